Source: an optimization exercise on an open RTL-to-GDS flow (aim: small area, a short achievable clock period and few clock cycles per item). Production flows keep margins and buffers that such runs may drop. At most, simulation tests tie the RTL to the original design; equivalence was not proved. Order is by start time. A run may have started before the one above it ended, and the first run may already hold edits. The series may have gaps, and a smaller design here may also do less where the tests do not look. No functional check of the RTL was part of runs 2 to 5, 8, 11, 12, 17 and 18.

**flow/design.v**
```verilog
package bcpg_pkg;
    localparam int COORD_W       = 16;
    localparam int IDX_W         = 6;
    localparam int STEPS_DEFAULT = 32;
    localparam int PROD_W        = COORD_W + IDX_W + 2;
    typedef struct packed {
        logic signed [COORD_W-1:0] start_x;
        logic signed [COORD_W-1:0] start_y;
        logic signed [COORD_W-1:0] first_ctrl_x;
        logic signed [COORD_W-1:0] first_ctrl_y;
        logic signed [COORD_W-1:0] second_ctrl_x;
        logic signed [COORD_W-1:0] second_ctrl_y;
        logic signed [COORD_W-1:0] end_x;
        logic signed [COORD_W-1:0] end_y;
    } in_t;
    typedef struct packed {
        logic signed [COORD_W-1:0] point_x;
        logic signed [COORD_W-1:0] point_y;
        logic [IDX_W-1:0]          step_index;
        logic                      last;
    } out_t;
    typedef struct packed {
        logic             valid;
        logic [IDX_W-1:0] idx;
        logic             last;
    } issue_t;
endpackage
import bcpg_pkg::*;
module bcpg_eval
#(
    parameter int STEPS = STEPS_DEFAULT
)
(
    input  logic   clk,
    input  logic   rst_n,
    input  bcpg_pkg::in_t    pts,
    input  bcpg_pkg::issue_t issue,
    output logic   adv,
    output logic   out_valid,
    input  logic   out_ready,
    output bcpg_pkg::out_t   out_data
);
    localparam int SH = $clog2(STEPS + 1) - 1;
    function automatic logic signed [COORD_W-1:0] lerp(
        input logic signed [COORD_W-1:0] a,
        input logic signed [COORD_W-1:0] b,
        input logic [IDX_W-1:0]          i,
        input int                        sh
    );
        logic signed [COORD_W:0]   d;
        logic signed [IDX_W:0]     m;
        logic signed [PROD_W-1:0]  p;
        d = $signed({b[COORD_W-1], b}) - $signed({a[COORD_W-1], a});
        m = $signed({1'b0, i});
        p = PROD_W'(d) * PROD_W'(m);
        p = p >>> sh;
        lerp = a + p[COORD_W-1:0];
    endfunction
    logic                      v1_reg, v2_reg, v3_reg;
    logic [IDX_W-1:0]          idx1_reg, idx2_reg;
    logic                      last1_reg, last2_reg;
    logic signed [COORD_W-1:0] qx_reg [3];
    logic signed [COORD_W-1:0] qy_reg [3];
    logic signed [COORD_W-1:0] rx_reg [2];
    logic signed [COORD_W-1:0] ry_reg [2];
    bcpg_pkg::out_t            out_reg;
    logic signed [COORD_W-1:0] qx_next [3];
    logic signed [COORD_W-1:0] qy_next [3];
    logic signed [COORD_W-1:0] rx_next [2];
    logic signed [COORD_W-1:0] ry_next [2];
    bcpg_pkg::out_t            out_next;
    assign adv = !v3_reg || out_ready;
    always_comb
    begin
        qx_next[0] = lerp(pts.start_x,       pts.first_ctrl_x,  issue.idx, SH);
        qx_next[1] = lerp(pts.first_ctrl_x,  pts.second_ctrl_x, issue.idx, SH);
        qx_next[2] = lerp(pts.second_ctrl_x, pts.end_x,         issue.idx, SH);
        qy_next[0] = lerp(pts.start_y,       pts.first_ctrl_y,  issue.idx, SH);
        qy_next[1] = lerp(pts.first_ctrl_y,  pts.second_ctrl_y, issue.idx, SH);
        qy_next[2] = lerp(pts.second_ctrl_y, pts.end_y,         issue.idx, SH);
        rx_next[0] = lerp(qx_reg[0], qx_reg[1], idx1_reg, SH);
        rx_next[1] = lerp(qx_reg[1], qx_reg[2], idx1_reg, SH);
        ry_next[0] = lerp(qy_reg[0], qy_reg[1], idx1_reg, SH);
        ry_next[1] = lerp(qy_reg[1], qy_reg[2], idx1_reg, SH);
        out_next.point_x    = lerp(rx_reg[0], rx_reg[1], idx2_reg, SH);
        out_next.point_y    = lerp(ry_reg[0], ry_reg[1], idx2_reg, SH);
        out_next.step_index = idx2_reg;
        out_next.last       = last2_reg;
    end
    always_ff @(posedge clk or negedge rst_n)
    begin
        if (!rst_n)
        begin
            v1_reg <= 1'b0;
            v2_reg <= 1'b0;
            v3_reg <= 1'b0;
        end
        else if (adv)
        begin
            v1_reg <= issue.valid;
            v2_reg <= v1_reg;
            v3_reg <= v2_reg;
        end
    end
    always_ff @(posedge clk)
    begin
        if (adv)
        begin
            qx_reg[0] <= qx_next[0];
            qx_reg[1] <= qx_next[1];
            qx_reg[2] <= qx_next[2];
            qy_reg[0] <= qy_next[0];
            qy_reg[1] <= qy_next[1];
            qy_reg[2] <= qy_next[2];
            idx1_reg  <= issue.idx;
            last1_reg <= issue.last;
            rx_reg[0] <= rx_next[0];
            rx_reg[1] <= rx_next[1];
            ry_reg[0] <= ry_next[0];
            ry_reg[1] <= ry_next[1];
            idx2_reg  <= idx1_reg;
            last2_reg <= last1_reg;
            out_reg   <= out_next;
        end
    end
    assign out_valid = v3_reg;
    assign out_data  = out_reg;
endmodule
import bcpg_pkg::*;
module cubic_bezier_point_generator
#(
    parameter int STEPS = STEPS_DEFAULT
)
(
    input  logic clk,
    input  logic rst_n,
    input  logic in_valid,
    output logic in_ready,
    input  logic [127:0] in_data,
    output logic out_valid,
    input  logic out_ready,
    output logic [38:0]  out_data
);
    localparam logic [IDX_W-1:0] LAST_IDX = IDX_W'(STEPS - 1);
    logic             busy_reg, busy_next;
    logic [IDX_W-1:0] cnt_reg, cnt_next;
    bcpg_pkg::in_t    pts_reg;
    logic             adv;
    logic             at_last;
    logic             in_take;
    bcpg_pkg::issue_t issue;
    assign at_last  = cnt_reg == LAST_IDX;
    assign in_ready = !busy_reg || (adv && at_last);
    assign in_take  = in_valid && in_ready;
    always_comb
    begin
        issue.valid = busy_reg;
        issue.idx   = cnt_reg;
        issue.last  = at_last;
    end
    always_comb
    begin
        busy_next = busy_reg;
        cnt_next  = cnt_reg;
        if (in_take)
        begin
            busy_next = 1'b1;
            cnt_next  = '0;
        end
        else if (busy_reg && adv)
        begin
            busy_next = !at_last;
            cnt_next  = cnt_reg + 1'b1;
        end
    end
    always_ff @(posedge clk or negedge rst_n)
    begin
        if (!rst_n)
        begin
            busy_reg <= 1'b0;
            cnt_reg  <= '0;
        end
        else
        begin
            busy_reg <= busy_next;
            cnt_reg  <= cnt_next;
        end
    end
    always_ff @(posedge clk)
    begin
        if (in_take)
        begin
            pts_reg <= in_data;
        end
    end
    bcpg_eval #(
        .STEPS (STEPS)
    ) u_eval (
        .clk       (clk),
        .rst_n     (rst_n),
        .pts       (pts_reg),
        .issue     (issue),
        .adv       (adv),
        .out_valid (out_valid),
        .out_ready (out_ready),
        .out_data  (out_data)
    );
endmodule
```
**flow/run.sh**
```bash
#!/bin/bash
# synth_recipe.tcl (not shown) runs the flow's synth.tcl, then flattens the netlist and writes it again
# the make line also repeats each setting of config.mk as NAME=value (left out here)
make -C /OpenROAD-flow-scripts/flow DESIGN_CONFIG=/design/flow/config.mk WORK_HOME=/design/flow/orfs CLKGATE_MAP_FILE= SYNTH_SCRIPT=/design/flow/synth_recipe.tcl finish
```
**flow/config.mk**
```make
export PLATFORM = sky130hd
export DESIGN_NAME = cubic_bezier_point_generator
export DESIGN_NICKNAME = cubic_bezier_point_generator
export VERILOG_FILES = /design/flow/design.v
export SDC_FILE = /design/flow/constraint.sdc
export NUM_CORES = 4
export LEC_CHECK = 0
export CAP_MARGIN = 20
export CORE_MARGIN = 2
export CORE_UTILIZATION = 40
export SLEW_MARGIN = 20
```
**flow/constraint.sdc**
```tcl
create_clock -name core_clock -period 8.0 [get_ports {clk}]
set_input_delay 1.6000 -clock core_clock [delete_from_list [all_inputs] [get_ports {clk}]]
set_output_delay 1.6000 -clock core_clock [all_outputs]
set_load 0.01 [all_outputs]
```
==> results.cfg, run 1 <==
[sta]
tightest_slew_ns = 1.04
skew_ns = 0.0351
relSlewSlack_pct = 30.6
finalSetupViolations = 0
finalCriticalPeriod_ns = 7.71
rsz0062_at_grt = yes
fmax_mhz = 130
finalCritPeriodShare_pct = 96.3
maxSlewViolCount = 0
hold_viol = 0

[grt]
grt_pass1_wl_um = 243000
grtUsageTotal_pct = 18.5
grt_max_degree = 163
grt_pass1_vias = 49200
antenna_found_initial = 5
grt.overflow.total = 0

[layout]
nets = 9084
largest_register_ffs = 128
drive_above_1_share_pct = 10.2
instances_no_fill = 9444
finalInstanceArea_um2 = 72900
synthToLayoutAreaGrowth_pct = 15.2
antenna_cells = 0

[die]
dieArea_um2 = 162000
start_util_pct = 40.1
die_y_um = 402
fp.dieW_um = 402
fp-row-count = 146
core_um2 = 158000
num_io_pins = 173

[clock_tree]
cts_tree = done
ctsHoldBuffers = 0
cts_root_buf = clkbuf_16
cts_buffers = 51
clock-sinks = 351
clk_path_buf_depth = 3
h-tree-depth = 2
clock_latency_ns = 0.66
path_clk_slew_ns = 0.06

[setup_path]
max_stage_delay_ns = 0.55
startpoint_type = flip-flop
end_kind = flip-flop
worst_path_most_repeated_cell = o21a_1
rr_worst_depth = 35
r2r-start = u_eval.qy_reg[1][1]$_DFFE_PP_
worstSetupPathType = reg2reg
r2r_end = u_eval.ry_reg[1][15]$_DFFE_PP_
crit_fanout = 4
cp.required_ns = 8.40
critPathSlowestCell = fa_1
worstPathArrival_ns = 8.11
r2r_slack_ns = 0.29

[logic_synthesis]
avgSynthCellArea_um2 = 9.24
synthArstFlopShare_pct = 2.85
synth-edff-count = 341
synth.area.top_cells = fa_1 24%, ha_1 17%, edfxtp_1 16%, and2_1 7.8%, inv_1 7.4%
synth-main-ff-cell = edfxtp_1
synthCells = 6853
netlist_area_um2 = 63300
yosys_warnings = 10
synthTopCellsByCount = 1,241 x inv_1, 853 x ha_1, 790 x and2_1
yosys.area.top_type = fa_1
synth_fp_nets = 8606
netlist-cell-type-count = 86
seq_area_frac_synth_pct = 16.6
synth_most_common_cell = inv_1
synth-seq-cells = 351
synth_top_area_share_pct = 24.3

[worst_hold_path]
min_from = u_eval.last2_reg$_DFFE_PP_
whs_path_depth = 0
hp-class = reg2reg
min_to = u_eval.out_reg[0]$_DFFE_PP_

[placement]
dpl-instance-area_um2 = 69600
port_buffers = 172
place_inst = 9284
dp_hpwl_um = 125000
gp_congestion = 0.851

[outcome]
status = timing/DRC/antenna clean

[detailed_routing]
first_pass_iters = 5
drtIter0Drc = 1758
vias = 46900
final_antenna_net_count = 0
via_per_inst = 4.97
drc = 0
wl_um = 150000
wl_per_cell_um = 15.9

[run]
drv_cap = 0
[stage by stage]
stage,worst slack [ns],hold WS [ns],utilization (%),setup TNS (ns)
2_1_floorplan,0.329,0.400,-,0
3_3_place_gp,-0.0683,0.416,44.1,-0.0930
3_5_place_dp,-0.158,0.417,44.1,-0.371
4_1_cts,0.00377,0.451,45.2,0
5_1_grt,-0.0916,0.460,46.2,-0.506
6_report,0.294,0.447,46.2,0
[worst max-delay path: cells and delay by family (launching register included)]
family          cells  cell delay (ns)
simple gates        6             0.57
flops               1             0.51
xor+xnor            4             0.88
fa+ha+maj           7             2.79
buf+inv             5             0.41
compound gates     13             2.30
[cells in the final DEF, fill, tap and decap left out, drive strengths merged, types with 9 or more instances in the layout]
cell,synthesis,routed
inv,1241,1245
or2,17,17
a21oi,258,258
and2,792,792
nor3,143,143
nand3,65,65
xor2,117,117
or3,37,37
clkbuf,123,58
and4,11,11
ha,853,853
xnor2,395,395
clkinv,1,22
a211oi,27,27
dfrtp,10,10
edfxtp,341,341
nand4,19,19
and3,36,36
nand2,441,441
a31o,27,27
o31ai,20,20
a21o,79,79
nor2,346,346
nand2b,67,67
a41oi,9,9
a21boi,13,13
o211ai,15,15
clkdlybuf4s50,0,172
a31oi,30,30
a211o,9,9
fa,768,768
nor2b,145,145
o21bai,55,55
a2111o,12,12
o21ai,138,138
o21a,80,80
buf,6,382
xnor3,9,9
[repair_timing]
item,CTS,global route
endpoints found under the setup margin,6,40
gates resized for setup,12,273
setup buffers,2,63
pin swaps,1,156
endpoints found under the hold margin,0,0
[routing by layer]
metal | vias up | track usage (%) | share of wire [%]
met1 | 23100 | 24.5 | 46
met3 | 160 | 2.21 | 3.3
li1 | 23100 | - | -
met5 | - | 0 | 0.018
met4 | 4 | 4.21 | 2.2
met2 | 567 | 32.2 | 48
[kinds of logic after synthesis]
| kind of cell | share of synthesized area, % |
|---|---|
| DFF | 16.6 |
| adders and majority gates | 41.1 |
| buffers and inverters | 8.14 |
| xor gates and xnor gates | 7.40 |
| muxes | 0.0830 |
| AOI/OAI and AO/OA | 8.90 |
| and+or+nand+nor | 17.8 |
[layout make-up]
cell class	instances	area, um2
fillers	15100	84900
multi-input cells	5131	48800
flip-flops and latches	351	10500
repair buffers	554	4670
inverters	1242	4670
well taps	2072	2590
clock buffers	58	1300
clock inverters	36	383
[worst max path at each step]
stage / from / slack [ns] / endpoint / cells after the start
after floorplan: pts_reg[49]$_DFFE_PP_ / 0.33 / u_eval.qx_reg[2][15]$_DFFE_PP_ / 33
after detailed placement: u_eval.qx_reg[1][0]$_DFFE_PP_ / -0.16 / u_eval.rx_reg[1][15]$_DFFE_PP_ / 35
final: u_eval.qy_reg[1][1]$_DFFE_PP_ / 0.29 / u_eval.ry_reg[1][15]$_DFFE_PP_ / 35
after global routing: pts_reg[65]$_DFFE_PP_ / -0.09 / u_eval.qy_reg[0][15]$_DFFE_PP_ / 37
after CTS: pts_reg[112]$_DFFE_PP_ / 0.004 / u_eval.qx_reg[0][15]$_DFFE_PP_ / 34
after global placement: pts_reg[65]$_DFFE_PP_ / -0.07 / u_eval.qy_reg[0][15]$_DFFE_PP_ / 35
Testbench counts, summed over its fixed seeds: cycles 16,416, points 16,384.
Power of run 1 is not shown: default switching activity piles up to over one toggle a cycle in this logic, so the estimate is an artifact.
==> run 2, diff against run 1 <==
==> flow/design.v (replaced) <==
package bcpg_pkg;
    localparam int COORD_W       = 16;
    localparam int IDX_W         = 6;
    localparam int STEPS_DEFAULT = 32;
    localparam int PROD_W        = COORD_W + IDX_W + 2;
    typedef struct packed {
        logic signed [COORD_W-1:0] start_x;
        logic signed [COORD_W-1:0] start_y;
        logic signed [COORD_W-1:0] first_ctrl_x;
        logic signed [COORD_W-1:0] first_ctrl_y;
        logic signed [COORD_W-1:0] second_ctrl_x;
        logic signed [COORD_W-1:0] second_ctrl_y;
        logic signed [COORD_W-1:0] end_x;
        logic signed [COORD_W-1:0] end_y;
    } in_t;
    typedef struct packed {
        logic signed [COORD_W-1:0] point_x;
        logic signed [COORD_W-1:0] point_y;
        logic [IDX_W-1:0]          step_index;
        logic                      last;
    } out_t;
    typedef struct packed {
        logic             valid;
        logic [IDX_W-1:0] idx;
        logic             last;
    } issue_t;
endpackage
module bcpg_tail
(
    input logic [15:0] a,
    input logic [16:0] e,
    input logic [2:0] bo,
    input logic [2:0] bt,
    input logic [1:0] bn,
    output logic [15:0] y
);
    logic n0;
    logic n1;
    logic n2;
    logic n3;
    logic n4;
    logic n5;
    logic n6;
    logic n7;
    logic n8;
    logic n9;
    logic n10;
    logic n11;
    logic n12;
    logic n13;
    logic n14;
    logic n15;
    logic n16;
    logic n17;
    logic n18;
    logic n19;
    logic n20;
    logic n21;
    logic n22;
    logic n23;
    logic n24;
    logic n25;
    logic n26;
    logic n27;
    logic n28;
    logic n29;
    logic n30;
    logic n31;
    logic n32;
    logic n33;
    logic n34;
    logic n35;
    logic n36;
    logic n37;
    logic n38;
    logic n39;
    logic n40;
    logic n41;
    logic n42;
    logic n43;
    logic n44;
    logic n45;
    logic n46;
    logic n47;
    logic n48;
    logic n49;
    logic n50;
    logic n51;
    logic n52;
    logic n53;
    logic n54;
    logic n55;
    logic n56;
    logic n57;
    logic n58;
    logic n59;
    logic n60;
    logic n61;
    logic n62;
    logic n63;
    logic n64;
    logic n65;
    logic n66;
    logic n67;
    logic n68;
    logic n69;
    logic n70;
    logic n71;
    logic n72;
    logic n73;
    logic n74;
    logic n75;
    logic n76;
    logic n77;
    logic n78;
    logic n79;
    logic n80;
    logic n81;
    logic n82;
    logic n83;
    logic n84;
    logic n85;
    logic n86;
    logic n87;
    logic n88;
    logic n89;
    logic n90;
    logic n91;
    logic n92;
    logic n93;
    logic n94;
    logic n95;
    logic n96;
    logic n97;
    logic n98;
    logic n99;
    logic n100;
    logic n101;
    logic n102;
    logic n103;
    logic n104;
    logic n105;
    logic n106;
    logic n107;
    logic n108;
    logic n109;
    logic n110;
    logic n111;
    logic n112;
    logic n113;
    logic n114;
    logic n115;
    logic n116;
    logic n117;
    logic n118;
    logic n119;
    logic n120;
    logic n121;
    logic n122;
    logic n123;
    logic n124;
    logic n125;
    logic n126;
    logic n127;
    logic n128;
    logic n129;
    logic n130;
    logic n131;
    logic n132;
    logic n133;
    logic n134;
    logic n135;
    logic n136;
    logic n137;
    logic n138;
    logic n139;
    logic n140;
    logic n141;
    logic n142;
    logic n143;
    logic n144;
    logic n145;
    logic n146;
    logic n147;
    logic n148;
    logic n149;
    logic n150;
    logic n151;
    logic n152;
    logic n153;
    logic n154;
    logic n155;
    logic n156;
    logic n157;
    logic n158;
    logic n159;
    logic n160;
    logic n161;
    logic n162;
    logic n163;
    logic n164;
    logic n165;
    logic n166;
    logic n167;
    logic n168;
    logic n169;
    logic n170;
    logic n171;
    logic n172;
    logic n173;
    logic n174;
    logic n175;
    logic n176;
    logic n177;
    logic n178;
    logic n179;
    logic n180;
    logic n181;
    logic n182;
    logic n183;
    logic n184;
    logic n185;
    logic n186;
    logic n187;
    logic n188;
    logic n189;
    logic n190;
    logic n191;
    logic n192;
    logic n193;
    logic n194;
    logic n195;
    logic n196;
    logic n197;
    logic n198;
    logic n199;
    logic n200;
    logic n201;
    logic n202;
    logic n203;
    logic n204;
    logic n205;
    logic n206;
    logic n207;
    logic n208;
    logic n209;
    logic n210;
    logic n211;
    logic n212;
    logic n213;
    logic n214;
    logic n215;
    logic n216;
    logic n217;
    logic n218;
    logic n219;
    logic n220;
    logic n221;
    logic n222;
    logic n223;
    logic n224;
    logic n225;
    logic n226;
    logic n227;
    logic n228;
    logic n229;
    logic n230;
    logic n231;
    logic n232;
    logic n233;
    logic n234;
    logic n235;
    logic n236;
    logic n237;
    logic n238;
    logic n239;
    logic n240;
    logic n241;
    logic n242;
    logic n243;
    logic n244;
    logic n245;
    logic n246;
    logic n247;
    logic n248;
    logic n249;
    logic n250;
    logic n251;
    logic n252;
    logic n253;
    logic n254;
    logic n255;
    logic n256;
    logic n257;
    logic n258;
    logic n259;
    logic n260;
    logic n261;
    logic n262;
    logic n263;
    logic n264;
    logic n265;
    logic n266;
    logic n267;
    logic n268;
    logic n269;
    logic n270;
    logic n271;
    logic n272;
    logic n273;
    logic n274;
    logic n275;
    logic n276;
    logic n277;
    logic n278;
    logic n279;
    logic n280;
    logic n281;
    logic n282;
    logic n283;
    logic n284;
    logic n285;
    logic n286;
    logic n287;
    logic n288;
    logic n289;
    logic n290;
    logic n291;
    logic n292;
    logic n293;
    logic n294;
    logic n295;
    logic n296;
    logic n297;
    logic n298;
    logic n299;
    logic n300;
    logic n301;
    logic n302;
    logic n303;
    logic n304;
    logic n305;
    logic n306;
    logic n307;
    logic n308;
    logic n309;
    logic n310;
    logic n311;
    logic n312;
    logic n313;
    logic n314;
    logic n315;
    logic n316;
    logic n317;
    logic n318;
    logic n319;
    logic n320;
    logic n321;
    logic n322;
    logic n323;
    logic n324;
    logic n325;
    logic n326;
    logic n327;
    logic n328;
    logic n329;
    logic n330;
    logic n331;
    logic n332;
    logic n333;
    assign n0 = ((bo[0] & e[0])) ^ bn[0];
    assign n1 = ((bo[0] & e[1]) | (bt[0] & e[0])) ^ bn[0];
    assign n2 = ((bo[0] & e[2]) | (bt[0] & e[1])) ^ bn[0];
    assign n3 = ((bo[0] & e[3]) | (bt[0] & e[2])) ^ bn[0];
    assign n4 = ((bo[0] & e[4]) | (bt[0] & e[3])) ^ bn[0];
    assign n5 = ((bo[0] & e[5]) | (bt[0] & e[4])) ^ bn[0];
    assign n6 = ((bo[0] & e[6]) | (bt[0] & e[5])) ^ bn[0];
    assign n7 = ((bo[0] & e[7]) | (bt[0] & e[6])) ^ bn[0];
    assign n8 = ((bo[0] & e[8]) | (bt[0] & e[7])) ^ bn[0];
    assign n9 = ((bo[0] & e[9]) | (bt[0] & e[8])) ^ bn[0];
    assign n10 = ((bo[0] & e[10]) | (bt[0] & e[9])) ^ bn[0];
    assign n11 = ((bo[0] & e[11]) | (bt[0] & e[10])) ^ bn[0];
    assign n12 = ((bo[0] & e[12]) | (bt[0] & e[11])) ^ bn[0];
    assign n13 = ((bo[0] & e[13]) | (bt[0] & e[12])) ^ bn[0];
    assign n14 = ((bo[0] & e[14]) | (bt[0] & e[13])) ^ bn[0];
    assign n15 = ((bo[0] & e[15]) | (bt[0] & e[14])) ^ bn[0];
    assign n16 = ((bo[0] & e[16]) | (bt[0] & e[15])) ^ bn[0];
    assign n17 = ((bo[0] & e[16]) | (bt[0] & e[16])) ^ bn[0];
    assign n18 = ~n17;
    assign n19 = ((bo[1] & e[0])) ^ bn[1];
    assign n20 = ((bo[1] & e[1]) | (bt[1] & e[0])) ^ bn[1];
    assign n21 = ((bo[1] & e[2]) | (bt[1] & e[1])) ^ bn[1];
    assign n22 = ((bo[1] & e[3]) | (bt[1] & e[2])) ^ bn[1];
    assign n23 = ((bo[1] & e[4]) | (bt[1] & e[3])) ^ bn[1];
    assign n24 = ((bo[1] & e[5]) | (bt[1] & e[4])) ^ bn[1];
    assign n25 = ((bo[1] & e[6]) | (bt[1] & e[5])) ^ bn[1];
    assign n26 = ((bo[1] & e[7]) | (bt[1] & e[6])) ^ bn[1];
    assign n27 = ((bo[1] & e[8]) | (bt[1] & e[7])) ^ bn[1];
    assign n28 = ((bo[1] & e[9]) | (bt[1] & e[8])) ^ bn[1];
    assign n29 = ((bo[1] & e[10]) | (bt[1] & e[9])) ^ bn[1];
    assign n30 = ((bo[1] & e[11]) | (bt[1] & e[10])) ^ bn[1];
    assign n31 = ((bo[1] & e[12]) | (bt[1] & e[11])) ^ bn[1];
    assign n32 = ((bo[1] & e[13]) | (bt[1] & e[12])) ^ bn[1];
    assign n33 = ((bo[1] & e[14]) | (bt[1] & e[13])) ^ bn[1];
    assign n34 = ((bo[1] & e[15]) | (bt[1] & e[14])) ^ bn[1];
    assign n35 = ((bo[1] & e[16]) | (bt[1] & e[15])) ^ bn[1];
    assign n36 = ((bo[1] & e[16]) | (bt[1] & e[16])) ^ bn[1];
    assign n37 = ~n36;
    assign n38 = (bo[2] & e[0]);
    assign n39 = (bo[2] & e[1]) | (bt[2] & e[0]);
    assign n40 = (bo[2] & e[2]) | (bt[2] & e[1]);
    assign n41 = (bo[2] & e[3]) | (bt[2] & e[2]);
    assign n42 = (bo[2] & e[4]) | (bt[2] & e[3]);
    assign n43 = (bo[2] & e[5]) | (bt[2] & e[4]);
    assign n44 = (bo[2] & e[6]) | (bt[2] & e[5]);
    assign n45 = (bo[2] & e[7]) | (bt[2] & e[6]);
    assign n46 = (bo[2] & e[8]) | (bt[2] & e[7]);
    assign n47 = (bo[2] & e[9]) | (bt[2] & e[8]);
    assign n48 = (bo[2] & e[10]) | (bt[2] & e[9]);
    assign n49 = (bo[2] & e[11]) | (bt[2] & e[10]);
    assign n50 = (bo[2] & e[12]) | (bt[2] & e[11]);
    assign n51 = (bo[2] & e[13]) | (bt[2] & e[12]);
    assign n52 = (bo[2] & e[14]) | (bt[2] & e[13]);
    assign n53 = (bo[2] & e[15]) | (bt[2] & e[14]);
    assign n54 = (bo[2] & e[16]) | (bt[2] & e[15]);
    assign n55 = (bo[2] & e[16]) | (bt[2] & e[16]);
    assign n56 = ~n18;
    assign n57 = ~n35;
    assign n58 = n5 ^ n22;
    assign n59 = n5 & n22;
    assign n60 = n6 ^ n23 ^ n40;
    assign n61 = (n6 & n23) | (n6 & n40) | (n23 & n40);
    assign n62 = n7 ^ n24 ^ n41;
    assign n63 = (n7 & n24) | (n7 & n41) | (n24 & n41);
    assign n64 = n8 ^ n25 ^ n42;
    assign n65 = (n8 & n25) | (n8 & n42) | (n25 & n42);
    assign n66 = n9 ^ n26 ^ n43;
    assign n67 = (n9 & n26) | (n9 & n43) | (n26 & n43);
    assign n68 = n10 ^ n27 ^ n44;
    assign n69 = (n10 & n27) | (n10 & n44) | (n27 & n44);
    assign n70 = n11 ^ n28 ^ n45;
    assign n71 = (n11 & n28) | (n11 & n45) | (n28 & n45);
    assign n72 = n12 ^ n29 ^ n46;
    assign n73 = (n12 & n29) | (n12 & n46) | (n29 & n46);
    assign n74 = n13 ^ n30 ^ n47;
    assign n75 = (n13 & n30) | (n13 & n47) | (n30 & n47);
    assign n76 = n14 ^ n31 ^ n48;
    assign n77 = (n14 & n31) | (n14 & n48) | (n31 & n48);
    assign n78 = n15 ^ n32 ^ n49;
    assign n79 = (n15 & n32) | (n15 & n49) | (n32 & n49);
    assign n80 = n16 ^ n33 ^ n50;
    assign n81 = (n16 & n33) | (n16 & n50) | (n33 & n50);
    assign n82 = n56 ^ n34 ^ n51;
    assign n83 = (n56 & n34) | (n56 & n51) | (n34 & n51);
    assign n84 = n57 ^ n52 ^ a[13];
    assign n85 = (n57 & n52) | (n57 & a[13]) | (n52 & a[13]);
    assign n86 = n37 ^ n53 ^ a[14];
    assign n87 = (n37 & n53) | (n37 & a[14]) | (n53 & a[14]);
    assign n88 = ~n54;
    assign n89 = n2 ^ n19;
    assign n90 = n2 & n19;
    assign n91 = n3 ^ n20;
    assign n92 = n3 & n20;
    assign n93 = n4 ^ n21 ^ n38;
    assign n94 = (n4 & n21) | (n4 & n38) | (n21 & n38);
    assign n95 = n58 ^ n39 ^ a[0];
    assign n96 = (n58 & n39) | (n58 & a[0]) | (n39 & a[0]);
    assign n97 = n60 ^ a[1] ^ n59;
    assign n98 = (n60 & a[1]) | (n60 & n59) | (a[1] & n59);
    assign n99 = n62 ^ a[2] ^ n61;
    assign n100 = (n62 & a[2]) | (n62 & n61) | (a[2] & n61);
    assign n101 = n64 ^ a[3] ^ n63;
    assign n102 = (n64 & a[3]) | (n64 & n63) | (a[3] & n63);
    assign n103 = n66 ^ a[4] ^ n65;
    assign n104 = (n66 & a[4]) | (n66 & n65) | (a[4] & n65);
    assign n105 = n68 ^ a[5] ^ n67;
    assign n106 = (n68 & a[5]) | (n68 & n67) | (a[5] & n67);
    assign n107 = n70 ^ a[6] ^ n69;
    assign n108 = (n70 & a[6]) | (n70 & n69) | (a[6] & n69);
    assign n109 = n72 ^ a[7] ^ n71;
    assign n110 = (n72 & a[7]) | (n72 & n71) | (a[7] & n71);
    assign n111 = n74 ^ a[8] ^ n73;
    assign n112 = (n74 & a[8]) | (n74 & n73) | (a[8] & n73);
    assign n113 = n76 ^ a[9] ^ n75;
    assign n114 = (n76 & a[9]) | (n76 & n75) | (a[9] & n75);
    assign n115 = n78 ^ a[10] ^ n77;
    assign n116 = (n78 & a[10]) | (n78 & n77) | (a[10] & n77);
    assign n117 = n80 ^ a[11] ^ n79;
    assign n118 = (n80 & a[11]) | (n80 & n79) | (a[11] & n79);
    assign n119 = n82 ^ a[12] ^ n81;
    assign n120 = (n82 & a[12]) | (n82 & n81) | (a[12] & n81);
    assign n121 = n84 ^ n18 ^ n83;
    assign n122 = (n84 & n18) | (n84 & n83) | (n18 & n83);
    assign n123 = n86 ^ n35 ^ n85;
    assign n124 = (n86 & n35) | (n86 & n85) | (n35 & n85);
    assign n125 = n88 ^ a[15] ^ n87;
    assign n126 = (n88 & a[15]) | (n88 & n87) | (a[15] & n87);
    assign n127 = n0 & bn[0];
    assign n128 = n0 ^ bn[0];
    assign n129 = n89 & bn[1];
    assign n130 = n89 ^ bn[1];
    assign n131 = n91 & n90;
    assign n132 = n91 ^ n90;
    assign n133 = n93 & n92;
    assign n134 = n93 ^ n92;
    assign n135 = n95 & n94;
    assign n136 = n95 ^ n94;
    assign n137 = n97 & n96;
    assign n138 = n97 ^ n96;
    assign n139 = n99 & n98;
    assign n140 = n99 ^ n98;
    assign n141 = n101 & n100;
    assign n142 = n101 ^ n100;
    assign n143 = n103 & n102;
    assign n144 = n103 ^ n102;
    assign n145 = n105 & n104;
    assign n146 = n105 ^ n104;
    assign n147 = n107 & n106;
    assign n148 = n107 ^ n106;
    assign n149 = n109 & n108;
    assign n150 = n109 ^ n108;
    assign n151 = n111 & n110;
    assign n152 = n111 ^ n110;
    assign n153 = n113 & n112;
    assign n154 = n113 ^ n112;
    assign n155 = n115 & n114;
    assign n156 = n115 ^ n114;
    assign n157 = n117 & n116;
    assign n158 = n117 ^ n116;
    assign n159 = n119 & n118;
    assign n160 = n119 ^ n118;
    assign n161 = n121 & n120;
    assign n162 = n121 ^ n120;
    assign n163 = n123 & n122;
    assign n164 = n123 ^ n122;
    assign n165 = n125 & n124;
    assign n166 = n125 ^ n124;
    assign n167 = n1 & n127;
    assign n168 = n1 & n128;
    assign n169 = n130 & n1;
    assign n170 = n131 | (n132 & n129);
    assign n171 = n132 & n130;
    assign n172 = n133 | (n134 & n131);
    assign n173 = n134 & n132;
    assign n174 = n135 | (n136 & n133);
    assign n175 = n136 & n134;
    assign n176 = n137 | (n138 & n135);
    assign n177 = n138 & n136;
    assign n178 = n139 | (n140 & n137);
    assign n179 = n140 & n138;
    assign n180 = n141 | (n142 & n139);
    assign n181 = n142 & n140;
    assign n182 = n143 | (n144 & n141);
    assign n183 = n144 & n142;
    assign n184 = n145 | (n146 & n143);
    assign n185 = n146 & n144;
    assign n186 = n147 | (n148 & n145);
    assign n187 = n148 & n146;
    assign n188 = n149 | (n150 & n147);
    assign n189 = n150 & n148;
    assign n190 = n151 | (n152 & n149);
    assign n191 = n152 & n150;
    assign n192 = n153 | (n154 & n151);
    assign n193 = n154 & n152;
    assign n194 = n155 | (n156 & n153);
    assign n195 = n156 & n154;
    assign n196 = n157 | (n158 & n155);
    assign n197 = n158 & n156;
    assign n198 = n159 | (n160 & n157);
    assign n199 = n160 & n158;
    assign n200 = n161 | (n162 & n159);
    assign n201 = n162 & n160;
    assign n202 = n163 | (n164 & n161);
    assign n203 = n164 & n162;
    assign n204 = n165 | (n166 & n163);
    assign n205 = n166 & n164;
    assign n206 = n129 | (n169 & n127);
    assign n207 = n169 & n128;
    assign n208 = n170 | (n171 & n167);
    assign n209 = n171 & n168;
    assign n210 = n172 | (n173 & n129);
    assign n211 = n173 & n169;
    assign n212 = n174 | (n175 & n170);
    assign n213 = n175 & n171;
    assign n214 = n176 | (n177 & n172);
    assign n215 = n177 & n173;
    assign n216 = n178 | (n179 & n174);
    assign n217 = n179 & n175;
    assign n218 = n180 | (n181 & n176);
    assign n219 = n181 & n177;
    assign n220 = n182 | (n183 & n178);
    assign n221 = n183 & n179;
    assign n222 = n184 | (n185 & n180);
    assign n223 = n185 & n181;
    assign n224 = n186 | (n187 & n182);
    assign n225 = n187 & n183;
    assign n226 = n188 | (n189 & n184);
    assign n227 = n189 & n185;
    assign n228 = n190 | (n191 & n186);
    assign n229 = n191 & n187;
    assign n230 = n192 | (n193 & n188);
    assign n231 = n193 & n189;
    assign n232 = n194 | (n195 & n190);
    assign n233 = n195 & n191;
    assign n234 = n196 | (n197 & n192);
    assign n235 = n197 & n193;
    assign n236 = n198 | (n199 & n194);
    assign n237 = n199 & n195;
    assign n238 = n200 | (n201 & n196);
    assign n239 = n201 & n197;
    assign n240 = n202 | (n203 & n198);
    assign n241 = n203 & n199;
    assign n242 = n204 | (n205 & n200);
    assign n243 = n205 & n201;
    assign n244 = n210 | (n211 & n127);
    assign n245 = n211 & n128;
    assign n246 = n212 | (n213 & n167);
    assign n247 = n213 & n168;
    assign n248 = n214 | (n215 & n206);
    assign n249 = n215 & n207;
    assign n250 = n216 | (n217 & n208);
    assign n251 = n217 & n209;
    assign n252 = n218 | (n219 & n210);
    assign n253 = n219 & n211;
    assign n254 = n220 | (n221 & n212);
    assign n255 = n221 & n213;
    assign n256 = n222 | (n223 & n214);
    assign n257 = n223 & n215;
    assign n258 = n224 | (n225 & n216);
    assign n259 = n225 & n217;
    assign n260 = n226 | (n227 & n218);
    assign n261 = n227 & n219;
    assign n262 = n228 | (n229 & n220);
    assign n263 = n229 & n221;
    assign n264 = n230 | (n231 & n222);
    assign n265 = n231 & n223;
    assign n266 = n232 | (n233 & n224);
    assign n267 = n233 & n225;
    assign n268 = n234 | (n235 & n226);
    assign n269 = n235 & n227;
    assign n270 = n236 | (n237 & n228);
    assign n271 = n237 & n229;
    assign n272 = n238 | (n239 & n230);
    assign n273 = n239 & n231;
    assign n274 = n240 | (n241 & n232);
    assign n275 = n241 & n233;
    assign n276 = n242 | (n243 & n234);
    assign n277 = n243 & n235;
    assign n278 = n252 | (n253 & n127);
    assign n279 = n253 & n128;
    assign n280 = n254 | (n255 & n167);
    assign n281 = n255 & n168;
    assign n282 = n256 | (n257 & n206);
    assign n283 = n257 & n207;
    assign n284 = n258 | (n259 & n208);
    assign n285 = n259 & n209;
    assign n286 = n260 | (n261 & n244);
    assign n287 = n261 & n245;
    assign n288 = n262 | (n263 & n246);
    assign n289 = n263 & n247;
    assign n290 = n264 | (n265 & n248);
    assign n291 = n265 & n249;
    assign n292 = n266 | (n267 & n250);
    assign n293 = n267 & n251;
    assign n294 = n268 | (n269 & n252);
    assign n295 = n269 & n253;
    assign n296 = n270 | (n271 & n254);
    assign n297 = n271 & n255;
    assign n298 = n272 | (n273 & n256);
    assign n299 = n273 & n257;
    assign n300 = n274 | (n275 & n258);
    assign n301 = n275 & n259;
    assign n302 = n276 | (n277 & n260);
    assign n303 = n277 & n261;
    assign n304 = n294 | (n295 & n127);
    assign n305 = n295 & n128;
    assign n306 = n296 | (n297 & n167);
    assign n307 = n297 & n168;
    assign n308 = n298 | (n299 & n206);
    assign n309 = n299 & n207;
    assign n310 = n300 | (n301 & n208);
    assign n311 = n301 & n209;
    assign n312 = n302 | (n303 & n244);
    assign n313 = n303 & n245;
    assign n314 = n1 ^ n127;
    assign n315 = n130 ^ n167;
    assign n316 = n132 ^ n206;
    assign n317 = n134 ^ n208;
    assign n318 = n136 ^ n244;
    assign n319 = n138 ^ n246;
    assign n320 = n140 ^ n248;
    assign n321 = n142 ^ n250;
    assign n322 = n144 ^ n278;
    assign n323 = n146 ^ n280;
    assign n324 = n148 ^ n282;
    assign n325 = n150 ^ n284;
    assign n326 = n152 ^ n286;
    assign n327 = n154 ^ n288;
    assign n328 = n156 ^ n290;
    assign n329 = n158 ^ n292;
    assign n330 = n160 ^ n304;
    assign n331 = n162 ^ n306;
    assign n332 = n164 ^ n308;
    assign n333 = n166 ^ n310;
    assign y[0] = n318;
    assign y[1] = n319;
    assign y[2] = n320;
    assign y[3] = n321;
    assign y[4] = n322;
    assign y[5] = n323;
    assign y[6] = n324;
    assign y[7] = n325;
    assign y[8] = n326;
    assign y[9] = n327;
    assign y[10] = n328;
    assign y[11] = n329;
    assign y[12] = n330;
    assign y[13] = n331;
    assign y[14] = n332;
    assign y[15] = n333;
endmodule
module bcpg_sub
(
    input logic [15:0] a,
    input logic [15:0] b,
    output logic [16:0] e
);
    logic n0;
    logic n1;
    logic n2;
    logic n3;
    logic n4;
    logic n5;
    logic n6;
    logic n7;
    logic n8;
    logic n9;
    logic n10;
    logic n11;
    logic n12;
    logic n13;
    logic n14;
    logic n15;
    logic n16;
    logic n17;
    logic n18;
    logic n19;
    logic n20;
    logic n21;
    logic n22;
    logic n23;
    logic n24;
    logic n25;
    logic n26;
    logic n27;
    logic n28;
    logic n29;
    logic n30;
    logic n31;
    logic n32;
    logic n33;
    logic n34;
    logic n35;
    logic n36;
    logic n37;
    logic n38;
    logic n39;
    logic n40;
    logic n41;
    logic n42;
    logic n43;
    logic n44;
    logic n45;
    logic n46;
    logic n47;
    logic n48;
    logic n49;
    logic n50;
    logic n51;
    logic n52;
    logic n53;
    logic n54;
    logic n55;
    logic n56;
    logic n57;
    logic n58;
    logic n59;
    logic n60;
    logic n61;
    logic n62;
    logic n63;
    logic n64;
    logic n65;
    logic n66;
    logic n67;
    logic n68;
    logic n69;
    logic n70;
    logic n71;
    logic n72;
    logic n73;
    logic n74;
    logic n75;
    logic n76;
    logic n77;
    logic n78;
    logic n79;
    logic n80;
    logic n81;
    logic n82;
    logic n83;
    logic n84;
    logic n85;
    logic n86;
    logic n87;
    logic n88;
    logic n89;
    logic n90;
    logic n91;
    logic n92;
    logic n93;
    logic n94;
    logic n95;
    logic n96;
    logic n97;
    logic n98;
    logic n99;
    logic n100;
    logic n101;
    logic n102;
    logic n103;
    logic n104;
    logic n105;
    logic n106;
    logic n107;
    logic n108;
    logic n109;
    logic n110;
    logic n111;
    logic n112;
    logic n113;
    logic n114;
    logic n115;
    logic n116;
    logic n117;
    logic n118;
    logic n119;
    logic n120;
    logic n121;
    logic n122;
    logic n123;
    logic n124;
    logic n125;
    logic n126;
    logic n127;
    logic n128;
    logic n129;
    logic n130;
    logic n131;
    logic n132;
    logic n133;
    logic n134;
    logic n135;
    logic n136;
    logic n137;
    logic n138;
    logic n139;
    logic n140;
    logic n141;
    logic n142;
    logic n143;
    logic n144;
    logic n145;
    logic n146;
    logic n147;
    logic n148;
    logic n149;
    logic n150;
    logic n151;
    logic n152;
    logic n153;
    logic n154;
    logic n155;
    logic n156;
    logic n157;
    logic n158;
    logic n159;
    logic n160;
    logic n161;
    logic n162;
    logic n163;
    logic n164;
    logic n165;
    logic n166;
    logic n167;
    logic n168;
    logic n169;
    logic n170;
    logic n171;
    logic n172;
    logic n173;
    logic n174;
    logic n175;
    assign n0 = ~b[15];
    assign n1 = ~a[0];
    assign n2 = ~a[1];
    assign n3 = ~a[2];
    assign n4 = ~a[3];
    assign n5 = ~a[4];
    assign n6 = ~a[5];
    assign n7 = ~a[6];
    assign n8 = ~a[7];
    assign n9 = ~a[8];
    assign n10 = ~a[9];
    assign n11 = ~a[10];
    assign n12 = ~a[11];
    assign n13 = ~a[12];
    assign n14 = ~a[13];
    assign n15 = ~a[14];
    assign n16 = ~a[15];
    assign n17 = ~n16;
    assign n18 = b[0] & n1;
    assign n19 = b[0] ^ n1;
    assign n20 = b[1] & n2;
    assign n21 = b[1] ^ n2;
    assign n22 = b[2] & n3;
    assign n23 = b[2] ^ n3;
    assign n24 = b[3] & n4;
    assign n25 = b[3] ^ n4;
    assign n26 = b[4] & n5;
    assign n27 = b[4] ^ n5;
    assign n28 = b[5] & n6;
    assign n29 = b[5] ^ n6;
    assign n30 = b[6] & n7;
    assign n31 = b[6] ^ n7;
    assign n32 = b[7] & n8;
    assign n33 = b[7] ^ n8;
    assign n34 = b[8] & n9;
    assign n35 = b[8] ^ n9;
    assign n36 = b[9] & n10;
    assign n37 = b[9] ^ n10;
    assign n38 = b[10] & n11;
    assign n39 = b[10] ^ n11;
    assign n40 = b[11] & n12;
    assign n41 = b[11] ^ n12;
    assign n42 = b[12] & n13;
    assign n43 = b[12] ^ n13;
    assign n44 = b[13] & n14;
    assign n45 = b[13] ^ n14;
    assign n46 = b[14] & n15;
    assign n47 = b[14] ^ n15;
    assign n48 = n0 & n17;
    assign n49 = n0 ^ n17;
    assign n50 = n18 | (n19 & 1'b1);
    assign n51 = n20 | (n21 & n50);
    assign n52 = n21 & n19;
    assign n53 = n22 | (n23 & n20);
    assign n54 = n23 & n21;
    assign n55 = n24 | (n25 & n22);
    assign n56 = n25 & n23;
    assign n57 = n26 | (n27 & n24);
    assign n58 = n27 & n25;
    assign n59 = n28 | (n29 & n26);
    assign n60 = n29 & n27;
    assign n61 = n30 | (n31 & n28);
    assign n62 = n31 & n29;
    assign n63 = n32 | (n33 & n30);
    assign n64 = n33 & n31;
    assign n65 = n34 | (n35 & n32);
    assign n66 = n35 & n33;
    assign n67 = n36 | (n37 & n34);
    assign n68 = n37 & n35;
    assign n69 = n38 | (n39 & n36);
    assign n70 = n39 & n37;
    assign n71 = n40 | (n41 & n38);
    assign n72 = n41 & n39;
    assign n73 = n42 | (n43 & n40);
    assign n74 = n43 & n41;
    assign n75 = n44 | (n45 & n42);
    assign n76 = n45 & n43;
    assign n77 = n46 | (n47 & n44);
    assign n78 = n47 & n45;
    assign n79 = n48 | (n49 & n46);
    assign n80 = n49 & n47;
    assign n81 = 1'b1 & n48;
    assign n82 = 1'b1 & n49;
    assign n83 = n53 | (n54 & n50);
    assign n84 = n54 & n19;
    assign n85 = n55 | (n56 & n51);
    assign n86 = n56 & n52;
    assign n87 = n57 | (n58 & n53);
    assign n88 = n58 & n54;
    assign n89 = n59 | (n60 & n55);
    assign n90 = n60 & n56;
    assign n91 = n61 | (n62 & n57);
    assign n92 = n62 & n58;
    assign n93 = n63 | (n64 & n59);
    assign n94 = n64 & n60;
    assign n95 = n65 | (n66 & n61);
    assign n96 = n66 & n62;
    assign n97 = n67 | (n68 & n63);
    assign n98 = n68 & n64;
    assign n99 = n69 | (n70 & n65);
    assign n100 = n70 & n66;
    assign n101 = n71 | (n72 & n67);
    assign n102 = n72 & n68;
    assign n103 = n73 | (n74 & n69);
    assign n104 = n74 & n70;
    assign n105 = n75 | (n76 & n71);
    assign n106 = n76 & n72;
    assign n107 = n77 | (n78 & n73);
    assign n108 = n78 & n74;
    assign n109 = n79 | (n80 & n75);
    assign n110 = n80 & n76;
    assign n111 = n81 | (n82 & n77);
    assign n112 = n82 & n78;
    assign n113 = n87 | (n88 & n50);
    assign n114 = n88 & n19;
    assign n115 = n89 | (n90 & n51);
    assign n116 = n90 & n52;
    assign n117 = n91 | (n92 & n83);
    assign n118 = n92 & n84;
    assign n119 = n93 | (n94 & n85);
    assign n120 = n94 & n86;
    assign n121 = n95 | (n96 & n87);
    assign n122 = n96 & n88;
    assign n123 = n97 | (n98 & n89);
    assign n124 = n98 & n90;
    assign n125 = n99 | (n100 & n91);
    assign n126 = n100 & n92;
    assign n127 = n101 | (n102 & n93);
    assign n128 = n102 & n94;
    assign n129 = n103 | (n104 & n95);
    assign n130 = n104 & n96;
    assign n131 = n105 | (n106 & n97);
    assign n132 = n106 & n98;
    assign n133 = n107 | (n108 & n99);
    assign n134 = n108 & n100;
    assign n135 = n109 | (n110 & n101);
    assign n136 = n110 & n102;
    assign n137 = n111 | (n112 & n103);
    assign n138 = n112 & n104;
    assign n139 = n121 | (n122 & n50);
    assign n140 = n122 & n19;
    assign n141 = n123 | (n124 & n51);
    assign n142 = n124 & n52;
    assign n143 = n125 | (n126 & n83);
    assign n144 = n126 & n84;
    assign n145 = n127 | (n128 & n85);
    assign n146 = n128 & n86;
    assign n147 = n129 | (n130 & n113);
    assign n148 = n130 & n114;
    assign n149 = n131 | (n132 & n115);
    assign n150 = n132 & n116;
    assign n151 = n133 | (n134 & n117);
    assign n152 = n134 & n118;
    assign n153 = n135 | (n136 & n119);
    assign n154 = n136 & n120;
    assign n155 = n137 | (n138 & n121);
    assign n156 = n138 & n122;
    assign n157 = n155 | (n156 & n50);
    assign n158 = n156 & n19;
    assign n159 = n19 ^ 1'b1;
    assign n160 = n21 ^ n50;
    assign n161 = n23 ^ n51;
    assign n162 = n25 ^ n83;
    assign n163 = n27 ^ n85;
    assign n164 = n29 ^ n113;
    assign n165 = n31 ^ n115;
    assign n166 = n33 ^ n117;
    assign n167 = n35 ^ n119;
    assign n168 = n37 ^ n139;
    assign n169 = n39 ^ n141;
    assign n170 = n41 ^ n143;
    assign n171 = n43 ^ n145;
    assign n172 = n45 ^ n147;
    assign n173 = n47 ^ n149;
    assign n174 = n49 ^ n151;
    assign n175 = 1'b1 ^ n153;
    assign e[0] = n159;
    assign e[1] = n160;
    assign e[2] = n161;
    assign e[3] = n162;
    assign e[4] = n163;
    assign e[5] = n164;
    assign e[6] = n165;
    assign e[7] = n166;
    assign e[8] = n167;
    assign e[9] = n168;
    assign e[10] = n169;
    assign e[11] = n170;
    assign e[12] = n171;
    assign e[13] = n172;
    assign e[14] = n173;
    assign e[15] = n174;
    assign e[16] = n175;
endmodule
module bcpg_wstep
(
    input logic [20:0] w,
    input logic [15:0] pa,
    input logic [15:0] pb,
    output logic [20:0] y
);
    logic n0;
    logic n1;
    logic n2;
    logic n3;
    logic n4;
    logic n5;
    logic n6;
    logic n7;
    logic n8;
    logic n9;
    logic n10;
    logic n11;
    logic n12;
    logic n13;
    logic n14;
    logic n15;
    logic n16;
    logic n17;
    logic n18;
    logic n19;
    logic n20;
    logic n21;
    logic n22;
    logic n23;
    logic n24;
    logic n25;
    logic n26;
    logic n27;
    logic n28;
    logic n29;
    logic n30;
    logic n31;
    logic n32;
    logic n33;
    logic n34;
    logic n35;
    logic n36;
    logic n37;
    logic n38;
    logic n39;
    logic n40;
    logic n41;
    logic n42;
    logic n43;
    logic n44;
    logic n45;
    logic n46;
    logic n47;
    logic n48;
    logic n49;
    logic n50;
    logic n51;
    logic n52;
    logic n53;
    logic n54;
    logic n55;
    logic n56;
    logic n57;
    logic n58;
    logic n59;
    logic n60;
    logic n61;
    logic n62;
    logic n63;
    logic n64;
    logic n65;
    logic n66;
    logic n67;
    logic n68;
    logic n69;
    logic n70;
    logic n71;
    logic n72;
    logic n73;
    logic n74;
    logic n75;
    logic n76;
    logic n77;
    logic n78;
    logic n79;
    logic n80;
    logic n81;
    logic n82;
    logic n83;
    logic n84;
    logic n85;
    logic n86;
    logic n87;
    logic n88;
    logic n89;
    logic n90;
    logic n91;
    logic n92;
    logic n93;
    logic n94;
    logic n95;
    logic n96;
    logic n97;
    logic n98;
    logic n99;
    logic n100;
    logic n101;
    logic n102;
    logic n103;
    logic n104;
    logic n105;
    logic n106;
    logic n107;
    logic n108;
    logic n109;
    logic n110;
    logic n111;
    logic n112;
    logic n113;
    logic n114;
    logic n115;
    logic n116;
    logic n117;
    logic n118;
    logic n119;
    logic n120;
    logic n121;
    logic n122;
    logic n123;
    logic n124;
    logic n125;
    logic n126;
    logic n127;
    logic n128;
    logic n129;
    logic n130;
    logic n131;
    logic n132;
    logic n133;
    logic n134;
    logic n135;
    logic n136;
    logic n137;
    logic n138;
    logic n139;
    logic n140;
    logic n141;
    logic n142;
    logic n143;
    logic n144;
    logic n145;
    logic n146;
    logic n147;
    logic n148;
    logic n149;
    logic n150;
    logic n151;
    logic n152;
    logic n153;
    logic n154;
    logic n155;
    logic n156;
    logic n157;
    logic n158;
    logic n159;
    logic n160;
    logic n161;
    logic n162;
    logic n163;
    logic n164;
    logic n165;
    logic n166;
    logic n167;
    logic n168;
    logic n169;
    logic n170;
    logic n171;
    logic n172;
    logic n173;
    logic n174;
    logic n175;
    logic n176;
    logic n177;
    logic n178;
    logic n179;
    logic n180;
    logic n181;
    logic n182;
    logic n183;
    logic n184;
    logic n185;
    logic n186;
    logic n187;
    logic n188;
    logic n189;
    logic n190;
    logic n191;
    logic n192;
    logic n193;
    logic n194;
    logic n195;
    logic n196;
    logic n197;
    logic n198;
    logic n199;
    logic n200;
    logic n201;
    logic n202;
    logic n203;
    logic n204;
    logic n205;
    logic n206;
    logic n207;
    logic n208;
    logic n209;
    logic n210;
    logic n211;
    logic n212;
    logic n213;
    logic n214;
    logic n215;
    logic n216;
    logic n217;
    logic n218;
    logic n219;
    logic n220;
    logic n221;
    logic n222;
    logic n223;
    logic n224;
    logic n225;
    logic n226;
    logic n227;
    logic n228;
    logic n229;
    logic n230;
    logic n231;
    logic n232;
    logic n233;
    logic n234;
    logic n235;
    logic n236;
    logic n237;
    logic n238;
    logic n239;
    logic n240;
    logic n241;
    logic n242;
    logic n243;
    logic n244;
    logic n245;
    logic n246;
    logic n247;
    logic n248;
    logic n249;
    logic n250;
    logic n251;
    logic n252;
    logic n253;
    logic n254;
    logic n255;
    logic n256;
    logic n257;
    logic n258;
    logic n259;
    logic n260;
    logic n261;
    logic n262;
    logic n263;
    logic n264;
    logic n265;
    logic n266;
    logic n267;
    logic n268;
    logic n269;
    logic n270;
    logic n271;
    logic n272;
    logic n273;
    logic n274;
    logic n275;
    logic n276;
    logic n277;
    logic n278;
    logic n279;
    logic n280;
    logic n281;
    logic n282;
    logic n283;
    logic n284;
    logic n285;
    logic n286;
    logic n287;
    logic n288;
    logic n289;
    logic n290;
    logic n291;
    logic n292;
    logic n293;
    logic n294;
    logic n295;
    logic n296;
    assign n0 = ~pa[15];
    assign n1 = ~pb[0];
    assign n2 = ~pb[1];
    assign n3 = ~pb[2];
    assign n4 = ~pb[3];
    assign n5 = ~pb[4];
    assign n6 = ~pb[5];
    assign n7 = ~pb[6];
    assign n8 = ~pb[7];
    assign n9 = ~pb[8];
    assign n10 = ~pb[9];
    assign n11 = ~pb[10];
    assign n12 = ~pb[11];
    assign n13 = ~pb[12];
    assign n14 = ~pb[13];
    assign n15 = ~pb[14];
    assign n16 = ~pb[15];
    assign n17 = ~n16;
    assign n18 = ~w[0];
    assign n19 = w[1] ^ pa[1];
    assign n20 = w[1] & pa[1];
    assign n21 = w[2] ^ pa[2];
    assign n22 = w[2] & pa[2];
    assign n23 = w[3] ^ pa[3];
    assign n24 = w[3] & pa[3];
    assign n25 = w[4] ^ pa[4];
    assign n26 = w[4] & pa[4];
    assign n27 = w[5] ^ pa[5];
    assign n28 = w[5] & pa[5];
    assign n29 = w[6] ^ pa[6];
    assign n30 = w[6] & pa[6];
    assign n31 = w[7] ^ pa[7];
    assign n32 = w[7] & pa[7];
    assign n33 = w[8] ^ pa[8];
    assign n34 = w[8] & pa[8];
    assign n35 = w[9] ^ pa[9];
    assign n36 = w[9] & pa[9];
    assign n37 = w[10] ^ pa[10];
    assign n38 = w[10] & pa[10];
    assign n39 = w[11] ^ pa[11];
    assign n40 = w[11] & pa[11];
    assign n41 = w[12] ^ pa[12];
    assign n42 = w[12] & pa[12];
    assign n43 = w[13] ^ pa[13];
    assign n44 = w[13] & pa[13];
    assign n45 = w[14] ^ pa[14];
    assign n46 = w[14] & pa[14];
    assign n47 = w[15] ^ n0;
    assign n48 = w[15] & n0;
    assign n49 = n18 ^ pa[0];
    assign n50 = n18 & pa[0];
    assign n51 = n19 ^ n2 ^ w[0];
    assign n52 = (n19 & n2) | (n19 & w[0]) | (n2 & w[0]);
    assign n53 = n21 ^ n3 ^ n20;
    assign n54 = (n21 & n3) | (n21 & n20) | (n3 & n20);
    assign n55 = n23 ^ n4 ^ n22;
    assign n56 = (n23 & n4) | (n23 & n22) | (n4 & n22);
    assign n57 = n25 ^ n5 ^ n24;
    assign n58 = (n25 & n5) | (n25 & n24) | (n5 & n24);
    assign n59 = n27 ^ n6 ^ n26;
    assign n60 = (n27 & n6) | (n27 & n26) | (n6 & n26);
    assign n61 = n29 ^ n7 ^ n28;
    assign n62 = (n29 & n7) | (n29 & n28) | (n7 & n28);
    assign n63 = n31 ^ n8 ^ n30;
    assign n64 = (n31 & n8) | (n31 & n30) | (n8 & n30);
    assign n65 = n33 ^ n9 ^ n32;
    assign n66 = (n33 & n9) | (n33 & n32) | (n9 & n32);
    assign n67 = n35 ^ n10 ^ n34;
    assign n68 = (n35 & n10) | (n35 & n34) | (n10 & n34);
    assign n69 = n37 ^ n11 ^ n36;
    assign n70 = (n37 & n11) | (n37 & n36) | (n11 & n36);
    assign n71 = n39 ^ n12 ^ n38;
    assign n72 = (n39 & n12) | (n39 & n38) | (n12 & n38);
    assign n73 = n41 ^ n13 ^ n40;
    assign n74 = (n41 & n13) | (n41 & n40) | (n13 & n40);
    assign n75 = n43 ^ n14 ^ n42;
    assign n76 = (n43 & n14) | (n43 & n42) | (n14 & n42);
    assign n77 = n45 ^ n15 ^ n44;
    assign n78 = (n45 & n15) | (n45 & n44) | (n15 & n44);
    assign n79 = n47 ^ n17 ^ n46;
    assign n80 = (n47 & n17) | (n47 & n46) | (n17 & n46);
    assign n81 = ~(w[16] ^ n48);
    assign n82 = w[16] | n48;
    assign n83 = ~w[17];
    assign n84 = ~w[18];
    assign n85 = ~w[19];
    assign n86 = ~w[20];
    assign n87 = n49 & n1;
    assign n88 = n49 ^ n1;
    assign n89 = n51 & n50;
    assign n90 = n51 ^ n50;
    assign n91 = n53 & n52;
    assign n92 = n53 ^ n52;
    assign n93 = n55 & n54;
    assign n94 = n55 ^ n54;
    assign n95 = n57 & n56;
    assign n96 = n57 ^ n56;
    assign n97 = n59 & n58;
    assign n98 = n59 ^ n58;
    assign n99 = n61 & n60;
    assign n100 = n61 ^ n60;
    assign n101 = n63 & n62;
    assign n102 = n63 ^ n62;
    assign n103 = n65 & n64;
    assign n104 = n65 ^ n64;
    assign n105 = n67 & n66;
    assign n106 = n67 ^ n66;
    assign n107 = n69 & n68;
    assign n108 = n69 ^ n68;
    assign n109 = n71 & n70;
    assign n110 = n71 ^ n70;
    assign n111 = n73 & n72;
    assign n112 = n73 ^ n72;
    assign n113 = n75 & n74;
    assign n114 = n75 ^ n74;
    assign n115 = n77 & n76;
    assign n116 = n77 ^ n76;
    assign n117 = n79 & n78;
    assign n118 = n79 ^ n78;
    assign n119 = n81 & n80;
    assign n120 = n81 ^ n80;
    assign n121 = n83 & n82;
    assign n122 = n83 ^ n82;
    assign n123 = n84 & w[17];
    assign n124 = n84 ^ w[17];
    assign n125 = n85 & w[18];
    assign n126 = n85 ^ w[18];
    assign n127 = n86 & w[19];
    assign n128 = n86 ^ w[19];
    assign n129 = n89 | (n90 & n87);
    assign n130 = n90 & n88;
    assign n131 = n91 | (n92 & n89);
    assign n132 = n92 & n90;
    assign n133 = n93 | (n94 & n91);
    assign n134 = n94 & n92;
    assign n135 = n95 | (n96 & n93);
    assign n136 = n96 & n94;
    assign n137 = n97 | (n98 & n95);
    assign n138 = n98 & n96;
    assign n139 = n99 | (n100 & n97);
    assign n140 = n100 & n98;
    assign n141 = n101 | (n102 & n99);
    assign n142 = n102 & n100;
    assign n143 = n103 | (n104 & n101);
    assign n144 = n104 & n102;
    assign n145 = n105 | (n106 & n103);
    assign n146 = n106 & n104;
    assign n147 = n107 | (n108 & n105);
    assign n148 = n108 & n106;
    assign n149 = n109 | (n110 & n107);
    assign n150 = n110 & n108;
    assign n151 = n111 | (n112 & n109);
    assign n152 = n112 & n110;
    assign n153 = n113 | (n114 & n111);
    assign n154 = n114 & n112;
    assign n155 = n115 | (n116 & n113);
    assign n156 = n116 & n114;
    assign n157 = n117 | (n118 & n115);
    assign n158 = n118 & n116;
    assign n159 = n119 | (n120 & n117);
    assign n160 = n120 & n118;
    assign n161 = n121 | (n122 & n119);
    assign n162 = n122 & n120;
    assign n163 = n123 | (n124 & n121);
    assign n164 = n124 & n122;
    assign n165 = n125 | (n126 & n123);
    assign n166 = n126 & n124;
    assign n167 = n127 | (n128 & n125);
    assign n168 = n128 & n126;
    assign n169 = n131 | (n132 & n87);
    assign n170 = n132 & n88;
    assign n171 = n133 | (n134 & n129);
    assign n172 = n134 & n130;
    assign n173 = n135 | (n136 & n131);
    assign n174 = n136 & n132;
    assign n175 = n137 | (n138 & n133);
    assign n176 = n138 & n134;
    assign n177 = n139 | (n140 & n135);
    assign n178 = n140 & n136;
    assign n179 = n141 | (n142 & n137);
    assign n180 = n142 & n138;
    assign n181 = n143 | (n144 & n139);
    assign n182 = n144 & n140;
    assign n183 = n145 | (n146 & n141);
    assign n184 = n146 & n142;
    assign n185 = n147 | (n148 & n143);
    assign n186 = n148 & n144;
    assign n187 = n149 | (n150 & n145);
    assign n188 = n150 & n146;
    assign n189 = n151 | (n152 & n147);
    assign n190 = n152 & n148;
    assign n191 = n153 | (n154 & n149);
    assign n192 = n154 & n150;
    assign n193 = n155 | (n156 & n151);
    assign n194 = n156 & n152;
    assign n195 = n157 | (n158 & n153);
    assign n196 = n158 & n154;
    assign n197 = n159 | (n160 & n155);
    assign n198 = n160 & n156;
    assign n199 = n161 | (n162 & n157);
    assign n200 = n162 & n158;
    assign n201 = n163 | (n164 & n159);
    assign n202 = n164 & n160;
    assign n203 = n165 | (n166 & n161);
    assign n204 = n166 & n162;
    assign n205 = n167 | (n168 & n163);
    assign n206 = n168 & n164;
    assign n207 = n173 | (n174 & n87);
    assign n208 = n174 & n88;
    assign n209 = n175 | (n176 & n129);
    assign n210 = n176 & n130;
    assign n211 = n177 | (n178 & n169);
    assign n212 = n178 & n170;
    assign n213 = n179 | (n180 & n171);
    assign n214 = n180 & n172;
    assign n215 = n181 | (n182 & n173);
    assign n216 = n182 & n174;
    assign n217 = n183 | (n184 & n175);
    assign n218 = n184 & n176;
    assign n219 = n185 | (n186 & n177);
    assign n220 = n186 & n178;
    assign n221 = n187 | (n188 & n179);
    assign n222 = n188 & n180;
    assign n223 = n189 | (n190 & n181);
    assign n224 = n190 & n182;
    assign n225 = n191 | (n192 & n183);
    assign n226 = n192 & n184;
    assign n227 = n193 | (n194 & n185);
    assign n228 = n194 & n186;
    assign n229 = n195 | (n196 & n187);
    assign n230 = n196 & n188;
    assign n231 = n197 | (n198 & n189);
    assign n232 = n198 & n190;
    assign n233 = n199 | (n200 & n191);
    assign n234 = n200 & n192;
    assign n235 = n201 | (n202 & n193);
    assign n236 = n202 & n194;
    assign n237 = n203 | (n204 & n195);
    assign n238 = n204 & n196;
    assign n239 = n205 | (n206 & n197);
    assign n240 = n206 & n198;
    assign n241 = n215 | (n216 & n87);
    assign n242 = n216 & n88;
    assign n243 = n217 | (n218 & n129);
    assign n244 = n218 & n130;
    assign n245 = n219 | (n220 & n169);
    assign n246 = n220 & n170;
    assign n247 = n221 | (n222 & n171);
    assign n248 = n222 & n172;
    assign n249 = n223 | (n224 & n207);
    assign n250 = n224 & n208;
    assign n251 = n225 | (n226 & n209);
    assign n252 = n226 & n210;
    assign n253 = n227 | (n228 & n211);
    assign n254 = n228 & n212;
    assign n255 = n229 | (n230 & n213);
    assign n256 = n230 & n214;
    assign n257 = n231 | (n232 & n215);
    assign n258 = n232 & n216;
    assign n259 = n233 | (n234 & n217);
    assign n260 = n234 & n218;
    assign n261 = n235 | (n236 & n219);
    assign n262 = n236 & n220;
    assign n263 = n237 | (n238 & n221);
    assign n264 = n238 & n222;
    assign n265 = n239 | (n240 & n223);
    assign n266 = n240 & n224;
    assign n267 = n257 | (n258 & n87);
    assign n268 = n258 & n88;
    assign n269 = n259 | (n260 & n129);
    assign n270 = n260 & n130;
    assign n271 = n261 | (n262 & n169);
    assign n272 = n262 & n170;
    assign n273 = n263 | (n264 & n171);
    assign n274 = n264 & n172;
    assign n275 = n265 | (n266 & n207);
    assign n276 = n266 & n208;
    assign n277 = n90 ^ n87;
    assign n278 = n92 ^ n129;
    assign n279 = n94 ^ n169;
    assign n280 = n96 ^ n171;
    assign n281 = n98 ^ n207;
    assign n282 = n100 ^ n209;
    assign n283 = n102 ^ n211;
    assign n284 = n104 ^ n213;
    assign n285 = n106 ^ n241;
    assign n286 = n108 ^ n243;
    assign n287 = n110 ^ n245;
    assign n288 = n112 ^ n247;
    assign n289 = n114 ^ n249;
    assign n290 = n116 ^ n251;
    assign n291 = n118 ^ n253;
    assign n292 = n120 ^ n255;
    assign n293 = n122 ^ n267;
    assign n294 = n124 ^ n269;
    assign n295 = n126 ^ n271;
    assign n296 = n128 ^ n273;
    assign y[0] = n88;
    assign y[1] = n277;
    assign y[2] = n278;
    assign y[3] = n279;
    assign y[4] = n280;
    assign y[5] = n281;
    assign y[6] = n282;
    assign y[7] = n283;
    assign y[8] = n284;
    assign y[9] = n285;
    assign y[10] = n286;
    assign y[11] = n287;
    assign y[12] = n288;
    assign y[13] = n289;
    assign y[14] = n290;
    assign y[15] = n291;
    assign y[16] = n292;
    assign y[17] = n293;
    assign y[18] = n294;
    assign y[19] = n295;
    assign y[20] = n296;
endmodule
import bcpg_pkg::*;
module cubic_bezier_point_generator
(
    input  logic clk,
    input  logic rst_n,
    input  logic in_valid,
    output logic in_ready,
    input  logic [127:0] in_data,
    output logic out_valid,
    input  logic out_ready,
    output logic [38:0]  out_data
);
    function automatic logic [7:0] booth(input logic [4:0] i);
        logic [2:0] one, two;
        logic [1:0] neg;
        logic [2:0] g;
        for (int k = 0; k < 3; k++)
        begin
            g[2] = (k < 2) ? i[2*k+1] : 1'b0;
            g[1] = i[2*k];
            g[0] = (k > 0) ? i[2*k-1] : 1'b0;
            one[k] = g[1] ^ g[0];
            two[k] = (g == 3'b100) || (g == 3'b011);
            if (k < 2)
                neg[k] = g[2];
        end
        booth = {one, two, neg};
    endfunction
    logic       a_v, b_v, c_v, d_v, o_v, s_v, rdy;
    logic [4:0] a_i, b_i, c_i, d_i;
    logic [7:0] b_bc, d_bc;
    logic       fire, a_free, o_load, d_fire;
    assign fire     = !s_v;
    assign a_free   = !a_v || (a_i == 5'd31);
    assign in_ready = rdy;
    assign o_load   = !o_v || out_ready;
    assign d_fire   = fire && d_v;
    always_ff @(posedge clk or negedge rst_n)
    begin
        if (!rst_n)
        begin
            a_v <= 1'b0;
            b_v <= 1'b0;
            c_v <= 1'b0;
            d_v <= 1'b0;
            o_v <= 1'b0;
            s_v <= 1'b0;
            rdy <= 1'b1;
        end
        else
        begin
            if (fire)
            begin
                b_v <= a_v;
                c_v <= b_v;
                d_v <= c_v;
                if (a_free)
                    a_v <= in_valid;
            end
            if (o_load)
            begin
                o_v <= s_v || d_fire;
                s_v <= 1'b0;
            end
            else if (d_fire)
                s_v <= 1'b1;
            rdy <= (o_load || (fire && !d_v)) &&
                   (fire ? (a_free ? !in_valid : (a_i == 5'd30))
                         : a_free);
        end
    end
    always_ff @(posedge clk)
    begin
        if (fire)
        begin
            b_i  <= a_i;
            b_bc <= booth(a_i);
            c_i  <= b_i;
            d_i  <= c_i;
            d_bc <= booth(c_i);
            a_i  <= a_free ? 5'd0 : a_i + 5'd1;
        end
    end
    logic [38:0] res, s_data, o_data;
    genvar c;
    generate
        for (c = 0; c < 2; c++)
        begin : g_coord
            localparam int OFS = (c == 0) ? 16 : 0;
            logic [15:0] p [4];
            logic [20:0] w [3];
            logic [20:0] wn [3];
            logic [15:0] b_q0, b_q1;
            logic [16:0] b_e0n, b_e1n, b_e0, b_e1;
            logic [15:0] c_r0n, c_r1n, c_r0, c_r1;
            logic [15:0] d_r0;
            logic [16:0] d_en, d_e;
            logic [15:0] pt;
            for (genvar k = 0; k < 3; k++)
            begin : g_q
                bcpg_wstep u_w (.w(w[k]), .pa(p[k+1]), .pb(p[k]), .y(wn[k]));
                always_ff @(posedge clk)
                begin
                    if (fire)
                    begin
                        if (a_free)
                            w[k] <= {in_data[96 - 32*k + OFS +: 16], 5'b00000};
                        else
                            w[k] <= wn[k];
                    end
                end
            end
            always_ff @(posedge clk)
            begin
                if (fire && a_free)
                begin
                    p[0] <= in_data[96 + OFS +: 16];
                    p[1] <= in_data[64 + OFS +: 16];
                    p[2] <= in_data[32 + OFS +: 16];
                    p[3] <= in_data[0 + OFS +: 16];
                end
            end
            bcpg_sub  u_e0 (.a(w[0][20:5]), .b(w[1][20:5]), .e(b_e0n));
            bcpg_sub  u_e1 (.a(w[1][20:5]), .b(w[2][20:5]), .e(b_e1n));
            bcpg_tail u_r0 (.a(b_q0), .e(b_e0), .bo(b_bc[7:5]), .bt(b_bc[4:2]), .bn(b_bc[1:0]), .y(c_r0n));
            bcpg_tail u_r1 (.a(b_q1), .e(b_e1), .bo(b_bc[7:5]), .bt(b_bc[4:2]), .bn(b_bc[1:0]), .y(c_r1n));
            bcpg_sub  u_e3 (.a(c_r0), .b(c_r1), .e(d_en));
            bcpg_tail u_pt (.a(d_r0), .e(d_e), .bo(d_bc[7:5]), .bt(d_bc[4:2]), .bn(d_bc[1:0]), .y(pt));
            always_ff @(posedge clk)
            begin
                if (fire)
                begin
                    b_q0 <= w[0][20:5];
                    b_q1 <= w[1][20:5];
                    b_e0 <= b_e0n;
                    b_e1 <= b_e1n;
                    c_r0 <= c_r0n;
                    c_r1 <= c_r1n;
                    d_r0 <= c_r0;
                    d_e  <= d_en;
                end
            end
            assign res[38 - 16*c -: 16] = pt;
        end
    endgenerate
    assign res[6:1] = {1'b0, d_i};
    assign res[0]   = (d_i == 5'd31);
    always_ff @(posedge clk)
    begin
        if (fire)
            s_data <= res;
        if (o_load)
            o_data <= s_v ? s_data : res;
    end
    assign out_valid = o_v;
    assign out_data  = o_data;
endmodule
--- a/flow/config.mk
+++ b/flow/config.mk
@@ -6,6 +6,8 @@
 export NUM_CORES = 4
 export LEC_CHECK = 0
+export ABC_CLOCK_PERIOD_IN_PS = 3500
 export CAP_MARGIN = 20
 export CORE_MARGIN = 2
 export CORE_UTILIZATION = 40
+export SETUP_SLACK_MARGIN = 4.5
 export SLEW_MARGIN = 20
==> run 2 against run 1 <==
Global-route usage up 0.54 points. Largest cell class unchanged. Synthesized area is 24% lower. Worst hold slack got worse by 0.031 ns. Cell area is 20% lower. Sequential cell count is 280 higher. First-iteration DRC count rose by 35%. Register-to-register slack improved by 3.7 ns. Critical path type unchanged. Critical path depth is 20 lower. Non-clock buffer count shrank 137. Wire length is 20% lower.
==> results.cfg, run 2 <==
[logic_synthesis]
synth.area.top_cells = edfxtp_1 36%, ha_1 12%, fa_1 12%, inv_1 4.6%, xor2_1 4.3%
synthCells = 4483
seq_area_frac_synth_pct = 38.4
synthTopCellsByCount = 596 x inv_1, 585 x edfxtp_1, 453 x ha_1
synth-main-ff-cell = edfxtp_1
synth-seq-cells = 631
synth_fp_nets = 5350
synth_most_common_cell = inv_1
netlist-cell-type-count = 95
yosys_warnings = 11
avgSynthCellArea_um2 = 10.7
synth-edff-count = 585
synthArstFlopShare_pct = 1.11
netlist_area_um2 = 48200
synth_top_area_share_pct = 36.5
yosys.area.top_type = edfxtp_1

[setup_path]
cp.required_ns = 8.34
critPathSlowestCell = fa_1
r2r-start = d_i[0]$_DFFE_PN_
worst_path_most_repeated_cell = fa_1
end_kind = flip-flop
r2r_end = o_data[37]$_DFFE_PN_
max_stage_delay_ns = 0.45
startpoint_type = flip-flop
worstSetupPathType = reg2reg
crit_chain = buf_12 > buf_8 > a22oi_2 > xor2_1 > fa_1 > inv_1 > fa_1 > ha_4 > and4_4 > nand4_1 > a21oi_2 > nor2_1 > a211o_1 > mux2i_2 > o21ai_1
crit_fanout = 7
rr_worst_depth = 15
r2r_slack_ns = 3.99
worstPathArrival_ns = 4.36

[detailed_routing]
via_per_inst = 5.29
vias = 34400
final_antenna_net_count = 0
met3_length_um = 5600
dr_wl_met2_um = 54700
drtIter0Drc = 2377
routed.top_layer = met5
wl_per_cell_um = 18.4
first_pass_iters = 5
wl_um = 120000
drc = 0
drt-met1-wl_um = 56000

[placement]
port_buffers = 172
gp_congestion = 0.882
dp_hpwl_um = 83200
place_inst = 6154

[clock_tree]
cts_tree = done
clock_latency_ns = 0.65
h-tree-depth = 3
cts_root_buf = clkbuf_16
clock-sinks = 631
clk_path_buf_depth = 3
cts_buffers = 76
ctsHoldBuffers = 0
path_clk_slew_ns = 0.06

[layout]
most-common-layout-cells = 585 x edfxtp_1, 583 x inv_1, 389 x ha_1
largest_register_ffs = 128
fillCellCount = 10700
regArea_um2 = 18500
nets = 5703
instances_no_fill = 6507
antenna_cells = 0
multi_input_area_um2 = 29300
final_common_cell = edfxtp_1
drive_above_1_share_pct = 15.8
synthToLayoutAreaGrowth_pct = 21.8

[sta]
hold_viol = 0
relSlewSlack_pct = 27.4
fmax_mhz = 249
skew_ns = 0.0344
finalCriticalPeriod_ns = 4.01
whs_ns = 0.416
tightest_slew_ns = 1.09
maxSlewViolCount = 0
tns_ns = 0
finalSetupViolations = 0
rsz0062_at_grt = yes
finalCritPeriodShare_pct = 50.2

[grt]
grt_pass1_wl_um = 186000
grt_max_degree = 170
antenna_found_initial = 5
grt_pass1_vias = 34000
grtUsageTotal_pct = 19.0
grt.overflow.total = 0

[worst_hold_path]
min_from = b_i[2]$_DFFE_PN_
whs_path_depth = 0
min_to = c_i[2]$_DFFE_PN_
hp-class = reg2reg

[die]
die_y_um = 351
fp-row-count = 127
start_util_pct = 40.3
dieArea_um2 = 123000
core_um2 = 120000
fp.dieW_um = 351
num_io_pins = 173

[run]
drv_cap = 0

[outcome]
status = timing/DRC/antenna clean
## run 2: how the worst max path moves through the flow
stage                                start                       endpoint  slack, ns  cells after the start
6_report                  d_i[0]$_DFFE_PN_           o_data[37]$_DFFE_PN_       3.99                     15
3_3_place_gp              b_i[1]$_DFFE_PN_  g_coord[1].c_r0[14]$_DFFE_PN_       3.18                     13
2_1_floorplan              s_v$_DFFE_PN0P_                  rdy$_DFF_PN1_       0.76                      4
5_1_grt        g_coord[1].d_e[5]$_DFFE_PN_           o_data[16]$_DFFE_PN_       3.82                     16
4_1_cts                  d_bc[2]$_DFFE_PN_           o_data[22]$_DFFE_PN_       4.06                     15
3_5_place_dp              b_i[1]$_DFFE_PN_  g_coord[1].c_r0[14]$_DFFE_PN_       3.15                     13
## run 2: worst max-delay path, delay by kind of cell (launching register included)
kind	cells	cell delay, ns
AND/OR/NAND/NOR	3	0.46
XOR/XNOR	1	0.24
flip-flops	1	0.44
buffers and inverters	3	0.40
multiplexers	1	0.20
adder cells (fa/ha/maj)	3	1.19
AO/OA/AOI/OAI	4	0.81
## run 2: routing by layer
metal / GRT usage [%] / vias up
met2: 30.3 / 852
met4: 5.74 / 8
met3: 2.87 / 208
met1: 26.8 / 16700
li1: - / 16600
met5: 0 / -
## run 2: cells by family (layout without fill, tap and decap cells)
family / Yosys count / in the layout / share of synthesized area [%]
AO/OA/AOI/OAI: 1108 / 1108 / 15.8
AND/OR/NAND/NOR: 798 / 798 / 7.82
buffers and inverters: 739 / 1151 / 5.78
adder cells (fa/ha/maj): 735 / 735 / 23.5
flip-flops: 631 / 631 / 38.4
XOR/XNOR: 452 / 452 / 8.22
multiplexers: 20 / 20 / 0.444
## run 2: layout make-up
type,count,area share [%]
well taps,1612,3.44
inverters,597,3.83
clock buffers,96,3.39
flip-flops and latches,631,31.6
repair buffers,417,7.19
clock inverters,41,0.640
multi-input cells,3113,50.0
## run 2: repair_timing
action | 4_1_cts | 5_1_grt
pin swaps | 117 | 197
hold endpoints to repair | 0 | 0
gates resized for setup | 198 | 213
setup buffers | 114 | 89
endpoints found under the setup margin | 145 | 151
cloned | 13 | 0
## run 2: through the flow
stage          cell area [um2]  util [%]  setup slack (ns)
2_1_floorplan            49100         -             0.764
3_3_place_gp             52200      43.7              3.18
3_5_place_dp             52200      43.7              3.15
4_1_cts                  57000      47.6              4.06
5_1_grt                  58700      49.0              3.82
6_report                 58700      49.0              3.99
Power of run 2 is left out for the same reason.
==> run 3, diff against run 2 <==
--- a/flow/config.mk
+++ b/flow/config.mk
@@ -6,8 +6,6 @@
 export NUM_CORES = 4
 export LEC_CHECK = 0
-export ABC_CLOCK_PERIOD_IN_PS = 3500
 export CAP_MARGIN = 20
 export CORE_MARGIN = 2
 export CORE_UTILIZATION = 40
-export SETUP_SLACK_MARGIN = 4.5
 export SLEW_MARGIN = 20
==> run 3 against run 2 <==
Maximum frequency decreased by 20%. Core utilization decreased by 3.5 points. Die area unchanged. Final cell count decreased by 3.1%. Non-clock buffer count decreased by 208. Clock-buffer cell count decreased by 5. Sequential cell count unchanged. Global-route usage decreased by 1.0 points. Synthesized cell count unchanged. Critical path type unchanged. Largest cell class unchanged. Highest routed layer unchanged.
==> results.cfg, run 3 <==
[setup_path]
cp.depth = 15
worstPathArrival_ns = 5.38
worstSetupPathType = reg2reg
cp.required_ns = 8.39
startpoint_type = flip-flop
max_stage_delay_ns = 0.76
crit_chain = buf_4 > a22oi_1 > xor2_1 > fa_1 > inv_1 > fa_1 > ha_1 > a21oi_1 > o21ai_0 > a31oi_4 > o21ai_2 > a221o_2 > a211oi_2 > o21bai_1 > xor2_1
end_kind = flip-flop
critPathSlowestCell = edfxtp_1
cp_num_buf_inv = 2
crit_fanout = 51
cp_top_family = compound AO/OA/AOI/OAI gates
rr_worst_depth = 15

[logic_synthesis]
netlist_area_um2 = 48200
yosys_warnings = 11
yosys.area.top_type = edfxtp_1
synth-main-ff-cell = edfxtp_1
synth-edff-count = 585
synth_top_area_share_pct = 36.5
synth.area.top_cells = edfxtp_1 36%, ha_1 12%, fa_1 12%, inv_1 4.6%, xor2_1 4.3%
synthArstFlopShare_pct = 1.11
seq_area_frac_synth_pct = 38.4
synth_most_common_cell = inv_1
avgSynthCellArea_um2 = 10.7
synthCells = 4483
synthTopCellsByCount = 596 x inv_1, 585 x edfxtp_1, 453 x ha_1
netlist-cell-type-count = 95
synth-seq-cells = 631
synth_fp_nets = 5350

[detailed_routing]
vias = 33000
drc = 0
final_antenna_net_count = 0
first_pass_iters = 6
wl_um = 111000
wl_per_cell_um = 17.6
drtIter0Drc = 2307
via_per_inst = 5.23

[die]
fp.dieW_um = 351
die_y_um = 351
dieArea_um2 = 123000
num_io_pins = 173
core_um2 = 120000
fp-row-count = 127
start_util_pct = 40.3

[sta]
finalSetupViolations = 0
finalCritPeriodShare_pct = 62.4
finalCriticalPeriod_ns = 4.99
tns_ns = 0
hold_viol = 0
fmax_mhz = 200
tightest_slew_ns = 1.01
relSlewSlack_pct = 32.7
skew_ns = 0.0507
maxSlewViolCount = 0
rsz0062_at_grt = no
setup_ws_ns = 3.01

[run]
drv_cap = 0

[grt]
grt_pass1_wl_um = 178000
grtUsageTotal_pct = 18.0
grt_pass1_vias = 32500
grt.overflow.total = 0
grt_max_degree = 144
antenna_found_initial = 6

[clock_tree]
ctsResizeCount = 0
clock-sinks = 631
ctsHoldBuffers = 0
cts_tree = done
h-tree-depth = 3
post_cts_buffers = 0
cts_root_buf = clkbuf_16
clock_latency_ns = 0.67
clk_path_buf_depth = 3
cts_buffers = 76
path_clk_slew_ns = 0.06

[layout]
fillCellCount = 11100
nets = 5495
largest_register_ffs = 128
synthToLayoutAreaGrowth_pct = 13.1
most-common-layout-cells = 595 x inv_1, 585 x edfxtp_1, 453 x ha_1
regArea_um2 = 18500
multi_input_area_um2 = 26900
finalInstanceArea_um2 = 54500
drive_above_1_share_pct = 4.94
final_common_cell = inv_1
fin_util_pct = 45.5

[placement]
dp_slack_ns = 2.91
port_buffers = 172
gp_congestion = 0.877
dp_hpwl_um = 84100
dpl-instance-area_um2 = 51700

[worst_hold_path]
hp-class = reg2reg
whs_path_depth = 0

[outcome]
status = timing/DRC/antenna clean
## run 3: path summary, 6_finish.rpt
kind                                  start                             to  slack (ns)
max in group asynchronous             rst_n                s_v$_DFFE_PN0P_        6.22
hold / removal             b_i[2]$_DFFE_PN_               c_i[2]$_DFFE_PN_        0.42
setup / recovery           b_i[0]$_DFFE_PN_  g_coord[1].c_r0[14]$_DFFE_PN_        3.01
setup reg to reg           b_i[0]$_DFFE_PN_  g_coord[1].c_r0[14]$_DFFE_PN_        3.01
hold reg to reg            b_i[2]$_DFFE_PN_               c_i[2]$_DFFE_PN_        0.42
min in group asynchronous             rst_n                a_v$_DFFE_PN0P_        1.34
## run 3: cell type report
cell class | instances | share of cell area, %
Multi-Input combinational cell | 3113 | 49.4
Sequential cell | 631 | 34.0
Inverter | 597 | 4.12
Timing Repair Buffer | 209 | 3.73
Tap cell | 1612 | 3.70
Clock buffer | 91 | 3.65
Clock inverter | 51 | 1.40
Antenna cell | 1 | 0.00459
## run 3: per-layer routing
metal / GRT usage, % / vias up / part of all wire [%]
met5: 0 / - / 0.062
met1: 26.4 / 15800 / 49
met4: 4.62 / 10 / 2.0
li1: - / 16200 / -
met3: 2.62 / 145 / 5.0
met2: 27.9 / 783 / 44
## run 3: worst register-to-register path, cell delays in order (launching register included)
cell	delay, ns
edfxtp_1	0.76
buf_4	0.58
a22oi_1	0.20
xor2_1	0.19
fa_1	0.55
inv_1	0.06
fa_1	0.47
ha_1	0.36
a21oi_1	0.15
o21ai_0	0.15
a31oi_4	0.22
o21ai_2	0.10
a221o_2	0.42
a211oi_2	0.27
o21bai_1	0.11
xor2_1	0.15
## run 3: metrics by stage
step	hold slack [ns]	cells
after floorplan	0.400	4483
after global placement	0.406	6159
after detailed placement	0.405	6159
after CTS	0.408	6301
after global routing	0.426	6304
final	0.418	6305
## run 3: kinds of logic (layout without fill, tap and decap cells)
family	Yosys count	in the layout	share of synthesized area (%)
DFF	631	631	38.4
other	0	1	0
adders and majority gates	735	735	23.5
AOI/OAI and AO/OA	1108	1108	15.8
buffers and inverters	739	948	5.78
xor gates and xnor gates	452	452	8.22
and+or+nand+nor	798	798	7.82
muxes	20	20	0.444
Power of run 3 is left out for the same reason.
==> run 4, diff against run 3 <==
--- a/flow/design.v
+++ b/flow/design.v
@@ -26,5 +26,5 @@
     } issue_t;
 endpackage
-module bcpg_tail
+module bcpg_csa
 (
     input logic [15:0] a,
@@ -33,5 +33,7 @@
     input logic [2:0] bt,
     input logic [1:0] bn,
-    output logic [15:0] y
+    output logic [15:0] s,
+    output logic [15:0] c,
+    output logic k
 );
     logic n0;
@@ -193,180 +195,4 @@
     logic n156;
     logic n157;
-    logic n158;
-    logic n159;
-    logic n160;
-    logic n161;
-    logic n162;
-    logic n163;
-    logic n164;
-    logic n165;
-    logic n166;
-    logic n167;
-    logic n168;
-    logic n169;
-    logic n170;
-    logic n171;
-    logic n172;
-    logic n173;
-    logic n174;
-    logic n175;
-    logic n176;
-    logic n177;
-    logic n178;
-    logic n179;
-    logic n180;
-    logic n181;
-    logic n182;
-    logic n183;
-    logic n184;
-    logic n185;
-    logic n186;
-    logic n187;
-    logic n188;
-    logic n189;
-    logic n190;
-    logic n191;
-    logic n192;
-    logic n193;
-    logic n194;
-    logic n195;
-    logic n196;
-    logic n197;
-    logic n198;
-    logic n199;
-    logic n200;
-    logic n201;
-    logic n202;
-    logic n203;
-    logic n204;
-    logic n205;
-    logic n206;
-    logic n207;
-    logic n208;
-    logic n209;
-    logic n210;
-    logic n211;
-    logic n212;
-    logic n213;
-    logic n214;
-    logic n215;
-    logic n216;
-    logic n217;
-    logic n218;
-    logic n219;
-    logic n220;
-    logic n221;
-    logic n222;
-    logic n223;
-    logic n224;
-    logic n225;
-    logic n226;
-    logic n227;
-    logic n228;
-    logic n229;
-    logic n230;
-    logic n231;
-    logic n232;
-    logic n233;
-    logic n234;
-    logic n235;
-    logic n236;
-    logic n237;
-    logic n238;
-    logic n239;
-    logic n240;
-    logic n241;
-    logic n242;
-    logic n243;
-    logic n244;
-    logic n245;
-    logic n246;
-    logic n247;
-    logic n248;
-    logic n249;
-    logic n250;
-    logic n251;
-    logic n252;
-    logic n253;
-    logic n254;
-    logic n255;
-    logic n256;
-    logic n257;
-    logic n258;
-    logic n259;
-    logic n260;
-    logic n261;
-    logic n262;
-    logic n263;
-    logic n264;
-    logic n265;
-    logic n266;
-    logic n267;
-    logic n268;
-    logic n269;
-    logic n270;
-    logic n271;
-    logic n272;
-    logic n273;
-    logic n274;
-    logic n275;
-    logic n276;
-    logic n277;
-    logic n278;
-    logic n279;
-    logic n280;
-    logic n281;
-    logic n282;
-    logic n283;
-    logic n284;
-    logic n285;
-    logic n286;
-    logic n287;
-    logic n288;
-    logic n289;
-    logic n290;
-    logic n291;
-    logic n292;
-    logic n293;
-    logic n294;
-    logic n295;
-    logic n296;
-    logic n297;
-    logic n298;
-    logic n299;
-    logic n300;
-    logic n301;
-    logic n302;
-    logic n303;
-    logic n304;
-    logic n305;
-    logic n306;
-    logic n307;
-    logic n308;
-    logic n309;
-    logic n310;
-    logic n311;
-    logic n312;
-    logic n313;
-    logic n314;
-    logic n315;
-    logic n316;
-    logic n317;
-    logic n318;
-    logic n319;
-    logic n320;
-    logic n321;
-    logic n322;
-    logic n323;
-    logic n324;
-    logic n325;
-    logic n326;
-    logic n327;
-    logic n328;
-    logic n329;
-    logic n330;
-    logic n331;
-    logic n332;
-    logic n333;
     assign n0 = ((bo[0] & e[0])) ^ bn[0];
     assign n1 = ((bo[0] & e[1]) | (bt[0] & e[0])) ^ bn[0];
@@ -504,219 +330,378 @@
     assign n133 = n93 & n92;
     assign n134 = n93 ^ n92;
-    assign n135 = n95 & n94;
-    assign n136 = n95 ^ n94;
-    assign n137 = n97 & n96;
-    assign n138 = n97 ^ n96;
-    assign n139 = n99 & n98;
-    assign n140 = n99 ^ n98;
-    assign n141 = n101 & n100;
-    assign n142 = n101 ^ n100;
-    assign n143 = n103 & n102;
-    assign n144 = n103 ^ n102;
-    assign n145 = n105 & n104;
-    assign n146 = n105 ^ n104;
-    assign n147 = n107 & n106;
-    assign n148 = n107 ^ n106;
-    assign n149 = n109 & n108;
-    assign n150 = n109 ^ n108;
-    assign n151 = n111 & n110;
-    assign n152 = n111 ^ n110;
-    assign n153 = n113 & n112;
-    assign n154 = n113 ^ n112;
-    assign n155 = n115 & n114;
-    assign n156 = n115 ^ n114;
-    assign n157 = n117 & n116;
-    assign n158 = n117 ^ n116;
-    assign n159 = n119 & n118;
-    assign n160 = n119 ^ n118;
-    assign n161 = n121 & n120;
-    assign n162 = n121 ^ n120;
-    assign n163 = n123 & n122;
-    assign n164 = n123 ^ n122;
-    assign n165 = n125 & n124;
-    assign n166 = n125 ^ n124;
-    assign n167 = n1 & n127;
-    assign n168 = n1 & n128;
-    assign n169 = n130 & n1;
-    assign n170 = n131 | (n132 & n129);
-    assign n171 = n132 & n130;
-    assign n172 = n133 | (n134 & n131);
-    assign n173 = n134 & n132;
-    assign n174 = n135 | (n136 & n133);
-    assign n175 = n136 & n134;
-    assign n176 = n137 | (n138 & n135);
-    assign n177 = n138 & n136;
-    assign n178 = n139 | (n140 & n137);
-    assign n179 = n140 & n138;
-    assign n180 = n141 | (n142 & n139);
-    assign n181 = n142 & n140;
-    assign n182 = n143 | (n144 & n141);
-    assign n183 = n144 & n142;
-    assign n184 = n145 | (n146 & n143);
-    assign n185 = n146 & n144;
-    assign n186 = n147 | (n148 & n145);
-    assign n187 = n148 & n146;
-    assign n188 = n149 | (n150 & n147);
-    assign n189 = n150 & n148;
-    assign n190 = n151 | (n152 & n149);
-    assign n191 = n152 & n150;
-    assign n192 = n153 | (n154 & n151);
-    assign n193 = n154 & n152;
-    assign n194 = n155 | (n156 & n153);
-    assign n195 = n156 & n154;
-    assign n196 = n157 | (n158 & n155);
-    assign n197 = n158 & n156;
-    assign n198 = n159 | (n160 & n157);
-    assign n199 = n160 & n158;
-    assign n200 = n161 | (n162 & n159);
-    assign n201 = n162 & n160;
-    assign n202 = n163 | (n164 & n161);
-    assign n203 = n164 & n162;
-    assign n204 = n165 | (n166 & n163);
-    assign n205 = n166 & n164;
-    assign n206 = n129 | (n169 & n127);
-    assign n207 = n169 & n128;
-    assign n208 = n170 | (n171 & n167);
-    assign n209 = n171 & n168;
-    assign n210 = n172 | (n173 & n129);
-    assign n211 = n173 & n169;
-    assign n212 = n174 | (n175 & n170);
-    assign n213 = n175 & n171;
-    assign n214 = n176 | (n177 & n172);
-    assign n215 = n177 & n173;
-    assign n216 = n178 | (n179 & n174);
-    assign n217 = n179 & n175;
-    assign n218 = n180 | (n181 & n176);
-    assign n219 = n181 & n177;
-    assign n220 = n182 | (n183 & n178);
-    assign n221 = n183 & n179;
-    assign n222 = n184 | (n185 & n180);
-    assign n223 = n185 & n181;
-    assign n224 = n186 | (n187 & n182);
-    assign n225 = n187 & n183;
-    assign n226 = n188 | (n189 & n184);
-    assign n227 = n189 & n185;
-    assign n228 = n190 | (n191 & n186);
-    assign n229 = n191 & n187;
-    assign n230 = n192 | (n193 & n188);
-    assign n231 = n193 & n189;
-    assign n232 = n194 | (n195 & n190);
-    assign n233 = n195 & n191;
-    assign n234 = n196 | (n197 & n192);
-    assign n235 = n197 & n193;
-    assign n236 = n198 | (n199 & n194);
-    assign n237 = n199 & n195;
-    assign n238 = n200 | (n201 & n196);
-    assign n239 = n201 & n197;
-    assign n240 = n202 | (n203 & n198);
-    assign n241 = n203 & n199;
-    assign n242 = n204 | (n205 & n200);
-    assign n243 = n205 & n201;
-    assign n244 = n210 | (n211 & n127);
-    assign n245 = n211 & n128;
-    assign n246 = n212 | (n213 & n167);
-    assign n247 = n213 & n168;
-    assign n248 = n214 | (n215 & n206);
-    assign n249 = n215 & n207;
-    assign n250 = n216 | (n217 & n208);
-    assign n251 = n217 & n209;
-    assign n252 = n218 | (n219 & n210);
-    assign n253 = n219 & n211;
-    assign n254 = n220 | (n221 & n212);
-    assign n255 = n221 & n213;
-    assign n256 = n222 | (n223 & n214);
-    assign n257 = n223 & n215;
-    assign n258 = n224 | (n225 & n216);
-    assign n259 = n225 & n217;
-    assign n260 = n226 | (n227 & n218);
-    assign n261 = n227 & n219;
-    assign n262 = n228 | (n229 & n220);
-    assign n263 = n229 & n221;
-    assign n264 = n230 | (n231 & n222);
-    assign n265 = n231 & n223;
-    assign n266 = n232 | (n233 & n224);
-    assign n267 = n233 & n225;
-    assign n268 = n234 | (n235 & n226);
-    assign n269 = n235 & n227;
-    assign n270 = n236 | (n237 & n228);
-    assign n271 = n237 & n229;
-    assign n272 = n238 | (n239 & n230);
-    assign n273 = n239 & n231;
-    assign n274 = n240 | (n241 & n232);
-    assign n275 = n241 & n233;
-    assign n276 = n242 | (n243 & n234);
-    assign n277 = n243 & n235;
-    assign n278 = n252 | (n253 & n127);
-    assign n279 = n253 & n128;
-    assign n280 = n254 | (n255 & n167);
-    assign n281 = n255 & n168;
-    assign n282 = n256 | (n257 & n206);
-    assign n283 = n257 & n207;
-    assign n284 = n258 | (n259 & n208);
-    assign n285 = n259 & n209;
-    assign n286 = n260 | (n261 & n244);
-    assign n287 = n261 & n245;
-    assign n288 = n262 | (n263 & n246);
-    assign n289 = n263 & n247;
-    assign n290 = n264 | (n265 & n248);
-    assign n291 = n265 & n249;
-    assign n292 = n266 | (n267 & n250);
-    assign n293 = n267 & n251;
-    assign n294 = n268 | (n269 & n252);
-    assign n295 = n269 & n253;
-    assign n296 = n270 | (n271 & n254);
-    assign n297 = n271 & n255;
-    assign n298 = n272 | (n273 & n256);
-    assign n299 = n273 & n257;
-    assign n300 = n274 | (n275 & n258);
-    assign n301 = n275 & n259;
-    assign n302 = n276 | (n277 & n260);
-    assign n303 = n277 & n261;
-    assign n304 = n294 | (n295 & n127);
-    assign n305 = n295 & n128;
-    assign n306 = n296 | (n297 & n167);
-    assign n307 = n297 & n168;
-    assign n308 = n298 | (n299 & n206);
-    assign n309 = n299 & n207;
-    assign n310 = n300 | (n301 & n208);
-    assign n311 = n301 & n209;
-    assign n312 = n302 | (n303 & n244);
-    assign n313 = n303 & n245;
-    assign n314 = n1 ^ n127;
-    assign n315 = n130 ^ n167;
-    assign n316 = n132 ^ n206;
-    assign n317 = n134 ^ n208;
-    assign n318 = n136 ^ n244;
-    assign n319 = n138 ^ n246;
-    assign n320 = n140 ^ n248;
-    assign n321 = n142 ^ n250;
-    assign n322 = n144 ^ n278;
-    assign n323 = n146 ^ n280;
-    assign n324 = n148 ^ n282;
-    assign n325 = n150 ^ n284;
-    assign n326 = n152 ^ n286;
-    assign n327 = n154 ^ n288;
-    assign n328 = n156 ^ n290;
-    assign n329 = n158 ^ n292;
-    assign n330 = n160 ^ n304;
-    assign n331 = n162 ^ n306;
-    assign n332 = n164 ^ n308;
-    assign n333 = n166 ^ n310;
-    assign y[0] = n318;
-    assign y[1] = n319;
-    assign y[2] = n320;
-    assign y[3] = n321;
-    assign y[4] = n322;
-    assign y[5] = n323;
-    assign y[6] = n324;
-    assign y[7] = n325;
-    assign y[8] = n326;
-    assign y[9] = n327;
-    assign y[10] = n328;
-    assign y[11] = n329;
-    assign y[12] = n330;
-    assign y[13] = n331;
-    assign y[14] = n332;
-    assign y[15] = n333;
+    assign n135 = n1 & n127;
+    assign n136 = n1 & n128;
+    assign n137 = n130 & n1;
+    assign n138 = n131 | (n132 & n129);
+    assign n139 = n132 & n130;
+    assign n140 = n133 | (n134 & n131);
+    assign n141 = n134 & n132;
+    assign n142 = 1'b0 & n133;
+    assign n143 = n129 | (n137 & n127);
+    assign n144 = n137 & n128;
+    assign n145 = n138 | (n139 & n135);
+    assign n146 = n139 & n136;
+    assign n147 = n140 | (n141 & n129);
+    assign n148 = n141 & n137;
+    assign n149 = n142 | (1'b0 & n138);
+    assign n150 = n147 | (n148 & n127);
+    assign n151 = n148 & n128;
+    assign n152 = n149 | (1'b0 & n135);
+    assign n153 = n1 ^ n127;
+    assign n154 = n130 ^ n135;
+    assign n155 = n132 ^ n143;
+    assign n156 = n134 ^ n145;
+    assign n157 = 1'b0 ^ n150;
+    assign k = n157;
+    assign s[0] = n95;
+    assign c[0] = n94;
+    assign s[1] = n97;
+    assign c[1] = n96;
+    assign s[2] = n99;
+    assign c[2] = n98;
+    assign s[3] = n101;
+    assign c[3] = n100;
+    assign s[4] = n103;
+    assign c[4] = n102;
+    assign s[5] = n105;
+    assign c[5] = n104;
+    assign s[6] = n107;
+    assign c[6] = n106;
+    assign s[7] = n109;
+    assign c[7] = n108;
+    assign s[8] = n111;
+    assign c[8] = n110;
+    assign s[9] = n113;
+    assign c[9] = n112;
+    assign s[10] = n115;
+    assign c[10] = n114;
+    assign s[11] = n117;
+    assign c[11] = n116;
+    assign s[12] = n119;
+    assign c[12] = n118;
+    assign s[13] = n121;
+    assign c[13] = n120;
+    assign s[14] = n123;
+    assign c[14] = n122;
+    assign s[15] = n125;
+    assign c[15] = n124;
+endmodule
+module bcpg_cpa
+(
+    input logic [15:0] s,
+    input logic [15:0] c,
+    input logic k,
+    output logic [15:0] y
+);
+    logic n0;
+    logic n1;
+    logic n2;
+    logic n3;
+    logic n4;
+    logic n5;
+    logic n6;
+    logic n7;
+    logic n8;
+    logic n9;
+    logic n10;
+    logic n11;
+    logic n12;
+    logic n13;
+    logic n14;
+    logic n15;
+    logic n16;
+    logic n17;
+    logic n18;
+    logic n19;
+    logic n20;
+    logic n21;
+    logic n22;
+    logic n23;
+    logic n24;
+    logic n25;
+    logic n26;
+    logic n27;
+    logic n28;
+    logic n29;
+    logic n30;
+    logic n31;
+    logic n32;
+    logic n33;
+    logic n34;
+    logic n35;
+    logic n36;
+    logic n37;
+    logic n38;
+    logic n39;
+    logic n40;
+    logic n41;
+    logic n42;
+    logic n43;
+    logic n44;
+    logic n45;
+    logic n46;
+    logic n47;
+    logic n48;
+    logic n49;
+    logic n50;
+    logic n51;
+    logic n52;
+    logic n53;
+    logic n54;
+    logic n55;
+    logic n56;
+    logic n57;
+    logic n58;
+    logic n59;
+    logic n60;
+    logic n61;
+    logic n62;
+    logic n63;
+    logic n64;
+    logic n65;
+    logic n66;
+    logic n67;
+    logic n68;
+    logic n69;
+    logic n70;
+    logic n71;
+    logic n72;
+    logic n73;
+    logic n74;
+    logic n75;
+    logic n76;
+    logic n77;
+    logic n78;
+    logic n79;
+    logic n80;
+    logic n81;
+    logic n82;
+    logic n83;
+    logic n84;
+    logic n85;
+    logic n86;
+    logic n87;
+    logic n88;
+    logic n89;
+    logic n90;
+    logic n91;
+    logic n92;
+    logic n93;
+    logic n94;
+    logic n95;
+    logic n96;
+    logic n97;
+    logic n98;
+    logic n99;
+    logic n100;
+    logic n101;
+    logic n102;
+    logic n103;
+    logic n104;
+    logic n105;
+    logic n106;
+    logic n107;
+    logic n108;
+    logic n109;
+    logic n110;
+    logic n111;
+    logic n112;
+    logic n113;
+    logic n114;
+    logic n115;
+    logic n116;
+    logic n117;
+    logic n118;
+    logic n119;
+    logic n120;
+    logic n121;
+    logic n122;
+    logic n123;
+    logic n124;
+    logic n125;
+    logic n126;
+    logic n127;
+    logic n128;
+    logic n129;
+    logic n130;
+    logic n131;
+    logic n132;
+    logic n133;
+    logic n134;
+    logic n135;
+    logic n136;
+    logic n137;
+    logic n138;
+    logic n139;
+    logic n140;
+    logic n141;
+    logic n142;
+    logic n143;
+    logic n144;
+    logic n145;
+    logic n146;
+    assign n0 = s[0] & c[0];
+    assign n1 = s[0] ^ c[0];
+    assign n2 = s[1] & c[1];
+    assign n3 = s[1] ^ c[1];
+    assign n4 = s[2] & c[2];
+    assign n5 = s[2] ^ c[2];
+    assign n6 = s[3] & c[3];
+    assign n7 = s[3] ^ c[3];
+    assign n8 = s[4] & c[4];
+    assign n9 = s[4] ^ c[4];
+    assign n10 = s[5] & c[5];
+    assign n11 = s[5] ^ c[5];
+    assign n12 = s[6] & c[6];
+    assign n13 = s[6] ^ c[6];
+    assign n14 = s[7] & c[7];
+    assign n15 = s[7] ^ c[7];
+    assign n16 = s[8] & c[8];
+    assign n17 = s[8] ^ c[8];
+    assign n18 = s[9] & c[9];
+    assign n19 = s[9] ^ c[9];
+    assign n20 = s[10] & c[10];
+    assign n21 = s[10] ^ c[10];
+    assign n22 = s[11] & c[11];
+    assign n23 = s[11] ^ c[11];
+    assign n24 = s[12] & c[12];
+    assign n25 = s[12] ^ c[12];
+    assign n26 = s[13] & c[13];
+    assign n27 = s[13] ^ c[13];
+    assign n28 = s[14] & c[14];
+    assign n29 = s[14] ^ c[14];
+    assign n30 = s[15] & c[15];
+    assign n31 = s[15] ^ c[15];
+    assign n32 = n0 | (n1 & k);
+    assign n33 = n2 | (n3 & n32);
+    assign n34 = n3 & n1;
+    assign n35 = n4 | (n5 & n2);
+    assign n36 = n5 & n3;
+    assign n37 = n6 | (n7 & n4);
+    assign n38 = n7 & n5;
+    assign n39 = n8 | (n9 & n6);
+    assign n40 = n9 & n7;
+    assign n41 = n10 | (n11 & n8);
+    assign n42 = n11 & n9;
+    assign n43 = n12 | (n13 & n10);
+    assign n44 = n13 & n11;
+    assign n45 = n14 | (n15 & n12);
+    assign n46 = n15 & n13;
+    assign n47 = n16 | (n17 & n14);
+    assign n48 = n17 & n15;
+    assign n49 = n18 | (n19 & n16);
+    assign n50 = n19 & n17;
+    assign n51 = n20 | (n21 & n18);
+    assign n52 = n21 & n19;
+    assign n53 = n22 | (n23 & n20);
+    assign n54 = n23 & n21;
+    assign n55 = n24 | (n25 & n22);
+    assign n56 = n25 & n23;
+    assign n57 = n26 | (n27 & n24);
+    assign n58 = n27 & n25;
+    assign n59 = n28 | (n29 & n26);
+    assign n60 = n29 & n27;
+    assign n61 = n30 | (n31 & n28);
+    assign n62 = n31 & n29;
+    assign n63 = n35 | (n36 & n32);
+    assign n64 = n36 & n1;
+    assign n65 = n37 | (n38 & n33);
+    assign n66 = n38 & n34;
+    assign n67 = n39 | (n40 & n35);
+    assign n68 = n40 & n36;
+    assign n69 = n41 | (n42 & n37);
+    assign n70 = n42 & n38;
+    assign n71 = n43 | (n44 & n39);
+    assign n72 = n44 & n40;
+    assign n73 = n45 | (n46 & n41);
+    assign n74 = n46 & n42;
+    assign n75 = n47 | (n48 & n43);
+    assign n76 = n48 & n44;
+    assign n77 = n49 | (n50 & n45);
+    assign n78 = n50 & n46;
+    assign n79 = n51 | (n52 & n47);
+    assign n80 = n52 & n48;
+    assign n81 = n53 | (n54 & n49);
+    assign n82 = n54 & n50;
+    assign n83 = n55 | (n56 & n51);
+    assign n84 = n56 & n52;
+    assign n85 = n57 | (n58 & n53);
+    assign n86 = n58 & n54;
+    assign n87 = n59 | (n60 & n55);
+    assign n88 = n60 & n56;
+    assign n89 = n61 | (n62 & n57);
+    assign n90 = n62 & n58;
+    assign n91 = n67 | (n68 & n32);
+    assign n92 = n68 & n1;
+    assign n93 = n69 | (n70 & n33);
+    assign n94 = n70 & n34;
+    assign n95 = n71 | (n72 & n63);
+    assign n96 = n72 & n64;
+    assign n97 = n73 | (n74 & n65);
+    assign n98 = n74 & n66;
+    assign n99 = n75 | (n76 & n67);
+    assign n100 = n76 & n68;
+    assign n101 = n77 | (n78 & n69);
+    assign n102 = n78 & n70;
+    assign n103 = n79 | (n80 & n71);
+    assign n104 = n80 & n72;
+    assign n105 = n81 | (n82 & n73);
+    assign n106 = n82 & n74;
+    assign n107 = n83 | (n84 & n75);
+    assign n108 = n84 & n76;
+    assign n109 = n85 | (n86 & n77);
+    assign n110 = n86 & n78;
+    assign n111 = n87 | (n88 & n79);
+    assign n112 = n88 & n80;
+    assign n113 = n89 | (n90 & n81);
+    assign n114 = n90 & n82;
+    assign n115 = n99 | (n100 & n32);
+    assign n116 = n100 & n1;
+    assign n117 = n101 | (n102 & n33);
+    assign n118 = n102 & n34;
+    assign n119 = n103 | (n104 & n63);
+    assign n120 = n104 & n64;
+    assign n121 = n105 | (n106 & n65);
+    assign n122 = n106 & n66;
+    assign n123 = n107 | (n108 & n91);
+    assign n124 = n108 & n92;
+    assign n125 = n109 | (n110 & n93);
+    assign n126 = n110 & n94;
+    assign n127 = n111 | (n112 & n95);
+    assign n128 = n112 & n96;
+    assign n129 = n113 | (n114 & n97);
+    assign n130 = n114 & n98;
+    assign n131 = n1 ^ k;
+    assign n132 = n3 ^ n32;
+    assign n133 = n5 ^ n33;
+    assign n134 = n7 ^ n63;
+    assign n135 = n9 ^ n65;
+    assign n136 = n11 ^ n91;
+    assign n137 = n13 ^ n93;
+    assign n138 = n15 ^ n95;
+    assign n139 = n17 ^ n97;
+    assign n140 = n19 ^ n115;
+    assign n141 = n21 ^ n117;
+    assign n142 = n23 ^ n119;
+    assign n143 = n25 ^ n121;
+    assign n144 = n27 ^ n123;
+    assign n145 = n29 ^ n125;
+    assign n146 = n31 ^ n127;
+    assign y[0] = n131;
+    assign y[1] = n132;
+    assign y[2] = n133;
+    assign y[3] = n134;
+    assign y[4] = n135;
+    assign y[5] = n136;
+    assign y[6] = n137;
+    assign y[7] = n138;
+    assign y[8] = n139;
+    assign y[9] = n140;
+    assign y[10] = n141;
+    assign y[11] = n142;
+    assign y[12] = n143;
+    assign y[13] = n144;
+    assign y[14] = n145;
+    assign y[15] = n146;
 endmodule
 module bcpg_sub
@@ -1747,13 +1732,14 @@
         booth = {one, two, neg};
     endfunction
-    logic       a_v, b_v, c_v, d_v, o_v, s_v, rdy;
-    logic [4:0] a_i, b_i, c_i, d_i;
-    logic [7:0] b_bc, d_bc;
-    logic       fire, a_free, o_load, d_fire;
+    logic       a_v, b_v, d_v, e_v, o_v, s_v, rdy;
+    logic [4:0] a_i, b_i, d_i, e_i;
+    logic [7:0] a_bc, d_bc;
+    logic       fire, a_free, o_load, e_fire;
     assign fire     = !s_v;
     assign a_free   = !a_v || (a_i == 5'd31);
     assign in_ready = rdy;
     assign o_load   = !o_v || out_ready;
-    assign d_fire   = fire && d_v;
+    assign e_fire   = fire && e_v;
+    assign a_bc     = booth(a_i);
     always_ff @(posedge clk or negedge rst_n)
     begin
@@ -1762,6 +1748,6 @@
             a_v <= 1'b0;
             b_v <= 1'b0;
-            c_v <= 1'b0;
             d_v <= 1'b0;
+            e_v <= 1'b0;
             o_v <= 1'b0;
             s_v <= 1'b0;
@@ -1773,6 +1759,6 @@
             begin
                 b_v <= a_v;
-                c_v <= b_v;
-                d_v <= c_v;
+                d_v <= b_v;
+                e_v <= d_v;
                 if (a_free)
                     a_v <= in_valid;
@@ -1780,10 +1766,10 @@
             if (o_load)
             begin
-                o_v <= s_v || d_fire;
+                o_v <= s_v || e_fire;
                 s_v <= 1'b0;
             end
-            else if (d_fire)
+            else if (e_fire)
                 s_v <= 1'b1;
-            rdy <= (o_load || (fire && !d_v)) &&
+            rdy <= (o_load || (fire && !e_v)) &&
                    (fire ? (a_free ? !in_valid : (a_i == 5'd30))
                          : a_free);
@@ -1795,8 +1781,7 @@
         begin
             b_i  <= a_i;
-            b_bc <= booth(a_i);
-            c_i  <= b_i;
-            d_i  <= c_i;
-            d_bc <= booth(c_i);
+            d_i  <= b_i;
+            d_bc <= booth(b_i);
+            e_i  <= d_i;
             a_i  <= a_free ? 5'd0 : a_i + 5'd1;
         end
@@ -1811,9 +1796,14 @@
             logic [20:0] w [3];
             logic [20:0] wn [3];
-            logic [15:0] b_q0, b_q1;
-            logic [16:0] b_e0n, b_e1n, b_e0, b_e1;
-            logic [15:0] c_r0n, c_r1n, c_r0, c_r1;
+            logic [16:0] e0, e1, e3n;
+            logic [15:0] s0n, c0n, s1n, c1n, s3n, c3n;
+            logic        k0n, k1n, k3n;
+            logic [15:0] b_s0, b_c0, b_s1, b_c1;
+            logic        b_k0, b_k1;
+            logic [15:0] r0n, r1n;
             logic [15:0] d_r0;
-            logic [16:0] d_en, d_e;
+            logic [16:0] d_e3;
+            logic [15:0] e_s, e_c;
+            logic        e_k;
             logic [15:0] pt;
             for (genvar k = 0; k < 3; k++)
@@ -1841,22 +1831,31 @@
                 end
             end
-            bcpg_sub  u_e0 (.a(w[0][20:5]), .b(w[1][20:5]), .e(b_e0n));
-            bcpg_sub  u_e1 (.a(w[1][20:5]), .b(w[2][20:5]), .e(b_e1n));
-            bcpg_tail u_r0 (.a(b_q0), .e(b_e0), .bo(b_bc[7:5]), .bt(b_bc[4:2]), .bn(b_bc[1:0]), .y(c_r0n));
-            bcpg_tail u_r1 (.a(b_q1), .e(b_e1), .bo(b_bc[7:5]), .bt(b_bc[4:2]), .bn(b_bc[1:0]), .y(c_r1n));
-            bcpg_sub  u_e3 (.a(c_r0), .b(c_r1), .e(d_en));
-            bcpg_tail u_pt (.a(d_r0), .e(d_e), .bo(d_bc[7:5]), .bt(d_bc[4:2]), .bn(d_bc[1:0]), .y(pt));
+            bcpg_sub u_e0 (.a(w[0][20:5]), .b(w[1][20:5]), .e(e0));
+            bcpg_sub u_e1 (.a(w[1][20:5]), .b(w[2][20:5]), .e(e1));
+            bcpg_csa u_m0 (.a(w[0][20:5]), .e(e0), .bo(a_bc[7:5]), .bt(a_bc[4:2]), .bn(a_bc[1:0]),
+                           .s(s0n), .c(c0n), .k(k0n));
+            bcpg_csa u_m1 (.a(w[1][20:5]), .e(e1), .bo(a_bc[7:5]), .bt(a_bc[4:2]), .bn(a_bc[1:0]),
+                           .s(s1n), .c(c1n), .k(k1n));
+            bcpg_cpa u_r0 (.s(b_s0), .c(b_c0), .k(b_k0), .y(r0n));
+            bcpg_cpa u_r1 (.s(b_s1), .c(b_c1), .k(b_k1), .y(r1n));
+            bcpg_sub u_e3 (.a(r0n), .b(r1n), .e(e3n));
+            bcpg_csa u_m3 (.a(d_r0), .e(d_e3), .bo(d_bc[7:5]), .bt(d_bc[4:2]), .bn(d_bc[1:0]),
+                           .s(s3n), .c(c3n), .k(k3n));
+            bcpg_cpa u_pt (.s(e_s), .c(e_c), .k(e_k), .y(pt));
             always_ff @(posedge clk)
             begin
                 if (fire)
                 begin
-                    b_q0 <= w[0][20:5];
-                    b_q1 <= w[1][20:5];
-                    b_e0 <= b_e0n;
-                    b_e1 <= b_e1n;
-                    c_r0 <= c_r0n;
-                    c_r1 <= c_r1n;
-                    d_r0 <= c_r0;
-                    d_e  <= d_en;
+                    b_s0 <= s0n;
+                    b_c0 <= c0n;
+                    b_k0 <= k0n;
+                    b_s1 <= s1n;
+                    b_c1 <= c1n;
+                    b_k1 <= k1n;
+                    d_r0 <= r0n;
+                    d_e3 <= e3n;
+                    e_s  <= s3n;
+                    e_c  <= c3n;
+                    e_k  <= k3n;
                 end
             end
@@ -1864,6 +1863,6 @@
         end
     endgenerate
-    assign res[6:1] = {1'b0, d_i};
-    assign res[0]   = (d_i == 5'd31);
+    assign res[6:1] = {1'b0, e_i};
+    assign res[0]   = (e_i == 5'd31);
     always_ff @(posedge clk)
     begin
--- a/flow/config.mk
+++ b/flow/config.mk
@@ -6,6 +6,8 @@
 export NUM_CORES = 4
 export LEC_CHECK = 0
+export ABC_CLOCK_PERIOD_IN_PS = 3000
 export CAP_MARGIN = 20
 export CORE_MARGIN = 2
 export CORE_UTILIZATION = 40
+export SETUP_SLACK_MARGIN = 4.5
 export SLEW_MARGIN = 20
==> run 4 against run 3 <==
Wire length rose by 11%. Worst hold slack improved by 0.045 ns. Largest cell class unchanged. Synthesized cell count rose by 1.2%. Final cell count rose by 5.8%. First-iteration DRC count rose by 7.8%. Register-to-register slack improved by 0.91 ns. Die area rose by 0.25%. Clock-buffer cell count rose by 12.
==> results.cfg, run 4 <==
[setup_path]
cp.required_ns = 8.39
worstSetupPathType = reg2reg
worst_path_most_repeated_cell = buf_6
startpoint_type = flip-flop
crit_chain = buf_6 > buf_6 > inv_6 > fa_2 > nor2b_4 > o31ai_4 > a211oi_4 > buf_6 > o2111ai_4 > a211oi_2 > nand3b_1 > buf_4 > a22oi_2 > xnor2_2 > fa_1 > inv_2 > fa_2
r2r-start = g_coord[0].w[1][6]$_DFFE_PN_
r2r_slack_ns = 3.92
end_kind = flip-flop
worstPathArrival_ns = 4.46
max_stage_delay_ns = 0.58
cp_num_buf_inv = 6
r2r_end = g_coord[0].b_s0[10]$_DFFE_PN_
rr_worst_depth = 17
crit_fanout = 5
cp_top_family = adder cells
critPathSlowestCell = fa_1

[worst_hold_path]
min_from = s_data[0]$_DFF_P_
whs_path_depth = 2
min_to = s_data[0]$_DFF_P_
hp-class = reg2reg

[die]
core_um2 = 120000
start_util_pct = 40.3
fp-row-count = 127
num_io_pins = 173
fp.dieW_um = 352
dieArea_um2 = 124000
die_y_um = 352

[layout]
fillCellCount = 10500
synthToLayoutAreaGrowth_pct = 26.0
largest_register_ffs = 128
drive_above_1_share_pct = 21.8
most-common-layout-cells = 650 x inv_1, 582 x edfxtp_1, 380 x ha_1
antenna_cells = 0
nets = 5869
final_common_cell = inv_1

[detailed_routing]
drc = 0
via_per_inst = 5.24
wl_um = 123000
first_pass_iters = 6
drtIter0Drc = 2488
final_antenna_net_count = 0
vias = 34900
wl_per_cell_um = 18.5

[sta]
skew_ns = 0.0396
maxSlewViolCount = 0
relSlewSlack_pct = 29.8
finalCritPeriodShare_pct = 50.9
tns_ns = 0
fmax_mhz = 245
hold_viol = 0
tightest_slew_ns = 1.05
rsz0062_at_grt = yes
finalCriticalPeriod_ns = 4.08
finalSetupViolations = 0

[logic_synthesis]
synth-seq-cells = 628
synthArstFlopShare_pct = 1.11
avgSynthCellArea_um2 = 10.6
synth_top_area_share_pct = 36.2
netlist-cell-type-count = 79
yosys_warnings = 11
synth-edff-count = 582
synth-main-ff-cell = edfxtp_1
seq_area_frac_synth_pct = 38.2
synth_most_common_cell = inv_1
synthCells = 4538
synthTopCellsByCount = 695 x inv_1, 582 x edfxtp_1, 447 x ha_1
synth.area.top_cells = edfxtp_1 36%, fa_1 12%, ha_1 12%, xnor2_1 5.6%, inv_1 5.4%
yosys.area.top_type = edfxtp_1
netlist_area_um2 = 48300
synth_fp_nets = 5411

[clock_tree]
cts_tree = done
ctsHoldBuffers = 0
cts_root_buf = clkbuf_16
clk_path_buf_depth = 3
path_clk_slew_ns = 0.07
h-tree-depth = 3
clock-sinks = 628
cts_buffers = 77
clock_latency_ns = 0.66

[placement]
dp_hpwl_um = 86300
gp_congestion = 0.873
port_buffers = 172

[run]
drv_cap = 0

[grt]
grt_pass1_wl_um = 191000
use_met3_pct = 3.35
grt-busiest-layer = met2
grt_pass1_vias = 34500
grt.overflow.total = 0
gr-usage-met1_pct = 27.4
use_met2_pct = 30.8
grt_max_degree = 212
antenna_found_initial = 4
grtUsageTotal_pct = 19.5

[outcome]
status = timing/DRC/antenna clean
==> run 4: changes by cell type after synthesis, sizes merged, moves of 19 or more <==
cell | previous run | this run
a22oi | 275 | 241
inv | 597 | 698
nand2 | 252 | 226
o21bai | 40 | 18
or2 | 8 | 27
xnor2 | 213 | 308
xor2 | 239 | 141
==> run 4: repair_timing <==
item | CTS | global route
endpoints found under the setup margin | 196 | 197
gates resized for setup | 440 | 309
cloned | 0 | 1
pin swaps | 205 | 232
setup buffers | 196 | 112
==> run 4: worst max-delay path by stage <==
stage | startpoint | end | slack (ns) | cells past startpoint
final | g_coord[0].w[1][6]$_DFFE_PN_ | g_coord[0].b_s0[10]$_DFFE_PN_ | 3.92 | 17
after global routing | g_coord[0].w[1][6]$_DFFE_PN_ | g_coord[0].b_s0[9]$_DFFE_PN_ | 3.79 | 18
after CTS | g_coord[1].w[0][6]$_DFFE_PN_ | g_coord[1].b_s0[10]$_DFFE_PN_ | 4.01 | 13
after detailed placement | g_coord[0].w[0][6]$_DFFE_PN_ | g_coord[0].b_s0[13]$_DFFE_PN_ | 3.64 | 12
after global placement | g_coord[0].w[0][6]$_DFFE_PN_ | g_coord[0].b_s0[13]$_DFFE_PN_ | 3.65 | 12
after floorplan | g_coord[1].w[2][5]$_DFFE_PN_ | g_coord[1].b_s1[9]$_DFFE_PN_ | 4.29 | 14
==> run 4: worst register-to-register path: cells and delay by family, from the launching register on <==
kind	cells	cell delay [ns]
compound gates	5	0.70
flops	1	0.52
fa+ha+maj	3	1.38
buf+inv	6	0.64
simple gates	2	0.37
xor+xnor	1	0.21
==> run 4: through the flow <==
stage	worst slack (ns)	cells	area (um2)	hold slack (ns)	util, %
final	3.92	6671	60900	0.463	50.8
after global routing	3.79	6671	60900	0.483	50.8
after CTS	4.01	6556	58400	0.465	48.8
after detailed placement	3.64	6218	52300	0.448	43.6
after global placement	3.65	6215	52200	0.439	43.6
after floorplan	4.29	4538	48700	0.400	-
==> run 4: cell families (layout without fill, tap and decap cells) <==
| family | count (synthesis) | count (layout) | synth area share [%] |
|---|---|---|---|
| flip-flops | 628 | 628 | 38.2 |
| AO/OA/AOI/OAI | 1102 | 1103 | 15.4 |
| buffers and inverters | 828 | 1348 | 6.43 |
| adder cells (fa/ha/maj) | 741 | 741 | 23.8 |
| XOR/XNOR | 449 | 449 | 8.16 |
| multiplexers | 21 | 21 | 0.474 |
| AND/OR/NAND/NOR | 769 | 769 | 7.64 |
==> run 4: metal layers <==
| metal | vias to the layer above | wire length (um) |
|---|---|---|
| met3 | 194 | 7140 |
| met5 | - | 36 |
| met4 | 6 | 3210 |
| met1 | 16900 | 56900 |
| li1 | 16900 | - |
| met2 | 907 | 56000 |
==> run 4: layout make-up <==
type / instances / area (um2) / share of cell area [%]
Clock buffer: 103 / 2250 / 3.71
Clock inverter: 39 / 314 / 0.516
Inverter: 699 / 2660 / 4.37
Multi-Input combinational cell: 3083 / 30600 / 50.2
Sequential cell: 628 / 18400 / 30.3
Tap cell: 1612 / 2020 / 3.31
Timing Repair Buffer: 507 / 4600 / 7.56
Power of run 4 is left out for the same reason.
==> run 5, diff against run 4 <==
--- a/flow/config.mk
+++ b/flow/config.mk
@@ -6,8 +6,8 @@
 export NUM_CORES = 4
 export LEC_CHECK = 0
-export ABC_CLOCK_PERIOD_IN_PS = 3000
+export ABC_CLOCK_PERIOD_IN_PS = 2000
 export CAP_MARGIN = 20
 export CORE_MARGIN = 2
 export CORE_UTILIZATION = 40
-export SETUP_SLACK_MARGIN = 4.5
+export SETUP_SLACK_MARGIN = 5
 export SLEW_MARGIN = 20
==> run 5 against run 4 <==
Wire length rose by 5.4%. Non-clock buffer count rose by 87. Largest cell class unchanged. Cell area rose by 4.1%.
==> results.cfg, run 5 <==
[sta]
finalSetupViolations = 0
finalCritPeriodShare_pct = 50.4
whs_ns = 0.420
hold_viol = 0
relSlewSlack_pct = 34.3
fmax_mhz = 248
rsz0062_at_grt = yes
finalCriticalPeriod_ns = 4.03
tightest_slew_ns = 0.986
skew_ns = 0.0313
maxSlewViolCount = 0
tns_ns = 0

[run]
drv_cap = 0

[setup_path]
worstPathArrival_ns = 4.40
end_kind = flip-flop
max_stage_delay_ns = 0.51
cp.required_ns = 8.37
worst_path_most_repeated_cell = fa_2
crit_fanout = 3
crit_chain = ha_4 > fa_2 > nor2b_2 > o31a_1 > o21ai_4 > o211ai_1 > buf_4 > a31oi_4 > xnor2_2 > buf_4 > a21o_1 > o211ai_1 > fa_2 > inv_2 > fa_2
startpoint_type = flip-flop
critPathSlowestCell = edfxtp_1
worstSetupPathType = reg2reg

[logic_synthesis]
synthCells = 4538
netlist_area_um2 = 48300
synth_fp_nets = 5411
synth_most_common_cell = inv_1
avgSynthCellArea_um2 = 10.6
synth_top_area_share_pct = 36.2
netlist-cell-type-count = 79
synth-edff-count = 582
synth-seq-cells = 628
synthTopCellsByCount = 695 x inv_1, 582 x edfxtp_1, 447 x ha_1
seq_area_frac_synth_pct = 38.2
synthArstFlopShare_pct = 1.11
yosys_warnings = 11
synth-main-ff-cell = edfxtp_1
synth.area.top_cells = edfxtp_1 36%, fa_1 12%, ha_1 12%, xnor2_1 5.6%, inv_1 5.4%
yosys.area.top_type = edfxtp_1

[detailed_routing]
via_per_inst = 5.31
final_antenna_net_count = 0
wl_um = 130000
drc = 0
drtIter0Drc = 2260
vias = 35900
first_pass_iters = 8
wl_per_cell_um = 19.2

[layout]
fin_util_pct = 52.9
synthToLayoutAreaGrowth_pct = 31.1
drive_above_1_share_pct = 27.6
most-common-layout-cells = 622 x inv_1, 582 x edfxtp_1, 349 x ha_1
largest_register_ffs = 128
final_common_cell = inv_1
fillCellCount = 10400
antenna_cells = 0
finalInstanceArea_um2 = 63400
nets = 5957

[clock_tree]
path_clk_slew_ns = 0.06
h-tree-depth = 3
cts_tree = done
ctsHoldBuffers = 0
clock-sinks = 628
clock_latency_ns = 0.65
clk_path_buf_depth = 3
cts_buffers = 76
cts_root_buf = clkbuf_16

[grt]
grt.overflow.total = 0
grt_pass1_vias = 35600
antenna_found_initial = 4
grt_pass1_wl_um = 200000
grt_max_degree = 159
grtUsageTotal_pct = 20.5

[die]
fp-row-count = 127
fp.dieW_um = 352
dieArea_um2 = 124000
die_y_um = 352
core_um2 = 120000
start_util_pct = 40.3
num_io_pins = 173

[placement]
dp_hpwl_um = 88100
dpl-instance-area_um2 = 53200
gp_congestion = 0.887
port_buffers = 172

[worst_hold_path]
hp-class = reg2reg

[outcome]
status = timing/DRC/antenna clean
run 5: critical path: cells and delay by family, from the launching register on:
family	cells	cell delay, ns
buffers and inverters	3	0.39
AOI/OAI and AO/OA	6	1.03
DFF	1	0.51
and+or+nand+nor	1	0.15
adders and majority gates	4	1.49
xor gates and xnor gates	1	0.17
run 5: path summary, 6_finish.rpt:
path / end / startpoint / cells past startpoint / slack (ns)
worst max register to register: g_coord[1].b_s0[12]$_DFFE_PN_ / g_coord[1].w[0][5]$_DFFE_PN_ / 15 / 3.97
worst max-delay path: g_coord[1].b_s0[12]$_DFFE_PN_ / g_coord[1].w[0][5]$_DFFE_PN_ / 15 / 3.97
worst min register to register: e_i[4]$_DFFE_PN_ / d_i[4]$_DFFE_PN_ / 0 / 0.42
max in group asynchronous: rdy$_DFF_PN1_ / rst_n / 1 / 6.46
min in group asynchronous: a_v$_DFFE_PN0P_ / rst_n / 1 / 1.24
worst min-delay path: e_i[4]$_DFFE_PN_ / d_i[4]$_DFFE_PN_ / 0 / 0.42
run 5: cell type report:
type	instances	area (um2)	share of cell area, %
clock buffers	97	2140	3.38
clock inverters	41	514	0.812
inverters	699	2670	4.21
multi-input cells	3085	32000	50.6
flip-flops and latches	628	18400	29.1
well taps	1612	2020	3.18
repair buffers	594	5550	8.76
run 5: cell families (layout without fill, tap and decap cells):
group / Yosys count / in the layout / share of synthesized area, %
fa+ha+maj: 741 / 741 / 23.8
xor+xnor: 449 / 449 / 8.16
flops: 628 / 628 / 38.2
mux: 21 / 21 / 0.474
compound gates: 1102 / 1102 / 15.4
buf+inv: 828 / 1431 / 6.43
simple gates: 769 / 772 / 7.64
run 5: metal layers:
metal / GRT usage, % / part of all wire [%] / up-vias
met2: 32.4 / 45 / 959
met3: 2.85 / 5.6 / 222
met4: 6.27 / 3.0 / 8
met1: 29.0 / 46 / 17700
li1: - / - / 17000
met5: 0 / 0.040 / -
run 5: per-stage QoR:
| step | instances | setup slack (ns) |
|---|---|---|
| 2_1_floorplan | 4538 | 4.30 |
| 3_3_place_gp | 6219 | 3.59 |
| 3_5_place_dp | 6220 | 3.46 |
| 4_1_cts | 6641 | 4.03 |
| 5_1_grt | 6756 | 3.83 |
| 6_report | 6756 | 3.97 |
run 5: repair_timing:
action	CTS	global route
setup endpoints to repair	442	522
pin swaps	387	355
cloned	6	2
setup buffers	277	112
resized for setup	588	375
Power of run 5 is left out for the same reason.
==> run 6, diff against run 5 <==
--- a/flow/design.v
+++ b/flow/design.v
@@ -1704,4 +1704,464 @@
     assign y[20] = n296;
 endmodule
+module bcpg_dstep
+(
+    input logic [20:0] w,
+    input logic [16:0] d,
+    output logic [20:0] y
+);
+    logic n0;
+    logic n1;
+    logic n2;
+    logic n3;
+    logic n4;
+    logic n5;
+    logic n6;
+    logic n7;
+    logic n8;
+    logic n9;
+    logic n10;
+    logic n11;
+    logic n12;
+    logic n13;
+    logic n14;
+    logic n15;
+    logic n16;
+    logic n17;
+    logic n18;
+    logic n19;
+    logic n20;
+    logic n21;
+    logic n22;
+    logic n23;
+    logic n24;
+    logic n25;
+    logic n26;
+    logic n27;
+    logic n28;
+    logic n29;
+    logic n30;
+    logic n31;
+    logic n32;
+    logic n33;
+    logic n34;
+    logic n35;
+    logic n36;
+    logic n37;
+    logic n38;
+    logic n39;
+    logic n40;
+    logic n41;
+    logic n42;
+    logic n43;
+    logic n44;
+    logic n45;
+    logic n46;
+    logic n47;
+    logic n48;
+    logic n49;
+    logic n50;
+    logic n51;
+    logic n52;
+    logic n53;
+    logic n54;
+    logic n55;
+    logic n56;
+    logic n57;
+    logic n58;
+    logic n59;
+    logic n60;
+    logic n61;
+    logic n62;
+    logic n63;
+    logic n64;
+    logic n65;
+    logic n66;
+    logic n67;
+    logic n68;
+    logic n69;
+    logic n70;
+    logic n71;
+    logic n72;
+    logic n73;
+    logic n74;
+    logic n75;
+    logic n76;
+    logic n77;
+    logic n78;
+    logic n79;
+    logic n80;
+    logic n81;
+    logic n82;
+    logic n83;
+    logic n84;
+    logic n85;
+    logic n86;
+    logic n87;
+    logic n88;
+    logic n89;
+    logic n90;
+    logic n91;
+    logic n92;
+    logic n93;
+    logic n94;
+    logic n95;
+    logic n96;
+    logic n97;
+    logic n98;
+    logic n99;
+    logic n100;
+    logic n101;
+    logic n102;
+    logic n103;
+    logic n104;
+    logic n105;
+    logic n106;
+    logic n107;
+    logic n108;
+    logic n109;
+    logic n110;
+    logic n111;
+    logic n112;
+    logic n113;
+    logic n114;
+    logic n115;
+    logic n116;
+    logic n117;
+    logic n118;
+    logic n119;
+    logic n120;
+    logic n121;
+    logic n122;
+    logic n123;
+    logic n124;
+    logic n125;
+    logic n126;
+    logic n127;
+    logic n128;
+    logic n129;
+    logic n130;
+    logic n131;
+    logic n132;
+    logic n133;
+    logic n134;
+    logic n135;
+    logic n136;
+    logic n137;
+    logic n138;
+    logic n139;
+    logic n140;
+    logic n141;
+    logic n142;
+    logic n143;
+    logic n144;
+    logic n145;
+    logic n146;
+    logic n147;
+    logic n148;
+    logic n149;
+    logic n150;
+    logic n151;
+    logic n152;
+    logic n153;
+    logic n154;
+    logic n155;
+    logic n156;
+    logic n157;
+    logic n158;
+    logic n159;
+    logic n160;
+    logic n161;
+    logic n162;
+    logic n163;
+    logic n164;
+    logic n165;
+    logic n166;
+    logic n167;
+    logic n168;
+    logic n169;
+    logic n170;
+    logic n171;
+    logic n172;
+    logic n173;
+    logic n174;
+    logic n175;
+    logic n176;
+    logic n177;
+    logic n178;
+    logic n179;
+    logic n180;
+    logic n181;
+    logic n182;
+    logic n183;
+    logic n184;
+    logic n185;
+    logic n186;
+    logic n187;
+    logic n188;
+    logic n189;
+    logic n190;
+    logic n191;
+    logic n192;
+    logic n193;
+    logic n194;
+    logic n195;
+    logic n196;
+    logic n197;
+    logic n198;
+    logic n199;
+    logic n200;
+    logic n201;
+    logic n202;
+    logic n203;
+    logic n204;
+    logic n205;
+    logic n206;
+    logic n207;
+    logic n208;
+    logic n209;
+    logic n210;
+    logic n211;
+    logic n212;
+    logic n213;
+    logic n214;
+    logic n215;
+    assign n0 = ~d[16];
+    assign n1 = ~w[16];
+    assign n2 = ~w[17];
+    assign n3 = ~w[18];
+    assign n4 = ~w[19];
+    assign n5 = ~w[20];
+    assign n6 = w[0] & d[0];
+    assign n7 = w[0] ^ d[0];
+    assign n8 = w[1] & d[1];
+    assign n9 = w[1] ^ d[1];
+    assign n10 = w[2] & d[2];
+    assign n11 = w[2] ^ d[2];
+    assign n12 = w[3] & d[3];
+    assign n13 = w[3] ^ d[3];
+    assign n14 = w[4] & d[4];
+    assign n15 = w[4] ^ d[4];
+    assign n16 = w[5] & d[5];
+    assign n17 = w[5] ^ d[5];
+    assign n18 = w[6] & d[6];
+    assign n19 = w[6] ^ d[6];
+    assign n20 = w[7] & d[7];
+    assign n21 = w[7] ^ d[7];
+    assign n22 = w[8] & d[8];
+    assign n23 = w[8] ^ d[8];
+    assign n24 = w[9] & d[9];
+    assign n25 = w[9] ^ d[9];
+    assign n26 = w[10] & d[10];
+    assign n27 = w[10] ^ d[10];
+    assign n28 = w[11] & d[11];
+    assign n29 = w[11] ^ d[11];
+    assign n30 = w[12] & d[12];
+    assign n31 = w[12] ^ d[12];
+    assign n32 = w[13] & d[13];
+    assign n33 = w[13] ^ d[13];
+    assign n34 = w[14] & d[14];
+    assign n35 = w[14] ^ d[14];
+    assign n36 = w[15] & d[15];
+    assign n37 = w[15] ^ d[15];
+    assign n38 = n1 & n0;
+    assign n39 = n1 ^ n0;
+    assign n40 = n2 & w[16];
+    assign n41 = n2 ^ w[16];
+    assign n42 = n3 & w[17];
+    assign n43 = n3 ^ w[17];
+    assign n44 = n4 & w[18];
+    assign n45 = n4 ^ w[18];
+    assign n46 = n5 & w[19];
+    assign n47 = n5 ^ w[19];
+    assign n48 = n8 | (n9 & n6);
+    assign n49 = n9 & n7;
+    assign n50 = n10 | (n11 & n8);
+    assign n51 = n11 & n9;
+    assign n52 = n12 | (n13 & n10);
+    assign n53 = n13 & n11;
+    assign n54 = n14 | (n15 & n12);
+    assign n55 = n15 & n13;
+    assign n56 = n16 | (n17 & n14);
+    assign n57 = n17 & n15;
+    assign n58 = n18 | (n19 & n16);
+    assign n59 = n19 & n17;
+    assign n60 = n20 | (n21 & n18);
+    assign n61 = n21 & n19;
+    assign n62 = n22 | (n23 & n20);
+    assign n63 = n23 & n21;
+    assign n64 = n24 | (n25 & n22);
+    assign n65 = n25 & n23;
+    assign n66 = n26 | (n27 & n24);
+    assign n67 = n27 & n25;
+    assign n68 = n28 | (n29 & n26);
+    assign n69 = n29 & n27;
+    assign n70 = n30 | (n31 & n28);
+    assign n71 = n31 & n29;
+    assign n72 = n32 | (n33 & n30);
+    assign n73 = n33 & n31;
+    assign n74 = n34 | (n35 & n32);
+    assign n75 = n35 & n33;
+    assign n76 = n36 | (n37 & n34);
+    assign n77 = n37 & n35;
+    assign n78 = n38 | (n39 & n36);
+    assign n79 = n39 & n37;
+    assign n80 = n40 | (n41 & n38);
+    assign n81 = n41 & n39;
+    assign n82 = n42 | (n43 & n40);
+    assign n83 = n43 & n41;
+    assign n84 = n44 | (n45 & n42);
+    assign n85 = n45 & n43;
+    assign n86 = n46 | (n47 & n44);
+    assign n87 = n47 & n45;
+    assign n88 = n50 | (n51 & n6);
+    assign n89 = n51 & n7;
+    assign n90 = n52 | (n53 & n48);
+    assign n91 = n53 & n49;
+    assign n92 = n54 | (n55 & n50);
+    assign n93 = n55 & n51;
+    assign n94 = n56 | (n57 & n52);
+    assign n95 = n57 & n53;
+    assign n96 = n58 | (n59 & n54);
+    assign n97 = n59 & n55;
+    assign n98 = n60 | (n61 & n56);
+    assign n99 = n61 & n57;
+    assign n100 = n62 | (n63 & n58);
+    assign n101 = n63 & n59;
+    assign n102 = n64 | (n65 & n60);
+    assign n103 = n65 & n61;
+    assign n104 = n66 | (n67 & n62);
+    assign n105 = n67 & n63;
+    assign n106 = n68 | (n69 & n64);
+    assign n107 = n69 & n65;
+    assign n108 = n70 | (n71 & n66);
+    assign n109 = n71 & n67;
+    assign n110 = n72 | (n73 & n68);
+    assign n111 = n73 & n69;
+    assign n112 = n74 | (n75 & n70);
+    assign n113 = n75 & n71;
+    assign n114 = n76 | (n77 & n72);
+    assign n115 = n77 & n73;
+    assign n116 = n78 | (n79 & n74);
+    assign n117 = n79 & n75;
+    assign n118 = n80 | (n81 & n76);
+    assign n119 = n81 & n77;
+    assign n120 = n82 | (n83 & n78);
+    assign n121 = n83 & n79;
+    assign n122 = n84 | (n85 & n80);
+    assign n123 = n85 & n81;
+    assign n124 = n86 | (n87 & n82);
+    assign n125 = n87 & n83;
+    assign n126 = n92 | (n93 & n6);
+    assign n127 = n93 & n7;
+    assign n128 = n94 | (n95 & n48);
+    assign n129 = n95 & n49;
+    assign n130 = n96 | (n97 & n88);
+    assign n131 = n97 & n89;
+    assign n132 = n98 | (n99 & n90);
+    assign n133 = n99 & n91;
+    assign n134 = n100 | (n101 & n92);
+    assign n135 = n101 & n93;
+    assign n136 = n102 | (n103 & n94);
+    assign n137 = n103 & n95;
+    assign n138 = n104 | (n105 & n96);
+    assign n139 = n105 & n97;
+    assign n140 = n106 | (n107 & n98);
+    assign n141 = n107 & n99;
+    assign n142 = n108 | (n109 & n100);
+    assign n143 = n109 & n101;
+    assign n144 = n110 | (n111 & n102);
+    assign n145 = n111 & n103;
+    assign n146 = n112 | (n113 & n104);
+    assign n147 = n113 & n105;
+    assign n148 = n114 | (n115 & n106);
+    assign n149 = n115 & n107;
+    assign n150 = n116 | (n117 & n108);
+    assign n151 = n117 & n109;
+    assign n152 = n118 | (n119 & n110);
+    assign n153 = n119 & n111;
+    assign n154 = n120 | (n121 & n112);
+    assign n155 = n121 & n113;
+    assign n156 = n122 | (n123 & n114);
+    assign n157 = n123 & n115;
+    assign n158 = n124 | (n125 & n116);
+    assign n159 = n125 & n117;
+    assign n160 = n134 | (n135 & n6);
+    assign n161 = n135 & n7;
+    assign n162 = n136 | (n137 & n48);
+    assign n163 = n137 & n49;
+    assign n164 = n138 | (n139 & n88);
+    assign n165 = n139 & n89;
+    assign n166 = n140 | (n141 & n90);
+    assign n167 = n141 & n91;
+    assign n168 = n142 | (n143 & n126);
+    assign n169 = n143 & n127;
+    assign n170 = n144 | (n145 & n128);
+    assign n171 = n145 & n129;
+    assign n172 = n146 | (n147 & n130);
+    assign n173 = n147 & n131;
+    assign n174 = n148 | (n149 & n132);
+    assign n175 = n149 & n133;
+    assign n176 = n150 | (n151 & n134);
+    assign n177 = n151 & n135;
+    assign n178 = n152 | (n153 & n136);
+    assign n179 = n153 & n137;
+    assign n180 = n154 | (n155 & n138);
+    assign n181 = n155 & n139;
+    assign n182 = n156 | (n157 & n140);
+    assign n183 = n157 & n141;
+    assign n184 = n158 | (n159 & n142);
+    assign n185 = n159 & n143;
+    assign n186 = n176 | (n177 & n6);
+    assign n187 = n177 & n7;
+    assign n188 = n178 | (n179 & n48);
+    assign n189 = n179 & n49;
+    assign n190 = n180 | (n181 & n88);
+    assign n191 = n181 & n89;
+    assign n192 = n182 | (n183 & n90);
+    assign n193 = n183 & n91;
+    assign n194 = n184 | (n185 & n126);
+    assign n195 = n185 & n127;
+    assign n196 = n9 ^ n6;
+    assign n197 = n11 ^ n48;
+    assign n198 = n13 ^ n88;
+    assign n199 = n15 ^ n90;
+    assign n200 = n17 ^ n126;
+    assign n201 = n19 ^ n128;
+    assign n202 = n21 ^ n130;
+    assign n203 = n23 ^ n132;
+    assign n204 = n25 ^ n160;
+    assign n205 = n27 ^ n162;
+    assign n206 = n29 ^ n164;
+    assign n207 = n31 ^ n166;
+    assign n208 = n33 ^ n168;
+    assign n209 = n35 ^ n170;
+    assign n210 = n37 ^ n172;
+    assign n211 = n39 ^ n174;
+    assign n212 = n41 ^ n186;
+    assign n213 = n43 ^ n188;
+    assign n214 = n45 ^ n190;
+    assign n215 = n47 ^ n192;
+    assign y[0] = n7;
+    assign y[1] = n196;
+    assign y[2] = n197;
+    assign y[3] = n198;
+    assign y[4] = n199;
+    assign y[5] = n200;
+    assign y[6] = n201;
+    assign y[7] = n202;
+    assign y[8] = n203;
+    assign y[9] = n204;
+    assign y[10] = n205;
+    assign y[11] = n206;
+    assign y[12] = n207;
+    assign y[13] = n208;
+    assign y[14] = n209;
+    assign y[15] = n210;
+    assign y[16] = n211;
+    assign y[17] = n212;
+    assign y[18] = n213;
+    assign y[19] = n214;
+    assign y[20] = n215;
+endmodule
 import bcpg_pkg::*;
 module cubic_bezier_point_generator
@@ -1732,14 +2192,13 @@
         booth = {one, two, neg};
     endfunction
-    logic       a_v, b_v, d_v, e_v, o_v, s_v, rdy;
-    logic [4:0] a_i, b_i, d_i, e_i;
-    logic [7:0] a_bc, d_bc;
-    logic       fire, a_free, o_load, e_fire;
+    logic       a_v, b_v, c_v, d_v, e_v, f_v, o_v, s_v, rdy;
+    logic [4:0] a_i, b_i, c_i, d_i, e_i, f_i;
+    logic [7:0] b_bc, e_bc;
+    logic       fire, a_free, o_load, f_fire;
     assign fire     = !s_v;
     assign a_free   = !a_v || (a_i == 5'd31);
     assign in_ready = rdy;
     assign o_load   = !o_v || out_ready;
-    assign e_fire   = fire && e_v;
-    assign a_bc     = booth(a_i);
+    assign f_fire   = fire && f_v;
     always_ff @(posedge clk or negedge rst_n)
     begin
@@ -1748,6 +2207,8 @@
             a_v <= 1'b0;
             b_v <= 1'b0;
+            c_v <= 1'b0;
             d_v <= 1'b0;
             e_v <= 1'b0;
+            f_v <= 1'b0;
             o_v <= 1'b0;
             s_v <= 1'b0;
@@ -1759,6 +2220,8 @@
             begin
                 b_v <= a_v;
-                d_v <= b_v;
+                c_v <= b_v;
+                d_v <= c_v;
                 e_v <= d_v;
+                f_v <= e_v;
                 if (a_free)
                     a_v <= in_valid;
@@ -1766,10 +2229,10 @@
             if (o_load)
             begin
-                o_v <= s_v || e_fire;
+                o_v <= s_v || f_fire;
                 s_v <= 1'b0;
             end
-            else if (e_fire)
+            else if (f_fire)
                 s_v <= 1'b1;
-            rdy <= (o_load || (fire && !e_v)) &&
+            rdy <= (o_load || (fire && !f_v)) &&
                    (fire ? (a_free ? !in_valid : (a_i == 5'd30))
                          : a_free);
@@ -1781,7 +2244,10 @@
         begin
             b_i  <= a_i;
-            d_i  <= b_i;
-            d_bc <= booth(b_i);
+            b_bc <= booth(a_i);
+            c_i  <= b_i;
+            d_i  <= c_i;
             e_i  <= d_i;
+            e_bc <= booth(d_i);
+            f_i  <= e_i;
             a_i  <= a_free ? 5'd0 : a_i + 5'd1;
         end
@@ -1793,21 +2259,27 @@
         begin : g_coord
             localparam int OFS = (c == 0) ? 16 : 0;
-            logic [15:0] p [4];
+            logic [16:0] d [3];
+            logic [16:0] dn [3];
             logic [20:0] w [3];
             logic [20:0] wn [3];
-            logic [16:0] e0, e1, e3n;
+            logic [16:0] e0n, e1n, e3n;
+            logic [15:0] b_q0, b_q1;
+            logic [16:0] b_e0, b_e1;
             logic [15:0] s0n, c0n, s1n, c1n, s3n, c3n;
             logic        k0n, k1n, k3n;
-            logic [15:0] b_s0, b_c0, b_s1, b_c1;
-            logic        b_k0, b_k1;
+            logic [15:0] c_s0, c_c0, c_s1, c_c1;
+            logic        c_k0, c_k1;
             logic [15:0] r0n, r1n;
-            logic [15:0] d_r0;
-            logic [16:0] d_e3;
-            logic [15:0] e_s, e_c;
-            logic        e_k;
+            logic [15:0] d_r0, d_r1;
+            logic [15:0] e_r0;
+            logic [16:0] e_e3;
+            logic [15:0] f_s, f_c;
+            logic        f_k;
             logic [15:0] pt;
             for (genvar k = 0; k < 3; k++)
             begin : g_q
-                bcpg_wstep u_w (.w(w[k]), .pa(p[k+1]), .pb(p[k]), .y(wn[k]));
+                bcpg_sub   u_d (.a(in_data[96 - 32*k + OFS +: 16]), .b(in_data[64 - 32*k + OFS +: 16]),
+                                .e(dn[k]));
+                bcpg_dstep u_w (.w(w[k]), .d(d[k]), .y(wn[k]));
                 always_ff @(posedge clk)
                 begin
@@ -1819,43 +2291,41 @@
                             w[k] <= wn[k];
                     end
+                    if (fire && a_free)
+                        d[k] <= dn[k];
                 end
             end
-            always_ff @(posedge clk)
-            begin
-                if (fire && a_free)
-                begin
-                    p[0] <= in_data[96 + OFS +: 16];
-                    p[1] <= in_data[64 + OFS +: 16];
-                    p[2] <= in_data[32 + OFS +: 16];
-                    p[3] <= in_data[0 + OFS +: 16];
-                end
-            end
-            bcpg_sub u_e0 (.a(w[0][20:5]), .b(w[1][20:5]), .e(e0));
-            bcpg_sub u_e1 (.a(w[1][20:5]), .b(w[2][20:5]), .e(e1));
-            bcpg_csa u_m0 (.a(w[0][20:5]), .e(e0), .bo(a_bc[7:5]), .bt(a_bc[4:2]), .bn(a_bc[1:0]),
+            bcpg_sub u_e0 (.a(w[0][20:5]), .b(w[1][20:5]), .e(e0n));
+            bcpg_sub u_e1 (.a(w[1][20:5]), .b(w[2][20:5]), .e(e1n));
+            bcpg_csa u_m0 (.a(b_q0), .e(b_e0), .bo(b_bc[7:5]), .bt(b_bc[4:2]), .bn(b_bc[1:0]),
                            .s(s0n), .c(c0n), .k(k0n));
-            bcpg_csa u_m1 (.a(w[1][20:5]), .e(e1), .bo(a_bc[7:5]), .bt(a_bc[4:2]), .bn(a_bc[1:0]),
+            bcpg_csa u_m1 (.a(b_q1), .e(b_e1), .bo(b_bc[7:5]), .bt(b_bc[4:2]), .bn(b_bc[1:0]),
                            .s(s1n), .c(c1n), .k(k1n));
-            bcpg_cpa u_r0 (.s(b_s0), .c(b_c0), .k(b_k0), .y(r0n));
-            bcpg_cpa u_r1 (.s(b_s1), .c(b_c1), .k(b_k1), .y(r1n));
-            bcpg_sub u_e3 (.a(r0n), .b(r1n), .e(e3n));
-            bcpg_csa u_m3 (.a(d_r0), .e(d_e3), .bo(d_bc[7:5]), .bt(d_bc[4:2]), .bn(d_bc[1:0]),
+            bcpg_cpa u_r0 (.s(c_s0), .c(c_c0), .k(c_k0), .y(r0n));
+            bcpg_cpa u_r1 (.s(c_s1), .c(c_c1), .k(c_k1), .y(r1n));
+            bcpg_sub u_e3 (.a(d_r0), .b(d_r1), .e(e3n));
+            bcpg_csa u_m3 (.a(e_r0), .e(e_e3), .bo(e_bc[7:5]), .bt(e_bc[4:2]), .bn(e_bc[1:0]),
                            .s(s3n), .c(c3n), .k(k3n));
-            bcpg_cpa u_pt (.s(e_s), .c(e_c), .k(e_k), .y(pt));
+            bcpg_cpa u_pt (.s(f_s), .c(f_c), .k(f_k), .y(pt));
             always_ff @(posedge clk)
             begin
                 if (fire)
                 begin
-                    b_s0 <= s0n;
-                    b_c0 <= c0n;
-                    b_k0 <= k0n;
-                    b_s1 <= s1n;
-                    b_c1 <= c1n;
-                    b_k1 <= k1n;
+                    b_q0 <= w[0][20:5];
+                    b_q1 <= w[1][20:5];
+                    b_e0 <= e0n;
+                    b_e1 <= e1n;
+                    c_s0 <= s0n;
+                    c_c0 <= c0n;
+                    c_k0 <= k0n;
+                    c_s1 <= s1n;
+                    c_c1 <= c1n;
+                    c_k1 <= k1n;
                     d_r0 <= r0n;
-                    d_e3 <= e3n;
-                    e_s  <= s3n;
-                    e_c  <= c3n;
-                    e_k  <= k3n;
+                    d_r1 <= r1n;
+                    e_r0 <= d_r0;
+                    e_e3 <= e3n;
+                    f_s  <= s3n;
+                    f_c  <= c3n;
+                    f_k  <= k3n;
                 end
             end
@@ -1863,6 +2333,6 @@
         end
     endgenerate
-    assign res[6:1] = {1'b0, e_i};
-    assign res[0]   = (e_i == 5'd31);
+    assign res[6:1] = {1'b0, f_i};
+    assign res[0]   = (f_i == 5'd31);
     always_ff @(posedge clk)
     begin
--- a/flow/config.mk
+++ b/flow/config.mk
@@ -6,8 +6,8 @@
 export NUM_CORES = 4
 export LEC_CHECK = 0
-export ABC_CLOCK_PERIOD_IN_PS = 2000
+export ABC_CLOCK_PERIOD_IN_PS = 2500
 export CAP_MARGIN = 20
 export CORE_MARGIN = 2
-export CORE_UTILIZATION = 40
+export CORE_UTILIZATION = 55
 export SETUP_SLACK_MARGIN = 5
 export SLEW_MARGIN = 20
==> run 6 against run 5 <==
Maximum frequency up 24%. Via count increased by 4.1%. Final cell count fell by 2.7%. Critical path type is now in2reg. Setup slack improved by 0.79 ns. Highest routed layer unchanged.
==> results.cfg, run 6 <==
[detailed_routing]
drc = 0
wl_per_cell_um = 18.1
via_per_inst = 5.68
vias = 37300
drtIter0Drc = 2595
final_antenna_net_count = 0
first_pass_iters = 5
wl_um = 119000

[logic_synthesis]
synth-main-ff-cell = edfxtp_1
synth-edff-count = 767
synth_fp_nets = 5693
synthTopCellsByCount = 767 x edfxtp_1, 576 x inv_1, 441 x ha_1
avgSynthCellArea_um2 = 11.0
yosys_warnings = 13
netlist_area_um2 = 53800
synthCells = 4910
synth-seq-cells = 815
synthArstFlopShare_pct = 1.10
synth.area.top_cells = edfxtp_1 43%, ha_1 10%, fa_1 7.8%, xor2_1 4.3%, inv_1 4.0%
synth_top_area_share_pct = 42.8
netlist-cell-type-count = 74
seq_area_frac_synth_pct = 44.7
yosys.area.top_type = edfxtp_1
synth_most_common_cell = edfxtp_1

[setup_path]
startpoint_type = input pin
crit_chain = buf_12 > ha_4 > nor2b_4 > o21ai_4 > a21boi_2 > o211ai_1 > buf_4 > a211oi_4 > o41ai_2 > or4b_4 > o311ai_4
end_kind = flip-flop
cp.required_ns = 8.50
cp_top_family = compound AO/OA/AOI/OAI gates
cp_num_buf_inv = 2
critPathSlowestCell = or4b_4
crit_fanout = 3
max_stage_delay_ns = 0.53
worstPathArrival_ns = 3.74
worstSetupPathType = in2reg

[die]
fp-row-count = 114
num_io_pins = 173
fp.dieW_um = 317
start_util_pct = 55.6
dieArea_um2 = 100000
core_um2 = 96900
die_y_um = 317

[clock_tree]
clk_path_buf_depth = 3
clock_latency_ns = 0.67
cts_tree = done
clock-sinks = 815
cts_root_buf = clkbuf_16
path_clk_slew_ns = 0.06
cts_buffers = 93
ctsHoldBuffers = 0
h-tree-depth = 3

[layout]
nets = 6002
fin_util_pct = 65.1
largest_register_ffs = 126
most-common-layout-cells = 767 x edfxtp_1, 547 x inv_1, 386 x ha_1
fillCellCount = 7627
final_common_cell = edfxtp_1
instances_no_fill = 6576
synthToLayoutAreaGrowth_pct = 17.2
drive_above_1_share_pct = 12.8
antenna_cells = 0

[grt]
grt_pass1_vias = 36800
grt.overflow.total = 0
grt_pass1_wl_um = 190000
grtUsageTotal_pct = 23.6
antenna_found_initial = 3
grt_max_degree = 120

[sta]
tns_ns = 0
finalCriticalPeriod_ns = 3.24
tightest_slew_ns = 0.986
relSlewSlack_pct = 34.3
rsz0062_at_grt = yes
finalSetupViolations = 0
whs_ns = 0.418
maxSlewViolCount = 0
skew_ns = 0.0174
fmax_mhz = 309
finalCritPeriodShare_pct = 40.5
hold_viol = 0

[outcome]
status = timing/DRC/antenna clean

[placement]
port_buffers = 172
gp_congestion = 0.884
dp_hpwl_um = 84000
place_inst = 6260

[worst_hold_path]
hp-class = reg2reg

[run]
drv_cap = 0
[run 6: cell types whose count changed in the layout (fill, tap and decap cells not counted), moves of 92 or more]
cell and change:
edfxtp_1 +185, nand2_1 +92, a22oi_1 +113, nor2_1 +94
xor2_1 +132, o21ai_0 +133, buf_4 -152
[run 6: cells by family (layout without fill, tap and decap cells)]
logic type | Yosys count | count (layout) | synth area share [%]
AO/OA/AOI/OAI | 1269 | 1269 | 15.6
AND/OR/NAND/NOR | 977 | 977 | 8.58
flip-flops | 815 | 815 | 44.7
buffers and inverters | 705 | 1095 | 4.92
adder cells (fa/ha/maj) | 651 | 651 | 18.1
XOR/XNOR | 471 | 471 | 7.67
multiplexers | 22 | 22 | 0.451
[run 6: worst paths after layout]
check,startpoint,endpoint,slack [ns],depth (start not counted)
max,in_data[81],g_coord[0].d[0][15]$_DFFE_PP_,4.76,11
min,c_i[2]$_DFFE_PN_,d_i[2]$_DFFE_PN_,0.42,0
max reg2reg,g_coord[0].w[0][6]$_DFFE_PN_,g_coord[0].b_e0[15]$_DFFE_PN_,4.92,10
min reg2reg,c_i[2]$_DFFE_PN_,d_i[2]$_DFFE_PN_,0.42,0
max in group asynchronous,rst_n,s_v$_DFFE_PN0P_,6.39,1
min in group asynchronous,rst_n,d_v$_DFFE_PN0N_,1.26,1
[run 6: timing repair]
action | 4_1_cts | 5_1_grt
gates cloned | 1 | 0
setup endpoints to repair | 530 | 358
setup buffers | 86 | 52
pin swaps | 109 | 139
resized for setup | 416 | 286
hold endpoints to repair | 0 | 0
[run 6: per-layer routing]
metal | vias to the layer above | wire length, um | GRT usage (%)
li1 | 18400 | - | -
met1 | 17900 | 53500 | 32.0
met2 | 866 | 56400 | 39.0
met3 | 202 | 5920 | 4.05
met4 | 4 | 3080 | 7.20
met5 | - | 27 | 0
[run 6: stage by stage]
step                instance area [um2]  setup slack (ns)
detailed placement                57100              3.28
global placement                  57100              3.33
CTS                               61800              4.80
floorplan                         54000              4.31
finish                            63000              4.76
global route                      63000              4.73
[run 6: final cells by class]
type                    instances  area, um2  share of cell area, %
clock buffers                 121       2590                   4.10
clock inverters                55        662                   1.05
inverters                     576       2250                   3.57
multi-input cells            3390      28800                   45.6
flip-flops and latches        815      24000                   38.1
well taps                    1276       1600                   2.53
repair buffers                343       3130                   4.96
[run 6: worst reg2reg max path, delay by kind of cell (launching register included)]
| kind | cells | cell delay [ns] |
|---|---|---|
| AND/OR/NAND/NOR | 2 | 0.61 |
| AO/OA/AOI/OAI | 6 | 1.36 |
| flip-flops | 1 | 0.55 |
| adder cells (fa/ha/maj) | 1 | 0.27 |
| buffers and inverters | 1 | 0.10 |
Testbench counts for the RTL of run 6, summed over its fixed seeds: cycles 16,440, points 16,384.
Power of run 6 is left out for the same reason.
==> run 7, diff against run 6 <==
--- a/flow/config.mk
+++ b/flow/config.mk
@@ -6,8 +6,8 @@
 export NUM_CORES = 4
 export LEC_CHECK = 0
-export ABC_CLOCK_PERIOD_IN_PS = 2500
+export ABC_CLOCK_PERIOD_IN_PS = 3000
 export CAP_MARGIN = 20
 export CORE_MARGIN = 2
-export CORE_UTILIZATION = 55
+export CORE_UTILIZATION = 40
 export SETUP_SLACK_MARGIN = 5
 export SLEW_MARGIN = 20
==> run 7 against run 6 <==
Synthesized area is the same. Final cell count grew 7.6%. Clock skew grew 0.0033 ns. Sequential share of layout area shrank 0.41 points. Setup slack gained 0.027 ns. Critical path depth shrank 1. Non-clock buffer count grew 5. Clock-buffer cell count grew 3.
==> results.cfg, run 7 <==
[outcome]
status = timing/DRC/antenna clean

[logic_synthesis]
synth-seq-cells = 815
netlist_area_um2 = 53800
netlist-cell-type-count = 74
yosys_warnings = 13
synthCells = 4910
seq_area_frac_synth_pct = 44.7
synth-main-ff-cell = edfxtp_1
synth_most_common_cell = edfxtp_1
synthTopCellsByCount = 767 x edfxtp_1, 576 x inv_1, 441 x ha_1
synthArstFlopShare_pct = 1.10
synth_fp_nets = 5693
synth.area.top_cells = edfxtp_1 43%, ha_1 10%, fa_1 7.8%, xor2_1 4.3%, inv_1 4.0%
avgSynthCellArea_um2 = 11.0
synth-edff-count = 767
yosys.area.top_type = edfxtp_1
synth_top_area_share_pct = 42.8

[worst_hold_path]
whs_path_depth = 0
hp-class = reg2reg

[detailed_routing]
final_antenna_net_count = 0
drc = 0
first_pass_iters = 8
vias = 37500
wl_per_cell_um = 17.5
wl_um = 124000
drtIter0Drc = 2752
via_per_inst = 5.29

[die]
fp.dieW_um = 371
core_um2 = 133000
dieArea_um2 = 137000
start_util_pct = 40.3
fp-row-count = 134
die_y_um = 371
num_io_pins = 173

[sta]
maxSlewViolCount = 0
skew_ns = 0.0207
tightest_slew_ns = 0.907
finalCritPeriodShare_pct = 40.1
finalCriticalPeriod_ns = 3.21
hold_viol = 0
whs_ns = 0.417
finalSetupViolations = 0
fmax_mhz = 312
tns_ns = 0
relSlewSlack_pct = 39.5
rsz0062_at_grt = yes

[clock_tree]
cts_root_buf = clkbuf_16
clock-sinks = 815
ctsHoldBuffers = 0
cts_tree = done
clk_path_buf_depth = 3
h-tree-depth = 3
cts_buffers = 99
path_clk_slew_ns = 0.06
clock_latency_ns = 0.69

[grt]
antenna_found_initial = 1
grt.overflow.total = 0
grt_max_degree = 166
grt_pass1_vias = 37000
grtUsageTotal_pct = 17.8
grt_pass1_wl_um = 198000

[setup_path]
cp.required_ns = 8.50
startpoint_type = input pin
worstPathArrival_ns = 3.71
crit_chain = buf_8 > ha_4 > nor2b_4 > o21ai_4 > a21boi_4 > o211ai_1 > a211oi_2 > o41ai_2 > or4b_1 > o311ai_1
worstSetupPathType = in2reg
rr_worst_depth = 11
end_kind = flip-flop
critPathSlowestCell = or4b_1
max_stage_delay_ns = 0.47
crit_fanout = 4

[placement]
dp_hpwl_um = 86400
gp_congestion = 0.847
dpl-instance-area_um2 = 57800
port_buffers = 172

[run]
drv_cap = 0

[layout]
synthToLayoutAreaGrowth_pct = 18.4
drive_above_1_share_pct = 12.8
largest_register_ffs = 126
nets = 6015
final_common_cell = edfxtp_1
finalInstanceArea_um2 = 63700
most-common-layout-cells = 767 x edfxtp_1, 549 x inv_1, 387 x ha_1
antenna_cells = 0
[run 7: cell types whose count changed in the layout (fill, tap and decap cells not counted), moves of 6 or more]
cell and delta:
a21oi_1 +6, a21oi_2 -9, buf_4 +12, clkbuf_2 -7
[run 7: critical path: cells and delay by family]
family	cells	cell delay, ns
compound gates	6	1.19
simple gates	2	0.59
fa+ha+maj	1	0.22
buf+inv	1	0.11
[run 7: kinds of logic (layout without fill, tap and decap cells)]
kind of cell | after synthesis | after routing | share of synthesized area [%]
AO/OA/AOI/OAI | 1269 | 1269 | 15.6
AND/OR/NAND/NOR | 977 | 979 | 8.58
flip-flops | 815 | 815 | 44.7
buffers and inverters | 705 | 1103 | 4.92
adder cells (fa/ha/maj) | 651 | 651 | 18.1
XOR/XNOR | 471 | 471 | 7.67
multiplexers | 22 | 22 | 0.451
[run 7: metrics by stage]
| step | worst slack, ns | cells | utilization (%) |
|---|---|---|---|
| floorplan | 4.31 | 4910 | - |
| global placement | 3.29 | 6745 | 43.2 |
| detailed placement | 3.25 | 6748 | 43.3 |
| CTS | 4.78 | 7023 | 46.9 |
| global route | 4.75 | 7078 | 47.7 |
| finish | 4.79 | 7078 | 47.7 |
[run 7: path summary, 6_finish.rpt]
check                                        startpoint                            end  slack, ns
setup / recovery                            in_data[65]  g_coord[1].d[0][15]$_DFFE_PP_       4.79
setup reg to reg           g_coord[1].w[1][6]$_DFFE_PN_  g_coord[1].b_e1[15]$_DFFE_PN_       5.04
hold reg to reg                        c_i[0]$_DFFE_PN_               d_i[0]$_DFFE_PN_       0.42
max in group asynchronous                         rst_n                s_v$_DFFE_PN0P_       6.31
min in group asynchronous                         rst_n                b_v$_DFFE_PN0N_       1.29
hold / removal                         c_i[0]$_DFFE_PN_               d_i[0]$_DFFE_PN_       0.42
[run 7: cell type report]
type | count | area [um2]
multi-input combinational | 3392 | 28800
fill | 12200 | 69700
tap | 1768 | 2210
clock buffer | 124 | 2690
clock inverter | 55 | 581
timing repair buffer | 348 | 3170
sequential | 815 | 24000
inverter | 576 | 2240
[run 7: repair_timing]
item / CTS / global route
pin swaps: 110 / 128
hold endpoints to repair: 0 / 0
resized for setup: 443 / 237
endpoints found under the setup margin: 310 / 278
cloned: 1 / 1
setup buffers: 95 / 52
[run 7: per-layer routing]
layer / track usage (%) / part of all wire (%)
met5: 0 / 0.011
met4: 4.83 / 2.8
met3: 2.76 / 4.7
met2: 28.8 / 45
met1: 24.8 / 47
Power of run 7 is left out for the same reason.
--- run 8: outline of the changes from run 7 ---
flow/design.v: 2346 -> 3610 lines; modules unchanged: 3
  bcpg_csa_r0: new, 388 lines
  bcpg_csa_r1: new, 458 lines, shown in part
  bcpg_sd2: new, 526 lines, not shown
  bcpg_acc21: new, 460 lines
  bcpg_acc22: new, 487 lines, not shown
  cubic_bezier_point_generator: edited, 180 -> 208 lines
  removed: bcpg_wstep, bcpg_dstep
==> module bcpg_csa_r0 as of run 8 <==
module bcpg_csa_r0
(
    input logic [15:0] a,
    input logic [16:0] e,
    input logic [4:0] x,
    input logic [2:0] bo,
    input logic [2:0] bt,
    input logic [1:0] bn,
    output logic [15:0] s,
    output logic [15:0] c,
    output logic k
);
    logic n0;
    logic n1;
    logic n2;
    logic n3;
    logic n4;
    logic n5;
    logic n6;
    logic n7;
    logic n8;
    logic n9;
    logic n10;
    logic n11;
    logic n12;
    logic n13;
    logic n14;
    logic n15;
    logic n16;
    logic n17;
    logic n18;
    logic n19;
    logic n20;
    logic n21;
    logic n22;
    logic n23;
    logic n24;
    logic n25;
    logic n26;
    logic n27;
    logic n28;
    logic n29;
    logic n30;
    logic n31;
    logic n32;
    logic n33;
    logic n34;
    logic n35;
    logic n36;
    logic n37;
    logic n38;
    logic n39;
    logic n40;
    logic n41;
    logic n42;
    logic n43;
    logic n44;
    logic n45;
    logic n46;
    logic n47;
    logic n48;
    logic n49;
    logic n50;
    logic n51;
    logic n52;
    logic n53;
    logic n54;
    logic n55;
    logic n56;
    logic n57;
    logic n58;
    logic n59;
    logic n60;
    logic n61;
    logic n62;
    logic n63;
    logic n64;
    logic n65;
    logic n66;
    logic n67;
    logic n68;
    logic n69;
    logic n70;
    logic n71;
    logic n72;
    logic n73;
    logic n74;
    logic n75;
    logic n76;
    logic n77;
    logic n78;
    logic n79;
    logic n80;
    logic n81;
    logic n82;
    logic n83;
    logic n84;
    logic n85;
    logic n86;
    logic n87;
    logic n88;
    logic n89;
    logic n90;
    logic n91;
    logic n92;
    logic n93;
    logic n94;
    logic n95;
    logic n96;
    logic n97;
    logic n98;
    logic n99;
    logic n100;
    logic n101;
    logic n102;
    logic n103;
    logic n104;
    logic n105;
    logic n106;
    logic n107;
    logic n108;
    logic n109;
    logic n110;
    logic n111;
    logic n112;
    logic n113;
    logic n114;
    logic n115;
    logic n116;
    logic n117;
    logic n118;
    logic n119;
    logic n120;
    logic n121;
    logic n122;
    logic n123;
    logic n124;
    logic n125;
    logic n126;
    logic n127;
    logic n128;
    logic n129;
    logic n130;
    logic n131;
    logic n132;
    logic n133;
    logic n134;
    logic n135;
    logic n136;
    logic n137;
    logic n138;
    logic n139;
    logic n140;
    logic n141;
    logic n142;
    logic n143;
    logic n144;
    logic n145;
    logic n146;
    logic n147;
    logic n148;
    logic n149;
    logic n150;
    logic n151;
    logic n152;
    logic n153;
    logic n154;
    logic n155;
    logic n156;
    logic n157;
    logic n158;
    logic n159;
    logic n160;
    logic n161;
    logic n162;
    logic n163;
    logic n164;
    logic n165;
    logic n166;
    logic n167;
    logic n168;
    logic n169;
    logic n170;
    assign n0 = ((bo[0] & e[0])) ^ bn[0];
    assign n1 = ((bo[0] & e[1]) | (bt[0] & e[0])) ^ bn[0];
    assign n2 = ((bo[0] & e[2]) | (bt[0] & e[1])) ^ bn[0];
    assign n3 = ((bo[0] & e[3]) | (bt[0] & e[2])) ^ bn[0];
    assign n4 = ((bo[0] & e[4]) | (bt[0] & e[3])) ^ bn[0];
    assign n5 = ((bo[0] & e[5]) | (bt[0] & e[4])) ^ bn[0];
    assign n6 = ((bo[0] & e[6]) | (bt[0] & e[5])) ^ bn[0];
    assign n7 = ((bo[0] & e[7]) | (bt[0] & e[6])) ^ bn[0];
    assign n8 = ((bo[0] & e[8]) | (bt[0] & e[7])) ^ bn[0];
    assign n9 = ((bo[0] & e[9]) | (bt[0] & e[8])) ^ bn[0];
    assign n10 = ((bo[0] & e[10]) | (bt[0] & e[9])) ^ bn[0];
    assign n11 = ((bo[0] & e[11]) | (bt[0] & e[10])) ^ bn[0];
    assign n12 = ((bo[0] & e[12]) | (bt[0] & e[11])) ^ bn[0];
    assign n13 = ((bo[0] & e[13]) | (bt[0] & e[12])) ^ bn[0];
    assign n14 = ((bo[0] & e[14]) | (bt[0] & e[13])) ^ bn[0];
    assign n15 = ((bo[0] & e[15]) | (bt[0] & e[14])) ^ bn[0];
    assign n16 = ((bo[0] & e[16]) | (bt[0] & e[15])) ^ bn[0];
    assign n17 = ((bo[0] & e[16]) | (bt[0] & e[16])) ^ bn[0];
    assign n18 = ~n17;
    assign n19 = ((bo[1] & e[0])) ^ bn[1];
    assign n20 = ((bo[1] & e[1]) | (bt[1] & e[0])) ^ bn[1];
    assign n21 = ((bo[1] & e[2]) | (bt[1] & e[1])) ^ bn[1];
    assign n22 = ((bo[1] & e[3]) | (bt[1] & e[2])) ^ bn[1];
    assign n23 = ((bo[1] & e[4]) | (bt[1] & e[3])) ^ bn[1];
    assign n24 = ((bo[1] & e[5]) | (bt[1] & e[4])) ^ bn[1];
    assign n25 = ((bo[1] & e[6]) | (bt[1] & e[5])) ^ bn[1];
    assign n26 = ((bo[1] & e[7]) | (bt[1] & e[6])) ^ bn[1];
    assign n27 = ((bo[1] & e[8]) | (bt[1] & e[7])) ^ bn[1];
    assign n28 = ((bo[1] & e[9]) | (bt[1] & e[8])) ^ bn[1];
    assign n29 = ((bo[1] & e[10]) | (bt[1] & e[9])) ^ bn[1];
    assign n30 = ((bo[1] & e[11]) | (bt[1] & e[10])) ^ bn[1];
    assign n31 = ((bo[1] & e[12]) | (bt[1] & e[11])) ^ bn[1];
    assign n32 = ((bo[1] & e[13]) | (bt[1] & e[12])) ^ bn[1];
    assign n33 = ((bo[1] & e[14]) | (bt[1] & e[13])) ^ bn[1];
    assign n34 = ((bo[1] & e[15]) | (bt[1] & e[14])) ^ bn[1];
    assign n35 = ((bo[1] & e[16]) | (bt[1] & e[15])) ^ bn[1];
    assign n36 = ((bo[1] & e[16]) | (bt[1] & e[16])) ^ bn[1];
    assign n37 = ~n36;
    assign n38 = (bo[2] & e[0]);
    assign n39 = (bo[2] & e[1]) | (bt[2] & e[0]);
    assign n40 = (bo[2] & e[2]) | (bt[2] & e[1]);
    assign n41 = (bo[2] & e[3]) | (bt[2] & e[2]);
    assign n42 = (bo[2] & e[4]) | (bt[2] & e[3]);
    assign n43 = (bo[2] & e[5]) | (bt[2] & e[4]);
    assign n44 = (bo[2] & e[6]) | (bt[2] & e[5]);
    assign n45 = (bo[2] & e[7]) | (bt[2] & e[6]);
    assign n46 = (bo[2] & e[8]) | (bt[2] & e[7]);
    assign n47 = (bo[2] & e[9]) | (bt[2] & e[8]);
    assign n48 = (bo[2] & e[10]) | (bt[2] & e[9]);
    assign n49 = (bo[2] & e[11]) | (bt[2] & e[10]);
    assign n50 = (bo[2] & e[12]) | (bt[2] & e[11]);
    assign n51 = (bo[2] & e[13]) | (bt[2] & e[12]);
    assign n52 = (bo[2] & e[14]) | (bt[2] & e[13]);
    assign n53 = (bo[2] & e[15]) | (bt[2] & e[14]);
    assign n54 = (bo[2] & e[16]) | (bt[2] & e[15]);
    assign n55 = (bo[2] & e[16]) | (bt[2] & e[16]);
    assign n56 = ~n18;
    assign n57 = ~n35;
    assign n58 = n2 ^ n19;
    assign n59 = n2 & n19;
    assign n60 = n3 ^ n20;
    assign n61 = n3 & n20;
    assign n62 = n4 ^ n21 ^ n38;
    assign n63 = (n4 & n21) | (n4 & n38) | (n21 & n38);
    assign n64 = n5 ^ n22 ^ n39;
    assign n65 = (n5 & n22) | (n5 & n39) | (n22 & n39);
    assign n66 = n6 ^ n23 ^ n40;
    assign n67 = (n6 & n23) | (n6 & n40) | (n23 & n40);
    assign n68 = n7 ^ n24 ^ n41;
    assign n69 = (n7 & n24) | (n7 & n41) | (n24 & n41);
    assign n70 = n8 ^ n25 ^ n42;
    assign n71 = (n8 & n25) | (n8 & n42) | (n25 & n42);
    assign n72 = n9 ^ n26 ^ n43;
    assign n73 = (n9 & n26) | (n9 & n43) | (n26 & n43);
    assign n74 = n10 ^ n27 ^ n44;
    assign n75 = (n10 & n27) | (n10 & n44) | (n27 & n44);
    assign n76 = n11 ^ n28 ^ n45;
    assign n77 = (n11 & n28) | (n11 & n45) | (n28 & n45);
    assign n78 = n12 ^ n29 ^ n46;
    assign n79 = (n12 & n29) | (n12 & n46) | (n29 & n46);
    assign n80 = n13 ^ n30 ^ n47;
    assign n81 = (n13 & n30) | (n13 & n47) | (n30 & n47);
    assign n82 = n14 ^ n31 ^ n48;
    assign n83 = (n14 & n31) | (n14 & n48) | (n31 & n48);
    assign n84 = n15 ^ n32 ^ n49;
    assign n85 = (n15 & n32) | (n15 & n49) | (n32 & n49);
    assign n86 = n16 ^ n33 ^ n50;
    assign n87 = (n16 & n33) | (n16 & n50) | (n33 & n50);
    assign n88 = n56 ^ n34 ^ n51;
    assign n89 = (n56 & n34) | (n56 & n51) | (n34 & n51);
    assign n90 = n57 ^ n52 ^ a[13];
    assign n91 = (n57 & n52) | (n57 & a[13]) | (n52 & a[13]);
    assign n92 = n37 ^ n53 ^ a[14];
    assign n93 = (n37 & n53) | (n37 & a[14]) | (n53 & a[14]);
    assign n94 = ~n54;
    assign n95 = n0 ^ bn[0];
    assign n96 = n0 & bn[0];
    assign n97 = n1 ^ x[1];
    assign n98 = n1 & x[1];
    assign n99 = n58 ^ bn[1] ^ x[2];
    assign n100 = (n58 & bn[1]) | (n58 & x[2]) | (bn[1] & x[2]);
    assign n101 = n60 ^ x[3] ^ n59;
    assign n102 = (n60 & x[3]) | (n60 & n59) | (x[3] & n59);
    assign n103 = n62 ^ x[4] ^ n61;
    assign n104 = (n62 & x[4]) | (n62 & n61) | (x[4] & n61);
    assign n105 = n64 ^ a[0] ^ n63;
    assign n106 = (n64 & a[0]) | (n64 & n63) | (a[0] & n63);
    assign n107 = n66 ^ a[1] ^ n65;
    assign n108 = (n66 & a[1]) | (n66 & n65) | (a[1] & n65);
    assign n109 = n68 ^ a[2] ^ n67;
    assign n110 = (n68 & a[2]) | (n68 & n67) | (a[2] & n67);
    assign n111 = n70 ^ a[3] ^ n69;
    assign n112 = (n70 & a[3]) | (n70 & n69) | (a[3] & n69);
    assign n113 = n72 ^ a[4] ^ n71;
    assign n114 = (n72 & a[4]) | (n72 & n71) | (a[4] & n71);
    assign n115 = n74 ^ a[5] ^ n73;
    assign n116 = (n74 & a[5]) | (n74 & n73) | (a[5] & n73);
    assign n117 = n76 ^ a[6] ^ n75;
    assign n118 = (n76 & a[6]) | (n76 & n75) | (a[6] & n75);
    assign n119 = n78 ^ a[7] ^ n77;
    assign n120 = (n78 & a[7]) | (n78 & n77) | (a[7] & n77);
    assign n121 = n80 ^ a[8] ^ n79;
    assign n122 = (n80 & a[8]) | (n80 & n79) | (a[8] & n79);
    assign n123 = n82 ^ a[9] ^ n81;
    assign n124 = (n82 & a[9]) | (n82 & n81) | (a[9] & n81);
    assign n125 = n84 ^ a[10] ^ n83;
    assign n126 = (n84 & a[10]) | (n84 & n83) | (a[10] & n83);
    assign n127 = n86 ^ a[11] ^ n85;
    assign n128 = (n86 & a[11]) | (n86 & n85) | (a[11] & n85);
    assign n129 = n88 ^ a[12] ^ n87;
    assign n130 = (n88 & a[12]) | (n88 & n87) | (a[12] & n87);
    assign n131 = n90 ^ n18 ^ n89;
    assign n132 = (n90 & n18) | (n90 & n89) | (n18 & n89);
    assign n133 = n92 ^ n35 ^ n91;
    assign n134 = (n92 & n35) | (n92 & n91) | (n35 & n91);
    assign n135 = n94 ^ a[15] ^ n93;
    assign n136 = (n94 & a[15]) | (n94 & n93) | (a[15] & n93);
    assign n137 = n95 & x[0];
    assign n138 = n95 ^ x[0];
    assign n139 = n97 & n96;
    assign n140 = n97 ^ n96;
    assign n141 = n99 & n98;
    assign n142 = n99 ^ n98;
    assign n143 = n101 & n100;
    assign n144 = n101 ^ n100;
    assign n145 = n103 & n102;
    assign n146 = n103 ^ n102;
    assign n147 = n139 | (n140 & n137);
    assign n148 = n140 & n138;
    assign n149 = n141 | (n142 & n139);
    assign n150 = n142 & n140;
    assign n151 = n143 | (n144 & n141);
    assign n152 = n144 & n142;
    assign n153 = n145 | (n146 & n143);
    assign n154 = n146 & n144;
    assign n155 = 1'b0 & n145;
    assign n156 = n149 | (n150 & n137);
    assign n157 = n150 & n138;
    assign n158 = n151 | (n152 & n147);
    assign n159 = n152 & n148;
    assign n160 = n153 | (n154 & n149);
    assign n161 = n154 & n150;
    assign n162 = n155 | (1'b0 & n151);
    assign n163 = n160 | (n161 & n137);
    assign n164 = n161 & n138;
    assign n165 = n162 | (1'b0 & n147);
    assign n166 = n140 ^ n137;
    assign n167 = n142 ^ n147;
    assign n168 = n144 ^ n156;
    assign n169 = n146 ^ n158;
    assign n170 = 1'b0 ^ n163;
    assign k = n170;
    assign s[0] = n105;
    assign c[0] = n104;
    assign s[1] = n107;
    assign c[1] = n106;
    assign s[2] = n109;
    assign c[2] = n108;
    assign s[3] = n111;
    assign c[3] = n110;
    assign s[4] = n113;
    assign c[4] = n112;
    assign s[5] = n115;
    assign c[5] = n114;
    assign s[6] = n117;
    assign c[6] = n116;
    assign s[7] = n119;
    assign c[7] = n118;
    assign s[8] = n121;
    assign c[8] = n120;
    assign s[9] = n123;
    assign c[9] = n122;
    assign s[10] = n125;
    assign c[10] = n124;
    assign s[11] = n127;
    assign c[11] = n126;
    assign s[12] = n129;
    assign c[12] = n128;
    assign s[13] = n131;
    assign c[13] = n130;
    assign s[14] = n133;
    assign c[14] = n132;
    assign s[15] = n135;
    assign c[15] = n134;
endmodule
==> module bcpg_csa_r1 as of run 8, first 114 of 458 lines <==
module bcpg_csa_r1
(
    input logic [15:0] a,
    input logic [15:0] a2,
    input logic cb,
    input logic [16:0] e,
    input logic [4:0] x,
    input logic [2:0] bo,
    input logic [2:0] bt,
    input logic [1:0] bn,
    output logic [15:0] s,
    output logic [15:0] c,
    output logic k
);
    logic n0;
    logic n1;
    logic n2;
    logic n3;
    logic n4;
    logic n5;
    logic n6;
    logic n7;
    logic n8;
    logic n9;
    logic n10;
    logic n11;
    logic n12;
    logic n13;
    logic n14;
    logic n15;
    logic n16;
    logic n17;
    logic n18;
    logic n19;
    logic n20;
    logic n21;
    logic n22;
    logic n23;
    logic n24;
    logic n25;
    logic n26;
    logic n27;
    logic n28;
    logic n29;
    logic n30;
    logic n31;
    logic n32;
    logic n33;
    logic n34;
    logic n35;
    logic n36;
    logic n37;
    logic n38;
    logic n39;
    logic n40;
    logic n41;
    logic n42;
    logic n43;
    logic n44;
    logic n45;
    logic n46;
    logic n47;
    logic n48;
    logic n49;
    logic n50;
    logic n51;
    logic n52;
    logic n53;
    logic n54;
    logic n55;
    logic n56;
    logic n57;
    logic n58;
    logic n59;
    logic n60;
    logic n61;
    logic n62;
    logic n63;
    logic n64;
    logic n65;
    logic n66;
    logic n67;
    logic n68;
    logic n69;
    logic n70;
    logic n71;
    logic n72;
    logic n73;
    logic n74;
    logic n75;
    logic n76;
    logic n77;
    logic n78;
    logic n79;
    logic n80;
    logic n81;
    logic n82;
    logic n83;
    logic n84;
    logic n85;
    logic n86;
    logic n87;
    logic n88;
    logic n89;
    logic n90;
    logic n91;
    logic n92;
    logic n93;
    logic n94;
    logic n95;
    logic n96;
    logic n97;
    logic n98;
    logic n99;
==> module bcpg_acc21 as of run 8 <==
module bcpg_acc21
(
    input logic [20:0] w,
    input logic [16:0] d,
    output logic [20:0] y
);
    logic n0;
    logic n1;
    logic n2;
    logic n3;
    logic n4;
    logic n5;
    logic n6;
    logic n7;
    logic n8;
    logic n9;
    logic n10;
    logic n11;
    logic n12;
    logic n13;
    logic n14;
    logic n15;
    logic n16;
    logic n17;
    logic n18;
    logic n19;
    logic n20;
    logic n21;
    logic n22;
    logic n23;
    logic n24;
    logic n25;
    logic n26;
    logic n27;
    logic n28;
    logic n29;
    logic n30;
    logic n31;
    logic n32;
    logic n33;
    logic n34;
    logic n35;
    logic n36;
    logic n37;
    logic n38;
    logic n39;
    logic n40;
    logic n41;
    logic n42;
    logic n43;
    logic n44;
    logic n45;
    logic n46;
    logic n47;
    logic n48;
    logic n49;
    logic n50;
    logic n51;
    logic n52;
    logic n53;
    logic n54;
    logic n55;
    logic n56;
    logic n57;
    logic n58;
    logic n59;
    logic n60;
    logic n61;
    logic n62;
    logic n63;
    logic n64;
    logic n65;
    logic n66;
    logic n67;
    logic n68;
    logic n69;
    logic n70;
    logic n71;
    logic n72;
    logic n73;
    logic n74;
    logic n75;
    logic n76;
    logic n77;
    logic n78;
    logic n79;
    logic n80;
    logic n81;
    logic n82;
    logic n83;
    logic n84;
    logic n85;
    logic n86;
    logic n87;
    logic n88;
    logic n89;
    logic n90;
    logic n91;
    logic n92;
    logic n93;
    logic n94;
    logic n95;
    logic n96;
    logic n97;
    logic n98;
    logic n99;
    logic n100;
    logic n101;
    logic n102;
    logic n103;
    logic n104;
    logic n105;
    logic n106;
    logic n107;
    logic n108;
    logic n109;
    logic n110;
    logic n111;
    logic n112;
    logic n113;
    logic n114;
    logic n115;
    logic n116;
    logic n117;
    logic n118;
    logic n119;
    logic n120;
    logic n121;
    logic n122;
    logic n123;
    logic n124;
    logic n125;
    logic n126;
    logic n127;
    logic n128;
    logic n129;
    logic n130;
    logic n131;
    logic n132;
    logic n133;
    logic n134;
    logic n135;
    logic n136;
    logic n137;
    logic n138;
    logic n139;
    logic n140;
    logic n141;
    logic n142;
    logic n143;
    logic n144;
    logic n145;
    logic n146;
    logic n147;
    logic n148;
    logic n149;
    logic n150;
    logic n151;
    logic n152;
    logic n153;
    logic n154;
    logic n155;
    logic n156;
    logic n157;
    logic n158;
    logic n159;
    logic n160;
    logic n161;
    logic n162;
    logic n163;
    logic n164;
    logic n165;
    logic n166;
    logic n167;
    logic n168;
    logic n169;
    logic n170;
    logic n171;
    logic n172;
    logic n173;
    logic n174;
    logic n175;
    logic n176;
    logic n177;
    logic n178;
    logic n179;
    logic n180;
    logic n181;
    logic n182;
    logic n183;
    logic n184;
    logic n185;
    logic n186;
    logic n187;
    logic n188;
    logic n189;
    logic n190;
    logic n191;
    logic n192;
    logic n193;
    logic n194;
    logic n195;
    logic n196;
    logic n197;
    logic n198;
    logic n199;
    logic n200;
    logic n201;
    logic n202;
    logic n203;
    logic n204;
    logic n205;
    logic n206;
    logic n207;
    logic n208;
    logic n209;
    logic n210;
    logic n211;
    logic n212;
    logic n213;
    logic n214;
    logic n215;
    assign n0 = ~d[16];
    assign n1 = ~w[16];
    assign n2 = ~w[17];
    assign n3 = ~w[18];
    assign n4 = ~w[19];
    assign n5 = ~w[20];
    assign n6 = w[0] & d[0];
    assign n7 = w[0] ^ d[0];
    assign n8 = w[1] & d[1];
    assign n9 = w[1] ^ d[1];
    assign n10 = w[2] & d[2];
    assign n11 = w[2] ^ d[2];
    assign n12 = w[3] & d[3];
    assign n13 = w[3] ^ d[3];
    assign n14 = w[4] & d[4];
    assign n15 = w[4] ^ d[4];
    assign n16 = w[5] & d[5];
    assign n17 = w[5] ^ d[5];
    assign n18 = w[6] & d[6];
    assign n19 = w[6] ^ d[6];
    assign n20 = w[7] & d[7];
    assign n21 = w[7] ^ d[7];
    assign n22 = w[8] & d[8];
    assign n23 = w[8] ^ d[8];
    assign n24 = w[9] & d[9];
    assign n25 = w[9] ^ d[9];
    assign n26 = w[10] & d[10];
    assign n27 = w[10] ^ d[10];
    assign n28 = w[11] & d[11];
    assign n29 = w[11] ^ d[11];
    assign n30 = w[12] & d[12];
    assign n31 = w[12] ^ d[12];
    assign n32 = w[13] & d[13];
    assign n33 = w[13] ^ d[13];
    assign n34 = w[14] & d[14];
    assign n35 = w[14] ^ d[14];
    assign n36 = w[15] & d[15];
    assign n37 = w[15] ^ d[15];
    assign n38 = n1 & n0;
    assign n39 = n1 ^ n0;
    assign n40 = n2 & w[16];
    assign n41 = n2 ^ w[16];
    assign n42 = n3 & w[17];
    assign n43 = n3 ^ w[17];
    assign n44 = n4 & w[18];
    assign n45 = n4 ^ w[18];
    assign n46 = n5 & w[19];
    assign n47 = n5 ^ w[19];
    assign n48 = n8 | (n9 & n6);
    assign n49 = n9 & n7;
    assign n50 = n10 | (n11 & n8);
    assign n51 = n11 & n9;
    assign n52 = n12 | (n13 & n10);
    assign n53 = n13 & n11;
    assign n54 = n14 | (n15 & n12);
    assign n55 = n15 & n13;
    assign n56 = n16 | (n17 & n14);
    assign n57 = n17 & n15;
    assign n58 = n18 | (n19 & n16);
    assign n59 = n19 & n17;
    assign n60 = n20 | (n21 & n18);
    assign n61 = n21 & n19;
    assign n62 = n22 | (n23 & n20);
    assign n63 = n23 & n21;
    assign n64 = n24 | (n25 & n22);
    assign n65 = n25 & n23;
    assign n66 = n26 | (n27 & n24);
    assign n67 = n27 & n25;
    assign n68 = n28 | (n29 & n26);
    assign n69 = n29 & n27;
    assign n70 = n30 | (n31 & n28);
    assign n71 = n31 & n29;
    assign n72 = n32 | (n33 & n30);
    assign n73 = n33 & n31;
    assign n74 = n34 | (n35 & n32);
    assign n75 = n35 & n33;
    assign n76 = n36 | (n37 & n34);
    assign n77 = n37 & n35;
    assign n78 = n38 | (n39 & n36);
    assign n79 = n39 & n37;
    assign n80 = n40 | (n41 & n38);
    assign n81 = n41 & n39;
    assign n82 = n42 | (n43 & n40);
    assign n83 = n43 & n41;
    assign n84 = n44 | (n45 & n42);
    assign n85 = n45 & n43;
    assign n86 = n46 | (n47 & n44);
    assign n87 = n47 & n45;
    assign n88 = n50 | (n51 & n6);
    assign n89 = n51 & n7;
    assign n90 = n52 | (n53 & n48);
    assign n91 = n53 & n49;
    assign n92 = n54 | (n55 & n50);
    assign n93 = n55 & n51;
    assign n94 = n56 | (n57 & n52);
    assign n95 = n57 & n53;
    assign n96 = n58 | (n59 & n54);
    assign n97 = n59 & n55;
    assign n98 = n60 | (n61 & n56);
    assign n99 = n61 & n57;
    assign n100 = n62 | (n63 & n58);
    assign n101 = n63 & n59;
    assign n102 = n64 | (n65 & n60);
    assign n103 = n65 & n61;
    assign n104 = n66 | (n67 & n62);
    assign n105 = n67 & n63;
    assign n106 = n68 | (n69 & n64);
    assign n107 = n69 & n65;
    assign n108 = n70 | (n71 & n66);
    assign n109 = n71 & n67;
    assign n110 = n72 | (n73 & n68);
    assign n111 = n73 & n69;
    assign n112 = n74 | (n75 & n70);
    assign n113 = n75 & n71;
    assign n114 = n76 | (n77 & n72);
    assign n115 = n77 & n73;
    assign n116 = n78 | (n79 & n74);
    assign n117 = n79 & n75;
    assign n118 = n80 | (n81 & n76);
    assign n119 = n81 & n77;
    assign n120 = n82 | (n83 & n78);
    assign n121 = n83 & n79;
    assign n122 = n84 | (n85 & n80);
    assign n123 = n85 & n81;
    assign n124 = n86 | (n87 & n82);
    assign n125 = n87 & n83;
    assign n126 = n92 | (n93 & n6);
    assign n127 = n93 & n7;
    assign n128 = n94 | (n95 & n48);
    assign n129 = n95 & n49;
    assign n130 = n96 | (n97 & n88);
    assign n131 = n97 & n89;
    assign n132 = n98 | (n99 & n90);
    assign n133 = n99 & n91;
    assign n134 = n100 | (n101 & n92);
    assign n135 = n101 & n93;
    assign n136 = n102 | (n103 & n94);
    assign n137 = n103 & n95;
    assign n138 = n104 | (n105 & n96);
    assign n139 = n105 & n97;
    assign n140 = n106 | (n107 & n98);
    assign n141 = n107 & n99;
    assign n142 = n108 | (n109 & n100);
    assign n143 = n109 & n101;
    assign n144 = n110 | (n111 & n102);
    assign n145 = n111 & n103;
    assign n146 = n112 | (n113 & n104);
    assign n147 = n113 & n105;
    assign n148 = n114 | (n115 & n106);
    assign n149 = n115 & n107;
    assign n150 = n116 | (n117 & n108);
    assign n151 = n117 & n109;
    assign n152 = n118 | (n119 & n110);
    assign n153 = n119 & n111;
    assign n154 = n120 | (n121 & n112);
    assign n155 = n121 & n113;
    assign n156 = n122 | (n123 & n114);
    assign n157 = n123 & n115;
    assign n158 = n124 | (n125 & n116);
    assign n159 = n125 & n117;
    assign n160 = n134 | (n135 & n6);
    assign n161 = n135 & n7;
    assign n162 = n136 | (n137 & n48);
    assign n163 = n137 & n49;
    assign n164 = n138 | (n139 & n88);
    assign n165 = n139 & n89;
    assign n166 = n140 | (n141 & n90);
    assign n167 = n141 & n91;
    assign n168 = n142 | (n143 & n126);
    assign n169 = n143 & n127;
    assign n170 = n144 | (n145 & n128);
    assign n171 = n145 & n129;
    assign n172 = n146 | (n147 & n130);
    assign n173 = n147 & n131;
    assign n174 = n148 | (n149 & n132);
    assign n175 = n149 & n133;
    assign n176 = n150 | (n151 & n134);
    assign n177 = n151 & n135;
    assign n178 = n152 | (n153 & n136);
    assign n179 = n153 & n137;
    assign n180 = n154 | (n155 & n138);
    assign n181 = n155 & n139;
    assign n182 = n156 | (n157 & n140);
    assign n183 = n157 & n141;
    assign n184 = n158 | (n159 & n142);
    assign n185 = n159 & n143;
    assign n186 = n176 | (n177 & n6);
    assign n187 = n177 & n7;
    assign n188 = n178 | (n179 & n48);
    assign n189 = n179 & n49;
    assign n190 = n180 | (n181 & n88);
    assign n191 = n181 & n89;
    assign n192 = n182 | (n183 & n90);
    assign n193 = n183 & n91;
    assign n194 = n184 | (n185 & n126);
    assign n195 = n185 & n127;
    assign n196 = n9 ^ n6;
    assign n197 = n11 ^ n48;
    assign n198 = n13 ^ n88;
    assign n199 = n15 ^ n90;
    assign n200 = n17 ^ n126;
    assign n201 = n19 ^ n128;
    assign n202 = n21 ^ n130;
    assign n203 = n23 ^ n132;
    assign n204 = n25 ^ n160;
    assign n205 = n27 ^ n162;
    assign n206 = n29 ^ n164;
    assign n207 = n31 ^ n166;
    assign n208 = n33 ^ n168;
    assign n209 = n35 ^ n170;
    assign n210 = n37 ^ n172;
    assign n211 = n39 ^ n174;
    assign n212 = n41 ^ n186;
    assign n213 = n43 ^ n188;
    assign n214 = n45 ^ n190;
    assign n215 = n47 ^ n192;
    assign y[0] = n7;
    assign y[1] = n196;
    assign y[2] = n197;
    assign y[3] = n198;
    assign y[4] = n199;
    assign y[5] = n200;
    assign y[6] = n201;
    assign y[7] = n202;
    assign y[8] = n203;
    assign y[9] = n204;
    assign y[10] = n205;
    assign y[11] = n206;
    assign y[12] = n207;
    assign y[13] = n208;
    assign y[14] = n209;
    assign y[15] = n210;
    assign y[16] = n211;
    assign y[17] = n212;
    assign y[18] = n213;
    assign y[19] = n214;
    assign y[20] = n215;
endmodule
==> module cubic_bezier_point_generator as of run 8 <==
module cubic_bezier_point_generator
(
    input  logic clk,
    input  logic rst_n,
    input  logic in_valid,
    output logic in_ready,
    input  logic [127:0] in_data,
    output logic out_valid,
    input  logic out_ready,
    output logic [38:0]  out_data
);
    function automatic logic [7:0] booth(input logic [4:0] i);
        logic [2:0] one, two;
        logic [1:0] neg;
        logic [2:0] g;
        for (int k = 0; k < 3; k++)
        begin
            g[2] = (k < 2) ? i[2*k+1] : 1'b0;
            g[1] = i[2*k];
            g[0] = (k > 0) ? i[2*k-1] : 1'b0;
            one[k] = g[1] ^ g[0];
            two[k] = (g == 3'b100) || (g == 3'b011);
            if (k < 2)
                neg[k] = g[2];
        end
        booth = {one, two, neg};
    endfunction
    logic       a_v, c_v, d_v, e_v, f_v, o_v, s_v, rdy;
    logic [4:0] a_i, c_i, d_i, e_i, f_i, a_in;
    logic [7:0] a_bcx, a_bcy_n, e_bcx, e_bcy_n;
    logic       fire, a_free, o_load, f_fire;
    assign fire     = !s_v;
    assign a_free   = !a_v || (a_i == 5'd31);
    assign in_ready = rdy;
    assign o_load   = !o_v || out_ready;
    assign f_fire   = fire && f_v;
    assign a_in     = a_free ? 5'd0 : a_i + 5'd1;
    always_ff @(posedge clk or negedge rst_n)
    begin
        if (!rst_n)
        begin
            a_v <= 1'b0;
            c_v <= 1'b0;
            d_v <= 1'b0;
            e_v <= 1'b0;
            f_v <= 1'b0;
            o_v <= 1'b0;
            s_v <= 1'b0;
            rdy <= 1'b1;
        end
        else
        begin
            if (fire)
            begin
                c_v <= a_v;
                d_v <= c_v;
                e_v <= d_v;
                f_v <= e_v;
                if (a_free)
                    a_v <= in_valid;
            end
            if (o_load)
            begin
                o_v <= s_v || f_fire;
                s_v <= 1'b0;
            end
            else if (f_fire)
                s_v <= 1'b1;
            rdy <= (o_load || (fire && !f_v)) &&
                   (fire ? (a_free ? !in_valid : (a_i == 5'd30))
                         : a_free);
        end
    end
    always_ff @(posedge clk)
    begin
        if (fire)
        begin
            a_i     <= a_in;
            a_bcx   <= booth(a_in);
            a_bcy_n <= ~booth(a_in);
            c_i     <= a_i;
            d_i     <= c_i;
            e_i     <= d_i;
            e_bcx   <= booth(d_i);
            e_bcy_n <= ~booth(d_i);
            f_i     <= e_i;
        end
    end
    logic [38:0] res, s_data, o_data;
    genvar c;
    generate
        for (c = 0; c < 2; c++)
        begin : g_coord
            localparam int OFS = (c == 0) ? 16 : 0;
            logic [15:0] p0, p1, p2, p3;
            logic [16:0] d0n, d1n;
            logic [17:0] g0n, g1n;
            logic [20:0] w0, w0n;
            logic [21:0] x0, x0n, x1, x1n;    
            logic [16:0] d0;
            logic [17:0] g0, g1;
            logic [7:0]  a_bc, e_bc;
            logic [5:0]  t0, t1;
            logic        b0, b1;
            logic [15:0] s0n, c0n, s1n, c1n, s3n, c3n;
            logic        k0n, k1n, k3n;
            logic [15:0] c_s0, c_c0, c_s1, c_c1;
            logic        c_k0, c_k1;
            logic [15:0] r0n, r1n;
            logic [15:0] d_r0, d_r1;
            logic [16:0] e3n;
            logic [15:0] e_r0;
            logic [16:0] e_e3;
            logic [15:0] f_s, f_c;
            logic        f_k;
            logic [15:0] pt;
            assign p0 = in_data[96 + OFS +: 16];
            assign p1 = in_data[64 + OFS +: 16];
            assign p2 = in_data[32 + OFS +: 16];
            assign p3 = in_data[0 + OFS +: 16];
            if (c == 0)
            begin : g_bx
                assign a_bc = a_bcx;
                assign e_bc = e_bcx;
            end
            else
            begin : g_by
                assign a_bc = ~a_bcy_n;
                assign e_bc = ~e_bcy_n;
            end
            bcpg_sub u_d0 (.a(p0), .b(p1), .e(d0n));
            bcpg_sub u_d1 (.a(p1), .b(p2), .e(d1n));
            bcpg_sd2 u_g0 (.a(p2), .b(p1), .c(p0), .g(g0n));
            bcpg_sd2 u_g1 (.a(p3), .b(p2), .c(p1), .g(g1n));
            bcpg_acc21 u_w0 (.w(w0), .d(d0), .y(w0n));
            bcpg_acc22 u_x0 (.w(x0), .d(g0), .y(x0n));
            bcpg_acc22 u_x1 (.w(x1), .d(g1), .y(x1n));
            always_ff @(posedge clk)
            begin
                if (fire)
                begin
                    if (a_free)
                    begin
                        w0 <= {p0, 5'b00000};
                        x0 <= {d0n, 5'b00000};
                        x1 <= {d1n, 5'b00000};
                        d0 <= d0n;
                        g0 <= g0n;
                        g1 <= g1n;
                    end
                    else
                    begin
                        w0 <= w0n;
                        x0 <= x0n;
                        x1 <= x1n;
                    end
                end
            end
            assign t0 = {1'b0, w0[4:0]} + {1'b0, x0[4:0]};
            assign t1 = {1'b0, t0[4:0]} + {1'b0, x1[4:0]};
            assign b0 = t0[5];
            assign b1 = t1[5];
            bcpg_csa_r0 u_m0 (.a(w0[20:5]), .e(x0[21:5]), .x({5{b0}} & a_i),
                              .bo(a_bc[7:5]), .bt(a_bc[4:2]), .bn(a_bc[1:0]),
                              .s(s0n), .c(c0n), .k(k0n));
            bcpg_csa_r1 u_m1 (.a(w0[20:5]), .a2(x0[20:5]), .cb(b0), .e(x1[21:5]), .x({5{b1}} & a_i),
                              .bo(a_bc[7:5]), .bt(a_bc[4:2]), .bn(a_bc[1:0]),
                              .s(s1n), .c(c1n), .k(k1n));
            bcpg_cpa u_r0 (.s(c_s0), .c(c_c0), .k(c_k0), .y(r0n));
            bcpg_cpa u_r1 (.s(c_s1), .c(c_c1), .k(c_k1), .y(r1n));
            bcpg_sub u_e3 (.a(d_r0), .b(d_r1), .e(e3n));
            bcpg_csa u_m3 (.a(e_r0), .e(e_e3), .bo(e_bc[7:5]), .bt(e_bc[4:2]), .bn(e_bc[1:0]),
                           .s(s3n), .c(c3n), .k(k3n));
            bcpg_cpa u_pt (.s(f_s), .c(f_c), .k(f_k), .y(pt));
            always_ff @(posedge clk)
            begin
                if (fire)
                begin
                    c_s0 <= s0n;
                    c_c0 <= c0n;
                    c_k0 <= k0n;
                    c_s1 <= s1n;
                    c_c1 <= c1n;
                    c_k1 <= k1n;
                    d_r0 <= r0n;
                    d_r1 <= r1n;
                    e_r0 <= d_r0;
                    e_e3 <= e3n;
                    f_s  <= s3n;
                    f_c  <= c3n;
                    f_k  <= k3n;
                end
            end
            assign res[38 - 16*c -: 16] = pt;
        end
    endgenerate
    assign res[6:1] = {1'b0, f_i};
    assign res[0]   = (f_i == 5'd31);
    always_ff @(posedge clk)
    begin
        if (fire)
            s_data <= res;
        if (o_load)
            o_data <= s_v ? s_data : res;
    end
    assign out_valid = o_v;
    assign out_data  = o_data;
endmodule
==> run 8 against run 7 <==
Global-route usage rose by 0.58 points. Core utilization is 1.4 points higher. Wire length grew 1.6%. Critical path type unchanged. Critical endpoint is now g_coord[1].g1[14]$_DFFE_PP_. Largest cell class unchanged. Highest routed layer is now met4.
==> results.cfg, run 8 <==
[outcome]
status = timing/DRC/antenna clean

[die]
die_y_um = 368
fp-row-count = 133
core_um2 = 131000
dieArea_um2 = 135000
num_io_pins = 173
fp.dieW_um = 368
start_util_pct = 40.3

[placement]
dp_hpwl_um = 91500
port_buffers = 172
gp_congestion = 0.853
dp_slack_ns = 2.81

[setup_path]
startpoint_type = input pin
critPathSlowestCell = fa_1
cp_top_family = compound AO/OA/AOI/OAI gates
r2r-start = g_coord[1].x0[0]$_SDFFCE_PN0N_
cp.required_ns = 8.41
worstSetupPathType = in2reg
crit_chain = buf_6 > ha_4 > fa_1 > ha_4 > nor2b_4 > o21ai_2 > a21boi_2 > o21a_2 > o311ai_4 > a31oi_4 > a21o_1 > a21oi_2 > xnor2_1
cp_num_buf_inv = 1
crit_fanout = 3
end_kind = flip-flop
rr_worst_depth = 14
max_stage_delay_ns = 0.54
worstPathArrival_ns = 4.19
r2r_slack_ns = 4.26
worst_path_most_repeated_cell = ha_4
r2r_end = g_coord[1].c_k1$_DFFE_PN_

[sta]
finalCriticalPeriod_ns = 3.77
tightest_slew_ns = 1.12
hold_viol = 0
finalSetupViolations = 0
finalCritPeriodShare_pct = 47.2
skew_ns = 0.0232
fmax_mhz = 265
relSlewSlack_pct = 25.5
setup_ws_ns = 4.23
maxSlewViolCount = 0
rsz0062_at_grt = yes
tns_ns = 0

[logic_synthesis]
yosys_warnings = 1
synth.area.top_cells = edfxtp_1 37%, ha_1 12%, fa_1 12%, xnor2_1 6.0%, inv_1 4.0%
seq_area_frac_synth_pct = 38.9
yosys.area.top_type = edfxtp_1
netlist-cell-type-count = 82
synth_mux_area_share_pct = 0.650
synth_most_common_cell = edfxtp_1
synth_comb_area_leader = adder cells
avgSynthCellArea_um2 = 10.9
synthTopCellsByCount = 654 x edfxtp_1, 570 x inv_1, 515 x ha_1
synth_compound_area_share_pct = 14.4
synth-edff-count = 654
synthArstFlopShare_pct = 1.14
synth-simple-area-share_pct = 8.53
synth-seq-cells = 701
yosys.area_share.xor_xnor_pct = 8.67
synth-main-ff-cell = edfxtp_1
synth-adder-area-share_pct = 23.8
synth_fp_nets = 5825
synthCells = 4870
synth_top_area_share_pct = 37.1
netlist_area_um2 = 52900

[detailed_routing]
first_pass_iters = 5
wl_um = 126000
drtIter0Drc = 2189
final_antenna_net_count = 0
drc = 0
wl_per_cell_um = 17.8
via_per_inst = 5.27
vias = 37200

[clock_tree]
clock-sinks = 701
ctsHoldBuffers = 0
cts_root_buf = clkbuf_16
path_clk_slew_ns = 0.06
cts_buffers = 85
clock_latency_ns = 0.67
clk_path_buf_depth = 3
h-tree-depth = 3
cts_tree = done

[layout]
synthToLayoutAreaGrowth_pct = 22.0
final_common_cell = edfxtp_1
fillCellCount = 11800
most-common-layout-cells = 654 x edfxtp_1, 539 x inv_1, 410 x ha_1
drive_above_1_share_pct = 17.3
nets = 6176

[worst_hold_path]
hp-class = reg2reg
min_to = f_i[4]$_DFFE_PN_
min_from = e_i[4]$_DFFE_PN_
whs_path_depth = 0

[grt]
grt_max_degree = 132
antenna_found_initial = 2
grtUsageTotal_pct = 18.4
grt.overflow.total = 0
grt_pass1_wl_um = 201000
grt_pass1_vias = 38100

[run]
drv_cap = 0
-- run 8: cell count changes after synthesis, sizes merged, moves of 87 or more --
cell,change
xnor2,+154
edfxtp,-113
o22ai,+104
o21ai,-101
xor2,-101
fa,+98
nand2,-87
-- run 8: worst max path at each step --
stage                                  endpoint  slack (ns)  cells past startpoint        start
floorplan           g_coord[1].g0[16]$_DFFE_PP_        3.78                     12  in_data[34]
global placement    g_coord[1].g1[14]$_DFFE_PP_        2.81                     13  in_data[66]
detailed placement  g_coord[1].g1[14]$_DFFE_PP_        2.81                     13  in_data[66]
CTS                 g_coord[1].g1[14]$_DFFE_PP_        4.24                     13   in_data[2]
global route        g_coord[1].g1[14]$_DFFE_PP_        4.16                     13   in_data[2]
finish              g_coord[1].g1[14]$_DFFE_PP_        4.23                     13   in_data[2]
-- run 8: worst reg2reg max path: stages, from the launching register on --
cell	delay [ns]
edfxtp_1	0.41
ha_2	0.22
fa_1	0.44
ha_1	0.29
a31o_2	0.23
a21o_1	0.16
a21o_1	0.19
a21oi_4	0.19
nor2b_2	0.07
fa_1	0.55
ha_4	0.22
a21oi_4	0.11
o21ai_2	0.07
a21o_1	0.17
a21o_1	0.18
-- run 8: logic make-up (layout without fill, tap and decap cells) --
group / Yosys count / in the layout
compound gates: 1149 / 1149
simple gates: 933 / 933
fa+ha+maj: 823 / 823
buf+inv: 708 / 1129
flops: 701 / 701
xor+xnor: 524 / 524
mux: 32 / 32
other cells: 0 / 1
-- run 8: cell type report --
cell class                 instances  area [um2]  area share [%]
multi-input combinational       3461       33000            51.0
sequential                       701       20600            31.9
timing repair buffer             395        3620            5.60
inverter                         575        2280            3.53
clock buffer                     108        2280            3.52
tap                             1755        2200            3.40
clock inverter                    49         628           0.972
timing repair inverter             2        10.0          0.0155
antenna                            1        2.50         0.00387
-- run 8: what timing repair did --
item | 4_1_cts | 5_1_grt
cloned | 3 | 0
setup endpoints to repair | 461 | 241
gates resized for setup | 711 | 271
hold endpoints to repair | 0 | 0
pin swaps | 243 | 169
setup buffers | 120 | 79
-- run 8: through the flow --
| stage | instance area [um2] | std cells | hold WS, ns | util, % |
|---|---|---|---|---|
| after global routing | 64600 | 7047 | 0.430 | 49.1 |
| final | 64600 | 7047 | 0.424 | 49.1 |
| after CTS | 63000 | 6967 | 0.424 | 47.9 |
| after floorplan | 53900 | 4870 | 0.400 | - |
| after detailed placement | 57500 | 6687 | 0.406 | 43.8 |
| after global placement | 57500 | 6687 | 0.404 | 43.8 |
-- run 8: routing by layer --
metal  GRT usage, %  up-vias  wire [um]
li1               -    18100          -
met1           25.9    18000      59100
met2           29.6      899      57300
met3           2.31      164       6240
met4           5.28        0       3070
met5              0        -          0
Power of run 8 is not shown: the default activity estimate is doubtful for this run.
==> run 9, diff against run 8 <==
==> flow/design.v (replaced) <==
package bcpg_pkg;
    localparam int COORD_W       = 16;
    localparam int IDX_W         = 6;
    localparam int STEPS_DEFAULT = 32;
    localparam int PROD_W        = COORD_W + IDX_W + 2;
    typedef struct packed {
        logic signed [COORD_W-1:0] start_x;
        logic signed [COORD_W-1:0] start_y;
        logic signed [COORD_W-1:0] first_ctrl_x;
        logic signed [COORD_W-1:0] first_ctrl_y;
        logic signed [COORD_W-1:0] second_ctrl_x;
        logic signed [COORD_W-1:0] second_ctrl_y;
        logic signed [COORD_W-1:0] end_x;
        logic signed [COORD_W-1:0] end_y;
    } in_t;
    typedef struct packed {
        logic signed [COORD_W-1:0] point_x;
        logic signed [COORD_W-1:0] point_y;
        logic [IDX_W-1:0]          step_index;
        logic                      last;
    } out_t;
    typedef struct packed {
        logic             valid;
        logic [IDX_W-1:0] idx;
        logic             last;
    } issue_t;
endpackage
module bcpg_csa
(
    input logic [15:0] a,
    input logic [16:0] e,
    input logic [2:0] bo,
    input logic [2:0] bt,
    input logic [1:0] bn,
    output logic [15:0] s,
    output logic [15:0] c,
    output logic k
);
    logic n0;
    logic n1;
    logic n2;
    logic n3;
    logic n4;
    logic n5;
    logic n6;
    logic n7;
    logic n8;
    logic n9;
    logic n10;
    logic n11;
    logic n12;
    logic n13;
    logic n14;
    logic n15;
    logic n16;
    logic n17;
    logic n18;
    logic n19;
    logic n20;
    logic n21;
    logic n22;
    logic n23;
    logic n24;
    logic n25;
    logic n26;
    logic n27;
    logic n28;
    logic n29;
    logic n30;
    logic n31;
    logic n32;
    logic n33;
    logic n34;
    logic n35;
    logic n36;
    logic n37;
    logic n38;
    logic n39;
    logic n40;
    logic n41;
    logic n42;
    logic n43;
    logic n44;
    logic n45;
    logic n46;
    logic n47;
    logic n48;
    logic n49;
    logic n50;
    logic n51;
    logic n52;
    logic n53;
    logic n54;
    logic n55;
    logic n56;
    logic n57;
    logic n58;
    logic n59;
    logic n60;
    logic n61;
    logic n62;
    logic n63;
    logic n64;
    logic n65;
    logic n66;
    logic n67;
    logic n68;
    logic n69;
    logic n70;
    logic n71;
    logic n72;
    logic n73;
    logic n74;
    logic n75;
    logic n76;
    logic n77;
    logic n78;
    logic n79;
    logic n80;
    logic n81;
    logic n82;
    logic n83;
    logic n84;
    logic n85;
    logic n86;
    logic n87;
    logic n88;
    logic n89;
    logic n90;
    logic n91;
    logic n92;
    logic n93;
    logic n94;
    logic n95;
    logic n96;
    logic n97;
    logic n98;
    logic n99;
    logic n100;
    logic n101;
    logic n102;
    logic n103;
    logic n104;
    logic n105;
    logic n106;
    logic n107;
    logic n108;
    logic n109;
    logic n110;
    logic n111;
    logic n112;
    logic n113;
    logic n114;
    logic n115;
    logic n116;
    logic n117;
    logic n118;
    logic n119;
    logic n120;
    logic n121;
    logic n122;
    logic n123;
    logic n124;
    logic n125;
    logic n126;
    logic n127;
    logic n128;
    logic n129;
    logic n130;
    logic n131;
    logic n132;
    logic n133;
    logic n134;
    logic n135;
    logic n136;
    logic n137;
    logic n138;
    logic n139;
    logic n140;
    logic n141;
    logic n142;
    logic n143;
    logic n144;
    logic n145;
    logic n146;
    logic n147;
    logic n148;
    logic n149;
    logic n150;
    logic n151;
    assign n0 = ((bo[0] & e[0])) ^ bn[0];
    assign n1 = ((bo[0] & e[1]) | (bt[0] & e[0])) ^ bn[0];
    assign n2 = ((bo[0] & e[2]) | (bt[0] & e[1])) ^ bn[0];
    assign n3 = ((bo[0] & e[3]) | (bt[0] & e[2])) ^ bn[0];
    assign n4 = ((bo[0] & e[4]) | (bt[0] & e[3])) ^ bn[0];
    assign n5 = ((bo[0] & e[5]) | (bt[0] & e[4])) ^ bn[0];
    assign n6 = ((bo[0] & e[6]) | (bt[0] & e[5])) ^ bn[0];
    assign n7 = ((bo[0] & e[7]) | (bt[0] & e[6])) ^ bn[0];
    assign n8 = ((bo[0] & e[8]) | (bt[0] & e[7])) ^ bn[0];
    assign n9 = ((bo[0] & e[9]) | (bt[0] & e[8])) ^ bn[0];
    assign n10 = ((bo[0] & e[10]) | (bt[0] & e[9])) ^ bn[0];
    assign n11 = ((bo[0] & e[11]) | (bt[0] & e[10])) ^ bn[0];
    assign n12 = ((bo[0] & e[12]) | (bt[0] & e[11])) ^ bn[0];
    assign n13 = ((bo[0] & e[13]) | (bt[0] & e[12])) ^ bn[0];
    assign n14 = ((bo[0] & e[14]) | (bt[0] & e[13])) ^ bn[0];
    assign n15 = ((bo[0] & e[15]) | (bt[0] & e[14])) ^ bn[0];
    assign n16 = ((bo[0] & e[16]) | (bt[0] & e[15])) ^ bn[0];
    assign n17 = ((bo[0] & e[16]) | (bt[0] & e[16])) ^ bn[0];
    assign n18 = ~n17;
    assign n19 = ((bo[1] & e[0])) ^ bn[1];
    assign n20 = ((bo[1] & e[1]) | (bt[1] & e[0])) ^ bn[1];
    assign n21 = ((bo[1] & e[2]) | (bt[1] & e[1])) ^ bn[1];
    assign n22 = ((bo[1] & e[3]) | (bt[1] & e[2])) ^ bn[1];
    assign n23 = ((bo[1] & e[4]) | (bt[1] & e[3])) ^ bn[1];
    assign n24 = ((bo[1] & e[5]) | (bt[1] & e[4])) ^ bn[1];
    assign n25 = ((bo[1] & e[6]) | (bt[1] & e[5])) ^ bn[1];
    assign n26 = ((bo[1] & e[7]) | (bt[1] & e[6])) ^ bn[1];
    assign n27 = ((bo[1] & e[8]) | (bt[1] & e[7])) ^ bn[1];
    assign n28 = ((bo[1] & e[9]) | (bt[1] & e[8])) ^ bn[1];
    assign n29 = ((bo[1] & e[10]) | (bt[1] & e[9])) ^ bn[1];
    assign n30 = ((bo[1] & e[11]) | (bt[1] & e[10])) ^ bn[1];
    assign n31 = ((bo[1] & e[12]) | (bt[1] & e[11])) ^ bn[1];
    assign n32 = ((bo[1] & e[13]) | (bt[1] & e[12])) ^ bn[1];
    assign n33 = ((bo[1] & e[14]) | (bt[1] & e[13])) ^ bn[1];
    assign n34 = ((bo[1] & e[15]) | (bt[1] & e[14])) ^ bn[1];
    assign n35 = ((bo[1] & e[16]) | (bt[1] & e[15])) ^ bn[1];
    assign n36 = ((bo[1] & e[16]) | (bt[1] & e[16])) ^ bn[1];
    assign n37 = ~n36;
    assign n38 = (bo[2] & e[0]);
    assign n39 = (bo[2] & e[1]) | (bt[2] & e[0]);
    assign n40 = (bo[2] & e[2]) | (bt[2] & e[1]);
    assign n41 = (bo[2] & e[3]) | (bt[2] & e[2]);
    assign n42 = (bo[2] & e[4]) | (bt[2] & e[3]);
    assign n43 = (bo[2] & e[5]) | (bt[2] & e[4]);
    assign n44 = (bo[2] & e[6]) | (bt[2] & e[5]);
    assign n45 = (bo[2] & e[7]) | (bt[2] & e[6]);
    assign n46 = (bo[2] & e[8]) | (bt[2] & e[7]);
    assign n47 = (bo[2] & e[9]) | (bt[2] & e[8]);
    assign n48 = (bo[2] & e[10]) | (bt[2] & e[9]);
    assign n49 = (bo[2] & e[11]) | (bt[2] & e[10]);
    assign n50 = (bo[2] & e[12]) | (bt[2] & e[11]);
    assign n51 = (bo[2] & e[13]) | (bt[2] & e[12]);
    assign n52 = (bo[2] & e[14]) | (bt[2] & e[13]);
    assign n53 = (bo[2] & e[15]) | (bt[2] & e[14]);
    assign n54 = (bo[2] & e[16]) | (bt[2] & e[15]);
    assign n55 = (bo[2] & e[16]) | (bt[2] & e[16]);
    assign n56 = ~n18;
    assign n57 = ~n35;
    assign n58 = n5 ^ n22;
    assign n59 = n5 & n22;
    assign n60 = n6 ^ n23 ^ n40;
    assign n61 = (n6 & n23) | (n6 & n40) | (n23 & n40);
    assign n62 = n7 ^ n24 ^ n41;
    assign n63 = (n7 & n24) | (n7 & n41) | (n24 & n41);
    assign n64 = n8 ^ n25 ^ n42;
    assign n65 = (n8 & n25) | (n8 & n42) | (n25 & n42);
    assign n66 = n9 ^ n26 ^ n43;
    assign n67 = (n9 & n26) | (n9 & n43) | (n26 & n43);
    assign n68 = n10 ^ n27 ^ n44;
    assign n69 = (n10 & n27) | (n10 & n44) | (n27 & n44);
    assign n70 = n11 ^ n28 ^ n45;
    assign n71 = (n11 & n28) | (n11 & n45) | (n28 & n45);
    assign n72 = n12 ^ n29 ^ n46;
    assign n73 = (n12 & n29) | (n12 & n46) | (n29 & n46);
    assign n74 = n13 ^ n30 ^ n47;
    assign n75 = (n13 & n30) | (n13 & n47) | (n30 & n47);
    assign n76 = n14 ^ n31 ^ n48;
    assign n77 = (n14 & n31) | (n14 & n48) | (n31 & n48);
    assign n78 = n15 ^ n32 ^ n49;
    assign n79 = (n15 & n32) | (n15 & n49) | (n32 & n49);
    assign n80 = n16 ^ n33 ^ n50;
    assign n81 = (n16 & n33) | (n16 & n50) | (n33 & n50);
    assign n82 = n56 ^ n34 ^ n51;
    assign n83 = (n56 & n34) | (n56 & n51) | (n34 & n51);
    assign n84 = n57 ^ n52 ^ a[13];
    assign n85 = (n57 & n52) | (n57 & a[13]) | (n52 & a[13]);
    assign n86 = n37 ^ n53 ^ a[14];
    assign n87 = (n37 & n53) | (n37 & a[14]) | (n53 & a[14]);
    assign n88 = ~n54;
    assign n89 = n2 ^ n19;
    assign n90 = n2 & n19;
    assign n91 = n3 ^ n20;
    assign n92 = n3 & n20;
    assign n93 = n4 ^ n21 ^ n38;
    assign n94 = (n4 & n21) | (n4 & n38) | (n21 & n38);
    assign n95 = n58 ^ n39 ^ a[0];
    assign n96 = (n58 & n39) | (n58 & a[0]) | (n39 & a[0]);
    assign n97 = n60 ^ a[1] ^ n59;
    assign n98 = (n60 & a[1]) | (n60 & n59) | (a[1] & n59);
    assign n99 = n62 ^ a[2] ^ n61;
    assign n100 = (n62 & a[2]) | (n62 & n61) | (a[2] & n61);
    assign n101 = n64 ^ a[3] ^ n63;
    assign n102 = (n64 & a[3]) | (n64 & n63) | (a[3] & n63);
    assign n103 = n66 ^ a[4] ^ n65;
    assign n104 = (n66 & a[4]) | (n66 & n65) | (a[4] & n65);
    assign n105 = n68 ^ a[5] ^ n67;
    assign n106 = (n68 & a[5]) | (n68 & n67) | (a[5] & n67);
    assign n107 = n70 ^ a[6] ^ n69;
    assign n108 = (n70 & a[6]) | (n70 & n69) | (a[6] & n69);
    assign n109 = n72 ^ a[7] ^ n71;
    assign n110 = (n72 & a[7]) | (n72 & n71) | (a[7] & n71);
    assign n111 = n74 ^ a[8] ^ n73;
    assign n112 = (n74 & a[8]) | (n74 & n73) | (a[8] & n73);
    assign n113 = n76 ^ a[9] ^ n75;
    assign n114 = (n76 & a[9]) | (n76 & n75) | (a[9] & n75);
    assign n115 = n78 ^ a[10] ^ n77;
    assign n116 = (n78 & a[10]) | (n78 & n77) | (a[10] & n77);
    assign n117 = n80 ^ a[11] ^ n79;
    assign n118 = (n80 & a[11]) | (n80 & n79) | (a[11] & n79);
    assign n119 = n82 ^ a[12] ^ n81;
    assign n120 = (n82 & a[12]) | (n82 & n81) | (a[12] & n81);
    assign n121 = n84 ^ n18 ^ n83;
    assign n122 = (n84 & n18) | (n84 & n83) | (n18 & n83);
    assign n123 = n86 ^ n35 ^ n85;
    assign n124 = (n86 & n35) | (n86 & n85) | (n35 & n85);
    assign n125 = n88 ^ a[15] ^ n87;
    assign n126 = (n88 & a[15]) | (n88 & n87) | (a[15] & n87);
    assign n127 = n0 & bn[0];
    assign n128 = n0 ^ bn[0];
    assign n129 = n89 & bn[1];
    assign n130 = n89 ^ bn[1];
    assign n131 = n91 & n90;
    assign n132 = n91 ^ n90;
    assign n133 = n93 & n92;
    assign n134 = n93 ^ n92;
    assign n135 = n1 & n127;
    assign n136 = n1 & n128;
    assign n137 = n131 | (n132 & n129);
    assign n138 = n132 & n130;
    assign n139 = 1'b0 & n133;
    assign n140 = n129 | (n130 & n135);
    assign n141 = n130 & n136;
    assign n142 = n137 | (n138 & n135);
    assign n143 = n138 & n136;
    assign n144 = n133 | (n134 & n142);
    assign n145 = n134 & n143;
    assign n146 = n139 | (1'b0 & n142);
    assign n147 = n1 ^ n127;
    assign n148 = n130 ^ n135;
    assign n149 = n132 ^ n140;
    assign n150 = n134 ^ n142;
    assign n151 = 1'b0 ^ n144;
    assign k = n151;
    assign s[0] = n95;
    assign c[0] = n94;
    assign s[1] = n97;
    assign c[1] = n96;
    assign s[2] = n99;
    assign c[2] = n98;
    assign s[3] = n101;
    assign c[3] = n100;
    assign s[4] = n103;
    assign c[4] = n102;
    assign s[5] = n105;
    assign c[5] = n104;
    assign s[6] = n107;
    assign c[6] = n106;
    assign s[7] = n109;
    assign c[7] = n108;
    assign s[8] = n111;
    assign c[8] = n110;
    assign s[9] = n113;
    assign c[9] = n112;
    assign s[10] = n115;
    assign c[10] = n114;
    assign s[11] = n117;
    assign c[11] = n116;
    assign s[12] = n119;
    assign c[12] = n118;
    assign s[13] = n121;
    assign c[13] = n120;
    assign s[14] = n123;
    assign c[14] = n122;
    assign s[15] = n125;
    assign c[15] = n124;
endmodule
module bcpg_cpa
(
    input logic [15:0] s,
    input logic [15:0] c,
    input logic k,
    output logic [15:0] y
);
    logic n0;
    logic n1;
    logic n2;
    logic n3;
    logic n4;
    logic n5;
    logic n6;
    logic n7;
    logic n8;
    logic n9;
    logic n10;
    logic n11;
    logic n12;
    logic n13;
    logic n14;
    logic n15;
    logic n16;
    logic n17;
    logic n18;
    logic n19;
    logic n20;
    logic n21;
    logic n22;
    logic n23;
    logic n24;
    logic n25;
    logic n26;
    logic n27;
    logic n28;
    logic n29;
    logic n30;
    logic n31;
    logic n32;
    logic n33;
    logic n34;
    logic n35;
    logic n36;
    logic n37;
    logic n38;
    logic n39;
    logic n40;
    logic n41;
    logic n42;
    logic n43;
    logic n44;
    logic n45;
    logic n46;
    logic n47;
    logic n48;
    logic n49;
    logic n50;
    logic n51;
    logic n52;
    logic n53;
    logic n54;
    logic n55;
    logic n56;
    logic n57;
    logic n58;
    logic n59;
    logic n60;
    logic n61;
    logic n62;
    logic n63;
    logic n64;
    logic n65;
    logic n66;
    logic n67;
    logic n68;
    logic n69;
    logic n70;
    logic n71;
    logic n72;
    logic n73;
    logic n74;
    logic n75;
    logic n76;
    logic n77;
    logic n78;
    logic n79;
    logic n80;
    logic n81;
    logic n82;
    logic n83;
    logic n84;
    logic n85;
    logic n86;
    logic n87;
    logic n88;
    logic n89;
    logic n90;
    logic n91;
    logic n92;
    logic n93;
    logic n94;
    logic n95;
    logic n96;
    logic n97;
    logic n98;
    logic n99;
    logic n100;
    logic n101;
    logic n102;
    logic n103;
    logic n104;
    logic n105;
    logic n106;
    logic n107;
    logic n108;
    logic n109;
    logic n110;
    logic n111;
    logic n112;
    assign n0 = s[0] & c[0];
    assign n1 = s[0] ^ c[0];
    assign n2 = s[1] & c[1];
    assign n3 = s[1] ^ c[1];
    assign n4 = s[2] & c[2];
    assign n5 = s[2] ^ c[2];
    assign n6 = s[3] & c[3];
    assign n7 = s[3] ^ c[3];
    assign n8 = s[4] & c[4];
    assign n9 = s[4] ^ c[4];
    assign n10 = s[5] & c[5];
    assign n11 = s[5] ^ c[5];
    assign n12 = s[6] & c[6];
    assign n13 = s[6] ^ c[6];
    assign n14 = s[7] & c[7];
    assign n15 = s[7] ^ c[7];
    assign n16 = s[8] & c[8];
    assign n17 = s[8] ^ c[8];
    assign n18 = s[9] & c[9];
    assign n19 = s[9] ^ c[9];
    assign n20 = s[10] & c[10];
    assign n21 = s[10] ^ c[10];
    assign n22 = s[11] & c[11];
    assign n23 = s[11] ^ c[11];
    assign n24 = s[12] & c[12];
    assign n25 = s[12] ^ c[12];
    assign n26 = s[13] & c[13];
    assign n27 = s[13] ^ c[13];
    assign n28 = s[14] & c[14];
    assign n29 = s[14] ^ c[14];
    assign n30 = s[15] & c[15];
    assign n31 = s[15] ^ c[15];
    assign n32 = n0 | (n1 & k);
    assign n33 = n2 | (n3 & n32);
    assign n34 = n3 & n1;
    assign n35 = n6 | (n7 & n4);
    assign n36 = n7 & n5;
    assign n37 = n10 | (n11 & n8);
    assign n38 = n11 & n9;
    assign n39 = n14 | (n15 & n12);
    assign n40 = n15 & n13;
    assign n41 = n18 | (n19 & n16);
    assign n42 = n19 & n17;
    assign n43 = n22 | (n23 & n20);
    assign n44 = n23 & n21;
    assign n45 = n26 | (n27 & n24);
    assign n46 = n27 & n25;
    assign n47 = n30 | (n31 & n28);
    assign n48 = n31 & n29;
    assign n49 = n4 | (n5 & n33);
    assign n50 = n5 & n34;
    assign n51 = n35 | (n36 & n33);
    assign n52 = n36 & n34;
    assign n53 = n12 | (n13 & n37);
    assign n54 = n13 & n38;
    assign n55 = n39 | (n40 & n37);
    assign n56 = n40 & n38;
    assign n57 = n20 | (n21 & n41);
    assign n58 = n21 & n42;
    assign n59 = n43 | (n44 & n41);
    assign n60 = n44 & n42;
    assign n61 = n28 | (n29 & n45);
    assign n62 = n29 & n46;
    assign n63 = n47 | (n48 & n45);
    assign n64 = n48 & n46;
    assign n65 = n8 | (n9 & n51);
    assign n66 = n9 & n52;
    assign n67 = n37 | (n38 & n51);
    assign n68 = n38 & n52;
    assign n69 = n53 | (n54 & n51);
    assign n70 = n54 & n52;
    assign n71 = n55 | (n56 & n51);
    assign n72 = n56 & n52;
    assign n73 = n24 | (n25 & n59);
    assign n74 = n25 & n60;
    assign n75 = n45 | (n46 & n59);
    assign n76 = n46 & n60;
    assign n77 = n61 | (n62 & n59);
    assign n78 = n62 & n60;
    assign n79 = n63 | (n64 & n59);
    assign n80 = n64 & n60;
    assign n81 = n16 | (n17 & n71);
    assign n82 = n17 & n72;
    assign n83 = n41 | (n42 & n71);
    assign n84 = n42 & n72;
    assign n85 = n57 | (n58 & n71);
    assign n86 = n58 & n72;
    assign n87 = n59 | (n60 & n71);
    assign n88 = n60 & n72;
    assign n89 = n73 | (n74 & n71);
    assign n90 = n74 & n72;
    assign n91 = n75 | (n76 & n71);
    assign n92 = n76 & n72;
    assign n93 = n77 | (n78 & n71);
    assign n94 = n78 & n72;
    assign n95 = n79 | (n80 & n71);
    assign n96 = n80 & n72;
    assign n97 = n1 ^ k;
    assign n98 = n3 ^ n32;
    assign n99 = n5 ^ n33;
    assign n100 = n7 ^ n49;
    assign n101 = n9 ^ n51;
    assign n102 = n11 ^ n65;
    assign n103 = n13 ^ n67;
    assign n104 = n15 ^ n69;
    assign n105 = n17 ^ n71;
    assign n106 = n19 ^ n81;
    assign n107 = n21 ^ n83;
    assign n108 = n23 ^ n85;
    assign n109 = n25 ^ n87;
    assign n110 = n27 ^ n89;
    assign n111 = n29 ^ n91;
    assign n112 = n31 ^ n93;
    assign y[0] = n97;
    assign y[1] = n98;
    assign y[2] = n99;
    assign y[3] = n100;
    assign y[4] = n101;
    assign y[5] = n102;
    assign y[6] = n103;
    assign y[7] = n104;
    assign y[8] = n105;
    assign y[9] = n106;
    assign y[10] = n107;
    assign y[11] = n108;
    assign y[12] = n109;
    assign y[13] = n110;
    assign y[14] = n111;
    assign y[15] = n112;
endmodule
module bcpg_sub
(
    input logic [15:0] a,
    input logic [15:0] b,
    output logic [16:0] e
);
    logic n0;
    logic n1;
    logic n2;
    logic n3;
    logic n4;
    logic n5;
    logic n6;
    logic n7;
    logic n8;
    logic n9;
    logic n10;
    logic n11;
    logic n12;
    logic n13;
    logic n14;
    logic n15;
    logic n16;
    logic n17;
    logic n18;
    logic n19;
    logic n20;
    logic n21;
    logic n22;
    logic n23;
    logic n24;
    logic n25;
    logic n26;
    logic n27;
    logic n28;
    logic n29;
    logic n30;
    logic n31;
    logic n32;
    logic n33;
    logic n34;
    logic n35;
    logic n36;
    logic n37;
    logic n38;
    logic n39;
    logic n40;
    logic n41;
    logic n42;
    logic n43;
    logic n44;
    logic n45;
    logic n46;
    logic n47;
    logic n48;
    logic n49;
    logic n50;
    logic n51;
    logic n52;
    logic n53;
    logic n54;
    logic n55;
    logic n56;
    logic n57;
    logic n58;
    logic n59;
    logic n60;
    logic n61;
    logic n62;
    logic n63;
    logic n64;
    logic n65;
    logic n66;
    logic n67;
    logic n68;
    logic n69;
    logic n70;
    logic n71;
    logic n72;
    logic n73;
    logic n74;
    logic n75;
    logic n76;
    logic n77;
    logic n78;
    logic n79;
    logic n80;
    logic n81;
    logic n82;
    logic n83;
    logic n84;
    logic n85;
    logic n86;
    logic n87;
    logic n88;
    logic n89;
    logic n90;
    logic n91;
    logic n92;
    logic n93;
    logic n94;
    logic n95;
    logic n96;
    logic n97;
    logic n98;
    logic n99;
    logic n100;
    logic n101;
    logic n102;
    logic n103;
    logic n104;
    logic n105;
    logic n106;
    logic n107;
    logic n108;
    logic n109;
    logic n110;
    logic n111;
    logic n112;
    logic n113;
    logic n114;
    logic n115;
    logic n116;
    logic n117;
    logic n118;
    logic n119;
    logic n120;
    logic n121;
    logic n122;
    logic n123;
    logic n124;
    logic n125;
    logic n126;
    logic n127;
    logic n128;
    logic n129;
    logic n130;
    logic n131;
    logic n132;
    logic n133;
    assign n0 = ~b[15];
    assign n1 = ~a[0];
    assign n2 = ~a[1];
    assign n3 = ~a[2];
    assign n4 = ~a[3];
    assign n5 = ~a[4];
    assign n6 = ~a[5];
    assign n7 = ~a[6];
    assign n8 = ~a[7];
    assign n9 = ~a[8];
    assign n10 = ~a[9];
    assign n11 = ~a[10];
    assign n12 = ~a[11];
    assign n13 = ~a[12];
    assign n14 = ~a[13];
    assign n15 = ~a[14];
    assign n16 = ~a[15];
    assign n17 = ~n16;
    assign n18 = b[0] & n1;
    assign n19 = b[0] ^ n1;
    assign n20 = b[1] & n2;
    assign n21 = b[1] ^ n2;
    assign n22 = b[2] & n3;
    assign n23 = b[2] ^ n3;
    assign n24 = b[3] & n4;
    assign n25 = b[3] ^ n4;
    assign n26 = b[4] & n5;
    assign n27 = b[4] ^ n5;
    assign n28 = b[5] & n6;
    assign n29 = b[5] ^ n6;
    assign n30 = b[6] & n7;
    assign n31 = b[6] ^ n7;
    assign n32 = b[7] & n8;
    assign n33 = b[7] ^ n8;
    assign n34 = b[8] & n9;
    assign n35 = b[8] ^ n9;
    assign n36 = b[9] & n10;
    assign n37 = b[9] ^ n10;
    assign n38 = b[10] & n11;
    assign n39 = b[10] ^ n11;
    assign n40 = b[11] & n12;
    assign n41 = b[11] ^ n12;
    assign n42 = b[12] & n13;
    assign n43 = b[12] ^ n13;
    assign n44 = b[13] & n14;
    assign n45 = b[13] ^ n14;
    assign n46 = b[14] & n15;
    assign n47 = b[14] ^ n15;
    assign n48 = n0 & n17;
    assign n49 = n0 ^ n17;
    assign n50 = n18 | (n19 & 1'b1);
    assign n51 = n20 | (n21 & n50);
    assign n52 = n21 & n19;
    assign n53 = n24 | (n25 & n22);
    assign n54 = n25 & n23;
    assign n55 = n28 | (n29 & n26);
    assign n56 = n29 & n27;
    assign n57 = n32 | (n33 & n30);
    assign n58 = n33 & n31;
    assign n59 = n36 | (n37 & n34);
    assign n60 = n37 & n35;
    assign n61 = n40 | (n41 & n38);
    assign n62 = n41 & n39;
    assign n63 = n44 | (n45 & n42);
    assign n64 = n45 & n43;
    assign n65 = n48 | (n49 & n46);
    assign n66 = n49 & n47;
    assign n67 = n22 | (n23 & n51);
    assign n68 = n23 & n52;
    assign n69 = n53 | (n54 & n51);
    assign n70 = n54 & n52;
    assign n71 = n30 | (n31 & n55);
    assign n72 = n31 & n56;
    assign n73 = n57 | (n58 & n55);
    assign n74 = n58 & n56;
    assign n75 = n38 | (n39 & n59);
    assign n76 = n39 & n60;
    assign n77 = n61 | (n62 & n59);
    assign n78 = n62 & n60;
    assign n79 = n46 | (n47 & n63);
    assign n80 = n47 & n64;
    assign n81 = n65 | (n66 & n63);
    assign n82 = n66 & n64;
    assign n83 = n26 | (n27 & n69);
    assign n84 = n27 & n70;
    assign n85 = n55 | (n56 & n69);
    assign n86 = n56 & n70;
    assign n87 = n71 | (n72 & n69);
    assign n88 = n72 & n70;
    assign n89 = n73 | (n74 & n69);
    assign n90 = n74 & n70;
    assign n91 = n42 | (n43 & n77);
    assign n92 = n43 & n78;
    assign n93 = n63 | (n64 & n77);
    assign n94 = n64 & n78;
    assign n95 = n79 | (n80 & n77);
    assign n96 = n80 & n78;
    assign n97 = n81 | (n82 & n77);
    assign n98 = n82 & n78;
    assign n99 = n34 | (n35 & n89);
    assign n100 = n35 & n90;
    assign n101 = n59 | (n60 & n89);
    assign n102 = n60 & n90;
    assign n103 = n75 | (n76 & n89);
    assign n104 = n76 & n90;
    assign n105 = n77 | (n78 & n89);
    assign n106 = n78 & n90;
    assign n107 = n91 | (n92 & n89);
    assign n108 = n92 & n90;
    assign n109 = n93 | (n94 & n89);
    assign n110 = n94 & n90;
    assign n111 = n95 | (n96 & n89);
    assign n112 = n96 & n90;
    assign n113 = n97 | (n98 & n89);
    assign n114 = n98 & n90;
    assign n115 = 1'b1 & n113;
    assign n116 = 1'b1 & n114;
    assign n117 = n19 ^ 1'b1;
    assign n118 = n21 ^ n50;
    assign n119 = n23 ^ n51;
    assign n120 = n25 ^ n67;
    assign n121 = n27 ^ n69;
    assign n122 = n29 ^ n83;
    assign n123 = n31 ^ n85;
    assign n124 = n33 ^ n87;
    assign n125 = n35 ^ n89;
    assign n126 = n37 ^ n99;
    assign n127 = n39 ^ n101;
    assign n128 = n41 ^ n103;
    assign n129 = n43 ^ n105;
    assign n130 = n45 ^ n107;
    assign n131 = n47 ^ n109;
    assign n132 = n49 ^ n111;
    assign n133 = 1'b1 ^ n113;
    assign e[0] = n117;
    assign e[1] = n118;
    assign e[2] = n119;
    assign e[3] = n120;
    assign e[4] = n121;
    assign e[5] = n122;
    assign e[6] = n123;
    assign e[7] = n124;
    assign e[8] = n125;
    assign e[9] = n126;
    assign e[10] = n127;
    assign e[11] = n128;
    assign e[12] = n129;
    assign e[13] = n130;
    assign e[14] = n131;
    assign e[15] = n132;
    assign e[16] = n133;
endmodule
module bcpg_wstep
(
    input logic [20:0] w,
    input logic [15:0] pa,
    input logic [15:0] pb,
    output logic [20:0] y
);
    logic n0;
    logic n1;
    logic n2;
    logic n3;
    logic n4;
    logic n5;
    logic n6;
    logic n7;
    logic n8;
    logic n9;
    logic n10;
    logic n11;
    logic n12;
    logic n13;
    logic n14;
    logic n15;
    logic n16;
    logic n17;
    logic n18;
    logic n19;
    logic n20;
    logic n21;
    logic n22;
    logic n23;
    logic n24;
    logic n25;
    logic n26;
    logic n27;
    logic n28;
    logic n29;
    logic n30;
    logic n31;
    logic n32;
    logic n33;
    logic n34;
    logic n35;
    logic n36;
    logic n37;
    logic n38;
    logic n39;
    logic n40;
    logic n41;
    logic n42;
    logic n43;
    logic n44;
    logic n45;
    logic n46;
    logic n47;
    logic n48;
    logic n49;
    logic n50;
    logic n51;
    logic n52;
    logic n53;
    logic n54;
    logic n55;
    logic n56;
    logic n57;
    logic n58;
    logic n59;
    logic n60;
    logic n61;
    logic n62;
    logic n63;
    logic n64;
    logic n65;
    logic n66;
    logic n67;
    logic n68;
    logic n69;
    logic n70;
    logic n71;
    logic n72;
    logic n73;
    logic n74;
    logic n75;
    logic n76;
    logic n77;
    logic n78;
    logic n79;
    logic n80;
    logic n81;
    logic n82;
    logic n83;
    logic n84;
    logic n85;
    logic n86;
    logic n87;
    logic n88;
    logic n89;
    logic n90;
    logic n91;
    logic n92;
    logic n93;
    logic n94;
    logic n95;
    logic n96;
    logic n97;
    logic n98;
    logic n99;
    logic n100;
    logic n101;
    logic n102;
    logic n103;
    logic n104;
    logic n105;
    logic n106;
    logic n107;
    logic n108;
    logic n109;
    logic n110;
    logic n111;
    logic n112;
    logic n113;
    logic n114;
    logic n115;
    logic n116;
    logic n117;
    logic n118;
    logic n119;
    logic n120;
    logic n121;
    logic n122;
    logic n123;
    logic n124;
    logic n125;
    logic n126;
    logic n127;
    logic n128;
    logic n129;
    logic n130;
    logic n131;
    logic n132;
    logic n133;
    logic n134;
    logic n135;
    logic n136;
    logic n137;
    logic n138;
    logic n139;
    logic n140;
    logic n141;
    logic n142;
    logic n143;
    logic n144;
    logic n145;
    logic n146;
    logic n147;
    logic n148;
    logic n149;
    logic n150;
    logic n151;
    logic n152;
    logic n153;
    logic n154;
    logic n155;
    logic n156;
    logic n157;
    logic n158;
    logic n159;
    logic n160;
    logic n161;
    logic n162;
    logic n163;
    logic n164;
    logic n165;
    logic n166;
    logic n167;
    logic n168;
    logic n169;
    logic n170;
    logic n171;
    logic n172;
    logic n173;
    logic n174;
    logic n175;
    logic n176;
    logic n177;
    logic n178;
    logic n179;
    logic n180;
    logic n181;
    logic n182;
    logic n183;
    logic n184;
    logic n185;
    logic n186;
    logic n187;
    logic n188;
    logic n189;
    logic n190;
    logic n191;
    logic n192;
    logic n193;
    logic n194;
    logic n195;
    logic n196;
    logic n197;
    logic n198;
    logic n199;
    logic n200;
    logic n201;
    logic n202;
    logic n203;
    logic n204;
    logic n205;
    logic n206;
    logic n207;
    logic n208;
    logic n209;
    logic n210;
    logic n211;
    logic n212;
    logic n213;
    logic n214;
    logic n215;
    logic n216;
    logic n217;
    logic n218;
    logic n219;
    logic n220;
    logic n221;
    logic n222;
    logic n223;
    logic n224;
    logic n225;
    logic n226;
    logic n227;
    logic n228;
    logic n229;
    logic n230;
    logic n231;
    logic n232;
    assign n0 = ~pa[15];
    assign n1 = ~pb[0];
    assign n2 = ~pb[1];
    assign n3 = ~pb[2];
    assign n4 = ~pb[3];
    assign n5 = ~pb[4];
    assign n6 = ~pb[5];
    assign n7 = ~pb[6];
    assign n8 = ~pb[7];
    assign n9 = ~pb[8];
    assign n10 = ~pb[9];
    assign n11 = ~pb[10];
    assign n12 = ~pb[11];
    assign n13 = ~pb[12];
    assign n14 = ~pb[13];
    assign n15 = ~pb[14];
    assign n16 = ~pb[15];
    assign n17 = ~n16;
    assign n18 = ~w[0];
    assign n19 = w[1] ^ pa[1];
    assign n20 = w[1] & pa[1];
    assign n21 = w[2] ^ pa[2];
    assign n22 = w[2] & pa[2];
    assign n23 = w[3] ^ pa[3];
    assign n24 = w[3] & pa[3];
    assign n25 = w[4] ^ pa[4];
    assign n26 = w[4] & pa[4];
    assign n27 = w[5] ^ pa[5];
    assign n28 = w[5] & pa[5];
    assign n29 = w[6] ^ pa[6];
    assign n30 = w[6] & pa[6];
    assign n31 = w[7] ^ pa[7];
    assign n32 = w[7] & pa[7];
    assign n33 = w[8] ^ pa[8];
    assign n34 = w[8] & pa[8];
    assign n35 = w[9] ^ pa[9];
    assign n36 = w[9] & pa[9];
    assign n37 = w[10] ^ pa[10];
    assign n38 = w[10] & pa[10];
    assign n39 = w[11] ^ pa[11];
    assign n40 = w[11] & pa[11];
    assign n41 = w[12] ^ pa[12];
    assign n42 = w[12] & pa[12];
    assign n43 = w[13] ^ pa[13];
    assign n44 = w[13] & pa[13];
    assign n45 = w[14] ^ pa[14];
    assign n46 = w[14] & pa[14];
    assign n47 = w[15] ^ n0;
    assign n48 = w[15] & n0;
    assign n49 = n18 ^ pa[0];
    assign n50 = n18 & pa[0];
    assign n51 = n19 ^ n2 ^ w[0];
    assign n52 = (n19 & n2) | (n19 & w[0]) | (n2 & w[0]);
    assign n53 = n21 ^ n3 ^ n20;
    assign n54 = (n21 & n3) | (n21 & n20) | (n3 & n20);
    assign n55 = n23 ^ n4 ^ n22;
    assign n56 = (n23 & n4) | (n23 & n22) | (n4 & n22);
    assign n57 = n25 ^ n5 ^ n24;
    assign n58 = (n25 & n5) | (n25 & n24) | (n5 & n24);
    assign n59 = n27 ^ n6 ^ n26;
    assign n60 = (n27 & n6) | (n27 & n26) | (n6 & n26);
    assign n61 = n29 ^ n7 ^ n28;
    assign n62 = (n29 & n7) | (n29 & n28) | (n7 & n28);
    assign n63 = n31 ^ n8 ^ n30;
    assign n64 = (n31 & n8) | (n31 & n30) | (n8 & n30);
    assign n65 = n33 ^ n9 ^ n32;
    assign n66 = (n33 & n9) | (n33 & n32) | (n9 & n32);
    assign n67 = n35 ^ n10 ^ n34;
    assign n68 = (n35 & n10) | (n35 & n34) | (n10 & n34);
    assign n69 = n37 ^ n11 ^ n36;
    assign n70 = (n37 & n11) | (n37 & n36) | (n11 & n36);
    assign n71 = n39 ^ n12 ^ n38;
    assign n72 = (n39 & n12) | (n39 & n38) | (n12 & n38);
    assign n73 = n41 ^ n13 ^ n40;
    assign n74 = (n41 & n13) | (n41 & n40) | (n13 & n40);
    assign n75 = n43 ^ n14 ^ n42;
    assign n76 = (n43 & n14) | (n43 & n42) | (n14 & n42);
    assign n77 = n45 ^ n15 ^ n44;
    assign n78 = (n45 & n15) | (n45 & n44) | (n15 & n44);
    assign n79 = n47 ^ n17 ^ n46;
    assign n80 = (n47 & n17) | (n47 & n46) | (n17 & n46);
    assign n81 = ~(w[16] ^ n48);
    assign n82 = w[16] | n48;
    assign n83 = ~w[17];
    assign n84 = ~w[18];
    assign n85 = ~w[19];
    assign n86 = ~w[20];
    assign n87 = n49 & n1;
    assign n88 = n49 ^ n1;
    assign n89 = n51 & n50;
    assign n90 = n51 ^ n50;
    assign n91 = n53 & n52;
    assign n92 = n53 ^ n52;
    assign n93 = n55 & n54;
    assign n94 = n55 ^ n54;
    assign n95 = n57 & n56;
    assign n96 = n57 ^ n56;
    assign n97 = n59 & n58;
    assign n98 = n59 ^ n58;
    assign n99 = n61 & n60;
    assign n100 = n61 ^ n60;
    assign n101 = n63 & n62;
    assign n102 = n63 ^ n62;
    assign n103 = n65 & n64;
    assign n104 = n65 ^ n64;
    assign n105 = n67 & n66;
    assign n106 = n67 ^ n66;
    assign n107 = n69 & n68;
    assign n108 = n69 ^ n68;
    assign n109 = n71 & n70;
    assign n110 = n71 ^ n70;
    assign n111 = n73 & n72;
    assign n112 = n73 ^ n72;
    assign n113 = n75 & n74;
    assign n114 = n75 ^ n74;
    assign n115 = n77 & n76;
    assign n116 = n77 ^ n76;
    assign n117 = n79 & n78;
    assign n118 = n79 ^ n78;
    assign n119 = n81 & n80;
    assign n120 = n81 ^ n80;
    assign n121 = n83 & n82;
    assign n122 = n83 ^ n82;
    assign n123 = n84 & w[17];
    assign n124 = n84 ^ w[17];
    assign n125 = n85 & w[18];
    assign n126 = n85 ^ w[18];
    assign n127 = n86 & w[19];
    assign n128 = n86 ^ w[19];
    assign n129 = n89 | (n90 & n87);
    assign n130 = n90 & n88;
    assign n131 = n93 | (n94 & n91);
    assign n132 = n94 & n92;
    assign n133 = n97 | (n98 & n95);
    assign n134 = n98 & n96;
    assign n135 = n101 | (n102 & n99);
    assign n136 = n102 & n100;
    assign n137 = n105 | (n106 & n103);
    assign n138 = n106 & n104;
    assign n139 = n109 | (n110 & n107);
    assign n140 = n110 & n108;
    assign n141 = n113 | (n114 & n111);
    assign n142 = n114 & n112;
    assign n143 = n117 | (n118 & n115);
    assign n144 = n118 & n116;
    assign n145 = n121 | (n122 & n119);
    assign n146 = n122 & n120;
    assign n147 = n125 | (n126 & n123);
    assign n148 = n126 & n124;
    assign n149 = n91 | (n92 & n129);
    assign n150 = n92 & n130;
    assign n151 = n131 | (n132 & n129);
    assign n152 = n132 & n130;
    assign n153 = n99 | (n100 & n133);
    assign n154 = n100 & n134;
    assign n155 = n135 | (n136 & n133);
    assign n156 = n136 & n134;
    assign n157 = n107 | (n108 & n137);
    assign n158 = n108 & n138;
    assign n159 = n139 | (n140 & n137);
    assign n160 = n140 & n138;
    assign n161 = n115 | (n116 & n141);
    assign n162 = n116 & n142;
    assign n163 = n143 | (n144 & n141);
    assign n164 = n144 & n142;
    assign n165 = n123 | (n124 & n145);
    assign n166 = n124 & n146;
    assign n167 = n147 | (n148 & n145);
    assign n168 = n148 & n146;
    assign n169 = n95 | (n96 & n151);
    assign n170 = n96 & n152;
    assign n171 = n133 | (n134 & n151);
    assign n172 = n134 & n152;
    assign n173 = n153 | (n154 & n151);
    assign n174 = n154 & n152;
    assign n175 = n155 | (n156 & n151);
    assign n176 = n156 & n152;
    assign n177 = n111 | (n112 & n159);
    assign n178 = n112 & n160;
    assign n179 = n141 | (n142 & n159);
    assign n180 = n142 & n160;
    assign n181 = n161 | (n162 & n159);
    assign n182 = n162 & n160;
    assign n183 = n163 | (n164 & n159);
    assign n184 = n164 & n160;
    assign n185 = n127 | (n128 & n167);
    assign n186 = n128 & n168;
    assign n187 = n103 | (n104 & n175);
    assign n188 = n104 & n176;
    assign n189 = n137 | (n138 & n175);
    assign n190 = n138 & n176;
    assign n191 = n157 | (n158 & n175);
    assign n192 = n158 & n176;
    assign n193 = n159 | (n160 & n175);
    assign n194 = n160 & n176;
    assign n195 = n177 | (n178 & n175);
    assign n196 = n178 & n176;
    assign n197 = n179 | (n180 & n175);
    assign n198 = n180 & n176;
    assign n199 = n181 | (n182 & n175);
    assign n200 = n182 & n176;
    assign n201 = n183 | (n184 & n175);
    assign n202 = n184 & n176;
    assign n203 = n119 | (n120 & n201);
    assign n204 = n120 & n202;
    assign n205 = n145 | (n146 & n201);
    assign n206 = n146 & n202;
    assign n207 = n165 | (n166 & n201);
    assign n208 = n166 & n202;
    assign n209 = n167 | (n168 & n201);
    assign n210 = n168 & n202;
    assign n211 = n185 | (n186 & n201);
    assign n212 = n186 & n202;
    assign n213 = n90 ^ n87;
    assign n214 = n92 ^ n129;
    assign n215 = n94 ^ n149;
    assign n216 = n96 ^ n151;
    assign n217 = n98 ^ n169;
    assign n218 = n100 ^ n171;
    assign n219 = n102 ^ n173;
    assign n220 = n104 ^ n175;
    assign n221 = n106 ^ n187;
    assign n222 = n108 ^ n189;
    assign n223 = n110 ^ n191;
    assign n224 = n112 ^ n193;
    assign n225 = n114 ^ n195;
    assign n226 = n116 ^ n197;
    assign n227 = n118 ^ n199;
    assign n228 = n120 ^ n201;
    assign n229 = n122 ^ n203;
    assign n230 = n124 ^ n205;
    assign n231 = n126 ^ n207;
    assign n232 = n128 ^ n209;
    assign y[0] = n88;
    assign y[1] = n213;
    assign y[2] = n214;
    assign y[3] = n215;
    assign y[4] = n216;
    assign y[5] = n217;
    assign y[6] = n218;
    assign y[7] = n219;
    assign y[8] = n220;
    assign y[9] = n221;
    assign y[10] = n222;
    assign y[11] = n223;
    assign y[12] = n224;
    assign y[13] = n225;
    assign y[14] = n226;
    assign y[15] = n227;
    assign y[16] = n228;
    assign y[17] = n229;
    assign y[18] = n230;
    assign y[19] = n231;
    assign y[20] = n232;
endmodule
module bcpg_dstep
(
    input logic [20:0] w,
    input logic [16:0] d,
    output logic [20:0] y
);
    logic n0;
    logic n1;
    logic n2;
    logic n3;
    logic n4;
    logic n5;
    logic n6;
    logic n7;
    logic n8;
    logic n9;
    logic n10;
    logic n11;
    logic n12;
    logic n13;
    logic n14;
    logic n15;
    logic n16;
    logic n17;
    logic n18;
    logic n19;
    logic n20;
    logic n21;
    logic n22;
    logic n23;
    logic n24;
    logic n25;
    logic n26;
    logic n27;
    logic n28;
    logic n29;
    logic n30;
    logic n31;
    logic n32;
    logic n33;
    logic n34;
    logic n35;
    logic n36;
    logic n37;
    logic n38;
    logic n39;
    logic n40;
    logic n41;
    logic n42;
    logic n43;
    logic n44;
    logic n45;
    logic n46;
    logic n47;
    logic n48;
    logic n49;
    logic n50;
    logic n51;
    logic n52;
    logic n53;
    logic n54;
    logic n55;
    logic n56;
    logic n57;
    logic n58;
    logic n59;
    logic n60;
    logic n61;
    logic n62;
    logic n63;
    logic n64;
    logic n65;
    logic n66;
    logic n67;
    logic n68;
    logic n69;
    logic n70;
    logic n71;
    logic n72;
    logic n73;
    logic n74;
    logic n75;
    logic n76;
    logic n77;
    logic n78;
    logic n79;
    logic n80;
    logic n81;
    logic n82;
    logic n83;
    logic n84;
    logic n85;
    logic n86;
    logic n87;
    logic n88;
    logic n89;
    logic n90;
    logic n91;
    logic n92;
    logic n93;
    logic n94;
    logic n95;
    logic n96;
    logic n97;
    logic n98;
    logic n99;
    logic n100;
    logic n101;
    logic n102;
    logic n103;
    logic n104;
    logic n105;
    logic n106;
    logic n107;
    logic n108;
    logic n109;
    logic n110;
    logic n111;
    logic n112;
    logic n113;
    logic n114;
    logic n115;
    logic n116;
    logic n117;
    logic n118;
    logic n119;
    logic n120;
    logic n121;
    logic n122;
    logic n123;
    logic n124;
    logic n125;
    logic n126;
    logic n127;
    logic n128;
    logic n129;
    logic n130;
    logic n131;
    logic n132;
    logic n133;
    logic n134;
    logic n135;
    logic n136;
    logic n137;
    logic n138;
    logic n139;
    logic n140;
    logic n141;
    logic n142;
    logic n143;
    logic n144;
    logic n145;
    logic n146;
    logic n147;
    logic n148;
    logic n149;
    logic n150;
    logic n151;
    assign n0 = ~d[16];
    assign n1 = ~w[16];
    assign n2 = ~w[17];
    assign n3 = ~w[18];
    assign n4 = ~w[19];
    assign n5 = ~w[20];
    assign n6 = w[0] & d[0];
    assign n7 = w[0] ^ d[0];
    assign n8 = w[1] & d[1];
    assign n9 = w[1] ^ d[1];
    assign n10 = w[2] & d[2];
    assign n11 = w[2] ^ d[2];
    assign n12 = w[3] & d[3];
    assign n13 = w[3] ^ d[3];
    assign n14 = w[4] & d[4];
    assign n15 = w[4] ^ d[4];
    assign n16 = w[5] & d[5];
    assign n17 = w[5] ^ d[5];
    assign n18 = w[6] & d[6];
    assign n19 = w[6] ^ d[6];
    assign n20 = w[7] & d[7];
    assign n21 = w[7] ^ d[7];
    assign n22 = w[8] & d[8];
    assign n23 = w[8] ^ d[8];
    assign n24 = w[9] & d[9];
    assign n25 = w[9] ^ d[9];
    assign n26 = w[10] & d[10];
    assign n27 = w[10] ^ d[10];
    assign n28 = w[11] & d[11];
    assign n29 = w[11] ^ d[11];
    assign n30 = w[12] & d[12];
    assign n31 = w[12] ^ d[12];
    assign n32 = w[13] & d[13];
    assign n33 = w[13] ^ d[13];
    assign n34 = w[14] & d[14];
    assign n35 = w[14] ^ d[14];
    assign n36 = w[15] & d[15];
    assign n37 = w[15] ^ d[15];
    assign n38 = n1 & n0;
    assign n39 = n1 ^ n0;
    assign n40 = n2 & w[16];
    assign n41 = n2 ^ w[16];
    assign n42 = n3 & w[17];
    assign n43 = n3 ^ w[17];
    assign n44 = n4 & w[18];
    assign n45 = n4 ^ w[18];
    assign n46 = n5 & w[19];
    assign n47 = n5 ^ w[19];
    assign n48 = n8 | (n9 & n6);
    assign n49 = n9 & n7;
    assign n50 = n12 | (n13 & n10);
    assign n51 = n13 & n11;
    assign n52 = n16 | (n17 & n14);
    assign n53 = n17 & n15;
    assign n54 = n20 | (n21 & n18);
    assign n55 = n21 & n19;
    assign n56 = n24 | (n25 & n22);
    assign n57 = n25 & n23;
    assign n58 = n28 | (n29 & n26);
    assign n59 = n29 & n27;
    assign n60 = n32 | (n33 & n30);
    assign n61 = n33 & n31;
    assign n62 = n36 | (n37 & n34);
    assign n63 = n37 & n35;
    assign n64 = n40 | (n41 & n38);
    assign n65 = n41 & n39;
    assign n66 = n44 | (n45 & n42);
    assign n67 = n45 & n43;
    assign n68 = n10 | (n11 & n48);
    assign n69 = n11 & n49;
    assign n70 = n50 | (n51 & n48);
    assign n71 = n51 & n49;
    assign n72 = n18 | (n19 & n52);
    assign n73 = n19 & n53;
    assign n74 = n54 | (n55 & n52);
    assign n75 = n55 & n53;
    assign n76 = n26 | (n27 & n56);
    assign n77 = n27 & n57;
    assign n78 = n58 | (n59 & n56);
    assign n79 = n59 & n57;
    assign n80 = n34 | (n35 & n60);
    assign n81 = n35 & n61;
    assign n82 = n62 | (n63 & n60);
    assign n83 = n63 & n61;
    assign n84 = n42 | (n43 & n64);
    assign n85 = n43 & n65;
    assign n86 = n66 | (n67 & n64);
    assign n87 = n67 & n65;
    assign n88 = n14 | (n15 & n70);
    assign n89 = n15 & n71;
    assign n90 = n52 | (n53 & n70);
    assign n91 = n53 & n71;
    assign n92 = n72 | (n73 & n70);
    assign n93 = n73 & n71;
    assign n94 = n74 | (n75 & n70);
    assign n95 = n75 & n71;
    assign n96 = n30 | (n31 & n78);
    assign n97 = n31 & n79;
    assign n98 = n60 | (n61 & n78);
    assign n99 = n61 & n79;
    assign n100 = n80 | (n81 & n78);
    assign n101 = n81 & n79;
    assign n102 = n82 | (n83 & n78);
    assign n103 = n83 & n79;
    assign n104 = n46 | (n47 & n86);
    assign n105 = n47 & n87;
    assign n106 = n22 | (n23 & n94);
    assign n107 = n23 & n95;
    assign n108 = n56 | (n57 & n94);
    assign n109 = n57 & n95;
    assign n110 = n76 | (n77 & n94);
    assign n111 = n77 & n95;
    assign n112 = n78 | (n79 & n94);
    assign n113 = n79 & n95;
    assign n114 = n96 | (n97 & n94);
    assign n115 = n97 & n95;
    assign n116 = n98 | (n99 & n94);
    assign n117 = n99 & n95;
    assign n118 = n100 | (n101 & n94);
    assign n119 = n101 & n95;
    assign n120 = n102 | (n103 & n94);
    assign n121 = n103 & n95;
    assign n122 = n38 | (n39 & n120);
    assign n123 = n39 & n121;
    assign n124 = n64 | (n65 & n120);
    assign n125 = n65 & n121;
    assign n126 = n84 | (n85 & n120);
    assign n127 = n85 & n121;
    assign n128 = n86 | (n87 & n120);
    assign n129 = n87 & n121;
    assign n130 = n104 | (n105 & n120);
    assign n131 = n105 & n121;
    assign n132 = n9 ^ n6;
    assign n133 = n11 ^ n48;
    assign n134 = n13 ^ n68;
    assign n135 = n15 ^ n70;
    assign n136 = n17 ^ n88;
    assign n137 = n19 ^ n90;
    assign n138 = n21 ^ n92;
    assign n139 = n23 ^ n94;
    assign n140 = n25 ^ n106;
    assign n141 = n27 ^ n108;
    assign n142 = n29 ^ n110;
    assign n143 = n31 ^ n112;
    assign n144 = n33 ^ n114;
    assign n145 = n35 ^ n116;
    assign n146 = n37 ^ n118;
    assign n147 = n39 ^ n120;
    assign n148 = n41 ^ n122;
    assign n149 = n43 ^ n124;
    assign n150 = n45 ^ n126;
    assign n151 = n47 ^ n128;
    assign y[0] = n7;
    assign y[1] = n132;
    assign y[2] = n133;
    assign y[3] = n134;
    assign y[4] = n135;
    assign y[5] = n136;
    assign y[6] = n137;
    assign y[7] = n138;
    assign y[8] = n139;
    assign y[9] = n140;
    assign y[10] = n141;
    assign y[11] = n142;
    assign y[12] = n143;
    assign y[13] = n144;
    assign y[14] = n145;
    assign y[15] = n146;
    assign y[16] = n147;
    assign y[17] = n148;
    assign y[18] = n149;
    assign y[19] = n150;
    assign y[20] = n151;
endmodule
import bcpg_pkg::*;
module cubic_bezier_point_generator
(
    input  logic clk,
    input  logic rst_n,
    input  logic in_valid,
    output logic in_ready,
    input  logic [127:0] in_data,
    output logic out_valid,
    input  logic out_ready,
    output logic [38:0]  out_data
);
    function automatic logic [7:0] booth(input logic [4:0] i);
        logic [2:0] one, two;
        logic [1:0] neg;
        logic [2:0] g;
        for (int k = 0; k < 3; k++)
        begin
            g[2] = (k < 2) ? i[2*k+1] : 1'b0;
            g[1] = i[2*k];
            g[0] = (k > 0) ? i[2*k-1] : 1'b0;
            one[k] = g[1] ^ g[0];
            two[k] = (g == 3'b100) || (g == 3'b011);
            if (k < 2)
                neg[k] = g[2];
        end
        booth = {one, two, neg};
    endfunction
    logic       a_v, b_v, c_v, d_v, e_v, f_v, o_v, s_v, rdy;
    logic [4:0] a_i, b_i, c_i, d_i, e_i, f_i;
    logic [7:0] b_bc, e_bc;
    logic       fire, a_free, o_load, f_fire;
    assign fire     = !s_v;
    assign a_free   = !a_v || (a_i == 5'd31);
    assign in_ready = rdy;
    assign o_load   = !o_v || out_ready;
    assign f_fire   = fire && f_v;
    always_ff @(posedge clk or negedge rst_n)
    begin
        if (!rst_n)
        begin
            a_v <= 1'b0;
            b_v <= 1'b0;
            c_v <= 1'b0;
            d_v <= 1'b0;
            e_v <= 1'b0;
            f_v <= 1'b0;
            o_v <= 1'b0;
            s_v <= 1'b0;
            rdy <= 1'b1;
        end
        else
        begin
            if (fire)
            begin
                b_v <= a_v;
                c_v <= b_v;
                d_v <= c_v;
                e_v <= d_v;
                f_v <= e_v;
                if (a_free)
                    a_v <= in_valid;
            end
            if (o_load)
            begin
                o_v <= s_v || f_fire;
                s_v <= 1'b0;
            end
            else if (f_fire)
                s_v <= 1'b1;
            rdy <= (o_load || (fire && !f_v)) &&
                   (fire ? (a_free ? !in_valid : (a_i == 5'd30))
                         : a_free);
        end
    end
    always_ff @(posedge clk)
    begin
        if (fire)
        begin
            b_i  <= a_i;
            b_bc <= booth(a_i);
            c_i  <= b_i;
            d_i  <= c_i;
            e_i  <= d_i;
            e_bc <= booth(d_i);
            f_i  <= e_i;
            a_i  <= a_free ? 5'd0 : a_i + 5'd1;
        end
    end
    logic [38:0] res, s_data, o_data;
    genvar c;
    generate
        for (c = 0; c < 2; c++)
        begin : g_coord
            localparam int OFS = (c == 0) ? 16 : 0;
            logic [16:0] d [3];
            logic [16:0] dn [3];
            logic [20:0] w [3];
            logic [20:0] wn [3];
            logic [16:0] e0n, e1n, e3n;
            logic [15:0] b_q0, b_q1;
            logic [16:0] b_e0, b_e1;
            logic [15:0] s0n, c0n, s1n, c1n, s3n, c3n;
            logic        k0n, k1n, k3n;
            logic [15:0] c_s0, c_c0, c_s1, c_c1;
            logic        c_k0, c_k1;
            logic [15:0] r0n, r1n;
            logic [15:0] d_r0, d_r1;
            logic [15:0] e_r0;
            logic [16:0] e_e3;
            logic [15:0] f_s, f_c;
            logic        f_k;
            logic [15:0] pt;
            for (genvar k = 0; k < 3; k++)
            begin : g_q
                bcpg_sub   u_d (.a(in_data[96 - 32*k + OFS +: 16]), .b(in_data[64 - 32*k + OFS +: 16]),
                                .e(dn[k]));
                bcpg_dstep u_w (.w(w[k]), .d(d[k]), .y(wn[k]));
                always_ff @(posedge clk)
                begin
                    if (fire)
                    begin
                        if (a_free)
                            w[k] <= {in_data[96 - 32*k + OFS +: 16], 5'b00000};
                        else
                            w[k] <= wn[k];
                    end
                    if (fire && a_free)
                        d[k] <= dn[k];
                end
            end
            bcpg_sub u_e0 (.a(w[0][20:5]), .b(w[1][20:5]), .e(e0n));
            bcpg_sub u_e1 (.a(w[1][20:5]), .b(w[2][20:5]), .e(e1n));
            bcpg_csa u_m0 (.a(b_q0), .e(b_e0), .bo(b_bc[7:5]), .bt(b_bc[4:2]), .bn(b_bc[1:0]),
                           .s(s0n), .c(c0n), .k(k0n));
            bcpg_csa u_m1 (.a(b_q1), .e(b_e1), .bo(b_bc[7:5]), .bt(b_bc[4:2]), .bn(b_bc[1:0]),
                           .s(s1n), .c(c1n), .k(k1n));
            bcpg_cpa u_r0 (.s(c_s0), .c(c_c0), .k(c_k0), .y(r0n));
            bcpg_cpa u_r1 (.s(c_s1), .c(c_c1), .k(c_k1), .y(r1n));
            bcpg_sub u_e3 (.a(d_r0), .b(d_r1), .e(e3n));
            bcpg_csa u_m3 (.a(e_r0), .e(e_e3), .bo(e_bc[7:5]), .bt(e_bc[4:2]), .bn(e_bc[1:0]),
                           .s(s3n), .c(c3n), .k(k3n));
            bcpg_cpa u_pt (.s(f_s), .c(f_c), .k(f_k), .y(pt));
            always_ff @(posedge clk)
            begin
                if (fire)
                begin
                    b_q0 <= w[0][20:5];
                    b_q1 <= w[1][20:5];
                    b_e0 <= e0n;
                    b_e1 <= e1n;
                    c_s0 <= s0n;
                    c_c0 <= c0n;
                    c_k0 <= k0n;
                    c_s1 <= s1n;
                    c_c1 <= c1n;
                    c_k1 <= k1n;
                    d_r0 <= r0n;
                    d_r1 <= r1n;
                    e_r0 <= d_r0;
                    e_e3 <= e3n;
                    f_s  <= s3n;
                    f_c  <= c3n;
                    f_k  <= k3n;
                end
            end
            assign res[38 - 16*c -: 16] = pt;
        end
    endgenerate
    assign res[6:1] = {1'b0, f_i};
    assign res[0]   = (f_i == 5'd31);
    always_ff @(posedge clk)
    begin
        if (fire)
            s_data <= res;
        if (o_load)
            o_data <= s_v ? s_data : res;
    end
    assign out_valid = o_v;
    assign out_data  = o_data;
endmodule
==> run 9 against run 8 <==
Still clean on timing, DRC and antenna. Sequential share of layout area increased by 8.5 points. Final cell count decreased by 14%. Die area decreased by 4.6%. Setup slack improved by 0.59 ns. Cell area decreased by 7.9%. Critical path type unchanged.
==> results.cfg, run 9 <==
[logic_synthesis]
synth_fp_nets = 4884
synth_top_area_share_pct = 45.6
synth_most_common_cell = edfxtp_1
netlist_area_um2 = 50500
avgSynthCellArea_um2 = 12.5
yosys.area.top_type = edfxtp_1
seq_area_frac_synth_pct = 47.6
synth.area.top_cells = edfxtp_1 46%, fa_1 11%, ha_1 10%, xnor2_1 5.2%, xor2_1 3.1%
yosys_warnings = 13
synth-main-ff-cell = edfxtp_1
netlist-cell-type-count = 66
synthCells = 4047
synth-edff-count = 767
synthArstFlopShare_pct = 1.10
synthTopCellsByCount = 767 x edfxtp_1, 417 x ha_1, 413 x inv_1
synth-seq-cells = 815

[setup_path]
r2r_slack_ns = 4.93
crit_fanout = 3
cp_top_family = compound AO/OA/AOI/OAI gates
end_kind = flip-flop
cp.depth = 13
cp_num_buf_inv = 4
max_stage_delay_ns = 0.34
worstPathArrival_ns = 3.60
cp.required_ns = 8.42
cp-startpoint = in_data[80]
worstSetupPathType = in2reg
critPathSlowestCell = o41a_1
r2r-start = g_coord[0].w[0][0]$_SDFFCE_PN0N_
endpoint = g_coord[0].d[0][13]$_DFFE_PP_
crit_chain = buf_12 > inv_12 > ha_4 > fa_2 > nor2b_4 > o21ai_4 > a21boi_2 > o211ai_1 > a21boi_2 > buf_4 > o41a_1 > buf_4 > xor2_1
startpoint_type = input pin
r2r_end = g_coord[0].w[0][17]$_DFFE_PN_
rr_worst_depth = 13

[sta]
finalSetupViolations = 0
tns_ns = 0
skew_ns = 0.0234
maxSlewViolCount = 0
finalCriticalPeriod_ns = 3.18
fmax_mhz = 314
finalCritPeriodShare_pct = 39.8
rsz0062_at_grt = yes
setup_ws_ns = 4.82
relSlewSlack_pct = 33.5
hold_viol = 0
tightest_slew_ns = 0.997

[die]
dieArea_um2 = 129000
fp.dieW_um = 359
die_y_um = 359
core_um2 = 125000
fp-row-count = 130
num_io_pins = 173
start_util_pct = 40.2

[layout]
fillCellCount = 11200
antenna_cells = 0
most-common-layout-cells = 767 x edfxtp_1, 384 x inv_1, 375 x ha_1
fin_util_pct = 47.5
nets = 5175
final_common_cell = edfxtp_1
drive_above_1_share_pct = 13.8
synthToLayoutAreaGrowth_pct = 18.0
largest_register_ffs = 126
instances_no_fill = 6071

[clock_tree]
clock-sinks = 815
clock_latency_ns = 0.67
cts_tree = done
h-tree-depth = 3
path_clk_slew_ns = 0.07
cts_root_buf = clkbuf_16
ctsHoldBuffers = 0
clk_path_buf_depth = 3
cts_buffers = 96

[grt]
grt.overflow.total = 0
grt_pass1_wl_um = 172000
grtUsageTotal_pct = 16.5
antenna_found_initial = 2
grt_pass1_vias = 31900
grt_max_degree = 172

[placement]
place_inst = 5773
dp_slack_ns = 3.47
gp_congestion = 0.817
port_buffers = 172
dp_hpwl_um = 74100

[detailed_routing]
drc = 0
via_per_inst = 5.12
wl_um = 107000
vias = 31100
wl_per_cell_um = 17.6
first_pass_iters = 5
drtIter0Drc = 1693
final_antenna_net_count = 0

[run]
drv_cap = 0

[outcome]
status = timing/DRC/antenna clean

[worst_hold_path]
hp-class = reg2reg
## run 9: cell types whose count changed in the layout (fill, tap and decap cells not counted), sizes merged, moves of 84 or more
cell | previous run | this run
a21oi | 220 | 136
edfxtp | 654 | 767
buf | 284 | 170
ha | 515 | 417
inv | 570 | 416
o22ai | 104 | 2
nor2 | 252 | 151
## run 9: layout make-up
| cell class | instances | area [um2] | area share, % |
|---|---|---|---|
| flip-flops and latches | 815 | 24000 | 40.4 |
| well taps | 1650 | 2060 | 3.47 |
| multi-input cells | 2695 | 25600 | 43.0 |
| inverters | 413 | 1640 | 2.75 |
| clock buffers | 126 | 2640 | 4.44 |
| repair buffers | 317 | 2820 | 4.74 |
| clock inverters | 55 | 738 | 1.24 |
## run 9: layer usage
metal / part of all wire, % / track usage, % / vias to the layer above
li1: - / - / 15100
met1: 48 / 23.3 / 15200
met2: 46 / 26.4 / 651
met3: 4.6 / 2.71 / 158
met4: 2.0 / 4.29 / 4
met5: 0.024 / 0 / -
## run 9: worst min-delay path by stage
stage | from | to | slack (ns) | cells past startpoint
2_1_floorplan | b_i[2]$_DFFE_PN_ | c_i[2]$_DFFE_PN_ | 0.40 | 0
3_3_place_gp | b_i[2]$_DFFE_PN_ | c_i[2]$_DFFE_PN_ | 0.40 | 0
3_5_place_dp | c_i[3]$_DFFE_PN_ | d_i[3]$_DFFE_PN_ | 0.40 | 0
4_1_cts | c_i[3]$_DFFE_PN_ | d_i[3]$_DFFE_PN_ | 0.41 | 0
5_1_grt | b_i[2]$_DFFE_PN_ | c_i[2]$_DFFE_PN_ | 0.42 | 0
6_report | c_i[3]$_DFFE_PN_ | d_i[3]$_DFFE_PN_ | 0.41 | 0
## run 9: what timing repair did
item | 4_1_cts | 5_1_grt
setup buffers | 56 | 59
setup endpoints to repair | 365 | 215
pin swaps | 117 | 133
gates cloned | 2 | 0
gates resized for setup | 372 | 183
## run 9: metrics by stage
stage          instance area, um2  hold slack [ns]
2_1_floorplan               50700            0.400
3_3_place_gp                54300            0.400
3_5_place_dp                54300            0.405
4_1_cts                     58600            0.413
5_1_grt                     59500            0.422
6_report                    59500            0.414
## run 9: cell families (layout without fill, tap and decap cells)
| logic type | after synthesis | count (layout) | share of synthesized area, % |
|---|---|---|---|
| DFF | 815 | 815 | 47.6 |
| adders and majority gates | 705 | 705 | 21.8 |
| muxes | 22 | 22 | 0.486 |
| xor gates and xnor gates | 481 | 481 | 8.35 |
| buffers and inverters | 539 | 911 | 4.01 |
| AOI/OAI and AO/OA | 907 | 907 | 12.3 |
| and+or+nand+nor | 578 | 580 | 5.43 |
Testbench counts for the RTL of run 9, summed over its fixed seeds: cycles 16,440, points 16,384.
Power of run 9 is left out: the tool's default activity adds up to more than one toggle a clock period on the data nets, which glitch-free logic cannot reach.
==> run 10, diff against run 9 <==
==> flow/design.v: back to that of run 6 <==
--- a/flow/config.mk
+++ b/flow/config.mk
@@ -10,4 +10,7 @@
 export CORE_MARGIN = 2
 export CORE_UTILIZATION = 40
+export CTS_BUF_LIST = sky130_fd_sc_hd__clkbuf_16
+export CTS_CLUSTER_DIAMETER = 100
+export CTS_CLUSTER_SIZE = 30
 export SETUP_SLACK_MARGIN = 5
 export SLEW_MARGIN = 20
==> run 10 against run 9 <==
Still clean. First-iteration DRC count up 52%. Die area up 6.5%. Synthesized area up 6.6%. Maximum frequency down 0.58%. Clock skew up 0.019 ns. Cell area up 4.0%. Synthesized cell count up 21%. Non-clock buffer count up 39.
==> results.cfg, run 10 <==
[layout]
finalInstanceArea_um2 = 61900
final_common_cell = edfxtp_1
synthToLayoutAreaGrowth_pct = 15.1
most-common-layout-cells = 767 x edfxtp_1, 558 x inv_1, 387 x ha_1
largest_register_ffs = 126
fin_util_pct = 46.4
nets = 5964
drive_above_1_share_pct = 11.8
fillCellCount = 12300
antenna_cells = 0

[setup_path]
crit_chain = buf_8 > ha_4 > nor2b_4 > o21ai_4 > a21boi_4 > o211ai_1 > a211oi_2 > o41ai_2 > or4b_1 > o311ai_1
r2r-start = g_coord[0].w[1][6]$_DFFE_PN_
endpoint = g_coord[1].d[0][15]$_DFFE_PP_
worstSetupPathType = in2reg
r2r_end = g_coord[0].b_e0[15]$_DFFE_PN_
cp.required_ns = 8.49
max_stage_delay_ns = 0.47
critPathSlowestCell = or4b_1
r2r_slack_ns = 4.93
end_kind = flip-flop
cp-startpoint = in_data[65]
startpoint_type = input pin
crit_fanout = 4
worstPathArrival_ns = 3.69
rr_worst_depth = 10

[detailed_routing]
wl_per_cell_um = 17.5
vias = 37200
via_per_inst = 5.32
final_antenna_net_count = 0
wl_um = 122000
first_pass_iters = 8
drc = 0
drtIter0Drc = 2573

[logic_synthesis]
synth-seq-cells = 815
seq_area_frac_synth_pct = 44.7
synth_top_area_share_pct = 42.8
synth.area.top_cells = edfxtp_1 43%, ha_1 10%, fa_1 7.8%, xor2_1 4.3%, inv_1 4.0%
synth_fp_nets = 5693
synth-edff-count = 767
synth_most_common_cell = edfxtp_1
synthCells = 4910
synthArstFlopShare_pct = 1.10
synthTopCellsByCount = 767 x edfxtp_1, 576 x inv_1, 441 x ha_1
synth-main-ff-cell = edfxtp_1
netlist_area_um2 = 53800
netlist-cell-type-count = 74
yosys.area.top_type = edfxtp_1
avgSynthCellArea_um2 = 11.0
yosys_warnings = 13

[sta]
skew_ns = 0.0429
tightest_slew_ns = 0.888
fmax_mhz = 312
finalSetupViolations = 0
rsz0062_at_grt = yes
relSlewSlack_pct = 40.8
maxSlewViolCount = 0
tns_ns = 0
finalCritPeriodShare_pct = 40.0
hold_viol = 0
finalCriticalPeriod_ns = 3.20

[grt]
grt_pass1_vias = 36400
grtUsageTotal_pct = 17.4
grt_pass1_wl_um = 194000
grt_max_degree = 166
grt.overflow.total = 0
antenna_found_initial = 1

[die]
dieArea_um2 = 137000
die_y_um = 371
start_util_pct = 40.3
fp.dieW_um = 371
num_io_pins = 173
core_um2 = 133000
fp-row-count = 134

[placement]
dpl-instance-area_um2 = 57800
dp_hpwl_um = 86400
port_buffers = 172
gp_congestion = 0.847

[outcome]
status = timing/DRC/antenna clean

[clock_tree]
clk_path_buf_depth = 3
cts_root_buf = clkbuf_16
clock-sinks = 815
h-tree-depth = 2
cts_buffers = 40
cts_tree = done
clock_latency_ns = 0.68
path_clk_slew_ns = 0.11

[run]
drv_cap = 0

[worst_hold_path]
hp-class = reg2reg
-- run 10: changes by cell type after synthesis, sizes merged, moves of 27 or more --
cell    previous run  this run
nor3              45        95
fa               288       210
a21oi            136       209
xor2             180       263
nor2b             37        64
a211oi            12        52
a31oi              5        33
a22oi            204       271
a22o              79        15
inv              413       576
nor2             151       260
o21ai            206       314
xnor2            301       208
nand2            180       312
-- run 10: timing repair --
| item | CTS | global route |
|---|---|---|
| gates resized for setup | 441 | 235 |
| cloned | 0 | 2 |
| hold buffers | 0 | 0 |
| setup buffers | 101 | 54 |
| pin swaps | 115 | 129 |
| endpoints found under the setup margin | 314 | 198 |
-- run 10: layer usage --
metal  vias up  routed length, um  track usage, %
met5         -                 13               0
met4         2               2950            4.10
met3       172               5770            2.25
met2       910              56200            28.5
met1     17800              57500            24.5
li1      18200                  -               -
-- run 10: cell families after synthesis --
kind of cell,after synthesis,share of synthesized area [%]
AO/OA/AOI/OAI,1269,15.6
adder cells (fa/ha/maj),651,18.1
buffers and inverters,705,4.92
flip-flops,815,44.7
XOR/XNOR,471,7.67
AND/OR/NAND/NOR,977,8.58
multiplexers,22,0.451
-- run 10: cell type report --
type / count / area [um2] / area share [%]
clock inverter: 32 / 377 / 0.608
multi-input combinational: 3392 / 28800 / 46.5
clock buffer: 41 / 1030 / 1.66
timing repair buffer: 356 / 3230 / 5.21
inverter: 576 / 2240 / 3.61
sequential: 815 / 24000 / 38.8
tap: 1768 / 2210 / 3.57
-- run 10: worst max-delay path, delay by kind of cell --
family,cells,cell delay [ns]
and+or+nand+nor,2,0.59
adders and majority gates,1,0.22
AOI/OAI and AO/OA,6,1.17
buffers and inverters,1,0.11
-- run 10: stage by stage --
stage	cells	hold WS [ns]	worst slack, ns
final	6980	0.432	4.80
after global routing	6980	0.441	4.75
after CTS	6922	0.432	4.84
after detailed placement	6748	0.405	3.25
after global placement	6745	0.404	3.29
after floorplan	4910	0.400	4.31
-- run 10: worst min path at each step --
| stage | from | depth (start not counted) | slack, ns | to |
|---|---|---|---|---|
| final | e_i[4]$_DFFE_PN_ | 0 | 0.43 | f_i[4]$_DFFE_PN_ |
| after global routing | e_i[4]$_DFFE_PN_ | 0 | 0.44 | f_i[4]$_DFFE_PN_ |
| after CTS | b_i[2]$_DFFE_PN_ | 0 | 0.43 | c_i[2]$_DFFE_PN_ |
| after detailed placement | b_i[2]$_DFFE_PN_ | 0 | 0.40 | c_i[2]$_DFFE_PN_ |
| after global placement | b_i[2]$_DFFE_PN_ | 0 | 0.40 | c_i[2]$_DFFE_PN_ |
| after floorplan | b_i[2]$_DFFE_PN_ | 0 | 0.40 | c_i[2]$_DFFE_PN_ |
Testbench counts for the RTL of run 10, summed over its fixed seeds: cycles 16,440, points 16,384.
Power of run 10 is left out for the same reason.
==> run 11, diff against run 10 <==
--- a/flow/design.v
+++ b/flow/design.v
@@ -189,10 +189,4 @@
     logic n150;
     logic n151;
-    logic n152;
-    logic n153;
-    logic n154;
-    logic n155;
-    logic n156;
-    logic n157;
     assign n0 = ((bo[0] & e[0])) ^ bn[0];
     assign n1 = ((bo[0] & e[1]) | (bt[0] & e[0])) ^ bn[0];
@@ -332,26 +326,20 @@
     assign n135 = n1 & n127;
     assign n136 = n1 & n128;
-    assign n137 = n130 & n1;
-    assign n138 = n131 | (n132 & n129);
-    assign n139 = n132 & n130;
-    assign n140 = n133 | (n134 & n131);
-    assign n141 = n134 & n132;
-    assign n142 = 1'b0 & n133;
-    assign n143 = n129 | (n137 & n127);
-    assign n144 = n137 & n128;
-    assign n145 = n138 | (n139 & n135);
-    assign n146 = n139 & n136;
-    assign n147 = n140 | (n141 & n129);
-    assign n148 = n141 & n137;
-    assign n149 = n142 | (1'b0 & n138);
-    assign n150 = n147 | (n148 & n127);
-    assign n151 = n148 & n128;
-    assign n152 = n149 | (1'b0 & n135);
-    assign n153 = n1 ^ n127;
-    assign n154 = n130 ^ n135;
-    assign n155 = n132 ^ n143;
-    assign n156 = n134 ^ n145;
-    assign n157 = 1'b0 ^ n150;
-    assign k = n157;
+    assign n137 = n131 | (n132 & n129);
+    assign n138 = n132 & n130;
+    assign n139 = 1'b0 & n133;
+    assign n140 = n129 | (n130 & n135);
+    assign n141 = n130 & n136;
+    assign n142 = n137 | (n138 & n135);
+    assign n143 = n138 & n136;
+    assign n144 = n133 | (n134 & n142);
+    assign n145 = n134 & n143;
+    assign n146 = n139 | (1'b0 & n142);
+    assign n147 = n1 ^ n127;
+    assign n148 = n130 ^ n135;
+    assign n149 = n132 ^ n140;
+    assign n150 = n134 ^ n142;
+    assign n151 = 1'b0 ^ n144;
+    assign k = n151;
     assign s[0] = n95;
     assign c[0] = n94;
@@ -507,38 +495,4 @@
     logic n111;
     logic n112;
-    logic n113;
-    logic n114;
-    logic n115;
-    logic n116;
-    logic n117;
-    logic n118;
-    logic n119;
-    logic n120;
-    logic n121;
-    logic n122;
-    logic n123;
-    logic n124;
-    logic n125;
-    logic n126;
-    logic n127;
-    logic n128;
-    logic n129;
-    logic n130;
-    logic n131;
-    logic n132;
-    logic n133;
-    logic n134;
-    logic n135;
-    logic n136;
-    logic n137;
-    logic n138;
-    logic n139;
-    logic n140;
-    logic n141;
-    logic n142;
-    logic n143;
-    logic n144;
-    logic n145;
-    logic n146;
     assign n0 = s[0] & c[0];
     assign n1 = s[0] ^ c[0];
@@ -576,132 +530,98 @@
     assign n33 = n2 | (n3 & n32);
     assign n34 = n3 & n1;
-    assign n35 = n4 | (n5 & n2);
-    assign n36 = n5 & n3;
-    assign n37 = n6 | (n7 & n4);
-    assign n38 = n7 & n5;
-    assign n39 = n8 | (n9 & n6);
-    assign n40 = n9 & n7;
-    assign n41 = n10 | (n11 & n8);
-    assign n42 = n11 & n9;
-    assign n43 = n12 | (n13 & n10);
-    assign n44 = n13 & n11;
-    assign n45 = n14 | (n15 & n12);
-    assign n46 = n15 & n13;
-    assign n47 = n16 | (n17 & n14);
-    assign n48 = n17 & n15;
-    assign n49 = n18 | (n19 & n16);
-    assign n50 = n19 & n17;
-    assign n51 = n20 | (n21 & n18);
-    assign n52 = n21 & n19;
-    assign n53 = n22 | (n23 & n20);
-    assign n54 = n23 & n21;
-    assign n55 = n24 | (n25 & n22);
-    assign n56 = n25 & n23;
-    assign n57 = n26 | (n27 & n24);
-    assign n58 = n27 & n25;
-    assign n59 = n28 | (n29 & n26);
-    assign n60 = n29 & n27;
-    assign n61 = n30 | (n31 & n28);
-    assign n62 = n31 & n29;
-    assign n63 = n35 | (n36 & n32);
-    assign n64 = n36 & n1;
-    assign n65 = n37 | (n38 & n33);
-    assign n66 = n38 & n34;
-    assign n67 = n39 | (n40 & n35);
-    assign n68 = n40 & n36;
-    assign n69 = n41 | (n42 & n37);
-    assign n70 = n42 & n38;
-    assign n71 = n43 | (n44 & n39);
-    assign n72 = n44 & n40;
-    assign n73 = n45 | (n46 & n41);
-    assign n74 = n46 & n42;
-    assign n75 = n47 | (n48 & n43);
-    assign n76 = n48 & n44;
-    assign n77 = n49 | (n50 & n45);
-    assign n78 = n50 & n46;
-    assign n79 = n51 | (n52 & n47);
-    assign n80 = n52 & n48;
-    assign n81 = n53 | (n54 & n49);
-    assign n82 = n54 & n50;
-    assign n83 = n55 | (n56 & n51);
-    assign n84 = n56 & n52;
-    assign n85 = n57 | (n58 & n53);
-    assign n86 = n58 & n54;
-    assign n87 = n59 | (n60 & n55);
-    assign n88 = n60 & n56;
-    assign n89 = n61 | (n62 & n57);
-    assign n90 = n62 & n58;
-    assign n91 = n67 | (n68 & n32);
-    assign n92 = n68 & n1;
-    assign n93 = n69 | (n70 & n33);
-    assign n94 = n70 & n34;
-    assign n95 = n71 | (n72 & n63);
-    assign n96 = n72 & n64;
-    assign n97 = n73 | (n74 & n65);
-    assign n98 = n74 & n66;
-    assign n99 = n75 | (n76 & n67);
-    assign n100 = n76 & n68;
-    assign n101 = n77 | (n78 & n69);
-    assign n102 = n78 & n70;
-    assign n103 = n79 | (n80 & n71);
-    assign n104 = n80 & n72;
-    assign n105 = n81 | (n82 & n73);
-    assign n106 = n82 & n74;
-    assign n107 = n83 | (n84 & n75);
-    assign n108 = n84 & n76;
-    assign n109 = n85 | (n86 & n77);
-    assign n110 = n86 & n78;
-    assign n111 = n87 | (n88 & n79);
-    assign n112 = n88 & n80;
-    assign n113 = n89 | (n90 & n81);
-    assign n114 = n90 & n82;
-    assign n115 = n99 | (n100 & n32);
-    assign n116 = n100 & n1;
-    assign n117 = n101 | (n102 & n33);
-    assign n118 = n102 & n34;
-    assign n119 = n103 | (n104 & n63);
-    assign n120 = n104 & n64;
-    assign n121 = n105 | (n106 & n65);
-    assign n122 = n106 & n66;
-    assign n123 = n107 | (n108 & n91);
-    assign n124 = n108 & n92;
-    assign n125 = n109 | (n110 & n93);
-    assign n126 = n110 & n94;
-    assign n127 = n111 | (n112 & n95);
-    assign n128 = n112 & n96;
-    assign n129 = n113 | (n114 & n97);
-    assign n130 = n114 & n98;
-    assign n131 = n1 ^ k;
-    assign n132 = n3 ^ n32;
-    assign n133 = n5 ^ n33;
-    assign n134 = n7 ^ n63;
-    assign n135 = n9 ^ n65;
-    assign n136 = n11 ^ n91;
-    assign n137 = n13 ^ n93;
-    assign n138 = n15 ^ n95;
-    assign n139 = n17 ^ n97;
-    assign n140 = n19 ^ n115;
-    assign n141 = n21 ^ n117;
-    assign n142 = n23 ^ n119;
-    assign n143 = n25 ^ n121;
-    assign n144 = n27 ^ n123;
-    assign n145 = n29 ^ n125;
-    assign n146 = n31 ^ n127;
-    assign y[0] = n131;
-    assign y[1] = n132;
-    assign y[2] = n133;
-    assign y[3] = n134;
-    assign y[4] = n135;
-    assign y[5] = n136;
-    assign y[6] = n137;
-    assign y[7] = n138;
-    assign y[8] = n139;
-    assign y[9] = n140;
-    assign y[10] = n141;
-    assign y[11] = n142;
-    assign y[12] = n143;
-    assign y[13] = n144;
-    assign y[14] = n145;
-    assign y[15] = n146;
+    assign n35 = n6 | (n7 & n4);
+    assign n36 = n7 & n5;
+    assign n37 = n10 | (n11 & n8);
+    assign n38 = n11 & n9;
+    assign n39 = n14 | (n15 & n12);
+    assign n40 = n15 & n13;
+    assign n41 = n18 | (n19 & n16);
+    assign n42 = n19 & n17;
+    assign n43 = n22 | (n23 & n20);
+    assign n44 = n23 & n21;
+    assign n45 = n26 | (n27 & n24);
+    assign n46 = n27 & n25;
+    assign n47 = n30 | (n31 & n28);
+    assign n48 = n31 & n29;
+    assign n49 = n4 | (n5 & n33);
+    assign n50 = n5 & n34;
+    assign n51 = n35 | (n36 & n33);
+    assign n52 = n36 & n34;
+    assign n53 = n12 | (n13 & n37);
+    assign n54 = n13 & n38;
+    assign n55 = n39 | (n40 & n37);
+    assign n56 = n40 & n38;
+    assign n57 = n20 | (n21 & n41);
+    assign n58 = n21 & n42;
+    assign n59 = n43 | (n44 & n41);
+    assign n60 = n44 & n42;
+    assign n61 = n28 | (n29 & n45);
+    assign n62 = n29 & n46;
+    assign n63 = n47 | (n48 & n45);
+    assign n64 = n48 & n46;
+    assign n65 = n8 | (n9 & n51);
+    assign n66 = n9 & n52;
+    assign n67 = n37 | (n38 & n51);
+    assign n68 = n38 & n52;
+    assign n69 = n53 | (n54 & n51);
+    assign n70 = n54 & n52;
+    assign n71 = n55 | (n56 & n51);
+    assign n72 = n56 & n52;
+    assign n73 = n24 | (n25 & n59);
+    assign n74 = n25 & n60;
+    assign n75 = n45 | (n46 & n59);
+    assign n76 = n46 & n60;
+    assign n77 = n61 | (n62 & n59);
+    assign n78 = n62 & n60;
+    assign n79 = n63 | (n64 & n59);
+    assign n80 = n64 & n60;
+    assign n81 = n16 | (n17 & n71);
+    assign n82 = n17 & n72;
+    assign n83 = n41 | (n42 & n71);
+    assign n84 = n42 & n72;
+    assign n85 = n57 | (n58 & n71);
+    assign n86 = n58 & n72;
+    assign n87 = n59 | (n60 & n71);
+    assign n88 = n60 & n72;
+    assign n89 = n73 | (n74 & n71);
+    assign n90 = n74 & n72;
+    assign n91 = n75 | (n76 & n71);
+    assign n92 = n76 & n72;
+    assign n93 = n77 | (n78 & n71);
+    assign n94 = n78 & n72;
+    assign n95 = n79 | (n80 & n71);
+    assign n96 = n80 & n72;
+    assign n97 = n1 ^ k;
+    assign n98 = n3 ^ n32;
+    assign n99 = n5 ^ n33;
+    assign n100 = n7 ^ n49;
+    assign n101 = n9 ^ n51;
+    assign n102 = n11 ^ n65;
+    assign n103 = n13 ^ n67;
+    assign n104 = n15 ^ n69;
+    assign n105 = n17 ^ n71;
+    assign n106 = n19 ^ n81;
+    assign n107 = n21 ^ n83;
+    assign n108 = n23 ^ n85;
+    assign n109 = n25 ^ n87;
+    assign n110 = n27 ^ n89;
+    assign n111 = n29 ^ n91;
+    assign n112 = n31 ^ n93;
+    assign y[0] = n97;
+    assign y[1] = n98;
+    assign y[2] = n99;
+    assign y[3] = n100;
+    assign y[4] = n101;
+    assign y[5] = n102;
+    assign y[6] = n103;
+    assign y[7] = n104;
+    assign y[8] = n105;
+    assign y[9] = n106;
+    assign y[10] = n107;
+    assign y[11] = n108;
+    assign y[12] = n109;
+    assign y[13] = n110;
+    assign y[14] = n111;
+    assign y[15] = n112;
 endmodule
 module bcpg_sub
@@ -845,46 +765,4 @@
     logic n132;
     logic n133;
-    logic n134;
-    logic n135;
-    logic n136;
-    logic n137;
-    logic n138;
-    logic n139;
-    logic n140;
-    logic n141;
-    logic n142;
-    logic n143;
-    logic n144;
-    logic n145;
-    logic n146;
-    logic n147;
-    logic n148;
-    logic n149;
-    logic n150;
-    logic n151;
-    logic n152;
-    logic n153;
-    logic n154;
-    logic n155;
-    logic n156;
-    logic n157;
-    logic n158;
-    logic n159;
-    logic n160;
-    logic n161;
-    logic n162;
-    logic n163;
-    logic n164;
-    logic n165;
-    logic n166;
-    logic n167;
-    logic n168;
-    logic n169;
-    logic n170;
-    logic n171;
-    logic n172;
-    logic n173;
-    logic n174;
-    logic n175;
     assign n0 = ~b[15];
     assign n1 = ~a[0];
@@ -940,144 +818,102 @@
     assign n51 = n20 | (n21 & n50);
     assign n52 = n21 & n19;
-    assign n53 = n22 | (n23 & n20);
-    assign n54 = n23 & n21;
-    assign n55 = n24 | (n25 & n22);
-    assign n56 = n25 & n23;
-    assign n57 = n26 | (n27 & n24);
-    assign n58 = n27 & n25;
-    assign n59 = n28 | (n29 & n26);
-    assign n60 = n29 & n27;
-    assign n61 = n30 | (n31 & n28);
-    assign n62 = n31 & n29;
-    assign n63 = n32 | (n33 & n30);
-    assign n64 = n33 & n31;
-    assign n65 = n34 | (n35 & n32);
-    assign n66 = n35 & n33;
-    assign n67 = n36 | (n37 & n34);
-    assign n68 = n37 & n35;
-    assign n69 = n38 | (n39 & n36);
-    assign n70 = n39 & n37;
-    assign n71 = n40 | (n41 & n38);
-    assign n72 = n41 & n39;
-    assign n73 = n42 | (n43 & n40);
-    assign n74 = n43 & n41;
-    assign n75 = n44 | (n45 & n42);
-    assign n76 = n45 & n43;
-    assign n77 = n46 | (n47 & n44);
-    assign n78 = n47 & n45;
-    assign n79 = n48 | (n49 & n46);
-    assign n80 = n49 & n47;
-    assign n81 = 1'b1 & n48;
-    assign n82 = 1'b1 & n49;
-    assign n83 = n53 | (n54 & n50);
-    assign n84 = n54 & n19;
-    assign n85 = n55 | (n56 & n51);
-    assign n86 = n56 & n52;
-    assign n87 = n57 | (n58 & n53);
-    assign n88 = n58 & n54;
-    assign n89 = n59 | (n60 & n55);
-    assign n90 = n60 & n56;
-    assign n91 = n61 | (n62 & n57);
-    assign n92 = n62 & n58;
-    assign n93 = n63 | (n64 & n59);
-    assign n94 = n64 & n60;
-    assign n95 = n65 | (n66 & n61);
-    assign n96 = n66 & n62;
-    assign n97 = n67 | (n68 & n63);
-    assign n98 = n68 & n64;
-    assign n99 = n69 | (n70 & n65);
-    assign n100 = n70 & n66;
-    assign n101 = n71 | (n72 & n67);
-    assign n102 = n72 & n68;
-    assign n103 = n73 | (n74 & n69);
-    assign n104 = n74 & n70;
-    assign n105 = n75 | (n76 & n71);
-    assign n106 = n76 & n72;
-    assign n107 = n77 | (n78 & n73);
-    assign n108 = n78 & n74;
-    assign n109 = n79 | (n80 & n75);
-    assign n110 = n80 & n76;
-    assign n111 = n81 | (n82 & n77);
-    assign n112 = n82 & n78;
-    assign n113 = n87 | (n88 & n50);
-    assign n114 = n88 & n19;
-    assign n115 = n89 | (n90 & n51);
-    assign n116 = n90 & n52;
-    assign n117 = n91 | (n92 & n83);
-    assign n118 = n92 & n84;
-    assign n119 = n93 | (n94 & n85);
-    assign n120 = n94 & n86;
-    assign n121 = n95 | (n96 & n87);
-    assign n122 = n96 & n88;
-    assign n123 = n97 | (n98 & n89);
-    assign n124 = n98 & n90;
-    assign n125 = n99 | (n100 & n91);
-    assign n126 = n100 & n92;
-    assign n127 = n101 | (n102 & n93);
-    assign n128 = n102 & n94;
-    assign n129 = n103 | (n104 & n95);
-    assign n130 = n104 & n96;
-    assign n131 = n105 | (n106 & n97);
-    assign n132 = n106 & n98;
-    assign n133 = n107 | (n108 & n99);
-    assign n134 = n108 & n100;
-    assign n135 = n109 | (n110 & n101);
-    assign n136 = n110 & n102;
-    assign n137 = n111 | (n112 & n103);
-    assign n138 = n112 & n104;
-    assign n139 = n121 | (n122 & n50);
-    assign n140 = n122 & n19;
-    assign n141 = n123 | (n124 & n51);
-    assign n142 = n124 & n52;
-    assign n143 = n125 | (n126 & n83);
-    assign n144 = n126 & n84;
-    assign n145 = n127 | (n128 & n85);
-    assign n146 = n128 & n86;
-    assign n147 = n129 | (n130 & n113);
-    assign n148 = n130 & n114;
-    assign n149 = n131 | (n132 & n115);
-    assign n150 = n132 & n116;
-    assign n151 = n133 | (n134 & n117);
-    assign n152 = n134 & n118;
-    assign n153 = n135 | (n136 & n119);
-    assign n154 = n136 & n120;
-    assign n155 = n137 | (n138 & n121);
-    assign n156 = n138 & n122;
-    assign n157 = n155 | (n156 & n50);
-    assign n158 = n156 & n19;
-    assign n159 = n19 ^ 1'b1;
-    assign n160 = n21 ^ n50;
-    assign n161 = n23 ^ n51;
-    assign n162 = n25 ^ n83;
-    assign n163 = n27 ^ n85;
-    assign n164 = n29 ^ n113;
-    assign n165 = n31 ^ n115;
-    assign n166 = n33 ^ n117;
-    assign n167 = n35 ^ n119;
-    assign n168 = n37 ^ n139;
-    assign n169 = n39 ^ n141;
-    assign n170 = n41 ^ n143;
-    assign n171 = n43 ^ n145;
-    assign n172 = n45 ^ n147;
-    assign n173 = n47 ^ n149;
-    assign n174 = n49 ^ n151;
-    assign n175 = 1'b1 ^ n153;
-    assign e[0] = n159;
-    assign e[1] = n160;
-    assign e[2] = n161;
-    assign e[3] = n162;
-    assign e[4] = n163;
-    assign e[5] = n164;
-    assign e[6] = n165;
-    assign e[7] = n166;
-    assign e[8] = n167;
-    assign e[9] = n168;
-    assign e[10] = n169;
-    assign e[11] = n170;
-    assign e[12] = n171;
-    assign e[13] = n172;
-    assign e[14] = n173;
-    assign e[15] = n174;
-    assign e[16] = n175;
+    assign n53 = n24 | (n25 & n22);
+    assign n54 = n25 & n23;
+    assign n55 = n28 | (n29 & n26);
+    assign n56 = n29 & n27;
+    assign n57 = n32 | (n33 & n30);
+    assign n58 = n33 & n31;
+    assign n59 = n36 | (n37 & n34);
+    assign n60 = n37 & n35;
+    assign n61 = n40 | (n41 & n38);
+    assign n62 = n41 & n39;
+    assign n63 = n44 | (n45 & n42);
+    assign n64 = n45 & n43;
+    assign n65 = n48 | (n49 & n46);
+    assign n66 = n49 & n47;
+    assign n67 = n22 | (n23 & n51);
+    assign n68 = n23 & n52;
+    assign n69 = n53 | (n54 & n51);
+    assign n70 = n54 & n52;
+    assign n71 = n30 | (n31 & n55);
+    assign n72 = n31 & n56;
+    assign n73 = n57 | (n58 & n55);
+    assign n74 = n58 & n56;
+    assign n75 = n38 | (n39 & n59);
+    assign n76 = n39 & n60;
+    assign n77 = n61 | (n62 & n59);
+    assign n78 = n62 & n60;
+    assign n79 = n46 | (n47 & n63);
+    assign n80 = n47 & n64;
+    assign n81 = n65 | (n66 & n63);
+    assign n82 = n66 & n64;
+    assign n83 = n26 | (n27 & n69);
+    assign n84 = n27 & n70;
+    assign n85 = n55 | (n56 & n69);
+    assign n86 = n56 & n70;
+    assign n87 = n71 | (n72 & n69);
+    assign n88 = n72 & n70;
+    assign n89 = n73 | (n74 & n69);
+    assign n90 = n74 & n70;
+    assign n91 = n42 | (n43 & n77);
+    assign n92 = n43 & n78;
+    assign n93 = n63 | (n64 & n77);
+    assign n94 = n64 & n78;
+    assign n95 = n79 | (n80 & n77);
+    assign n96 = n80 & n78;
+    assign n97 = n81 | (n82 & n77);
+    assign n98 = n82 & n78;
+    assign n99 = n34 | (n35 & n89);
+    assign n100 = n35 & n90;
+    assign n101 = n59 | (n60 & n89);
+    assign n102 = n60 & n90;
+    assign n103 = n75 | (n76 & n89);
+    assign n104 = n76 & n90;
+    assign n105 = n77 | (n78 & n89);
+    assign n106 = n78 & n90;
+    assign n107 = n91 | (n92 & n89);
+    assign n108 = n92 & n90;
+    assign n109 = n93 | (n94 & n89);
+    assign n110 = n94 & n90;
+    assign n111 = n95 | (n96 & n89);
+    assign n112 = n96 & n90;
+    assign n113 = n97 | (n98 & n89);
+    assign n114 = n98 & n90;
+    assign n115 = 1'b1 & n113;
+    assign n116 = 1'b1 & n114;
+    assign n117 = n19 ^ 1'b1;
+    assign n118 = n21 ^ n50;
+    assign n119 = n23 ^ n51;
+    assign n120 = n25 ^ n67;
+    assign n121 = n27 ^ n69;
+    assign n122 = n29 ^ n83;
+    assign n123 = n31 ^ n85;
+    assign n124 = n33 ^ n87;
+    assign n125 = n35 ^ n89;
+    assign n126 = n37 ^ n99;
+    assign n127 = n39 ^ n101;
+    assign n128 = n41 ^ n103;
+    assign n129 = n43 ^ n105;
+    assign n130 = n45 ^ n107;
+    assign n131 = n47 ^ n109;
+    assign n132 = n49 ^ n111;
+    assign n133 = 1'b1 ^ n113;
+    assign e[0] = n117;
+    assign e[1] = n118;
+    assign e[2] = n119;
+    assign e[3] = n120;
+    assign e[4] = n121;
+    assign e[5] = n122;
+    assign e[6] = n123;
+    assign e[7] = n124;
+    assign e[8] = n125;
+    assign e[9] = n126;
+    assign e[10] = n127;
+    assign e[11] = n128;
+    assign e[12] = n129;
+    assign e[13] = n130;
+    assign e[14] = n131;
+    assign e[15] = n132;
+    assign e[16] = n133;
 endmodule
 module bcpg_wstep
@@ -1321,68 +1157,4 @@
     logic n231;
     logic n232;
-    logic n233;
-    logic n234;
-    logic n235;
-    logic n236;
-    logic n237;
-    logic n238;
-    logic n239;
-    logic n240;
-    logic n241;
-    logic n242;
-    logic n243;
-    logic n244;
-    logic n245;
-    logic n246;
-    logic n247;
-    logic n248;
-    logic n249;
-    logic n250;
-    logic n251;
-    logic n252;
-    logic n253;
-    logic n254;
-    logic n255;
-    logic n256;
-    logic n257;
-    logic n258;
-    logic n259;
-    logic n260;
-    logic n261;
-    logic n262;
-    logic n263;
-    logic n264;
-    logic n265;
-    logic n266;
-    logic n267;
-    logic n268;
-    logic n269;
-    logic n270;
-    logic n271;
-    logic n272;
-    logic n273;
-    logic n274;
-    logic n275;
-    logic n276;
-    logic n277;
-    logic n278;
-    logic n279;
-    logic n280;
-    logic n281;
-    logic n282;
-    logic n283;
-    logic n284;
-    logic n285;
-    logic n286;
-    logic n287;
-    logic n288;
-    logic n289;
-    logic n290;
-    logic n291;
-    logic n292;
-    logic n293;
-    logic n294;
-    logic n295;
-    logic n296;
     assign n0 = ~pa[15];
     assign n1 = ~pb[0];
@@ -1516,191 +1288,127 @@
     assign n129 = n89 | (n90 & n87);
     assign n130 = n90 & n88;
-    assign n131 = n91 | (n92 & n89);
-    assign n132 = n92 & n90;
-    assign n133 = n93 | (n94 & n91);
-    assign n134 = n94 & n92;
-    assign n135 = n95 | (n96 & n93);
-    assign n136 = n96 & n94;
-    assign n137 = n97 | (n98 & n95);
-    assign n138 = n98 & n96;
-    assign n139 = n99 | (n100 & n97);
-    assign n140 = n100 & n98;
-    assign n141 = n101 | (n102 & n99);
-    assign n142 = n102 & n100;
-    assign n143 = n103 | (n104 & n101);
-    assign n144 = n104 & n102;
-    assign n145 = n105 | (n106 & n103);
-    assign n146 = n106 & n104;
-    assign n147 = n107 | (n108 & n105);
-    assign n148 = n108 & n106;
-    assign n149 = n109 | (n110 & n107);
-    assign n150 = n110 & n108;
-    assign n151 = n111 | (n112 & n109);
-    assign n152 = n112 & n110;
-    assign n153 = n113 | (n114 & n111);
-    assign n154 = n114 & n112;
-    assign n155 = n115 | (n116 & n113);
-    assign n156 = n116 & n114;
-    assign n157 = n117 | (n118 & n115);
-    assign n158 = n118 & n116;
-    assign n159 = n119 | (n120 & n117);
-    assign n160 = n120 & n118;
-    assign n161 = n121 | (n122 & n119);
-    assign n162 = n122 & n120;
-    assign n163 = n123 | (n124 & n121);
-    assign n164 = n124 & n122;
-    assign n165 = n125 | (n126 & n123);
-    assign n166 = n126 & n124;
-    assign n167 = n127 | (n128 & n125);
-    assign n168 = n128 & n126;
-    assign n169 = n131 | (n132 & n87);
-    assign n170 = n132 & n88;
-    assign n171 = n133 | (n134 & n129);
-    assign n172 = n134 & n130;
-    assign n173 = n135 | (n136 & n131);
-    assign n174 = n136 & n132;
-    assign n175 = n137 | (n138 & n133);
-    assign n176 = n138 & n134;
-    assign n177 = n139 | (n140 & n135);
-    assign n178 = n140 & n136;
-    assign n179 = n141 | (n142 & n137);
-    assign n180 = n142 & n138;
-    assign n181 = n143 | (n144 & n139);
-    assign n182 = n144 & n140;
-    assign n183 = n145 | (n146 & n141);
-    assign n184 = n146 & n142;
-    assign n185 = n147 | (n148 & n143);
-    assign n186 = n148 & n144;
-    assign n187 = n149 | (n150 & n145);
-    assign n188 = n150 & n146;
-    assign n189 = n151 | (n152 & n147);
-    assign n190 = n152 & n148;
-    assign n191 = n153 | (n154 & n149);
-    assign n192 = n154 & n150;
-    assign n193 = n155 | (n156 & n151);
-    assign n194 = n156 & n152;
-    assign n195 = n157 | (n158 & n153);
-    assign n196 = n158 & n154;
-    assign n197 = n159 | (n160 & n155);
-    assign n198 = n160 & n156;
-    assign n199 = n161 | (n162 & n157);
-    assign n200 = n162 & n158;
-    assign n201 = n163 | (n164 & n159);
-    assign n202 = n164 & n160;
-    assign n203 = n165 | (n166 & n161);
-    assign n204 = n166 & n162;
-    assign n205 = n167 | (n168 & n163);
-    assign n206 = n168 & n164;
-    assign n207 = n173 | (n174 & n87);
-    assign n208 = n174 & n88;
-    assign n209 = n175 | (n176 & n129);
-    assign n210 = n176 & n130;
-    assign n211 = n177 | (n178 & n169);
-    assign n212 = n178 & n170;
-    assign n213 = n179 | (n180 & n171);
-    assign n214 = n180 & n172;
-    assign n215 = n181 | (n182 & n173);
-    assign n216 = n182 & n174;
-    assign n217 = n183 | (n184 & n175);
-    assign n218 = n184 & n176;
-    assign n219 = n185 | (n186 & n177);
-    assign n220 = n186 & n178;
-    assign n221 = n187 | (n188 & n179);
-    assign n222 = n188 & n180;
-    assign n223 = n189 | (n190 & n181);
-    assign n224 = n190 & n182;
-    assign n225 = n191 | (n192 & n183);
-    assign n226 = n192 & n184;
-    assign n227 = n193 | (n194 & n185);
-    assign n228 = n194 & n186;
-    assign n229 = n195 | (n196 & n187);
-    assign n230 = n196 & n188;
-    assign n231 = n197 | (n198 & n189);
-    assign n232 = n198 & n190;
-    assign n233 = n199 | (n200 & n191);
-    assign n234 = n200 & n192;
-    assign n235 = n201 | (n202 & n193);
-    assign n236 = n202 & n194;
-    assign n237 = n203 | (n204 & n195);
-    assign n238 = n204 & n196;
-    assign n239 = n205 | (n206 & n197);
-    assign n240 = n206 & n198;
-    assign n241 = n215 | (n216 & n87);
-    assign n242 = n216 & n88;
-    assign n243 = n217 | (n218 & n129);
-    assign n244 = n218 & n130;
-    assign n245 = n219 | (n220 & n169);
-    assign n246 = n220 & n170;
-    assign n247 = n221 | (n222 & n171);
-    assign n248 = n222 & n172;
-    assign n249 = n223 | (n224 & n207);
-    assign n250 = n224 & n208;
-    assign n251 = n225 | (n226 & n209);
-    assign n252 = n226 & n210;
-    assign n253 = n227 | (n228 & n211);
-    assign n254 = n228 & n212;
-    assign n255 = n229 | (n230 & n213);
-    assign n256 = n230 & n214;
-    assign n257 = n231 | (n232 & n215);
-    assign n258 = n232 & n216;
-    assign n259 = n233 | (n234 & n217);
-    assign n260 = n234 & n218;
-    assign n261 = n235 | (n236 & n219);
-    assign n262 = n236 & n220;
-    assign n263 = n237 | (n238 & n221);
-    assign n264 = n238 & n222;
-    assign n265 = n239 | (n240 & n223);
-    assign n266 = n240 & n224;
-    assign n267 = n257 | (n258 & n87);
-    assign n268 = n258 & n88;
-    assign n269 = n259 | (n260 & n129);
-    assign n270 = n260 & n130;
-    assign n271 = n261 | (n262 & n169);
-    assign n272 = n262 & n170;
-    assign n273 = n263 | (n264 & n171);
-    assign n274 = n264 & n172;
-    assign n275 = n265 | (n266 & n207);
-    assign n276 = n266 & n208;
-    assign n277 = n90 ^ n87;
-    assign n278 = n92 ^ n129;
-    assign n279 = n94 ^ n169;
-    assign n280 = n96 ^ n171;
-    assign n281 = n98 ^ n207;
-    assign n282 = n100 ^ n209;
-    assign n283 = n102 ^ n211;
-    assign n284 = n104 ^ n213;
-    assign n285 = n106 ^ n241;
-    assign n286 = n108 ^ n243;
-    assign n287 = n110 ^ n245;
-    assign n288 = n112 ^ n247;
-    assign n289 = n114 ^ n249;
-    assign n290 = n116 ^ n251;
-    assign n291 = n118 ^ n253;
-    assign n292 = n120 ^ n255;
-    assign n293 = n122 ^ n267;
-    assign n294 = n124 ^ n269;
-    assign n295 = n126 ^ n271;
-    assign n296 = n128 ^ n273;
+    assign n131 = n93 | (n94 & n91);
+    assign n132 = n94 & n92;
+    assign n133 = n97 | (n98 & n95);
+    assign n134 = n98 & n96;
+    assign n135 = n101 | (n102 & n99);
+    assign n136 = n102 & n100;
+    assign n137 = n105 | (n106 & n103);
+    assign n138 = n106 & n104;
+    assign n139 = n109 | (n110 & n107);
+    assign n140 = n110 & n108;
+    assign n141 = n113 | (n114 & n111);
+    assign n142 = n114 & n112;
+    assign n143 = n117 | (n118 & n115);
+    assign n144 = n118 & n116;
+    assign n145 = n121 | (n122 & n119);
+    assign n146 = n122 & n120;
+    assign n147 = n125 | (n126 & n123);
+    assign n148 = n126 & n124;
+    assign n149 = n91 | (n92 & n129);
+    assign n150 = n92 & n130;
+    assign n151 = n131 | (n132 & n129);
+    assign n152 = n132 & n130;
+    assign n153 = n99 | (n100 & n133);
+    assign n154 = n100 & n134;
+    assign n155 = n135 | (n136 & n133);
+    assign n156 = n136 & n134;
+    assign n157 = n107 | (n108 & n137);
+    assign n158 = n108 & n138;
+    assign n159 = n139 | (n140 & n137);
+    assign n160 = n140 & n138;
+    assign n161 = n115 | (n116 & n141);
+    assign n162 = n116 & n142;
+    assign n163 = n143 | (n144 & n141);
+    assign n164 = n144 & n142;
+    assign n165 = n123 | (n124 & n145);
+    assign n166 = n124 & n146;
+    assign n167 = n147 | (n148 & n145);
+    assign n168 = n148 & n146;
+    assign n169 = n95 | (n96 & n151);
+    assign n170 = n96 & n152;
+    assign n171 = n133 | (n134 & n151);
+    assign n172 = n134 & n152;
+    assign n173 = n153 | (n154 & n151);
+    assign n174 = n154 & n152;
+    assign n175 = n155 | (n156 & n151);
+    assign n176 = n156 & n152;
+    assign n177 = n111 | (n112 & n159);
+    assign n178 = n112 & n160;
+    assign n179 = n141 | (n142 & n159);
+    assign n180 = n142 & n160;
+    assign n181 = n161 | (n162 & n159);
+    assign n182 = n162 & n160;
+    assign n183 = n163 | (n164 & n159);
+    assign n184 = n164 & n160;
+    assign n185 = n127 | (n128 & n167);
+    assign n186 = n128 & n168;
+    assign n187 = n103 | (n104 & n175);
+    assign n188 = n104 & n176;
+    assign n189 = n137 | (n138 & n175);
+    assign n190 = n138 & n176;
+    assign n191 = n157 | (n158 & n175);
+    assign n192 = n158 & n176;
+    assign n193 = n159 | (n160 & n175);
+    assign n194 = n160 & n176;
+    assign n195 = n177 | (n178 & n175);
+    assign n196 = n178 & n176;
+    assign n197 = n179 | (n180 & n175);
+    assign n198 = n180 & n176;
+    assign n199 = n181 | (n182 & n175);
+    assign n200 = n182 & n176;
+    assign n201 = n183 | (n184 & n175);
+    assign n202 = n184 & n176;
+    assign n203 = n119 | (n120 & n201);
+    assign n204 = n120 & n202;
+    assign n205 = n145 | (n146 & n201);
+    assign n206 = n146 & n202;
+    assign n207 = n165 | (n166 & n201);
+    assign n208 = n166 & n202;
+    assign n209 = n167 | (n168 & n201);
+    assign n210 = n168 & n202;
+    assign n211 = n185 | (n186 & n201);
+    assign n212 = n186 & n202;
+    assign n213 = n90 ^ n87;
+    assign n214 = n92 ^ n129;
+    assign n215 = n94 ^ n149;
+    assign n216 = n96 ^ n151;
+    assign n217 = n98 ^ n169;
+    assign n218 = n100 ^ n171;
+    assign n219 = n102 ^ n173;
+    assign n220 = n104 ^ n175;
+    assign n221 = n106 ^ n187;
+    assign n222 = n108 ^ n189;
+    assign n223 = n110 ^ n191;
+    assign n224 = n112 ^ n193;
+    assign n225 = n114 ^ n195;
+    assign n226 = n116 ^ n197;
+    assign n227 = n118 ^ n199;
+    assign n228 = n120 ^ n201;
+    assign n229 = n122 ^ n203;
+    assign n230 = n124 ^ n205;
+    assign n231 = n126 ^ n207;
+    assign n232 = n128 ^ n209;
     assign y[0] = n88;
-    assign y[1] = n277;
-    assign y[2] = n278;
-    assign y[3] = n279;
-    assign y[4] = n280;
-    assign y[5] = n281;
-    assign y[6] = n282;
-    assign y[7] = n283;
-    assign y[8] = n284;
-    assign y[9] = n285;
-    assign y[10] = n286;
-    assign y[11] = n287;
-    assign y[12] = n288;
-    assign y[13] = n289;
-    assign y[14] = n290;
-    assign y[15] = n291;
-    assign y[16] = n292;
-    assign y[17] = n293;
-    assign y[18] = n294;
-    assign y[19] = n295;
-    assign y[20] = n296;
+    assign y[1] = n213;
+    assign y[2] = n214;
+    assign y[3] = n215;
+    assign y[4] = n216;
+    assign y[5] = n217;
+    assign y[6] = n218;
+    assign y[7] = n219;
+    assign y[8] = n220;
+    assign y[9] = n221;
+    assign y[10] = n222;
+    assign y[11] = n223;
+    assign y[12] = n224;
+    assign y[13] = n225;
+    assign y[14] = n226;
+    assign y[15] = n227;
+    assign y[16] = n228;
+    assign y[17] = n229;
+    assign y[18] = n230;
+    assign y[19] = n231;
+    assign y[20] = n232;
 endmodule
 module bcpg_dstep
@@ -1862,68 +1570,4 @@
     logic n150;
     logic n151;
-    logic n152;
-    logic n153;
-    logic n154;
-    logic n155;
-    logic n156;
-    logic n157;
-    logic n158;
-    logic n159;
-    logic n160;
-    logic n161;
-    logic n162;
-    logic n163;
-    logic n164;
-    logic n165;
-    logic n166;
-    logic n167;
-    logic n168;
-    logic n169;
-    logic n170;
-    logic n171;
-    logic n172;
-    logic n173;
-    logic n174;
-    logic n175;
-    logic n176;
-    logic n177;
-    logic n178;
-    logic n179;
-    logic n180;
-    logic n181;
-    logic n182;
-    logic n183;
-    logic n184;
-    logic n185;
-    logic n186;
-    logic n187;
-    logic n188;
-    logic n189;
-    logic n190;
-    logic n191;
-    logic n192;
-    logic n193;
-    logic n194;
-    logic n195;
-    logic n196;
-    logic n197;
-    logic n198;
-    logic n199;
-    logic n200;
-    logic n201;
-    logic n202;
-    logic n203;
-    logic n204;
-    logic n205;
-    logic n206;
-    logic n207;
-    logic n208;
-    logic n209;
-    logic n210;
-    logic n211;
-    logic n212;
-    logic n213;
-    logic n214;
-    logic n215;
     assign n0 = ~d[16];
     assign n1 = ~w[16];
@@ -1976,191 +1620,127 @@
     assign n48 = n8 | (n9 & n6);
     assign n49 = n9 & n7;
-    assign n50 = n10 | (n11 & n8);
-    assign n51 = n11 & n9;
-    assign n52 = n12 | (n13 & n10);
-    assign n53 = n13 & n11;
-    assign n54 = n14 | (n15 & n12);
-    assign n55 = n15 & n13;
-    assign n56 = n16 | (n17 & n14);
-    assign n57 = n17 & n15;
-    assign n58 = n18 | (n19 & n16);
-    assign n59 = n19 & n17;
-    assign n60 = n20 | (n21 & n18);
-    assign n61 = n21 & n19;
-    assign n62 = n22 | (n23 & n20);
-    assign n63 = n23 & n21;
-    assign n64 = n24 | (n25 & n22);
-    assign n65 = n25 & n23;
-    assign n66 = n26 | (n27 & n24);
-    assign n67 = n27 & n25;
-    assign n68 = n28 | (n29 & n26);
-    assign n69 = n29 & n27;
-    assign n70 = n30 | (n31 & n28);
-    assign n71 = n31 & n29;
-    assign n72 = n32 | (n33 & n30);
-    assign n73 = n33 & n31;
-    assign n74 = n34 | (n35 & n32);
-    assign n75 = n35 & n33;
-    assign n76 = n36 | (n37 & n34);
-    assign n77 = n37 & n35;
-    assign n78 = n38 | (n39 & n36);
-    assign n79 = n39 & n37;
-    assign n80 = n40 | (n41 & n38);
-    assign n81 = n41 & n39;
-    assign n82 = n42 | (n43 & n40);
-    assign n83 = n43 & n41;
-    assign n84 = n44 | (n45 & n42);
-    assign n85 = n45 & n43;
-    assign n86 = n46 | (n47 & n44);
-    assign n87 = n47 & n45;
-    assign n88 = n50 | (n51 & n6);
-    assign n89 = n51 & n7;
-    assign n90 = n52 | (n53 & n48);
-    assign n91 = n53 & n49;
-    assign n92 = n54 | (n55 & n50);
-    assign n93 = n55 & n51;
-    assign n94 = n56 | (n57 & n52);
-    assign n95 = n57 & n53;
-    assign n96 = n58 | (n59 & n54);
-    assign n97 = n59 & n55;
-    assign n98 = n60 | (n61 & n56);
-    assign n99 = n61 & n57;
-    assign n100 = n62 | (n63 & n58);
-    assign n101 = n63 & n59;
-    assign n102 = n64 | (n65 & n60);
-    assign n103 = n65 & n61;
-    assign n104 = n66 | (n67 & n62);
-    assign n105 = n67 & n63;
-    assign n106 = n68 | (n69 & n64);
-    assign n107 = n69 & n65;
-    assign n108 = n70 | (n71 & n66);
-    assign n109 = n71 & n67;
-    assign n110 = n72 | (n73 & n68);
-    assign n111 = n73 & n69;
-    assign n112 = n74 | (n75 & n70);
-    assign n113 = n75 & n71;
-    assign n114 = n76 | (n77 & n72);
-    assign n115 = n77 & n73;
-    assign n116 = n78 | (n79 & n74);
-    assign n117 = n79 & n75;
-    assign n118 = n80 | (n81 & n76);
-    assign n119 = n81 & n77;
-    assign n120 = n82 | (n83 & n78);
-    assign n121 = n83 & n79;
-    assign n122 = n84 | (n85 & n80);
-    assign n123 = n85 & n81;
-    assign n124 = n86 | (n87 & n82);
-    assign n125 = n87 & n83;
-    assign n126 = n92 | (n93 & n6);
-    assign n127 = n93 & n7;
-    assign n128 = n94 | (n95 & n48);
-    assign n129 = n95 & n49;
-    assign n130 = n96 | (n97 & n88);
-    assign n131 = n97 & n89;
-    assign n132 = n98 | (n99 & n90);
-    assign n133 = n99 & n91;
-    assign n134 = n100 | (n101 & n92);
-    assign n135 = n101 & n93;
-    assign n136 = n102 | (n103 & n94);
-    assign n137 = n103 & n95;
-    assign n138 = n104 | (n105 & n96);
-    assign n139 = n105 & n97;
-    assign n140 = n106 | (n107 & n98);
-    assign n141 = n107 & n99;
-    assign n142 = n108 | (n109 & n100);
-    assign n143 = n109 & n101;
-    assign n144 = n110 | (n111 & n102);
-    assign n145 = n111 & n103;
-    assign n146 = n112 | (n113 & n104);
-    assign n147 = n113 & n105;
-    assign n148 = n114 | (n115 & n106);
-    assign n149 = n115 & n107;
-    assign n150 = n116 | (n117 & n108);
-    assign n151 = n117 & n109;
-    assign n152 = n118 | (n119 & n110);
-    assign n153 = n119 & n111;
-    assign n154 = n120 | (n121 & n112);
-    assign n155 = n121 & n113;
-    assign n156 = n122 | (n123 & n114);
-    assign n157 = n123 & n115;
-    assign n158 = n124 | (n125 & n116);
-    assign n159 = n125 & n117;
-    assign n160 = n134 | (n135 & n6);
-    assign n161 = n135 & n7;
-    assign n162 = n136 | (n137 & n48);
-    assign n163 = n137 & n49;
-    assign n164 = n138 | (n139 & n88);
-    assign n165 = n139 & n89;
-    assign n166 = n140 | (n141 & n90);
-    assign n167 = n141 & n91;
-    assign n168 = n142 | (n143 & n126);
-    assign n169 = n143 & n127;
-    assign n170 = n144 | (n145 & n128);
-    assign n171 = n145 & n129;
-    assign n172 = n146 | (n147 & n130);
-    assign n173 = n147 & n131;
-    assign n174 = n148 | (n149 & n132);
-    assign n175 = n149 & n133;
-    assign n176 = n150 | (n151 & n134);
-    assign n177 = n151 & n135;
-    assign n178 = n152 | (n153 & n136);
-    assign n179 = n153 & n137;
-    assign n180 = n154 | (n155 & n138);
-    assign n181 = n155 & n139;
-    assign n182 = n156 | (n157 & n140);
-    assign n183 = n157 & n141;
-    assign n184 = n158 | (n159 & n142);
-    assign n185 = n159 & n143;
-    assign n186 = n176 | (n177 & n6);
-    assign n187 = n177 & n7;
-    assign n188 = n178 | (n179 & n48);
-    assign n189 = n179 & n49;
-    assign n190 = n180 | (n181 & n88);
-    assign n191 = n181 & n89;
-    assign n192 = n182 | (n183 & n90);
-    assign n193 = n183 & n91;
-    assign n194 = n184 | (n185 & n126);
-    assign n195 = n185 & n127;
-    assign n196 = n9 ^ n6;
-    assign n197 = n11 ^ n48;
-    assign n198 = n13 ^ n88;
-    assign n199 = n15 ^ n90;
-    assign n200 = n17 ^ n126;
-    assign n201 = n19 ^ n128;
-    assign n202 = n21 ^ n130;
-    assign n203 = n23 ^ n132;
-    assign n204 = n25 ^ n160;
-    assign n205 = n27 ^ n162;
-    assign n206 = n29 ^ n164;
-    assign n207 = n31 ^ n166;
-    assign n208 = n33 ^ n168;
-    assign n209 = n35 ^ n170;
-    assign n210 = n37 ^ n172;
-    assign n211 = n39 ^ n174;
-    assign n212 = n41 ^ n186;
-    assign n213 = n43 ^ n188;
-    assign n214 = n45 ^ n190;
-    assign n215 = n47 ^ n192;
+    assign n50 = n12 | (n13 & n10);
+    assign n51 = n13 & n11;
+    assign n52 = n16 | (n17 & n14);
+    assign n53 = n17 & n15;
+    assign n54 = n20 | (n21 & n18);
+    assign n55 = n21 & n19;
+    assign n56 = n24 | (n25 & n22);
+    assign n57 = n25 & n23;
+    assign n58 = n28 | (n29 & n26);
+    assign n59 = n29 & n27;
+    assign n60 = n32 | (n33 & n30);
+    assign n61 = n33 & n31;
+    assign n62 = n36 | (n37 & n34);
+    assign n63 = n37 & n35;
+    assign n64 = n40 | (n41 & n38);
+    assign n65 = n41 & n39;
+    assign n66 = n44 | (n45 & n42);
+    assign n67 = n45 & n43;
+    assign n68 = n10 | (n11 & n48);
+    assign n69 = n11 & n49;
+    assign n70 = n50 | (n51 & n48);
+    assign n71 = n51 & n49;
+    assign n72 = n18 | (n19 & n52);
+    assign n73 = n19 & n53;
+    assign n74 = n54 | (n55 & n52);
+    assign n75 = n55 & n53;
+    assign n76 = n26 | (n27 & n56);
+    assign n77 = n27 & n57;
+    assign n78 = n58 | (n59 & n56);
+    assign n79 = n59 & n57;
+    assign n80 = n34 | (n35 & n60);
+    assign n81 = n35 & n61;
+    assign n82 = n62 | (n63 & n60);
+    assign n83 = n63 & n61;
+    assign n84 = n42 | (n43 & n64);
+    assign n85 = n43 & n65;
+    assign n86 = n66 | (n67 & n64);
+    assign n87 = n67 & n65;
+    assign n88 = n14 | (n15 & n70);
+    assign n89 = n15 & n71;
+    assign n90 = n52 | (n53 & n70);
+    assign n91 = n53 & n71;
+    assign n92 = n72 | (n73 & n70);
+    assign n93 = n73 & n71;
+    assign n94 = n74 | (n75 & n70);
+    assign n95 = n75 & n71;
+    assign n96 = n30 | (n31 & n78);
+    assign n97 = n31 & n79;
+    assign n98 = n60 | (n61 & n78);
+    assign n99 = n61 & n79;
+    assign n100 = n80 | (n81 & n78);
+    assign n101 = n81 & n79;
+    assign n102 = n82 | (n83 & n78);
+    assign n103 = n83 & n79;
+    assign n104 = n46 | (n47 & n86);
+    assign n105 = n47 & n87;
+    assign n106 = n22 | (n23 & n94);
+    assign n107 = n23 & n95;
+    assign n108 = n56 | (n57 & n94);
+    assign n109 = n57 & n95;
+    assign n110 = n76 | (n77 & n94);
+    assign n111 = n77 & n95;
+    assign n112 = n78 | (n79 & n94);
+    assign n113 = n79 & n95;
+    assign n114 = n96 | (n97 & n94);
+    assign n115 = n97 & n95;
+    assign n116 = n98 | (n99 & n94);
+    assign n117 = n99 & n95;
+    assign n118 = n100 | (n101 & n94);
+    assign n119 = n101 & n95;
+    assign n120 = n102 | (n103 & n94);
+    assign n121 = n103 & n95;
+    assign n122 = n38 | (n39 & n120);
+    assign n123 = n39 & n121;
+    assign n124 = n64 | (n65 & n120);
+    assign n125 = n65 & n121;
+    assign n126 = n84 | (n85 & n120);
+    assign n127 = n85 & n121;
+    assign n128 = n86 | (n87 & n120);
+    assign n129 = n87 & n121;
+    assign n130 = n104 | (n105 & n120);
+    assign n131 = n105 & n121;
+    assign n132 = n9 ^ n6;
+    assign n133 = n11 ^ n48;
+    assign n134 = n13 ^ n68;
+    assign n135 = n15 ^ n70;
+    assign n136 = n17 ^ n88;
+    assign n137 = n19 ^ n90;
+    assign n138 = n21 ^ n92;
+    assign n139 = n23 ^ n94;
+    assign n140 = n25 ^ n106;
+    assign n141 = n27 ^ n108;
+    assign n142 = n29 ^ n110;
+    assign n143 = n31 ^ n112;
+    assign n144 = n33 ^ n114;
+    assign n145 = n35 ^ n116;
+    assign n146 = n37 ^ n118;
+    assign n147 = n39 ^ n120;
+    assign n148 = n41 ^ n122;
+    assign n149 = n43 ^ n124;
+    assign n150 = n45 ^ n126;
+    assign n151 = n47 ^ n128;
     assign y[0] = n7;
-    assign y[1] = n196;
-    assign y[2] = n197;
-    assign y[3] = n198;
-    assign y[4] = n199;
-    assign y[5] = n200;
-    assign y[6] = n201;
-    assign y[7] = n202;
-    assign y[8] = n203;
-    assign y[9] = n204;
-    assign y[10] = n205;
-    assign y[11] = n206;
-    assign y[12] = n207;
-    assign y[13] = n208;
-    assign y[14] = n209;
-    assign y[15] = n210;
-    assign y[16] = n211;
-    assign y[17] = n212;
-    assign y[18] = n213;
-    assign y[19] = n214;
-    assign y[20] = n215;
+    assign y[1] = n132;
+    assign y[2] = n133;
+    assign y[3] = n134;
+    assign y[4] = n135;
+    assign y[5] = n136;
+    assign y[6] = n137;
+    assign y[7] = n138;
+    assign y[8] = n139;
+    assign y[9] = n140;
+    assign y[10] = n141;
+    assign y[11] = n142;
+    assign y[12] = n143;
+    assign y[13] = n144;
+    assign y[14] = n145;
+    assign y[15] = n146;
+    assign y[16] = n147;
+    assign y[17] = n148;
+    assign y[18] = n149;
+    assign y[19] = n150;
+    assign y[20] = n151;
 endmodule
 import bcpg_pkg::*;
@@ -2194,5 +1774,5 @@
     logic       a_v, b_v, c_v, d_v, e_v, f_v, o_v, s_v, rdy;
     logic [4:0] a_i, b_i, c_i, d_i, e_i, f_i;
-    logic [7:0] b_bc, e_bc;
+    logic [7:0] b_bcx, b_bcy_n, e_bcx, e_bcy_n;
     logic       fire, a_free, o_load, f_fire;
     assign fire     = !s_v;
@@ -2244,9 +1824,11 @@
         begin
             b_i  <= a_i;
-            b_bc <= booth(a_i);
+            b_bcx   <= booth(a_i);
+            b_bcy_n <= ~booth(a_i);
             c_i  <= b_i;
             d_i  <= c_i;
             e_i  <= d_i;
-            e_bc <= booth(d_i);
+            e_bcx   <= booth(d_i);
+            e_bcy_n <= ~booth(d_i);
             f_i  <= e_i;
             a_i  <= a_free ? 5'd0 : a_i + 5'd1;
@@ -2277,4 +1859,15 @@
             logic        f_k;
             logic [15:0] pt;
+            logic [7:0]  b_bc, e_bc;
+            if (c == 0)
+            begin : g_bx
+                assign b_bc = b_bcx;
+                assign e_bc = e_bcx;
+            end
+            else
+            begin : g_by
+                assign b_bc = ~b_bcy_n;
+                assign e_bc = ~e_bcy_n;
+            end
             for (genvar k = 0; k < 3; k++)
             begin : g_q
--- a/flow/config.mk
+++ b/flow/config.mk
@@ -10,7 +10,4 @@
 export CORE_MARGIN = 2
 export CORE_UTILIZATION = 40
-export CTS_BUF_LIST = sky130_fd_sc_hd__clkbuf_16
-export CTS_CLUSTER_DIAMETER = 100
-export CTS_CLUSTER_SIZE = 30
 export SETUP_SLACK_MARGIN = 5
 export SLEW_MARGIN = 20
==> run 11 against run 10 <==
Critical path type is now reg2reg. Die area fell by 5.8%. Via count fell by 16%. Highest routed layer unchanged. Maximum frequency fell by 7.2%. Sequential cell count rose by 16. Largest cell class unchanged.
==> results.cfg, run 11 <==
[outcome]
status = timing/DRC/antenna clean

[detailed_routing]
wl_um = 104000
wl_per_cell_um = 16.9
via_per_inst = 5.09
final_antenna_net_count = 0
first_pass_iters = 6
drc = 0
drtIter0Drc = 1896
vias = 31300

[die]
core_um2 = 126000
num_io_pins = 173
die_y_um = 360
start_util_pct = 40.3
dieArea_um2 = 130000
fp.dieW_um = 360
fp-row-count = 130

[setup_path]
r2r_end = g_coord[0].w[1][17]$_DFFE_PN_
cp_num_buf_inv = 0
max_stage_delay_ns = 0.37
crit_chain = ha_2 > fa_2 > a21o_1 > a21o_1 > a21o_1 > o31a_1 > a211oi_4 > nor2_2 > a221oi_2 > o21bai_1 > fa_2 > xor2_1 > nand2_1 > o21ai_1
r2r-start = g_coord[0].d[1][0]$_DFFE_PP_
startpoint_type = flip-flop
crit_fanout = 2
critPathSlowestCell = edfxtp_1
r2r_slack_ns = 4.55
rr_worst_depth = 14
cp_top_family = compound AO/OA/AOI/OAI gates
cp.required_ns = 8.42
worstPathArrival_ns = 3.87
worst_path_most_repeated_cell = a21o_1
worstSetupPathType = reg2reg
end_kind = flip-flop

[layout]
most-common-layout-cells = 783 x edfxtp_1, 451 x inv_1, 388 x ha_1
nets = 5259
final_common_cell = edfxtp_1
largest_register_ffs = 126
instances_no_fill = 6152
drive_above_1_share_pct = 14.1
synthToLayoutAreaGrowth_pct = 18.8
finalInstanceArea_um2 = 60200

[sta]
skew_ns = 0.0226
tightest_slew_ns = 1.08
maxSlewViolCount = 0
fmax_mhz = 290
finalCriticalPeriod_ns = 3.45
finalSetupViolations = 0
finalCritPeriodShare_pct = 43.1
relSlewSlack_pct = 28.3
tns_ns = 0
setup_ws_ns = 4.55
hold_viol = 0
rsz0062_at_grt = yes

[clock_tree]
clk_path_buf_depth = 3
path_clk_slew_ns = 0.06
cts_buffers = 97
cts_tree = done
cts_root_buf = clkbuf_16
clock-sinks = 831
clock_latency_ns = 0.67
h-tree-depth = 3

[worst_hold_path]
hp-class = reg2reg
min_from = c_i[0]$_DFFE_PN_
whs_path_depth = 0
min_to = d_i[0]$_DFFE_PN_

[placement]
place_inst = 5839
dp_slack_ns = 3.21
dp_hpwl_um = 74400
gp_congestion = 0.836
port_buffers = 172
dpl-instance-area_um2 = 54600

[logic_synthesis]
netlist-cell-type-count = 65
seq_area_frac_synth_pct = 48.4
synth-seq-cells = 831
synth_most_common_cell = edfxtp_1
avgSynthCellArea_um2 = 12.3
synthTopCellsByCount = 783 x edfxtp_1, 482 x inv_1, 417 x ha_1
synth.area.top_cells = edfxtp_1 46%, fa_1 11%, ha_1 10%, xnor2_1 5.4%, inv_1 3.6%
synth_fp_nets = 4947
yosys_warnings = 13
synth-edff-count = 783
synth_top_area_share_pct = 46.4
synthCells = 4110
synthArstFlopShare_pct = 1.08
yosys.area.top_type = edfxtp_1
synth-main-ff-cell = edfxtp_1
netlist_area_um2 = 50700

[grt]
grt_pass1_wl_um = 168000
grt_pass1_vias = 31900
grt_max_degree = 164
grtUsageTotal_pct = 16.0
antenna_found_initial = 2
grt.overflow.total = 0

[run]
drv_cap = 0
## run 11: cell types whose count changed after synthesis, sizes merged, moves of 29 or more
cell and change:
nor2 -115, inv -93, a22oi -163, nor3 -51
a211oi -29, fa +78, o22ai +135, a21o -39
nand2 -104, o21ai -99, xor2 -94, a21oi -82
xnor2 +104
## run 11: kinds of logic after synthesis
kind of cell | share of synthesized area [%]
AO/OA/AOI/OAI | 11.0
flip-flops | 48.4
adder cells (fa/ha/maj) | 21.7
AND/OR/NAND/NOR | 5.59
buffers and inverters | 4.49
XOR/XNOR | 8.31
multiplexers | 0.506
## run 11: repair_timing
action / 4_1_cts / 5_1_grt
hold buffers: 0 / 0
hold endpoints to repair: 0 / 0
setup buffers: 82 / 52
endpoints found under the setup margin: 293 / 221
gates resized for setup: 423 / 158
pin swaps: 161 / 133
## run 11: cell type report
| type | instances | area, um2 |
|---|---|---|
| diodes | 1 | 2.50 |
| repair buffers | 335 | 3080 |
| clock inverters | 61 | 696 |
| clock buffers | 117 | 2590 |
| inverters | 484 | 1900 |
| flip-flops and latches | 831 | 24500 |
| fillers | 11100 | 65500 |
| well taps | 1650 | 2060 |
| multi-input cells | 2673 | 25300 |
## run 11: how the worst max path moves through the flow
| stage | startpoint | endpoint | slack, ns | cells past startpoint |
|---|---|---|---|---|
| 6_report | g_coord[0].d[1][0]$_DFFE_PP_ | g_coord[0].w[1][17]$_DFFE_PN_ | 4.55 | 14 |
| 4_1_cts | g_coord[0].d[1][0]$_DFFE_PP_ | g_coord[0].w[1][17]$_DFFE_PN_ | 4.44 | 14 |
| 2_1_floorplan | in_data[16] | g_coord[0].d[2][15]$_DFFE_PP_ | 4.26 | 12 |
| 3_3_place_gp | in_data[82] | g_coord[0].d[1][15]$_DFFE_PP_ | 3.28 | 12 |
| 5_1_grt | g_coord[0].d[1][0]$_DFFE_PP_ | g_coord[0].w[1][17]$_DFFE_PN_ | 4.43 | 14 |
| 3_5_place_dp | in_data[48] | g_coord[0].d[2][15]$_DFFE_PP_ | 3.21 | 12 |
## run 11: through the flow
stage                     util (%)  hold slack (ns)
after CTS                     47.1            0.417
after global routing          47.9            0.423
after detailed placement      43.4            0.405
after floorplan                  -            0.400
after global placement        43.4            0.402
final                         47.9            0.416
## run 11: per-layer routing
metal,GRT usage [%],wire length (um),vias up
met5,0,14,-
met4,4.74,2390,2
met3,2.35,4470,153
met2,26.3,48600,637
met1,22.1,48700,15300
li1,-,-,15200
Power of run 11 is left out for the same reason.
==> run 12, diff against run 11 <==
--- a/flow/config.mk
+++ b/flow/config.mk
@@ -10,4 +10,7 @@
 export CORE_MARGIN = 2
 export CORE_UTILIZATION = 40
+export CTS_BUF_LIST = sky130_fd_sc_hd__clkbuf_16
+export CTS_CLUSTER_DIAMETER = 100
+export CTS_CLUSTER_SIZE = 25
 export SETUP_SLACK_MARGIN = 5
 export SLEW_MARGIN = 20
==> run 12 against run 11 <==
Still clean. Maximum frequency down 1.4%. Worst hold slack better by 0.012 ns. Final cell count down 1.7%. Sequential share of layout area up 1.3 points. Synthesized cell count unchanged. Global-route usage down 0.29 points. Non-clock buffer count unchanged. Clock skew up 0.013 ns. Critical path depth unchanged. Clock-buffer cell count down 70. Register-to-register slack worse by 0.05 ns. Via count down 1.4%.
==> results.cfg, run 12 <==
[outcome]
status = timing/DRC/antenna clean

[logic_synthesis]
synth-adder-area-share_pct = 21.7
synthTopCellsByCount = 783 x edfxtp_1, 482 x inv_1, 417 x ha_1
synth_most_common_cell = edfxtp_1
netlist-cell-type-count = 65
synthCells = 4110
synth.area.top_cells = edfxtp_1 46%, fa_1 11%, ha_1 10%, xnor2_1 5.4%, inv_1 3.6%
yosys_warnings = 13
synth-simple-area-share_pct = 5.59
synth_fp_nets = 4947
synthArstFlopShare_pct = 1.08
synth-edff-count = 783
seq_area_frac_synth_pct = 48.4
synth_top_area_share_pct = 46.4
yosys.area.top_type = edfxtp_1
synth_mux_area_share_pct = 0.506
synth_compound_area_share_pct = 11.0
yosys.area_share.xor_xnor_pct = 8.31
synth-seq-cells = 831
netlist_area_um2 = 50700
synth-main-ff-cell = edfxtp_1
synth_comb_area_leader = adder cells
avgSynthCellArea_um2 = 12.3

[sta]
rsz0062_at_grt = yes
tns_ns = 0
fmax_mhz = 286
finalSetupViolations = 0
hold_viol = 0
finalCriticalPeriod_ns = 3.50
maxSlewViolCount = 0
relSlewSlack_pct = 27.9
tightest_slew_ns = 1.08
skew_ns = 0.0360
finalCritPeriodShare_pct = 43.8

[layout]
synthToLayoutAreaGrowth_pct = 15.1
multi_input_area_um2 = 25400
final_common_cell = edfxtp_1
regArea_um2 = 24500
nets = 5206
largest_register_ffs = 126
fillCellCount = 11300
most-common-layout-cells = 783 x edfxtp_1, 462 x inv_1, 388 x ha_1
drive_above_1_share_pct = 12.6

[clock_tree]
h-tree-depth = 2
cts_tree = done
clock-sinks = 831
cts_root_buf = clkbuf_16
ctsHoldBuffers = 0
clock_latency_ns = 0.66
cts_buffers = 44
clk_path_buf_depth = 3
path_clk_slew_ns = 0.10

[die]
num_io_pins = 173
fp.dieW_um = 360
start_util_pct = 40.3
core_um2 = 126000
dieArea_um2 = 130000
fp-row-count = 130
die_y_um = 360

[grt]
grt_pass1_wl_um = 165000
grt.overflow.total = 0
grtUsageTotal_pct = 15.7
antenna_found_initial = 1
grt_max_degree = 164
grt_pass1_vias = 31100

[placement]
port_buffers = 172
dp_hpwl_um = 74400
gp_congestion = 0.836

[run]
drv_cap = 0

[setup_path]
worstSetupPathType = reg2reg
startpoint_type = flip-flop
end_kind = flip-flop
crit_fanout = 2
cp.required_ns = 8.38
worstPathArrival_ns = 3.88

[detailed_routing]
final_antenna_net_count = 0
drc = 0
via_per_inst = 5.10
wl_um = 103000
first_pass_iters = 6
vias = 30800
drtIter0Drc = 1890
wl_per_cell_um = 17.0

[worst_hold_path]
hp-class = reg2reg
==> run 12: cell counts after synthesis <==
Identical to the previous run, type by type.
==> run 12: layout make-up <==
| class | instances | share of cell area, % |
|---|---|---|
| inverter | 484 | 3.26 |
| antenna | 1 | 0.00429 |
| tap | 1650 | 3.54 |
| sequential | 831 | 42.0 |
| multi-input combinational | 2673 | 43.5 |
| clock inverter | 25 | 0.362 |
| timing repair buffer | 335 | 5.27 |
| clock buffer | 47 | 2.02 |
==> run 12: logic make-up after synthesis <==
kind of cell	count (synthesis)
xor gates and xnor gates	481
AOI/OAI and AO/OA	855
adders and majority gates	705
DFF	831
and+or+nand+nor	609
muxes	23
buffers and inverters	606
==> run 12: worst paths after layout <==
check	slack, ns	end	cells past startpoint	from
max reg2reg	4.50	g_coord[0].w[1][17]$_DFFE_PN_	14	g_coord[0].d[1][0]$_DFFE_PP_
min	0.43	d_i[0]$_DFFE_PN_	0	c_i[0]$_DFFE_PN_
min in group asynchronous	1.28	b_v$_DFFE_PN0N_	1	rst_n
max	4.50	g_coord[0].w[1][17]$_DFFE_PN_	14	g_coord[0].d[1][0]$_DFFE_PP_
max in group asynchronous	6.38	rdy$_DFF_PN1_	1	rst_n
min reg2reg	0.43	d_i[0]$_DFFE_PN_	0	c_i[0]$_DFFE_PN_
==> run 12: stage by stage <==
stage               cell area [um2]  utilization (%)  cells  setup slack (ns)  hold WS [ns]
finish                        58300             46.4   6046              4.50         0.427
global route                  58300             46.4   6046              4.41         0.435
CTS                           57300             45.6   5995              4.42         0.429
detailed placement            54600             43.4   5839              3.21         0.405
global placement              54600             43.4   5839              3.28         0.402
floorplan                     51000                -   4110              4.26         0.400
==> run 12: per-layer routing <==
layer | track usage (%) | wire length [um]
met5 | 0 | 0
met4 | 4.32 | 2360
met3 | 1.62 | 3830
met2 | 26.0 | 47900
met1 | 22.1 | 48600
==> run 12: timing repair <==
item	4_1_cts	5_1_grt
setup buffers	84	50
endpoints found under the setup margin	288	241
resized for setup	410	178
pin swaps	159	154
==> run 12: worst max-delay path, stage by stage (launching register included) <==
cell	delay, ns
edfxtp_1	0.38
ha_2	0.20
fa_2	0.34
a21o_1	0.16
a21o_1	0.18
a21o_1	0.20
o31a_1	0.29
a211oi_4	0.31
nor2_2	0.08
a221oi_2	0.33
o21bai_1	0.14
fa_2	0.35
xor2_1	0.16
nand2_1	0.06
o21ai_1	0.06
Power of run 12 is left out for the same reason.
==> run 13, diff against run 12 <==
--- a/flow/design.v
+++ b/flow/design.v
@@ -1774,5 +1774,5 @@
     logic       a_v, b_v, c_v, d_v, e_v, f_v, o_v, s_v, rdy;
     logic [4:0] a_i, b_i, c_i, d_i, e_i, f_i;
-    logic [7:0] b_bcx, b_bcy_n, e_bcx, e_bcy_n;
+    logic [7:0] b_bc, e_bc;
     logic       fire, a_free, o_load, f_fire;
     assign fire     = !s_v;
@@ -1824,11 +1824,9 @@
         begin
             b_i  <= a_i;
-            b_bcx   <= booth(a_i);
-            b_bcy_n <= ~booth(a_i);
+            b_bc <= booth(a_i);
             c_i  <= b_i;
             d_i  <= c_i;
             e_i  <= d_i;
-            e_bcx   <= booth(d_i);
-            e_bcy_n <= ~booth(d_i);
+            e_bc <= booth(d_i);
             f_i  <= e_i;
             a_i  <= a_free ? 5'd0 : a_i + 5'd1;
@@ -1859,15 +1857,4 @@
             logic        f_k;
             logic [15:0] pt;
-            logic [7:0]  b_bc, e_bc;
-            if (c == 0)
-            begin : g_bx
-                assign b_bc = b_bcx;
-                assign e_bc = e_bcx;
-            end
-            else
-            begin : g_by
-                assign b_bc = ~b_bcy_n;
-                assign e_bc = ~e_bcy_n;
-            end
             for (genvar k = 0; k < 3; k++)
             begin : g_q
--- a/flow/config.mk
+++ b/flow/config.mk
@@ -6,5 +6,5 @@
 export NUM_CORES = 4
 export LEC_CHECK = 0
-export ABC_CLOCK_PERIOD_IN_PS = 3000
+export ABC_CLOCK_PERIOD_IN_PS = 2500
 export CAP_MARGIN = 20
 export CORE_MARGIN = 2
==> run 13 against run 12 <==
Via count decreased by 0.81%. Final cell count decreased by 1.6%. Clock skew decreased by 0.013 ns. Critical path type is now in2reg. Maximum frequency increased by 9.1%. Non-clock buffer count decreased by 29. Sequential cell count decreased by 16. Clock-buffer cell count decreased by 4. Synthesized area decreased by 0.41%. Critical endpoint is now g_coord[0].d[0][8]$_DFFE_PP_. First-iteration DRC count decreased by 8.6%. Highest routed layer is now met5.
==> results.cfg, run 13 <==
[sta]
whs_ns = 0.427
fmax_mhz = 312
finalCritPeriodShare_pct = 40.1
finalSetupViolations = 0
finalCriticalPeriod_ns = 3.21
hold_viol = 0
maxSlewViolCount = 0
tightest_slew_ns = 1.00
rsz0062_at_grt = yes
setup_ws_ns = 4.79
tns_ns = 0
skew_ns = 0.0232
relSlewSlack_pct = 33.3

[setup_path]
worstPathArrival_ns = 3.61
rr_worst_depth = 13
worstSetupPathType = in2reg
cp.required_ns = 8.40
startpoint_type = input pin
cp-startpoint = in_data[80]
cp.depth = 12
end_kind = flip-flop
r2r_slack_ns = 4.93
endpoint = g_coord[0].d[0][8]$_DFFE_PP_
crit_chain = buf_12 > inv_12 > ha_4 > fa_2 > nor2b_4 > o21ai_4 > a21boi_2 > buf_4 > buf_4 > o21ai_1 > o21bai_1 > fa_2
crit_fanout = 2
cp_num_buf_inv = 4
r2r_end = g_coord[0].w[0][17]$_DFFE_PN_
max_stage_delay_ns = 0.46
cp_top_family = adder cells
r2r-start = g_coord[0].w[0][0]$_SDFFCE_PN0N_
critPathSlowestCell = fa_2

[logic_synthesis]
netlist-cell-type-count = 66
synthTopCellsByCount = 767 x edfxtp_1, 417 x ha_1, 413 x inv_1
avgSynthCellArea_um2 = 12.5
synth_fp_nets = 4884
seq_area_frac_synth_pct = 47.6
synth.area.top_cells = edfxtp_1 46%, fa_1 11%, ha_1 10%, xnor2_1 5.2%, xor2_1 3.1%
synthCells = 4047
synthArstFlopShare_pct = 1.10
synth_top_area_share_pct = 45.6
netlist_area_um2 = 50500
synth_most_common_cell = edfxtp_1
synth-edff-count = 767
yosys_warnings = 13
synth-main-ff-cell = edfxtp_1
yosys.area.top_type = edfxtp_1
synth-seq-cells = 815

[die]
start_util_pct = 40.2
dieArea_um2 = 129000
fp-row-count = 130
die_y_um = 359
fp.dieW_um = 359
num_io_pins = 173
core_um2 = 125000

[layout]
fillCellCount = 11300
largest_register_ffs = 126
synthToLayoutAreaGrowth_pct = 13.7
final_common_cell = edfxtp_1
nets = 5110
drive_above_1_share_pct = 11.9
most-common-layout-cells = 767 x edfxtp_1, 391 x inv_1, 378 x ha_1
multi_input_area_um2 = 25600
antenna_cells = 0
regArea_um2 = 24000

[run]
drv_cap = 0

[placement]
gp_congestion = 0.817
dp_slack_ns = 3.47
port_buffers = 172
dp_hpwl_um = 74100

[worst_hold_path]
min_from = c_i[0]$_DFFE_PN_
hp-class = reg2reg

[clock_tree]
cts_buffers = 42
clock-sinks = 815
clk_path_buf_depth = 3
cts_tree = done
clock_latency_ns = 0.65
path_clk_slew_ns = 0.10
cts_root_buf = clkbuf_16
ctsHoldBuffers = 0
h-tree-depth = 2

[detailed_routing]
via_per_inst = 5.14
wl_per_cell_um = 17.7
first_pass_iters = 6
final_antenna_net_count = 0
drc = 0
wl_um = 105000
drtIter0Drc = 1728
vias = 30600

[grt]
antenna_found_initial = 2
grt_max_degree = 172
grt_pass1_wl_um = 169000
grt_pass1_vias = 31100
grtUsageTotal_pct = 16.2
grt.overflow.total = 0

[outcome]
status = timing/DRC/antenna clean
[run 13: changes by cell type in the layout (fill, tap and decap cells not counted), sizes merged, moves of 19 or more]
cell           delta
a22o             +38
a22oi            +96
buf              -26
clkdlybuf4s50    -19
inv              -69
nand2            -28
nand3            -19
o22ai           -133
[run 13: final cells by class]
class	instances	share of cell area, %
inverter	413	2.86
tap	1650	3.60
clock buffer	43	1.88
timing repair buffer	306	4.77
sequential	815	41.9
clock inverter	27	0.421
multi-input combinational	2695	44.6
[run 13: how the worst min path moves through the flow]
stage	depth (start not counted)	endpoint	slack, ns
floorplan	0	c_i[2]$_DFFE_PN_	0.40
global placement	0	c_i[2]$_DFFE_PN_	0.40
detailed placement	0	d_i[3]$_DFFE_PN_	0.40
CTS	0	d_i[3]$_DFFE_PN_	0.43
global route	0	c_i[2]$_DFFE_PN_	0.43
finish	0	d_i[0]$_DFFE_PN_	0.43
[run 13: logic make-up after synthesis]
family | Yosys count | share of synthesized area, %
buf+inv | 539 | 4.01
flops | 815 | 47.6
xor+xnor | 481 | 8.35
mux | 22 | 0.486
fa+ha+maj | 705 | 21.8
compound gates | 907 | 12.3
simple gates | 578 | 5.43
[run 13: layer usage]
metal,wire length (um),global-route usage (%),up-vias
met1,50800,23.4,15000
met4,2140,3.94,4
met3,4190,1.87,112
li1,-,-,14900
met5,26,0,-
met2,48100,26.1,585
[run 13: what timing repair did]
| item | CTS | global route |
|---|---|---|
| gates resized for setup | 376 | 175 |
| gates cloned | 2 | 0 |
| endpoints found under the setup margin | 371 | 207 |
| setup buffers | 58 | 46 |
| pin swaps | 117 | 137 |
[run 13: worst reg2reg max path, stage by stage (launching register included)]
cell and delay, ns:
edfxtp_1 0.38, ha_2 0.20, fa_2 0.34, a21o_1 0.17, a21o_4 0.23, a2111oi_4 0.39
o41ai_4 0.11, nand4_2 0.11, nand2b_1 0.08, a21o_1 0.19, fa_2 0.33, xor2_1 0.16
nand2_1 0.07, o21ai_0 0.07
[run 13: per-stage QoR]
step           area, um2  util [%]  std cells
2_1_floorplan      50700         -       4047
3_3_place_gp       54300      43.3       5771
3_5_place_dp       54300      43.3       5773
4_1_cts            56600      45.1       5903
5_1_grt            57400      45.7       5949
6_report           57400      45.7       5949
Testbench counts for the RTL of run 13, summed over its fixed seeds: cycles 16,440, points 16,384.
Power of run 13 is left out for the same reason.
==> run 14, diff against run 13 <==
--- a/flow/config.mk
+++ b/flow/config.mk
@@ -6,5 +6,5 @@
 export NUM_CORES = 4
 export LEC_CHECK = 0
-export ABC_CLOCK_PERIOD_IN_PS = 2500
+export ABC_CLOCK_PERIOD_IN_PS = 3000
 export CAP_MARGIN = 20
 export CORE_MARGIN = 2
==> run 14 against run 13 <==
Still clean. Critical path depth unchanged. Wire length unchanged. Clock skew unchanged. Core utilization did not move. Die area did not move. Cell area unchanged. Synthesized cell count is the same. First-iteration DRC count unchanged. Global-route usage unchanged. Final cell count did not move. Clock-buffer cell count did not move.
==> results.cfg, run 14 <==
[clock_tree]
ctsHoldBuffers = 0
clock_latency_ns = 0.65
cts_tree = done
path_clk_slew_ns = 0.10
cts_root_buf = clkbuf_16
h-tree-depth = 2
clk_path_buf_depth = 3
cts_buffers = 42
clock-sinks = 815

[logic_synthesis]
synth-seq-cells = 815
synthArstFlopShare_pct = 1.10
synthCells = 4047
synth_most_common_cell = edfxtp_1
synth-main-ff-cell = edfxtp_1
yosys_warnings = 13
avgSynthCellArea_um2 = 12.5
synth.area.top_cells = edfxtp_1 46%, fa_1 11%, ha_1 10%, xnor2_1 5.2%, xor2_1 3.1%
seq_area_frac_synth_pct = 47.6
netlist-cell-type-count = 66
synth_top_area_share_pct = 45.6
netlist_area_um2 = 50500
yosys.area.top_type = edfxtp_1
synth_fp_nets = 4884
synthTopCellsByCount = 767 x edfxtp_1, 417 x ha_1, 413 x inv_1
synth-edff-count = 767

[placement]
dp_hpwl_um = 74100
gp_congestion = 0.817
port_buffers = 172

[sta]
finalCritPeriodShare_pct = 40.1
fmax_mhz = 312
finalCriticalPeriod_ns = 3.21
relSlewSlack_pct = 33.3
maxSlewViolCount = 0
hold_viol = 0
finalSetupViolations = 0
skew_ns = 0.0232
tightest_slew_ns = 1.00
rsz0062_at_grt = yes
tns_ns = 0

[detailed_routing]
first_pass_iters = 6
wl_um = 105000
final_antenna_net_count = 0
vias = 30600
drtIter0Drc = 1728
drc = 0
wl_per_cell_um = 17.7
via_per_inst = 5.14

[layout]
most-common-layout-cells = 767 x edfxtp_1, 391 x inv_1, 378 x ha_1
largest_register_ffs = 126
drive_above_1_share_pct = 11.9
final_common_cell = edfxtp_1
antenna_cells = 0
synthToLayoutAreaGrowth_pct = 13.7
nets = 5110

[grt]
antenna_found_initial = 2
grt_pass1_wl_um = 169000
grt.overflow.total = 0
grt_pass1_vias = 31100
grt_max_degree = 172
grtUsageTotal_pct = 16.2

[worst_hold_path]
hp-class = reg2reg

[setup_path]
cp.required_ns = 8.40
worstPathArrival_ns = 3.61
worstSetupPathType = in2reg
crit_fanout = 2
end_kind = flip-flop
startpoint_type = input pin

[die]
fp.dieW_um = 359
core_um2 = 125000
start_util_pct = 40.2
num_io_pins = 173
fp-row-count = 130
die_y_um = 359
dieArea_um2 = 129000

[outcome]
status = timing/DRC/antenna clean

[run]
drv_cap = 0
## run 14: cell counts in the layout (fill, tap and decap cells not counted)
No cell type changed its count.
## run 14: final cells by class
type / count / area [um2]
multi-input cells: 2695 / 25600
clock buffers: 43 / 1080
repair buffers: 306 / 2730
fillers: 11300 / 68100
flip-flops and latches: 815 / 24000
clock inverters: 27 / 241
well taps: 1650 / 2060
inverters: 413 / 1640
## run 14: final timing paths
path                                                  start                             to  slack [ns]  depth (start not counted)
max in group asynchronous                             rst_n                  rdy$_DFF_PN1_        6.40                          1
hold / removal                             c_i[0]$_DFFE_PN_               d_i[0]$_DFFE_PN_        0.43                          0
hold reg to reg                            c_i[0]$_DFFE_PN_               d_i[0]$_DFFE_PN_        0.43                          0
min in group asynchronous                             rst_n                c_v$_DFFE_PN0N_        1.27                          1
setup / recovery                                in_data[80]   g_coord[0].d[0][8]$_DFFE_PP_        4.79                         12
setup reg to reg           g_coord[0].w[0][0]$_SDFFCE_PN0N_  g_coord[0].w[0][17]$_DFFE_PN_        4.93                         13
## run 14: cell families after synthesis
family / Yosys count / share of synthesized area (%)
simple gates: 578 / 5.43
fa+ha+maj: 705 / 21.8
flops: 815 / 47.6
mux: 22 / 0.486
compound gates: 907 / 12.3
buf+inv: 539 / 4.01
xor+xnor: 481 / 8.35
## run 14: metrics by stage
stage                     hold slack, ns  instances  utilization, %  instance area (um2)  setup slack [ns]
final                              0.427       5949            45.7                57400              4.79
after global routing               0.432       5949            45.7                57400              4.72
after CTS                          0.428       5903            45.1                56600              4.74
after detailed placement           0.405       5773            43.3                54300              3.47
after global placement             0.400       5771            43.3                54300              3.49
after floorplan                    0.400       4047               -                50700              4.51
## run 14: critical path: stages
cell and delay (ns):
buf_12 0.10, inv_12 0.03, ha_4 0.15, fa_2 0.41
nor2b_4 0.15, o21ai_4 0.07, a21boi_2 0.16, buf_4 0.14
buf_4 0.09, o21ai_1 0.07, o21bai_1 0.19, fa_2 0.46
## run 14: what timing repair did
action | CTS | global route
pin swaps | 117 | 137
cloned | 2 | 0
endpoints found under the setup margin | 371 | 207
resized for setup | 376 | 175
setup buffers | 58 | 46
## run 14: metal layers
metal / global-route usage (%) / up-vias / routed length, um
li1: - / 14900 / -
met1: 23.4 / 15000 / 50800
met2: 26.1 / 585 / 48100
met3: 1.87 / 112 / 4190
met4: 3.94 / 4 / 2140
met5: 0 / - / 26
Power of run 14 is left out for the same reason.
==> run 15, diff against run 14 <==
--- a/flow/config.mk
+++ b/flow/config.mk
@@ -9,5 +9,5 @@
 export CAP_MARGIN = 20
 export CORE_MARGIN = 2
-export CORE_UTILIZATION = 40
+export CORE_UTILIZATION = 60
 export CTS_BUF_LIST = sky130_fd_sc_hd__clkbuf_16
 export CTS_CLUSTER_DIAMETER = 100
==> run 15 against run 14 <==
Clock skew fell by 0.0015 ns. First-iteration DRC count rose by 7.8%. Critical endpoint is now g_coord[1].d[1][8]$_DFFE_PP_. Non-clock buffer count rose by 6. Setup slack gained 0.052 ns. Sequential share of layout area grew 0.60 points. Cell area fell by 1.4%. Via count increased by 0.60%. Final cell count down 9.5%. Critical path depth shrank 1. Sequential cell count stayed put. Wire length fell by 5.5%. Largest cell class unchanged. Die area decreased by 33%.
==> results.cfg, run 15 <==
[layout]
fin_util_pct = 67.8
regArea_um2 = 24000
synthToLayoutAreaGrowth_pct = 12.0
largest_register_ffs = 126
nets = 5114
final_common_cell = edfxtp_1
drive_above_1_share_pct = 11.9
multi_input_area_um2 = 25500
most-common-layout-cells = 767 x edfxtp_1, 397 x inv_1, 373 x ha_1
fillCellCount = 6240
finalInstanceArea_um2 = 56500

[placement]
dpl-instance-area_um2 = 53600
gp_congestion = 0.850
port_buffers = 172
dp_hpwl_um = 71000

[sta]
maxSlewViolCount = 0
finalSetupViolations = 0
tightest_slew_ns = 0.928
tns_ns = 0
fmax_mhz = 317
finalCriticalPeriod_ns = 3.16
rsz0062_at_grt = yes
skew_ns = 0.0217
hold_viol = 0
whs_ns = 0.429
finalCritPeriodShare_pct = 39.4
relSlewSlack_pct = 38.1

[logic_synthesis]
synth.area.top_cells = edfxtp_1 46%, fa_1 11%, ha_1 10%, xnor2_1 5.2%, xor2_1 3.1%
netlist-cell-type-count = 66
yosys.area.top_type = edfxtp_1
synth-seq-cells = 815
avgSynthCellArea_um2 = 12.5
synthArstFlopShare_pct = 1.10
seq_area_frac_synth_pct = 47.6
yosys_warnings = 13
synthTopCellsByCount = 767 x edfxtp_1, 417 x ha_1, 413 x inv_1
synth-main-ff-cell = edfxtp_1
synth_top_area_share_pct = 45.6
synth_most_common_cell = edfxtp_1
synthCells = 4047
netlist_area_um2 = 50500
synth-edff-count = 767
synth_fp_nets = 4884

[worst_hold_path]
whs_path_depth = 0
hp-class = reg2reg

[clock_tree]
h-tree-depth = 2
clock-sinks = 815
clk_path_buf_depth = 3
cts_tree = done
cts_root_buf = clkbuf_16
path_clk_slew_ns = 0.10
cts_buffers = 40
clock_latency_ns = 0.61

[grt]
grt_pass1_vias = 31000
grt.overflow.total = 0
grtUsageTotal_pct = 23.2
grt_max_degree = 169
grt_pass1_wl_um = 160000
antenna_found_initial = 3

[die]
num_io_pins = 173
die_y_um = 294
core_um2 = 83400
fp.dieW_um = 294
start_util_pct = 60.5
dieArea_um2 = 86400
fp-row-count = 106

[setup_path]
critPathSlowestCell = fa_2
r2r_slack_ns = 4.85
max_stage_delay_ns = 0.44
end_kind = flip-flop
rr_worst_depth = 13
cp.required_ns = 8.36
cp.depth = 11
worstPathArrival_ns = 3.51
startpoint_type = input pin
crit_fanout = 2
worst_path_most_repeated_cell = fa_2
cp_top_family = adder cells
cp_num_buf_inv = 3
worstSetupPathType = in2reg
crit_chain = buf_12 > inv_12 > ha_4 > fa_2 > nor2b_2 > o21a_1 > o21ai_2 > buf_6 > a21oi_4 > a21o_1 > fa_2

[detailed_routing]
wl_um = 99500
first_pass_iters = 6
drc = 0
via_per_inst = 5.72
drtIter0Drc = 1863
final_antenna_net_count = 0
wl_per_cell_um = 18.5
vias = 30800

[run]
drv_cap = 0

[outcome]
status = timing/DRC/antenna clean
[run 15: cell counts after synthesis]
No cell type changed its count.
[run 15: worst paths after layout]
check	from	to
worst max register to register	g_coord[0].d[0][0]$_DFFE_PP_	g_coord[0].w[0][17]$_DFFE_PN_
worst min register to register	c_i[1]$_DFFE_PN_	d_i[1]$_DFFE_PN_
worst max-delay path	in_data[32]	g_coord[1].d[1][8]$_DFFE_PP_
max in group asynchronous	rst_n	s_v$_DFFE_PN0P_
worst min-delay path	c_i[1]$_DFFE_PN_	d_i[1]$_DFFE_PN_
min in group asynchronous	rst_n	b_v$_DFFE_PN0N_
[run 15: timing repair]
action | CTS | global route
endpoints found under the setup margin | 353 | 267
gates cloned | 2 | 0
setup buffers | 70 | 39
resized for setup | 397 | 157
hold buffers | 0 | 0
pin swaps | 107 | 101
[run 15: routing by layer]
metal / vias to the layer above / GRT usage, % / wire length [um]
met3: 140 / 2.27 / 3830
li1: 14900 / - / -
met5: - / 0 / 0
met4: 0 / 5.91 / 2160
met2: 603 / 39.7 / 48400
met1: 15200 / 31.9 / 45100
[run 15: final cells by class]
class                   instances  area share (%)
diodes                          3          0.0133
clock buffers                  42            1.86
clock inverters                25           0.259
inverters                     413            2.90
multi-input cells            2695            45.1
flip-flops and latches        815            42.5
well taps                    1080            2.39
repair buffers                312            4.95
[run 15: per-stage QoR]
stage,setup WS (ns),instances
2_1_floorplan,4.51,4047
3_3_place_gp,3.52,5202
3_5_place_dp,3.49,5204
4_1_cts,4.82,5343
5_1_grt,4.76,5385
6_report,4.84,5385
[run 15: kinds of logic after synthesis]
family | count (synthesis) | share of synthesized area (%)
AOI/OAI and AO/OA | 907 | 12.3
xor gates and xnor gates | 481 | 8.35
adders and majority gates | 705 | 21.8
buffers and inverters | 539 | 4.01
DFF | 815 | 47.6
muxes | 22 | 0.486
and+or+nand+nor | 578 | 5.43
Power of run 15 is left out for the same reason.
==> run 16, diff against run 15 <==
--- a/flow/config.mk
+++ b/flow/config.mk
@@ -9,5 +9,5 @@
 export CAP_MARGIN = 20
 export CORE_MARGIN = 2
-export CORE_UTILIZATION = 60
+export CORE_UTILIZATION = 70
 export CTS_BUF_LIST = sky130_fd_sc_hd__clkbuf_16
 export CTS_CLUSTER_DIAMETER = 100
==> run 16 against run 15 <==
Core utilization rose by 11 points. Cell area about the same. Clock skew grew 0.011 ns. Register-to-register slack got worse by 0.03 ns. Synthesized cell count unchanged.
==> results.cfg, run 16 <==
[setup_path]
r2r_end = g_coord[0].w[0][17]$_DFFE_PN_
r2r_slack_ns = 4.82
worstSetupPathType = in2reg
worst_path_most_repeated_cell = a211oi_2
worstPathArrival_ns = 3.66
end_kind = flip-flop
rr_worst_depth = 13
r2r-start = g_coord[0].w[0][0]$_SDFFCE_PN0N_
crit_chain = buf_12 > inv_12 > ha_4 > fa_2 > nor2b_1 > o21a_1 > o21ai_2 > a211oi_2 > o31ai_2 > buf_4 > a21oi_4 > a211oi_2 > a21o_1
crit_fanout = 3
max_stage_delay_ns = 0.36
critPathSlowestCell = fa_2
cp.required_ns = 8.37
startpoint_type = input pin

[grt]
grt.overflow.total = 0
antenna_found_initial = 3
grtUsageTotal_pct = 27.3
grt_max_degree = 167
grt_pass1_wl_um = 162000
grt_pass1_vias = 32100

[die]
dieArea_um2 = 74300
fp.dieW_um = 272
core_um2 = 71500
die_y_um = 272
start_util_pct = 70.6
fp-row-count = 98
num_io_pins = 173

[logic_synthesis]
synth-edff-count = 767
synth_top_area_share_pct = 45.6
seq_area_frac_synth_pct = 47.6
synth_most_common_cell = edfxtp_1
synth.area.top_cells = edfxtp_1 46%, fa_1 11%, ha_1 10%, xnor2_1 5.2%, xor2_1 3.1%
synth-main-ff-cell = edfxtp_1
yosys.area.top_type = edfxtp_1
avgSynthCellArea_um2 = 12.5
yosys_warnings = 13
synth-seq-cells = 815
synthCells = 4047
netlist-cell-type-count = 66
synth_fp_nets = 4884
netlist_area_um2 = 50500
synthTopCellsByCount = 767 x edfxtp_1, 417 x ha_1, 413 x inv_1
synthArstFlopShare_pct = 1.10

[detailed_routing]
final_antenna_net_count = 0
vias = 31700
wl_um = 101000
drtIter0Drc = 2256
first_pass_iters = 6
drc = 0
wl_per_cell_um = 19.3
via_per_inst = 6.04

[clock_tree]
cts_buffers = 40
cts_root_buf = clkbuf_16
cts_tree = done
ctsHoldBuffers = 0
clock-sinks = 815
h-tree-depth = 2
path_clk_slew_ns = 0.10
clk_path_buf_depth = 3
clock_latency_ns = 0.62

[run]
drv_cap = 0

[sta]
rsz0062_at_grt = yes
fmax_mhz = 304
skew_ns = 0.0325
finalCritPeriodShare_pct = 41.1
maxSlewViolCount = 0
finalSetupViolations = 0
tns_ns = 0
hold_viol = 0
tightest_slew_ns = 1.11
finalCriticalPeriod_ns = 3.29
relSlewSlack_pct = 26.0

[layout]
final_common_cell = edfxtp_1
synthToLayoutAreaGrowth_pct = 12.0
drive_above_1_share_pct = 12.1
fillCellCount = 4360
nets = 5115
largest_register_ffs = 126
most-common-layout-cells = 767 x edfxtp_1, 391 x inv_1, 375 x ha_1

[placement]
gp_congestion = 0.882
port_buffers = 172
dp_hpwl_um = 70300

[worst_hold_path]
whs_path_depth = 0
min_to = d_i[1]$_DFFE_PN_
min_from = c_i[1]$_DFFE_PN_
hp-class = reg2reg

[outcome]
status = timing/DRC/antenna clean
run 16: per-stage QoR:
stage / hold slack, ns / cells / util, % / instance area (um2) / setup WS, ns
4_1_cts: 0.428 / 5199 / 77.8 / 55600 / 4.75
2_1_floorplan: 0.400 / 4047 / - / 50700 / 4.51
3_3_place_gp: 0.401 / 5067 / 74.6 / 53400 / 3.56
5_1_grt: 0.434 / 5255 / 79.0 / 56500 / 4.67
3_5_place_dp: 0.405 / 5068 / 74.7 / 53400 / 3.48
6_report: 0.427 / 5255 / 79.0 / 56500 / 4.71
run 16: cell families after synthesis:
| family | after synthesis | synth area share [%] |
|---|---|---|
| and+or+nand+nor | 578 | 5.43 |
| xor gates and xnor gates | 481 | 8.35 |
| AOI/OAI and AO/OA | 907 | 12.3 |
| muxes | 22 | 0.486 |
| adders and majority gates | 705 | 21.8 |
| DFF | 815 | 47.6 |
| buffers and inverters | 539 | 4.01 |
run 16: worst max path at each step:
stage           startpoint                       endpoint  slack [ns]  cells past startpoint
6_report       in_data[32]  g_coord[1].d[1][14]$_DFFE_PP_        4.71                     13
3_3_place_gp   in_data[80]  g_coord[0].d[0][15]$_DFFE_PP_        3.56                     12
3_5_place_dp   in_data[48]  g_coord[0].d[2][16]$_DFFE_PP_        3.48                     11
2_1_floorplan  in_data[32]  g_coord[1].d[1][14]$_DFFE_PP_        4.51                     11
4_1_cts        in_data[32]  g_coord[1].d[2][14]$_DFFE_PP_        4.75                     12
5_1_grt        in_data[32]  g_coord[1].d[1][14]$_DFFE_PP_        4.67                     13
run 16: worst max-delay path, delay by kind of cell:
family                   cells  cell delay (ns)
AO/OA/AOI/OAI                7             1.12
adder cells (fa/ha/maj)      2             0.50
buffers and inverters        3             0.29
AND/OR/NAND/NOR              1             0.13
run 16: routing by layer:
metal / up-vias / global-route usage (%) / routed length [um]
met4: 0 / 6.81 / 2380
met2: 1056 / 47.1 / 50400
met3: 173 / 3.25 / 6190
li1: 14900 / - / -
met5: - / 0 / 0
met1: 15600 / 37.2 / 42500
run 16: repair_timing:
| action | CTS | global route |
|---|---|---|
| setup buffers | 63 | 50 |
| pin swaps | 113 | 127 |
| gates cloned | 2 | 1 |
| gates resized for setup | 401 | 166 |
| setup endpoints to repair | 401 | 269 |
run 16: layout make-up:
class | instances | area (um2) | area share [%]
antenna | 3 | 7.51 | 0.0133
clock buffer | 42 | 1050 | 1.86
clock inverter | 24 | 170 | 0.301
inverter | 413 | 1640 | 2.90
multi-input combinational | 2696 | 25600 | 45.4
sequential | 815 | 24000 | 42.5
tap | 950 | 1190 | 2.10
timing repair buffer | 312 | 2780 | 4.92
Power of run 16 is left out for the same reason.
--- run 17: outline of the changes from run 16 ---
flow/design.v: 1926 -> 2467 lines; modules unchanged: 3
  bcpg_csa_c: new, 387 lines, shown in part
  bcpg_subi: new, 376 lines
  bcpg_sub17: new, 309 lines
  bcpg_qstep: new, 275 lines
  cubic_bezier_point_generator: edited, 180 -> 201 lines
  removed: bcpg_wstep, bcpg_dstep
==> module bcpg_csa_c as of run 17, first 115 of 387 lines <==
module bcpg_csa_c
(
    input logic [15:0] a,
    input logic [17:0] e,
    input logic [4:0] x,
    input logic cb,
    input logic [2:0] bo,
    input logic [2:0] bt,
    input logic [1:0] bn,
    output logic [15:0] s,
    output logic [15:0] c,
    output logic k
);
    logic n0;
    logic n1;
    logic n2;
    logic n3;
    logic n4;
    logic n5;
    logic n6;
    logic n7;
    logic n8;
    logic n9;
    logic n10;
    logic n11;
    logic n12;
    logic n13;
    logic n14;
    logic n15;
    logic n16;
    logic n17;
    logic n18;
    logic n19;
    logic n20;
    logic n21;
    logic n22;
    logic n23;
    logic n24;
    logic n25;
    logic n26;
    logic n27;
    logic n28;
    logic n29;
    logic n30;
    logic n31;
    logic n32;
    logic n33;
    logic n34;
    logic n35;
    logic n36;
    logic n37;
    logic n38;
    logic n39;
    logic n40;
    logic n41;
    logic n42;
    logic n43;
    logic n44;
    logic n45;
    logic n46;
    logic n47;
    logic n48;
    logic n49;
    logic n50;
    logic n51;
    logic n52;
    logic n53;
    logic n54;
    logic n55;
    logic n56;
    logic n57;
    logic n58;
    logic n59;
    logic n60;
    logic n61;
    logic n62;
    logic n63;
    logic n64;
    logic n65;
    logic n66;
    logic n67;
    logic n68;
    logic n69;
    logic n70;
    logic n71;
    logic n72;
    logic n73;
    logic n74;
    logic n75;
    logic n76;
    logic n77;
    logic n78;
    logic n79;
    logic n80;
    logic n81;
    logic n82;
    logic n83;
    logic n84;
    logic n85;
    logic n86;
    logic n87;
    logic n88;
    logic n89;
    logic n90;
    logic n91;
    logic n92;
    logic n93;
    logic n94;
    logic n95;
    logic n96;
    logic n97;
    logic n98;
    logic n99;
    logic n100;
    logic n101;
==> module bcpg_subi as of run 17 <==
module bcpg_subi
(
    input logic [15:0] a,
    input logic [15:0] b,
    output logic [16:0] e
);
    logic n0;
    logic n1;
    logic n2;
    logic n3;
    logic n4;
    logic n5;
    logic n6;
    logic n7;
    logic n8;
    logic n9;
    logic n10;
    logic n11;
    logic n12;
    logic n13;
    logic n14;
    logic n15;
    logic n16;
    logic n17;
    logic n18;
    logic n19;
    logic n20;
    logic n21;
    logic n22;
    logic n23;
    logic n24;
    logic n25;
    logic n26;
    logic n27;
    logic n28;
    logic n29;
    logic n30;
    logic n31;
    logic n32;
    logic n33;
    logic n34;
    logic n35;
    logic n36;
    logic n37;
    logic n38;
    logic n39;
    logic n40;
    logic n41;
    logic n42;
    logic n43;
    logic n44;
    logic n45;
    logic n46;
    logic n47;
    logic n48;
    logic n49;
    logic n50;
    logic n51;
    logic n52;
    logic n53;
    logic n54;
    logic n55;
    logic n56;
    logic n57;
    logic n58;
    logic n59;
    logic n60;
    logic n61;
    logic n62;
    logic n63;
    logic n64;
    logic n65;
    logic n66;
    logic n67;
    logic n68;
    logic n69;
    logic n70;
    logic n71;
    logic n72;
    logic n73;
    logic n74;
    logic n75;
    logic n76;
    logic n77;
    logic n78;
    logic n79;
    logic n80;
    logic n81;
    logic n82;
    logic n83;
    logic n84;
    logic n85;
    logic n86;
    logic n87;
    logic n88;
    logic n89;
    logic n90;
    logic n91;
    logic n92;
    logic n93;
    logic n94;
    logic n95;
    logic n96;
    logic n97;
    logic n98;
    logic n99;
    logic n100;
    logic n101;
    logic n102;
    logic n103;
    logic n104;
    logic n105;
    logic n106;
    logic n107;
    logic n108;
    logic n109;
    logic n110;
    logic n111;
    logic n112;
    logic n113;
    logic n114;
    logic n115;
    logic n116;
    logic n117;
    logic n118;
    logic n119;
    logic n120;
    logic n121;
    logic n122;
    logic n123;
    logic n124;
    logic n125;
    logic n126;
    logic n127;
    logic n128;
    logic n129;
    logic n130;
    logic n131;
    logic n132;
    logic n133;
    logic n134;
    logic n135;
    logic n136;
    logic n137;
    logic n138;
    logic n139;
    logic n140;
    logic n141;
    logic n142;
    logic n143;
    logic n144;
    logic n145;
    logic n146;
    logic n147;
    logic n148;
    logic n149;
    logic n150;
    logic n151;
    logic n152;
    logic n153;
    logic n154;
    logic n155;
    logic n156;
    logic n157;
    logic n158;
    logic n159;
    logic n160;
    logic n161;
    logic n162;
    logic n163;
    logic n164;
    logic n165;
    logic n166;
    logic n167;
    logic n168;
    logic n169;
    logic n170;
    logic n171;
    logic n172;
    logic n173;
    logic n174;
    logic n175;
    assign n0 = ~b[15];
    assign n1 = ~a[0];
    assign n2 = ~a[1];
    assign n3 = ~a[2];
    assign n4 = ~a[3];
    assign n5 = ~a[4];
    assign n6 = ~a[5];
    assign n7 = ~a[6];
    assign n8 = ~a[7];
    assign n9 = ~a[8];
    assign n10 = ~a[9];
    assign n11 = ~a[10];
    assign n12 = ~a[11];
    assign n13 = ~a[12];
    assign n14 = ~a[13];
    assign n15 = ~a[14];
    assign n16 = ~a[15];
    assign n17 = ~n16;
    assign n18 = b[0] & n1;
    assign n19 = b[0] ^ n1;
    assign n20 = b[1] & n2;
    assign n21 = b[1] ^ n2;
    assign n22 = b[2] & n3;
    assign n23 = b[2] ^ n3;
    assign n24 = b[3] & n4;
    assign n25 = b[3] ^ n4;
    assign n26 = b[4] & n5;
    assign n27 = b[4] ^ n5;
    assign n28 = b[5] & n6;
    assign n29 = b[5] ^ n6;
    assign n30 = b[6] & n7;
    assign n31 = b[6] ^ n7;
    assign n32 = b[7] & n8;
    assign n33 = b[7] ^ n8;
    assign n34 = b[8] & n9;
    assign n35 = b[8] ^ n9;
    assign n36 = b[9] & n10;
    assign n37 = b[9] ^ n10;
    assign n38 = b[10] & n11;
    assign n39 = b[10] ^ n11;
    assign n40 = b[11] & n12;
    assign n41 = b[11] ^ n12;
    assign n42 = b[12] & n13;
    assign n43 = b[12] ^ n13;
    assign n44 = b[13] & n14;
    assign n45 = b[13] ^ n14;
    assign n46 = b[14] & n15;
    assign n47 = b[14] ^ n15;
    assign n48 = n0 & n17;
    assign n49 = n0 ^ n17;
    assign n50 = n18 | (n19 & 1'b1);
    assign n51 = n20 | (n21 & n50);
    assign n52 = n21 & n19;
    assign n53 = n22 | (n23 & n20);
    assign n54 = n23 & n21;
    assign n55 = n24 | (n25 & n22);
    assign n56 = n25 & n23;
    assign n57 = n26 | (n27 & n24);
    assign n58 = n27 & n25;
    assign n59 = n28 | (n29 & n26);
    assign n60 = n29 & n27;
    assign n61 = n30 | (n31 & n28);
    assign n62 = n31 & n29;
    assign n63 = n32 | (n33 & n30);
    assign n64 = n33 & n31;
    assign n65 = n34 | (n35 & n32);
    assign n66 = n35 & n33;
    assign n67 = n36 | (n37 & n34);
    assign n68 = n37 & n35;
    assign n69 = n38 | (n39 & n36);
    assign n70 = n39 & n37;
    assign n71 = n40 | (n41 & n38);
    assign n72 = n41 & n39;
    assign n73 = n42 | (n43 & n40);
    assign n74 = n43 & n41;
    assign n75 = n44 | (n45 & n42);
    assign n76 = n45 & n43;
    assign n77 = n46 | (n47 & n44);
    assign n78 = n47 & n45;
    assign n79 = n48 | (n49 & n46);
    assign n80 = n49 & n47;
    assign n81 = 1'b1 & n48;
    assign n82 = 1'b1 & n49;
    assign n83 = n53 | (n54 & n50);
    assign n84 = n54 & n19;
    assign n85 = n55 | (n56 & n51);
    assign n86 = n56 & n52;
    assign n87 = n57 | (n58 & n53);
    assign n88 = n58 & n54;
    assign n89 = n59 | (n60 & n55);
    assign n90 = n60 & n56;
    assign n91 = n61 | (n62 & n57);
    assign n92 = n62 & n58;
    assign n93 = n63 | (n64 & n59);
    assign n94 = n64 & n60;
    assign n95 = n65 | (n66 & n61);
    assign n96 = n66 & n62;
    assign n97 = n67 | (n68 & n63);
    assign n98 = n68 & n64;
    assign n99 = n69 | (n70 & n65);
    assign n100 = n70 & n66;
    assign n101 = n71 | (n72 & n67);
    assign n102 = n72 & n68;
    assign n103 = n73 | (n74 & n69);
    assign n104 = n74 & n70;
    assign n105 = n75 | (n76 & n71);
    assign n106 = n76 & n72;
    assign n107 = n77 | (n78 & n73);
    assign n108 = n78 & n74;
    assign n109 = n79 | (n80 & n75);
    assign n110 = n80 & n76;
    assign n111 = n81 | (n82 & n77);
    assign n112 = n82 & n78;
    assign n113 = n87 | (n88 & n50);
    assign n114 = n88 & n19;
    assign n115 = n89 | (n90 & n51);
    assign n116 = n90 & n52;
    assign n117 = n91 | (n92 & n83);
    assign n118 = n92 & n84;
    assign n119 = n93 | (n94 & n85);
    assign n120 = n94 & n86;
    assign n121 = n95 | (n96 & n87);
    assign n122 = n96 & n88;
    assign n123 = n97 | (n98 & n89);
    assign n124 = n98 & n90;
    assign n125 = n99 | (n100 & n91);
    assign n126 = n100 & n92;
    assign n127 = n101 | (n102 & n93);
    assign n128 = n102 & n94;
    assign n129 = n103 | (n104 & n95);
    assign n130 = n104 & n96;
    assign n131 = n105 | (n106 & n97);
    assign n132 = n106 & n98;
    assign n133 = n107 | (n108 & n99);
    assign n134 = n108 & n100;
    assign n135 = n109 | (n110 & n101);
    assign n136 = n110 & n102;
    assign n137 = n111 | (n112 & n103);
    assign n138 = n112 & n104;
    assign n139 = n121 | (n122 & n50);
    assign n140 = n122 & n19;
    assign n141 = n123 | (n124 & n51);
    assign n142 = n124 & n52;
    assign n143 = n125 | (n126 & n83);
    assign n144 = n126 & n84;
    assign n145 = n127 | (n128 & n85);
    assign n146 = n128 & n86;
    assign n147 = n129 | (n130 & n113);
    assign n148 = n130 & n114;
    assign n149 = n131 | (n132 & n115);
    assign n150 = n132 & n116;
    assign n151 = n133 | (n134 & n117);
    assign n152 = n134 & n118;
    assign n153 = n135 | (n136 & n119);
    assign n154 = n136 & n120;
    assign n155 = n137 | (n138 & n121);
    assign n156 = n138 & n122;
    assign n157 = n155 | (n156 & n50);
    assign n158 = n156 & n19;
    assign n159 = n19 ^ 1'b1;
    assign n160 = n21 ^ n50;
    assign n161 = n23 ^ n51;
    assign n162 = n25 ^ n83;
    assign n163 = n27 ^ n85;
    assign n164 = n29 ^ n113;
    assign n165 = n31 ^ n115;
    assign n166 = n33 ^ n117;
    assign n167 = n35 ^ n119;
    assign n168 = n37 ^ n139;
    assign n169 = n39 ^ n141;
    assign n170 = n41 ^ n143;
    assign n171 = n43 ^ n145;
    assign n172 = n45 ^ n147;
    assign n173 = n47 ^ n149;
    assign n174 = n49 ^ n151;
    assign n175 = 1'b1 ^ n153;
    assign e[0] = n159;
    assign e[1] = n160;
    assign e[2] = n161;
    assign e[3] = n162;
    assign e[4] = n163;
    assign e[5] = n164;
    assign e[6] = n165;
    assign e[7] = n166;
    assign e[8] = n167;
    assign e[9] = n168;
    assign e[10] = n169;
    assign e[11] = n170;
    assign e[12] = n171;
    assign e[13] = n172;
    assign e[14] = n173;
    assign e[15] = n174;
    assign e[16] = n175;
endmodule
==> module bcpg_sub17 as of run 17 <==
module bcpg_sub17
(
    input logic [16:0] a,
    input logic [16:0] b,
    output logic [17:0] e
);
    logic n0;
    logic n1;
    logic n2;
    logic n3;
    logic n4;
    logic n5;
    logic n6;
    logic n7;
    logic n8;
    logic n9;
    logic n10;
    logic n11;
    logic n12;
    logic n13;
    logic n14;
    logic n15;
    logic n16;
    logic n17;
    logic n18;
    logic n19;
    logic n20;
    logic n21;
    logic n22;
    logic n23;
    logic n24;
    logic n25;
    logic n26;
    logic n27;
    logic n28;
    logic n29;
    logic n30;
    logic n31;
    logic n32;
    logic n33;
    logic n34;
    logic n35;
    logic n36;
    logic n37;
    logic n38;
    logic n39;
    logic n40;
    logic n41;
    logic n42;
    logic n43;
    logic n44;
    logic n45;
    logic n46;
    logic n47;
    logic n48;
    logic n49;
    logic n50;
    logic n51;
    logic n52;
    logic n53;
    logic n54;
    logic n55;
    logic n56;
    logic n57;
    logic n58;
    logic n59;
    logic n60;
    logic n61;
    logic n62;
    logic n63;
    logic n64;
    logic n65;
    logic n66;
    logic n67;
    logic n68;
    logic n69;
    logic n70;
    logic n71;
    logic n72;
    logic n73;
    logic n74;
    logic n75;
    logic n76;
    logic n77;
    logic n78;
    logic n79;
    logic n80;
    logic n81;
    logic n82;
    logic n83;
    logic n84;
    logic n85;
    logic n86;
    logic n87;
    logic n88;
    logic n89;
    logic n90;
    logic n91;
    logic n92;
    logic n93;
    logic n94;
    logic n95;
    logic n96;
    logic n97;
    logic n98;
    logic n99;
    logic n100;
    logic n101;
    logic n102;
    logic n103;
    logic n104;
    logic n105;
    logic n106;
    logic n107;
    logic n108;
    logic n109;
    logic n110;
    logic n111;
    logic n112;
    logic n113;
    logic n114;
    logic n115;
    logic n116;
    logic n117;
    logic n118;
    logic n119;
    logic n120;
    logic n121;
    logic n122;
    logic n123;
    logic n124;
    logic n125;
    logic n126;
    logic n127;
    logic n128;
    logic n129;
    logic n130;
    logic n131;
    logic n132;
    logic n133;
    logic n134;
    logic n135;
    logic n136;
    logic n137;
    logic n138;
    logic n139;
    logic n140;
    logic n141;
    assign n0 = ~b[16];
    assign n1 = ~a[0];
    assign n2 = ~a[1];
    assign n3 = ~a[2];
    assign n4 = ~a[3];
    assign n5 = ~a[4];
    assign n6 = ~a[5];
    assign n7 = ~a[6];
    assign n8 = ~a[7];
    assign n9 = ~a[8];
    assign n10 = ~a[9];
    assign n11 = ~a[10];
    assign n12 = ~a[11];
    assign n13 = ~a[12];
    assign n14 = ~a[13];
    assign n15 = ~a[14];
    assign n16 = ~a[15];
    assign n17 = ~a[16];
    assign n18 = ~n17;
    assign n19 = b[0] & n1;
    assign n20 = b[0] ^ n1;
    assign n21 = b[1] & n2;
    assign n22 = b[1] ^ n2;
    assign n23 = b[2] & n3;
    assign n24 = b[2] ^ n3;
    assign n25 = b[3] & n4;
    assign n26 = b[3] ^ n4;
    assign n27 = b[4] & n5;
    assign n28 = b[4] ^ n5;
    assign n29 = b[5] & n6;
    assign n30 = b[5] ^ n6;
    assign n31 = b[6] & n7;
    assign n32 = b[6] ^ n7;
    assign n33 = b[7] & n8;
    assign n34 = b[7] ^ n8;
    assign n35 = b[8] & n9;
    assign n36 = b[8] ^ n9;
    assign n37 = b[9] & n10;
    assign n38 = b[9] ^ n10;
    assign n39 = b[10] & n11;
    assign n40 = b[10] ^ n11;
    assign n41 = b[11] & n12;
    assign n42 = b[11] ^ n12;
    assign n43 = b[12] & n13;
    assign n44 = b[12] ^ n13;
    assign n45 = b[13] & n14;
    assign n46 = b[13] ^ n14;
    assign n47 = b[14] & n15;
    assign n48 = b[14] ^ n15;
    assign n49 = b[15] & n16;
    assign n50 = b[15] ^ n16;
    assign n51 = n0 & n18;
    assign n52 = n0 ^ n18;
    assign n53 = n19 | (n20 & 1'b1);
    assign n54 = n21 | (n22 & n53);
    assign n55 = n22 & n20;
    assign n56 = n25 | (n26 & n23);
    assign n57 = n26 & n24;
    assign n58 = n29 | (n30 & n27);
    assign n59 = n30 & n28;
    assign n60 = n33 | (n34 & n31);
    assign n61 = n34 & n32;
    assign n62 = n37 | (n38 & n35);
    assign n63 = n38 & n36;
    assign n64 = n41 | (n42 & n39);
    assign n65 = n42 & n40;
    assign n66 = n45 | (n46 & n43);
    assign n67 = n46 & n44;
    assign n68 = n49 | (n50 & n47);
    assign n69 = n50 & n48;
    assign n70 = 1'b1 & n51;
    assign n71 = 1'b1 & n52;
    assign n72 = n23 | (n24 & n54);
    assign n73 = n24 & n55;
    assign n74 = n56 | (n57 & n54);
    assign n75 = n57 & n55;
    assign n76 = n31 | (n32 & n58);
    assign n77 = n32 & n59;
    assign n78 = n60 | (n61 & n58);
    assign n79 = n61 & n59;
    assign n80 = n39 | (n40 & n62);
    assign n81 = n40 & n63;
    assign n82 = n64 | (n65 & n62);
    assign n83 = n65 & n63;
    assign n84 = n47 | (n48 & n66);
    assign n85 = n48 & n67;
    assign n86 = n68 | (n69 & n66);
    assign n87 = n69 & n67;
    assign n88 = n27 | (n28 & n74);
    assign n89 = n28 & n75;
    assign n90 = n58 | (n59 & n74);
    assign n91 = n59 & n75;
    assign n92 = n76 | (n77 & n74);
    assign n93 = n77 & n75;
    assign n94 = n78 | (n79 & n74);
    assign n95 = n79 & n75;
    assign n96 = n43 | (n44 & n82);
    assign n97 = n44 & n83;
    assign n98 = n66 | (n67 & n82);
    assign n99 = n67 & n83;
    assign n100 = n84 | (n85 & n82);
    assign n101 = n85 & n83;
    assign n102 = n86 | (n87 & n82);
    assign n103 = n87 & n83;
    assign n104 = n35 | (n36 & n94);
    assign n105 = n36 & n95;
    assign n106 = n62 | (n63 & n94);
    assign n107 = n63 & n95;
    assign n108 = n80 | (n81 & n94);
    assign n109 = n81 & n95;
    assign n110 = n82 | (n83 & n94);
    assign n111 = n83 & n95;
    assign n112 = n96 | (n97 & n94);
    assign n113 = n97 & n95;
    assign n114 = n98 | (n99 & n94);
    assign n115 = n99 & n95;
    assign n116 = n100 | (n101 & n94);
    assign n117 = n101 & n95;
    assign n118 = n102 | (n103 & n94);
    assign n119 = n103 & n95;
    assign n120 = n51 | (n52 & n118);
    assign n121 = n52 & n119;
    assign n122 = n70 | (n71 & n118);
    assign n123 = n71 & n119;
    assign n124 = n20 ^ 1'b1;
    assign n125 = n22 ^ n53;
    assign n126 = n24 ^ n54;
    assign n127 = n26 ^ n72;
    assign n128 = n28 ^ n74;
    assign n129 = n30 ^ n88;
    assign n130 = n32 ^ n90;
    assign n131 = n34 ^ n92;
    assign n132 = n36 ^ n94;
    assign n133 = n38 ^ n104;
    assign n134 = n40 ^ n106;
    assign n135 = n42 ^ n108;
    assign n136 = n44 ^ n110;
    assign n137 = n46 ^ n112;
    assign n138 = n48 ^ n114;
    assign n139 = n50 ^ n116;
    assign n140 = n52 ^ n118;
    assign n141 = 1'b1 ^ n120;
    assign e[0] = n124;
    assign e[1] = n125;
    assign e[2] = n126;
    assign e[3] = n127;
    assign e[4] = n128;
    assign e[5] = n129;
    assign e[6] = n130;
    assign e[7] = n131;
    assign e[8] = n132;
    assign e[9] = n133;
    assign e[10] = n134;
    assign e[11] = n135;
    assign e[12] = n136;
    assign e[13] = n137;
    assign e[14] = n138;
    assign e[15] = n139;
    assign e[16] = n140;
    assign e[17] = n141;
endmodule
==> module bcpg_qstep as of run 17 <==
module bcpg_qstep
(
    input logic [16:0] q,
    input logic [11:0] h,
    input logic ci,
    output logic [16:0] y
);
    logic n0;
    logic n1;
    logic n2;
    logic n3;
    logic n4;
    logic n5;
    logic n6;
    logic n7;
    logic n8;
    logic n9;
    logic n10;
    logic n11;
    logic n12;
    logic n13;
    logic n14;
    logic n15;
    logic n16;
    logic n17;
    logic n18;
    logic n19;
    logic n20;
    logic n21;
    logic n22;
    logic n23;
    logic n24;
    logic n25;
    logic n26;
    logic n27;
    logic n28;
    logic n29;
    logic n30;
    logic n31;
    logic n32;
    logic n33;
    logic n34;
    logic n35;
    logic n36;
    logic n37;
    logic n38;
    logic n39;
    logic n40;
    logic n41;
    logic n42;
    logic n43;
    logic n44;
    logic n45;
    logic n46;
    logic n47;
    logic n48;
    logic n49;
    logic n50;
    logic n51;
    logic n52;
    logic n53;
    logic n54;
    logic n55;
    logic n56;
    logic n57;
    logic n58;
    logic n59;
    logic n60;
    logic n61;
    logic n62;
    logic n63;
    logic n64;
    logic n65;
    logic n66;
    logic n67;
    logic n68;
    logic n69;
    logic n70;
    logic n71;
    logic n72;
    logic n73;
    logic n74;
    logic n75;
    logic n76;
    logic n77;
    logic n78;
    logic n79;
    logic n80;
    logic n81;
    logic n82;
    logic n83;
    logic n84;
    logic n85;
    logic n86;
    logic n87;
    logic n88;
    logic n89;
    logic n90;
    logic n91;
    logic n92;
    logic n93;
    logic n94;
    logic n95;
    logic n96;
    logic n97;
    logic n98;
    logic n99;
    logic n100;
    logic n101;
    logic n102;
    logic n103;
    logic n104;
    logic n105;
    logic n106;
    logic n107;
    logic n108;
    logic n109;
    logic n110;
    logic n111;
    logic n112;
    logic n113;
    logic n114;
    logic n115;
    logic n116;
    logic n117;
    logic n118;
    logic n119;
    logic n120;
    logic n121;
    logic n122;
    logic n123;
    logic n124;
    assign n0 = ~h[11];
    assign n1 = ~q[11];
    assign n2 = ~q[12];
    assign n3 = ~q[13];
    assign n4 = ~q[14];
    assign n5 = ~q[15];
    assign n6 = ~q[16];
    assign n7 = q[0] & h[0];
    assign n8 = q[0] ^ h[0];
    assign n9 = q[1] & h[1];
    assign n10 = q[1] ^ h[1];
    assign n11 = q[2] & h[2];
    assign n12 = q[2] ^ h[2];
    assign n13 = q[3] & h[3];
    assign n14 = q[3] ^ h[3];
    assign n15 = q[4] & h[4];
    assign n16 = q[4] ^ h[4];
    assign n17 = q[5] & h[5];
    assign n18 = q[5] ^ h[5];
    assign n19 = q[6] & h[6];
    assign n20 = q[6] ^ h[6];
    assign n21 = q[7] & h[7];
    assign n22 = q[7] ^ h[7];
    assign n23 = q[8] & h[8];
    assign n24 = q[8] ^ h[8];
    assign n25 = q[9] & h[9];
    assign n26 = q[9] ^ h[9];
    assign n27 = q[10] & h[10];
    assign n28 = q[10] ^ h[10];
    assign n29 = n1 & n0;
    assign n30 = n1 ^ n0;
    assign n31 = n2 & q[11];
    assign n32 = n2 ^ q[11];
    assign n33 = n3 & q[12];
    assign n34 = n3 ^ q[12];
    assign n35 = n4 & q[13];
    assign n36 = n4 ^ q[13];
    assign n37 = n5 & q[14];
    assign n38 = n5 ^ q[14];
    assign n39 = n6 & q[15];
    assign n40 = n6 ^ q[15];
    assign n41 = n7 | (n8 & ci);
    assign n42 = n9 | (n10 & n41);
    assign n43 = n10 & n8;
    assign n44 = n13 | (n14 & n11);
    assign n45 = n14 & n12;
    assign n46 = n17 | (n18 & n15);
    assign n47 = n18 & n16;
    assign n48 = n21 | (n22 & n19);
    assign n49 = n22 & n20;
    assign n50 = n25 | (n26 & n23);
    assign n51 = n26 & n24;
    assign n52 = n29 | (n30 & n27);
    assign n53 = n30 & n28;
    assign n54 = n33 | (n34 & n31);
    assign n55 = n34 & n32;
    assign n56 = n37 | (n38 & n35);
    assign n57 = n38 & n36;
    assign n58 = n11 | (n12 & n42);
    assign n59 = n12 & n43;
    assign n60 = n44 | (n45 & n42);
    assign n61 = n45 & n43;
    assign n62 = n19 | (n20 & n46);
    assign n63 = n20 & n47;
    assign n64 = n48 | (n49 & n46);
    assign n65 = n49 & n47;
    assign n66 = n27 | (n28 & n50);
    assign n67 = n28 & n51;
    assign n68 = n52 | (n53 & n50);
    assign n69 = n53 & n51;
    assign n70 = n35 | (n36 & n54);
    assign n71 = n36 & n55;
    assign n72 = n56 | (n57 & n54);
    assign n73 = n57 & n55;
    assign n74 = n15 | (n16 & n60);
    assign n75 = n16 & n61;
    assign n76 = n46 | (n47 & n60);
    assign n77 = n47 & n61;
    assign n78 = n62 | (n63 & n60);
    assign n79 = n63 & n61;
    assign n80 = n64 | (n65 & n60);
    assign n81 = n65 & n61;
    assign n82 = n31 | (n32 & n68);
    assign n83 = n32 & n69;
    assign n84 = n54 | (n55 & n68);
    assign n85 = n55 & n69;
    assign n86 = n70 | (n71 & n68);
    assign n87 = n71 & n69;
    assign n88 = n72 | (n73 & n68);
    assign n89 = n73 & n69;
    assign n90 = n23 | (n24 & n80);
    assign n91 = n24 & n81;
    assign n92 = n50 | (n51 & n80);
    assign n93 = n51 & n81;
    assign n94 = n66 | (n67 & n80);
    assign n95 = n67 & n81;
    assign n96 = n68 | (n69 & n80);
    assign n97 = n69 & n81;
    assign n98 = n82 | (n83 & n80);
    assign n99 = n83 & n81;
    assign n100 = n84 | (n85 & n80);
    assign n101 = n85 & n81;
    assign n102 = n86 | (n87 & n80);
    assign n103 = n87 & n81;
    assign n104 = n88 | (n89 & n80);
    assign n105 = n89 & n81;
    assign n106 = n39 | (n40 & n104);
    assign n107 = n40 & n105;
    assign n108 = n8 ^ ci;
    assign n109 = n10 ^ n41;
    assign n110 = n12 ^ n42;
    assign n111 = n14 ^ n58;
    assign n112 = n16 ^ n60;
    assign n113 = n18 ^ n74;
    assign n114 = n20 ^ n76;
    assign n115 = n22 ^ n78;
    assign n116 = n24 ^ n80;
    assign n117 = n26 ^ n90;
    assign n118 = n28 ^ n92;
    assign n119 = n30 ^ n94;
    assign n120 = n32 ^ n96;
    assign n121 = n34 ^ n98;
    assign n122 = n36 ^ n100;
    assign n123 = n38 ^ n102;
    assign n124 = n40 ^ n104;
    assign y[0] = n108;
    assign y[1] = n109;
    assign y[2] = n110;
    assign y[3] = n111;
    assign y[4] = n112;
    assign y[5] = n113;
    assign y[6] = n114;
    assign y[7] = n115;
    assign y[8] = n116;
    assign y[9] = n117;
    assign y[10] = n118;
    assign y[11] = n119;
    assign y[12] = n120;
    assign y[13] = n121;
    assign y[14] = n122;
    assign y[15] = n123;
    assign y[16] = n124;
endmodule
==> module cubic_bezier_point_generator, changes in run 17 <==
@@ -95,9 +95,15 @@
             logic [16:0] d [3];
             logic [16:0] dn [3];
-            logic [20:0] w [3];
-            logic [20:0] wn [3];
-            logic [16:0] e0n, e1n, e3n;
+            logic [16:0] qh [3];
+            logic [16:0] qn [3];
+            logic [4:0]  rr [3];
+            logic [5:0]  rn [3];
+            logic        cc [3];
+            logic [17:0] e0n, e1n;
+            logic [16:0] e3n;
             logic [15:0] b_q0, b_q1;
-            logic [16:0] b_e0, b_e1;
+            logic [17:0] b_e0, b_e1;
+            logic        b_c0, b_c1, b_c2;
+            logic [4:0]  x0, x1;
             logic [15:0] s0n, c0n, s1n, c1n, s3n, c3n;
             logic        k0n, k1n, k3n;
@@ -113,7 +119,8 @@
             for (genvar k = 0; k < 3; k++)
             begin : g_q
-                bcpg_sub   u_d (.a(in_data[96 - 32*k + OFS +: 16]), .b(in_data[64 - 32*k + OFS +: 16]),
+                bcpg_subi  u_d (.a(in_data[96 - 32*k + OFS +: 16]), .b(in_data[64 - 32*k + OFS +: 16]),
                                 .e(dn[k]));
-                bcpg_dstep u_w (.w(w[k]), .d(d[k]), .y(wn[k]));
+                bcpg_qstep u_q (.q(qh[k]), .h(d[k][16:5]), .ci(cc[k]), .y(qn[k]));
+                assign rn[k] = {1'b0, rr[k]} + {1'b0, d[k][4:0]};
                 always_ff @(posedge clk)
                 begin
@@ -121,18 +128,29 @@
                     begin
                         if (a_free)
-                            w[k] <= {in_data[96 - 32*k + OFS +: 16], 5'b00000};
+                        begin
+                            qh[k] <= {in_data[96 - 32*k + OFS + 15], in_data[96 - 32*k + OFS +: 16]};
+                            rr[k] <= 5'd0;
+                            cc[k] <= 1'b0;
+                            d[k]  <= dn[k];
+                        end
                         else
-                            w[k] <= wn[k];
+                        begin
+                            qh[k] <= qn[k];
+                            rr[k] <= rn[k][4:0];
+                            cc[k] <= rn[k][5];
+                        end
                     end
-                    if (fire && a_free)
-                        d[k] <= dn[k];
                 end
             end
-            bcpg_sub u_e0 (.a(w[0][20:5]), .b(w[1][20:5]), .e(e0n));
-            bcpg_sub u_e1 (.a(w[1][20:5]), .b(w[2][20:5]), .e(e1n));
-            bcpg_csa u_m0 (.a(b_q0), .e(b_e0), .bo(b_bc[7:5]), .bt(b_bc[4:2]), .bn(b_bc[1:0]),
-                           .s(s0n), .c(c0n), .k(k0n));
-            bcpg_csa u_m1 (.a(b_q1), .e(b_e1), .bo(b_bc[7:5]), .bt(b_bc[4:2]), .bn(b_bc[1:0]),
-                           .s(s1n), .c(c1n), .k(k1n));
+            bcpg_sub17 u_e0 (.a(qh[0]), .b(qh[1]), .e(e0n));
+            bcpg_sub17 u_e1 (.a(qh[1]), .b(qh[2]), .e(e1n));
+            assign x0 = ({5{b_c0}} & ~b_i) | ({5{b_c1}} & b_i);
+            assign x1 = ({5{b_c1}} & ~b_i) | ({5{b_c2}} & b_i);
+            bcpg_csa_c u_m0 (.a(b_q0), .e(b_e0), .x(x0), .cb(b_c0),
+                             .bo(b_bc[7:5]), .bt(b_bc[4:2]), .bn(b_bc[1:0]),
+                             .s(s0n), .c(c0n), .k(k0n));
+            bcpg_csa_c u_m1 (.a(b_q1), .e(b_e1), .x(x1), .cb(b_c1),
+                             .bo(b_bc[7:5]), .bt(b_bc[4:2]), .bn(b_bc[1:0]),
+                             .s(s1n), .c(c1n), .k(k1n));
             bcpg_cpa u_r0 (.s(c_s0), .c(c_c0), .k(c_k0), .y(r0n));
             bcpg_cpa u_r1 (.s(c_s1), .c(c_c1), .k(c_k1), .y(r1n));
@@ -145,8 +163,11 @@
                 if (fire)
                 begin
-                    b_q0 <= w[0][20:5];
-                    b_q1 <= w[1][20:5];
+                    b_q0 <= qh[0][15:0];
+                    b_q1 <= qh[1][15:0];
                     b_e0 <= e0n;
                     b_e1 <= e1n;
+                    b_c0 <= cc[0];
+                    b_c1 <= cc[1];
+                    b_c2 <= cc[2];
                     c_s0 <= s0n;
                     c_c0 <= c0n;
--- a/flow/config.mk
+++ b/flow/config.mk
@@ -9,5 +9,5 @@
 export CAP_MARGIN = 20
 export CORE_MARGIN = 2
-export CORE_UTILIZATION = 70
+export CORE_UTILIZATION = 60
 export CTS_BUF_LIST = sky130_fd_sc_hd__clkbuf_16
 export CTS_CLUSTER_DIAMETER = 100
==> run 17 against run 16 <==
Synthesized area up 5.7%. Synthesized cell count up 9.0%. Global-route usage down 3.4 points. Maximum frequency up 6.5%. Setup slack better by 0.20 ns. Cell area up 7.0%. Sequential cell count up 22. Non-clock buffer count up 35. Worst hold slack worse by 0.00083 ns. Die area up 23%. Critical path type unchanged. Largest cell class unchanged.
==> results.cfg, run 17 <==
[sta]
skew_ns = 0.0257
maxSlewViolCount = 0
finalSetupViolations = 0
fmax_mhz = 324
tns_ns = 0
tightest_slew_ns = 1.08
rsz0062_at_grt = yes
relSlewSlack_pct = 28.2
finalCritPeriodShare_pct = 38.6
hold_viol = 0
finalCriticalPeriod_ns = 3.09

[setup_path]
max_stage_delay_ns = 0.33
critPathSlowestCell = ha_1
worstSetupPathType = in2reg
crit_chain = dlygate4sd2_1 > inv_1 > ha_1 > o21a_1 > o31a_1 > o211ai_1 > a21oi_2 > o21ai_2 > buf_4 > xnor2_1
crit_fanout = 4
cp.required_ns = 8.38
end_kind = flip-flop
worstPathArrival_ns = 3.46
r2r_slack_ns = 4.92
cp_num_buf_inv = 3
startpoint_type = input pin
cp_top_family = compound AO/OA/AOI/OAI gates

[logic_synthesis]
netlist-cell-type-count = 63
synth_top_area_share_pct = 44.4
seq_area_frac_synth_pct = 46.3
synthTopCellsByCount = 789 x edfxtp_1, 458 x inv_1, 431 x ha_1
avgSynthCellArea_um2 = 12.1
synth-main-ff-cell = edfxtp_1
yosys_warnings = 25
yosys.area.top_type = edfxtp_1
synth_most_common_cell = edfxtp_1
netlist_area_um2 = 53300
synth_fp_nets = 5275
synth.area.top_cells = edfxtp_1 44%, fa_1 11%, ha_1 10%, xnor2_1 5.4%, inv_1 3.2%
synthCells = 4412
synth-seq-cells = 837
synth-edff-count = 789
synthArstFlopShare_pct = 1.08

[grt]
grtUsageTotal_pct = 23.9
grt.overflow.total = 0
grt_pass1_vias = 33000
grt_max_degree = 160
antenna_found_initial = 2
grt_pass1_wl_um = 174000

[clock_tree]
ctsHoldBuffers = 0
clk_path_buf_depth = 3
cts_tree = done
path_clk_slew_ns = 0.10
clock-sinks = 837
h-tree-depth = 2
cts_buffers = 41
clock_latency_ns = 0.62
cts_root_buf = clkbuf_16

[layout]
synthToLayoutAreaGrowth_pct = 13.4
final_common_cell = edfxtp_1
nets = 5522
multi_input_area_um2 = 28000
fillCellCount = 6508
regArea_um2 = 24700
drive_above_1_share_pct = 13.3
most-common-layout-cells = 789 x edfxtp_1, 433 x inv_1, 363 x ha_1

[die]
dieArea_um2 = 91300
fp.dieW_um = 302
core_um2 = 88200
start_util_pct = 60.4
die_y_um = 302
fp-row-count = 109
num_io_pins = 173

[detailed_routing]
vias = 33900
wl_per_cell_um = 18.8
first_pass_iters = 6
final_antenna_net_count = 0
wl_um = 110000
drtIter0Drc = 2300
via_per_inst = 5.80
drc = 0

[outcome]
status = timing/DRC/antenna clean

[placement]
port_buffers = 172
dp_hpwl_um = 78500
gp_congestion = 0.873

[run]
drv_cap = 0

[worst_hold_path]
hp-class = reg2reg
[run 17: changes by cell type in the layout (fill, tap and decap cells not counted), moves of 26 or more]
| cell | previous run | this run |
|---|---|---|
| nor2b_1 | 29 | 56 |
| xnor2_1 | 299 | 325 |
| ha_4 | 25 | 54 |
| buf_4 | 121 | 147 |
| fa_1 | 251 | 277 |
| a21oi_1 | 108 | 139 |
| o21a_1 | 33 | 59 |
| o21ai_0 | 163 | 206 |
| inv_1 | 391 | 433 |
[run 17: per-layer routing]
metal / wire length (um) / vias up / GRT usage, %
li1: - / 16300 / -
met5: 13 / - / 0
met1: 49500 / 16700 / 33.9
met4: 2870 / 2 / 5.53
met3: 5170 / 161 / 2.55
met2: 52600 / 788 / 40.0
[run 17: metrics by stage]
stage	instances	util [%]	setup WS [ns]	area [um2]	hold WS (ns)
detailed placement	5636	64.5	3.54	56900	0.405
CTS	5782	67.2	4.91	59300	0.428
global route	5851	68.5	4.81	60500	0.433
floorplan	4412	-	4.54	54000	0.400
finish	5851	68.5	4.91	60500	0.426
global placement	5635	64.5	3.54	56900	0.402
[run 17: area by class of cell]
cell class / instances / area share, %
Inverter: 458 / 3.12
Multi-Input combinational cell: 2974 / 46.3
Tap cell: 1165 / 2.41
Timing Repair Buffer: 347 / 5.24
Sequential cell: 837 / 40.9
Clock buffer: 43 / 1.78
Clock inverter: 26 / 0.292
Antenna cell: 1 / 0.00414
[run 17: final timing paths]
kind | to | startpoint | depth (start not counted)
worst min-delay path | d_i[3]$_DFFE_PN_ | c_i[3]$_DFFE_PN_ | 0
worst max register to register | g_coord[1].b_e0[16]$_DFFE_PN_ | g_coord[1].qh[0][0]$_DFFE_PN_ | 12
worst min register to register | d_i[3]$_DFFE_PN_ | c_i[3]$_DFFE_PN_ | 0
max in group asynchronous | rdy$_DFF_PN1_ | rst_n | 1
min in group asynchronous | a_v$_DFFE_PN0P_ | rst_n | 1
worst max-delay path | g_coord[1].d[0][12]$_DFFE_PP_ | in_data[100] | 10
[run 17: logic make-up after synthesis]
group / synth area share, %
buf+inv: 4.23
simple gates: 6.01
compound gates: 13.0
xor+xnor: 8.06
mux: 0.978
flops: 46.3
fa+ha+maj: 21.4
[run 17: timing repair]
item                       4_1_cts  5_1_grt
setup endpoints to repair      378      193
pin swaps                      107      151
resized for setup              416      217
cloned                           2        2
setup buffers                   75       66
Power of run 17 is left out for the same reason.
==> run 18, diff against run 17 <==
--- a/flow/config.mk
+++ b/flow/config.mk
@@ -6,4 +6,5 @@
 export NUM_CORES = 4
 export LEC_CHECK = 0
+export ABC_AREA = 1
 export ABC_CLOCK_PERIOD_IN_PS = 3000
 export CAP_MARGIN = 20
==> run 18 against run 17 <==
Still clean on timing, DRC and antenna. Die area grew 5.4%. Global-route usage up 2.1 points. Sequential share of layout area decreased by 0.68 points. Synthesized area is 5.4% higher. Sequential cell count unchanged. First-iteration DRC count up 27%. Setup slack improved by 0.092 ns. Cell area rose by 1.7%. Clock skew decreased by 0.0016 ns. Critical path depth rose by 2. Maximum frequency grew 3.1%.
==> results.cfg, run 18 <==
[setup_path]
worstPathArrival_ns = 3.40
worst_path_most_repeated_cell = nand2_1
critPathSlowestCell = clkdlybuf4s50_1
cp_top_family = simple AND/OR/NAND/NOR gates
crit_fanout = 4
worstSetupPathType = in2reg
cp-startpoint = in_data[16]
crit_chain = clkdlybuf4s50_1 > inv_1 > ha_2 > fa_2 > inv_2 > nand3_1 > nand2_2 > nand2_1 > nand2_1 > nand3_2 > nand3_1 > nand2_1
startpoint_type = input pin
cp.required_ns = 8.41
cp_num_buf_inv = 3
r2r-start = b_bc[7]$_DFFE_PN_
max_stage_delay_ns = 0.45
end_kind = flip-flop

[sta]
finalCriticalPeriod_ns = 2.99
tightest_slew_ns = 1.09
fmax_mhz = 334
relSlewSlack_pct = 27.6
finalCritPeriodShare_pct = 37.4
skew_ns = 0.0241
hold_viol = 0
tns_ns = 0
setup_ws_ns = 5.01
finalSetupViolations = 0
maxSlewViolCount = 0
rsz0062_at_grt = yes

[grt]
grt_max_degree = 183
grtUsageTotal_pct = 26.0
antenna_found_initial = 0
grt-busiest-layer = met2
gr-usage-met1_pct = 34.9
grt_pass1_wl_um = 198000
use_met3_pct = 2.90
grt_pass1_vias = 38400
use_met2_pct = 44.6
grt.overflow.total = 0

[clock_tree]
clock_latency_ns = 0.65
cts_tree = done
clk_path_buf_depth = 3
ctsHoldBuffers = 0
h-tree-depth = 2
clock-sinks = 837
path_clk_slew_ns = 0.10
cts_root_buf = clkbuf_16
cts_buffers = 43

[detailed_routing]
via_per_inst = 5.47
final_antenna_net_count = 0
wl_um = 126000
drc = 0
wl_per_cell_um = 17.4
drtIter0Drc = 2930
first_pass_iters = 6
vias = 39500

[logic_synthesis]
synthArstFlopShare_pct = 1.08
synthCells = 5774
synth-edff-count = 789
synth.area.top_cells = edfxtp_1 42%, fa_1 11%, ha_1 9.6%, nand2_1 8.3%, inv_1 6.4%
synthTopCellsByCount = 1,246 x nand2_1, 962 x inv_1, 789 x edfxtp_1
synth_top_area_share_pct = 42.1
yosys_warnings = 25
synth_fp_nets = 6637
synth-main-ff-cell = edfxtp_1
synth-seq-cells = 837
netlist_area_um2 = 56200
avgSynthCellArea_um2 = 9.74
seq_area_frac_synth_pct = 43.9
synth_most_common_cell = nand2_1
netlist-cell-type-count = 46
yosys.area.top_type = edfxtp_1

[layout]
drive_above_1_share_pct = 4.21
instances_no_fill = 7212
fin_util_pct = 66.1
nets = 6795
antenna_cells = 0
synthToLayoutAreaGrowth_pct = 9.36
most-common-layout-cells = 1,230 x nand2_1, 969 x inv_1, 789 x edfxtp_1
final_common_cell = nand2_1

[worst_hold_path]
hp-class = reg2reg
min_from = c_i[1]$_DFFE_PN_

[die]
num_io_pins = 173
fp.dieW_um = 310
fp-row-count = 112
start_util_pct = 60.4
die_y_um = 310
core_um2 = 93000
dieArea_um2 = 96200

[run]
drv_cap = 0

[placement]
port_buffers = 172
gp_congestion = 0.896
dp_hpwl_um = 93600
place_inst = 7105
dp_slack_ns = 4.22

[outcome]
status = timing/DRC/antenna clean
run 18: cell count changes after synthesis, sizes merged, moves of 214 or more:
| cell | delta |
|---|---|
| nand2 | +1045 |
| inv | +513 |
| o22ai | +289 |
| xnor2 | -285 |
| nand3 | +259 |
| a22oi | -214 |
run 18: through the flow:
stage,hold slack [ns],instance area [um2]
floorplan,0.400,56300
global placement,0.401,59200
detailed placement,0.405,59200
CTS,0.427,60800
global route,0.434,61500
finish,0.422,61500
run 18: kinds of logic (layout without fill, tap and decap cells):
kind of cell / after synthesis / count (layout) / share of synthesized area, %
AO/OA/AOI/OAI: 861 / 861 / 8.88
XOR/XNOR: 377 / 377 / 5.87
adder cells (fa/ha/maj): 731 / 731 / 20.3
buffers and inverters: 1093 / 1277 / 7.55
flip-flops: 837 / 837 / 43.9
multiplexers: 1 / 1 / 0.0200
AND/OR/NAND/NOR: 1874 / 1874 / 13.5
run 18: path summary, 6_finish.rpt:
kind / end / slack, ns / cells past startpoint
max in group asynchronous: rdy$_DFF_PN1_ / 6.44 / 1
min in group asynchronous: b_v$_DFFE_PN0N_ / 1.25 / 1
setup reg to reg: g_coord[0].c_s0[7]$_DFFE_PN_ / 5.07 / 5
hold reg to reg: d_i[1]$_DFFE_PN_ / 0.42 / 0
hold / removal: d_i[1]$_DFFE_PN_ / 0.42 / 0
setup / recovery: g_coord[0].d[2][14]$_DFFE_PP_ / 5.01 / 12
run 18: worst register-to-register path: cells and delay by family, from the launching register on:
family / cells / cell delay [ns]
DFF: 1 / 0.43
adders and majority gates: 2 / 1.10
buffers and inverters: 2 / 0.81
AOI/OAI and AO/OA: 1 / 0.32
run 18: per-layer routing:
metal / up-vias / routed length (um)
met4: 0 / 4190
met5: - / 0
met1: 18600 / 53300
li1: 19500 / -
met2: 1150 / 61300
met3: 214 / 7060
run 18: area by class of cell:
cell class                      count  area (um2)
Clock buffer                       45        1130
Clock inverter                     26         215
Fill cell                        7565       31500
Inverter                          972        3720
Multi-Input combinational cell   3844       27600
Sequential cell                   837       24700
Tap cell                         1254        1570
Timing Repair Buffer              231        2520
Timing Repair inverter              3        21.3
run 18: timing repair:
item	in CTS	in global routing
hold endpoints to repair	0	0
gates cloned	2	8
setup buffers	4	22
resized for setup	91	122
pin swaps	0	11
setup endpoints to repair	262	360
Power of run 18 is not shown: the default activity estimate is doubtful for this run.
==> run 19, diff against run 18 <==
==> flow/design.v: back to that of run 9 <==
==> run 19 against run 18 <==
Still clean. Setup slack lost 0.014 ns. Synthesized area is 5.8% lower. Core utilization is 0.54 points higher. Die area is 5.7% lower. Global-route usage fell by 2.3 points. Critical path depth fell by 5. Critical endpoint is now g_coord[0].d[1][9]$_DFFE_PP_. Largest cell class unchanged.
==> results.cfg, run 19 <==
[worst_hold_path]
min_from = c_i[4]$_DFFE_PN_
hp-class = reg2reg
whs_path_depth = 0
min_to = d_i[4]$_DFFE_PN_

[grt]
grt_max_degree = 168
grt_pass1_vias = 34300
grt.overflow.total = 0
grt_pass1_wl_um = 173000
antenna_found_initial = 2
grtUsageTotal_pct = 23.7

[die]
dieArea_um2 = 90700
fp.dieW_um = 301
num_io_pins = 173
fp-row-count = 108
die_y_um = 301
core_um2 = 87200
start_util_pct = 60.8

[logic_synthesis]
yosys_warnings = 13
netlist_area_um2 = 53000
synthCells = 5122
yosys.area.top_type = edfxtp_1
synth_top_area_share_pct = 43.5
synth-main-ff-cell = edfxtp_1
synthArstFlopShare_pct = 1.10
seq_area_frac_synth_pct = 45.4
synth.area.top_cells = edfxtp_1 43%, fa_1 11%, ha_1 9.8%, nand2_1 7.1%, inv_1 6.0%
avgSynthCellArea_um2 = 10.3
synth_fp_nets = 5959
netlist-cell-type-count = 45
synth-edff-count = 767
synth_most_common_cell = nand2_1
synthTopCellsByCount = 998 x nand2_1, 843 x inv_1, 767 x edfxtp_1
synth-seq-cells = 815

[layout]
final_common_cell = nand2_1
nets = 6124
fillCellCount = 6935
largest_register_ffs = 126
synthToLayoutAreaGrowth_pct = 9.61
drive_above_1_share_pct = 7.70
fin_util_pct = 66.6
most-common-layout-cells = 987 x nand2_1, 824 x inv_1, 767 x edfxtp_1

[detailed_routing]
drc = 0
first_pass_iters = 6
final_antenna_net_count = 0
drtIter0Drc = 2168
vias = 34900
wl_um = 107000
wl_per_cell_um = 16.5
via_per_inst = 5.39

[sta]
fmax_mhz = 332
relSlewSlack_pct = 27.2
hold_viol = 0
finalCriticalPeriod_ns = 3.01
tns_ns = 0
rsz0062_at_grt = yes
finalSetupViolations = 0
tightest_slew_ns = 1.09
maxSlewViolCount = 0
whs_ns = 0.428
skew_ns = 0.0273
finalCritPeriodShare_pct = 37.6

[placement]
port_buffers = 172
dp_hpwl_um = 79300
gp_congestion = 0.885

[setup_path]
r2r-start = b_i[1]$_DFFE_PN_
end_kind = flip-flop
cp_num_buf_inv = 2
r2r_end = g_coord[0].c_k0$_DFFE_PN_
worstSetupPathType = in2reg
crit_chain = clkdlybuf4s50_1 > inv_1 > ha_1 > a21oi_2 > nand2_4 > fa_1 > xor2_1
cp.depth = 7
cp_top_family = adder cells
startpoint_type = input pin
worstPathArrival_ns = 3.38
crit_fanout = 3
r2r_slack_ns = 5.12
cp.required_ns = 8.38
critPathSlowestCell = clkdlybuf4s50_1
max_stage_delay_ns = 0.49
rr_worst_depth = 10

[clock_tree]
clk_path_buf_depth = 3
ctsHoldBuffers = 0
cts_buffers = 40
h-tree-depth = 2
clock_latency_ns = 0.62
path_clk_slew_ns = 0.10
cts_root_buf = clkbuf_16
clock-sinks = 815
cts_tree = done

[run]
drv_cap = 0

[outcome]
status = timing/DRC/antenna clean
run 19: changes by cell type after synthesis, sizes merged, moves of 22 or more:
cell,change
a21oi,-83
edfxtp,-22
inv,-108
nand2,-202
nand3,-27
nor2,-73
o21ai,-90
xor2,-33
run 19: cell type report:
cell class                 instances  area (um2)  share of cell area [%]
tap                             1155        1450                    2.49
sequential                       815       24000                    41.4
timing repair buffer             230        2250                    3.87
clock buffer                      41        1030                    1.77
clock inverter                    23         133                   0.228
antenna                            1        2.50                 0.00431
multi-input combinational       3332       25800                    44.5
inverter                         864        3330                    5.73
timing repair inverter             4        30.0                  0.0517
run 19: how the worst max path moves through the flow:
stage | start | end
finish | in_data[87] | g_coord[0].d[1][9]$_DFFE_PP_
global route | in_data[87] | g_coord[0].d[1][9]$_DFFE_PP_
CTS | rdy$_DFF_PN1_ | in_ready
detailed placement | in_data[64] | g_coord[1].d[0][8]$_DFFE_PP_
global placement | in_data[64] | g_coord[1].d[0][8]$_DFFE_PP_
floorplan | in_data[80] | g_coord[0].d[0][8]$_DFFE_PP_
run 19: cell families after synthesis:
group | after synthesis | share of synthesized area [%]
and+or+nand+nor | 1567 | 12.8
buffers and inverters | 975 | 7.03
DFF | 815 | 45.4
AOI/OAI and AO/OA | 705 | 8.21
adders and majority gates | 705 | 20.7
xor gates and xnor gates | 354 | 5.85
muxes | 1 | 0.0212
run 19: repair_timing:
action                                  4_1_cts  5_1_grt
cloned                                        1        3
setup buffers                                 7       27
gates resized for setup                     132       98
pin swaps                                     3       22
endpoints found under the setup margin      372      344
run 19: metrics by stage:
step           instance area (um2)  instances  setup WS (ns)
6_report                     58100       6465           4.99
5_1_grt                      58100       6465           4.93
2_1_floorplan                53400       5122           4.73
3_5_place_dp                 56300       6361           3.86
3_3_place_gp                 56300       6361           3.91
4_1_cts                      57600       6433           4.97
run 19: layer usage:
metal  up-vias  wire length (um)  track usage (%)  share of wire (%)
li1      17400                 -                -                  -
met4         2              2650             5.60                2.5
met2       760             50900             40.5                 48
met3       141              5180             2.38                4.8
met5         -                13                0              0.012
met1     16500             48200             32.7                 45
Testbench counts for the RTL of run 19, summed over its fixed seeds: cycles 16,440, points 16,384.
Power of run 19 is not shown: the default activity estimate is doubtful for this run.
==> run 20, diff against run 19 <==
--- a/flow/config.mk
+++ b/flow/config.mk
@@ -14,4 +14,5 @@
 export CTS_CLUSTER_DIAMETER = 100
 export CTS_CLUSTER_SIZE = 25
+export PLACE_DENSITY = 0.72
 export SETUP_SLACK_MARGIN = 5
 export SLEW_MARGIN = 20
==> run 20 against run 19 <==
Sequential share of layout area increased by 0.051 points. Via count increased by 1.3%. First-iteration DRC count increased by 11%. Core utilization decreased by 0.082 points. Clock-buffer cell count unchanged. Clock skew decreased by 0.0027 ns. Worst hold slack about the same. Global-route usage decreased by 0.12 points. Synthesized area unchanged. Maximum frequency increased by 0.30%. Sequential cell count unchanged. Synthesized cell count unchanged. Critical endpoint is now g_coord[1].d[0][9]$_DFFE_PP_. Highest routed layer unchanged.
==> results.cfg, run 20 <==
[clock_tree]
path_clk_slew_ns = 0.10
cts_tree = done
clock-sinks = 815
cts_buffers = 40
cts_root_buf = clkbuf_16
clk_path_buf_depth = 3
clock_latency_ns = 0.60
h-tree-depth = 2

[logic_synthesis]
synth_top_area_share_pct = 43.5
synth.area.top_cells = edfxtp_1 43%, fa_1 11%, ha_1 9.8%, nand2_1 7.1%, inv_1 6.0%
synth_comb_area_leader = adder cells
synth_most_common_cell = nand2_1
synth-seq-cells = 815
netlist-cell-type-count = 45
synth_compound_area_share_pct = 8.21
yosys.area_share.xor_xnor_pct = 5.85
synth_mux_area_share_pct = 0.0212
synthArstFlopShare_pct = 1.10
netlist_area_um2 = 53000
synth-main-ff-cell = edfxtp_1
synth-adder-area-share_pct = 20.7
yosys_warnings = 13
synth_fp_nets = 5959
synthTopCellsByCount = 998 x nand2_1, 843 x inv_1, 767 x edfxtp_1
yosys.area.top_type = edfxtp_1
synthCells = 5122
synth-edff-count = 767
avgSynthCellArea_um2 = 10.3
seq_area_frac_synth_pct = 45.4
synth-simple-area-share_pct = 12.8

[die]
dieArea_um2 = 90700
num_io_pins = 173
fp.dieW_um = 301
die_y_um = 301
fp-row-count = 108
start_util_pct = 60.8
core_um2 = 87200

[grt]
grt_pass1_vias = 35200
grtUsageTotal_pct = 23.6
grt_pass1_wl_um = 173000
grt_max_degree = 164
grt.overflow.total = 0
antenna_found_initial = 3

[detailed_routing]
drtIter0Drc = 2404
wl_um = 106000
via_per_inst = 5.47
final_antenna_net_count = 0
first_pass_iters = 6
wl_per_cell_um = 16.4
vias = 35300
drc = 0

[sta]
finalSetupViolations = 0
maxSlewViolCount = 0
skew_ns = 0.0247
rsz0062_at_grt = yes
relSlewSlack_pct = 26.5
hold_viol = 0
tightest_slew_ns = 1.10
finalCriticalPeriod_ns = 3.00
finalCritPeriodShare_pct = 37.5
tns_ns = 0
fmax_mhz = 333

[layout]
nets = 6119
multi_input_area_um2 = 25900
drive_above_1_share_pct = 7.64
synthToLayoutAreaGrowth_pct = 9.47
regArea_um2 = 24000
fin_util_pct = 66.6
largest_register_ffs = 126
antenna_cells = 0
final_common_cell = nand2_1
fillCellCount = 6830
most-common-layout-cells = 987 x nand2_1, 826 x inv_1, 767 x edfxtp_1

[placement]
port_buffers = 172
dp_hpwl_um = 77900
gp_congestion = 0.881

[setup_path]
crit_fanout = 3
startpoint_type = input pin
worstPathArrival_ns = 3.37
cp.required_ns = 8.37
end_kind = flip-flop
worstSetupPathType = in2reg

[run]
drv_cap = 0

[outcome]
status = timing/DRC/antenna clean

[worst_hold_path]
hp-class = reg2reg
==> run 20: cell counts after synthesis <==
No cell type changed its count.
==> run 20: what timing repair did <==
item | in CTS | in global routing
resized for setup | 141 | 100
gates cloned | 2 | 2
setup buffers | 9 | 22
setup endpoints to repair | 335 | 182
hold buffers | 0 | 0
pin swaps | 5 | 20
==> run 20: cell families (layout without fill, tap and decap cells) <==
| group | after synthesis | after routing |
|---|---|---|
| adders and majority gates | 705 | 705 |
| xor gates and xnor gates | 354 | 354 |
| muxes | 1 | 1 |
| buffers and inverters | 975 | 1157 |
| DFF | 815 | 815 |
| and+or+nand+nor | 1567 | 1567 |
| AOI/OAI and AO/OA | 705 | 705 |
==> run 20: through the flow <==
stage	hold WS [ns]	cell area, um2	setup slack, ns	cells
after floorplan	0.400	53400	4.73	5122
after global placement	0.402	56300	3.92	6360
after detailed placement	0.405	56300	3.86	6360
after CTS	0.428	57600	4.89	6435
after global routing	0.436	58000	4.96	6459
final	0.428	58000	5.00	6459
==> run 20: per-layer routing <==
| metal | up-vias | global-route usage, % | routed length (um) |
|---|---|---|---|
| li1 | 17400 | - | - |
| met1 | 16800 | 31.7 | 46300 |
| met2 | 932 | 40.5 | 51400 |
| met3 | 159 | 2.82 | 5670 |
| met4 | 4 | 6.60 | 2760 |
| met5 | - | 0 | 20 |
==> run 20: worst paths after layout <==
kind | startpoint | end | slack [ns] | depth (start not counted)
min in group asynchronous | rst_n | d_v$_DFFE_PN0N_ | 1.32 | 1
max | in_data[103] | g_coord[1].d[0][9]$_DFFE_PP_ | 5.00 | 7
max reg2reg | b_bc[6]$_DFFE_PN_ | g_coord[0].c_s1[14]$_DFFE_PN_ | 5.05 | 7
min reg2reg | c_i[1]$_DFFE_PN_ | d_i[1]$_DFFE_PN_ | 0.43 | 0
max in group asynchronous | rst_n | s_v$_DFFE_PN0P_ | 6.34 | 1
min | c_i[1]$_DFFE_PN_ | d_i[1]$_DFFE_PN_ | 0.43 | 0
==> run 20: critical path: stages <==
cell	delay [ns]
clkdlybuf4s50_1	0.45
inv_1	0.10
ha_1	0.37
a21oi_1	0.25
nand2_4	0.09
fa_2	0.35
xor2_1	0.14
==> run 20: final cells by class <==
type	instances	share of cell area (%)
Clock buffer	41	1.77
Clock inverter	23	0.233
Inverter	864	5.76
Multi-Input combinational cell	3332	44.6
Sequential cell	815	41.4
Tap cell	1155	2.49
Timing Repair Buffer	225	3.68
Timing Repair inverter	4	0.0518
Power of run 20 is not shown: the default activity estimate is doubtful for this run.
==> run 21, diff against run 20 <==
--- a/flow/design.v
+++ b/flow/design.v
@@ -1773,5 +1773,5 @@
     endfunction
     logic       a_v, b_v, c_v, d_v, e_v, f_v, o_v, s_v, rdy;
-    logic [4:0] a_i, b_i, c_i, d_i, e_i, f_i;
+    logic [4:0] a_i, d_n, f_n;
     logic [7:0] b_bc, e_bc;
     logic       fire, a_free, o_load, f_fire;
@@ -1794,7 +1794,13 @@
             s_v <= 1'b0;
             rdy <= 1'b1;
+            d_n <= 5'd0;
+            f_n <= 5'd0;
         end
         else
         begin
+            if (fire && d_v)
+                d_n <= d_n + 5'd1;
+            if (f_fire)
+                f_n <= f_n + 5'd1;
             if (fire)
             begin
@@ -1823,11 +1829,6 @@
         if (fire)
         begin
-            b_i  <= a_i;
             b_bc <= booth(a_i);
-            c_i  <= b_i;
-            d_i  <= c_i;
-            e_i  <= d_i;
-            e_bc <= booth(d_i);
-            f_i  <= e_i;
+            e_bc <= booth(d_n);
             a_i  <= a_free ? 5'd0 : a_i + 5'd1;
         end
@@ -1913,6 +1914,6 @@
         end
     endgenerate
-    assign res[6:1] = {1'b0, f_i};
-    assign res[0]   = (f_i == 5'd31);
+    assign res[6:1] = {1'b0, f_n};
+    assign res[0]   = (f_n == 5'd31);
     always_ff @(posedge clk)
     begin
--- a/flow/config.mk
+++ b/flow/config.mk
@@ -14,5 +14,4 @@
 export CTS_CLUSTER_DIAMETER = 100
 export CTS_CLUSTER_SIZE = 25
-export PLACE_DENSITY = 0.72
 export SETUP_SLACK_MARGIN = 5
 export SLEW_MARGIN = 20
==> run 21 against run 20 <==
Still clean on timing, DRC and antenna. Maximum frequency grew 0.81%. Die area shrank 0.52%. First-iteration DRC count shrank 16%. Sequential share of layout area shrank 0.46 points. Global-route usage grew 0.26 points. Via count shrank 0.63%. Largest cell class unchanged.
==> results.cfg, run 21 <==
[layout]
most-common-layout-cells = 987 x nand2_1, 860 x inv_1, 748 x edfxtp_1
drive_above_1_share_pct = 7.10
largest_register_ffs = 126
regArea_um2 = 23700
final_common_cell = nand2_1
fillCellCount = 6990
synthToLayoutAreaGrowth_pct = 9.81
finalInstanceArea_um2 = 57900
antenna_cells = 0
multi_input_area_um2 = 25900
nets = 6148

[logic_synthesis]
synth_comb_area_leader = adder cells
synthCells = 5147
yosys_warnings = 13
synth_compound_area_share_pct = 8.27
seq_area_frac_synth_pct = 45.0
yosys.area_share.xor_xnor_pct = 6.00
avgSynthCellArea_um2 = 10.2
synth_top_area_share_pct = 42.6
synth_fp_nets = 5988
synth.area.top_cells = edfxtp_1 43%, fa_1 11%, ha_1 10%, nand2_1 7.2%, inv_1 6.2%
synth-simple-area-share_pct = 12.6
netlist-cell-type-count = 40
synth-main-ff-cell = edfxtp_1
synth_most_common_cell = nand2_1
yosys.area.top_type = edfxtp_1
netlist_area_um2 = 52700
synth_mux_area_share_pct = 0
synthArstFlopShare_pct = 2.36
synth-adder-area-share_pct = 20.9
synth-seq-cells = 806
synth-edff-count = 748
synthTopCellsByCount = 1,009 x nand2_1, 870 x inv_1, 748 x edfxtp_1

[clock_tree]
clk_path_buf_depth = 3
cts_buffers = 39
path_clk_slew_ns = 0.10
h-tree-depth = 2
clock-sinks = 806
ctsHoldBuffers = 0
clock_latency_ns = 0.61
cts_tree = done
cts_root_buf = clkbuf_16

[sta]
rsz0062_at_grt = yes
skew_ns = 0.0243
tns_ns = 0
maxSlewViolCount = 0
finalSetupViolations = 0
tightest_slew_ns = 0.984
fmax_mhz = 336
finalCriticalPeriod_ns = 2.97
finalCritPeriodShare_pct = 37.2
hold_viol = 0
relSlewSlack_pct = 34.4

[run]
drv_cap = 0

[placement]
gp_congestion = 0.863
dpl-instance-area_um2 = 56100
dp_hpwl_um = 78700
port_buffers = 172

[detailed_routing]
wl_um = 106000
drc = 0
drtIter0Drc = 2025
first_pass_iters = 5
wl_per_cell_um = 16.4
vias = 35100
final_antenna_net_count = 0
via_per_inst = 5.40

[die]
die_y_um = 300
fp.dieW_um = 300
fp-row-count = 108
start_util_pct = 60.7
num_io_pins = 173
dieArea_um2 = 90200
core_um2 = 86900

[grt]
antenna_found_initial = 2
grt_max_degree = 189
grt.overflow.total = 0
grt_pass1_wl_um = 173000
grtUsageTotal_pct = 23.8
grt_pass1_vias = 34800

[setup_path]
critPathSlowestCell = clkdlybuf4s50_1
worstPathArrival_ns = 3.34
startpoint_type = input pin
max_stage_delay_ns = 0.55
cp_num_buf_inv = 2
worstSetupPathType = in2reg
end_kind = flip-flop
cp_top_family = adder cells
cp.required_ns = 8.37
crit_chain = clkdlybuf4s50_1 > inv_1 > ha_1 > nand4_1 > nand3_4 > fa_2 > xor2_1
r2r_slack_ns = 5.14
crit_fanout = 4

[outcome]
status = timing/DRC/antenna clean

[worst_hold_path]
hp-class = reg2reg
-- run 21: tightest hold or removal path: stages (launching register included) --
cell     delay, ns
dfxtp_1       0.31
nand2_1       0.05
inv_1         0.04
-- run 21: layout make-up --
| class | count | share of cell area, % |
|---|---|---|
| Timing Repair inverter | 3 | 0.0389 |
| Tap cell | 1155 | 2.50 |
| Clock inverter | 29 | 0.249 |
| Inverter | 880 | 5.86 |
| Clock buffer | 42 | 1.82 |
| Timing Repair Buffer | 226 | 3.78 |
| Sequential cell | 806 | 41.0 |
| Multi-Input combinational cell | 3351 | 44.8 |
-- run 21: stage by stage --
stage,hold WS [ns],worst slack (ns),std cells,util (%)
CTS,0.443,4.95,6469,66.1
finish,0.437,5.03,6492,66.6
floorplan,0.405,4.71,5147,-
detailed placement,0.427,3.83,6385,64.5
global route,0.471,4.99,6492,66.6
global placement,0.416,3.89,6385,64.5
-- run 21: worst paths after layout --
check                                   from                      endpoint  cells past startpoint
setup reg to reg           b_bc[7]$_DFFE_PN_  g_coord[0].c_s0[5]$_DFFE_PN_                      4
hold / removal             s_data[6]$_DFF_P_             s_data[6]$_DFF_P_                      2
hold reg to reg            s_data[6]$_DFF_P_             s_data[6]$_DFF_P_                      2
setup / recovery                 in_data[54]  g_coord[0].d[2][9]$_DFFE_PP_                      7
min in group asynchronous              rst_n            f_n[2]$_DFFE_PN0P_                      2
max in group asynchronous              rst_n                 rdy$_DFF_PN1_                      2
-- run 21: cells by family (layout without fill, tap and decap cells) --
| kind of cell | Yosys count | in the layout |
|---|---|---|
| AO/OA/AOI/OAI | 713 | 713 |
| XOR/XNOR | 361 | 361 |
| adder cells (fa/ha/maj) | 709 | 709 |
| buffers and inverters | 991 | 1180 |
| flip-flops | 806 | 806 |
| AND/OR/NAND/NOR | 1567 | 1568 |
-- run 21: routing by layer --
metal,up-vias,GRT usage (%),part of all wire [%]
li1,17500,-,-
met1,16800,32.8,46
met2,714,41.1,48
met3,121,2.49,4.4
met4,4,4.99,1.7
met5,-,0,0.015
-- run 21: repair_timing --
| item | in CTS | in global routing |
|---|---|---|
| cloned | 2 | 3 |
| setup buffers | 11 | 19 |
| resized for setup | 130 | 102 |
| pin swaps | 8 | 21 |
| endpoints found under the setup margin | 303 | 289 |
Testbench counts for the RTL of run 21, summed over its fixed seeds: cycles 16,440, points 16,384.
Power of run 21 is not shown: the default activity estimate is doubtful for this run.
==> run 22, diff against run 21 <==
--- a/flow/config.mk
+++ b/flow/config.mk
@@ -14,4 +14,5 @@
 export CTS_CLUSTER_DIAMETER = 100
 export CTS_CLUSTER_SIZE = 25
+export PLACE_DENSITY = 0.72
 export SETUP_SLACK_MARGIN = 5
 export SLEW_MARGIN = 20
==> run 22 against run 21 <==
Still clean. Register-to-register slack lost 0.07 ns. Wire length shrank 0.29%. Clock skew grew 0.011 ns. Maximum frequency shrank 0.61%. Synthesized cell count is the same. Via count grew 0.60%. Synthesized area is the same. First-iteration DRC count grew 14%.
==> results.cfg, run 22 <==
[placement]
gp_congestion = 0.887
port_buffers = 172
dp_hpwl_um = 78300

[detailed_routing]
wl_per_cell_um = 16.3
vias = 35300
first_pass_iters = 5
via_per_inst = 5.44
wl_um = 106000
final_antenna_net_count = 0
drc = 0
drtIter0Drc = 2303

[logic_synthesis]
synthCells = 5147
synth-main-ff-cell = edfxtp_1
synth_most_common_cell = nand2_1
avgSynthCellArea_um2 = 10.2
synth-seq-cells = 806
seq_area_frac_synth_pct = 45.0
synth.area.top_cells = edfxtp_1 43%, fa_1 11%, ha_1 10%, nand2_1 7.2%, inv_1 6.2%
synth-edff-count = 748
synth_top_area_share_pct = 42.6
netlist_area_um2 = 52700
synthArstFlopShare_pct = 2.36
synth_fp_nets = 5988
yosys_warnings = 13
yosys.area.top_type = edfxtp_1
synthTopCellsByCount = 1,009 x nand2_1, 870 x inv_1, 748 x edfxtp_1
netlist-cell-type-count = 40

[setup_path]
worstSetupPathType = in2reg
cp.required_ns = 8.39
startpoint_type = input pin
r2r-start = b_bc[1]$_DFFE_PN_
rr_worst_depth = 7
r2r_slack_ns = 5.07
end_kind = flip-flop
worstPathArrival_ns = 3.38
r2r_end = g_coord[1].c_s1[12]$_DFFE_PN_
cp-startpoint = in_data[37]
crit_fanout = 3

[die]
fp-row-count = 108
num_io_pins = 173
start_util_pct = 60.7
core_um2 = 86900
die_y_um = 300
dieArea_um2 = 90200
fp.dieW_um = 300

[clock_tree]
clock-sinks = 806
cts_tree = done
h-tree-depth = 2
cts_buffers = 40
clock_latency_ns = 0.62
clk_path_buf_depth = 3
path_clk_slew_ns = 0.10
ctsHoldBuffers = 0
cts_root_buf = clkbuf_16

[grt]
grtUsageTotal_pct = 23.6
grt_pass1_wl_um = 173000
grt_max_degree = 208
antenna_found_initial = 3
grt.overflow.total = 0
grt_pass1_vias = 35200

[sta]
relSlewSlack_pct = 31.1
hold_viol = 0
maxSlewViolCount = 0
finalCritPeriodShare_pct = 37.4
tightest_slew_ns = 1.03
finalCriticalPeriod_ns = 2.99
skew_ns = 0.0353
finalSetupViolations = 0
fmax_mhz = 334
rsz0062_at_grt = yes
tns_ns = 0

[worst_hold_path]
min_to = s_data[6]$_DFF_P_
min_from = s_data[6]$_DFF_P_
hp-class = reg2reg
whs_path_depth = 2

[layout]
regArea_um2 = 23700
multi_input_area_um2 = 25900
synthToLayoutAreaGrowth_pct = 9.57
largest_register_ffs = 126
fillCellCount = 6803
drive_above_1_share_pct = 7.02
most-common-layout-cells = 987 x nand2_1, 854 x inv_1, 748 x edfxtp_1
final_common_cell = nand2_1
nets = 6136

[run]
drv_cap = 0

[outcome]
status = timing/DRC/antenna clean
-- run 22: cell counts after synthesis --
Identical to the previous run, type by type.
-- run 22: cells by family (layout without fill, tap and decap cells) --
group	count (synthesis)	count (layout)	share of synthesized area (%)
buf+inv	991	1168	7.20
xor+xnor	361	361	6.00
fa+ha+maj	709	709	20.9
flops	806	806	45.0
simple gates	1567	1567	12.6
other cells	0	2	0
compound gates	713	713	8.27
-- run 22: final cells by class --
cell class	count	area share, %
sequential	806	41.1
tap	1155	2.50
timing repair inverter	2	0.0260
antenna	2	0.00866
multi-input combinational	3350	44.9
timing repair buffer	215	3.52
clock inverter	30	0.338
clock buffer	41	1.78
inverter	880	5.88
-- run 22: layer usage --
| layer | GRT usage, % | part of all wire (%) |
|---|---|---|
| met1 | 32.0 | 44 |
| met2 | 40.6 | 48 |
| met3 | 2.32 | 4.8 |
| met4 | 6.69 | 2.5 |
| met5 | 0 | 0.012 |
-- run 22: worst max-delay path by stage --
stage / endpoint / cells past startpoint
after floorplan: g_coord[1].d[1][8]$_DFFE_PP_ / 11
after global placement: g_coord[1].d[0][8]$_DFFE_PP_ / 12
after detailed placement: g_coord[1].d[0][8]$_DFFE_PP_ / 12
after CTS: g_coord[0].d[0][8]$_DFFE_PP_ / 10
after global routing: g_coord[1].c_k0$_DFFE_PN_ / 10
final: g_coord[1].d[1][9]$_DFFE_PP_ / 8
-- run 22: what timing repair did --
item | CTS | global route
setup endpoints to repair | 369 | 244
setup buffers | 10 | 9
endpoints found under the hold margin | 0 | 0
pin swaps | 8 | 23
cloned | 0 | 2
gates resized for setup | 139 | 99
-- run 22: critical path, cell delays in order --
cell,delay (ns)
clkdlybuf4s50_1,0.47
ha_1,0.38
a21oi_2,0.17
nand2_2,0.09
nand3_2,0.09
nand2_4,0.06
fa_2,0.38
xor2_1,0.14
-- run 22: stage by stage --
stage	util [%]	hold slack [ns]	setup WS (ns)	cells	instance area, um2
2_1_floorplan	-	0.405	4.71	5147	53200
3_3_place_gp	64.5	0.420	3.88	6385	56000
3_5_place_dp	64.5	0.434	3.84	6385	56100
4_1_cts	66.1	0.449	4.94	6466	57400
5_1_grt	66.5	0.481	4.98	6481	57800
6_report	66.5	0.443	5.01	6481	57800
Power of run 22 is not shown: the default activity estimate is doubtful for this run.
==> run 23, diff against run 22 <==
--- a/flow/config.mk
+++ b/flow/config.mk
@@ -11,8 +11,7 @@
 export CORE_MARGIN = 2
 export CORE_UTILIZATION = 60
-export CTS_BUF_LIST = sky130_fd_sc_hd__clkbuf_16
-export CTS_CLUSTER_DIAMETER = 100
-export CTS_CLUSTER_SIZE = 25
-export PLACE_DENSITY = 0.72
+export CTS_BUF_LIST = sky130_fd_sc_hd__clkbuf_8 sky130_fd_sc_hd__clkbuf_16
+export CTS_CLUSTER_DIAMETER = 80
+export CTS_CLUSTER_SIZE = 20
 export SETUP_SLACK_MARGIN = 5
 export SLEW_MARGIN = 20
==> run 23 against run 22 <==
Still clean on timing, DRC and antenna. Sequential share of layout area decreased by 0.43 points. First-iteration DRC count fell by 14%. Clock skew decreased by 0.0085 ns. Worst hold slack worse by 0.0076 ns. Via count about the same. Setup slack gained 0.033 ns. Wire length rose by 1.1%. Die area did not move. Critical endpoint is now g_coord[0].d[2][9]$_DFFE_PP_.
==> results.cfg, run 23 <==
[logic_synthesis]
synth_top_area_share_pct = 42.6
synthCells = 5147
synth.area.top_cells = edfxtp_1 43%, fa_1 11%, ha_1 10%, nand2_1 7.2%, inv_1 6.2%
yosys.area_share.xor_xnor_pct = 6.00
synth-edff-count = 748
synth-seq-cells = 806
netlist_area_um2 = 52700
yosys_warnings = 13
synth-adder-area-share_pct = 20.9
avgSynthCellArea_um2 = 10.2
seq_area_frac_synth_pct = 45.0
yosys.area.top_type = edfxtp_1
synth_compound_area_share_pct = 8.27
synth_fp_nets = 5988
synthTopCellsByCount = 1,009 x nand2_1, 870 x inv_1, 748 x edfxtp_1
netlist-cell-type-count = 40
synthArstFlopShare_pct = 2.36
synth-main-ff-cell = edfxtp_1
synth_mux_area_share_pct = 0
synth_comb_area_leader = adder cells
synth_most_common_cell = nand2_1
synth-simple-area-share_pct = 12.6

[clock_tree]
path_clk_slew_ns = 0.08
cts_root_buf = clkbuf_16
h-tree-depth = 2
cts_buffers = 52
clock-sinks = 806
ctsHoldBuffers = 0
cts_tree = done
clk_path_buf_depth = 3
clock_latency_ns = 0.64

[sta]
rsz0062_at_grt = yes
finalSetupViolations = 0
fmax_mhz = 338
finalCritPeriodShare_pct = 37.0
setup_ws_ns = 5.04
tightest_slew_ns = 0.965
finalCriticalPeriod_ns = 2.96
maxSlewViolCount = 0
tns_ns = 0
skew_ns = 0.0267
hold_viol = 0
relSlewSlack_pct = 35.7

[layout]
synthToLayoutAreaGrowth_pct = 10.7
nets = 6162
regArea_um2 = 23700
fillCellCount = 6914
final_common_cell = nand2_1
instances_no_fill = 6518
fin_util_pct = 67.2
multi_input_area_um2 = 25900
largest_register_ffs = 126
most-common-layout-cells = 988 x nand2_1, 857 x inv_1, 748 x edfxtp_1
drive_above_1_share_pct = 7.50

[placement]
dp_hpwl_um = 78700
port_buffers = 172
gp_congestion = 0.863
dp_slack_ns = 3.83
place_inst = 6385

[detailed_routing]
wl_per_cell_um = 16.4
final_antenna_net_count = 0
wl_um = 107000
drc = 0
first_pass_iters = 7
via_per_inst = 5.42
vias = 35300
drtIter0Drc = 1989

[grt]
grtUsageTotal_pct = 24.0
grt.overflow.total = 0
grt_max_degree = 189
grt_pass1_vias = 35100
antenna_found_initial = 3
grt_pass1_wl_um = 175000

[die]
fp-row-count = 108
num_io_pins = 173
start_util_pct = 60.7
die_y_um = 300
core_um2 = 86900
dieArea_um2 = 90200
fp.dieW_um = 300

[run]
drv_cap = 0

[setup_path]
cp.required_ns = 8.39
worstSetupPathType = in2reg
startpoint_type = input pin
worstPathArrival_ns = 3.35
rr_worst_depth = 4
crit_fanout = 4
end_kind = flip-flop

[outcome]
status = timing/DRC/antenna clean

[worst_hold_path]
whs_path_depth = 2
hp-class = reg2reg
-- run 23: cell counts after synthesis --
No cell type changed its count.
-- run 23: per-stage QoR --
step	instance area, um2	hold WS [ns]
after floorplan	53200	0.405
after global placement	56100	0.416
after detailed placement	56100	0.427
after CTS	57900	0.441
after global routing	58400	0.466
final	58400	0.436
-- run 23: what timing repair did --
action                     in CTS  in global routing
resized for setup             127                 93
pin swaps                       8                 22
setup endpoints to repair     298                296
setup buffers                  13                 18
gates cloned                    2                  3
-- run 23: cell type report --
class                      count  share of cell area (%)
timing repair buffer         227                    3.75
tap                         1155                    2.48
antenna                        1                 0.00429
timing repair inverter         3                  0.0386
sequential                   806                    40.6
clock buffer                  56                    2.34
inverter                     880                    5.81
clock inverter                39                   0.544
multi-input combinational   3351                    44.4
-- run 23: worst paths after layout --
kind | endpoint | slack, ns | startpoint
worst max-delay path | g_coord[0].d[2][9]$_DFFE_PP_ | 5.04 | in_data[54]
worst min-delay path | s_data[6]$_DFF_P_ | 0.44 | s_data[6]$_DFF_P_
worst max register to register | g_coord[0].c_s0[5]$_DFFE_PN_ | 5.08 | b_bc[7]$_DFFE_PN_
worst min register to register | s_data[6]$_DFF_P_ | 0.44 | s_data[6]$_DFF_P_
max in group asynchronous | rdy$_DFF_PN1_ | 6.34 | rst_n
min in group asynchronous | e_v$_DFFE_PN0N_ | 1.35 | rst_n
-- run 23: layer usage --
metal	track usage [%]	share of wire, %
met4	5.33	2.0
met2	41.3	48
met5	0	0.015
met3	2.70	4.8
met1	33.0	45
-- run 23: logic make-up after synthesis --
| family | after synthesis |
|---|---|
| compound gates | 713 |
| buf+inv | 991 |
| flops | 806 |
| simple gates | 1567 |
| fa+ha+maj | 709 |
| xor+xnor | 361 |
-- run 23: critical path, stage by stage --
cell             delay (ns)
clkdlybuf4s50_1        0.55
inv_1                  0.06
ha_1                   0.33
nand4_1                0.17
nand3_4                0.10
fa_2                   0.39
xor2_1                 0.14
Power of run 23 is not shown: the default activity estimate is doubtful for this run.
==> run 24, diff against run 23 <==
--- a/flow/config.mk
+++ b/flow/config.mk
@@ -10,8 +10,8 @@
 export CAP_MARGIN = 20
 export CORE_MARGIN = 2
-export CORE_UTILIZATION = 60
-export CTS_BUF_LIST = sky130_fd_sc_hd__clkbuf_8 sky130_fd_sc_hd__clkbuf_16
-export CTS_CLUSTER_DIAMETER = 80
-export CTS_CLUSTER_SIZE = 20
+export CORE_UTILIZATION = 66
+export CTS_BUF_LIST = sky130_fd_sc_hd__clkbuf_16
+export CTS_CLUSTER_DIAMETER = 100
+export CTS_CLUSTER_SIZE = 25
 export SETUP_SLACK_MARGIN = 5
 export SLEW_MARGIN = 20
==> run 24 against run 23 <==
Synthesized cell count is the same. Non-clock buffer count shrank 6. Synthesized area is the same. Register-to-register slack gained 0.03 ns. Largest cell class unchanged. Worst hold slack gained 0.0081 ns. First-iteration DRC count grew 21%. Global-route usage grew 1.7 points.
==> results.cfg, run 24 <==
[layout]
regArea_um2 = 23700
synthToLayoutAreaGrowth_pct = 9.46
multi_input_area_um2 = 26000
drive_above_1_share_pct = 7.04
fin_util_pct = 73.0
fillCellCount = 5721
most-common-layout-cells = 988 x nand2_1, 855 x inv_1, 748 x edfxtp_1
final_common_cell = nand2_1
nets = 6142
finalInstanceArea_um2 = 57700
largest_register_ffs = 126

[grt]
grt_pass1_wl_um = 171000
grtUsageTotal_pct = 25.7
grt_pass1_vias = 35000
grt_max_degree = 187
antenna_found_initial = 4
grt.overflow.total = 0

[clock_tree]
clock_latency_ns = 0.61
path_clk_slew_ns = 0.10
clk_path_buf_depth = 3
cts_tree = done
ctsHoldBuffers = 0
h-tree-depth = 2
cts_buffers = 39
clock-sinks = 806
cts_root_buf = clkbuf_16

[detailed_routing]
drc = 0
vias = 35200
first_pass_iters = 6
final_antenna_net_count = 0
wl_um = 104000
via_per_inst = 5.51
drtIter0Drc = 2414
wl_per_cell_um = 16.3

[setup_path]
worstSetupPathType = in2reg
max_stage_delay_ns = 0.50
crit_fanout = 3
cp_top_family = adder cells
crit_chain = clkdlybuf4s50_1 > inv_1 > ha_1 > a21oi_2 > nand2_4 > fa_1 > xor2_1
r2r-start = b_bc[1]$_DFFE_PN_
worstPathArrival_ns = 3.39
r2r_slack_ns = 5.11
r2r_end = g_coord[1].c_s1[12]$_DFFE_PN_
critPathSlowestCell = clkdlybuf4s50_1
rr_worst_depth = 7
cp_num_buf_inv = 2
startpoint_type = input pin
cp.required_ns = 8.36
end_kind = flip-flop

[worst_hold_path]
hp-class = reg2reg
whs_path_depth = 2
min_from = s_data[6]$_DFF_P_
min_to = s_data[6]$_DFF_P_

[placement]
dp_hpwl_um = 77100
dpl-instance-area_um2 = 55900
dp_slack_ns = 3.85
port_buffers = 172
gp_congestion = 0.881

[sta]
finalSetupViolations = 0
tns_ns = 0
tightest_slew_ns = 1.09
skew_ns = 0.0224
maxSlewViolCount = 0
rsz0062_at_grt = yes
fmax_mhz = 331
finalCritPeriodShare_pct = 37.8
relSlewSlack_pct = 27.1
setup_ws_ns = 4.98
hold_viol = 0
finalCriticalPeriod_ns = 3.02

[logic_synthesis]
synthCells = 5147
synthTopCellsByCount = 1,009 x nand2_1, 870 x inv_1, 748 x edfxtp_1
synth_fp_nets = 5988
synth_mux_area_share_pct = 0
synth-simple-area-share_pct = 12.6
synth-edff-count = 748
yosys.area_share.xor_xnor_pct = 6.00
synth_most_common_cell = nand2_1
netlist-cell-type-count = 40
yosys_warnings = 13
synth_comb_area_leader = adder cells
seq_area_frac_synth_pct = 45.0
netlist_area_um2 = 52700
synth.area.top_cells = edfxtp_1 43%, fa_1 11%, ha_1 10%, nand2_1 7.2%, inv_1 6.2%
synthArstFlopShare_pct = 2.36
synth_compound_area_share_pct = 8.27
synth-main-ff-cell = edfxtp_1
yosys.area.top_type = edfxtp_1
synth_top_area_share_pct = 42.6
avgSynthCellArea_um2 = 10.2
synth-adder-area-share_pct = 20.9
synth-seq-cells = 806

[die]
start_util_pct = 66.7
num_io_pins = 173
dieArea_um2 = 82100
fp-row-count = 103
die_y_um = 287
core_um2 = 79000
fp.dieW_um = 287

[outcome]
status = timing/DRC/antenna clean

[run]
drv_cap = 0
## run 24: cell families (layout without fill, tap and decap cells)
group / count (synthesis) / after routing
adders and majority gates: 709 / 709
xor gates and xnor gates: 361 / 361
other: 0 / 4
and+or+nand+nor: 1567 / 1567
AOI/OAI and AO/OA: 713 / 713
buffers and inverters: 991 / 1172
DFF: 806 / 806
## run 24: per-stage QoR
stage          hold slack, ns  instances
2_1_floorplan           0.405       5147
3_3_place_gp            0.422       6279
3_5_place_dp            0.426       6279
4_1_cts                 0.443       6357
5_1_grt                 0.464       6381
6_report                0.444       6382
## run 24: final cells by class
type	count	share of cell area (%)
antenna	4	0.0173
clock buffer	40	1.73
clock inverter	28	0.256
inverter	880	5.90
multi-input combinational	3350	45.0
sequential	806	41.1
tap	1050	2.28
timing repair buffer	221	3.68
timing repair inverter	3	0.0390
## run 24: worst max path at each step
stage / cells past startpoint / from / slack [ns] / end
2_1_floorplan: 11 / in_data[32] / 4.71 / g_coord[1].d[1][8]$_DFFE_PP_
3_3_place_gp: 12 / in_data[64] / 3.90 / g_coord[1].d[0][8]$_DFFE_PP_
3_5_place_dp: 12 / in_data[80] / 3.85 / g_coord[0].d[0][8]$_DFFE_PP_
4_1_cts: 12 / in_data[64] / 4.97 / g_coord[1].d[0][8]$_DFFE_PP_
5_1_grt: 7 / in_data[87] / 4.92 / g_coord[0].d[1][9]$_DFFE_PP_
6_report: 7 / in_data[87] / 4.98 / g_coord[0].d[1][9]$_DFFE_PP_
## run 24: repair_timing
action                                  in CTS  in global routing
endpoints found under the setup margin     341                469
gates cloned                                 1                  2
gates resized for setup                    138                105
pin swaps                                    6                 21
setup buffers                                9                 19
endpoints found under the hold margin        0                  0
## run 24: worst reg2reg max path, stage by stage (launching register included)
cell      delay [ns]
edfxtp_1        0.33
buf_4           0.37
buf_16          0.37
inv_1           0.31
xor2_1          0.24
fa_1            0.52
inv_1           0.05
fa_1            0.45
## run 24: per-layer routing
metal	global-route usage, %	share of wire [%]	vias to the layer above
li1	-	-	17500
met1	35.0	44	16700
met2	44.6	49	885
met3	2.44	5.0	152
met4	6.52	2.2	2
met5	0	0.013	-
Power of run 24 is not shown: the default activity estimate is doubtful for this run.

-- port drivers added, routing unchanged --
No port has a modelled driver above. Below, the same layouts with a new extraction and two added sets of constraints.
Step 1 (the two cells are an assumption about what drives the block):
set clk [get_ports {clk}]
set_driving_cell -lib_cell sky130_fd_sc_hd__clkbuf_16 $clk
set_driving_cell -lib_cell sky130_fd_sc_hd__buf_2 [delete_from_list [all_inputs] $clk]
Step 2 times the ports against the registers' clock, not the clock port: input delays grow and output delays shrink by t, the midpoint of the rising clock arrivals with the driver on.
Slacks: ideal / step 1 / step 2; pairs: ideal / step 1.
| run | shift t [ns] | setup WS [ns] | hold WS [ns] | worst setup path after step 2 |
|---|---|---|---|---|
| run 1 | 0.716 | 0.294 / 0.294 / 0.294 | 0.447 / 0.447 / 0.447 | register to register |
| run 2 | 0.703 | 3.987 / 3.987 / 3.987 | 0.416 / 0.416 / 0.416 | register to register |
| run 3 | 0.718 | 3.011 / 3.011 / 3.011 | 0.418 / 0.418 / 0.418 | register to register |
| run 4 | 0.710 | 3.925 / 3.925 / 3.925 | 0.463 / 0.463 / 0.463 | register to register |
| run 5 | 0.711 | 3.972 / 3.972 / 3.972 | 0.420 / 0.420 / 0.420 | register to register |
| run 6 | 0.732 | 4.763 / 4.776 / 4.044 | 0.418 / 0.418 / 0.418 | input to register |
| run 7 | 0.758 | 4.790 / 4.769 / 4.011 | 0.417 / 0.417 / 0.417 | input to register |
| run 8 | 0.724 | 4.225 / 4.223 / 3.499 | 0.424 / 0.424 / 0.424 | input to register |
| run 9 | 0.725 | 4.816 / 4.828 / 4.103 | 0.414 / 0.414 / 0.414 | input to register |
| run 10 | 0.722 | 4.797 / 4.789 / 4.067 | 0.432 / 0.432 / 0.432 | input to register |
| run 11 | 0.733 | 4.549 / 4.549 / 3.914 | 0.416 / 0.416 / 0.416 | input to register |
| run 12 | 0.705 | 4.500 / 4.500 / 3.970 | 0.427 / 0.427 / 0.427 | input to register |
| run 13 | 0.702 | 4.793 / 4.795 / 4.093 | 0.427 / 0.427 / 0.427 | input to register |
| run 14 | 0.702 | 4.793 / 4.795 / 4.093 | 0.427 / 0.427 / 0.427 | input to register |
| run 15 | 0.670 | 4.844 / 4.849 / 4.182 | 0.429 / 0.429 / 0.429 | input to register |
| run 16 | 0.667 | 4.715 / 4.722 / 4.056 | 0.427 / 0.427 / 0.427 | input to register |
| run 17 | 0.678 | 4.915 / 4.920 / 4.258 | 0.426 / 0.426 / 0.426 | input to register |
| run 18 | 0.704 | 5.006 / 5.011 / 4.352 | 0.422 / 0.422 / 0.422 | input to register |
| run 19 | 0.669 | 4.992 / 4.936 / 4.340 | 0.428 / 0.428 / 0.428 | input to register |
| run 20 | 0.654 | 5.001 / 5.034 / 4.380 | 0.428 / 0.428 / 0.428 | input to register |
| run 21 | 0.675 | 5.025 / 4.986 / 4.386 | 0.437 / 0.437 / 0.437 | input to register |
| run 22 | 0.666 | 5.007 / 5.013 / 4.384 | 0.443 / 0.443 / 0.443 | input to register |
| run 23 | 0.693 | 5.040 / 4.974 / 4.379 | 0.436 / 0.436 / 0.436 | input to register |
| run 24 | 0.676 | 4.977 / 4.986 / 4.313 | 0.444 / 0.444 / 0.444 | input to register |
After both steps every run listed still meets setup and hold. The setup slack of run 7, which loses most, moves by -0.021 ns with the drivers and by -0.779 ns with both steps.
